Context: an optimization exercise on an open-source flow, tuned for small area and a short achievable clock period. The choices shown serve that exercise and are no tape-out recipe. At most, simulation tests tie the RTL to the original design; equivalence was not proved. The runs stand in the order in which they began. Some may have run side by side, so a run need not build on the results above it, and the first need not be the original design. The series may have gaps, and a smaller design here may also do less where the tests do not look. The RTL of runs 2 to 4 was laid out without a check of its function. Power is estimated from default activity; no workload was simulated.

==> flow/design.v <==
package pipe_pkg;
  localparam int DEF_DATA_W = 32;
  localparam int DEF_ADDR_W = 5;
  localparam int DEF_PEND_W = 2;
  typedef logic [DEF_ADDR_W-1:0] reg_sel_t;
  typedef logic [DEF_DATA_W-1:0] word_t;
endpackage
import pipe_pkg::*;
module wb_scoreboard
#(
  parameter int ADDR_W = DEF_ADDR_W,
  parameter int PEND_W = DEF_PEND_W
) (
  input  logic              clk,
  input  logic              reset,
  input  logic              wb_en,
  input  logic [ADDR_W-1:0] wb_sel,
  input  logic              iss_en,
  input  logic [ADDR_W-1:0] iss_sel,
  input  logic [ADDR_W-1:0] rd_sel_a,
  input  logic [ADDR_W-1:0] rd_sel_b,
  output logic              hazard_a,
  output logic              hazard_b,
  output logic              pend_ovf
);
  localparam int NREG = 2**ADDR_W;
  localparam logic [PEND_W-1:0] PEND_MAX = '1;
  logic [NREG-1:0][PEND_W-1:0] w_pend;
  logic [NREG-1:0]             w_ovf_hit;
  logic                        r_ovf;
  logic [PEND_W-1:0]           w_pend_a, w_pend_b;
  for (genvar g = 0; g < NREG; g++) begin : g_reg
    logic              w_iss, w_wb;
    logic [PEND_W-1:0] r_cnt;
    assign w_iss = iss_en && (iss_sel == ADDR_W'(g)) && (g != 0);
    assign w_wb  = wb_en  && (wb_sel  == ADDR_W'(g)) && (g != 0);
    always_ff @(posedge clk) begin
      if (reset)
        r_cnt <= '0;
      else if (w_iss && !w_wb) begin
        if (r_cnt != PEND_MAX) r_cnt <= r_cnt + 1'b1;
      end else if (w_wb && !w_iss) begin
        if (r_cnt != '0) r_cnt <= r_cnt - 1'b1;
      end
    end
    assign w_pend[g]    = r_cnt;
    assign w_ovf_hit[g] = w_iss && !w_wb && (r_cnt == PEND_MAX);
  end
  always_ff @(posedge clk) begin
    if (reset)           r_ovf <= 1'b0;
    else if (|w_ovf_hit) r_ovf <= 1'b1;
  end
  assign pend_ovf = r_ovf;
  assign w_pend_a = w_pend[rd_sel_a];
  assign w_pend_b = w_pend[rd_sel_b];
  always_comb begin
    hazard_a = (rd_sel_a != '0) && (w_pend_a != '0);
    hazard_b = (rd_sel_b != '0) && (w_pend_b != '0);
    if (wb_en && wb_sel == rd_sel_a && w_pend_a == PEND_W'(1)) hazard_a = 1'b0;
    if (wb_en && wb_sel == rd_sel_b && w_pend_b == PEND_W'(1)) hazard_b = 1'b0;
  end
endmodule
import pipe_pkg::*;
module wb_regfile
#(
  parameter int DATA_W = DEF_DATA_W,
  parameter int ADDR_W = DEF_ADDR_W,
  parameter int PEND_W = DEF_PEND_W
) (
  input  logic              clk,
  input  logic              reset,
  input  logic              wb_en,
  input  logic [ADDR_W-1:0] wb_sel,
  input  logic [DATA_W-1:0] wb_data,
  input  logic              iss_en,
  input  logic [ADDR_W-1:0] iss_sel,
  input  logic [ADDR_W-1:0] rd_sel_a,
  input  logic [ADDR_W-1:0] rd_sel_b,
  output logic [DATA_W-1:0] rd_data_a,
  output logic [DATA_W-1:0] rd_data_b,
  output logic              hazard_a,
  output logic              hazard_b,
  output logic              pend_ovf
);
  localparam int NREG = 2**ADDR_W;
  logic [DATA_W-1:0] r_regs [NREG];
  logic              w_wr;
  assign w_wr = wb_en && (wb_sel != '0);
  always_ff @(posedge clk) begin
    if (reset) begin
      for (int i = 0; i < NREG; i++) r_regs[i] <= '0;
    end else if (w_wr) begin
      r_regs[wb_sel] <= wb_data;
    end
  end
  always_comb begin
    rd_data_a = (rd_sel_a == '0) ? '0 : r_regs[rd_sel_a];
    rd_data_b = (rd_sel_b == '0) ? '0 : r_regs[rd_sel_b];
    if (w_wr && wb_sel == rd_sel_a) rd_data_a = wb_data;
    if (w_wr && wb_sel == rd_sel_b) rd_data_b = wb_data;
  end
  wb_scoreboard #(.ADDR_W(ADDR_W), .PEND_W(PEND_W)) u_sb (
    .clk      (clk),
    .reset    (reset),
    .wb_en    (wb_en),
    .wb_sel   (wb_sel),
    .iss_en   (iss_en),
    .iss_sel  (iss_sel),
    .rd_sel_a (rd_sel_a),
    .rd_sel_b (rd_sel_b),
    .hazard_a (hazard_a),
    .hazard_b (hazard_b),
    .pend_ovf (pend_ovf)
  );
endmodule
==> flow/run.sh <==
#!/bin/bash
# synth_recipe.tcl (not shown) runs the flow's synth.tcl, then flattens the netlist and writes it again
# the make line also repeats each setting of config.mk as NAME=value (left out here)
make -C /OpenROAD-flow-scripts/flow DESIGN_CONFIG=/design/flow/config.mk WORK_HOME=/design/flow/orfs CLKGATE_MAP_FILE= SYNTH_SCRIPT=/design/flow/synth_recipe.tcl finish
==> flow/config.mk <==
export PLATFORM = sky130hd
export DESIGN_NAME = wb_regfile
export DESIGN_NICKNAME = wb_regfile
export VERILOG_FILES = /design/flow/design.v
export SDC_FILE = /design/flow/constraint.sdc
export NUM_CORES = 4
export LEC_CHECK = 0
export CAP_MARGIN = 20
export CORE_MARGIN = 2
export CORE_UTILIZATION = 40
export SLEW_MARGIN = 20
==> flow/constraint.sdc <==
create_clock -name core_clock -period 5.5 [get_ports {clk}]
set_input_delay 1.1000 -clock core_clock [delete_from_list [all_inputs] [get_ports {clk}]]
set_output_delay 1.1000 -clock core_clock [all_outputs]
set_load 0.01 [all_outputs]
==> load_flow_metrics.sql, run 1 <==
INSERT INTO impl_metrics (metric_group, metric, value, unit) VALUES
('clock_tree', 'cts_buffer_depth', '3', ''),
('clock_tree', 'tritoncts.num_buffers', '113', ''),
('critical_path', 'crit_path_top_delay_cell', 'sky130_fd_sc_hd__a211oi_1', ''),
('power', 'swShare', '0.262', ''),
('finish', 'num-fill-cells', '12900', ''),
('routing', 'average_via_count_per_standard_cell', '6.39', ''),
('synthesis', 'synth.avg_cell_area', '13.5', 'sq um'),
('critical_path', 'required', '4.40', 'ns'),
('clock_tree', 'post-cts-setup-buffers', '0', ''),
('routing', 'drc_errors', '0', ''),
('place', 'port_buffers', '122', ''),
('floorplan', 'die_w', '391', 'um'),
('routing', 'maxUsedRoutingLayer', 'met5', ''),
('critical_path', 'path_cells', 'buf_8 > buf_4 > buf_12 > mux4_2 > a22o_1 > a211oi_1 > a21oi_1 > a22o_1 > clkdlybuf4s50_1', ''),
('power', 'comb_power_share', '0.139', ''),
('synthesis', 'ys_async_sr_fraction', '0', ''),
('floorplan', 'initial_core_util', '0.402', ''),
('min_path', 'worstHoldPathType', 'reg -> reg', ''),
('synthesis', 'synthCells', '4432', ''),
('grt', 'globalRouteTotalUtil', '0.293', ''),
('status', 'status', 'finished clean', ''),
('finish', 'multi_input_logic_area', '0.0262', 'sq mm'),
('routing', 'drt-wirelength-per-cell', '34.0', 'um'),
('power', 'power.switching', '5.31', 'mW'),
('timing', 'timing_hold_violations_final', '0', ''),
('clock_tree', 'cts_root_buffer', 'sky130_fd_sc_hd__clkbuf_16', ''),
('grt', 'first_global_vias', '41500', ''),
('synthesis', 'synth.yosys.seq_area_share', '0.533', ''),
('routing', 'drt.antenna.violating_nets', '0', ''),
('power', 'ir_drop', '0.270', 'mV'),
('routing', 'detailroute.wirelength.met3', '26.9', 'mm'),
('critical_path', 'crit_path_max_incr_delay', '0.57', 'ns'),
('floorplan', 'die_h', '391', 'um'),
('grt', 'antenna_found_initial', '7', ''),
('routing', 'totalWireLength', '226', 'mm'),
('critical_path', 'startpoint_type', 'input port', ''),
('critical_path', 'crit_arrival', '4.24', 'ns'),
('timing', 'timing_worst_slew_pin_value', '1.23', 'ns'),
('power', 'power_leakage', '23.8', 'nW'),
('routing', 'dr_vias', '42500', ''),
('finish', 'ff_latch_area', '0.0320', 'sq mm'),
('synthesis', 'yosys.area.top_type', 'sky130_fd_sc_hd__edfxtp_1', ''),
('power', 'power_density', '295', 'mW/mm^2'),
('power', 'clkPwrFrac', '0.383', ''),
('floorplan', 'floorplan.die_area', '0.153', 'sq mm'),
('grt', 'pin_count_of_the_biggest_net_entering_global_routing', '92', ''),
('clock_tree', 'htreeDepth', '3', ''),
('synthesis', 'synth_top_area_frac', '0.512', ''),
('synthesis', 'most_area_consuming_cells_after_synthesis', 'sky130_fd_sc_hd__edfxtp_1 51%, sky130_fd_sc_hd__mux4_2 16%, sky130_fd_sc_hd__and2_1 10%', ''),
('finish', 'final_layout_size_suffix_gt1_frac', '0.222', ''),
('timing', 'final.period_utilization', '0.971', ''),
('timing', 'finalSetupViolCount', '0', ''),
('synthesis', 'synth_top_flop_cell', 'sky130_fd_sc_hd__edfxtp_1', ''),
('critical_path', 'timing_worst_setup_path_type', 'in -> out', ''),
('clock_tree', 'worst_setup_hold_path_clk_slew', '0.06', 'ns'),
('finish', 'design.final.nets', '4595', ''),
('synthesis', 'synth.lib_cells_used.distinct', '66', ''),
('timing', 'slew_viol_final', '0', ''),
('grt', 'globalRoute.totalOverflow', '0', ''),
('finish', 'area.growth.synth_to_final', '14.6', '%'),
('routing', 'dr.first_iter.drc_count', '6332', ''),
('routing', 'drt_first_pass_iters', '7', ''),
('timing', 'fin_skew', '0.00802', 'ns'),
('finish', 'layoutNonFillerInstCount', '6652', ''),
('timing', 'finalCriticalPeriod', '5.34', 'ns'),
('synthesis', 'warnings_from_yosys', '2', ''),
('synthesis', 'ys_ff_latch', '1087', ''),
('routing', 'wl_met1', '83.1', 'mm'),
('finish', 'post_route_utilization', '0.461', ''),
('floorplan', 'num_io_pins', '123', ''),
('routing', 'detailroute.wirelength.met2', '106', 'mm');
==> cell type report <==
type                            count  share of cell area
Sequential cell                  1087               0.465
Multi-Input combinational cell   2857               0.381
Timing Repair Buffer              440              0.0614
Clock buffer                      135              0.0424
Tap cell                         2016              0.0367
Clock inverter                     72              0.0107
Inverter                           40             0.00218
Antenna cell                        5            0.000182
==> power groups by stage <==
stage	combinational (mW)	sequential, mW	clock, mW
final	2.82	9.71	7.79
after global routing	2.90	9.75	8.12
after CTS	2.77	9.69	7.82
after detailed placement	2.76	9.87	0
after global placement	2.75	9.84	0
after floorplan	1.55	9.78	0
==> per-stage QoR <==
step | total power, mW | cell area (sq um) | setup WS (ns)
2_1_floorplan | 11.3 | 60200 | 1.53
3_3_place_gp | 12.6 | 65100 | -0.0199
3_5_place_dp | 12.6 | 65100 | -0.0143
4_1_cts | 20.3 | 68800 | 0.112
5_1_grt | 20.8 | 68800 | 0.102
6_report | 20.3 | 68800 | 0.159
==> cells in the final DEF, fill, tap and decap left out, types with 38 or more instances in the layout <==
cell / netlist / layout
sky130_fd_sc_hd__edfxtp_1: 1024 / 1024
sky130_fd_sc_hd__and2_1: 968 / 966
sky130_fd_sc_hd__mux4_2: 433 / 433
sky130_fd_sc_hd__buf_4: 26 / 269
sky130_fd_sc_hd__mux2i_1: 219 / 219
sky130_fd_sc_hd__nand2_1: 189 / 189
sky130_fd_sc_hd__a21oi_1: 124 / 124
sky130_fd_sc_hd__clkbuf_16: 0 / 113
sky130_fd_sc_hd__clkdlybuf4s50_1: 0 / 111
sky130_fd_sc_hd__o21ai_0: 78 / 78
sky130_fd_sc_hd__o221ai_1: 77 / 77
sky130_fd_sc_hd__a22oi_1: 70 / 70
sky130_fd_sc_hd__a211oi_1: 71 / 69
sky130_fd_sc_hd__nand3_1: 67 / 67
sky130_fd_sc_hd__dfxtp_1: 63 / 63
sky130_fd_sc_hd__o211ai_1: 61 / 61
sky130_fd_sc_hd__a22o_1: 55 / 55
sky130_fd_sc_hd__buf_12: 0 / 50
sky130_fd_sc_hd__inv_1: 40 / 38
==> cell usage after synthesis, drive strengths merged (9+ instances only) <==
cell,count
mux2i,219
nor2b,25
clkbuf,335
mux2,12
o22ai,33
nand2,189
buf,144
nor3,35
a22oi,70
a2111o,11
a22o,55
xnor2,10
o211ai,61
a211oi,71
o21ai,79
nor4,12
a221o,16
a21oi,124
nand2b,13
nor2,56
o21a,31
a31oi,9
a32o,25
dfxtp,63
and2,968
a211o,10
nand3,67
or2,18
a221oi,15
mux4,435
a21o,14
inv,40
o221ai,77
edfxtp,1024
==> critical path, delay by kind of cell <==
kind,cells,cell delay (ns)
AO/OA/AOI/OAI,4,1.19
multiplexers,1,0.54
buffers and inverters,4,1.30
==> metal layers <==
metal | global-route usage | vias up
met2 | 0.466 | 2817
met3 | 0.0710 | 540
met5 | 0 | -
met4 | 0.126 | 4
met1 | 0.382 | 21900
li1 | - | 17300
==> sequential cells by signal, indices dropped and copies added, names as in the netlist <==
register      count
r_regs         1024
u_sb.g.r_cnt     62
u_sb.r_ovf        1
==> timing repair <==
item	in CTS	in global routing
setup endpoints to repair	1	1
hold buffers	0	0
gates resized for setup	1	1
==> path summary, 6_finish.rpt <==
path	depth (start not counted)	endpoint	from	slack (ns)
hold / removal	2	u_sb.g_reg[17].r_cnt[1]	u_sb.g_reg[17].r_cnt[1]	0.54
setup / recovery	9	rd_data_b[19]	rd_sel_b[0]	0.16
setup reg to reg	4	u_sb.r_ovf	u_sb.g_reg[18].r_cnt[0]	4.03
hold reg to reg	2	u_sb.g_reg[17].r_cnt[1]	u_sb.g_reg[17].r_cnt[1]	0.54
==> cells by family after synthesis <==
family | after synthesis | synth area share
and+or+nand+nor | 1438 | 0.140
DFF | 1087 | 0.533
AOI/OAI and AO/OA | 711 | 0.0854
muxes | 666 | 0.202
buffers and inverters | 519 | 0.0376
xor gates and xnor gates | 10 | 0.00146
other | 1 | 0.0000624
==> run 2, diff against run 1 <==
--- a/flow/design.v
+++ b/flow/design.v
@@ -62,4 +62,11 @@
 endmodule
 import pipe_pkg::*;
+module wb_rd_slice #(parameter int N = 32) (
+  input  logic [N-1:0] d,
+  input  logic [N-1:0] s,
+  output logic         y
+);
+  assign y = |(d & s);
+endmodule
 module wb_regfile
 #(
@@ -84,19 +91,28 @@
 );
   localparam int NREG = 2**ADDR_W;
-  logic [DATA_W-1:0] r_regs [NREG];
-  logic              w_wr;
-  assign w_wr = wb_en && (wb_sel != '0);
-  always_ff @(posedge clk) begin
-    if (reset) begin
-      for (int i = 0; i < NREG; i++) r_regs[i] <= '0;
-    end else if (w_wr) begin
-      r_regs[wb_sel] <= wb_data;
+  logic [NREG-1:0]   w_wdec;    
+  logic [NREG-1:0]   w_asel, w_bsel;
+  logic [DATA_W-1:0] w_wdata;
+  logic [DATA_W-1:0][NREG-1:0] w_cols;    
+  assign w_wdata = reset ? '0 : wb_data;
+  for (genvar g = 1; g < NREG; g++) begin : g_reg
+    logic [DATA_W-1:0] r_q;
+    assign w_wdec[g] = wb_en && (wb_sel == ADDR_W'(g));
+    always_ff @(posedge clk) begin
+      if (reset || w_wdec[g]) r_q <= w_wdata;
     end
+    for (genvar b = 0; b < DATA_W; b++) begin : g_bit
+      assign w_cols[b][g] = r_q[b];
+    end
+    assign w_asel[g] = (rd_sel_a == ADDR_W'(g)) && !w_wdec[g];
+    assign w_bsel[g] = (rd_sel_b == ADDR_W'(g)) && !w_wdec[g];
   end
-  always_comb begin
-    rd_data_a = (rd_sel_a == '0) ? '0 : r_regs[rd_sel_a];
-    rd_data_b = (rd_sel_b == '0) ? '0 : r_regs[rd_sel_b];
-    if (w_wr && wb_sel == rd_sel_a) rd_data_a = wb_data;
-    if (w_wr && wb_sel == rd_sel_b) rd_data_b = wb_data;
+  assign w_wdec[0] = 1'b0;
+  assign w_asel[0] = wb_en && (wb_sel != '0) && (wb_sel == rd_sel_a);
+  assign w_bsel[0] = wb_en && (wb_sel != '0) && (wb_sel == rd_sel_b);
+  for (genvar b = 0; b < DATA_W; b++) begin : g_col
+    assign w_cols[b][0] = wb_data[b];
+    wb_rd_slice #(.N(NREG)) u_a (.d(w_cols[b]), .s(w_asel), .y(rd_data_a[b]));
+    wb_rd_slice #(.N(NREG)) u_b (.d(w_cols[b]), .s(w_bsel), .y(rd_data_b[b]));
   end
   wb_scoreboard #(.ADDR_W(ADDR_W), .PEND_W(PEND_W)) u_sb (
--- a/flow/config.mk
+++ b/flow/config.mk
@@ -10,2 +10,4 @@
 export CORE_UTILIZATION = 40
 export SLEW_MARGIN = 20
+export SYNTH_HIERARCHICAL = 1
+export SYNTH_MINIMUM_KEEP_SIZE = 0
==> run 2 against run 1 <==
Net effect:
- now fails the layout checks on negative setup slack
- sequential power grew 1%
- flip-flop and latch count shrank 32
- final area decreased by 17%
- area after synthesis is 23% lower
- register-to-register slack got worse by 0.10 ns
- clock skew increased by 0.0045 ns
- cell count decreased by 20%
- synthesized cell count fell by 27%
- count of clock-buffer cells in the layout increased by 8
- critical endpoint is now rd_data_a[0]
==> load_flow_metrics.sql, run 2 <==
INSERT INTO impl_metrics (metric_group, metric, value, unit) VALUES
('place', 'numPlacedInstances', '5089', ''),
('floorplan', 'floorplan.die_area', '0.119', 'sq mm'),
('floorplan', 'rows', '124', ''),
('finish', 'layoutNonFillerInstCount', '5318', ''),
('routing', 'drt.antenna.violating_nets', '0', ''),
('timing', 'timing_hold_violations_final', '0', ''),
('floorplan', 'die_w', '344', 'um'),
('clock_tree', 'tritoncts_clock_tree', 'done', ''),
('grt', 'globalRoute.totalOverflow', '0', ''),
('timing', 'achievable-frequency', '181', 'MHz'),
('synthesis', 'synth_top_area_frac', '0.643', ''),
('synthesis', 'yosys.cell_count.top_type', 'sky130_fd_sc_hd__edfxtp_1', ''),
('place', 'hpwl', '120', 'mm'),
('routing', 'totalWireLength', '187', 'mm'),
('synthesis', 'synth.lib_cells_used.distinct', '57', ''),
('synthesis', 'synth_edf_count', '992', ''),
('grt', 'first_pass_grt_wire_length', '259', 'mm'),
('grt', 'first_global_vias', '35500', ''),
('finish', 'final_layout_size_suffix_gt1_frac', '0.190', ''),
('timing', 'timing_worst_slew_pin_value', '1.20', 'ns'),
('floorplan', 'die_h', '344', 'um'),
('synthesis', 'ys_async_sr_fraction', '0', ''),
('routing', 'drt_first_pass_iters', '9', ''),
('clock_tree', 'cts_buffer_depth', '3', ''),
('routing', 'dr_vias', '37000', ''),
('power', 'power_density', '332', 'mW/mm^2'),
('timing', 'slew_viol_final', '0', ''),
('place', 'port_buffers', '122', ''),
('critical_path', 'required', '4.40', 'ns'),
('timing', 'final.period_utilization', '1.01', ''),
('critical_path', 'critical_path.endpoint_type', 'primary output', ''),
('timing', 'setup_ws', '-0.0330', 'ns'),
('timing', 'grt_setup_unrepaired', 'yes', ''),
('routing', 'average_via_count_per_standard_cell', '6.96', ''),
('finish', 'layout_common_cells', '992 x sky130_fd_sc_hd__edfxtp_1, 955 x sky130_fd_sc_hd__a22oi_1, 264 x sky130_fd_sc_hd__nand4_1', ''),
('synthesis', 'synth_commonest_cells', '992 x sky130_fd_sc_hd__edfxtp_1, 960 x sky130_fd_sc_hd__a22oi_1, 264 x sky130_fd_sc_hd__nand4_1', ''),
('timing', 'finalSetupViolCount', '4', ''),
('synthesis', 'ys_ff_latch', '1055', ''),
('clock_tree', 'clock_latency', '0.71', 'ns'),
('synthesis', 'synth.yosys.seq_area_share', '0.670', ''),
('floorplan', 'initial_core_util', '0.404', ''),
('clock_tree', 'cts_num_sinks', '1055', ''),
('place', 'post_dp_cell_area', '0.0529', 'sq mm'),
('critical_path', 'maximum_net_fanout_on_the_critical_path', '14', ''),
('finish', 'design.final.nets', '3797', ''),
('grt', 'pin_count_of_the_biggest_net_entering_global_routing', '59', ''),
('synthesis', 'yosys.area.top_type', 'sky130_fd_sc_hd__edfxtp_1', ''),
('floorplan', 'coreArea', '0.115', 'sq mm'),
('synthesis', 'mappedNetlistArea', '0.0463', 'sq mm'),
('finish', 'area.growth.synth_to_final', '23.4', '%'),
('routing', 'drt-wirelength-per-cell', '35.1', 'um'),
('routing', 'drc_errors', '0', ''),
('power', 'fin_total_pwr', '19.0', 'mW'),
('timing', 'finalHoldWorstSlack', '0.530', 'ns'),
('place', 'place.gp.congestion', '0.919', ''),
('grt', 'globalRouteTotalUtil', '0.308', ''),
('timing', 'finalCriticalPeriod', '5.53', 'ns'),
('finish', 'num-fill-cells', '9633', ''),
('clock_tree', 'worst_setup_hold_path_clk_slew', '0.06', 'ns'),
('synthesis', 'most_area_consuming_cells_after_synthesis', 'sky130_fd_sc_hd__edfxtp_1 64%, sky130_fd_sc_hd__a22oi_1 16%, sky130_fd_sc_hd__nand4_1 3.6%', ''),
('clock_tree', 'cts_root_buffer', 'sky130_fd_sc_hd__clkbuf_16', ''),
('flow_run', 'max-cap-violations', '0', ''),
('synthesis', 'warnings_from_yosys', '8', ''),
('critical_path', 'crit_arrival', '4.43', 'ns'),
('clock_tree', 'htreeDepth', '3', ''),
('synthesis', 'synthCells', '3227', ''),
('finish', 'number_of_flip_flops_in_the_largest_register', '992', ''),
('power', 'power_leakage', '18.4', 'nW'),
('power', 'ir_drop', '0.262', 'mV'),
('status', 'status', 'complete, but fails checks', ''),
('floorplan', 'num_io_pins', '123', ''),
('synthesis', 'synth_top_flop_cell', 'sky130_fd_sc_hd__edfxtp_1', ''),
('critical_path', 'timing_worst_setup_path_type', 'in -> out', ''),
('min_path', 'worstHoldPathType', 'reg -> reg', ''),
('synthesis', 'synth.avg_cell_area', '14.4', 'sq um'),
('finish', 'registers_with_the_most_flip_flops', 'g.r_q: 992 flops, u_sb.g.r_cnt: 62 flops, u_sb.r_ovf: 1 flops', ''),
('clock_tree', 'tritoncts.num_buffers', '112', ''),
('routing', 'dr.first_iter.drc_count', '5633', ''),
('finish', 'mostFrequentLayoutCell', 'sky130_fd_sc_hd__edfxtp_1', ''),
('finish', 'top_register', 'g.r_q', ''),
('timing', 'slew_headroom', '0.197', ''),
('grt', 'antenna_found_initial', '8', ''),
('finish', 'finalInstanceArea', '0.0572', 'sq mm'),
('critical_path', 'startpoint_type', 'input port', ''),
('status', 'so.violations', 'negative setup slack', ''),
('timing', 'fin_skew', '0.0125', 'ns'),
('finish', 'post_route_utilization', '0.499', '');
[run 2: cell type report]
type	instances	area, sq um	area share
Sequential cell	1055	31000	0.543
Multi-Input combinational cell	2102	15900	0.278
Timing Repair Buffer	422	4740	0.0829
Clock buffer	143	2940	0.0514
Tap cell	1512	1890	0.0331
Clock inverter	66	582	0.0102
Inverter	17	77.6	0.00136
Antenna cell	1	2.50	0.0000438
[run 2: report_power, final]
| part | internal, mW | switching (mW) |
|---|---|---|
| sequential | 9.51 | 0.336 |
| combinational | 0.587 | 1.13 |
| clock | 4.15 | 3.25 |
| total | 14.2 | 4.72 |
[run 2: per-stage QoR]
step	setup slack, ns	setup TNS (ns)
after floorplan	0.0471	0
after global placement	-0.325	-7.42
after detailed placement	-0.269	-7.08
after CTS	-0.0751	-0.468
after global routing	-0.0889	-0.431
final	-0.0330	-0.0693
[run 2: cell families (layout without fill, tap and decap cells)]
logic type      count (synthesis)  count (layout)  share of synthesized area
compound gates               1201            1201                      0.195
fa+ha+maj                      31              31                    0.00837
mux                            46              46                     0.0171
buf+inv                        70             648                    0.00770
flops                        1055            1055                      0.670
simple gates                  804             804                     0.0984
xor+xnor                       20              20                    0.00378
other cells                     0               1                          0
[run 2: final timing paths]
path | from | to | slack [ns] | cells past startpoint
setup / recovery | wb_sel[4] | rd_data_a[0] | -0.03 | 11
hold / removal | u_sb.g_reg[14].r_cnt[1] | u_sb.g_reg[14].r_cnt[0] | 0.53 | 2
setup reg to reg | u_sb.g_reg[6].r_cnt[0] | u_sb.r_ovf | 3.93 | 5
hold reg to reg | u_sb.g_reg[14].r_cnt[1] | u_sb.g_reg[14].r_cnt[0] | 0.53 | 2
[run 2: repair_timing]
item                       in CTS  in global routing
pin swaps                       6                 14
setup endpoints to repair      58                 59
setup buffers                   5                 12
hold buffers                    0                  0
resized for setup              41                 80
[run 2: per-layer routing]
| layer | up-vias | GRT usage | part of all wire |
|---|---|---|---|
| li1 | 15000 | - | - |
| met1 | 18600 | 0.394 | 0.36 |
| met2 | 2797 | 0.483 | 0.45 |
| met3 | 621 | 0.0681 | 0.12 |
| met4 | 6 | 0.178 | 0.069 |
| met5 | - | 0 | 0.00024 |
[run 2: worst max-delay path, cell delays in order]
cell,delay (ns)
sky130_fd_sc_hd__clkdlybuf4s50_1,0.49
sky130_fd_sc_hd__or4b_4,0.61
sky130_fd_sc_hd__nor2_1,0.13
sky130_fd_sc_hd__buf_4,0.15
sky130_fd_sc_hd__nor4_4,0.08
sky130_fd_sc_hd__buf_6,0.17
sky130_fd_sc_hd__buf_4,0.24
sky130_fd_sc_hd__a22oi_1,0.22
sky130_fd_sc_hd__nand4_1,0.12
sky130_fd_sc_hd__or4_1,0.58
sky130_fd_sc_hd__clkdlybuf4s50_1,0.52
==> run 3, diff against run 2 <==
==> flow/design.v (replaced) <==
package pipe_pkg;
  localparam int DEF_DATA_W = 32;
  localparam int DEF_ADDR_W = 5;
  localparam int DEF_PEND_W = 2;
  typedef logic [DEF_ADDR_W-1:0] reg_sel_t;
  typedef logic [DEF_DATA_W-1:0] word_t;
endpackage
import pipe_pkg::*;
module wb_scoreboard (
  input  logic        clk,
  input  logic        reset,
  input  logic [31:0] wdec,
  input  logic [31:0] idec,
  input  logic [31:0] adec,
  input  logic [31:0] bdec,
  output logic        hazard_a,
  output logic        hazard_b,
  output logic        pend_ovf
);
  logic [31:0] w_hz;         
  logic [31:0] w_ovf_hit;
  logic        r_ovf;
  assign w_hz[0]      = 1'b0;
  assign w_ovf_hit[0] = 1'b0;
  for (genvar g = 1; g < 32; g++) begin : g_reg
    logic w_inc, w_dec;
    logic r_g1, r_g0;
    assign w_inc = idec[g] && !wdec[g];
    assign w_dec = wdec[g] && !idec[g];
    always_ff @(posedge clk) begin
      if (reset) begin
        r_g1 <= 1'b0;
        r_g0 <= 1'b0;
      end else if (w_inc) begin       
        r_g1 <= r_g1 | r_g0;
        r_g0 <= !r_g1;
      end else if (w_dec) begin       
        r_g1 <= r_g1 & !r_g0;
        r_g0 <= r_g1;
      end
    end
    assign w_hz[g]      = r_g1 | (r_g0 && !wdec[g]);
    assign w_ovf_hit[g] = w_inc && r_g1 && !r_g0;
  end
  always_ff @(posedge clk) begin
    if (reset)           r_ovf <= 1'b0;
    else if (|w_ovf_hit) r_ovf <= 1'b1;
  end
  assign pend_ovf = r_ovf;
  assign hazard_a = |(w_hz & adec);
  assign hazard_b = |(w_hz & bdec);
endmodule
import pipe_pkg::*;
module wb_g_aoi22 (input logic a1, a2, b1, b2, output logic y);
  assign y = !((a1 & a2) | (b1 & b2));
endmodule
module wb_g_nand4 (input logic a, b, c, d, output logic y);
  assign y = !(a & b & c & d);
endmodule
module wb_g_nor2 (input logic a, b, output logic y);
  assign y = !(a | b);
endmodule
module wb_g_nand2 (input logic a, b, output logic y);
  assign y = !(a & b);
endmodule
module wb_rd_bit (
  input  logic [31:0] d,
  input  logic [31:0] s,
  output logic        y
);
  logic [15:0] w_p;    
  logic [3:0]  w_q;    
  logic [1:0]  w_r;    
  for (genvar i = 0; i < 16; i++) begin : g_p
    wb_g_aoi22 u (.a1(d[2*i]), .a2(s[2*i]), .b1(d[2*i+1]), .b2(s[2*i+1]), .y(w_p[i]));
  end
  for (genvar i = 0; i < 4; i++) begin : g_q
    wb_g_nand4 u (.a(w_p[4*i]), .b(w_p[4*i+1]), .c(w_p[4*i+2]), .d(w_p[4*i+3]), .y(w_q[i]));
  end
  wb_g_nor2  u_r0 (.a(w_q[0]), .b(w_q[1]), .y(w_r[0]));
  wb_g_nor2  u_r1 (.a(w_q[2]), .b(w_q[3]), .y(w_r[1]));
  wb_g_nand2 u_y  (.a(w_r[0]), .b(w_r[1]), .y(y));
endmodule
module wb_dec32 (
  input  logic        en,
  input  logic [4:0]  sel,
  output logic [31:0] y
);
  logic [3:0] w_lo;
  logic [7:0] w_hi;
  for (genvar k = 0; k < 4; k++) begin : g_lo
    assign w_lo[k] = en && (sel[1:0] == 2'(k));
  end
  for (genvar m = 0; m < 8; m++) begin : g_hi
    assign w_hi[m] = (sel[4:2] == 3'(m));
  end
  for (genvar i = 0; i < 32; i++) begin : g_y
    assign y[i] = w_lo[i % 4] && w_hi[i / 4];
  end
endmodule
module wb_regfile
#(
  parameter int DATA_W = DEF_DATA_W,
  parameter int ADDR_W = DEF_ADDR_W,
  parameter int PEND_W = DEF_PEND_W
) (
  input  logic              clk,
  input  logic              reset,
  input  logic              wb_en,
  input  logic [ADDR_W-1:0] wb_sel,
  input  logic [DATA_W-1:0] wb_data,
  input  logic              iss_en,
  input  logic [ADDR_W-1:0] iss_sel,
  input  logic [ADDR_W-1:0] rd_sel_a,
  input  logic [ADDR_W-1:0] rd_sel_b,
  output logic [DATA_W-1:0] rd_data_a,
  output logic [DATA_W-1:0] rd_data_b,
  output logic              hazard_a,
  output logic              hazard_b,
  output logic              pend_ovf
);
  localparam int NREG = 32;
  logic [NREG-1:0]   w_wdec;    
  logic [NREG-1:0]   w_adec, w_bdec, w_idec;
  logic [NREG-1:0]   w_asel, w_bsel;
  logic [DATA_W-1:0] w_wdata;
  logic [DATA_W-1:0][NREG-1:0] w_cols;    
  wb_dec32 u_wdec (.en(wb_en),  .sel(wb_sel),   .y(w_wdec));
  wb_dec32 u_idec (.en(iss_en), .sel(iss_sel),  .y(w_idec));
  wb_dec32 u_adec (.en(1'b1),   .sel(rd_sel_a), .y(w_adec));
  wb_dec32 u_bdec (.en(1'b1),   .sel(rd_sel_b), .y(w_bdec));
  assign w_wdata = reset ? '0 : wb_data;
  for (genvar g = 1; g < NREG; g++) begin : g_reg
    logic [DATA_W-1:0] r_q;
    always_ff @(posedge clk) begin
      if (reset || w_wdec[g]) r_q <= w_wdata;
    end
    for (genvar b = 0; b < DATA_W; b++) begin : g_bit
      assign w_cols[b][g] = r_q[b];
    end
    assign w_asel[g] = w_adec[g] && !w_wdec[g];
    assign w_bsel[g] = w_bdec[g] && !w_wdec[g];
  end
  assign w_asel[0] = wb_en && (wb_sel != '0) && (wb_sel == rd_sel_a);
  assign w_bsel[0] = wb_en && (wb_sel != '0) && (wb_sel == rd_sel_b);
  for (genvar b = 0; b < DATA_W; b++) begin : g_col
    assign w_cols[b][0] = wb_data[b];
    wb_rd_bit u_a (.d(w_cols[b]), .s(w_asel), .y(rd_data_a[b]));
    wb_rd_bit u_b (.d(w_cols[b]), .s(w_bsel), .y(rd_data_b[b]));
  end
  wb_scoreboard u_sb (
    .clk      (clk),
    .reset    (reset),
    .wdec     (w_wdec),
    .idec     (w_idec),
    .adec     (w_adec),
    .bdec     (w_bdec),
    .hazard_a (hazard_a),
    .hazard_b (hazard_b),
    .pend_ovf (pend_ovf)
  );
endmodule
==> flow/flow/run.sh (new file) <==
#!/bin/bash
# Standard layout, with port buffers from the plain buffer family and the resizer allowed to
# change a cell's footprint (so those buffers can be sized like any other).
set -o pipefail
bash standard.sh MATCH_CELL_FOOTPRINT=0 "BUFFER_PORTS_ARGS=-buffer_cell sky130_fd_sc_hd__buf_2" finish > flow.log 2>&1
==> flow/standard.sh (new file) <==
#!/bin/bash
# synth_recipe.tcl (not shown) runs the flow's synth.tcl, then flattens the netlist and writes it again
# the make line also repeats each setting of config.mk as NAME=value (left out here)
make -C /OpenROAD-flow-scripts/flow DESIGN_CONFIG=/design/flow/config.mk WORK_HOME=/design/flow/orfs CLKGATE_MAP_FILE= SYNTH_SCRIPT=/design/flow/synth_recipe.tcl "${@:-finish}"
--- a/flow/config.mk
+++ b/flow/config.mk
@@ -6,4 +6,5 @@
 export NUM_CORES = 4
 export LEC_CHECK = 0
+export ABC_AREA = 1
 export CAP_MARGIN = 20
 export CORE_MARGIN = 2
removed: flow/run.sh
==> run 3 against run 2 <==
Net effect:
- the run now finishes clean
- cell count up 90%
- setup slack better by 0.36 ns
- synthesized cell count up 140%
- clock skew up 0.0064 ns
- combinational power down 21%
- area after synthesis up 23%
- sequential share of layout area down 7.2 points
- via count up 32%
- sequential power down 0.4%
- hold slack worse by 0.041 ns
- final area up 15%
- largest power group unchanged
- count of clock-buffer cells in the layout up 4
==> load_flow_metrics.sql, run 3 <==
INSERT INTO impl_metrics (metric_group, metric, value, unit) VALUES
('floorplan', 'initial_core_util', '0.403', ''),
('critical_path', 'startpoint_type', 'input port', ''),
('floorplan', 'die_w', '381', 'um'),
('finish', 'layoutNonFillerInstCount', '10100', ''),
('place', 'port_buffers', '122', ''),
('clock_tree', 'worst_setup_hold_path_clk_slew', '0.06', 'ns'),
('routing', 'drt_first_pass_iters', '7', ''),
('grt', 'first_global_vias', '46400', ''),
('finish', 'mostFrequentLayoutCell', 'sky130_fd_sc_hd__nand2_1', ''),
('routing', 'dr_vias', '48700', ''),
('timing', 'totalNegativeSetupSlack', '0', 'ns'),
('routing', 'totalWireLength', '197', 'mm'),
('clock_tree', 'tritoncts_clock_tree', 'done', ''),
('synthesis', 'synthCells', '7676', ''),
('critical_path', 'critical_path.endpoint_type', 'primary output', ''),
('finish', 'design.final.nets', '8228', ''),
('grt', 'pin_count_of_the_biggest_net_entering_global_routing', '70', ''),
('timing', 'setup_ws', '0.329', 'ns'),
('clock_tree', 'cts-hold-fix-buffers', '0', ''),
('power', 'power_leakage', '31.6', 'nW'),
('power', 'clkPwrFrac', '0.394', ''),
('finish', 'final_layout_size_suffix_gt1_frac', '0.0787', ''),
('critical_path', 'required', '4.40', 'ns'),
('grt', 'globalRoute.totalOverflow', '0', ''),
('timing', 'timing_worst_slew_pin_value', '1.19', 'ns'),
('grt', 'globalRouteTotalUtil', '0.268', ''),
('timing', 'timing_hold_violations_final', '0', ''),
('routing', 'drt.antenna.violating_nets', '0', ''),
('timing', 'fin_skew', '0.0189', 'ns'),
('timing', 'slew_headroom', '0.203', ''),
('routing', 'drt-wirelength-per-cell', '19.5', 'um'),
('critical_path', 'crit_path_top_delay_cell', 'sky130_fd_sc_hd__nor2_1', ''),
('floorplan', 'coreArea', '0.141', 'sq mm'),
('power', 'comb_power_share', '0.074', ''),
('clock_tree', 'clock_latency', '0.74', 'ns'),
('finish', 'area.growth.synth_to_final', '15.8', '%'),
('timing', 'achievable-frequency', '193', 'MHz'),
('clock_tree', 'cts_root_buffer', 'sky130_fd_sc_hd__clkbuf_16', ''),
('critical_path', 'crit_family', 'simple AND/OR/NAND/NOR gates', ''),
('clock_tree', 'tritoncts.num_buffers', '114', ''),
('floorplan', 'floorplan.die_area', '0.145', 'sq mm'),
('timing', 'finalCriticalPeriod', '5.17', 'ns'),
('place', 'hpwl', '130', 'mm'),
('power', 'power.switching', '4.66', 'mW'),
('place', 'numPlacedInstances', '9879', ''),
('power', 'ir_drop', '0.263', 'mV'),
('routing', 'average_via_count_per_standard_cell', '4.82', ''),
('finish', 'top_register', 'g.r_q', ''),
('finish', 'number_of_flip_flops_in_the_largest_register', '992', ''),
('clock_tree', 'post-cts-setup-buffers', '0', ''),
('timing', 'final.period_utilization', '0.940', ''),
('floorplan', 'rows', '138', ''),
('clock_tree', 'htreeDepth', '3', ''),
('power', 'power.sequential.fraction', '0.532', ''),
('routing', 'dr.first_iter.drc_count', '4872', ''),
('synthesis', 'mappedNetlistArea', '0.0570', 'sq mm'),
('clock_tree', 'post_cts.resized_instances', '0', ''),
('critical_path', 'path_cells', 'buf_2 > nor2_1 > nand2_1 > nor2_1 > nor2_4 > buf_4 > nand2_1 > nand2_1 > inv_1 > nand2_1 > inv_1 > nand2_1 > nor2_1 > buf_4 > nand2_1 > buf_2', ''),
('floorplan', 'num_io_pins', '123', ''),
('synthesis', 'synth.avg_cell_area', '7.42', 'sq um'),
('min_path', 'worstHoldPathType', 'reg -> reg', ''),
('critical_path', 'crit_path_max_incr_delay', '0.66', 'ns'),
('finish', 'layout_common_cells', '4159 x sky130_fd_sc_hd__nand2_1, 1740 x sky130_fd_sc_hd__inv_1, 992 x sky130_fd_sc_hd__edfxtp_1', ''),
('flow_run', 'max-cap-violations', '0', ''),
('critical_path', 'crit_arrival', '4.07', 'ns'),
('place', 'dp_worst_setup_slack', '0.411', 'ns'),
('floorplan', 'die_h', '381', 'um'),
('synthesis', 'warnings_from_yosys', '8', ''),
('critical_path', 'timing_worst_setup_path_type', 'in -> out', ''),
('timing', 'finalSetupViolCount', '0', ''),
('clock_tree', 'cts_num_sinks', '1055', ''),
('clock_tree', 'cts_buffer_depth', '3', ''),
('critical_path', 'maximum_net_fanout_on_the_critical_path', '9', ''),
('critical_path', 'critPathBufInv', '6', ''),
('power', 'power_density', '280', 'mW/mm^2'),
('timing', 'grt_setup_unrepaired', 'no', ''),
('power', 'swShare', '0.253', ''),
('grt', 'antenna_found_initial', '9', ''),
('power', 'p_int', '13.8', 'mW'),
('timing', 'slew_viol_final', '0', ''),
('status', 'status', 'finished clean', ''),
('grt', 'first_pass_grt_wire_length', '287', 'mm'),
('place', 'place.gp.congestion', '0.944', ''),
('critical_path', 'timing.critical_path.mode_cell', 'sky130_fd_sc_hd__nand2_1', ''),
('routing', 'drc_errors', '0', ''),
('finish', 'registers_with_the_most_flip_flops', 'g.r_q: 992 flops, u_sb.g.r_g0: 31 flops, u_sb.r_ovf: 1 flops', '');
run 3: cell type report:
class / instances / area [sq um]
diodes: 1 / 2.50
repair buffers: 325 / 2640
multi-input cells: 4856 / 19800
flip-flops and latches: 1055 / 31000
clock inverters: 69 / 439
well taps: 1890 / 2360
inverters: 1758 / 6600
fillers: 13700 / 75500
clock buffers: 147 / 3010
run 3: final timing paths:
kind,start,to,slack (ns),cells past startpoint
worst max-delay path,wb_sel[1],rd_data_a[10],0.33,16
worst min-delay path,u_sb.g_reg[20].r_g0,u_sb.g_reg[20].r_g0,0.49,2
worst max register to register,flop,u_sb.r_ovf,4.15,7
worst min register to register,u_sb.g_reg[20].r_g0,u_sb.g_reg[20].r_g0,0.49,2
run 3: tightest hold or removal path, stage by stage (launching register included):
cell,delay [ns]
sky130_fd_sc_hd__dfxtp_1,0.33
sky130_fd_sc_hd__nand2_1,0.06
sky130_fd_sc_hd__a21oi_1,0.05
run 3: per-layer routing:
metal	vias to the layer above	share of wire	track usage	routed length (um)
li1	23500	-	-	-
met2	2081	0.46	0.447	91500
met3	507	0.088	0.0429	17300
met1	22600	0.40	0.337	78200
met5	-	0.00019	0	37
met4	6	0.052	0.132	10200
run 3: power groups by stage:
stage	sequential (mW)	combinational, mW	clock (mW)
3_3_place_gp	9.94	1.32	0
5_1_grt	9.89	1.45	7.64
4_1_cts	9.81	1.34	7.36
2_1_floorplan	9.90	0.589	0
6_report	9.81	1.36	7.27
3_5_place_dp	9.97	1.34	0
run 3: through the flow:
step                      hold slack (ns)  instance area (sq um)  utilization  power [mW]
after floorplan                     0.458                  57000            -        10.5
after global placement              0.473                  62300        0.440        11.3
after detailed placement            0.477                  62400        0.441        11.3
after CTS                           0.485                  65800        0.465        18.5
after global routing                0.513                  65900        0.466        19.0
final                               0.489                  65900        0.466        18.4
==> run 4, diff against run 3 <==
--- a/flow/design.v
+++ b/flow/design.v
@@ -7,4 +7,26 @@
 endpackage
 import pipe_pkg::*;
+module wb_sb_cnt (
+  input  logic clk,
+  input  logic reset,
+  input  logic inc,       
+  input  logic dec,       
+  input  logic wb,        
+  output logic hz,        
+  output logic ovf_hit    
+);
+  logic r_g1, r_g0;
+  always_ff @(posedge clk) begin
+    if (reset) begin
+      r_g1 <= 1'b0;
+      r_g0 <= 1'b0;
+    end else begin
+      r_g1 <= (r_g1 & !(dec & r_g0)) | (inc & r_g0);
+      r_g0 <= dec ? r_g1 : (inc ? !r_g1 : r_g0);
+    end
+  end
+  assign hz      = r_g1 | (r_g0 & !wb);
+  assign ovf_hit = inc & r_g1 & !r_g0;
+endmodule
 module wb_scoreboard (
   input  logic        clk,
@@ -18,5 +40,5 @@
   output logic        pend_ovf
 );
-  logic [31:0] w_hz;         
+  logic [31:0] w_hz;
   logic [31:0] w_ovf_hit;
   logic        r_ovf;
@@ -24,22 +46,9 @@
   assign w_ovf_hit[0] = 1'b0;
   for (genvar g = 1; g < 32; g++) begin : g_reg
-    logic w_inc, w_dec;
-    logic r_g1, r_g0;
-    assign w_inc = idec[g] && !wdec[g];
-    assign w_dec = wdec[g] && !idec[g];
-    always_ff @(posedge clk) begin
-      if (reset) begin
-        r_g1 <= 1'b0;
-        r_g0 <= 1'b0;
-      end else if (w_inc) begin       
-        r_g1 <= r_g1 | r_g0;
-        r_g0 <= !r_g1;
-      end else if (w_dec) begin       
-        r_g1 <= r_g1 & !r_g0;
-        r_g0 <= r_g1;
-      end
-    end
-    assign w_hz[g]      = r_g1 | (r_g0 && !wdec[g]);
-    assign w_ovf_hit[g] = w_inc && r_g1 && !r_g0;
+    wb_sb_cnt u_cnt (
+      .clk(clk), .reset(reset),
+      .inc(idec[g] & !wdec[g]), .dec(wdec[g] & !idec[g]), .wb(wdec[g]),
+      .hz(w_hz[g]), .ovf_hit(w_ovf_hit[g])
+    );
   end
   always_ff @(posedge clk) begin
@@ -48,14 +57,8 @@
   end
   assign pend_ovf = r_ovf;
-  assign hazard_a = |(w_hz & adec);
-  assign hazard_b = |(w_hz & bdec);
+  wb_rd_bit u_hza (.d(w_hz), .s(adec), .y(hazard_a));
+  wb_rd_bit u_hzb (.d(w_hz), .s(bdec), .y(hazard_b));
 endmodule
 import pipe_pkg::*;
-module wb_g_aoi22 (input logic a1, a2, b1, b2, output logic y);
-  assign y = !((a1 & a2) | (b1 & b2));
-endmodule
-module wb_g_nand4 (input logic a, b, c, d, output logic y);
-  assign y = !(a & b & c & d);
-endmodule
 module wb_g_nor2 (input logic a, b, output logic y);
   assign y = !(a | b);
@@ -64,4 +67,11 @@
   assign y = !(a & b);
 endmodule
+module wb_or8 (
+  input  logic [7:0] d,
+  input  logic [7:0] s,
+  output logic       y
+);
+  assign y = |(d & s);
+endmodule
 module wb_rd_bit (
   input  logic [31:0] d,
@@ -69,12 +79,8 @@
   output logic        y
 );
-  logic [15:0] w_p;    
-  logic [3:0]  w_q;    
-  logic [1:0]  w_r;    
-  for (genvar i = 0; i < 16; i++) begin : g_p
-    wb_g_aoi22 u (.a1(d[2*i]), .a2(s[2*i]), .b1(d[2*i+1]), .b2(s[2*i+1]), .y(w_p[i]));
-  end
+  logic [3:0]  w_q;
+  logic [1:0]  w_r;
   for (genvar i = 0; i < 4; i++) begin : g_q
-    wb_g_nand4 u (.a(w_p[4*i]), .b(w_p[4*i+1]), .c(w_p[4*i+2]), .d(w_p[4*i+3]), .y(w_q[i]));
+    wb_or8 u (.d(d[8*i +: 8]), .s(s[8*i +: 8]), .y(w_q[i]));
   end
   wb_g_nor2  u_r0 (.a(w_q[0]), .b(w_q[1]), .y(w_r[0]));
==> flow/flow/run.sh (replaced) <==
#!/bin/bash
# Standard layout, with port buffers from the plain buffer family, the resizer allowed to
# change a cell's footprint, and power (area) recovery on non-critical gates after routing.
set -o pipefail
bash standard.sh MATCH_CELL_FOOTPRINT=0 "BUFFER_PORTS_ARGS=-buffer_cell sky130_fd_sc_hd__buf_2" RECOVER_POWER=100 finish > flow.log 2>&1
--- a/flow/config.mk
+++ b/flow/config.mk
@@ -6,8 +6,9 @@
 export NUM_CORES = 4
 export LEC_CHECK = 0
-export ABC_AREA = 1
 export CAP_MARGIN = 20
 export CORE_MARGIN = 2
-export CORE_UTILIZATION = 40
+export CORE_UTILIZATION = 60
+export CTS_BUF_LIST = sky130_fd_sc_hd__clkbuf_8
+export SETUP_SLACK_MARGIN = 1.5
 export SLEW_MARGIN = 20
 export SYNTH_HIERARCHICAL = 1
==> run 4 against run 3 <==
Net effect:
- now fails the layout checks on max-capacitance violations, max-slew violations
- critical path depth shrank 13
- clock skew grew 0.0061 ns
- highest routed layer unchanged
- cell count shrank 48%
- combinational power shrank 3%
- count of clock-buffer cells in the layout grew 23
==> load_flow_metrics.sql, run 4 <==
INSERT INTO impl_metrics (metric_group, metric, value, unit) VALUES
('power', 'power_density', '299', 'mW/mm^2'),
('finish', 'multi_input_logic_area', '0.0174', 'sq mm'),
('finish', 'layout_common_cells', '992 x sky130_fd_sc_hd__edfxtp_1, 909 x sky130_fd_sc_hd__a22oi_1, 270 x sky130_fd_sc_hd__nand4_1', ''),
('status', 'so.violations', 'max-capacitance violations, max-slew violations', ''),
('routing', 'totalWireLength', '196', 'mm'),
('clock_tree', 'tritoncts_clock_tree', 'done', ''),
('grt', 'globalRoute.totalOverflow', '0', ''),
('floorplan', 'die_h', '281', 'um'),
('timing', 'final.period_utilization', '0.914', ''),
('timing', 'timing_hold_violations_final', '0', ''),
('critical_path', 'r2r.worst_path.cells', '5', ''),
('critical_path', 'path_cells', 'clkbuf_2 > or2_0 > clkbuf_1', ''),
('critical_path', 'maximum_net_fanout_on_the_critical_path', '109', ''),
('critical_path', 'crit_family', 'buffers and inverters', ''),
('critical_path', 'critPathLaunch', 'reset', ''),
('timing', 'finalSetupViolCount', '0', ''),
('min_path', 'worstHoldPathType', 'reg -> reg', ''),
('clock_tree', 'worst_setup_hold_path_clk_slew', '0.06', 'ns'),
('timing', 'totalNegativeSetupSlack', '0', 'ns'),
('critical_path', 'crit_path_max_incr_delay', '1.53', 'ns'),
('clock_tree', 'htreeDepth', '4', ''),
('routing', 'drt-wirelength-per-cell', '37.5', 'um'),
('routing', 'drt_first_pass_iters', '9', ''),
('power', 'power_leakage', '19.8', 'nW'),
('timing', 'achievable-frequency', '199', 'MHz'),
('finish', 'design.final.nets', '4099', ''),
('critical_path', 'crit_path_top_delay_cell', 'sky130_fd_sc_hd__clkbuf_2', ''),
('synthesis', 'warnings_from_yosys', '9', ''),
('finish', 'top_register', 'g.r_q', ''),
('floorplan', 'num_io_pins', '123', ''),
('floorplan', 'coreArea', '0.0759', 'sq mm'),
('floorplan', 'rows', '101', ''),
('critical_path', 'timing_worst_setup_path_type', 'in -> reg', ''),
('routing', 'dr.first_iter.drc_count', '7529', ''),
('routing', 'drt.antenna.violating_nets', '0', ''),
('grt', 'antenna_found_initial', '14', ''),
('timing', 'grt_setup_unrepaired', 'yes', ''),
('synthesis', 'synth.avg_cell_area', '14.0', 'sq um'),
('timing', 'fin_skew', '0.0250', 'ns'),
('grt', 'first_global_vias', '38800', ''),
('routing', 'average_via_count_per_standard_cell', '7.75', ''),
('grt', 'globalRouteTotalUtil', '0.485', ''),
('critical_path', 'r2r-end', 'u_sb.r_ovf', ''),
('power', 'comb_power_share', '0.075', ''),
('clock_tree', 'cts_num_sinks', '1055', ''),
('finish', 'final_layout_size_suffix_gt1_frac', '0.298', ''),
('finish', 'ff_latch_area', '0.0310', 'sq mm'),
('timing', 'slew_viol_final', '1241', ''),
('critical_path', 'critPathBufInv', '2', ''),
('grt', 'pin_count_of_the_biggest_net_entering_global_routing', '110', ''),
('critical_path', 'startpoint_type', 'input port', ''),
('clock_tree', 'tritoncts.num_buffers', '168', ''),
('place', 'hpwl', '99.8', 'mm'),
('critical_path', 'critical_path.endpoint_type', 'flop', ''),
('finish', 'number_of_flip_flops_in_the_largest_register', '992', ''),
('critical_path', 'required', '5.93', 'ns'),
('power', 'swShare', '0.264', ''),
('status', 'status', 'complete, but fails checks', ''),
('synthesis', 'synthCells', '3291', ''),
('synthesis', 'mappedNetlistArea', '0.0460', 'sq mm'),
('critical_path', 'reg2reg_setup_slack', '3.39', 'ns'),
('power', 'clkPwrFrac', '0.357', ''),
('power', 'ir_drop', '0.270', 'mV'),
('timing', 'finalCriticalPeriod', '5.03', 'ns'),
('finish', 'num-fill-cells', '4570', ''),
('routing', 'dr_vias', '40400', ''),
('critical_path', 'worstReg2RegStart', 'u_sb.g_reg[30].u_cnt.r_g1', ''),
('floorplan', 'initial_core_util', '0.605', ''),
('critical_path', 'crit_arrival', '5.45', 'ns'),
('place', 'place.gp.congestion', '0.917', ''),
('power', 'power.switching', '4.62', 'mW'),
('timing', 'timing_worst_slew_pin_value', '3.45', 'ns'),
('clock_tree', 'clock_latency', '0.84', 'ns'),
('finish', 'area.growth.synth_to_final', '27.2', '%'),
('grt', 'first_pass_grt_wire_length', '269', 'mm'),
('timing', 'finalHoldWorstSlack', '0.509', 'ns'),
('timing', 'slew_headroom', '-1.30', ''),
('min_path', 'timing.hold.worst.start', 'u_sb.g_reg[7].u_cnt.r_g0', ''),
('critical_path', 'path_depth', '3', ''),
('power', 'power.sequential.fraction', '0.567', ''),
('finish', 'registers_with_the_most_flip_flops', 'g.r_q: 992 flops, u_sb.g.u_cnt.r_g0: 31 flops, u_sb.g.u_cnt.r_g1: 31 flops', ''),
('floorplan', 'floorplan.die_area', '0.0788', 'sq mm'),
('critical_path', 'worst_setup_path_endpoint', 'g_reg[25].r_q[31]', ''),
('finish', 'mostFrequentLayoutCell', 'sky130_fd_sc_hd__edfxtp_1', ''),
('clock_tree', 'cts_root_buffer', 'sky130_fd_sc_hd__clkbuf_8', ''),
('flow_run', 'max-cap-violations', '43', ''),
('clock_tree', 'cts_buffer_depth', '3', ''),
('floorplan', 'die_w', '281', 'um'),
('place', 'port_buffers', '122', ''),
('power', 'p_int', '12.9', 'mW'),
('routing', 'drc_errors', '0', '');
## run 4: changes by cell type in the layout (fill, tap and decap cells not counted), sizes merged, moves of 39 or more
cell / previous run / this run
buf: 325 / 484
nor2: 442 / 290
ha: 62 / 0
a22oi: 0 / 1056
clkbuf: 147 / 230
nand4: 0 / 270
nand3: 39 / 0
inv: 1762 / 87
nor2b: 0 / 227
nand2: 4166 / 101
## run 4: worst reg2reg max path, stage by stage, from the launching register on
cell                      delay [ns]
sky130_fd_sc_hd__dfxtp_1        0.35
sky130_fd_sc_hd__and2_4         0.18
sky130_fd_sc_hd__nor2b_1        0.13
sky130_fd_sc_hd__nor4_1         0.79
sky130_fd_sc_hd__and4_1         0.36
sky130_fd_sc_hd__a21oi_1        0.07
## run 4: stage by stage
stage               std cells  utilization  power [mW]  worst slack [ns]  cell area, sq um
detailed placement       4560        0.652        11.1             0.465             49600
global route             5205        0.770        17.9             0.530             58500
finish                   5212        0.770        17.5             0.473             58500
floorplan                3307            -        10.4              1.58             46200
CTS                      5165        0.764        17.3              1.16             58000
global placement         4558        0.652        11.0             0.495             49500
## run 4: power by group through the flow
stage                     registers [mW]  logic, mW  clock network (mW)
after floorplan                     9.91      0.483                   0
after global placement              9.96       1.05                   0
after detailed placement            10.0       1.07                   0
after CTS                           9.86       1.25                6.18
after global routing                9.99       1.33                6.55
final                               9.93       1.32                6.25
## run 4: how the worst min path moves through the flow
stage / endpoint / slack, ns / cells after the start
floorplan: u_sb.g_reg[10].u_cnt.r_g1 / 0.47 / 2
global placement: u_sb.g_reg[15].u_cnt.r_g1 / 0.48 / 2
CTS: u_sb.g_reg[6].u_cnt.r_g1 / 0.51 / 2
global route: u_sb.g_reg[21].u_cnt.r_g1 / 0.53 / 2
detailed placement: u_sb.g_reg[22].u_cnt.r_g1 / 0.50 / 2
finish: u_sb.g_reg[7].u_cnt.r_g1 / 0.51 / 2
## run 4: per-layer routing
metal,routed length (um),track usage,part of all wire,vias up
met3,34500,0.193,0.18,1099
li1,-,-,-,15500
met2,81100,0.693,0.41,4351
met1,62400,0.608,0.32,19400
met5,53,0,0.00027,-
met4,17600,0.333,0.090,8
## run 4: repair_timing
action | CTS | global route
hold buffers | 0 | 0
endpoints found under the setup margin | 66 | 66
setup buffers | 261 | 31
pin swaps | 165 | 155
endpoints found under the hold margin | 0 | 0
cloned | 46 | 5
gates resized for setup | 471 | 148
## run 4: layout make-up
cell class / count / area share
Sequential cell: 1055 / 0.531
Multi-Input combinational cell: 2243 / 0.297
Antenna cell: 11 / 0.000471
Timing Repair Buffer: 544 / 0.0961
Tap cell: 1030 / 0.0220
Clock buffer: 170 / 0.0400
Clock inverter: 128 / 0.0115
Inverter: 31 / 0.00199
==> run 5, diff against run 4 <==
--- a/flow/design.v
+++ b/flow/design.v
@@ -7,25 +7,12 @@
 endpackage
 import pipe_pkg::*;
-module wb_sb_cnt (
-  input  logic clk,
-  input  logic reset,
-  input  logic inc,       
-  input  logic dec,       
-  input  logic wb,        
-  output logic hz,        
-  output logic ovf_hit    
-);
-  logic r_g1, r_g0;
-  always_ff @(posedge clk) begin
-    if (reset) begin
-      r_g1 <= 1'b0;
-      r_g0 <= 1'b0;
-    end else begin
-      r_g1 <= (r_g1 & !(dec & r_g0)) | (inc & r_g0);
-      r_g0 <= dec ? r_g1 : (inc ? !r_g1 : r_g0);
-    end
-  end
-  assign hz      = r_g1 | (r_g0 & !wb);
-  assign ovf_hit = inc & r_g1 & !r_g0;
+module wb_sb_step (
+  input  logic [31:0] idec,
+  input  logic [31:0] wdec,
+  output logic [31:0] inc,
+  output logic [31:0] dec
+);
+  assign inc = idec & ~wdec;
+  assign dec = wdec & ~idec;
 endmodule
 module wb_scoreboard (
@@ -45,10 +32,19 @@
   assign w_hz[0]      = 1'b0;
   assign w_ovf_hit[0] = 1'b0;
+  logic [31:0] w_inc, w_dec;
+  wb_sb_step u_step (.idec(idec), .wdec(wdec), .inc(w_inc), .dec(w_dec));
   for (genvar g = 1; g < 32; g++) begin : g_reg
-    wb_sb_cnt u_cnt (
-      .clk(clk), .reset(reset),
-      .inc(idec[g] & !wdec[g]), .dec(wdec[g] & !idec[g]), .wb(wdec[g]),
-      .hz(w_hz[g]), .ovf_hit(w_ovf_hit[g])
-    );
+    logic r_g1, r_g0;
+    always_ff @(posedge clk) begin
+      if (reset) begin
+        r_g1 <= 1'b0;
+        r_g0 <= 1'b0;
+      end else begin
+        r_g1 <= (r_g1 & !(w_dec[g] & r_g0)) | (w_inc[g] & r_g0);
+        r_g0 <= w_dec[g] ? r_g1 : (w_inc[g] ? !r_g1 : r_g0);
+      end
+    end
+    assign w_hz[g]      = r_g1 | (r_g0 & !wdec[g]);
+    assign w_ovf_hit[g] = w_inc[g] & r_g1 & !r_g0;
   end
   always_ff @(posedge clk) begin
@@ -88,20 +84,71 @@
   wb_g_nand2 u_y  (.a(w_r[0]), .b(w_r[1]), .y(y));
 endmodule
-module wb_dec32 (
+module wb_g_inv (input logic a, output logic y);
+  assign y = !a;
+endmodule
+module wb_g_nor3 (input logic a, b, c, output logic y);
+  assign y = !(a | b | c);
+endmodule
+module wb_g_nand3 (input logic a, b, c, output logic y);
+  assign y = !(a & b & c);
+endmodule
+module wb_g_and2 (input logic a, b, output logic y);
+  assign y = a & b;
+endmodule
+module wb_g_o211ai (input logic a1, a2, b1, c1, output logic y);
+  assign y = !((a1 | a2) & b1 & c1);
+endmodule
+module wb_wdec (
   input  logic        en,
   input  logic [4:0]  sel,
+  output logic [3:0]  wlo_n,
+  output logic [7:0]  whi_n,
   output logic [31:0] y
 );
-  logic [3:0] w_lo;
-  logic [7:0] w_hi;
   for (genvar k = 0; k < 4; k++) begin : g_lo
-    assign w_lo[k] = en && (sel[1:0] == 2'(k));
+    assign wlo_n[k] = !(en && (sel[1:0] == 2'(k)));
   end
   for (genvar m = 0; m < 8; m++) begin : g_hi
-    assign w_hi[m] = (sel[4:2] == 3'(m));
+    assign whi_n[m] = !(sel[4:2] == 3'(m));
   end
   for (genvar i = 0; i < 32; i++) begin : g_y
-    assign y[i] = w_lo[i % 4] && w_hi[i / 4];
-  end
+    assign y[i] = !(wlo_n[i % 4] | whi_n[i / 4]);
+  end
+endmodule
+module wb_rdec (
+  input  logic [4:0]  sel,
+  input  logic [3:0]  wlo_n,
+  input  logic [7:0]  whi_n,
+  output logic [31:0] dec,
+  output logic [31:0] sel_t
+);
+  logic [4:0]  w_n;
+  logic [3:0]  w_lo;
+  logic [7:0]  w_hi;
+  logic [31:0] w_sel_n;
+  for (genvar j = 0; j < 5; j++) begin : g_inv
+    wb_g_inv u (.a(sel[j]), .y(w_n[j]));
+  end
+  for (genvar k = 0; k < 4; k++) begin : g_lo
+    wb_g_nor2 u (.a(k[0] ? w_n[0] : sel[0]), .b(k[1] ? w_n[1] : sel[1]), .y(w_lo[k]));
+  end
+  for (genvar m = 0; m < 8; m++) begin : g_hi
+    wb_g_nor3 u (.a(m[0] ? w_n[2] : sel[2]), .b(m[1] ? w_n[3] : sel[3]),
+                 .c(m[2] ? w_n[4] : sel[4]), .y(w_hi[m]));
+  end
+  for (genvar i = 0; i < 32; i++) begin : g_y
+    wb_g_and2   u_d (.a(w_lo[i % 4]), .b(w_hi[i / 4]), .y(dec[i]));
+    wb_g_o211ai u_s (.a1(wlo_n[i % 4]), .a2(whi_n[i / 4]), .b1(w_lo[i % 4]), .c1(w_hi[i / 4]),
+                     .y(w_sel_n[i]));
+    wb_g_inv    u_i (.a(w_sel_n[i]), .y(sel_t[i]));
+  end
+endmodule
+module wb_byp_eq (
+  input  logic       en,
+  input  logic [4:0] sel_w,
+  input  logic [4:0] sel_r,
+  output logic       y
+);
+  assign y = en && (sel_w != '0) && (sel_w == sel_r);
 endmodule
 module wb_regfile
@@ -129,11 +176,15 @@
   logic [NREG-1:0]   w_wdec;    
   logic [NREG-1:0]   w_adec, w_bdec, w_idec;
-  logic [NREG-1:0]   w_asel, w_bsel;
+  logic [NREG-1:0]   w_asel, w_bsel;        
+  logic [NREG-1:0]   w_asel_t, w_bsel_t;    
+  logic              w_abyp, w_bbyp;
   logic [DATA_W-1:0] w_wdata;
   logic [DATA_W-1:0][NREG-1:0] w_cols;    
-  wb_dec32 u_wdec (.en(wb_en),  .sel(wb_sel),   .y(w_wdec));
-  wb_dec32 u_idec (.en(iss_en), .sel(iss_sel),  .y(w_idec));
-  wb_dec32 u_adec (.en(1'b1),   .sel(rd_sel_a), .y(w_adec));
-  wb_dec32 u_bdec (.en(1'b1),   .sel(rd_sel_b), .y(w_bdec));
+  logic [3:0] w_wlo_n, w_ilo_n;
+  logic [7:0] w_whi_n, w_ihi_n;
+  wb_wdec u_wdec (.en(wb_en),  .sel(wb_sel),  .wlo_n(w_wlo_n), .whi_n(w_whi_n), .y(w_wdec));
+  wb_wdec u_idec (.en(iss_en), .sel(iss_sel), .wlo_n(w_ilo_n), .whi_n(w_ihi_n), .y(w_idec));
+  wb_rdec u_adec (.sel(rd_sel_a), .wlo_n(w_wlo_n), .whi_n(w_whi_n), .dec(w_adec), .sel_t(w_asel));
+  wb_rdec u_bdec (.sel(rd_sel_b), .wlo_n(w_wlo_n), .whi_n(w_whi_n), .dec(w_bdec), .sel_t(w_bsel));
   assign w_wdata = reset ? '0 : wb_data;
   for (genvar g = 1; g < NREG; g++) begin : g_reg
@@ -145,13 +196,13 @@
       assign w_cols[b][g] = r_q[b];
     end
-    assign w_asel[g] = w_adec[g] && !w_wdec[g];
-    assign w_bsel[g] = w_bdec[g] && !w_wdec[g];
-  end
-  assign w_asel[0] = wb_en && (wb_sel != '0) && (wb_sel == rd_sel_a);
-  assign w_bsel[0] = wb_en && (wb_sel != '0) && (wb_sel == rd_sel_b);
+  end
+  wb_byp_eq u_abyp (.en(wb_en), .sel_w(wb_sel), .sel_r(rd_sel_a), .y(w_abyp));
+  wb_byp_eq u_bbyp (.en(wb_en), .sel_w(wb_sel), .sel_r(rd_sel_b), .y(w_bbyp));
+  assign w_asel_t = {w_asel[NREG-1:1], w_abyp};
+  assign w_bsel_t = {w_bsel[NREG-1:1], w_bbyp};
   for (genvar b = 0; b < DATA_W; b++) begin : g_col
     assign w_cols[b][0] = wb_data[b];
-    wb_rd_bit u_a (.d(w_cols[b]), .s(w_asel), .y(rd_data_a[b]));
-    wb_rd_bit u_b (.d(w_cols[b]), .s(w_bsel), .y(rd_data_b[b]));
+    wb_rd_bit u_a (.d(w_cols[b]), .s(w_asel_t), .y(rd_data_a[b]));
+    wb_rd_bit u_b (.d(w_cols[b]), .s(w_bsel_t), .y(rd_data_b[b]));
   end
   wb_scoreboard u_sb (
==> flow/flow/run.sh (replaced) <==
#!/bin/bash
# Standard layout, with port buffers from the plain buffer family and the resizer allowed to
# change a cell's footprint (so those buffers can be sized like any other).
set -o pipefail
bash standard.sh MATCH_CELL_FOOTPRINT=0 "BUFFER_PORTS_ARGS=-buffer_cell sky130_fd_sc_hd__buf_2" finish > flow.log 2>&1
--- a/flow/config.mk
+++ b/flow/config.mk
@@ -8,7 +8,7 @@
 export CAP_MARGIN = 20
 export CORE_MARGIN = 2
-export CORE_UTILIZATION = 60
+export CORE_UTILIZATION = 50
 export CTS_BUF_LIST = sky130_fd_sc_hd__clkbuf_8
-export SETUP_SLACK_MARGIN = 1.5
+export SETUP_SLACK_MARGIN = 1.6
 export SLEW_MARGIN = 20
 export SYNTH_HIERARCHICAL = 1
==> run 5 against run 4 <==
Net effect:
- the run now finishes clean
- critical path type is now in -> out
- area after synthesis up 1.1%
- combinational power rose by 33%
- hold slack gained 0.042 ns
- sequential power is essentially flat
- cell count up 2.2%
- first-iteration DRC count down 12%
- synthesized cell count grew 3.3%
- critical path depth up 9
- core utilization is 15 points lower
- register-to-register slack improved by 0.38 ns
- flip-flop and latch count unchanged
- fmax grew 13%
- highest routed layer unchanged
==> load_flow_metrics.sql, run 5 <==
INSERT INTO impl_metrics (metric_group, metric, value, unit) VALUES
('grt', 'pin_count_of_the_biggest_net_entering_global_routing', '74', ''),
('finish', 'multi_input_logic_area', '0.0166', 'sq mm'),
('grt', 'globalRouteTotalUtil', '0.387', ''),
('status', 'status', 'finished clean', ''),
('finish', 'design.final.nets', '4002', ''),
('routing', 'totalWireLength', '189', 'mm'),
('synthesis', 'mappedNetlistArea', '0.0465', 'sq mm'),
('synthesis', 'warnings_from_yosys', '8', ''),
('clock_tree', 'tritoncts_clock_tree', 'done', ''),
('critical_path', 'required', '4.40', 'ns'),
('power', 'ir_drop', '0.248', 'mV'),
('grt', 'first_pass_grt_wire_length', '262', 'mm'),
('timing', 'grt_setup_unrepaired', 'yes', ''),
('finish', 'top_register', 'g.r_q', ''),
('critical_path', 'r2r.worst_path.cells', '4', ''),
('finish', 'layout_common_cells', '992 x sky130_fd_sc_hd__edfxtp_1, 932 x sky130_fd_sc_hd__a22oi_1, 266 x sky130_fd_sc_hd__nand4_1', ''),
('place', 'place.gp.congestion', '0.954', ''),
('min_path', 'worst_hold_path.endpoint', 'u_sb.g_reg[17].r_g0', ''),
('timing', 'timing_hold_violations_final', '0', ''),
('place', 'hpwl', '109', 'mm'),
('clock_tree', 'cts_num_sinks', '1055', ''),
('power', 'power_leakage', '19.8', 'nW'),
('clock_tree', 'cts_buffer_depth', '3', ''),
('finish', 'mostFrequentLayoutCell', 'sky130_fd_sc_hd__edfxtp_1', ''),
('timing', 'achievable-frequency', '226', 'MHz'),
('min_path', 'min_delay_path_depth', '2', ''),
('critical_path', 'crit_arrival', '3.33', 'ns'),
('place', 'numPlacedInstances', '4910', ''),
('min_path', 'timing.hold.worst.start', 'u_sb.g_reg[17].r_g1', ''),
('clock_tree', 'cts_root_buffer', 'sky130_fd_sc_hd__clkbuf_8', ''),
('timing', 'totalNegativeSetupSlack', '0', 'ns'),
('flow_run', 'max-cap-violations', '0', ''),
('timing', 'slew_viol_final', '0', ''),
('place', 'port_buffers', '122', ''),
('finish', 'num-fill-cells', '7008', ''),
('floorplan', 'die_w', '309', 'um'),
('critical_path', 'startpoint_type', 'input port', ''),
('floorplan', 'num_io_pins', '123', ''),
('critical_path', 'worstReg2RegStart', 'u_sb.g_reg[9].r_g0', ''),
('power', 'power_density', '321', 'mW/mm^2'),
('critical_path', 'timing_worst_setup_path_type', 'in -> out', ''),
('finish', 'registers_with_the_most_flip_flops', 'g.r_q: 992 flops, u_sb.g.r_g0: 31 flops, u_sb.g.r_g1: 31 flops', ''),
('routing', 'average_via_count_per_standard_cell', '7.24', ''),
('timing', 'finalCriticalPeriod', '4.43', 'ns'),
('critical_path', 'critical_path.endpoint_type', 'primary output', ''),
('floorplan', 'floorplan.die_area', '0.0954', 'sq mm'),
('synthesis', 'synth.avg_cell_area', '13.7', 'sq um'),
('critical_path', 'maximum_net_fanout_on_the_critical_path', '32', ''),
('timing', 'finalSetupViolCount', '0', ''),
('min_path', 'worstHoldPathType', 'reg -> reg', ''),
('synthesis', 'synthCells', '3399', ''),
('routing', 'drt_first_pass_iters', '7', ''),
('critical_path', 'r2r-end', 'u_sb.r_ovf', ''),
('finish', 'number_of_flip_flops_in_the_largest_register', '992', ''),
('floorplan', 'die_h', '309', 'um'),
('finish', 'final_layout_size_suffix_gt1_frac', '0.282', ''),
('critical_path', 'reg2reg_setup_slack', '3.77', 'ns'),
('timing', 'fin_skew', '0.0236', 'ns'),
('clock_tree', 'worst_setup_hold_path_clk_slew', '0.06', 'ns'),
('clock_tree', 'htreeDepth', '4', ''),
('clock_tree', 'clock_latency', '0.85', 'ns'),
('timing', 'slew_headroom', '0.205', ''),
('grt', 'antenna_found_initial', '7', ''),
('routing', 'drt.antenna.violating_nets', '0', ''),
('clock_tree', 'tritoncts.num_buffers', '171', ''),
('finish', 'ff_latch_area', '0.0310', 'sq mm'),
('floorplan', 'coreArea', '0.0919', 'sq mm'),
('floorplan', 'rows', '111', ''),
('timing', 'final.period_utilization', '0.806', ''),
('finish', 'area.growth.synth_to_final', '23.3', '%'),
('routing', 'drt-wirelength-per-cell', '35.4', 'um'),
('routing', 'dr_vias', '38600', ''),
('routing', 'drc_errors', '0', ''),
('routing', 'dr.first_iter.drc_count', '6610', ''),
('grt', 'globalRoute.totalOverflow', '0', ''),
('floorplan', 'initial_core_util', '0.506', ''),
('grt', 'first_global_vias', '37100', ''),
('timing', 'timing_worst_slew_pin_value', '1.19', 'ns'),
('finish', 'layoutNonFillerInstCount', '5328', '');
## run 5: worst max-delay path, cell delays in order
cell,delay (ns)
sky130_fd_sc_hd__buf_12,0.11
sky130_fd_sc_hd__nand3b_1,0.25
sky130_fd_sc_hd__buf_6,0.20
sky130_fd_sc_hd__buf_4,0.13
sky130_fd_sc_hd__o211ai_2,0.12
sky130_fd_sc_hd__inv_1,0.09
sky130_fd_sc_hd__buf_12,0.18
sky130_fd_sc_hd__a22oi_2,0.16
sky130_fd_sc_hd__nand4_1,0.33
sky130_fd_sc_hd__nor2_4,0.35
sky130_fd_sc_hd__nand2_1,0.11
sky130_fd_sc_hd__buf_2,0.15
## run 5: worst max path at each step
stage	startpoint	end	slack, ns	cells past startpoint
6_report	wb_sel[1]	rd_data_a[31]	1.07	12
5_1_grt	wb_sel[2]	rd_data_b[22]	1.06	10
4_1_cts	wb_sel[3]	rd_data_a[31]	1.16	10
3_5_place_dp	wb_sel[3]	rd_data_a[29]	0.49	11
3_3_place_gp	wb_sel[3]	rd_data_b[23]	0.59	11
2_1_floorplan	wb_en	rd_data_a[0]	1.30	8
## run 5: where the power goes
group	switching, mW	leakage, nW	internal [mW]
registers	0.377	10.1	9.52
clock network	3.25	1.86	3.51
logic	1.25	7.88	0.495
## run 5: layer usage
metal	wire, um	global-route usage	part of all wire
met5	11	0	0.000058
met4	10400	0.200	0.055
met3	25400	0.112	0.13
met2	83500	0.580	0.44
met1	69200	0.514	0.37
## run 5: repair_timing
item / 4_1_cts / 5_1_grt
setup buffers: 68 / 6
pin swaps: 212 / 119
cloned: 27 / 5
gates resized for setup: 466 / 109
endpoints found under the setup margin: 66 / 66
hold buffers: 0 / 0
## run 5: cell type report
cell class	instances	area share
antenna	1	0.0000436
clock buffer	177	0.0425
clock inverter	134	0.0154
inverter	103	0.00766
timing repair buffer	404	0.0757
multi-input combinational	2211	0.290
sequential	1055	0.542
tap	1243	0.0271
## run 5: through the flow
step / hold WS [ns] / worst slack (ns) / cell area, sq um / total power [mW] / utilization
2_1_floorplan: 0.524 / 1.30 / 46500 / 10.6 / -
3_3_place_gp: 0.536 / 0.590 / 50300 / 11.4 / 0.547
3_5_place_dp: 0.554 / 0.491 / 50300 / 11.5 / 0.547
4_1_cts: 0.537 / 1.16 / 56600 / 18.3 / 0.616
5_1_grt: 0.569 / 1.06 / 57300 / 18.9 / 0.624
6_report: 0.551 / 1.07 / 57300 / 18.4 / 0.624
==> run 6, diff against run 5 <==
--- a/flow/config.mk
+++ b/flow/config.mk
@@ -10,5 +10,5 @@
 export CORE_UTILIZATION = 50
 export CTS_BUF_LIST = sky130_fd_sc_hd__clkbuf_8
-export SETUP_SLACK_MARGIN = 1.6
+export SETUP_SLACK_MARGIN = 1.0
 export SLEW_MARGIN = 20
 export SYNTH_HIERARCHICAL = 1
==> run 6 against run 5 <==
Net effect:
- setup slack lost 0.11 ns
- fmax shrank 2.4%
- sequential share of layout area grew 1.6 points
- sequential power shrank 0.4%
- register-to-register slack gained 0.13 ns
- first-iteration DRC count shrank 9.9%
- combinational power shrank 5%
- die area is the same
- critical path type unchanged
- via count shrank 1.8%
- area after synthesis is the same
==> load_flow_metrics.sql, run 6 <==
INSERT INTO impl_metrics (metric_group, metric, value, unit) VALUES
('routing', 'detailroute.wirelength.met3', '27.2', 'mm'),
('critical_path', 'r2r-end', 'u_sb.r_ovf', ''),
('timing', 'grt_setup_unrepaired', 'yes', ''),
('floorplan', 'coreArea', '0.0919', 'sq mm'),
('clock_tree', 'clock_latency', '0.86', 'ns'),
('floorplan', 'num_io_pins', '123', ''),
('power', 'p_int', '13.2', 'mW'),
('critical_path', 'r2r.worst_path.cells', '4', ''),
('min_path', 'timing.hold.worst.start', 'u_sb.g_reg[16].r_g0', ''),
('critical_path', 'timing.critical_path.mode_cell', 'sky130_fd_sc_hd__buf_12', ''),
('place', 'port_buffers', '122', ''),
('power', 'power_density', '324', 'mW/mm^2'),
('routing', 'wl_met1', '66.6', 'mm'),
('routing', 'drc_errors', '0', ''),
('timing', 'totalNegativeSetupSlack', '0', 'ns'),
('routing', 'drt.antenna.violating_nets', '0', ''),
('finish', 'registers_with_the_most_flip_flops', 'g.r_q: 992 flops, u_sb.g.r_g0: 31 flops, u_sb.g.r_g1: 31 flops', ''),
('critical_path', 'reg2reg_setup_slack', '3.90', 'ns'),
('place', 'post_dp_cell_area', '0.0503', 'sq mm'),
('flow_run', 'max-cap-violations', '0', ''),
('place', 'hpwl', '108', 'mm'),
('finish', 'layout_common_cells', '1069 x sky130_fd_sc_hd__a22oi_1, 992 x sky130_fd_sc_hd__edfxtp_1, 266 x sky130_fd_sc_hd__nand4_1', ''),
('routing', 'dr.first_iter.drc_count', '5955', ''),
('timing', 'setup_ws', '0.957', 'ns'),
('finish', 'layoutNonFillerInstCount', '5318', ''),
('min_path', 'worst_hold_path.endpoint', 'u_sb.g_reg[16].r_g1', ''),
('critical_path', 'maximum_net_fanout_on_the_critical_path', '10', ''),
('clock_tree', 'tritoncts.num_buffers', '175', ''),
('timing', 'slew_viol_final', '0', ''),
('timing', 'finalSetupViolCount', '0', ''),
('critical_path', 'critical_path.endpoint_type', 'primary output', ''),
('routing', 'drt-wirelength-per-cell', '34.2', 'um'),
('floorplan', 'floorplan.die_area', '0.0954', 'sq mm'),
('critical_path', 'worstReg2RegStart', 'u_sb.g_reg[9].r_g0', ''),
('status', 'status', 'finished clean', ''),
('grt', 'first_global_vias', '36600', ''),
('grt', 'globalRouteTotalUtil', '0.369', ''),
('power', 'swShare', '0.267', ''),
('clock_tree', 'cts_root_buffer', 'sky130_fd_sc_hd__clkbuf_8', ''),
('finish', 'num-fill-cells', '7229', ''),
('timing', 'timing_worst_slew_pin_value', '1.16', 'ns'),
('synthesis', 'synthCells', '3399', ''),
('timing', 'final.period_utilization', '0.826', ''),
('critical_path', 'crit_arrival', '3.44', 'ns'),
('finish', 'top_register', 'g.r_q', ''),
('routing', 'average_via_count_per_standard_cell', '7.12', ''),
('critical_path', 'critPathBufInv', '6', ''),
('power', 'ir_drop', '0.272', 'mV'),
('finish', 'mostFrequentLayoutCell', 'sky130_fd_sc_hd__a22oi_1', ''),
('finish', 'area.growth.synth_to_final', '19.8', '%'),
('critical_path', 'crit_path_max_incr_delay', '0.27', 'ns'),
('synthesis', 'warnings_from_yosys', '8', ''),
('clock_tree', 'worst_setup_hold_path_clk_slew', '0.05', 'ns'),
('critical_path', 'timing_worst_setup_path_type', 'in -> out', ''),
('routing', 'drt_first_pass_iters', '9', ''),
('place', 'numPlacedInstances', '4914', ''),
('finish', 'finalInstanceArea', '0.0557', 'sq mm'),
('grt', 'pin_count_of_the_biggest_net_entering_global_routing', '57', ''),
('floorplan', 'die_h', '309', 'um'),
('critical_path', 'crit_path_top_delay_cell', 'sky130_fd_sc_hd__nand4_1', ''),
('floorplan', 'initial_core_util', '0.506', ''),
('clock_tree', 'tritoncts_clock_tree', 'done', ''),
('routing', 'detailroute.wirelength.met2', '79.9', 'mm'),
('power', 'fin_total_pwr', '18.1', 'mW'),
('routing', 'maxUsedRoutingLayer', 'met5', ''),
('finish', 'number_of_flip_flops_in_the_largest_register', '992', ''),
('critical_path', 'critPathLaunch', 'wb_sel[1]', ''),
('critical_path', 'required', '4.40', 'ns'),
('critical_path', 'startpoint_type', 'input port', ''),
('floorplan', 'die_w', '309', 'um'),
('place', 'dp_worst_setup_slack', '0.478', 'ns'),
('power', 'power.sequential.fraction', '0.546', ''),
('power', 'power_leakage', '19.4', 'nW'),
('synthesis', 'synth.avg_cell_area', '13.7', 'sq um'),
('finish', 'final_layout_size_suffix_gt1_frac', '0.234', ''),
('finish', 'design.final.nets', '3988', ''),
('grt', 'first_pass_grt_wire_length', '251', 'mm'),
('grt', 'globalRoute.totalOverflow', '0', ''),
('clock_tree', 'cts_buffer_depth', '3', ''),
('floorplan', 'rows', '111', ''),
('timing', 'slew_headroom', '0.229', ''),
('place', 'place.gp.congestion', '0.945', ''),
('clock_tree', 'htreeDepth', '4', ''),
('routing', 'dr_vias', '37900', ''),
('timing', 'achievable-frequency', '220', 'MHz'),
('power', 'clkPwrFrac', '0.362', ''),
('clock_tree', 'cts-hold-fix-buffers', '0', ''),
('timing', 'fin_skew', '0.0146', 'ns'),
('critical_path', 'crit_family', 'simple AND/OR/NAND/NOR gates', ''),
('timing', 'finalCriticalPeriod', '4.54', 'ns'),
('timing', 'timing_hold_violations_final', '0', ''),
('synthesis', 'mappedNetlistArea', '0.0465', 'sq mm'),
('min_path', 'min_delay_path_depth', '3', ''),
('clock_tree', 'cts_num_sinks', '1055', ''),
('grt', 'antenna_found_initial', '7', ''),
('critical_path', 'path_cells', 'clkbuf_4 > buf_6 > xor2_2 > nor3_4 > buf_12 > buf_4 > and4_4 > buf_12 > a22oi_1 > nand4_1 > nor2_4 > nand2_1 > buf_2', ''),
('min_path', 'worstHoldPathType', 'reg -> reg', ''),
('power', 'comb_power_share', '0.092', ''),
('routing', 'totalWireLength', '182', 'mm'),
('power', 'power.switching', '4.82', 'mW');
## run 6: per-layer routing
| layer | up-vias | global-route usage |
|---|---|---|
| met5 | - | 0.00202 |
| met2 | 3080 | 0.549 |
| met1 | 18800 | 0.492 |
| li1 | 15400 | - |
| met3 | 554 | 0.122 |
| met4 | 6 | 0.168 |
## run 6: worst max-delay path by stage
| stage | endpoint | cells past startpoint |
|---|---|---|
| final | rd_data_b[31] | 13 |
| after global routing | rd_data_a[27] | 11 |
| after CTS | rd_data_b[25] | 11 |
| after detailed placement | rd_data_b[25] | 11 |
| after global placement | rd_data_b[25] | 11 |
| after floorplan | rd_data_a[0] | 8 |
## run 6: per-stage QoR
step | hold WS [ns] | util
floorplan | 0.524 | -
global placement | 0.539 | 0.546
detailed placement | 0.559 | 0.547
CTS | 0.569 | 0.594
global route | 0.612 | 0.605
finish | 0.571 | 0.606
## run 6: what timing repair did
item,in CTS,in global routing
gates cloned,1,7
setup endpoints to repair,66,66
hold endpoints to repair,0,0
setup buffers,44,32
pin swaps,21,56
resized for setup,154,142
## run 6: tightest hold or removal path, stage by stage, from the launching register on
cell and delay [ns]:
sky130_fd_sc_hd__dfxtp_1 0.33, sky130_fd_sc_hd__nand2_1 0.06, sky130_fd_sc_hd__a22oi_1 0.06, sky130_fd_sc_hd__nor2_1 0.08
## run 6: cell type report
class / instances / area, sq um / share of cell area
diodes: 4 / 10.0 / 0.000180
repair buffers: 383 / 3540 / 0.0635
inverters: 103 / 444 / 0.00798
clock buffers: 182 / 2500 / 0.0450
multi-input cells: 2213 / 15800 / 0.284
flip-flops and latches: 1055 / 31000 / 0.558
well taps: 1243 / 1560 / 0.0279
clock inverters: 134 / 738 / 0.0133
repair inverters: 1 / 5.00 / 0.0000899
## run 6: power by group through the flow
| stage | registers, mW | clock network [mW] | logic (mW) |
|---|---|---|---|
| final | 9.86 | 6.54 | 1.66 |
| after global routing | 9.92 | 6.91 | 1.71 |
| after floorplan | 9.91 | 0 | 0.658 |
| after detailed placement | 10.0 | 0 | 1.45 |
| after global placement | 9.97 | 0 | 1.43 |
| after CTS | 9.85 | 6.57 | 1.52 |
==> run 7, diff against run 6 <==
--- a/flow/design.v
+++ b/flow/design.v
@@ -106,12 +106,17 @@
   output logic [31:0] y
 );
+  logic [4:0] w_n;
+  for (genvar j = 0; j < 5; j++) begin : g_inv
+    wb_g_inv u (.a(sel[j]), .y(w_n[j]));
+  end
   for (genvar k = 0; k < 4; k++) begin : g_lo
-    assign wlo_n[k] = !(en && (sel[1:0] == 2'(k)));
+    wb_g_nand3 u (.a(en), .b(k[0] ? sel[0] : w_n[0]), .c(k[1] ? sel[1] : w_n[1]), .y(wlo_n[k]));
   end
   for (genvar m = 0; m < 8; m++) begin : g_hi
-    assign whi_n[m] = !(sel[4:2] == 3'(m));
+    wb_g_nand3 u (.a(m[0] ? sel[2] : w_n[2]), .b(m[1] ? sel[3] : w_n[3]),
+                  .c(m[2] ? sel[4] : w_n[4]), .y(whi_n[m]));
   end
   for (genvar i = 0; i < 32; i++) begin : g_y
-    assign y[i] = !(wlo_n[i % 4] | whi_n[i / 4]);
+    wb_g_nor2 u (.a(wlo_n[i % 4]), .b(whi_n[i / 4]), .y(y[i]));
   end
 endmodule
@@ -144,11 +149,21 @@
   end
 endmodule
+module wb_g_xnor2 (input logic a, b, output logic y);
+  assign y = !(a ^ b);
+endmodule
 module wb_byp_eq (
-  input  logic       en,
+  input  logic       en_nz,
   input  logic [4:0] sel_w,
   input  logic [4:0] sel_r,
   output logic       y
 );
-  assign y = en && (sel_w != '0) && (sel_w == sel_r);
+  logic [4:0] w_eq;
+  logic [1:0] w_p;
+  for (genvar j = 0; j < 5; j++) begin : g_eq
+    wb_g_xnor2 u (.a(sel_w[j]), .b(sel_r[j]), .y(w_eq[j]));
+  end
+  wb_g_nand3 u_p0 (.a(w_eq[0]), .b(w_eq[1]), .c(w_eq[2]), .y(w_p[0]));
+  wb_g_nand3 u_p1 (.a(w_eq[3]), .b(w_eq[4]), .c(en_nz),   .y(w_p[1]));
+  wb_g_nor2  u_y  (.a(w_p[0]), .b(w_p[1]), .y(y));
 endmodule
 module wb_regfile
@@ -179,4 +194,5 @@
   logic [NREG-1:0]   w_asel_t, w_bsel_t;    
   logic              w_abyp, w_bbyp;
+  logic              w_wen_nz;
   logic [DATA_W-1:0] w_wdata;
   logic [DATA_W-1:0][NREG-1:0] w_cols;    
@@ -197,6 +213,7 @@
     end
   end
-  wb_byp_eq u_abyp (.en(wb_en), .sel_w(wb_sel), .sel_r(rd_sel_a), .y(w_abyp));
-  wb_byp_eq u_bbyp (.en(wb_en), .sel_w(wb_sel), .sel_r(rd_sel_b), .y(w_bbyp));
+  assign w_wen_nz = wb_en && (wb_sel != '0);
+  wb_byp_eq u_abyp (.en_nz(w_wen_nz), .sel_w(wb_sel), .sel_r(rd_sel_a), .y(w_abyp));
+  wb_byp_eq u_bbyp (.en_nz(w_wen_nz), .sel_w(wb_sel), .sel_r(rd_sel_b), .y(w_bbyp));
   assign w_asel_t = {w_asel[NREG-1:1], w_abyp};
   assign w_bsel_t = {w_bsel[NREG-1:1], w_bbyp};
==> flow/flow/run.sh (replaced) <==
#!/bin/bash
# Standard layout, with port buffers from the plain buffer family, the resizer allowed to
# change a cell's footprint (so those buffers can be sized like any other), and a clock tree
# of clkbuf_8 in sink clusters of up to 16 within 50 um, without dummy loads.
set -o pipefail
CTS="-sink_clustering_enable -repair_clock_nets -sink_clustering_size 16 -sink_clustering_max_diameter 50 -buf_list sky130_fd_sc_hd__clkbuf_8 -dont_use_dummy_load"
bash standard.sh MATCH_CELL_FOOTPRINT=0 "BUFFER_PORTS_ARGS=-buffer_cell sky130_fd_sc_hd__buf_2" "CTS_ARGS=$CTS" finish > flow.log 2>&1
--- a/flow/config.mk
+++ b/flow/config.mk
@@ -9,5 +9,4 @@
 export CORE_MARGIN = 2
 export CORE_UTILIZATION = 50
-export CTS_BUF_LIST = sky130_fd_sc_hd__clkbuf_8
 export SETUP_SLACK_MARGIN = 1.0
 export SLEW_MARGIN = 20
==> run 7 against run 6 <==
Net effect:
- setup slack got worse by 0.035 ns
- combinational power fell by 2%
- synthesized cell count fell by 0.71%
- via count fell by 1.3%
- flip-flop and latch count did not move
- clock skew rose by 0.071 ns
==> load_flow_metrics.sql, run 7 <==
INSERT INTO impl_metrics (metric_group, metric, value, unit) VALUES
('floorplan', 'floorplan.die_area', '0.0949', 'sq mm'),
('clock_tree', 'worst_setup_hold_path_clk_slew', '0.09', 'ns'),
('finish', 'finalInstanceArea', '0.0537', 'sq mm'),
('clock_tree', 'htreeDepth', '3', ''),
('synthesis', 'warnings_from_yosys', '8', ''),
('floorplan', 'initial_core_util', '0.505', ''),
('timing', 'totalNegativeSetupSlack', '0', 'ns'),
('synthesis', 'synth.avg_cell_area', '13.7', 'sq um'),
('routing', 'dr_vias', '37400', ''),
('critical_path', 'critPathBufInv', '7', ''),
('clock_tree', 'clock_latency', '0.77', 'ns'),
('timing', 'final.period_utilization', '0.832', ''),
('finish', 'top_register', 'g.r_q', ''),
('timing', 'timing_worst_slew_pin_value', '1.15', 'ns'),
('floorplan', 'die_h', '308', 'um'),
('flow_run', 'max-cap-violations', '0', ''),
('finish', 'registers_with_the_most_flip_flops', 'g.r_q: 992 flops, u_sb.g.r_g0: 31 flops, u_sb.g.r_g1: 31 flops', ''),
('grt', 'pin_count_of_the_biggest_net_entering_global_routing', '67', ''),
('synthesis', 'mappedNetlistArea', '0.0462', 'sq mm'),
('routing', 'totalWireLength', '179', 'mm'),
('finish', 'area.growth.synth_to_final', '16.2', '%'),
('critical_path', 'crit_arrival', '3.48', 'ns'),
('timing', 'timing_hold_violations_final', '0', ''),
('clock_tree', 'cts_num_sinks', '1055', ''),
('routing', 'average_via_count_per_standard_cell', '7.39', ''),
('grt', 'globalRouteTotalUtil', '0.370', ''),
('critical_path', 'required', '4.40', 'ns'),
('floorplan', 'num_io_pins', '123', ''),
('routing', 'dr.first_iter.drc_count', '6386', ''),
('critical_path', 'path_cells', 'buf_4 > inv_4 > nand3_2 > buf_8 > o211ai_4 > clkinvlp_4 > buf_6 > buf_4 > a22oi_1 > nand4_1 > nor2_2 > nand2_1 > buf_2', ''),
('place', 'post_dp_cell_area', '0.0504', 'sq mm'),
('grt', 'grt.met2_usage', '0.551', ''),
('routing', 'drt-wirelength-per-cell', '35.3', 'um'),
('critical_path', 'maximum_net_fanout_on_the_critical_path', '8', ''),
('timing', 'finalCriticalPeriod', '4.58', 'ns'),
('floorplan', 'coreArea', '0.0917', 'sq mm'),
('clock_tree', 'tritoncts_clock_tree', 'done', ''),
('critical_path', 'startpoint_type', 'input port', ''),
('clock_tree', 'cts_root_buffer', 'sky130_fd_sc_hd__clkbuf_8', ''),
('grt', 'grt_use_met1', '0.513', ''),
('finish', 'layout_common_cells', '1064 x sky130_fd_sc_hd__a22oi_1, 992 x sky130_fd_sc_hd__edfxtp_1, 264 x sky130_fd_sc_hd__nand4_1', ''),
('critical_path', 'timing.critical_path.mode_cell', 'sky130_fd_sc_hd__buf_4', ''),
('finish', 'number_of_flip_flops_in_the_largest_register', '992', ''),
('power', 'ir_drop', '0.265', 'mV'),
('grt', 'first_pass_grt_wire_length', '251', 'mm'),
('routing', 'drt.antenna.violating_nets', '0', ''),
('timing', 'grt_setup_unrepaired', 'yes', ''),
('floorplan', 'rows', '111', ''),
('finish', 'mostFrequentLayoutCell', 'sky130_fd_sc_hd__a22oi_1', ''),
('place', 'place.gp.congestion', '0.923', ''),
('clock_tree', 'tritoncts.num_buffers', '107', ''),
('status', 'status', 'finished clean', ''),
('place', 'hpwl', '108', 'mm'),
('power', 'power_density', '293', 'mW/mm^2'),
('timing', 'achievable-frequency', '218', 'MHz'),
('critical_path', 'crit_path_top_delay_cell', 'sky130_fd_sc_hd__clkinvlp_4', ''),
('critical_path', 'crit_path_max_incr_delay', '0.31', 'ns'),
('grt', 'antenna_found_initial', '6', ''),
('finish', 'layoutNonFillerInstCount', '5058', ''),
('grt', 'top_usage_layer', 'met2', ''),
('grt', 'grt_util_met3', '0.0967', ''),
('finish', 'final_layout_size_suffix_gt1_frac', '0.218', ''),
('timing', 'setup_ws', '0.923', 'ns'),
('finish', 'num-fill-cells', '7187', ''),
('finish', 'design.final.nets', '3926', ''),
('timing', 'finalSetupViolCount', '0', ''),
('clock_tree', 'cts_buffer_depth', '3', ''),
('critical_path', 'crit_family', 'buffers and inverters', ''),
('place', 'dp_worst_setup_slack', '0.453', 'ns'),
('place', 'numPlacedInstances', '4866', ''),
('floorplan', 'die_w', '308', 'um'),
('grt', 'first_global_vias', '35700', ''),
('timing', 'fin_skew', '0.0857', 'ns'),
('critical_path', 'timing_worst_setup_path_type', 'in -> out', ''),
('timing', 'slew_viol_final', '0', ''),
('min_path', 'worstHoldPathType', 'reg -> reg', ''),
('routing', 'drc_errors', '0', ''),
('routing', 'drt_first_pass_iters', '8', ''),
('timing', 'slew_headroom', '0.234', ''),
('place', 'port_buffers', '122', ''),
('critical_path', 'critical_path.endpoint_type', 'primary output', ''),
('power', 'power_leakage', '18.2', 'nW'),
('synthesis', 'synthCells', '3375', ''),
('power', 'fin_total_pwr', '15.7', 'mW'),
('grt', 'globalRoute.totalOverflow', '0', '');
run 7: cell types whose count changed in the layout (fill, tap and decap cells not counted), moves of 20 or more:
cell	delta
sky130_fd_sc_hd__buf_4	+29
sky130_fd_sc_hd__clkbuf_8	-74
sky130_fd_sc_hd__nand3_1	+20
sky130_fd_sc_hd__clkinv_2	-20
sky130_fd_sc_hd__buf_6	-33
sky130_fd_sc_hd__inv_1	-54
sky130_fd_sc_hd__clkinv_1	-43
run 7: per-layer routing:
metal | share of wire | up-vias | routed length, um
met2 | 0.44 | 3082 | 78600
met5 | 0 | - | 0
met1 | 0.37 | 18600 | 67000
met4 | 0.046 | 0 | 8240
met3 | 0.14 | 565 | 25000
li1 | - | 15100 | -
run 7: power by group:
group	total [mW]	leakage, nW	internal [mW]	switching (mW)
Combinational	1.62	7.37	0.427	1.19
Clock	4.27	0.769	1.72	2.55
Sequential	9.84	10.1	9.51	0.336
Total	15.7	18.2	11.7	4.08
run 7: tightest hold or removal path: stages (launching register included):
cell and delay (ns):
sky130_fd_sc_hd__dfxtp_1 0.34, sky130_fd_sc_hd__nand2_1 0.07, sky130_fd_sc_hd__a22oi_1 0.06, sky130_fd_sc_hd__nor2_1 0.08
run 7: per-stage QoR:
| step | hold slack, ns | util |
|---|---|---|
| after floorplan | 0.524 | - |
| final | 0.549 | 0.586 |
| after global routing | 0.577 | 0.586 |
| after CTS | 0.535 | 0.577 |
| after global placement | 0.537 | 0.550 |
| after detailed placement | 0.549 | 0.550 |
run 7: layout make-up:
type,count,area [sq um],area share
sequential,1055,31000,0.578
multi-input combinational,2196,15500,0.289
timing repair buffer,397,3660,0.0681
tap,1186,1480,0.0276
clock buffer,107,1470,0.0274
inverter,113,526,0.00978
antenna,4,10.0,0.000186
run 7: repair_timing:
item	4_1_cts	5_1_grt
pin swaps	2	55
cloned	0	1
hold buffers	0	0
setup buffers	54	24
hold endpoints to repair	0	0
resized for setup	102	125
endpoints found under the setup margin	66	66
run 7: worst paths after layout:
check | slack (ns) | start | cells past startpoint | to
min | 0.55 | u_sb.g_reg[26].r_g0 | 3 | u_sb.g_reg[26].r_g1
max reg2reg | 3.73 | u_sb.g_reg[17].r_g0 | 4 | u_sb.r_ovf
max | 0.92 | wb_sel[2] | 13 | rd_data_b[2]
min reg2reg | 0.55 | u_sb.g_reg[26].r_g0 | 3 | u_sb.g_reg[26].r_g1
==> run 8, diff against run 7 <==
--- a/flow/config.mk
+++ b/flow/config.mk
@@ -8,5 +8,5 @@
 export CAP_MARGIN = 20
 export CORE_MARGIN = 2
-export CORE_UTILIZATION = 50
+export CORE_UTILIZATION = 40
 export SETUP_SLACK_MARGIN = 1.0
 export SLEW_MARGIN = 20
==> run 8 against run 7 <==
Net effect:
- sequential power is essentially flat
- final area fell by 0.87%
- total power fell by 0.24%
- clock skew fell by 0.055 ns
- first-iteration DRC count decreased by 18%
- critical endpoint is now rd_data_b[22]
- largest cell class unchanged
==> load_flow_metrics.sql, run 8 <==
INSERT INTO impl_metrics (metric_group, metric, value, unit) VALUES
('grt', 'first_global_vias', '33900', ''),
('critical_path', 'crit_path_top_delay_cell', 'sky130_fd_sc_hd__nand4_1', ''),
('critical_path', 'startpoint_type', 'input port', ''),
('timing', 'fin_skew', '0.0304', 'ns'),
('floorplan', 'coreArea', '0.115', 'sq mm'),
('synthesis', 'warnings_from_yosys', '8', ''),
('power', 'power.switching', '4.07', 'mW'),
('timing', 'finalSetupViolCount', '0', ''),
('clock_tree', 'tritoncts_clock_tree', 'done', ''),
('min_path', 'worst_hold_path.endpoint', 'u_sb.g_reg[6].r_g0', ''),
('finish', 'top_register', 'g.r_q', ''),
('timing', 'final.period_utilization', '0.828', ''),
('finish', 'number_of_flip_flops_in_the_largest_register', '992', ''),
('timing', 'totalNegativeSetupSlack', '0', 'ns'),
('clock_tree', 'htreeDepth', '3', ''),
('grt', 'antenna_found_initial', '9', ''),
('critical_path', 'maximum_net_fanout_on_the_critical_path', '12', ''),
('finish', 'area.growth.synth_to_final', '15.1', '%'),
('critical_path', 'critical_path.endpoint_type', 'primary output', ''),
('grt', 'globalRoute.totalOverflow', '0', ''),
('routing', 'drt-wirelength-per-cell', '32.4', 'um'),
('clock_tree', 'worst_setup_hold_path_clk_slew', '0.06', 'ns'),
('finish', 'final_layout_size_suffix_gt1_frac', '0.197', ''),
('floorplan', 'num_io_pins', '123', ''),
('routing', 'dr_vias', '35700', ''),
('power', 'swShare', '0.259', ''),
('timing', 'timing_hold_violations_final', '0', ''),
('grt', 'globalRouteTotalUtil', '0.282', ''),
('critical_path', 'required', '4.40', 'ns'),
('routing', 'totalWireLength', '172', 'mm'),
('floorplan', 'floorplan.die_area', '0.118', 'sq mm'),
('timing', 'slew_headroom', '0.214', ''),
('critical_path', 'crit_path_max_incr_delay', '0.30', 'ns'),
('synthesis', 'synthCells', '3375', ''),
('floorplan', 'die_h', '344', 'um'),
('critical_path', 'path_depth', '12', ''),
('power', 'power.sequential.fraction', '0.626', ''),
('finish', 'design.final.nets', '3857', ''),
('clock_tree', 'cts_num_sinks', '1055', ''),
('floorplan', 'initial_core_util', '0.404', ''),
('power', 'power_density', '295', 'mW/mm^2'),
('place', 'place.gp.congestion', '0.888', ''),
('timing', 'grt_setup_unrepaired', 'yes', ''),
('timing', 'timing_worst_slew_pin_value', '1.18', 'ns'),
('timing', 'finalCriticalPeriod', '4.55', 'ns'),
('critical_path', 'timing_worst_setup_path_type', 'in -> out', ''),
('finish', 'layout_common_cells', '1083 x sky130_fd_sc_hd__a22oi_1, 992 x sky130_fd_sc_hd__edfxtp_1, 264 x sky130_fd_sc_hd__nand4_1', ''),
('power', 'p_int', '11.6', 'mW'),
('critical_path', 'r2r-end', 'u_sb.r_ovf', ''),
('min_path', 'timing.hold.worst.start', 'u_sb.g_reg[6].r_g1', ''),
('critical_path', 'critPathBufInv', '6', ''),
('routing', 'average_via_count_per_standard_cell', '6.71', ''),
('critical_path', 'reg2reg_setup_slack', '3.77', 'ns'),
('routing', 'drt_first_pass_iters', '6', ''),
('critical_path', 'crit_arrival', '3.45', 'ns'),
('critical_path', 'crit_family', 'buffers and inverters', ''),
('min_path', 'worstHoldPathType', 'reg -> reg', ''),
('power', 'clkPwrFrac', '0.273', ''),
('clock_tree', 'tritoncts.num_buffers', '107', ''),
('grt', 'first_pass_grt_wire_length', '241', 'mm'),
('critical_path', 'path_cells', 'buf_2 > inv_2 > nand3_4 > buf_12 > o211ai_4 > clkinvlp_4 > buf_6 > a22oi_1 > nand4_1 > nor2_2 > nand2_2 > buf_2', ''),
('critical_path', 'worstReg2RegStart', 'u_sb.g_reg[9].r_g0', ''),
('routing', 'dr.first_iter.drc_count', '5216', ''),
('flow_run', 'max-cap-violations', '0', ''),
('timing', 'achievable-frequency', '220', 'MHz'),
('routing', 'drc_errors', '0', ''),
('timing', 'slew_viol_final', '0', ''),
('min_path', 'min_delay_path_depth', '2', ''),
('power', 'power_leakage', '17.9', 'nW'),
('power', 'ir_drop', '0.185', 'mV'),
('synthesis', 'mappedNetlistArea', '0.0462', 'sq mm'),
('critical_path', 'r2r.worst_path.cells', '4', ''),
('synthesis', 'synth.avg_cell_area', '13.7', 'sq um'),
('clock_tree', 'cts_buffer_depth', '3', ''),
('finish', 'post_route_utilization', '0.465', ''),
('grt', 'pin_count_of_the_biggest_net_entering_global_routing', '73', ''),
('finish', 'mostFrequentLayoutCell', 'sky130_fd_sc_hd__a22oi_1', ''),
('floorplan', 'die_w', '344', 'um'),
('clock_tree', 'cts_root_buffer', 'sky130_fd_sc_hd__clkbuf_8', ''),
('place', 'hpwl', '104', 'mm'),
('place', 'port_buffers', '122', ''),
('finish', 'registers_with_the_most_flip_flops', 'g.r_q: 992 flops, u_sb.g.r_g0: 31 flops, u_sb.g.r_g1: 31 flops', ''),
('floorplan', 'rows', '124', ''),
('clock_tree', 'clock_latency', '0.71', 'ns'),
('status', 'status', 'finished clean', ''),
('routing', 'drt.antenna.violating_nets', '0', ''),
('power', 'comb_power_share', '0.100', ''),
('critical_path', 'timing.critical_path.mode_cell', 'sky130_fd_sc_hd__buf_2', '');
-- run 8: changes by cell type in the layout (fill, tap and decap cells not counted), moves of 4 or more --
cell                         delta
sky130_fd_sc_hd__buf_4         -53
sky130_fd_sc_hd__buf_12        -21
sky130_fd_sc_hd__a22oi_1       +19
sky130_fd_sc_hd__a22oi_2       -19
sky130_fd_sc_hd__inv_1         +16
sky130_fd_sc_hd__clkinvlp_4    -15
sky130_fd_sc_hd__nor2b_2        +6
sky130_fd_sc_hd__nor2b_4        -6
sky130_fd_sc_hd__nor2_1         -5
sky130_fd_sc_hd__nor2_2         +5
sky130_fd_sc_hd__clkbuf_16      +4
-- run 8: routing by layer --
layer	global-route usage	part of all wire	vias up
met3	0.0672	0.12	380
met1	0.385	0.38	17900
met4	0.111	0.038	2
met2	0.436	0.46	2448
li1	-	-	15000
met5	0	0.000081	-
-- run 8: how the worst max path moves through the flow --
stage / start / end
final: wb_sel[0] / rd_data_b[22]
after global routing: wb_sel[0] / rd_data_a[23]
after CTS: wb_sel[2] / rd_data_a[0]
after detailed placement: wb_sel[1] / rd_data_b[31]
after global placement: wb_sel[1] / rd_data_b[23]
after floorplan: wb_sel[1] / rd_data_a[0]
-- run 8: worst min-delay path, cell delays in order, from the launching register on --
cell                      delay, ns
sky130_fd_sc_hd__dfxtp_1       0.38
sky130_fd_sc_hd__a21oi_1       0.09
sky130_fd_sc_hd__nor2_1        0.07
-- run 8: repair_timing --
action | CTS | global route
hold buffers | 0 | 0
setup buffers | 11 | 18
endpoints found under the setup margin | 66 | 66
gates cloned | 0 | 5
resized for setup | 96 | 94
pin swaps | 9 | 29
-- run 8: stage by stage --
stage                     power [mW]  area, sq um  instances  hold WS (ns)  setup WS [ns]
final                           15.7        53300       5318         0.551          0.949
after global routing            16.1        53300       5316         0.590          0.944
after CTS                       15.6        52600       5288         0.558          0.979
after detailed placement        11.4        50600       5170         0.557          0.582
after global placement          11.4        50600       5168         0.543          0.589
after floorplan                 10.6        46300       3376         0.524           1.38
-- run 8: cell type report --
type / instances / area, sq um
Antenna cell: 7 / 17.5
Clock buffer: 107 / 1470
Fill cell: 10200 / 61200
Inverter: 113 / 467
Multi-Input combinational cell: 2195 / 15400
Sequential cell: 1055 / 31000
Tap cell: 1512 / 1890
Timing Repair Buffer: 328 / 2920
Timing Repair inverter: 1 / 5.00
-- run 8: power groups by stage --
stage          Clock, mW  Combinational, mW  Sequential (mW)
2_1_floorplan          0              0.650             9.91
3_3_place_gp           0               1.42             9.97
3_5_place_dp           0               1.44             9.99
4_1_cts             4.33               1.48             9.82
5_1_grt             4.60               1.64             9.90
6_report            4.29               1.57             9.83
==> run 9, diff against run 8 <==
==> flow/flow/run.sh (replaced) <==
#!/bin/bash
# Standard layout, with port buffers from the plain buffer family, the resizer allowed to
# change a cell's footprint (so those buffers can be sized like any other), and a clock tree
# of clkbuf_16 in sink clusters of up to 30 within 70 um, without dummy loads.
set -o pipefail
CTS="-sink_clustering_enable -repair_clock_nets -sink_clustering_size 30 -sink_clustering_max_diameter 70 -buf_list sky130_fd_sc_hd__clkbuf_16 -dont_use_dummy_load"
bash standard.sh MATCH_CELL_FOOTPRINT=0 "BUFFER_PORTS_ARGS=-buffer_cell sky130_fd_sc_hd__buf_2" "CTS_ARGS=$CTS" finish > flow.log 2>&1
==> run 9 against run 8 <==
Net effect:
- still clean
- non-clock buffer count up 2
- clock skew is 0.011 ns higher
- via count shrank 0.11%
- global-route usage is 0.20 points lower
- setup slack better by 0.030 ns
- first-iteration DRC count up 0.23%
- synthesized cell count unchanged
- flip-flop and latch count is the same
- routed wire length down 0.71%
- count of clock-buffer cells in the layout down 52
- core utilization hardly changed
- area after synthesis did not move
- largest power group unchanged
==> load_flow_metrics.sql, run 9 <==
INSERT INTO impl_metrics (metric_group, metric, value, unit) VALUES
('status', 'status', 'finished clean', ''),
('timing', 'fin_skew', '0.0414', 'ns'),
('routing', 'average_via_count_per_standard_cell', '6.77', ''),
('synthesis', 'warnings_from_yosys', '8', ''),
('place', 'port_buffers', '122', ''),
('timing', 'slew_viol_final', '0', ''),
('critical_path', 'timing_worst_setup_path_type', 'in -> out', ''),
('critical_path', 'required', '4.40', 'ns'),
('grt', 'first_pass_grt_wire_length', '240', 'mm'),
('finish', 'number_of_flip_flops_in_the_largest_register', '992', ''),
('timing', 'slew_headroom', '0.216', ''),
('routing', 'drt.antenna.violating_nets', '0', ''),
('clock_tree', 'clock_latency', '0.64', 'ns'),
('flow_run', 'max-cap-violations', '0', ''),
('timing', 'grt_setup_unrepaired', 'yes', ''),
('critical_path', 'crit_arrival', '3.42', 'ns'),
('place', 'place.gp.congestion', '0.888', ''),
('floorplan', 'die_h', '344', 'um'),
('floorplan', 'floorplan.die_area', '0.118', 'sq mm'),
('finish', 'final_layout_size_suffix_gt1_frac', '0.189', ''),
('critical_path', 'path_cells', 'clkbuf_4 > clkinvlp_4 > nand3_1 > buf_6 > o211ai_2 > inv_1 > buf_12 > a22oi_1 > nand4_1 > nor2_2 > nand2_1 > buf_2', ''),
('synthesis', 'mappedNetlistArea', '0.0462', 'sq mm'),
('critical_path', 'maximum_net_fanout_on_the_critical_path', '32', ''),
('clock_tree', 'cts_num_sinks', '1055', ''),
('synthesis', 'synth.avg_cell_area', '13.7', 'sq um'),
('finish', 'registers_with_the_most_flip_flops', 'g.r_q: 992 flops, u_sb.g.r_g0: 31 flops, u_sb.g.r_g1: 31 flops', ''),
('finish', 'design.final.nets', '3809', ''),
('routing', 'totalWireLength', '171', 'mm'),
('critical_path', 'crit_path_top_delay_cell', 'sky130_fd_sc_hd__nand4_1', ''),
('critical_path', 'startpoint_type', 'input port', ''),
('power', 'ir_drop', '0.266', 'mV'),
('finish', 'layoutNonFillerInstCount', '5269', ''),
('floorplan', 'initial_core_util', '0.404', ''),
('floorplan', 'die_w', '344', 'um'),
('routing', 'drt_first_pass_iters', '6', ''),
('finish', 'layout_common_cells', '1078 x sky130_fd_sc_hd__a22oi_1, 992 x sky130_fd_sc_hd__edfxtp_1, 264 x sky130_fd_sc_hd__nand4_1', ''),
('critical_path', 'critical_path.endpoint_type', 'primary output', ''),
('power', 'fin_total_pwr', '15.7', 'mW'),
('critical_path', 'crit_path_max_incr_delay', '0.32', 'ns'),
('finish', 'top_register', 'g.r_q', ''),
('timing', 'finalCriticalPeriod', '4.52', 'ns'),
('timing', 'timing_hold_violations_final', '0', ''),
('grt', 'antenna_found_initial', '6', ''),
('place', 'numPlacedInstances', '5170', ''),
('timing', 'totalNegativeSetupSlack', '0', 'ns'),
('routing', 'dr_vias', '35700', ''),
('finish', 'mostFrequentLayoutCell', 'sky130_fd_sc_hd__a22oi_1', ''),
('floorplan', 'rows', '124', ''),
('clock_tree', 'cts_buffer_depth', '3', ''),
('clock_tree', 'tritoncts_clock_tree', 'done', ''),
('grt', 'pin_count_of_the_biggest_net_entering_global_routing', '73', ''),
('clock_tree', 'cts_root_buffer', 'sky130_fd_sc_hd__clkbuf_16', ''),
('routing', 'drc_errors', '0', ''),
('clock_tree', 'htreeDepth', '2', ''),
('clock_tree', 'cts-hold-fix-buffers', '0', ''),
('timing', 'timing_worst_slew_pin_value', '1.18', 'ns'),
('grt', 'globalRouteTotalUtil', '0.280', ''),
('power', 'power_leakage', '17.9', 'nW'),
('floorplan', 'num_io_pins', '123', ''),
('timing', 'final.period_utilization', '0.822', ''),
('min_path', 'worstHoldPathType', 'reg -> reg', ''),
('timing', 'finalSetupViolCount', '0', ''),
('grt', 'first_global_vias', '33700', ''),
('timing', 'finalHoldWorstSlack', '0.556', 'ns'),
('timing', 'achievable-frequency', '221', 'MHz'),
('synthesis', 'synthCells', '3375', ''),
('clock_tree', 'tritoncts.num_buffers', '55', ''),
('routing', 'drt-wirelength-per-cell', '32.4', 'um'),
('power', 'power_density', '294', 'mW/mm^2'),
('grt', 'globalRoute.totalOverflow', '0', ''),
('floorplan', 'coreArea', '0.115', 'sq mm'),
('finish', 'area.growth.synth_to_final', '15.1', '%'),
('clock_tree', 'worst_setup_hold_path_clk_slew', '0.06', 'ns'),
('routing', 'dr.first_iter.drc_count', '5228', ''),
('place', 'hpwl', '104', 'mm');
## run 9: timing repair
item / CTS / global route
endpoints found under the setup margin: 66 / 66
gates cloned: 1 / 4
setup buffers: 12 / 21
gates resized for setup: 98 / 114
pin swaps: 11 / 45
## run 9: critical path: cells and delay by family
| kind | cells | cell delay (ns) |
|---|---|---|
| compound gates | 2 | 0.39 |
| simple gates | 4 | 0.86 |
| buf+inv | 6 | 1.03 |
## run 9: cell type report
class	count	area (sq um)
Fill cell	10100	61200
Sequential cell	1055	31000
Multi-Input combinational cell	2197	15500
Timing Repair Buffer	330	2920
Tap cell	1512	1890
Clock buffer	55	1380
Inverter	113	477
Antenna cell	6	15.0
Timing Repair inverter	1	5.00
## run 9: metrics by stage
stage / setup WS [ns] / utilization / instance area (sq um)
3_3_place_gp: 0.589 / 0.442 / 50600
2_1_floorplan: 1.38 / - / 46300
4_1_cts: 0.959 / 0.459 / 52500
5_1_grt: 0.946 / 0.465 / 53200
6_report: 0.979 / 0.465 / 53300
3_5_place_dp: 0.582 / 0.442 / 50600
## run 9: where the power goes
group	total [mW]	internal (mW)	switching [mW]
sequential	9.82	9.50	0.323
clock	4.26	1.77	2.49
combinational	1.58	0.410	1.17
total	15.7	11.7	3.98
## run 9: layer usage
layer	up-vias	track usage	wire length (um)
li1	14900	-	-
met1	18100	0.384	66100
met2	2328	0.433	77400
met3	397	0.0645	20200
met4	0	0.109	7160
met5	-	0	0
## run 9: final timing paths
kind              slack [ns]                  to          startpoint  depth (start not counted)
hold / removal          0.56  u_sb.g_reg[6].r_g0  u_sb.g_reg[6].r_g1                          2
hold reg to reg         0.56  u_sb.g_reg[6].r_g0  u_sb.g_reg[6].r_g1                          2
setup reg to reg        3.74          u_sb.r_ovf  u_sb.g_reg[9].r_g0                          4
setup / recovery        0.98        rd_data_b[4]           wb_sel[4]                         12
==> run 10, diff against run 9 <==
--- a/flow/config.mk
+++ b/flow/config.mk
@@ -9,5 +9,5 @@
 export CORE_MARGIN = 2
 export CORE_UTILIZATION = 40
-export SETUP_SLACK_MARGIN = 1.0
+export SETUP_SLACK_MARGIN = 1.3
 export SLEW_MARGIN = 20
 export SYNTH_HIERARCHICAL = 1
==> run 10 against run 9 <==
Net effect:
- count of clock-buffer cells in the layout is the same
- highest routed layer unchanged
- sequential share of layout area is 2.9 points lower
- hold slack hardly changed
- clock skew fell by 0.0010 ns
- synthesized cell count stayed put
- register-to-register slack barely moved
- still clean
- routed wire length increased by 6.3%
==> load_flow_metrics.sql, run 10 <==
INSERT INTO impl_metrics (metric_group, metric, value, unit) VALUES
('clock_tree', 'cts-hold-fix-buffers', '0', ''),
('synthesis', 'synth.avg_cell_area', '13.7', 'sq um'),
('critical_path', 'crit_family', 'simple AND/OR/NAND/NOR gates', ''),
('place', 'place.gp.congestion', '0.888', ''),
('floorplan', 'num_io_pins', '123', ''),
('critical_path', 'worstReg2RegStart', 'u_sb.g_reg[9].r_g0', ''),
('finish', 'final_layout_size_suffix_gt1_frac', '0.259', ''),
('power', 'p_int', '11.8', 'mW'),
('timing', 'slew_headroom', '0.209', ''),
('min_path', 'timing.hold.worst.start', 'u_sb.g_reg[6].r_g1', ''),
('critical_path', 'crit_path_top_delay_cell', 'sky130_fd_sc_hd__or4_4', ''),
('critical_path', 'r2r.worst_path.cells', '4', ''),
('finish', 'layoutNonFillerInstCount', '5334', ''),
('floorplan', 'initial_core_util', '0.404', ''),
('grt', 'pin_count_of_the_biggest_net_entering_global_routing', '73', ''),
('power', 'power_density', '285', 'mW/mm^2'),
('min_path', 'worst_hold_path.endpoint', 'u_sb.g_reg[6].r_g0', ''),
('critical_path', 'crit_path_max_incr_delay', '0.54', 'ns'),
('timing', 'finalHoldWorstSlack', '0.557', 'ns'),
('power', 'power_leakage', '18.7', 'nW'),
('routing', 'totalWireLength', '182', 'mm'),
('critical_path', 'critical_path.endpoint_type', 'primary output', ''),
('grt', 'first_pass_grt_wire_length', '249', 'mm'),
('critical_path', 'path_cells', 'buf_12 > or4_4 > o21a_4 > nand3_4 > nor2_4 > buf_12 > a22oi_2 > nand4_1 > nor2_4 > nand2_4 > buf_6', ''),
('critical_path', 'startpoint_type', 'input port', ''),
('min_path', 'worstHoldPathType', 'reg -> reg', ''),
('routing', 'drc_errors', '0', ''),
('critical_path', 'maximum_net_fanout_on_the_critical_path', '8', ''),
('timing', 'timing_hold_violations_final', '0', ''),
('place', 'port_buffers', '122', ''),
('grt', 'antenna_found_initial', '6', ''),
('critical_path', 'crit_arrival', '3.29', 'ns'),
('timing', 'timing_worst_slew_pin_value', '1.19', 'ns'),
('clock_tree', 'htreeDepth', '2', ''),
('clock_tree', 'cts_root_buffer', 'sky130_fd_sc_hd__clkbuf_16', ''),
('clock_tree', 'worst_setup_hold_path_clk_slew', '0.06', 'ns'),
('synthesis', 'warnings_from_yosys', '8', ''),
('floorplan', 'floorplan.die_area', '0.118', 'sq mm'),
('timing', 'final.period_utilization', '0.799', ''),
('clock_tree', 'clock_latency', '0.64', 'ns'),
('place', 'numPlacedInstances', '5170', ''),
('power', 'ir_drop', '0.267', 'mV'),
('critical_path', 'timing_worst_setup_path_type', 'in -> out', ''),
('grt', 'globalRoute.totalOverflow', '0', ''),
('floorplan', 'die_w', '344', 'um'),
('routing', 'dr_vias', '36700', ''),
('finish', 'top_register', 'g.r_q', ''),
('timing', 'achievable-frequency', '228', 'MHz'),
('clock_tree', 'tritoncts.num_buffers', '55', ''),
('synthesis', 'mappedNetlistArea', '0.0462', 'sq mm'),
('power', 'comb_power_share', '0.114', ''),
('timing', 'finalCriticalPeriod', '4.39', 'ns'),
('timing', 'totalNegativeSetupSlack', '0', 'ns'),
('routing', 'drt.antenna.violating_nets', '0', ''),
('finish', 'area.growth.synth_to_final', '21.1', '%'),
('timing', 'grt_setup_unrepaired', 'yes', ''),
('floorplan', 'die_h', '344', 'um'),
('clock_tree', 'tritoncts_clock_tree', 'done', ''),
('flow_run', 'max-cap-violations', '0', ''),
('timing', 'fin_skew', '0.0404', 'ns'),
('finish', 'post_route_utilization', '0.489', ''),
('critical_path', 'required', '4.40', 'ns'),
('status', 'status', 'finished clean', ''),
('power', 'power.switching', '4.12', 'mW'),
('timing', 'slew_viol_final', '0', ''),
('power', 'fin_total_pwr', '15.9', 'mW'),
('clock_tree', 'cts_buffer_depth', '3', ''),
('place', 'hpwl', '104', 'mm'),
('routing', 'drt_first_pass_iters', '6', ''),
('power', 'swShare', '0.258', ''),
('finish', 'number_of_flip_flops_in_the_largest_register', '992', ''),
('finish', 'design.final.nets', '3877', ''),
('floorplan', 'rows', '124', ''),
('finish', 'layout_common_cells', '992 x sky130_fd_sc_hd__edfxtp_1, 956 x sky130_fd_sc_hd__a22oi_1, 264 x sky130_fd_sc_hd__nand4_1', ''),
('synthesis', 'synthCells', '3375', ''),
('min_path', 'min_delay_path_depth', '2', ''),
('critical_path', 'reg2reg_setup_slack', '3.75', 'ns'),
('grt', 'first_global_vias', '34400', ''),
('clock_tree', 'cts_num_sinks', '1055', ''),
('floorplan', 'coreArea', '0.115', 'sq mm'),
('timing', 'finalSetupViolCount', '0', ''),
('critical_path', 'critPathBufInv', '3', ''),
('critical_path', 'r2r-end', 'u_sb.r_ovf', ''),
('routing', 'average_via_count_per_standard_cell', '6.88', ''),
('grt', 'globalRouteTotalUtil', '0.292', ''),
('power', 'clkPwrFrac', '0.268', ''),
('finish', 'registers_with_the_most_flip_flops', 'g.r_q: 992 flops, u_sb.g.r_g0: 31 flops, u_sb.g.r_g1: 31 flops', ''),
('finish', 'mostFrequentLayoutCell', 'sky130_fd_sc_hd__edfxtp_1', ''),
('routing', 'dr.first_iter.drc_count', '5580', ''),
('power', 'power.sequential.fraction', '0.618', ''),
('routing', 'drt-wirelength-per-cell', '34.1', 'um');
==> run 10: worst min-delay path, delay by kind of cell, from the launching register on <==
family	cells	cell delay (ns)
flops	1	0.38
compound gates	1	0.09
simple gates	1	0.07
==> run 10: power by group through the flow <==
stage               clock network, mW  registers, mW  logic (mW)
floorplan                           0           9.91       0.650
detailed placement                  0           9.99        1.44
CTS                              4.28           9.82        1.63
global placement                    0           9.97        1.42
finish                           4.28           9.85        1.81
global route                     4.53           9.92        1.87
==> run 10: stage by stage <==
stage	instance area [sq um]	setup WS, ns
final	56000	1.11
after global routing	56000	1.09
after CTS	54400	1.18
after detailed placement	50600	0.582
after global placement	50600	0.589
after floorplan	46300	1.38
==> run 10: worst max-delay path by stage <==
stage / from / to / slack [ns] / depth (start not counted)
final: wb_sel[3] / rd_data_b[27] / 1.11 / 11
after global routing: wb_sel[3] / rd_data_a[30] / 1.09 / 11
after CTS: wb_sel[3] / rd_data_a[27] / 1.18 / 11
after detailed placement: wb_sel[1] / rd_data_b[31] / 0.58 / 11
after global placement: wb_sel[1] / rd_data_b[23] / 0.59 / 11
after floorplan: wb_sel[1] / rd_data_a[0] / 1.38 / 8
==> run 10: final cells by class <==
| type | count | area (sq um) |
|---|---|---|
| flip-flops and latches | 1055 | 31000 |
| inverters | 113 | 527 |
| diodes | 3 | 7.51 |
| fillers | 9786 | 58500 |
| clock buffers | 55 | 1380 |
| repair buffers | 398 | 4540 |
| multi-input cells | 2198 | 16600 |
| well taps | 1512 | 1890 |
==> run 10: per-layer routing <==
metal,global-route usage,vias up,share of wire
li1,-,15000,-
met1,0.393,18500,0.37
met2,0.451,2672,0.45
met3,0.0716,478,0.13
met4,0.125,0,0.048
met5,0,-,0
==> run 10: repair_timing <==
item	4_1_cts	5_1_grt
pin swaps	147	196
setup buffers	42	30
setup endpoints to repair	66	66
cloned	21	13
resized for setup	366	229
==> run 11, diff against run 10 <==
--- a/flow/config.mk
+++ b/flow/config.mk
@@ -8,6 +8,6 @@
 export CAP_MARGIN = 20
 export CORE_MARGIN = 2
-export CORE_UTILIZATION = 40
-export SETUP_SLACK_MARGIN = 1.3
+export CORE_UTILIZATION = 33
+export SETUP_SLACK_MARGIN = 1.0
 export SLEW_MARGIN = 20
 export SYNTH_HIERARCHICAL = 1
==> run 11 against run 10 <==
Net effect:
- routed wire length rose by 1.3%
- register-to-register slack lost 0.07 ns
- core utilization decreased by 9.8 points
- non-clock buffer count increased by 1
- highest routed layer is now met5
==> load_flow_metrics.sql, run 11 <==
INSERT INTO impl_metrics (metric_group, metric, value, unit) VALUES
('status', 'status', 'finished clean', ''),
('clock_tree', 'cts_buffer_depth', '3', ''),
('floorplan', 'die_w', '378', 'um'),
('clock_tree', 'tritoncts_clock_tree', 'done', ''),
('place', 'hpwl', '113', 'mm'),
('critical_path', 'startpoint_type', 'input port', ''),
('critical_path', 'crit_path_top_delay_cell', 'sky130_fd_sc_hd__a22oi_2', ''),
('clock_tree', 'tritoncts.num_buffers', '58', ''),
('routing', 'drt_first_pass_iters', '8', ''),
('timing', 'timing_worst_slew_pin_value', '1.17', 'ns'),
('floorplan', 'coreArea', '0.139', 'sq mm'),
('timing', 'finalCriticalPeriod', '4.62', 'ns'),
('clock_tree', 'cts_root_buffer', 'sky130_fd_sc_hd__clkbuf_16', ''),
('critical_path', 'required', '4.40', 'ns'),
('critical_path', 'maximum_net_fanout_on_the_critical_path', '8', ''),
('routing', 'drt.antenna.violating_nets', '0', ''),
('routing', 'drc_errors', '0', ''),
('clock_tree', 'cts_num_sinks', '1055', ''),
('floorplan', 'floorplan.die_area', '0.143', 'sq mm'),
('critical_path', 'critPathLaunch', 'wb_sel[2]', ''),
('min_path', 'worstHoldPathType', 'reg -> reg', ''),
('synthesis', 'synth.avg_cell_area', '13.7', 'sq um'),
('timing', 'timing_hold_violations_final', '0', ''),
('clock_tree', 'clock_latency', '0.66', 'ns'),
('timing', 'finalSetupViolCount', '0', ''),
('routing', 'totalWireLength', '184', 'mm'),
('timing', 'finalHoldWorstSlack', '0.542', 'ns'),
('finish', 'area.growth.synth_to_final', '17.7', '%'),
('finish', 'final_layout_size_suffix_gt1_frac', '0.209', ''),
('timing', 'setup_ws', '0.883', 'ns'),
('floorplan', 'initial_core_util', '0.332', ''),
('synthesis', 'warnings_from_yosys', '8', ''),
('critical_path', 'crit_arrival', '3.52', 'ns'),
('min_path', 'timing.hold.worst.start', 'u_sb.g_reg[16].r_g0', ''),
('grt', 'first_pass_grt_wire_length', '252', 'mm'),
('place', 'numPlacedInstances', '5558', ''),
('clock_tree', 'htreeDepth', '2', ''),
('finish', 'top_register', 'g.r_q', ''),
('finish', 'post_route_utilization', '0.391', ''),
('finish', 'registers_with_the_most_flip_flops', 'g.r_q: 992 flops, u_sb.g.r_g0: 31 flops, u_sb.g.r_g1: 31 flops', ''),
('finish', 'layoutNonFillerInstCount', '5699', ''),
('place', 'place.gp.congestion', '0.938', ''),
('floorplan', 'die_h', '378', 'um'),
('power', 'power_leakage', '18.2', 'nW'),
('timing', 'slew_headroom', '0.221', ''),
('grt', 'first_global_vias', '34400', ''),
('routing', 'average_via_count_per_standard_cell', '6.43', ''),
('clock_tree', 'worst_setup_hold_path_clk_slew', '0.08', 'ns'),
('finish', 'number_of_flip_flops_in_the_largest_register', '992', ''),
('timing', 'totalNegativeSetupSlack', '0', 'ns'),
('critical_path', 'path_cells', 'buf_6 > inv_4 > nand3_4 > o211ai_4 > clkinvlp_4 > buf_8 > a22oi_2 > nand4_1 > nor2_4 > nand2_4 > buf_6', ''),
('critical_path', 'critical_path.endpoint_type', 'primary output', ''),
('timing', 'fin_skew', '0.0267', 'ns'),
('place', 'dp_worst_setup_slack', '-0.311', 'ns'),
('finish', 'mostFrequentLayoutCell', 'sky130_fd_sc_hd__a22oi_1', ''),
('floorplan', 'rows', '137', ''),
('finish', 'design.final.nets', '3879', ''),
('power', 'power_density', '291', 'mW/mm^2'),
('grt', 'antenna_found_initial', '5', ''),
('power', 'ir_drop', '0.213', 'mV'),
('routing', 'dr.first_iter.drc_count', '6136', ''),
('floorplan', 'num_io_pins', '123', ''),
('synthesis', 'synthCells', '3375', ''),
('timing', 'final.period_utilization', '0.839', ''),
('critical_path', 'crit_path_max_incr_delay', '0.46', 'ns'),
('timing', 'grt_setup_unrepaired', 'yes', ''),
('timing', 'achievable-frequency', '217', 'MHz'),
('power', 'fin_total_pwr', '15.8', 'mW'),
('routing', 'dr_vias', '36700', ''),
('finish', 'layout_common_cells', '1068 x sky130_fd_sc_hd__a22oi_1, 992 x sky130_fd_sc_hd__edfxtp_1, 264 x sky130_fd_sc_hd__nand4_1', ''),
('critical_path', 'timing.critical_path.mode_cell', 'sky130_fd_sc_hd__buf_6', ''),
('finish', 'finalInstanceArea', '0.0544', 'sq mm'),
('place', 'post_dp_cell_area', '0.0511', 'sq mm'),
('grt', 'globalRouteTotalUtil', '0.246', ''),
('routing', 'drt-wirelength-per-cell', '32.3', 'um'),
('critical_path', 'worstReg2RegStart', 'u_sb.g_reg[9].r_g0', ''),
('timing', 'slew_viol_final', '0', ''),
('place', 'port_buffers', '122', ''),
('grt', 'pin_count_of_the_biggest_net_entering_global_routing', '56', ''),
('critical_path', 'timing_worst_setup_path_type', 'in -> out', ''),
('flow_run', 'max-cap-violations', '0', ''),
('grt', 'globalRoute.totalOverflow', '0', ''),
('synthesis', 'mappedNetlistArea', '0.0462', 'sq mm');
## run 11: what timing repair did
item                                    4_1_cts  5_1_grt
resized for setup                           121      141
pin swaps                                    15       42
hold buffers                                  0        0
cloned                                        2        4
endpoints found under the setup margin       66       64
setup buffers                                43       32
## run 11: worst max-delay path, delay by kind of cell
kind                   cells  cell delay [ns]
and+or+nand+nor            4             1.03
AOI/OAI and AO/OA          2             0.70
buffers and inverters      5             0.67
## run 11: layout make-up
type / instances / area, sq um
Fill cell: 12900 / 84900
Sequential cell: 1055 / 31000
Multi-Input combinational cell: 2196 / 15400
Timing Repair Buffer: 399 / 3640
Tap cell: 1876 / 2350
Clock buffer: 58 / 1450
Inverter: 113 / 519
Antenna cell: 2 / 5.00
## run 11: per-layer routing
metal  share of wire  GRT usage  routed length [um]
met1            0.37      0.316               67300
met2            0.45      0.380               82600
met3            0.13     0.0642               23200
met4           0.059      0.129               10900
met5         0.00056          0                 103
## run 11: where the power goes
group | total, mW | internal, mW | switching (mW)
sequential | 9.84 | 9.50 | 0.334
combinational | 1.64 | 0.427 | 1.22
clock | 4.37 | 1.86 | 2.51
total | 15.8 | 11.8 | 4.06
## run 11: final timing paths
path                                       endpoint  slack, ns  cells past startpoint
worst min register to register  u_sb.g_reg[16].r_g1       0.54                      3
worst max register to register           u_sb.r_ovf       3.68                      4
worst min-delay path            u_sb.g_reg[16].r_g1       0.54                      3
worst max-delay path                  rd_data_a[30]       0.88                     11
==> run 12, diff against run 11 <==
==> flow/design.v (replaced) <==
package pipe_pkg;
  localparam int DEF_DATA_W = 32;
  localparam int DEF_ADDR_W = 5;
  localparam int DEF_PEND_W = 2;
  typedef logic [DEF_ADDR_W-1:0] reg_sel_t;
  typedef logic [DEF_DATA_W-1:0] word_t;
endpackage
import pipe_pkg::*;
module wb_sb_step (
  input  logic [31:0] idec,
  input  logic [31:0] wdec,
  output logic [31:0] inc,
  output logic [31:0] dec
);
  assign inc = idec & ~wdec;
  assign dec = wdec & ~idec;
endmodule
module wb_scoreboard (
  input  logic        clk,
  input  logic        reset,
  input  logic [31:0] wdec,
  input  logic [31:0] idec,
  input  logic [31:0] adec,
  input  logic [31:0] bdec,
  output logic        hazard_a,
  output logic        hazard_b,
  output logic        pend_ovf
);
  logic [31:0] w_hz;
  logic [31:0] w_ovf_hit;
  logic        r_ovf;
  assign w_hz[0]      = 1'b0;
  assign w_ovf_hit[0] = 1'b0;
  logic [31:0] w_inc, w_dec;
  wb_sb_step u_step (.idec(idec), .wdec(wdec), .inc(w_inc), .dec(w_dec));
  for (genvar g = 1; g < 32; g++) begin : g_reg
    logic r_g1, r_g0;
    always_ff @(posedge clk) begin
      if (reset) begin
        r_g1 <= 1'b0;
        r_g0 <= 1'b0;
      end else begin
        r_g1 <= (r_g1 & !(w_dec[g] & r_g0)) | (w_inc[g] & r_g0);
        r_g0 <= w_dec[g] ? r_g1 : (w_inc[g] ? !r_g1 : r_g0);
      end
    end
    assign w_hz[g]      = r_g1 | (r_g0 & !wdec[g]);
    assign w_ovf_hit[g] = w_inc[g] & r_g1 & !r_g0;
  end
  always_ff @(posedge clk) begin
    if (reset)           r_ovf <= 1'b0;
    else if (|w_ovf_hit) r_ovf <= 1'b1;
  end
  assign pend_ovf = r_ovf;
  wb_rd_bit u_hza (.byp(1'b0), .byp_n(1'b1), .wdn(1'b1), .d(w_hz[31:1]), .s(adec[31:1]),
                   .y(hazard_a));
  wb_rd_bit u_hzb (.byp(1'b0), .byp_n(1'b1), .wdn(1'b1), .d(w_hz[31:1]), .s(bdec[31:1]),
                   .y(hazard_b));
endmodule
import pipe_pkg::*;
module wb_g_inv (input logic a, output logic y);
  assign y = !a;
endmodule
module wb_g_nand2 (input logic a, b, output logic y);
  assign y = !(a & b);
endmodule
module wb_g_nor2 (input logic a, b, output logic y);
  assign y = !(a | b);
endmodule
module wb_g_nand3 (input logic a, b, c, output logic y);
  assign y = !(a & b & c);
endmodule
module wb_g_xnor2 (input logic a, b, output logic y);
  assign y = !(a ^ b);
endmodule
module wb_g_a32oi (input logic a1, a2, a3, b1, b2, output logic y);
  assign y = !((a1 & a2 & a3) | (b1 & b2));
endmodule
module wb_or8 (
  input  logic [7:0] d,
  input  logic [7:0] s,
  output logic       y
);
  assign y = |(d & s);
endmodule
module wb_or7 (
  input  logic [6:0] d,
  input  logic [6:0] s,
  output logic       y
);
  assign y = |(d & s);
endmodule
module wb_rd_bit (
  input  logic        byp,
  input  logic        byp_n,
  input  logic        wdn,
  input  logic [31:1] d,
  input  logic [31:1] s,
  output logic        y
);
  logic [3:0] w_q;    
  logic [1:0] w_r;    
  wb_or7 u_q0 (.d(d[7:1]), .s(s[7:1]), .y(w_q[0]));
  for (genvar j = 1; j < 4; j++) begin : g_q
    wb_or8 u (.d(d[8*j +: 8]), .s(s[8*j +: 8]), .y(w_q[j]));
  end
  wb_g_nor2  u_r0 (.a(w_q[0]), .b(w_q[1]), .y(w_r[0]));
  wb_g_nor2  u_r1 (.a(w_q[2]), .b(w_q[3]), .y(w_r[1]));
  wb_g_a32oi u_y  (.a1(byp_n), .a2(w_r[0]), .a3(w_r[1]), .b1(byp), .b2(wdn), .y(y));
endmodule
module wb_dec (
  input  logic        en,
  input  logic [4:0]  sel,
  output logic [31:0] y
);
  logic [4:0] w_n;
  logic [3:0] w_lo_n;
  logic [7:0] w_hi_n;
  for (genvar j = 0; j < 5; j++) begin : g_inv
    wb_g_inv u (.a(sel[j]), .y(w_n[j]));
  end
  for (genvar k = 0; k < 4; k++) begin : g_lo
    wb_g_nand3 u (.a(en), .b(k[0] ? sel[0] : w_n[0]), .c(k[1] ? sel[1] : w_n[1]), .y(w_lo_n[k]));
  end
  for (genvar m = 0; m < 8; m++) begin : g_hi
    wb_g_nand3 u (.a(m[0] ? sel[2] : w_n[2]), .b(m[1] ? sel[3] : w_n[3]),
                  .c(m[2] ? sel[4] : w_n[4]), .y(w_hi_n[m]));
  end
  for (genvar i = 0; i < 32; i++) begin : g_y
    wb_g_nor2 u (.a(w_lo_n[i % 4]), .b(w_hi_n[i / 4]), .y(y[i]));
  end
endmodule
module wb_rdec (
  input  logic [4:0]  sel,
  output logic [31:0] y
);
  logic [4:0] w_n;
  logic [3:0] w_lo_n;
  logic [7:0] w_hi_n;
  for (genvar j = 0; j < 5; j++) begin : g_inv
    wb_g_inv u (.a(sel[j]), .y(w_n[j]));
  end
  for (genvar k = 0; k < 4; k++) begin : g_lo
    wb_g_nand2 u (.a(k[0] ? sel[0] : w_n[0]), .b(k[1] ? sel[1] : w_n[1]), .y(w_lo_n[k]));
  end
  for (genvar m = 0; m < 8; m++) begin : g_hi
    wb_g_nand3 u (.a(m[0] ? sel[2] : w_n[2]), .b(m[1] ? sel[3] : w_n[3]),
                  .c(m[2] ? sel[4] : w_n[4]), .y(w_hi_n[m]));
  end
  for (genvar i = 0; i < 32; i++) begin : g_y
    wb_g_nor2 u (.a(w_lo_n[i % 4]), .b(w_hi_n[i / 4]), .y(y[i]));
  end
endmodule
module wb_byp_eq (
  input  logic       en_nz,
  input  logic [4:0] sel_w,
  input  logic [4:0] sel_r,
  output logic       y,
  output logic       y_n
);
  logic [4:0] w_eq;
  logic [1:0] w_p;
  for (genvar j = 0; j < 5; j++) begin : g_eq
    wb_g_xnor2 u (.a(sel_w[j]), .b(sel_r[j]), .y(w_eq[j]));
  end
  wb_g_nand3 u_p0 (.a(w_eq[0]), .b(w_eq[1]), .c(w_eq[2]), .y(w_p[0]));
  wb_g_nand3 u_p1 (.a(w_eq[3]), .b(w_eq[4]), .c(en_nz),   .y(w_p[1]));
  wb_g_nor2  u_y  (.a(w_p[0]), .b(w_p[1]), .y(y));
  wb_g_inv   u_yn (.a(y), .y(y_n));
endmodule
module wb_regfile
#(
  parameter int DATA_W = DEF_DATA_W,
  parameter int ADDR_W = DEF_ADDR_W,
  parameter int PEND_W = DEF_PEND_W
) (
  input  logic              clk,
  input  logic              reset,
  input  logic              wb_en,
  input  logic [ADDR_W-1:0] wb_sel,
  input  logic [DATA_W-1:0] wb_data,
  input  logic              iss_en,
  input  logic [ADDR_W-1:0] iss_sel,
  input  logic [ADDR_W-1:0] rd_sel_a,
  input  logic [ADDR_W-1:0] rd_sel_b,
  output logic [DATA_W-1:0] rd_data_a,
  output logic [DATA_W-1:0] rd_data_b,
  output logic              hazard_a,
  output logic              hazard_b,
  output logic              pend_ovf
);
  localparam int NREG = 32;
  logic [NREG-1:0]   w_wdec, w_idec;         
  logic [NREG-1:0]   w_asel, w_bsel;         
  logic              w_wen_nz, w_abyp, w_abyp_n, w_bbyp, w_bbyp_n;
  logic [DATA_W-1:0] w_wdata, w_wdn;
  logic [DATA_W-1:0][NREG-1:1] w_cols;       
  wb_dec  u_wdec (.en(wb_en),  .sel(wb_sel),   .y(w_wdec));
  wb_dec  u_idec (.en(iss_en), .sel(iss_sel),  .y(w_idec));
  wb_rdec u_adec (.sel(rd_sel_a), .y(w_asel));
  wb_rdec u_bdec (.sel(rd_sel_b), .y(w_bsel));
  assign w_wdata = reset ? '0 : wb_data;
  for (genvar g = 1; g < NREG; g++) begin : g_reg
    logic [DATA_W-1:0] r_q;
    always_ff @(posedge clk) begin
      if (reset || w_wdec[g]) r_q <= w_wdata;
    end
    for (genvar b = 0; b < DATA_W; b++) begin : g_bit
      assign w_cols[b][g] = r_q[b];
    end
  end
  assign w_wen_nz = wb_en && (wb_sel != '0);
  wb_byp_eq u_abyp (.en_nz(w_wen_nz), .sel_w(wb_sel), .sel_r(rd_sel_a), .y(w_abyp),
                    .y_n(w_abyp_n));
  wb_byp_eq u_bbyp (.en_nz(w_wen_nz), .sel_w(wb_sel), .sel_r(rd_sel_b), .y(w_bbyp),
                    .y_n(w_bbyp_n));
  for (genvar b = 0; b < DATA_W; b++) begin : g_col
    wb_g_inv  u_wdn (.a(wb_data[b]), .y(w_wdn[b]));
    wb_rd_bit u_a (.byp(w_abyp), .byp_n(w_abyp_n), .wdn(w_wdn[b]), .d(w_cols[b]),
                   .s(w_asel[NREG-1:1]), .y(rd_data_a[b]));
    wb_rd_bit u_b (.byp(w_bbyp), .byp_n(w_bbyp_n), .wdn(w_wdn[b]), .d(w_cols[b]),
                   .s(w_bsel[NREG-1:1]), .y(rd_data_b[b]));
  end
  wb_scoreboard u_sb (
    .clk      (clk),
    .reset    (reset),
    .wdec     (w_wdec),
    .idec     (w_idec),
    .adec     (w_asel),
    .bdec     (w_bsel),
    .hazard_a (hazard_a),
    .hazard_b (hazard_b),
    .pend_ovf (pend_ovf)
  );
endmodule
--- a/flow/config.mk
+++ b/flow/config.mk
@@ -8,5 +8,5 @@
 export CAP_MARGIN = 20
 export CORE_MARGIN = 2
-export CORE_UTILIZATION = 33
+export CORE_UTILIZATION = 40
 export SETUP_SLACK_MARGIN = 1.0
 export SLEW_MARGIN = 20
==> run 12 against run 11 <==
Net effect:
- critical path depth is 1 lower
- synthesized cell count down 4.7%
- still clean on timing, DRC and antenna
- via count is 4.1% lower
==> load_flow_metrics.sql, run 12 <==
INSERT INTO impl_metrics (metric_group, metric, value, unit) VALUES
('min_path', 'timing.hold.worst.start', 'u_sb.g_reg[4].r_g0', ''),
('critical_path', 'worstReg2RegStart', 'u_sb.g_reg[3].r_g0', ''),
('clock_tree', 'cts_num_sinks', '1055', ''),
('timing', 'timing_hold_violations_final', '0', ''),
('critical_path', 'required', '4.40', 'ns'),
('routing', 'drc_errors', '0', ''),
('critical_path', 'critPathBufInv', '4', ''),
('floorplan', 'die_w', '340', 'um'),
('flow_run', 'max-cap-violations', '0', ''),
('timing', 'final.period_utilization', '0.829', ''),
('floorplan', 'initial_core_util', '0.402', ''),
('routing', 'dr_vias', '35200', ''),
('timing', 'setup_ws', '0.942', 'ns'),
('critical_path', 'r2r.worst_path.cells', '4', ''),
('grt', 'antenna_found_initial', '5', ''),
('place', 'post_dp_cell_area', '0.0499', 'sq mm'),
('finish', 'registers_with_the_most_flip_flops', 'g.r_q: 992 flops, u_sb.g.r_g0: 31 flops, u_sb.g.r_g1: 31 flops', ''),
('routing', 'average_via_count_per_standard_cell', '6.90', ''),
('clock_tree', 'worst_setup_hold_path_clk_slew', '0.11', 'ns'),
('finish', 'top_register', 'g.r_q', ''),
('min_path', 'worst_hold_path.endpoint', 'u_sb.g_reg[4].r_g1', ''),
('min_path', 'worstHoldPathType', 'reg -> reg', ''),
('place', 'dp_worst_setup_slack', '0.712', 'ns'),
('critical_path', 'crit_path_top_delay_cell', 'sky130_fd_sc_hd__a32oi_1', ''),
('floorplan', 'rows', '123', ''),
('finish', 'mostFrequentLayoutCell', 'sky130_fd_sc_hd__edfxtp_1', ''),
('timing', 'fin_skew', '0.0473', 'ns'),
('finish', 'finalInstanceArea', '0.0522', 'sq mm'),
('power', 'power_density', '299', 'mW/mm^2'),
('clock_tree', 'clock_latency', '0.67', 'ns'),
('finish', 'area.growth.synth_to_final', '16.0', '%'),
('clock_tree', 'cts-hold-fix-buffers', '0', ''),
('finish', 'number_of_flip_flops_in_the_largest_register', '992', ''),
('critical_path', 'reg2reg_setup_slack', '3.82', 'ns'),
('timing', 'grt_setup_unrepaired', 'yes', ''),
('clock_tree', 'tritoncts_clock_tree', 'done', ''),
('critical_path', 'maximum_net_fanout_on_the_critical_path', '33', ''),
('critical_path', 'crit_arrival', '3.46', 'ns'),
('critical_path', 'r2r-end', 'u_sb.r_ovf', ''),
('grt', 'pin_count_of_the_biggest_net_entering_global_routing', '106', ''),
('clock_tree', 'tritoncts.num_buffers', '53', ''),
('finish', 'final_layout_size_suffix_gt1_frac', '0.177', ''),
('status', 'status', 'finished clean', ''),
('floorplan', 'num_io_pins', '123', ''),
('synthesis', 'synth.avg_cell_area', '14.0', 'sq um'),
('synthesis', 'warnings_from_yosys', '8', ''),
('timing', 'slew_viol_final', '0', ''),
('grt', 'first_global_vias', '32700', ''),
('timing', 'finalCriticalPeriod', '4.56', 'ns'),
('critical_path', 'path_cells', 'buf_2 > inv_1 > nand3_1 > nor2_4 > buf_12 > a22oi_1 > nand4_1 > nor2_1 > a32oi_1 > buf_2', ''),
('finish', 'diodes', '0', ''),
('finish', 'layout_common_cells', '992 x sky130_fd_sc_hd__edfxtp_1, 955 x sky130_fd_sc_hd__a22oi_1, 266 x sky130_fd_sc_hd__nor2_1', ''),
('grt', 'globalRouteTotalUtil', '0.285', ''),
('place', 'hpwl', '105', 'mm'),
('clock_tree', 'cts_buffer_depth', '3', ''),
('critical_path', 'critical_path.endpoint_type', 'primary output', ''),
('critical_path', 'crit_path_max_incr_delay', '0.56', 'ns'),
('clock_tree', 'cts_root_buffer', 'sky130_fd_sc_hd__clkbuf_16', ''),
('timing', 'slew_headroom', '0.223', ''),
('routing', 'drt_first_pass_iters', '9', ''),
('routing', 'drt-wirelength-per-cell', '33.5', 'um'),
('finish', 'design.final.nets', '3655', ''),
('grt', 'first_pass_grt_wire_length', '239', 'mm'),
('critical_path', 'timing_worst_setup_path_type', 'in -> out', ''),
('grt', 'globalRoute.totalOverflow', '0', ''),
('routing', 'dr.first_iter.drc_count', '5681', ''),
('timing', 'finalSetupViolCount', '0', ''),
('timing', 'timing_worst_slew_pin_value', '1.16', 'ns'),
('critical_path', 'crit_family', 'buffers and inverters', ''),
('clock_tree', 'htreeDepth', '2', ''),
('floorplan', 'coreArea', '0.112', 'sq mm'),
('critical_path', 'timing.critical_path.mode_cell', 'sky130_fd_sc_hd__buf_2', ''),
('routing', 'totalWireLength', '171', 'mm'),
('synthesis', 'synthCells', '3218', ''),
('routing', 'drt.antenna.violating_nets', '0', ''),
('timing', 'totalNegativeSetupSlack', '0', 'ns'),
('place', 'place.gp.congestion', '0.965', ''),
('floorplan', 'die_h', '340', 'um'),
('place', 'port_buffers', '122', ''),
('power', 'power_leakage', '16.8', 'nW'),
('timing', 'achievable-frequency', '219', 'MHz'),
('synthesis', 'mappedNetlistArea', '0.0450', 'sq mm'),
('finish', 'layoutNonFillerInstCount', '5097', ''),
('min_path', 'min_delay_path_depth', '3', ''),
('place', 'numPlacedInstances', '4994', ''),
('floorplan', 'floorplan.die_area', '0.115', 'sq mm'),
('critical_path', 'startpoint_type', 'input port', ''),
('power', 'ir_drop', '0.274', 'mV');
-- run 12: cell types whose count changed in the layout (fill, tap and decap cells not counted), moves of 51 or more --
cell and change:
sky130_fd_sc_hd__a222oi_1 +66, sky130_fd_sc_hd__a22oi_1 -113, sky130_fd_sc_hd__a32oi_1 +51, sky130_fd_sc_hd__and2_1 -64
sky130_fd_sc_hd__buf_4 -61, sky130_fd_sc_hd__nand2_1 -51, sky130_fd_sc_hd__nand3_1 +76, sky130_fd_sc_hd__nand4_1 -66
sky130_fd_sc_hd__o211ai_2 -59
-- run 12: worst max path at each step --
stage,startpoint,endpoint,cells after the start
global route,rd_sel_b[2],rd_data_b[3],10
detailed placement,rd_sel_a[0],rd_data_a[16],10
global placement,rd_sel_a[0],rd_data_a[16],10
floorplan,rd_sel_a[2],hazard_a,7
finish,rd_sel_a[2],rd_data_a[29],10
CTS,rd_sel_b[4],rd_data_b[28],10
-- run 12: stage by stage --
| step | utilization | hold WS, ns | total power, mW |
|---|---|---|---|
| 5_1_grt | 0.466 | 0.569 | 16.0 |
| 2_1_floorplan | - | 0.524 | 10.6 |
| 4_1_cts | 0.464 | 0.534 | 15.6 |
| 3_5_place_dp | 0.446 | 0.551 | 11.5 |
| 6_report | 0.466 | 0.542 | 15.6 |
| 3_3_place_gp | 0.446 | 0.543 | 11.5 |
-- run 12: cell type report --
| cell class | instances | area (sq um) |
|---|---|---|
| Clock buffer | 53 | 1330 |
| Multi-Input combinational cell | 2070 | 14500 |
| Sequential cell | 1055 | 31000 |
| Fill cell | 9947 | 59800 |
| Timing Repair Buffer | 334 | 3180 |
| Inverter | 85 | 323 |
| Tap cell | 1500 | 1880 |
-- run 12: what timing repair did --
item / 4_1_cts / 5_1_grt
pin swaps: 18 / 6
cloned: 1 / 0
setup buffers: 46 / 3
endpoints found under the setup margin: 66 / 49
resized for setup: 19 / 46
endpoints found under the hold margin: 0 / 0
-- run 12: power by group --
part	internal [mW]	switching, mW
clock	1.71	2.49
combinational	0.418	1.19
sequential	9.50	0.324
-- run 12: worst min-delay path: stages, from the launching register on --
cell,delay (ns)
sky130_fd_sc_hd__dfxtp_1,0.35
sky130_fd_sc_hd__nand2_1,0.07
sky130_fd_sc_hd__a22oi_1,0.06
sky130_fd_sc_hd__nor2_1,0.08
-- run 12: metal layers --
layer / global-route usage / routed length (um)
met5: 0 / 49
met3: 0.0778 / 24200
met4: 0.116 / 7970
met2: 0.416 / 72700
met1: 0.401 / 66100
==> run 13, diff against run 12 <==
==> flow/design.v: back to that of run 7 <==
--- a/flow/config.mk
+++ b/flow/config.mk
@@ -9,4 +9,5 @@
 export CORE_MARGIN = 2
 export CORE_UTILIZATION = 40
+export PLACE_DENSITY = 0.75
 export SETUP_SLACK_MARGIN = 1.0
 export SLEW_MARGIN = 20
==> run 13 against run 12 <==
Net effect:
- still clean
- non-clock buffer count grew 19
- combinational power decreased by 3%
- sequential share of layout area is 1.0 points lower
- total power down 1.9%
- core utilization down 0.18 points
- global-route usage down 2.1 points
- register-to-register slack improved by 0.09 ns
- sequential power hardly changed
- setup slack improved by 0.021 ns
- largest power group unchanged
==> load_flow_metrics.sql, run 13 <==
INSERT INTO impl_metrics (metric_group, metric, value, unit) VALUES
('min_path', 'min_delay_path_depth', '2', ''),
('finish', 'num-fill-cells', '9742', ''),
('timing', 'setup_ws', '0.962', 'ns'),
('grt', 'grt_util_met3', '0.0752', ''),
('synthesis', 'warnings_from_yosys', '8', ''),
('finish', 'layout_common_cells', '1076 x sky130_fd_sc_hd__a22oi_1, 992 x sky130_fd_sc_hd__edfxtp_1, 264 x sky130_fd_sc_hd__nand4_1', ''),
('routing', 'drc_errors', '0', ''),
('finish', 'design.final.nets', '3824', ''),
('critical_path', 'required', '4.40', 'ns'),
('timing', 'timing_hold_violations_final', '0', ''),
('place', 'hpwl', '98.4', 'mm'),
('critical_path', 'crit_family', 'buffers and inverters', ''),
('status', 'status', 'finished clean', ''),
('place', 'dp_worst_setup_slack', '0.547', 'ns'),
('floorplan', 'die_h', '344', 'um'),
('timing', 'achievable-frequency', '220', 'MHz'),
('timing', 'finalSetupViolCount', '0', ''),
('finish', 'final_layout_size_suffix_gt1_frac', '0.190', ''),
('flow_run', 'max-cap-violations', '0', ''),
('floorplan', 'coreArea', '0.115', 'sq mm'),
('routing', 'dr.first_iter.drc_count', '6394', ''),
('clock_tree', 'worst_setup_hold_path_clk_slew', '0.09', 'ns'),
('critical_path', 'worstReg2RegStart', 'u_sb.g_reg[3].r_g0', ''),
('synthesis', 'synth.avg_cell_area', '13.7', 'sq um'),
('timing', 'timing_worst_slew_pin_value', '1.20', 'ns'),
('clock_tree', 'tritoncts.num_buffers', '47', ''),
('synthesis', 'synthCells', '3375', ''),
('critical_path', 'reg2reg_setup_slack', '3.91', 'ns'),
('floorplan', 'floorplan.die_area', '0.118', 'sq mm'),
('grt', 'top_usage_layer', 'met2', ''),
('finish', 'multi_input_logic_area', '0.0154', 'sq mm'),
('critical_path', 'r2r-end', 'u_sb.r_ovf', ''),
('place', 'post_dp_cell_area', '0.0502', 'sq mm'),
('power', 'clkPwrFrac', '0.256', ''),
('grt', 'first_pass_grt_wire_length', '232', 'mm'),
('routing', 'drt-wirelength-per-cell', '30.9', 'um'),
('critical_path', 'crit_path_top_delay_cell', 'sky130_fd_sc_hd__clkinvlp_4', ''),
('clock_tree', 'tritoncts_clock_tree', 'done', ''),
('timing', 'totalNegativeSetupSlack', '0', 'ns'),
('power', 'power.switching', '3.89', 'mW'),
('critical_path', 'timing_worst_setup_path_type', 'in -> out', ''),
('critical_path', 'path_cells', 'buf_2 > inv_2 > nand3_4 > buf_12 > o211ai_2 > clkinvlp_4 > buf_4 > buf_4 > a22oi_1 > nand4_1 > nor2_2 > nand2_1 > buf_2', ''),
('routing', 'totalWireLength', '163', 'mm'),
('clock_tree', 'htreeDepth', '2', ''),
('clock_tree', 'cts_num_sinks', '1055', ''),
('timing', 'fin_skew', '0.0351', 'ns'),
('critical_path', 'startpoint_type', 'input port', ''),
('critical_path', 'r2r.worst_path.cells', '4', ''),
('timing', 'slew_viol_final', '0', ''),
('floorplan', 'num_io_pins', '123', ''),
('power', 'power.sequential.fraction', '0.642', ''),
('clock_tree', 'clock_latency', '0.62', 'ns'),
('floorplan', 'die_w', '344', 'um'),
('finish', 'finalInstanceArea', '0.0532', 'sq mm'),
('critical_path', 'critical_path.endpoint_type', 'primary output', ''),
('routing', 'average_via_count_per_standard_cell', '6.98', ''),
('routing', 'dr_vias', '36900', ''),
('power', 'power_density', '288', 'mW/mm^2'),
('place', 'place.gp.congestion', '0.922', ''),
('min_path', 'worst_hold_path.endpoint', 'u_sb.g_reg[14].r_g0', ''),
('place', 'port_buffers', '122', ''),
('power', 'p_int', '11.4', 'mW'),
('finish', 'mostFrequentLayoutCell', 'sky130_fd_sc_hd__a22oi_1', ''),
('finish', 'number_of_flip_flops_in_the_largest_register', '992', ''),
('grt', 'globalRoute.totalOverflow', '0', ''),
('min_path', 'timing.hold.worst.start', 'u_sb.g_reg[14].r_g1', ''),
('power', 'swShare', '0.254', ''),
('grt', 'globalRouteTotalUtil', '0.264', ''),
('clock_tree', 'cts_root_buffer', 'sky130_fd_sc_hd__clkbuf_16', ''),
('finish', 'ff_latch_area', '0.0310', 'sq mm'),
('finish', 'area.growth.synth_to_final', '15.0', '%'),
('critical_path', 'maximum_net_fanout_on_the_critical_path', '9', ''),
('timing', 'finalCriticalPeriod', '4.54', 'ns'),
('clock_tree', 'cts_buffer_depth', '3', ''),
('power', 'power_leakage', '17.8', 'nW'),
('grt', 'grt_use_met1', '0.331', ''),
('timing', 'final.period_utilization', '0.825', ''),
('critical_path', 'critPathBufInv', '7', ''),
('timing', 'slew_headroom', '0.199', ''),
('floorplan', 'rows', '124', ''),
('finish', 'top_register', 'g.r_q', ''),
('min_path', 'worstHoldPathType', 'reg -> reg', ''),
('routing', 'drt.antenna.violating_nets', '0', ''),
('grt', 'pin_count_of_the_biggest_net_entering_global_routing', '65', ''),
('power', 'ir_drop', '0.264', 'mV'),
('critical_path', 'crit_path_max_incr_delay', '0.27', 'ns'),
('critical_path', 'crit_arrival', '3.44', 'ns'),
('synthesis', 'mappedNetlistArea', '0.0462', 'sq mm'),
('power', 'comb_power_share', '0.102', ''),
('routing', 'drt_first_pass_iters', '6', ''),
('grt', 'first_global_vias', '35100', ''),
('timing', 'grt_setup_unrepaired', 'yes', ''),
('power', 'fin_total_pwr', '15.3', 'mW'),
('floorplan', 'initial_core_util', '0.404', ''),
('grt', 'antenna_found_initial', '6', ''),
('finish', 'registers_with_the_most_flip_flops', 'g.r_q: 992 flops, u_sb.g.r_g0: 31 flops, u_sb.g.r_g1: 31 flops', ''),
('grt', 'grt.met2_usage', '0.413', '');
-- run 13: final cells by class --
cell class / count / share of cell area
diodes: 3 / 0.000141
well taps: 1512 / 0.0356
multi-input cells: 2197 / 0.291
clock buffers: 47 / 0.0221
repair buffers: 353 / 0.0577
repair inverters: 1 / 0.000141
flip-flops and latches: 1055 / 0.584
inverters: 113 / 0.00984
-- run 13: stage by stage --
stage	hold slack [ns]	cells	utilization
floorplan	0.524	3376	-
global placement	0.536	5151	0.438
detailed placement	0.557	5152	0.438
CTS	0.572	5249	0.455
global route	0.606	5280	0.464
finish	0.565	5281	0.464
-- run 13: worst max-delay path by stage --
| stage | startpoint | to | cells after the start |
|---|---|---|---|
| 4_1_cts | wb_sel[2] | rd_data_b[20] | 10 |
| 3_3_place_gp | wb_sel[4] | rd_data_a[31] | 10 |
| 3_5_place_dp | wb_sel[4] | rd_data_a[18] | 11 |
| 6_report | wb_sel[1] | rd_data_b[30] | 13 |
| 5_1_grt | wb_sel[1] | rd_data_a[13] | 12 |
| 2_1_floorplan | wb_sel[1] | rd_data_a[0] | 8 |
-- run 13: worst reg2reg max path, delay by kind of cell (launching register included) --
family / cells / cell delay [ns]
compound gates: 2 / 0.46
flops: 1 / 0.40
simple gates: 2 / 0.58
-- run 13: metal layers --
metal | wire length [um] | part of all wire
met5 | 89 | 0.00055
met4 | 10500 | 0.064
met3 | 23000 | 0.14
met2 | 73300 | 0.45
met1 | 56100 | 0.34
-- run 13: power by group through the flow --
| stage | clock (mW) | combinational [mW] | sequential, mW |
|---|---|---|---|
| detailed placement | 0 | 1.37 | 10.0 |
| CTS | 3.91 | 1.41 | 9.83 |
| finish | 3.93 | 1.56 | 9.85 |
| global route | 4.14 | 1.60 | 9.91 |
| floorplan | 0 | 0.650 | 9.91 |
| global placement | 0 | 1.35 | 9.97 |
-- run 13: what timing repair did --
| action | in CTS | in global routing |
|---|---|---|
| gates cloned | 1 | 4 |
| setup endpoints to repair | 66 | 66 |
| resized for setup | 67 | 149 |
| hold buffers | 0 | 0 |
| pin swaps | 4 | 39 |
| setup buffers | 49 | 24 |
==> run 14, diff against run 13 <==
==> flow/design.v: back to that of run 12 <==
--- a/flow/config.mk
+++ b/flow/config.mk
@@ -9,6 +9,5 @@
 export CORE_MARGIN = 2
 export CORE_UTILIZATION = 40
-export PLACE_DENSITY = 0.75
-export SETUP_SLACK_MARGIN = 1.0
+export SETUP_SLACK_MARGIN = 1.2
 export SLEW_MARGIN = 20
 export SYNTH_HIERARCHICAL = 1
==> run 14 against run 13 <==
Net effect:
- routed wire length rose by 6.0%
- register-to-register slack got worse by 0.07 ns
- largest power group unchanged
- core utilization rose by 1.2 points
- clock power rose by 7.1%
- highest routed layer unchanged
- final area rose by 0.28%
- area after synthesis fell by 2.6%
- still clean on timing, DRC and antenna
- fmax rose by 2.6%
==> load_flow_metrics.sql, run 14 <==
INSERT INTO impl_metrics (metric_group, metric, value, unit) VALUES
('status', 'status', 'finished clean', ''),
('flow_run', 'max-cap-violations', '0', ''),
('timing', 'grt_setup_unrepaired', 'yes', ''),
('timing', 'slew_headroom', '0.210', ''),
('timing', 'slew_viol_final', '0', ''),
('timing', 'achievable-frequency', '226', 'MHz'),
('grt', 'globalRoute.totalOverflow', '0', ''),
('critical_path', 'crit_path_max_incr_delay', '0.33', 'ns'),
('routing', 'drt-wirelength-per-cell', '33.7', 'um'),
('floorplan', 'floorplan.die_area', '0.115', 'sq mm'),
('clock_tree', 'clock_latency', '0.67', 'ns'),
('timing', 'finalSetupViolCount', '0', ''),
('clock_tree', 'tritoncts.num_buffers', '53', ''),
('routing', 'drt_first_pass_iters', '9', ''),
('grt', 'first_global_vias', '32800', ''),
('critical_path', 'critical_path.endpoint_type', 'primary output', ''),
('min_path', 'worstHoldPathType', 'reg -> reg', ''),
('timing', 'fin_skew', '0.0490', 'ns'),
('floorplan', 'initial_core_util', '0.402', ''),
('critical_path', 'required', '4.40', 'ns'),
('clock_tree', 'cts_buffer_depth', '3', ''),
('finish', 'design.final.nets', '3691', ''),
('power', 'power_density', '295', 'mW/mm^2'),
('clock_tree', 'htreeDepth', '2', ''),
('synthesis', 'mappedNetlistArea', '0.0450', 'sq mm'),
('routing', 'totalWireLength', '173', 'mm'),
('synthesis', 'warnings_from_yosys', '8', ''),
('synthesis', 'synth.avg_cell_area', '14.0', 'sq um'),
('place', 'hpwl', '105', 'mm'),
('finish', 'finalInstanceArea', '0.0533', 'sq mm'),
('place', 'place.gp.congestion', '0.965', ''),
('power', 'fin_total_pwr', '15.7', 'mW'),
('timing', 'finalCriticalPeriod', '4.42', 'ns'),
('place', 'post_dp_cell_area', '0.0499', 'sq mm'),
('finish', 'area.growth.synth_to_final', '18.4', '%'),
('clock_tree', 'worst_setup_hold_path_clk_slew', '0.12', 'ns'),
('critical_path', 'path_cells', 'buf_6 > clkinvlp_4 > nand3_4 > nor2_4 > buf_12 > buf_4 > a22oi_1 > nand4_1 > nor2_2 > a32oi_1 > buf_2', ''),
('routing', 'drt.antenna.violating_nets', '0', ''),
('floorplan', 'die_w', '340', 'um'),
('clock_tree', 'tritoncts_clock_tree', 'done', ''),
('critical_path', 'crit_path_top_delay_cell', 'sky130_fd_sc_hd__nand4_1', ''),
('clock_tree', 'cts_root_buffer', 'sky130_fd_sc_hd__clkbuf_16', ''),
('power', 'power_leakage', '17.2', 'nW'),
('floorplan', 'coreArea', '0.112', 'sq mm'),
('place', 'dp_worst_setup_slack', '0.712', 'ns'),
('finish', 'layout_common_cells', '992 x sky130_fd_sc_hd__edfxtp_1, 947 x sky130_fd_sc_hd__a22oi_1, 219 x sky130_fd_sc_hd__nor2_1', ''),
('clock_tree', 'cts_num_sinks', '1055', ''),
('grt', 'globalRouteTotalUtil', '0.287', ''),
('timing', 'timing_hold_violations_final', '0', ''),
('floorplan', 'die_h', '340', 'um'),
('finish', 'post_route_utilization', '0.476', ''),
('timing', 'setup_ws', '1.08', 'ns'),
('timing', 'totalNegativeSetupSlack', '0', 'ns'),
('finish', 'registers_with_the_most_flip_flops', 'g.r_q: 992 flops, u_sb.g.r_g0: 31 flops, u_sb.g.r_g1: 31 flops', ''),
('floorplan', 'num_io_pins', '123', ''),
('finish', 'top_register', 'g.r_q', ''),
('routing', 'drc_errors', '0', ''),
('timing', 'timing_worst_slew_pin_value', '1.18', 'ns'),
('routing', 'dr.first_iter.drc_count', '5901', ''),
('timing', 'final.period_utilization', '0.804', ''),
('grt', 'antenna_found_initial', '7', ''),
('critical_path', 'startpoint_type', 'input port', ''),
('critical_path', 'maximum_net_fanout_on_the_critical_path', '12', ''),
('finish', 'mostFrequentLayoutCell', 'sky130_fd_sc_hd__edfxtp_1', ''),
('power', 'ir_drop', '0.274', 'mV'),
('finish', 'number_of_flip_flops_in_the_largest_register', '992', ''),
('critical_path', 'timing_worst_setup_path_type', 'in -> out', ''),
('finish', 'final_layout_size_suffix_gt1_frac', '0.211', ''),
('critical_path', 'crit_arrival', '3.32', 'ns'),
('routing', 'dr_vias', '35600', ''),
('floorplan', 'rows', '123', ''),
('grt', 'first_pass_grt_wire_length', '240', 'mm'),
('synthesis', 'synthCells', '3218', ''),
('grt', 'pin_count_of_the_biggest_net_entering_global_routing', '106', ''),
('routing', 'average_via_count_per_standard_cell', '6.93', ''),
('place', 'port_buffers', '122', '');
==> run 14: path summary, 6_finish.rpt <==
kind	from	end	slack, ns	depth (start not counted)
max reg2reg	u_sb.g_reg[17].r_g0	u_sb.r_ovf	3.84	4
max	rd_sel_a[2]	rd_data_a[6]	1.08	11
min reg2reg	u_sb.g_reg[16].r_g0	u_sb.g_reg[16].r_g1	0.55	3
min	u_sb.g_reg[16].r_g0	u_sb.g_reg[16].r_g1	0.55	3
==> run 14: critical path: cells and delay by family <==
kind | cells | cell delay [ns]
compound gates | 2 | 0.39
simple gates | 4 | 0.91
buf+inv | 5 | 0.90
==> run 14: per-stage QoR <==
step	hold slack (ns)	instances
floorplan	0.524	3222
global placement	0.543	4994
detailed placement	0.551	4994
CTS	0.534	5102
global route	0.569	5133
finish	0.546	5134
==> run 14: layer usage <==
| layer | track usage | up-vias | wire length (um) |
|---|---|---|---|
| li1 | - | 14500 | - |
| met2 | 0.422 | 2822 | 74400 |
| met1 | 0.406 | 17800 | 66800 |
| met3 | 0.0743 | 445 | 24200 |
| met5 | 0 | - | 22 |
| met4 | 0.111 | 6 | 7260 |
==> run 14: area by class of cell <==
type,count,area [sq um]
fill,9836,58700
sequential,1055,31000
multi-input combinational,2070,15100
timing repair buffer,370,3620
tap,1500,1880
clock buffer,53,1330
inverter,85,342
antenna,1,2.50
==> run 14: repair_timing <==
| item | in CTS | in global routing |
|---|---|---|
| hold buffers | 0 | 0 |
| pin swaps | 32 | 57 |
| gates resized for setup | 98 | 139 |
| setup endpoints to repair | 66 | 65 |
| setup buffers | 53 | 30 |
| cloned | 2 | 1 |
==> run 14: power breakdown <==
part	internal (mW)	total, mW	switching, mW
combinational	0.475	1.71	1.23
sequential	9.50	9.83	0.327
clock	1.71	4.21	2.50
total	11.7	15.7	4.06
==> run 15, diff against run 14 <==
--- a/flow/config.mk
+++ b/flow/config.mk
@@ -9,5 +9,5 @@
 export CORE_MARGIN = 2
 export CORE_UTILIZATION = 40
-export SETUP_SLACK_MARGIN = 1.2
+export SETUP_SLACK_MARGIN = 1.4
 export SLEW_MARGIN = 20
 export SYNTH_HIERARCHICAL = 1
==> run 15 against run 14 <==
Net effect:
- highest routed layer is now met4
- largest power group unchanged
- critical endpoint is now rd_data_a[26]
- flip-flop and latch count is the same
- combinational power grew 9%
- non-clock buffer count grew 161
- sequential power is essentially flat
- core utilization grew 2.6 points
- total power grew 1.2%
- clock power is essentially flat
- synthesized cell count is the same
- sequential share of layout area shrank 3.0 points
- still clean on timing, DRC and antenna
==> load_flow_metrics.sql, run 15 <==
INSERT INTO impl_metrics (metric_group, metric, value, unit) VALUES
('timing', 'timing_hold_violations_final', '0', ''),
('grt', 'first_global_vias', '33900', ''),
('synthesis', 'warnings_from_yosys', '8', ''),
('power', 'fin_total_pwr', '15.9', 'mW'),
('timing', 'achievable-frequency', '235', 'MHz'),
('timing', 'timing_worst_slew_pin_value', '1.17', 'ns'),
('floorplan', 'num_io_pins', '123', ''),
('critical_path', 'crit_path_max_incr_delay', '0.34', 'ns'),
('routing', 'drt.antenna.violating_nets', '0', ''),
('timing', 'setup_ws', '1.24', 'ns'),
('synthesis', 'mappedNetlistArea', '0.0450', 'sq mm'),
('min_path', 'worstHoldPathType', 'reg -> reg', ''),
('routing', 'drt-wirelength-per-cell', '32.7', 'um'),
('timing', 'slew_viol_final', '0', ''),
('clock_tree', 'cts_buffer_depth', '3', ''),
('critical_path', 'crit_path_top_delay_cell', 'sky130_fd_sc_hd__a222oi_1', ''),
('finish', 'mostFrequentLayoutCell', 'sky130_fd_sc_hd__edfxtp_1', ''),
('flow_run', 'max-cap-violations', '0', ''),
('floorplan', 'rows', '123', ''),
('clock_tree', 'cts_root_buffer', 'sky130_fd_sc_hd__clkbuf_16', ''),
('power', 'power_density', '284', 'mW/mm^2'),
('floorplan', 'initial_core_util', '0.402', ''),
('clock_tree', 'tritoncts_clock_tree', 'done', ''),
('floorplan', 'coreArea', '0.112', 'sq mm'),
('timing', 'fin_skew', '0.0377', 'ns'),
('finish', 'number_of_flip_flops_in_the_largest_register', '992', ''),
('place', 'post_dp_cell_area', '0.0497', 'sq mm'),
('finish', 'design.final.nets', '3859', ''),
('timing', 'finalSetupViolCount', '0', ''),
('timing', 'grt_setup_unrepaired', 'yes', ''),
('grt', 'pin_count_of_the_biggest_net_entering_global_routing', '75', ''),
('critical_path', 'crit_arrival', '3.16', 'ns'),
('finish', 'top_register', 'g.r_q', ''),
('power', 'power_leakage', '18.4', 'nW'),
('synthesis', 'synthCells', '3218', ''),
('critical_path', 'critical_path.endpoint_type', 'primary output', ''),
('place', 'dp_worst_setup_slack', '0.542', 'ns'),
('routing', 'dr_vias', '36000', ''),
('routing', 'drc_errors', '0', ''),
('critical_path', 'timing_worst_setup_path_type', 'in -> out', ''),
('power', 'ir_drop', '0.200', 'mV'),
('finish', 'final_layout_size_suffix_gt1_frac', '0.283', ''),
('floorplan', 'die_h', '340', 'um'),
('critical_path', 'required', '4.40', 'ns'),
('critical_path', 'startpoint_type', 'input port', ''),
('timing', 'final.period_utilization', '0.775', ''),
('critical_path', 'critPathBufInv', '5', ''),
('critical_path', 'crit_family', 'simple AND/OR/NAND/NOR gates', ''),
('grt', 'globalRoute.totalOverflow', '0', ''),
('clock_tree', 'worst_setup_hold_path_clk_slew', '0.10', 'ns'),
('place', 'port_buffers', '122', ''),
('status', 'status', 'finished clean', ''),
('finish', 'layout_common_cells', '992 x sky130_fd_sc_hd__edfxtp_1, 882 x sky130_fd_sc_hd__a22oi_1, 258 x sky130_fd_sc_hd__buf_4', ''),
('clock_tree', 'tritoncts.num_buffers', '54', ''),
('floorplan', 'floorplan.die_area', '0.115', 'sq mm'),
('clock_tree', 'cts-hold-fix-buffers', '0', ''),
('critical_path', 'timing.critical_path.mode_cell', 'sky130_fd_sc_hd__buf_12', ''),
('timing', 'finalCriticalPeriod', '4.26', 'ns'),
('synthesis', 'synth.avg_cell_area', '14.0', 'sq um'),
('clock_tree', 'cts_num_sinks', '1055', ''),
('finish', 'finalInstanceArea', '0.0562', 'sq mm'),
('clock_tree', 'htreeDepth', '2', ''),
('finish', 'area.growth.synth_to_final', '24.9', '%'),
('routing', 'dr.first_iter.drc_count', '5778', ''),
('place', 'place.gp.congestion', '0.932', ''),
('grt', 'globalRouteTotalUtil', '0.288', ''),
('critical_path', 'maximum_net_fanout_on_the_critical_path', '8', ''),
('grt', 'first_pass_grt_wire_length', '242', 'mm'),
('timing', 'totalNegativeSetupSlack', '0', 'ns'),
('routing', 'drt_first_pass_iters', '9', ''),
('grt', 'antenna_found_initial', '2', ''),
('clock_tree', 'clock_latency', '0.66', 'ns'),
('finish', 'post_route_utilization', '0.502', ''),
('floorplan', 'die_w', '340', 'um'),
('timing', 'finalHoldWorstSlack', '0.542', 'ns'),
('critical_path', 'path_cells', 'buf_12 > clkinvlp_4 > nand2_8 > nor2_4 > buf_12 > buf_4 > a222oi_1 > nand3_1 > nor2_2 > a32oi_2 > buf_2', ''),
('routing', 'average_via_count_per_standard_cell', '6.79', ''),
('finish', 'layoutNonFillerInstCount', '5302', ''),
('routing', 'totalWireLength', '174', 'mm'),
('place', 'hpwl', '109', 'mm'),
('finish', 'registers_with_the_most_flip_flops', 'g.r_q: 992 flops, u_sb.g.r_g0: 31 flops, u_sb.g.r_g1: 31 flops', ''),
('timing', 'slew_headroom', '0.220', ''),
('place', 'numPlacedInstances', '5004', '');
run 15: changes by cell type in the layout (fill, tap and decap cells not counted), moves of 8 or more:
| cell | before | now |
|---|---|---|
| sky130_fd_sc_hd__nor2_1 | 219 | 170 |
| sky130_fd_sc_hd__buf_2 | 112 | 102 |
| sky130_fd_sc_hd__a32oi_4 | 3 | 17 |
| sky130_fd_sc_hd__nand3_1 | 87 | 79 |
| sky130_fd_sc_hd__buf_4 | 158 | 258 |
| sky130_fd_sc_hd__a32oi_1 | 31 | 16 |
| sky130_fd_sc_hd__nor2_4 | 80 | 130 |
| sky130_fd_sc_hd__a22oi_2 | 8 | 73 |
| sky130_fd_sc_hd__a22oi_1 | 947 | 882 |
| sky130_fd_sc_hd__buf_6 | 11 | 61 |
| sky130_fd_sc_hd__buf_8 | 1 | 14 |
run 15: routing by layer:
| layer | vias to the layer above | track usage | share of wire |
|---|---|---|---|
| met5 | - | 0.00899 | 0 |
| met4 | 0 | 0.125 | 0.052 |
| met3 | 513 | 0.0691 | 0.12 |
| met2 | 2665 | 0.454 | 0.46 |
| met1 | 18000 | 0.379 | 0.37 |
| li1 | 14900 | - | - |
run 15: path summary, 6_finish.rpt:
kind,startpoint,to,slack [ns],cells past startpoint
worst max register to register,u_sb.g_reg[17].r_g0,u_sb.r_ovf,3.95,4
worst max-delay path,rd_sel_a[0],rd_data_a[26],1.24,11
worst min-delay path,u_sb.g_reg[29].r_g1,u_sb.g_reg[29].r_g0,0.54,2
worst min register to register,u_sb.g_reg[29].r_g1,u_sb.g_reg[29].r_g0,0.54,2
run 15: cell type report:
cell class | instances | area, sq um
Tap cell | 1500 | 1880
Multi-Input combinational cell | 2076 | 16300
Sequential cell | 1055 | 31000
Fill cell | 9517 | 55800
Antenna cell | 1 | 2.50
Inverter | 85 | 394
Clock buffer | 54 | 1350
Timing Repair Buffer | 531 | 5300
run 15: timing repair:
action                                  CTS  global route
pin swaps                               142           192
endpoints found under the setup margin   66            66
gates resized for setup                 406           211
gates cloned                              8             2
setup buffers                           173            58
run 15: where the power goes:
group,switching [mW],total (mW),internal [mW]
logic,1.28,1.87,0.594
registers,0.356,9.86,9.50
clock network,2.47,4.21,1.74
total,4.10,15.9,11.8
run 15: tightest hold or removal path, cell delays in order, from the launching register on:
cell	delay (ns)
sky130_fd_sc_hd__dfxtp_1	0.34
sky130_fd_sc_hd__a21oi_1	0.16
sky130_fd_sc_hd__nor2_1	0.04
==> run 16, diff against run 15 <==
==> flow/flow/run.sh (replaced) <==
#!/bin/bash
# Standard layout, with port buffers from the plain buffer family, the resizer allowed to
# change a cell's footprint (so those buffers can be sized like any other), and a clock tree
# of clkbuf_4 in sink clusters of up to 10 within 35 um, without dummy loads.
set -o pipefail
CTS="-sink_clustering_enable -repair_clock_nets -sink_clustering_size 10 -sink_clustering_max_diameter 35 -buf_list sky130_fd_sc_hd__clkbuf_4 -dont_use_dummy_load"
bash standard.sh MATCH_CELL_FOOTPRINT=0 "BUFFER_PORTS_ARGS=-buffer_cell sky130_fd_sc_hd__buf_2" "CTS_ARGS=$CTS" finish > flow.log 2>&1
--- a/flow/config.mk
+++ b/flow/config.mk
@@ -9,5 +9,5 @@
 export CORE_MARGIN = 2
 export CORE_UTILIZATION = 40
-export SETUP_SLACK_MARGIN = 1.4
+export SETUP_SLACK_MARGIN = 1.2
 export SLEW_MARGIN = 20
 export SYNTH_HIERARCHICAL = 1
==> run 16 against run 15 <==
Net effect:
- still clean on timing, DRC and antenna
- combinational power fell by 8%
- critical path depth stayed put
- count of clock-buffer cells in the layout is 109 higher
- register-to-register slack lost 0.11 ns
- routed wire length is 0.58% higher
- first-iteration DRC count grew 1.4%
- sequential power about the same
- clock power fell by 5.5%
- global-route usage is 0.38 points higher
- total power shrank 2.6%
- flip-flop and latch count unchanged
- non-clock buffer count fell by 162
==> load_flow_metrics.sql, run 16 <==
INSERT INTO impl_metrics (metric_group, metric, value, unit) VALUES
('critical_path', 'path_cells', 'buf_6 > clkinvlp_4 > nand3_4 > nor2_4 > buf_12 > buf_4 > a22oi_1 > nand4_1 > nor2_2 > a32oi_1 > buf_2', ''),
('routing', 'totalWireLength', '175', 'mm'),
('status', 'status', 'finished clean', ''),
('finish', 'ff_latch_area', '0.0310', 'sq mm'),
('floorplan', 'initial_core_util', '0.402', ''),
('timing', 'fin_skew', '0.0437', 'ns'),
('power', 'ir_drop', '0.189', 'mV'),
('place', 'post_dp_cell_area', '0.0499', 'sq mm'),
('clock_tree', 'htreeDepth', '4', ''),
('timing', 'finalCriticalPeriod', '4.39', 'ns'),
('clock_tree', 'worst_setup_hold_path_clk_slew', '0.09', 'ns'),
('critical_path', 'r2r-end', 'u_sb.r_ovf', ''),
('finish', 'final_layout_size_suffix_gt1_frac', '0.234', ''),
('critical_path', 'crit_path_top_delay_cell', 'sky130_fd_sc_hd__nand4_1', ''),
('finish', 'finalInstanceArea', '0.0533', 'sq mm'),
('finish', 'design.final.nets', '3800', ''),
('timing', 'grt_setup_unrepaired', 'yes', ''),
('place', 'hpwl', '105', 'mm'),
('critical_path', 'r2r.worst_path.cells', '4', ''),
('finish', 'layoutNonFillerInstCount', '5248', ''),
('critical_path', 'worstReg2RegStart', 'u_sb.g_reg[17].r_g0', ''),
('floorplan', 'num_io_pins', '123', ''),
('place', 'port_buffers', '122', ''),
('timing', 'final.period_utilization', '0.798', ''),
('critical_path', 'required', '4.40', 'ns'),
('place', 'place.gp.congestion', '0.965', ''),
('clock_tree', 'cts_buffer_depth', '3', ''),
('power', 'power_density', '291', 'mW/mm^2'),
('critical_path', 'maximum_net_fanout_on_the_critical_path', '11', ''),
('timing', 'slew_headroom', '0.228', ''),
('routing', 'drt.antenna.violating_nets', '0', ''),
('timing', 'timing_hold_violations_final', '0', ''),
('critical_path', 'reg2reg_setup_slack', '3.84', 'ns'),
('critical_path', 'critical_path.endpoint_type', 'primary output', ''),
('grt', 'pin_count_of_the_biggest_net_entering_global_routing', '106', ''),
('timing', 'totalNegativeSetupSlack', '0', 'ns'),
('timing', 'timing_worst_slew_pin_value', '1.16', 'ns'),
('place', 'numPlacedInstances', '4994', ''),
('finish', 'layout_common_cells', '992 x sky130_fd_sc_hd__edfxtp_1, 946 x sky130_fd_sc_hd__a22oi_1, 217 x sky130_fd_sc_hd__nor2_1', ''),
('finish', 'area.growth.synth_to_final', '18.3', '%'),
('synthesis', 'synthCells', '3218', ''),
('routing', 'drc_errors', '0', ''),
('synthesis', 'mappedNetlistArea', '0.0450', 'sq mm'),
('floorplan', 'floorplan.die_area', '0.115', 'sq mm'),
('critical_path', 'crit_path_max_incr_delay', '0.32', 'ns'),
('grt', 'globalRouteTotalUtil', '0.292', ''),
('min_path', 'min_delay_path_depth', '3', ''),
('min_path', 'timing.hold.worst.start', 'u_sb.g_reg[9].r_g0', ''),
('timing', 'slew_viol_final', '0', ''),
('timing', 'achievable-frequency', '228', 'MHz'),
('floorplan', 'die_w', '340', 'um'),
('flow_run', 'max-cap-violations', '0', ''),
('place', 'dp_worst_setup_slack', '0.712', 'ns'),
('grt', 'globalRoute.totalOverflow', '0', ''),
('routing', 'drt-wirelength-per-cell', '33.3', 'um'),
('clock_tree', 'cts_root_buffer', 'sky130_fd_sc_hd__clkbuf_4', ''),
('synthesis', 'warnings_from_yosys', '8', ''),
('timing', 'setup_ws', '1.11', 'ns'),
('floorplan', 'die_h', '340', 'um'),
('power', 'power_leakage', '17.3', 'nW'),
('finish', 'top_register', 'g.r_q', ''),
('finish', 'num-fill-cells', '9941', ''),
('critical_path', 'timing_worst_setup_path_type', 'in -> out', ''),
('critical_path', 'crit_arrival', '3.29', 'ns'),
('critical_path', 'startpoint_type', 'input port', ''),
('floorplan', 'coreArea', '0.112', 'sq mm'),
('routing', 'dr_vias', '36100', ''),
('clock_tree', 'cts_num_sinks', '1055', ''),
('timing', 'finalSetupViolCount', '0', ''),
('routing', 'average_via_count_per_standard_cell', '6.88', ''),
('min_path', 'worst_hold_path.endpoint', 'u_sb.g_reg[9].r_g1', ''),
('synthesis', 'synth.avg_cell_area', '14.0', 'sq um'),
('finish', 'number_of_flip_flops_in_the_largest_register', '992', ''),
('routing', 'drt_first_pass_iters', '9', ''),
('clock_tree', 'tritoncts.num_buffers', '163', ''),
('floorplan', 'rows', '123', ''),
('grt', 'first_pass_grt_wire_length', '243', 'mm'),
('grt', 'first_global_vias', '33800', ''),
('finish', 'registers_with_the_most_flip_flops', 'g.r_q: 992 flops, u_sb.g.r_g0: 31 flops, u_sb.g.r_g1: 31 flops', ''),
('routing', 'dr.first_iter.drc_count', '5857', ''),
('finish', 'mostFrequentLayoutCell', 'sky130_fd_sc_hd__edfxtp_1', ''),
('grt', 'antenna_found_initial', '6', ''),
('clock_tree', 'clock_latency', '1.05', 'ns'),
('finish', 'multi_input_logic_area', '0.0152', 'sq mm'),
('clock_tree', 'tritoncts_clock_tree', 'done', ''),
('min_path', 'worstHoldPathType', 'reg -> reg', '');
-- run 16: cell type report --
class	count	area share
clock buffers	163	0.0230
flip-flops and latches	1055	0.583
well taps	1500	0.0352
inverters	85	0.00646
diodes	6	0.000282
repair buffers	369	0.0681
multi-input cells	2070	0.284
-- run 16: timing repair --
item,CTS,global route
gates resized for setup,100,141
endpoints found under the setup margin,66,65
setup buffers,53,29
hold buffers,0,0
cloned,2,1
pin swaps,32,65
-- run 16: worst max-delay path by stage --
stage	to	cells past startpoint	startpoint	slack, ns
floorplan	hazard_a	7	rd_sel_a[2]	1.33
global placement	rd_data_a[16]	10	rd_sel_a[0]	0.74
detailed placement	rd_data_a[16]	10	rd_sel_a[0]	0.71
CTS	rd_data_a[16]	11	rd_sel_a[2]	1.11
global route	rd_data_a[27]	11	rd_sel_a[3]	1.13
finish	rd_data_a[6]	11	rd_sel_a[2]	1.11
-- run 16: power by group --
group          internal, mW  switching (mW)
logic                 0.484            1.24
registers              9.50           0.327
clock network          1.35            2.63
-- run 16: critical path, delay by kind of cell --
family,cells,cell delay [ns]
buffers and inverters,5,0.89
AO/OA/AOI/OAI,2,0.38
AND/OR/NAND/NOR,4,0.89
-- run 16: per-stage QoR --
stage	utilization	power, mW	hold WS [ns]
after floorplan	-	10.6	0.524
after global placement	0.446	11.5	0.543
after detailed placement	0.446	11.5	0.551
after CTS	0.467	15.4	0.457
after global routing	0.476	16.0	0.483
final	0.476	15.5	0.522
-- run 16: layer usage --
metal,vias to the layer above,global-route usage,share of wire,routed length (um)
li1,14800,-,-,-
met1,18000,0.405,0.39,67300
met2,2888,0.424,0.43,74600
met3,453,0.0864,0.14,25200
met4,2,0.125,0.043,7530
met5,-,0,0.000040,7
==> run 17, diff against run 16 <==
==> flow/flow/run.sh (replaced) <==
#!/bin/bash
# Standard layout, with port buffers from the plain buffer family, the resizer allowed to
# change a cell's footprint (so those buffers can be sized like any other), and a clock tree
# of clkbuf_16 in sink clusters of up to 30 within 70 um, without dummy loads.
set -o pipefail
CTS="-sink_clustering_enable -repair_clock_nets -sink_clustering_size 30 -sink_clustering_max_diameter 70 -buf_list sky130_fd_sc_hd__clkbuf_16 -dont_use_dummy_load"
bash standard.sh MATCH_CELL_FOOTPRINT=0 "BUFFER_PORTS_ARGS=-buffer_cell sky130_fd_sc_hd__buf_2" "CTS_ARGS=$CTS" finish > flow.log 2>&1
--- a/flow/config.mk
+++ b/flow/config.mk
@@ -9,4 +9,5 @@
 export CORE_MARGIN = 2
 export CORE_UTILIZATION = 40
+export GPL_ROUTABILITY_DRIVEN = 0
 export SETUP_SLACK_MARGIN = 1.2
 export SLEW_MARGIN = 20
==> run 17 against run 16 <==
Net effect:
- critical path depth did not move
- critical path type unchanged
- hold slack improved by 0.024 ns
- fmax fell by 0.79%
- count of clock-buffer cells in the layout fell by 110
- total power rose by 1.4%
- sequential power barely moved
- core utilization barely moved
- still clean
- largest cell class unchanged
- area after synthesis did not move
==> load_flow_metrics.sql, run 17 <==
INSERT INTO impl_metrics (metric_group, metric, value, unit) VALUES
('status', 'status', 'finished clean', ''),
('timing', 'finalHoldWorstSlack', '0.546', 'ns'),
('floorplan', 'coreArea', '0.112', 'sq mm'),
('routing', 'average_via_count_per_standard_cell', '6.93', ''),
('clock_tree', 'cts_root_buffer', 'sky130_fd_sc_hd__clkbuf_16', ''),
('synthesis', 'warnings_from_yosys', '8', ''),
('place', 'port_buffers', '122', ''),
('routing', 'dr.first_iter.drc_count', '5901', ''),
('clock_tree', 'worst_setup_hold_path_clk_slew', '0.12', 'ns'),
('routing', 'dr_vias', '35600', ''),
('critical_path', 'required', '4.40', 'ns'),
('floorplan', 'initial_core_util', '0.402', ''),
('critical_path', 'reg2reg_setup_slack', '3.84', 'ns'),
('floorplan', 'floorplan.die_area', '0.115', 'sq mm'),
('finish', 'finalInstanceArea', '0.0533', 'sq mm'),
('clock_tree', 'htreeDepth', '2', ''),
('clock_tree', 'tritoncts_clock_tree', 'done', ''),
('routing', 'maxUsedRoutingLayer', 'met5', ''),
('power', 'fin_total_pwr', '15.7', 'mW'),
('timing', 'grt_setup_unrepaired', 'yes', ''),
('finish', 'design.final.nets', '3691', ''),
('timing', 'timing_hold_violations_final', '0', ''),
('min_path', 'worstHoldPathType', 'reg -> reg', ''),
('critical_path', 'crit_path_top_delay_cell', 'sky130_fd_sc_hd__nand4_1', ''),
('clock_tree', 'clock_latency', '0.67', 'ns'),
('clock_tree', 'tritoncts.num_buffers', '53', ''),
('finish', 'layout_common_cells', '992 x sky130_fd_sc_hd__edfxtp_1, 947 x sky130_fd_sc_hd__a22oi_1, 219 x sky130_fd_sc_hd__nor2_1', ''),
('place', 'post_dp_cell_area', '0.0499', 'sq mm'),
('routing', 'detailroute.wirelength.met3', '24.2', 'mm'),
('synthesis', 'synth.avg_cell_area', '14.0', 'sq um'),
('routing', 'drt.antenna.violating_nets', '0', ''),
('grt', 'pin_count_of_the_biggest_net_entering_global_routing', '106', ''),
('timing', 'finalCriticalPeriod', '4.42', 'ns'),
('floorplan', 'die_h', '340', 'um'),
('critical_path', 'crit_path_max_incr_delay', '0.33', 'ns'),
('timing', 'totalNegativeSetupSlack', '0', 'ns'),
('timing', 'final.period_utilization', '0.804', ''),
('critical_path', 'path_cells', 'buf_6 > clkinvlp_4 > nand3_4 > nor2_4 > buf_12 > buf_4 > a22oi_1 > nand4_1 > nor2_2 > a32oi_1 > buf_2', ''),
('power', 'power.sequential.fraction', '0.624', ''),
('critical_path', 'worst_setup_path_endpoint', 'rd_data_a[6]', ''),
('timing', 'slew_headroom', '0.210', ''),
('power', 'power_leakage', '17.2', 'nW'),
('power', 'clkPwrFrac', '0.268', ''),
('critical_path', 'crit_family', 'simple AND/OR/NAND/NOR gates', ''),
('finish', 'mostFrequentLayoutCell', 'sky130_fd_sc_hd__edfxtp_1', ''),
('critical_path', 'path_depth', '11', ''),
('floorplan', 'rows', '123', ''),
('critical_path', 'r2r.worst_path.cells', '4', ''),
('routing', 'totalWireLength', '173', 'mm'),
('power', 'power_density', '295', 'mW/mm^2'),
('timing', 'timing_worst_slew_pin_value', '1.18', 'ns'),
('critical_path', 'timing_worst_setup_path_type', 'in -> out', ''),
('power', 'swShare', '0.258', ''),
('power', 'power.switching', '4.06', 'mW'),
('finish', 'number_of_flip_flops_in_the_largest_register', '992', ''),
('critical_path', 'crit_arrival', '3.32', 'ns'),
('flow_run', 'max-cap-violations', '0', ''),
('finish', 'num-fill-cells', '9836', ''),
('floorplan', 'num_io_pins', '123', ''),
('critical_path', 'critical_path.endpoint_type', 'primary output', ''),
('routing', 'wl_met1', '66.8', 'mm'),
('place', 'numPlacedInstances', '4994', ''),
('timing', 'slew_viol_final', '0', ''),
('power', 'comb_power_share', '0.108', ''),
('routing', 'drt-wirelength-per-cell', '33.7', 'um'),
('finish', 'top_register', 'g.r_q', ''),
('finish', 'layoutNonFillerInstCount', '5134', ''),
('critical_path', 'maximum_net_fanout_on_the_critical_path', '12', ''),
('grt', 'globalRouteTotalUtil', '0.287', ''),
('place', 'hpwl', '105', 'mm'),
('clock_tree', 'cts-hold-fix-buffers', '0', ''),
('place', 'dp_worst_setup_slack', '0.712', 'ns'),
('power', 'ir_drop', '0.274', 'mV'),
('critical_path', 'r2r-end', 'u_sb.r_ovf', ''),
('finish', 'final_layout_size_suffix_gt1_frac', '0.211', ''),
('routing', 'detailroute.wirelength.met2', '74.4', 'mm'),
('critical_path', 'startpoint_type', 'input port', ''),
('critical_path', 'critPathBufInv', '5', ''),
('finish', 'post_route_utilization', '0.476', ''),
('synthesis', 'synthCells', '3218', ''),
('timing', 'fin_skew', '0.0490', 'ns'),
('routing', 'drc_errors', '0', ''),
('power', 'p_int', '11.7', 'mW'),
('timing', 'setup_ws', '1.08', 'ns'),
('grt', 'first_pass_grt_wire_length', '240', 'mm'),
('floorplan', 'die_w', '340', 'um'),
('timing', 'finalSetupViolCount', '0', ''),
('clock_tree', 'cts_buffer_depth', '3', ''),
('finish', 'registers_with_the_most_flip_flops', 'g.r_q: 992 flops, u_sb.g.r_g0: 31 flops, u_sb.g.r_g1: 31 flops', ''),
('timing', 'achievable-frequency', '226', 'MHz'),
('synthesis', 'mappedNetlistArea', '0.0450', 'sq mm'),
('grt', 'antenna_found_initial', '7', ''),
('grt', 'globalRoute.totalOverflow', '0', ''),
('grt', 'first_global_vias', '32800', ''),
('clock_tree', 'cts_num_sinks', '1055', ''),
('critical_path', 'worstReg2RegStart', 'u_sb.g_reg[17].r_g0', ''),
('critical_path', 'critPathLaunch', 'rd_sel_a[2]', ''),
('routing', 'drt_first_pass_iters', '9', ''),
('finish', 'area.growth.synth_to_final', '18.4', '%');
==> run 17: final cells by class <==
type | count | area (sq um) | share of cell area
sequential | 1055 | 31000 | 0.582
multi-input combinational | 2070 | 15100 | 0.283
timing repair buffer | 370 | 3620 | 0.0679
tap | 1500 | 1880 | 0.0352
clock buffer | 53 | 1330 | 0.0249
inverter | 85 | 342 | 0.00641
antenna | 1 | 2.50 | 0.0000469
==> run 17: what timing repair did <==
action / 4_1_cts / 5_1_grt
setup endpoints to repair: 66 / 65
gates resized for setup: 98 / 139
cloned: 2 / 1
endpoints found under the hold margin: 0 / 0
pin swaps: 32 / 57
setup buffers: 53 / 30
==> run 17: how the worst min path moves through the flow <==
stage | start | cells past startpoint | slack (ns) | to
floorplan | u_sb.g_reg[1].r_g0 | 3 | 0.52 | u_sb.g_reg[1].r_g1
global placement | u_sb.g_reg[3].r_g0 | 3 | 0.54 | u_sb.g_reg[3].r_g1
detailed placement | u_sb.g_reg[15].r_g0 | 3 | 0.55 | u_sb.g_reg[15].r_g1
CTS | u_sb.g_reg[4].r_g0 | 3 | 0.53 | u_sb.g_reg[4].r_g1
global route | u_sb.g_reg[16].r_g0 | 3 | 0.57 | u_sb.g_reg[16].r_g1
finish | u_sb.g_reg[16].r_g0 | 3 | 0.55 | u_sb.g_reg[16].r_g1
==> run 17: worst register-to-register path: stages (launching register included) <==
cell and delay (ns):
sky130_fd_sc_hd__dfxtp_1 0.39, sky130_fd_sc_hd__nand3b_1 0.26, sky130_fd_sc_hd__o2111ai_1 0.28, sky130_fd_sc_hd__nor4_1 0.36, sky130_fd_sc_hd__a41oi_1 0.20
==> run 17: layer usage <==
layer / track usage / up-vias
li1: - / 14500
met1: 0.406 / 17800
met2: 0.422 / 2822
met3: 0.0743 / 445
met4: 0.111 / 6
met5: 0 / -
==> run 17: power groups by stage <==
stage	clock, mW	combinational (mW)	sequential, mW
after detailed placement	0	1.49	10.0
after floorplan	0	0.654	9.91
after global placement	0	1.48	9.97
after CTS	4.22	1.56	9.81
after global routing	4.49	1.74	9.90
final	4.21	1.71	9.83
==> run 18, diff against run 17 <==
--- a/flow/design.v
+++ b/flow/design.v
@@ -152,6 +152,10 @@
   end
 endmodule
+module wb_g_nand4 (input logic a, b, c, d, output logic y);
+  assign y = !(a & b & c & d);
+endmodule
 module wb_byp_eq (
-  input  logic       en_nz,
+  input  logic       en,
+  input  logic       nz,
   input  logic [4:0] sel_w,
   input  logic [4:0] sel_r,
@@ -165,7 +169,19 @@
   end
   wb_g_nand3 u_p0 (.a(w_eq[0]), .b(w_eq[1]), .c(w_eq[2]), .y(w_p[0]));
-  wb_g_nand3 u_p1 (.a(w_eq[3]), .b(w_eq[4]), .c(en_nz),   .y(w_p[1]));
+  wb_g_nand4 u_p1 (.a(w_eq[3]), .b(w_eq[4]), .c(en), .d(nz), .y(w_p[1]));
   wb_g_nor2  u_y  (.a(w_p[0]), .b(w_p[1]), .y(y));
   wb_g_inv   u_yn (.a(y), .y(y_n));
+endmodule
+module wb_g_nor3 (input logic a, b, c, output logic y);
+  assign y = !(a | b | c);
+endmodule
+module wb_nz (
+  input  logic [4:0] sel,
+  output logic       nz
+);
+  logic w_z0, w_z1;
+  wb_g_nor3  u_z0 (.a(sel[0]), .b(sel[1]), .c(sel[2]), .y(w_z0));
+  wb_g_nor2  u_z1 (.a(sel[3]), .b(sel[4]), .y(w_z1));
+  wb_g_nand2 u_nz (.a(w_z0), .b(w_z1), .y(nz));
 endmodule
 module wb_regfile
@@ -193,5 +209,5 @@
   logic [NREG-1:0]   w_wdec, w_idec;         
   logic [NREG-1:0]   w_asel, w_bsel;         
-  logic              w_wen_nz, w_abyp, w_abyp_n, w_bbyp, w_bbyp_n;
+  logic              w_wnz, w_abyp, w_abyp_n, w_bbyp, w_bbyp_n;
   logic [DATA_W-1:0] w_wdata, w_wdn;
   logic [DATA_W-1:0][NREG-1:1] w_cols;       
@@ -210,8 +226,8 @@
     end
   end
-  assign w_wen_nz = wb_en && (wb_sel != '0);
-  wb_byp_eq u_abyp (.en_nz(w_wen_nz), .sel_w(wb_sel), .sel_r(rd_sel_a), .y(w_abyp),
+  wb_nz     u_wnz  (.sel(wb_sel), .nz(w_wnz));
+  wb_byp_eq u_abyp (.en(wb_en), .nz(w_wnz), .sel_w(wb_sel), .sel_r(rd_sel_a), .y(w_abyp),
                     .y_n(w_abyp_n));
-  wb_byp_eq u_bbyp (.en_nz(w_wen_nz), .sel_w(wb_sel), .sel_r(rd_sel_b), .y(w_bbyp),
+  wb_byp_eq u_bbyp (.en(wb_en), .nz(w_wnz), .sel_w(wb_sel), .sel_r(rd_sel_b), .y(w_bbyp),
                     .y_n(w_bbyp_n));
   for (genvar b = 0; b < DATA_W; b++) begin : g_col
--- a/flow/config.mk
+++ b/flow/config.mk
@@ -9,5 +9,4 @@
 export CORE_MARGIN = 2
 export CORE_UTILIZATION = 40
-export GPL_ROUTABILITY_DRIVEN = 0
 export SETUP_SLACK_MARGIN = 1.2
 export SLEW_MARGIN = 20
==> run 18 against run 17 <==
Net effect:
- critical path depth unchanged
- non-clock buffer count up 60
- die area barely moved
- area after synthesis is essentially flat
- combinational power decreased by 3%
- cell count up 1.3%
- final area grew 0.92%
- synthesized cell count is essentially flat
- still clean on timing, DRC and antenna
==> load_flow_metrics.sql, run 18 <==
INSERT INTO impl_metrics (metric_group, metric, value, unit) VALUES
('grt', 'globalRouteTotalUtil', '0.282', ''),
('finish', 'ff_latch_area', '0.0310', 'sq mm'),
('synthesis', 'warnings_from_yosys', '8', ''),
('critical_path', 'path_cells', 'buf_6 > clkinvlp_4 > nand2_8 > buf_4 > nor2_4 > buf_12 > a22oi_1 > nand4_1 > nor2_2 > a32oi_1 > buf_2', ''),
('clock_tree', 'clock_latency', '0.69', 'ns'),
('clock_tree', 'htreeDepth', '2', ''),
('synthesis', 'mappedNetlistArea', '0.0451', 'sq mm'),
('routing', 'average_via_count_per_standard_cell', '6.77', ''),
('critical_path', 'crit_path_top_delay_cell', 'sky130_fd_sc_hd__nor2_2', ''),
('floorplan', 'num_io_pins', '123', ''),
('finish', 'area.growth.synth_to_final', '19.4', '%'),
('finish', 'layout_common_cells', '992 x sky130_fd_sc_hd__edfxtp_1, 943 x sky130_fd_sc_hd__a22oi_1, 220 x sky130_fd_sc_hd__buf_4', ''),
('critical_path', 'crit_arrival', '3.24', 'ns'),
('routing', 'drt.antenna.violating_nets', '0', ''),
('timing', 'slew_viol_final', '0', ''),
('clock_tree', 'cts_buffer_depth', '3', ''),
('floorplan', 'coreArea', '0.112', 'sq mm'),
('critical_path', 'crit_path_max_incr_delay', '0.34', 'ns'),
('finish', 'number_of_flip_flops_in_the_largest_register', '992', ''),
('min_path', 'worstHoldPathType', 'reg -> reg', ''),
('clock_tree', 'worst_setup_hold_path_clk_slew', '0.09', 'ns'),
('clock_tree', 'cts_num_sinks', '1055', ''),
('floorplan', 'initial_core_util', '0.402', ''),
('finish', 'multi_input_logic_area', '0.0152', 'sq mm'),
('grt', 'first_global_vias', '33700', ''),
('finish', 'num-fill-cells', '9738', ''),
('timing', 'achievable-frequency', '230', 'MHz'),
('timing', 'fin_skew', '0.0408', 'ns'),
('critical_path', 'timing_worst_setup_path_type', 'in -> out', ''),
('timing', 'final.period_utilization', '0.789', ''),
('timing', 'timing_hold_violations_final', '0', ''),
('floorplan', 'rows', '123', ''),
('routing', 'dr.first_iter.drc_count', '5631', ''),
('critical_path', 'crit_family', 'buffers and inverters', ''),
('power', 'power_density', '294', 'mW/mm^2'),
('timing', 'finalCriticalPeriod', '4.34', 'ns'),
('critical_path', 'critical_path.endpoint_type', 'primary output', ''),
('place', 'port_buffers', '122', ''),
('flow_run', 'max-cap-violations', '0', ''),
('finish', 'mostFrequentLayoutCell', 'sky130_fd_sc_hd__edfxtp_1', ''),
('grt', 'first_pass_grt_wire_length', '237', 'mm'),
('floorplan', 'die_w', '340', 'um'),
('routing', 'drt_first_pass_iters', '12', ''),
('grt', 'pin_count_of_the_biggest_net_entering_global_routing', '92', ''),
('place', 'place.gp.congestion', '0.917', ''),
('finish', 'top_register', 'g.r_q', ''),
('power', 'ir_drop', '0.236', 'mV'),
('clock_tree', 'tritoncts_clock_tree', 'done', ''),
('clock_tree', 'tritoncts.num_buffers', '57', ''),
('timing', 'grt_setup_unrepaired', 'yes', ''),
('critical_path', 'critPathBufInv', '5', ''),
('power', 'fin_total_pwr', '15.8', 'mW'),
('power', 'power_leakage', '17.6', 'nW'),
('grt', 'globalRoute.totalOverflow', '0', ''),
('floorplan', 'die_h', '340', 'um'),
('timing', 'slew_headroom', '0.232', ''),
('synthesis', 'synth.avg_cell_area', '14.0', 'sq um'),
('critical_path', 'required', '4.40', 'ns'),
('routing', 'totalWireLength', '169', 'mm'),
('place', 'hpwl', '104', 'mm'),
('clock_tree', 'cts_root_buffer', 'sky130_fd_sc_hd__clkbuf_16', ''),
('timing', 'totalNegativeSetupSlack', '0', 'ns'),
('timing', 'timing_worst_slew_pin_value', '1.15', 'ns'),
('finish', 'diodes', '0', ''),
('timing', 'finalSetupViolCount', '0', ''),
('finish', 'final_layout_size_suffix_gt1_frac', '0.225', ''),
('status', 'status', 'finished clean', ''),
('routing', 'drc_errors', '0', ''),
('finish', 'design.final.nets', '3760', ''),
('routing', 'drt-wirelength-per-cell', '32.5', 'um'),
('critical_path', 'startpoint_type', 'input port', ''),
('critical_path', 'maximum_net_fanout_on_the_critical_path', '33', ''),
('routing', 'dr_vias', '35200', ''),
('finish', 'registers_with_the_most_flip_flops', 'g.r_q: 992 flops, u_sb.g.r_g0: 31 flops, u_sb.g.r_g1: 31 flops', ''),
('synthesis', 'synthCells', '3219', ''),
('grt', 'antenna_found_initial', '4', ''),
('floorplan', 'floorplan.die_area', '0.115', 'sq mm');
run 18: per-layer routing:
metal / up-vias / part of all wire / wire length (um) / GRT usage
li1: 14600 / - / - / -
met1: 17600 / 0.38 / 64000 / 0.381
met2: 2598 / 0.45 / 76500 / 0.437
met3: 419 / 0.12 / 20900 / 0.0633
met4: 4 / 0.044 / 7430 / 0.123
met5: - / 0.00013 / 22 / 0
run 18: tightest hold or removal path: cells and delay by family (launching register included):
kind             cells  cell delay (ns)
AND/OR/NAND/NOR      1             0.04
flip-flops           1             0.35
AO/OA/AOI/OAI        1             0.15
run 18: report_power, final:
group          switching, mW  total [mW]  leakage [nW]  internal, mW
clock network           2.49        4.33         0.702          1.83
registers              0.333        9.83          10.1          9.50
logic                   1.18        1.66          6.77         0.476
run 18: cell type report:
type / instances / share of cell area
clock buffers: 57 / 0.0265
inverters: 85 / 0.00642
repair buffers: 430 / 0.0729
well taps: 1500 / 0.0349
multi-input cells: 2075 / 0.282
flip-flops and latches: 1055 / 0.577
run 18: timing repair:
item                       in CTS  in global routing
hold buffers                    0                  0
setup buffers                 108                 27
hold endpoints to repair        0                  0
setup endpoints to repair      66                 66
pin swaps                      48                 49
gates resized for setup       174                102
gates cloned                    4                  1
run 18: path summary, 6_finish.rpt:
kind | startpoint | to | slack [ns] | cells after the start
worst max-delay path | rd_sel_b[1] | rd_data_b[20] | 1.16 | 11
worst min-delay path | u_sb.g_reg[29].r_g1 | u_sb.g_reg[29].r_g0 | 0.55 | 2
worst max register to register | u_sb.g_reg[9].r_g0 | u_sb.r_ovf | 3.91 | 4
worst min register to register | u_sb.g_reg[29].r_g1 | u_sb.g_reg[29].r_g0 | 0.55 | 2
run 18: through the flow:
stage | area [sq um] | util | setup slack, ns | cells | hold WS [ns]
after floorplan | 45100 | - | 1.33 | 3223 | 0.524
after detailed placement | 49700 | 0.443 | 0.629 | 5004 | 0.554
after global routing | 53800 | 0.480 | 1.13 | 5202 | 0.569
after global placement | 49600 | 0.443 | 0.618 | 5004 | 0.541
final | 53800 | 0.480 | 1.16 | 5202 | 0.552
after CTS | 53000 | 0.473 | 1.15 | 5173 | 0.545
==> run 19, diff against run 18 <==
==> flow/flow/run.sh (replaced) <==
#!/bin/bash
# Standard layout, with port buffers from the plain buffer family, the resizer allowed to
# change a cell's footprint (so those buffers can be sized like any other), and a clock tree
# of clkbuf_4 in sink clusters of up to 10 within 35 um, without dummy loads.
set -o pipefail
CTS="-sink_clustering_enable -repair_clock_nets -sink_clustering_size 10 -sink_clustering_max_diameter 35 -buf_list sky130_fd_sc_hd__clkbuf_4 -dont_use_dummy_load"
bash standard.sh MATCH_CELL_FOOTPRINT=0 "BUFFER_PORTS_ARGS=-buffer_cell sky130_fd_sc_hd__buf_2" "CTS_ARGS=$CTS" finish > flow.log 2>&1
==> run 19 against run 18 <==
Net effect:
- die area unchanged
- largest cell class unchanged
- area after synthesis did not move
- first-iteration DRC count up 0.36%
- synthesized cell count unchanged
- non-clock buffer count decreased by 5
- critical path type unchanged
- hold slack lost 0.052 ns
- sequential power about the same
- final area down 0.51%
==> load_flow_metrics.sql, run 19 <==
INSERT INTO impl_metrics (metric_group, metric, value, unit) VALUES
('clock_tree', 'clock_latency', '1.09', 'ns'),
('finish', 'layout_common_cells', '992 x sky130_fd_sc_hd__edfxtp_1, 947 x sky130_fd_sc_hd__a22oi_1, 218 x sky130_fd_sc_hd__buf_4', ''),
('routing', 'totalWireLength', '170', 'mm'),
('power', 'power_leakage', '17.6', 'nW'),
('critical_path', 'required', '4.40', 'ns'),
('power', 'ir_drop', '0.241', 'mV'),
('grt', 'first_pass_grt_wire_length', '238', 'mm'),
('floorplan', 'rows', '123', ''),
('place', 'place.gp.congestion', '0.917', ''),
('synthesis', 'synthCells', '3219', ''),
('routing', 'drt_first_pass_iters', '8', ''),
('grt', 'globalRoute.totalOverflow', '0', ''),
('critical_path', 'path_cells', 'clkbuf_4 > inv_2 > nand3_4 > nor2_4 > buf_12 > buf_4 > a22oi_1 > nand4_1 > nor2_2 > a32oi_2 > buf_2', ''),
('routing', 'dr.first_iter.drc_count', '5651', ''),
('timing', 'final.period_utilization', '0.791', ''),
('clock_tree', 'cts_num_sinks', '1055', ''),
('finish', 'top_register', 'g.r_q', ''),
('critical_path', 'crit_path_max_incr_delay', '0.37', 'ns'),
('finish', 'post_route_utilization', '0.478', ''),
('place', 'port_buffers', '122', ''),
('flow_run', 'max-cap-violations', '0', ''),
('critical_path', 'critical_path.endpoint_type', 'primary output', ''),
('clock_tree', 'htreeDepth', '4', ''),
('critical_path', 'startpoint_type', 'input port', ''),
('timing', 'fin_skew', '0.0499', 'ns'),
('timing', 'slew_viol_final', '0', ''),
('place', 'hpwl', '104', 'mm'),
('finish', 'area.growth.synth_to_final', '18.8', '%'),
('clock_tree', 'worst_setup_hold_path_clk_slew', '0.10', 'ns'),
('floorplan', 'floorplan.die_area', '0.115', 'sq mm'),
('power', 'power_density', '288', 'mW/mm^2'),
('critical_path', 'maximum_net_fanout_on_the_critical_path', '24', ''),
('floorplan', 'coreArea', '0.112', 'sq mm'),
('finish', 'registers_with_the_most_flip_flops', 'g.r_q: 992 flops, u_sb.g.r_g0: 31 flops, u_sb.g.r_g1: 31 flops', ''),
('floorplan', 'die_h', '340', 'um'),
('routing', 'dr_vias', '35900', ''),
('finish', 'final_layout_size_suffix_gt1_frac', '0.245', ''),
('grt', 'first_global_vias', '34500', ''),
('critical_path', 'crit_arrival', '3.25', 'ns'),
('critical_path', 'reg2reg_setup_slack', '3.94', 'ns'),
('timing', 'grt_setup_unrepaired', 'yes', ''),
('grt', 'pin_count_of_the_biggest_net_entering_global_routing', '92', ''),
('critical_path', 'timing_worst_setup_path_type', 'in -> out', ''),
('grt', 'globalRouteTotalUtil', '0.285', ''),
('synthesis', 'warnings_from_yosys', '8', ''),
('timing', 'finalCriticalPeriod', '4.35', 'ns'),
('min_path', 'worstHoldPathType', 'in -> reg', ''),
('clock_tree', 'cts_buffer_depth', '3', ''),
('timing', 'totalNegativeSetupSlack', '0', 'ns'),
('clock_tree', 'cts_root_buffer', 'sky130_fd_sc_hd__clkbuf_4', ''),
('timing', 'timing_worst_slew_pin_value', '1.15', 'ns'),
('floorplan', 'die_w', '340', 'um'),
('finish', 'ff_latch_area', '0.0310', 'sq mm'),
('finish', 'multi_input_logic_area', '0.0152', 'sq mm'),
('routing', 'drt-wirelength-per-cell', '32.0', 'um'),
('finish', 'mostFrequentLayoutCell', 'sky130_fd_sc_hd__edfxtp_1', ''),
('floorplan', 'initial_core_util', '0.402', ''),
('timing', 'finalSetupViolCount', '0', ''),
('timing', 'finalHoldWorstSlack', '0.500', 'ns'),
('routing', 'drc_errors', '0', ''),
('floorplan', 'num_io_pins', '123', ''),
('synthesis', 'synth.avg_cell_area', '14.0', 'sq um'),
('routing', 'drt.antenna.violating_nets', '0', ''),
('power', 'fin_total_pwr', '15.4', 'mW'),
('status', 'status', 'finished clean', ''),
('timing', 'timing_hold_violations_final', '0', ''),
('clock_tree', 'cts-hold-fix-buffers', '0', ''),
('finish', 'design.final.nets', '3862', ''),
('finish', 'number_of_flip_flops_in_the_largest_register', '992', ''),
('grt', 'antenna_found_initial', '4', ''),
('routing', 'average_via_count_per_standard_cell', '6.76', ''),
('timing', 'slew_headroom', '0.235', ''),
('synthesis', 'mappedNetlistArea', '0.0451', 'sq mm'),
('clock_tree', 'tritoncts.num_buffers', '164', ''),
('finish', 'num-fill-cells', '9850', ''),
('critical_path', 'crit_path_top_delay_cell', 'sky130_fd_sc_hd__a32oi_2', ''),
('timing', 'achievable-frequency', '230', 'MHz'),
('clock_tree', 'tritoncts_clock_tree', 'done', '');
-- run 19: path summary, 6_finish.rpt --
check                       from                   to  depth (start not counted)
max                  rd_sel_a[4]        rd_data_a[27]                         11
max reg2reg   u_sb.g_reg[9].r_g0           u_sb.r_ovf                          4
min reg2reg  u_sb.g_reg[26].r_g1  u_sb.g_reg[26].r_g0                          2
min                  wb_data[12]    g_reg[10].r_q[12]                          2
-- run 19: what timing repair did --
item,in CTS,in global routing
endpoints found under the setup margin,66,66
cloned,4,1
setup buffers,105,25
pin swaps,49,53
gates resized for setup,173,101
-- run 19: worst max-delay path, delay by kind of cell --
| kind | cells | cell delay, ns |
|---|---|---|
| AO/OA/AOI/OAI | 2 | 0.48 |
| AND/OR/NAND/NOR | 4 | 0.57 |
| buffers and inverters | 5 | 1.07 |
-- run 19: final cells by class --
type	instances	area share
tap	1500	0.0351
inverter	85	0.00659
clock buffer	164	0.0230
antenna	1	0.0000467
sequential	1055	0.580
timing repair buffer	425	0.0720
multi-input combinational	2075	0.283
-- run 19: per-layer routing --
layer,part of all wire,GRT usage,up-vias
met5,0.00017,0,-
met4,0.050,0.134,6
met3,0.13,0.0727,522
met2,0.45,0.439,2703
met1,0.37,0.379,17700
li1,-,-,14900
-- run 19: power breakdown --
group,total (mW),leakage [nW],switching (mW),internal [mW]
sequential,9.83,10.1,0.330,9.50
clock,3.93,0.755,2.57,1.36
combinational,1.66,6.72,1.18,0.474
total,15.4,17.6,4.08,11.3
-- run 19: per-stage QoR --
step,instances,setup slack (ns),cell area (sq um)
global placement,5004,0.618,49600
finish,5305,1.15,53500
global route,5305,1.14,53500
CTS,5277,1.13,52800
detailed placement,5004,0.629,49700
floorplan,3223,1.33,45100
==> run 20, diff against run 19 <==
--- a/flow/config.mk
+++ b/flow/config.mk
@@ -8,5 +8,5 @@
 export CAP_MARGIN = 20
 export CORE_MARGIN = 2
-export CORE_UTILIZATION = 40
+export CORE_UTILIZATION = 45
 export SETUP_SLACK_MARGIN = 1.2
 export SLEW_MARGIN = 20
==> run 20 against run 19 <==
Net effect:
- die area shrank 11%
- largest cell class unchanged
- still clean on timing, DRC and antenna
- critical path type unchanged
- final area shrank 2.4%
- area after synthesis is the same
- register-to-register slack lost 0.08 ns
==> load_flow_metrics.sql, run 20 <==
INSERT INTO impl_metrics (metric_group, metric, value, unit) VALUES
('status', 'status', 'finished clean', ''),
('synthesis', 'synthCells', '3219', ''),
('place', 'port_buffers', '122', ''),
('floorplan', 'floorplan.die_area', '0.103', 'sq mm'),
('critical_path', 'crit_arrival', '3.31', 'ns'),
('grt', 'antenna_found_initial', '4', ''),
('timing', 'timing_worst_slew_pin_value', '1.19', 'ns'),
('grt', 'pin_count_of_the_biggest_net_entering_global_routing', '95', ''),
('place', 'place.gp.congestion', '0.945', ''),
('timing', 'finalCriticalPeriod', '4.41', 'ns'),
('finish', 'design.final.nets', '3760', ''),
('power', 'power_density', '296', 'mW/mm^2'),
('finish', 'final_layout_size_suffix_gt1_frac', '0.220', ''),
('synthesis', 'synth.avg_cell_area', '14.0', 'sq um'),
('finish', 'layoutNonFillerInstCount', '5009', ''),
('floorplan', 'rows', '116', ''),
('synthesis', 'mappedNetlistArea', '0.0451', 'sq mm'),
('routing', 'drt-wirelength-per-cell', '34.5', 'um'),
('routing', 'drc_errors', '0', ''),
('flow_run', 'max-cap-violations', '0', ''),
('timing', 'achievable-frequency', '227', 'MHz'),
('critical_path', 'critical_path.endpoint_type', 'primary output', ''),
('finish', 'mostFrequentLayoutCell', 'sky130_fd_sc_hd__edfxtp_1', ''),
('timing', 'finalHoldWorstSlack', '0.468', 'ns'),
('clock_tree', 'worst_setup_hold_path_clk_slew', '0.11', 'ns'),
('clock_tree', 'tritoncts_clock_tree', 'done', ''),
('routing', 'drt_first_pass_iters', '9', ''),
('routing', 'totalWireLength', '173', 'mm'),
('routing', 'dr.first_iter.drc_count', '5588', ''),
('finish', 'top_register', 'g.r_q', ''),
('timing', 'slew_viol_final', '0', ''),
('synthesis', 'warnings_from_yosys', '8', ''),
('min_path', 'worstHoldPathType', 'in -> reg', ''),
('critical_path', 'crit_path_max_incr_delay', '0.35', 'ns'),
('finish', 'number_of_flip_flops_in_the_largest_register', '992', ''),
('clock_tree', 'cts_buffer_depth', '3', ''),
('clock_tree', 'htreeDepth', '4', ''),
('finish', 'area.growth.synth_to_final', '16.0', '%'),
('clock_tree', 'tritoncts.num_buffers', '166', ''),
('power', 'fin_total_pwr', '15.5', 'mW'),
('routing', 'drt.antenna.violating_nets', '0', ''),
('routing', 'dr_vias', '35800', ''),
('place', 'hpwl', '105', 'mm'),
('grt', 'globalRoute.totalOverflow', '0', ''),
('finish', 'layout_common_cells', '992 x sky130_fd_sc_hd__edfxtp_1, 951 x sky130_fd_sc_hd__a22oi_1, 221 x sky130_fd_sc_hd__nor2_1', ''),
('critical_path', 'required', '4.40', 'ns'),
('floorplan', 'coreArea', '0.0997', 'sq mm'),
('critical_path', 'path_cells', 'buf_2 > inv_1 > nand2_4 > nor2_4 > buf_12 > a222oi_1 > nand3_1 > nor2_1 > a32oi_2 > buf_2', ''),
('grt', 'first_pass_grt_wire_length', '241', 'mm'),
('timing', 'fin_skew', '0.0324', 'ns'),
('critical_path', 'startpoint_type', 'input port', ''),
('floorplan', 'initial_core_util', '0.452', ''),
('floorplan', 'num_io_pins', '123', ''),
('timing', 'timing_hold_violations_final', '0', ''),
('timing', 'slew_headroom', '0.202', ''),
('timing', 'finalSetupViolCount', '0', ''),
('clock_tree', 'cts_num_sinks', '1055', ''),
('critical_path', 'crit_path_top_delay_cell', 'sky130_fd_sc_hd__a222oi_1', ''),
('clock_tree', 'clock_latency', '1.08', 'ns'),
('grt', 'globalRouteTotalUtil', '0.329', ''),
('place', 'post_dp_cell_area', '0.0496', 'sq mm'),
('critical_path', 'maximum_net_fanout_on_the_critical_path', '33', ''),
('critical_path', 'timing.critical_path.mode_cell', 'sky130_fd_sc_hd__buf_2', ''),
('timing', 'final.period_utilization', '0.802', ''),
('finish', 'registers_with_the_most_flip_flops', 'g.r_q: 992 flops, u_sb.g.r_g0: 31 flops, u_sb.g.r_g1: 31 flops', ''),
('finish', 'num-fill-cells', '8336', ''),
('critical_path', 'timing_worst_setup_path_type', 'in -> out', ''),
('power', 'ir_drop', '0.184', 'mV'),
('clock_tree', 'cts_root_buffer', 'sky130_fd_sc_hd__clkbuf_4', ''),
('place', 'numPlacedInstances', '4778', ''),
('clock_tree', 'cts-hold-fix-buffers', '0', ''),
('grt', 'first_global_vias', '34100', ''),
('power', 'power_leakage', '17.0', 'nW'),
('floorplan', 'die_h', '320', 'um'),
('timing', 'totalNegativeSetupSlack', '0', 'ns'),
('routing', 'average_via_count_per_standard_cell', '7.14', ''),
('timing', 'grt_setup_unrepaired', 'yes', ''),
('finish', 'finalInstanceArea', '0.0523', 'sq mm'),
('floorplan', 'die_w', '320', 'um');
==> run 20: worst paths after layout <==
check                      from                 end  slack [ns]  cells after the start
max                 rd_sel_b[0]        rd_data_b[4]        1.09                     10
min reg2reg  u_sb.g_reg[1].r_g1  u_sb.g_reg[1].r_g0        0.55                      2
max reg2reg  u_sb.g_reg[3].r_g0          u_sb.r_ovf        3.86                      4
min                  wb_data[9]    g_reg[16].r_q[9]        0.47                      2
==> run 20: final cells by class <==
class                      instances  area (sq um)  share of cell area
sequential                      1055         31000               0.594
tap                             1298          1620              0.0311
multi-input combinational       2070         14900               0.286
inverter                          85           338             0.00646
timing repair buffer             326          3060              0.0586
antenna                            9          22.5            0.000431
clock buffer                     166          1250              0.0238
==> run 20: metal layers <==
metal | GRT usage | part of all wire | vias to the layer above
met5 | 0 | 0 | -
met1 | 0.441 | 0.38 | 17700
met2 | 0.476 | 0.42 | 2880
met4 | 0.175 | 0.056 | 0
li1 | - | - | 14700
met3 | 0.106 | 0.14 | 533
==> run 20: worst max-delay path, delay by kind of cell <==
family          cells  cell delay (ns)
simple gates        4             0.79
buf+inv             4             0.74
compound gates      2             0.61
==> run 20: where the power goes <==
| group | switching, mW | internal [mW] |
|---|---|---|
| Sequential | 0.325 | 9.50 |
| Clock | 2.61 | 1.38 |
| Combinational | 1.21 | 0.447 |
==> run 20: timing repair <==
item	4_1_cts	5_1_grt
cloned	0	1
setup endpoints to repair	66	65
pin swaps	35	52
setup buffers	35	20
gates resized for setup	105	102
==> run 20: stage by stage <==
step            util  setup slack, ns
2_1_floorplan      -             1.33
3_3_place_gp   0.497            0.733
3_5_place_dp   0.497            0.687
4_1_cts        0.518             1.15
5_1_grt        0.524             1.13
6_report       0.524             1.09
==> run 21, diff against run 20 <==
==> flow/flow/run.sh (replaced) <==
#!/bin/bash
# Standard layout, with port buffers from the plain buffer family, the resizer allowed to
# change a cell's footprint (so those buffers can be sized like any other), and a clock tree
# of clkbuf_16 in sink clusters of up to 30 within 70 um, without dummy loads.
set -o pipefail
CTS="-sink_clustering_enable -repair_clock_nets -sink_clustering_size 30 -sink_clustering_max_diameter 70 -buf_list sky130_fd_sc_hd__clkbuf_16 -dont_use_dummy_load"
bash standard.sh MATCH_CELL_FOOTPRINT=0 "BUFFER_PORTS_ARGS=-buffer_cell sky130_fd_sc_hd__buf_2" "CTS_ARGS=$CTS" finish > flow.log 2>&1
--- a/flow/config.mk
+++ b/flow/config.mk
@@ -8,6 +8,6 @@
 export CAP_MARGIN = 20
 export CORE_MARGIN = 2
-export CORE_UTILIZATION = 45
-export SETUP_SLACK_MARGIN = 1.2
+export CORE_UTILIZATION = 40
+export SETUP_SLACK_MARGIN = 1.5
 export SLEW_MARGIN = 20
 export SYNTH_HIERARCHICAL = 1
==> run 21 against run 20 <==
Net effect:
- final area grew 8.9%
- critical endpoint is now rd_data_a[18]
- still clean
- die area increased by 12%
- critical path type unchanged
- first-iteration DRC count grew 13%
- count of clock-buffer cells in the layout down 111
- critical path depth rose by 2
- area after synthesis unchanged
- sequential power grew 0.4%
- flip-flop and latch count unchanged
==> load_flow_metrics.sql, run 21 <==
INSERT INTO impl_metrics (metric_group, metric, value, unit) VALUES
('finish', 'number_of_flip_flops_in_the_largest_register', '992', ''),
('place', 'dp_worst_setup_slack', '0.633', 'ns'),
('critical_path', 'maximum_net_fanout_on_the_critical_path', '8', ''),
('floorplan', 'num_io_pins', '123', ''),
('floorplan', 'rows', '123', ''),
('finish', 'ff_latch_area', '0.0310', 'sq mm'),
('clock_tree', 'clock_latency', '0.69', 'ns'),
('critical_path', 'crit_arrival', '3.15', 'ns'),
('timing', 'final.period_utilization', '0.773', ''),
('clock_tree', 'cts_num_sinks', '1055', ''),
('timing', 'setup_ws', '1.25', 'ns'),
('routing', 'drt-wirelength-per-cell', '33.7', 'um'),
('clock_tree', 'htreeDepth', '2', ''),
('min_path', 'worstHoldPathType', 'reg -> reg', ''),
('clock_tree', 'tritoncts_clock_tree', 'done', ''),
('place', 'port_buffers', '122', ''),
('routing', 'average_via_count_per_standard_cell', '6.90', ''),
('timing', 'slew_headroom', '0.214', ''),
('timing', 'finalCriticalPeriod', '4.25', 'ns'),
('power', 'ir_drop', '0.263', 'mV'),
('finish', 'num-fill-cells', '9389', ''),
('critical_path', 'timing_worst_setup_path_type', 'in -> out', ''),
('floorplan', 'coreArea', '0.112', 'sq mm'),
('synthesis', 'synthCells', '3219', ''),
('grt', 'pin_count_of_the_biggest_net_entering_global_routing', '65', ''),
('timing', 'grt_setup_unrepaired', 'yes', ''),
('timing', 'finalHoldWorstSlack', '0.553', 'ns'),
('timing', 'timing_hold_violations_final', '0', ''),
('routing', 'drt.antenna.violating_nets', '0', ''),
('grt', 'globalRouteTotalUtil', '0.297', ''),
('finish', 'layout_common_cells', '992 x sky130_fd_sc_hd__edfxtp_1, 850 x sky130_fd_sc_hd__a22oi_1, 287 x sky130_fd_sc_hd__buf_4', ''),
('clock_tree', 'cts-hold-fix-buffers', '0', ''),
('critical_path', 'startpoint_type', 'input port', ''),
('status', 'status', 'finished clean', ''),
('finish', 'mostFrequentLayoutCell', 'sky130_fd_sc_hd__edfxtp_1', ''),
('critical_path', 'required', '4.40', 'ns'),
('floorplan', 'die_w', '340', 'um'),
('routing', 'drt_first_pass_iters', '7', ''),
('finish', 'area.growth.synth_to_final', '26.3', '%'),
('floorplan', 'floorplan.die_area', '0.115', 'sq mm'),
('routing', 'drc_errors', '0', ''),
('grt', 'first_global_vias', '34700', ''),
('finish', 'top_register', 'g.r_q', ''),
('clock_tree', 'cts_root_buffer', 'sky130_fd_sc_hd__clkbuf_16', ''),
('floorplan', 'initial_core_util', '0.402', ''),
('grt', 'first_pass_grt_wire_length', '248', 'mm'),
('timing', 'totalNegativeSetupSlack', '0', 'ns'),
('place', 'place.gp.congestion', '0.933', ''),
('timing', 'slew_viol_final', '0', ''),
('synthesis', 'warnings_from_yosys', '8', ''),
('flow_run', 'max-cap-violations', '0', ''),
('finish', 'multi_input_logic_area', '0.0165', 'sq mm'),
('power', 'power_density', '282', 'mW/mm^2'),
('place', 'numPlacedInstances', '5021', ''),
('place', 'hpwl', '109', 'mm'),
('synthesis', 'synth.avg_cell_area', '14.0', 'sq um'),
('timing', 'finalSetupViolCount', '0', ''),
('routing', 'totalWireLength', '181', 'mm'),
('power', 'fin_total_pwr', '16.0', 'mW'),
('finish', 'final_layout_size_suffix_gt1_frac', '0.305', ''),
('synthesis', 'mappedNetlistArea', '0.0451', 'sq mm'),
('clock_tree', 'cts_buffer_depth', '3', ''),
('routing', 'dr_vias', '36900', ''),
('critical_path', 'critical_path.endpoint_type', 'primary output', ''),
('timing', 'fin_skew', '0.0343', 'ns'),
('clock_tree', 'worst_setup_hold_path_clk_slew', '0.09', 'ns'),
('routing', 'dr.first_iter.drc_count', '6312', ''),
('grt', 'antenna_found_initial', '5', ''),
('finish', 'design.final.nets', '3912', ''),
('finish', 'registers_with_the_most_flip_flops', 'g.r_q: 992 flops, u_sb.g.r_g0: 31 flops, u_sb.g.r_g1: 31 flops', ''),
('power', 'power_leakage', '18.8', 'nW'),
('finish', 'layoutNonFillerInstCount', '5357', ''),
('clock_tree', 'tritoncts.num_buffers', '55', ''),
('floorplan', 'die_h', '340', 'um'),
('timing', 'timing_worst_slew_pin_value', '1.18', 'ns'),
('grt', 'globalRoute.totalOverflow', '0', ''),
('timing', 'achievable-frequency', '235', 'MHz');
## run 21: cell type report
type / count / area share
Sequential cell: 1055 / 0.545
Multi-Input combinational cell: 2080 / 0.289
Timing Repair Buffer: 579 / 0.101
Tap cell: 1500 / 0.0330
Clock buffer: 55 / 0.0242
Inverter: 85 / 0.00703
Antenna cell: 3 / 0.000132
## run 21: final timing paths
check                       from  slack [ns]  depth (start not counted)                  end
max                  rd_sel_a[2]        1.25                         12        rd_data_a[18]
min          u_sb.g_reg[31].r_g0        0.55                          3  u_sb.g_reg[31].r_g1
max reg2reg  u_sb.g_reg[17].r_g0        3.94                          4           u_sb.r_ovf
min reg2reg  u_sb.g_reg[31].r_g0        0.55                          3  u_sb.g_reg[31].r_g1
## run 21: critical path, cell delays in order
cell	delay [ns]
sky130_fd_sc_hd__buf_12	0.10
sky130_fd_sc_hd__clkinvlp_4	0.16
sky130_fd_sc_hd__buf_4	0.19
sky130_fd_sc_hd__nand3_4	0.14
sky130_fd_sc_hd__nor2_4	0.08
sky130_fd_sc_hd__buf_4	0.15
sky130_fd_sc_hd__buf_4	0.17
sky130_fd_sc_hd__a22oi_1	0.18
sky130_fd_sc_hd__nand4_1	0.16
sky130_fd_sc_hd__nor2_4	0.30
sky130_fd_sc_hd__a32oi_2	0.19
sky130_fd_sc_hd__buf_2	0.20
## run 21: stage by stage
step / util / area, sq um
3_3_place_gp: 0.443 / 49600
6_report: 0.508 / 56900
4_1_cts: 0.493 / 55300
2_1_floorplan: - / 45200
5_1_grt: 0.508 / 56900
3_5_place_dp: 0.443 / 49600
## run 21: where the power goes
group          internal (mW)  switching (mW)  total, mW
sequential              9.50           0.362       9.87
clock                   1.78            2.54       4.32
combinational          0.576            1.28       1.85
## run 21: routing by layer
| metal | track usage | wire, um |
|---|---|---|
| met5 | 0 | 33 |
| met4 | 0.154 | 10800 |
| met3 | 0.0819 | 23900 |
| met1 | 0.382 | 64100 |
| met2 | 0.459 | 81800 |
## run 21: timing repair
action                     in CTS  in global routing
setup endpoints to repair      66                 66
gates cloned                   10                  9
pin swaps                     219                215
setup buffers                 205                 54
gates resized for setup       484                201
==> run 22, diff against run 21 <==
--- a/flow/config.mk
+++ b/flow/config.mk
@@ -9,5 +9,5 @@
 export CORE_MARGIN = 2
 export CORE_UTILIZATION = 40
-export SETUP_SLACK_MARGIN = 1.5
+export SETUP_SLACK_MARGIN = 1.7
 export SLEW_MARGIN = 20
 export SYNTH_HIERARCHICAL = 1
==> run 22 against run 21 <==
Net effect:
- setup slack got worse by 0.026 ns
- hold slack worse by 0.0025 ns
- global-route usage is 0.49 points higher
- combinational power fell by 3%
- flip-flop and latch count stayed put
- critical path depth is 1 lower
- largest cell class unchanged
- largest power group unchanged
- highest routed layer unchanged
==> load_flow_metrics.sql, run 22 <==
INSERT INTO impl_metrics (metric_group, metric, value, unit) VALUES
('status', 'status', 'finished clean', ''),
('critical_path', 'startpoint_type', 'input port', ''),
('timing', 'finalSetupViolCount', '0', ''),
('finish', 'mostFrequentLayoutCell', 'sky130_fd_sc_hd__edfxtp_1', ''),
('finish', 'finalInstanceArea', '0.0564', 'sq mm'),
('critical_path', 'maximum_net_fanout_on_the_critical_path', '5', ''),
('finish', 'final_layout_size_suffix_gt1_frac', '0.282', ''),
('critical_path', 'crit_arrival', '3.18', 'ns'),
('grt', 'antenna_found_initial', '4', ''),
('timing', 'slew_headroom', '0.239', ''),
('synthesis', 'mappedNetlistArea', '0.0451', 'sq mm'),
('grt', 'grt_util_met3', '0.0785', ''),
('clock_tree', 'worst_setup_hold_path_clk_slew', '0.07', 'ns'),
('clock_tree', 'cts_num_sinks', '1055', ''),
('timing', 'finalCriticalPeriod', '4.28', 'ns'),
('floorplan', 'die_w', '340', 'um'),
('place', 'post_dp_cell_area', '0.0497', 'sq mm'),
('power', 'p_int', '12.0', 'mW'),
('timing', 'timing_hold_violations_final', '0', ''),
('timing', 'timing_worst_slew_pin_value', '1.14', 'ns'),
('clock_tree', 'cts_root_buffer', 'sky130_fd_sc_hd__clkbuf_16', ''),
('clock_tree', 'clock_latency', '0.68', 'ns'),
('power', 'power.sequential.fraction', '0.613', ''),
('power', 'power_leakage', '18.4', 'nW'),
('grt', 'grt_use_met1', '0.395', ''),
('synthesis', 'synthCells', '3219', ''),
('min_path', 'worstHoldPathType', 'reg -> reg', ''),
('timing', 'totalNegativeSetupSlack', '0', 'ns'),
('power', 'ir_drop', '0.222', 'mV'),
('place', 'port_buffers', '122', ''),
('clock_tree', 'cts-hold-fix-buffers', '0', ''),
('finish', 'top_register', 'g.r_q', ''),
('floorplan', 'initial_core_util', '0.402', ''),
('routing', 'totalWireLength', '181', 'mm'),
('power', 'clkPwrFrac', '0.275', ''),
('timing', 'slew_viol_final', '0', ''),
('finish', 'area.growth.synth_to_final', '25.2', '%'),
('routing', 'drt.antenna.violating_nets', '0', ''),
('grt', 'first_global_vias', '34800', ''),
('routing', 'average_via_count_per_standard_cell', '6.89', ''),
('critical_path', 'required', '4.40', 'ns'),
('synthesis', 'synth.avg_cell_area', '14.0', 'sq um'),
('routing', 'drc_errors', '0', ''),
('place', 'hpwl', '112', 'mm'),
('place', 'place.gp.congestion', '0.887', ''),
('finish', 'layout_common_cells', '992 x sky130_fd_sc_hd__edfxtp_1, 860 x sky130_fd_sc_hd__a22oi_1, 217 x sky130_fd_sc_hd__buf_4', ''),
('timing', 'achievable-frequency', '234', 'MHz'),
('grt', 'globalRoute.totalOverflow', '0', ''),
('grt', 'grt.met2_usage', '0.465', ''),
('power', 'swShare', '0.256', ''),
('clock_tree', 'tritoncts.num_buffers', '59', ''),
('power', 'fin_total_pwr', '16.1', 'mW'),
('clock_tree', 'tritoncts_clock_tree', 'done', ''),
('routing', 'dr_vias', '36400', ''),
('finish', 'num-fill-cells', '9396', ''),
('grt', 'globalRouteTotalUtil', '0.302', ''),
('flow_run', 'max-cap-violations', '0', ''),
('power', 'power.switching', '4.10', 'mW'),
('synthesis', 'warnings_from_yosys', '8', ''),
('floorplan', 'rows', '123', ''),
('timing', 'finalHoldWorstSlack', '0.550', 'ns'),
('floorplan', 'num_io_pins', '123', ''),
('grt', 'first_pass_grt_wire_length', '251', 'mm'),
('critical_path', 'timing_worst_setup_path_type', 'in -> out', ''),
('grt', 'pin_count_of_the_biggest_net_entering_global_routing', '70', ''),
('grt', 'top_usage_layer', 'met2', ''),
('power', 'comb_power_share', '0.112', ''),
('timing', 'fin_skew', '0.0321', 'ns'),
('timing', 'grt_setup_unrepaired', 'yes', ''),
('timing', 'final.period_utilization', '0.778', ''),
('power', 'power_density', '285', 'mW/mm^2'),
('floorplan', 'coreArea', '0.112', 'sq mm'),
('routing', 'drt_first_pass_iters', '9', ''),
('finish', 'registers_with_the_most_flip_flops', 'g.r_q: 992 flops, u_sb.g.r_g0: 31 flops, u_sb.g.r_g1: 31 flops', ''),
('floorplan', 'die_h', '340', 'um'),
('finish', 'number_of_flip_flops_in_the_largest_register', '992', ''),
('routing', 'drt-wirelength-per-cell', '34.2', 'um'),
('clock_tree', 'cts_buffer_depth', '3', ''),
('finish', 'design.final.nets', '3840', ''),
('routing', 'dr.first_iter.drc_count', '6116', ''),
('floorplan', 'floorplan.die_area', '0.115', 'sq mm'),
('critical_path', 'critical_path.endpoint_type', 'primary output', ''),
('clock_tree', 'htreeDepth', '2', '');
[run 22: cell count changes in the layout (fill, tap and decap cells not counted), sizes merged]
cell / before / now
clkbuf: 64 / 79
buf: 570 / 490
inv: 77 / 80
nor2: 364 / 357
clkinvlp: 7 / 4
diode: 3 / 2
[run 22: power by group through the flow]
stage,clock network (mW),logic [mW],registers [mW]
floorplan,0,0.678,9.91
detailed placement,0,1.43,9.99
global placement,0,1.41,9.97
CTS,4.42,1.67,9.82
global route,4.69,1.85,9.92
finish,4.41,1.80,9.85
[run 22: cell type report]
class                   instances  area, sq um  share of cell area
inverters                      85          389             0.00690
flip-flops and latches       1055        31000               0.551
clock buffers                  59         1480              0.0262
diodes                          2         5.00           0.0000888
repair buffers                510         5410              0.0959
well taps                    1500         1880              0.0333
multi-input cells            2073        16200               0.287
[run 22: timing repair]
action                     in CTS  in global routing
gates resized for setup       492                152
setup buffers                 156                 26
cloned                         22                  3
hold endpoints to repair        0                  0
setup endpoints to repair      66                 66
pin swaps                     224                165
[run 22: metal layers]
layer / routed length (um) / vias to the layer above
met5: 13 / -
met4: 9800 / 2
met3: 22900 / 584
met2: 81800 / 2755
met1: 66400 / 18200
li1: - / 14800
[run 22: through the flow]
stage               setup slack, ns   util  instances
floorplan                      1.72      -       3223
global placement              0.747  0.443       5013
detailed placement            0.746  0.443       5015
CTS                            1.37  0.494       5252
global route                   1.23  0.503       5284
finish                         1.22  0.503       5284
[run 22: worst max-delay path: stages]
cell                         delay [ns]
sky130_fd_sc_hd__buf_12            0.09
sky130_fd_sc_hd__clkinvlp_4        0.18
sky130_fd_sc_hd__nand3_4           0.21
sky130_fd_sc_hd__nor2_4            0.06
sky130_fd_sc_hd__buf_8             0.15
sky130_fd_sc_hd__buf_12            0.16
sky130_fd_sc_hd__a22oi_2           0.16
sky130_fd_sc_hd__nand4_1           0.41
sky130_fd_sc_hd__nor2_4            0.31
sky130_fd_sc_hd__a32oi_2           0.13
sky130_fd_sc_hd__buf_2             0.20
[run 22: path summary, 6_finish.rpt]
kind | startpoint | endpoint | slack [ns] | cells after the start
min reg2reg | u_sb.g_reg[13].r_g0 | u_sb.g_reg[13].r_g1 | 0.55 | 3
max reg2reg | u_sb.g_reg[17].r_g0 | u_sb.r_ovf | 3.92 | 4
max | rd_sel_b[2] | rd_data_b[13] | 1.22 | 11
min | u_sb.g_reg[13].r_g0 | u_sb.g_reg[13].r_g1 | 0.55 | 3
==> run 23, diff against run 22 <==
--- a/flow/config.mk
+++ b/flow/config.mk
@@ -9,5 +9,5 @@
 export CORE_MARGIN = 2
 export CORE_UTILIZATION = 40
-export SETUP_SLACK_MARGIN = 1.7
+export SETUP_SLACK_MARGIN = 1.35
 export SLEW_MARGIN = 20
 export SYNTH_HIERARCHICAL = 1
==> run 23 against run 22 <==
Net effect:
- fmax up 2.4%
- first-iteration DRC count up 1.9%
- routed wire length up 1.7%
- sequential share of layout area up 2.4 points
- critical endpoint is now rd_data_b[3]
- core utilization down 2.1 points
==> load_flow_metrics.sql, run 23 <==
INSERT INTO impl_metrics (metric_group, metric, value, unit) VALUES
('power', 'power_leakage', '17.6', 'nW'),
('synthesis', 'synthCells', '3219', ''),
('synthesis', 'synth.avg_cell_area', '14.0', 'sq um'),
('synthesis', 'warnings_from_yosys', '8', ''),
('min_path', 'worst_hold_path.endpoint', 'u_sb.g_reg[3].r_g1', ''),
('routing', 'dr_vias', '36300', ''),
('critical_path', 'worstReg2RegStart', 'u_sb.g_reg[10].r_g0', ''),
('routing', 'drt.antenna.violating_nets', '0', ''),
('timing', 'timing_worst_slew_pin_value', '1.21', 'ns'),
('power', 'power_density', '299', 'mW/mm^2'),
('critical_path', 'startpoint_type', 'input port', ''),
('grt', 'pin_count_of_the_biggest_net_entering_global_routing', '83', ''),
('timing', 'grt_setup_unrepaired', 'yes', ''),
('timing', 'achievable-frequency', '240', 'MHz'),
('clock_tree', 'htreeDepth', '3', ''),
('critical_path', 'r2r-end', 'u_sb.r_ovf', ''),
('clock_tree', 'clock_latency', '0.66', 'ns'),
('finish', 'number_of_flip_flops_in_the_largest_register', '992', ''),
('critical_path', 'critical_path.endpoint_type', 'primary output', ''),
('min_path', 'min_delay_path_depth', '3', ''),
('finish', 'area.growth.synth_to_final', '19.9', '%'),
('critical_path', 'crit_arrival', '3.07', 'ns'),
('finish', 'num-fill-cells', '9805', ''),
('timing', 'final.period_utilization', '0.759', ''),
('finish', 'top_register', 'g.r_q', ''),
('finish', 'layout_common_cells', '992 x sky130_fd_sc_hd__edfxtp_1, 946 x sky130_fd_sc_hd__a22oi_1, 230 x sky130_fd_sc_hd__nor2_1', ''),
('routing', 'dr.first_iter.drc_count', '6233', ''),
('min_path', 'worstHoldPathType', 'reg -> reg', ''),
('place', 'hpwl', '111', 'mm'),
('timing', 'finalSetupViolCount', '0', ''),
('timing', 'totalNegativeSetupSlack', '0', 'ns'),
('floorplan', 'die_w', '340', 'um'),
('finish', 'registers_with_the_most_flip_flops', 'g.r_q: 992 flops, u_sb.g.r_g0: 31 flops, u_sb.g.r_g1: 31 flops', ''),
('timing', 'slew_headroom', '0.190', ''),
('floorplan', 'floorplan.die_area', '0.115', 'sq mm'),
('clock_tree', 'worst_setup_hold_path_clk_slew', '0.11', 'ns'),
('timing', 'finalCriticalPeriod', '4.17', 'ns'),
('critical_path', 'r2r.worst_path.cells', '4', ''),
('floorplan', 'coreArea', '0.112', 'sq mm'),
('grt', 'globalRoute.totalOverflow', '0', ''),
('clock_tree', 'cts_buffer_depth', '3', ''),
('finish', 'post_route_utilization', '0.482', ''),
('floorplan', 'die_h', '340', 'um'),
('critical_path', 'reg2reg_setup_slack', '3.92', 'ns'),
('floorplan', 'initial_core_util', '0.402', ''),
('timing', 'setup_ws', '1.33', 'ns'),
('timing', 'fin_skew', '0.0306', 'ns'),
('power', 'ir_drop', '0.247', 'mV'),
('place', 'dp_worst_setup_slack', '0.661', 'ns'),
('critical_path', 'required', '4.40', 'ns'),
('floorplan', 'num_io_pins', '123', ''),
('routing', 'drc_errors', '0', ''),
('routing', 'average_via_count_per_standard_cell', '6.98', ''),
('finish', 'design.final.nets', '3762', ''),
('finish', 'final_layout_size_suffix_gt1_frac', '0.217', ''),
('grt', 'first_pass_grt_wire_length', '251', 'mm'),
('floorplan', 'rows', '123', ''),
('synthesis', 'mappedNetlistArea', '0.0451', 'sq mm'),
('routing', 'totalWireLength', '184', 'mm'),
('critical_path', 'maximum_net_fanout_on_the_critical_path', '16', ''),
('status', 'status', 'finished clean', ''),
('routing', 'drt-wirelength-per-cell', '35.4', 'um'),
('routing', 'drt_first_pass_iters', '9', ''),
('place', 'place.gp.congestion', '0.927', ''),
('timing', 'timing_hold_violations_final', '0', ''),
('grt', 'first_global_vias', '34800', ''),
('clock_tree', 'tritoncts_clock_tree', 'done', ''),
('clock_tree', 'cts_num_sinks', '1055', ''),
('grt', 'antenna_found_initial', '7', ''),
('finish', 'mostFrequentLayoutCell', 'sky130_fd_sc_hd__edfxtp_1', ''),
('min_path', 'timing.hold.worst.start', 'u_sb.g_reg[3].r_g0', ''),
('grt', 'globalRouteTotalUtil', '0.303', ''),
('timing', 'slew_viol_final', '0', ''),
('clock_tree', 'cts_root_buffer', 'sky130_fd_sc_hd__clkbuf_16', ''),
('flow_run', 'max-cap-violations', '0', ''),
('critical_path', 'timing_worst_setup_path_type', 'in -> out', ''),
('clock_tree', 'tritoncts.num_buffers', '66', ''),
('place', 'port_buffers', '122', '');
## run 23: how the worst max path moves through the flow
stage / startpoint / end / slack, ns / cells after the start
2_1_floorplan: rd_sel_a[1] / hazard_a / 1.36 / 7
3_3_place_gp: rd_sel_a[1] / hazard_a / 0.71 / 9
3_5_place_dp: rd_sel_a[0] / hazard_a / 0.66 / 9
4_1_cts: wb_sel[2] / hazard_a / 1.30 / 11
5_1_grt: rd_sel_b[2] / rd_data_b[24] / 1.31 / 11
6_report: rd_sel_b[2] / rd_data_b[3] / 1.33 / 12
## run 23: stage by stage
stage	hold WS (ns)	power [mW]	area (sq um)	std cells
2_1_floorplan	0.524	10.6	45200	3223
3_3_place_gp	0.544	11.4	49900	5027
3_5_place_dp	0.558	11.4	49900	5027
4_1_cts	0.549	16.0	53100	5171
5_1_grt	0.577	16.6	54000	5204
6_report	0.542	16.2	54000	5206
## run 23: repair_timing
item,4_1_cts,5_1_grt
pin swaps,57,49
hold buffers,0,0
setup endpoints to repair,66,56
resized for setup,176,121
cloned,2,9
setup buffers,76,24
## run 23: cell type report
type	count	area (sq um)	area share
Sequential cell	1055	31000	0.575
Multi-Input combinational cell	2070	14900	0.276
Timing Repair Buffer	428	4160	0.0769
Tap cell	1500	1880	0.0347
Clock buffer	66	1650	0.0306
Inverter	85	363	0.00672
Antenna cell	2	5.00	0.0000926
## run 23: metal layers
metal	GRT usage	share of wire	vias up
li1	-	-	14700
met1	0.388	0.36	18100
met2	0.470	0.45	2861
met3	0.0778	0.13	695
met4	0.169	0.064	8
met5	0.00245	0.00063	-
## run 23: power by group
group	internal, mW	leakage [nW]	total, mW	switching (mW)
Sequential	9.50	10.1	9.83	0.327
Clock	2.14	0.813	4.72	2.59
Combinational	0.464	6.71	1.61	1.14
Total	12.1	17.6	16.2	4.06
## run 23: worst max-delay path: stages
cell	delay, ns
sky130_fd_sc_hd__buf_12	0.09
sky130_fd_sc_hd__clkinvlp_4	0.14
sky130_fd_sc_hd__buf_4	0.18
sky130_fd_sc_hd__nand3_4	0.15
sky130_fd_sc_hd__nor2_4	0.07
sky130_fd_sc_hd__buf_12	0.14
sky130_fd_sc_hd__clkbuf_16	0.20
sky130_fd_sc_hd__a22oi_1	0.20
sky130_fd_sc_hd__nand4_1	0.16
sky130_fd_sc_hd__nor2_1	0.25
sky130_fd_sc_hd__a32oi_1	0.17
sky130_fd_sc_hd__buf_2	0.20
==> run 24, diff against run 23 <==
==> flow/flow/run.sh (replaced) <==
#!/bin/bash
# Standard layout, with port buffers from the plain buffer family, the resizer allowed to
# change a cell's footprint (so those buffers can be sized like any other), and a clock tree
# of clkbuf_4 in sink clusters of up to 10 within 35 um, without dummy loads.
set -o pipefail
CTS="-sink_clustering_enable -repair_clock_nets -sink_clustering_size 10 -sink_clustering_max_diameter 35 -buf_list sky130_fd_sc_hd__clkbuf_4 -dont_use_dummy_load"
bash standard.sh MATCH_CELL_FOOTPRINT=0 "BUFFER_PORTS_ARGS=-buffer_cell sky130_fd_sc_hd__buf_2" "CTS_ARGS=$CTS" finish > flow.log 2>&1
--- a/flow/config.mk
+++ b/flow/config.mk
@@ -8,5 +8,5 @@
 export CAP_MARGIN = 20
 export CORE_MARGIN = 2
-export CORE_UTILIZATION = 40
+export CORE_UTILIZATION = 45
 export SETUP_SLACK_MARGIN = 1.35
 export SLEW_MARGIN = 20
==> run 24 against run 23 <==
Net effect:
- still clean
- critical path depth is 1 lower
- core utilization rose by 7.6 points
- clock skew is 0.0068 ns higher
- count of clock-buffer cells in the layout increased by 98
- sequential power about the same
- routed wire length down 3.7%
- sequential share of layout area down 1.7 points
- first-iteration DRC count shrank 0.47%
- highest routed layer unchanged
==> load_flow_metrics.sql, run 24 <==
INSERT INTO impl_metrics (metric_group, metric, value, unit) VALUES
('grt', 'first_global_vias', '35100', ''),
('grt', 'globalRoute.totalOverflow', '0', ''),
('routing', 'detailroute.wirelength.met2', '76.0', 'mm'),
('finish', 'final_layout_size_suffix_gt1_frac', '0.300', ''),
('grt', 'globalRouteTotalUtil', '0.331', ''),
('routing', 'drt_first_pass_iters', '9', ''),
('synthesis', 'synth.avg_cell_area', '14.0', 'sq um'),
('place', 'hpwl', '105', 'mm'),
('timing', 'finalCriticalPeriod', '4.33', 'ns'),
('finish', 'number_of_flip_flops_in_the_largest_register', '992', ''),
('clock_tree', 'htreeDepth', '4', ''),
('routing', 'drt.antenna.violating_nets', '0', ''),
('timing', 'totalNegativeSetupSlack', '0', 'ns'),
('critical_path', 'startpoint_type', 'input port', ''),
('min_path', 'worstHoldPathType', 'in -> reg', ''),
('critical_path', 'crit_path_top_delay_cell', 'sky130_fd_sc_hd__nand3_4', ''),
('place', 'place.gp.congestion', '0.950', ''),
('finish', 'layout_common_cells', '992 x sky130_fd_sc_hd__edfxtp_1, 879 x sky130_fd_sc_hd__a22oi_1, 239 x sky130_fd_sc_hd__buf_4', ''),
('floorplan', 'rows', '116', ''),
('routing', 'drc_errors', '0', ''),
('place', 'post_dp_cell_area', '0.0495', 'sq mm'),
('critical_path', 'path_cells', 'buf_12 > clkinvlp_4 > nand3_4 > nor2_4 > buf_12 > buf_4 > a22oi_1 > nand4_1 > nor2_4 > a32oi_2 > buf_2', ''),
('timing', 'final.period_utilization', '0.788', ''),
('critical_path', 'required', '4.40', 'ns'),
('finish', 'finalInstanceArea', '0.0556', 'sq mm'),
('timing', 'timing_worst_slew_pin_value', '1.17', 'ns'),
('floorplan', 'num_io_pins', '123', ''),
('finish', 'mostFrequentLayoutCell', 'sky130_fd_sc_hd__edfxtp_1', ''),
('flow_run', 'max-cap-violations', '0', ''),
('timing', 'timing_hold_violations_final', '0', ''),
('clock_tree', 'clock_latency', '1.09', 'ns'),
('grt', 'first_pass_grt_wire_length', '244', 'mm'),
('finish', 'area.growth.synth_to_final', '23.5', '%'),
('finish', 'design.final.nets', '3942', ''),
('finish', 'top_register', 'g.r_q', ''),
('routing', 'average_via_count_per_standard_cell', '7.18', ''),
('status', 'status', 'finished clean', ''),
('power', 'power.sequential.fraction', '0.628', ''),
('power', 'power_density', '282', 'mW/mm^2'),
('synthesis', 'mappedNetlistArea', '0.0451', 'sq mm'),
('timing', 'finalSetupViolCount', '0', ''),
('power', 'power_leakage', '18.3', 'nW'),
('grt', 'antenna_found_initial', '9', ''),
('place', 'port_buffers', '122', ''),
('clock_tree', 'cts_num_sinks', '1055', ''),
('routing', 'dr.first_iter.drc_count', '6204', ''),
('clock_tree', 'cts_buffer_depth', '3', ''),
('timing', 'slew_headroom', '0.218', ''),
('power', 'comb_power_share', '0.119', ''),
('routing', 'drt-wirelength-per-cell', '34.2', 'um'),
('critical_path', 'maximum_net_fanout_on_the_critical_path', '10', ''),
('critical_path', 'timing_worst_setup_path_type', 'in -> out', ''),
('clock_tree', 'cts_root_buffer', 'sky130_fd_sc_hd__clkbuf_4', ''),
('finish', 'registers_with_the_most_flip_flops', 'g.r_q: 992 flops, u_sb.g.r_g0: 31 flops, u_sb.g.r_g1: 31 flops', ''),
('clock_tree', 'worst_setup_hold_path_clk_slew', '0.12', 'ns'),
('floorplan', 'coreArea', '0.0997', 'sq mm'),
('routing', 'totalWireLength', '177', 'mm'),
('power', 'swShare', '0.271', ''),
('critical_path', 'critical_path.endpoint_type', 'primary output', ''),
('floorplan', 'die_w', '320', 'um'),
('timing', 'slew_viol_final', '0', ''),
('timing', 'fin_skew', '0.0375', 'ns'),
('routing', 'wl_met1', '66.4', 'mm'),
('routing', 'detailroute.wirelength.met3', '24.3', 'mm'),
('power', 'clkPwrFrac', '0.253', ''),
('clock_tree', 'tritoncts_clock_tree', 'done', ''),
('power', 'ir_drop', '0.175', 'mV'),
('floorplan', 'floorplan.die_area', '0.103', 'sq mm'),
('clock_tree', 'tritoncts.num_buffers', '164', ''),
('floorplan', 'initial_core_util', '0.452', ''),
('power', 'power.switching', '4.25', 'mW'),
('timing', 'achievable-frequency', '231', 'MHz'),
('floorplan', 'die_h', '320', 'um'),
('critical_path', 'crit_path_max_incr_delay', '0.27', 'ns'),
('synthesis', 'synthCells', '3219', ''),
('routing', 'dr_vias', '37300', ''),
('grt', 'pin_count_of_the_biggest_net_entering_global_routing', '101', ''),
('critical_path', 'crit_arrival', '3.23', 'ns'),
('synthesis', 'warnings_from_yosys', '8', ''),
('power', 'p_int', '11.4', 'mW'),
('timing', 'grt_setup_unrepaired', 'yes', ''),
('routing', 'maxUsedRoutingLayer', 'met5', '');
==> run 24: changes by cell type in the layout (fill, tap and decap cells not counted), moves of 45 or more <==
cell	before	now
sky130_fd_sc_hd__nor2_1	230	167
sky130_fd_sc_hd__clkbuf_4	0	165
sky130_fd_sc_hd__a22oi_1	946	879
sky130_fd_sc_hd__clkbuf_16	77	7
sky130_fd_sc_hd__nor2_4	82	127
sky130_fd_sc_hd__a22oi_2	9	76
==> run 24: cell type report <==
type	count	area, sq um
inverters	85	372
flip-flops and latches	1055	31000
repair buffers	504	5140
clock buffers	164	1230
diodes	7	17.5
fillers	7999	44100
well taps	1298	1620
multi-input cells	2076	16200
==> run 24: worst paths after layout <==
check / from / to / slack, ns / cells past startpoint
min: wb_data[11] / g_reg[1].r_q[11] / 0.50 / 2
max reg2reg: u_sb.g_reg[3].r_g0 / u_sb.r_ovf / 3.95 / 4
min reg2reg: u_sb.g_reg[18].r_g0 / u_sb.g_reg[18].r_g1 / 0.55 / 3
max: rd_sel_b[2] / rd_data_b[9] / 1.17 / 11
==> run 24: power groups by stage <==
| stage | logic, mW | registers, mW | clock network [mW] |
|---|---|---|---|
| final | 1.88 | 9.85 | 3.97 |
| after global routing | 1.91 | 9.92 | 4.34 |
| after floorplan | 0.657 | 9.91 | 0 |
| after detailed placement | 1.46 | 10.0 | 0 |
| after global placement | 1.45 | 9.98 | 0 |
| after CTS | 1.65 | 9.82 | 4.01 |
==> run 24: metal layers <==
metal | up-vias | GRT usage
met2 | 3085 | 0.484
met5 | - | 0
met1 | 18400 | 0.452
met4 | 10 | 0.176
li1 | 15100 | -
met3 | 619 | 0.0903
==> run 24: worst max-delay path: cells and delay by family <==
kind / cells / cell delay (ns)
and+or+nand+nor: 4 / 0.81
buffers and inverters: 5 / 0.90
AOI/OAI and AO/OA: 2 / 0.40
==> run 24: metrics by stage <==
stage	power [mW]	worst slack [ns]	cells	hold slack, ns	utilization
4_1_cts	15.5	1.33	5132	0.435	0.539
6_report	15.7	1.17	5189	0.500	0.558
3_3_place_gp	11.4	0.654	4812	0.543	0.496
3_5_place_dp	11.5	0.615	4813	0.552	0.497
2_1_floorplan	10.6	1.36	3223	0.524	-
5_1_grt	16.2	1.15	5187	0.450	0.558
==> run 24: timing repair <==
action | CTS | global route
hold buffers | 0 | 0
gates resized for setup | 294 | 282
setup endpoints to repair | 66 | 66
setup buffers | 148 | 43
pin swaps | 119 | 187
cloned | 7 | 7
endpoints found under the hold margin | 0 | 0
==> run 25, diff against run 24 <==
==> flow/flow/run.sh (replaced) <==
#!/bin/bash
# Standard layout, with port buffers from the plain buffer family, the resizer allowed to
# change a cell's footprint (so those buffers can be sized like any other), and a clock tree
# of clkbuf_16 in sink clusters of up to 30 within 70 um, without dummy loads.
set -o pipefail
CTS="-sink_clustering_enable -repair_clock_nets -sink_clustering_size 30 -sink_clustering_max_diameter 70 -buf_list sky130_fd_sc_hd__clkbuf_16 -dont_use_dummy_load"
bash standard.sh MATCH_CELL_FOOTPRINT=0 "BUFFER_PORTS_ARGS=-buffer_cell sky130_fd_sc_hd__buf_2" "CTS_ARGS=$CTS" finish > flow.log 2>&1
==> run 25 against run 24 <==
Net effect:
- highest routed layer unchanged
- critical endpoint is now rd_data_b[24]
- die area stayed put
- hold slack better by 0.054 ns
- clock power is 9.3% higher
- sequential share of layout area is 0.17 points higher
- count of clock-buffer cells in the layout is 107 lower
- still clean
- area after synthesis stayed put
- via count is 1.4% lower
- core utilization is 0.17 points lower
==> load_flow_metrics.sql, run 25 <==
INSERT INTO impl_metrics (metric_group, metric, value, unit) VALUES
('status', 'status', 'finished clean', ''),
('critical_path', 'required', '4.40', 'ns'),
('timing', 'finalHoldWorstSlack', '0.554', 'ns'),
('critical_path', 'timing.critical_path.mode_cell', 'sky130_fd_sc_hd__buf_6', ''),
('power', 'ir_drop', '0.244', 'mV'),
('finish', 'registers_with_the_most_flip_flops', 'g.r_q: 992 flops, u_sb.g.r_g0: 31 flops, u_sb.g.r_g1: 31 flops', ''),
('critical_path', 'path_cells', 'buf_12 > clkinvlp_4 > buf_6 > nand3_4 > buf_6 > nor2_4 > buf_12 > buf_6 > a22oi_2 > nand4_1 > nor2_4 > a32oi_4 > buf_2', ''),
('grt', 'antenna_found_initial', '5', ''),
('power', 'power.sequential.fraction', '0.616', ''),
('synthesis', 'warnings_from_yosys', '8', ''),
('routing', 'dr.first_iter.drc_count', '6592', ''),
('routing', 'totalWireLength', '177', 'mm'),
('timing', 'slew_headroom', '0.231', ''),
('timing', 'finalCriticalPeriod', '4.27', 'ns'),
('floorplan', 'die_h', '320', 'um'),
('critical_path', 'crit_path_max_incr_delay', '0.28', 'ns'),
('critical_path', 'startpoint_type', 'input port', ''),
('clock_tree', 'tritoncts.num_buffers', '57', ''),
('timing', 'slew_viol_final', '0', ''),
('critical_path', 'timing_worst_setup_path_type', 'in -> out', ''),
('grt', 'first_global_vias', '34400', ''),
('finish', 'final_layout_size_suffix_gt1_frac', '0.268', ''),
('clock_tree', 'tritoncts_clock_tree', 'done', ''),
('finish', 'diodes', '0', ''),
('synthesis', 'mappedNetlistArea', '0.0451', 'sq mm'),
('place', 'place.gp.congestion', '0.950', ''),
('floorplan', 'floorplan.die_area', '0.103', 'sq mm'),
('floorplan', 'rows', '116', ''),
('power', 'power.switching', '4.11', 'mW'),
('clock_tree', 'cts-hold-fix-buffers', '0', ''),
('clock_tree', 'worst_setup_hold_path_clk_slew', '0.10', 'ns'),
('timing', 'finalSetupViolCount', '0', ''),
('synthesis', 'synthCells', '3219', ''),
('finish', 'top_register', 'g.r_q', ''),
('floorplan', 'die_w', '320', 'um'),
('routing', 'drt-wirelength-per-cell', '34.7', 'um'),
('timing', 'achievable-frequency', '234', 'MHz'),
('routing', 'average_via_count_per_standard_cell', '7.21', ''),
('place', 'port_buffers', '122', ''),
('timing', 'fin_skew', '0.0288', 'ns'),
('routing', 'drt.antenna.violating_nets', '0', ''),
('critical_path', 'maximum_net_fanout_on_the_critical_path', '8', ''),
('min_path', 'worstHoldPathType', 'reg -> reg', ''),
('finish', 'design.final.nets', '3853', ''),
('finish', 'mostFrequentLayoutCell', 'sky130_fd_sc_hd__edfxtp_1', ''),
('critical_path', 'crit_path_top_delay_cell', 'sky130_fd_sc_hd__nor2_4', ''),
('timing', 'final.period_utilization', '0.776', ''),
('power', 'p_int', '11.9', 'mW'),
('finish', 'ff_latch_area', '0.0310', 'sq mm'),
('finish', 'number_of_flip_flops_in_the_largest_register', '992', ''),
('routing', 'drt_first_pass_iters', '10', ''),
('place', 'hpwl', '105', 'mm'),
('clock_tree', 'clock_latency', '0.66', 'ns'),
('clock_tree', 'cts_root_buffer', 'sky130_fd_sc_hd__clkbuf_16', ''),
('critical_path', 'critPathBufInv', '7', ''),
('grt', 'pin_count_of_the_biggest_net_entering_global_routing', '101', ''),
('routing', 'drc_errors', '0', ''),
('synthesis', 'synth.avg_cell_area', '14.0', 'sq um'),
('critical_path', 'crit_arrival', '3.17', 'ns'),
('finish', 'layout_common_cells', '992 x sky130_fd_sc_hd__edfxtp_1, 913 x sky130_fd_sc_hd__a22oi_1, 265 x sky130_fd_sc_hd__buf_4', ''),
('finish', 'area.growth.synth_to_final', '23.1', '%'),
('timing', 'totalNegativeSetupSlack', '0', 'ns'),
('floorplan', 'num_io_pins', '123', ''),
('power', 'power_leakage', '18.3', 'nW'),
('flow_run', 'max-cap-violations', '0', ''),
('grt', 'globalRoute.totalOverflow', '0', ''),
('timing', 'timing_worst_slew_pin_value', '1.15', 'ns'),
('finish', 'num-fill-cells', '7961', ''),
('critical_path', 'crit_family', 'buffers and inverters', ''),
('routing', 'dr_vias', '36700', ''),
('floorplan', 'initial_core_util', '0.452', ''),
('finish', 'multi_input_logic_area', '0.0157', 'sq mm'),
('grt', 'globalRouteTotalUtil', '0.329', ''),
('critical_path', 'critical_path.endpoint_type', 'primary output', ''),
('power', 'comb_power_share', '0.113', ''),
('power', 'power_density', '288', 'mW/mm^2'),
('clock_tree', 'cts_num_sinks', '1055', ''),
('power', 'clkPwrFrac', '0.271', ''),
('clock_tree', 'cts_buffer_depth', '3', ''),
('floorplan', 'coreArea', '0.0997', 'sq mm'),
('timing', 'grt_setup_unrepaired', 'yes', ''),
('grt', 'first_pass_grt_wire_length', '243', 'mm'),
('timing', 'timing_hold_violations_final', '0', ''),
('clock_tree', 'htreeDepth', '2', ''),
('power', 'swShare', '0.257', '');
-- run 25: repair_timing --
action / CTS / global route
setup endpoints to repair: 66 / 66
cloned: 12 / 5
pin swaps: 103 / 109
setup buffers: 162 / 44
gates resized for setup: 259 / 188
-- run 25: layer usage --
metal  global-route usage  vias to the layer above  wire length (um)
met5                    0                        -                26
met1                0.460                    18300             66300
met4                0.156                        4             10100
met3               0.0727                      546             24000
met2                0.490                     3044             76300
li1                     -                    14900                 -
-- run 25: final cells by class --
type / count / share of cell area
clock buffer: 57 / 0.0257
inverter: 85 / 0.00686
multi-input combinational: 2076 / 0.283
sequential: 1055 / 0.560
tap: 1298 / 0.0293
timing repair buffer: 522 / 0.0952
-- run 25: worst register-to-register path, stage by stage, from the launching register on --
cell and delay (ns):
sky130_fd_sc_hd__dfxtp_1 0.39, sky130_fd_sc_hd__nand3b_1 0.29, sky130_fd_sc_hd__o2111ai_1 0.23, sky130_fd_sc_hd__nor4_1 0.35, sky130_fd_sc_hd__a41oi_1 0.16
-- run 25: stage by stage --
stage	cells	util	setup WS, ns	power (mW)	instance area [sq um]
after global routing	5093	0.556	1.21	16.4	55500
after CTS	5044	0.542	1.32	15.8	54000
after detailed placement	4813	0.497	0.615	11.5	49500
final	5093	0.556	1.23	16.0	55500
after global placement	4812	0.496	0.654	11.4	49500
after floorplan	3223	-	1.36	10.6	45200
-- run 25: path summary, 6_finish.rpt --
| kind | start | end | slack, ns | cells after the start |
|---|---|---|---|---|
| setup / recovery | rd_sel_b[3] | rd_data_b[24] | 1.23 | 13 |
| hold / removal | u_sb.g_reg[19].r_g0 | u_sb.g_reg[19].r_g1 | 0.55 | 3 |
| setup reg to reg | u_sb.g_reg[17].r_g0 | u_sb.r_ovf | 3.91 | 4 |
| hold reg to reg | u_sb.g_reg[19].r_g0 | u_sb.g_reg[19].r_g1 | 0.55 | 3 |
-- run 25: power by group through the flow --
stage	Clock, mW	Sequential (mW)	Combinational [mW]
4_1_cts	4.36	9.82	1.64
3_5_place_dp	0	10.0	1.46
3_3_place_gp	0	9.98	1.45
2_1_floorplan	0	9.91	0.657
5_1_grt	4.62	9.91	1.85
6_report	4.34	9.84	1.81
==> run 26, diff against run 25 <==
--- a/flow/config.mk
+++ b/flow/config.mk
@@ -8,6 +8,6 @@
 export CAP_MARGIN = 20
 export CORE_MARGIN = 2
-export CORE_UTILIZATION = 45
-export SETUP_SLACK_MARGIN = 1.35
+export CORE_UTILIZATION = 40
+export SETUP_SLACK_MARGIN = 1.42
 export SLEW_MARGIN = 20
 export SYNTH_HIERARCHICAL = 1
==> run 26 against run 25 <==
Net effect:
- register-to-register slack gained 0.04 ns
- flip-flop and latch count is the same
- sequential share of layout area shrank 1.2 points
- still clean on timing, DRC and antenna
- clock power is essentially flat
- sequential power is essentially flat
- fmax grew 0.18%
- setup slack gained 0.0079 ns
- final area grew 2.2%
- die area grew 12%
- global-route usage shrank 3.3 points
==> load_flow_metrics.sql, run 26 <==
INSERT INTO impl_metrics (metric_group, metric, value, unit) VALUES
('status', 'status', 'finished clean', ''),
('clock_tree', 'cts_num_sinks', '1055', ''),
('critical_path', 'critical_path.endpoint_type', 'primary output', ''),
('timing', 'totalNegativeSetupSlack', '0', 'ns'),
('grt', 'antenna_found_initial', '5', ''),
('synthesis', 'synthCells', '3219', ''),
('timing', 'finalSetupViolCount', '0', ''),
('finish', 'top_register', 'g.r_q', ''),
('finish', 'mostFrequentLayoutCell', 'sky130_fd_sc_hd__edfxtp_1', ''),
('grt', 'grt_util_met3', '0.0790', ''),
('routing', 'drt.antenna.violating_nets', '0', ''),
('finish', 'area.growth.synth_to_final', '25.9', '%'),
('timing', 'slew_viol_final', '0', ''),
('finish', 'num-fill-cells', '9373', ''),
('floorplan', 'coreArea', '0.112', 'sq mm'),
('place', 'place.gp.congestion', '0.933', ''),
('power', 'ir_drop', '0.256', 'mV'),
('routing', 'dr.first_iter.drc_count', '6286', ''),
('grt', 'globalRouteTotalUtil', '0.296', ''),
('finish', 'diodes', '0', ''),
('place', 'post_dp_cell_area', '0.0496', 'sq mm'),
('critical_path', 'crit_path_top_delay_cell', 'sky130_fd_sc_hd__a32oi_2', ''),
('clock_tree', 'tritoncts_clock_tree', 'done', ''),
('grt', 'first_pass_grt_wire_length', '248', 'mm'),
('timing', 'achievable-frequency', '235', 'MHz'),
('grt', 'pin_count_of_the_biggest_net_entering_global_routing', '65', ''),
('critical_path', 'path_cells', 'buf_12 > inv_4 > nand2_8 > buf_12 > nor2_4 > buf_6 > a222oi_1 > nand3_1 > nor2_1 > a32oi_2 > buf_2', ''),
('clock_tree', 'cts_root_buffer', 'sky130_fd_sc_hd__clkbuf_16', ''),
('clock_tree', 'cts_buffer_depth', '3', ''),
('clock_tree', 'tritoncts.num_buffers', '55', ''),
('finish', 'finalInstanceArea', '0.0567', 'sq mm'),
('routing', 'average_via_count_per_standard_cell', '6.90', ''),
('routing', 'drt_first_pass_iters', '9', ''),
('clock_tree', 'clock_latency', '0.69', 'ns'),
('grt', 'globalRoute.totalOverflow', '0', ''),
('min_path', 'worstHoldPathType', 'reg -> reg', ''),
('critical_path', 'required', '4.40', 'ns'),
('synthesis', 'mappedNetlistArea', '0.0451', 'sq mm'),
('floorplan', 'num_io_pins', '123', ''),
('finish', 'number_of_flip_flops_in_the_largest_register', '992', ''),
('floorplan', 'die_h', '340', 'um'),
('power', 'power_leakage', '18.7', 'nW'),
('grt', 'first_global_vias', '34600', ''),
('critical_path', 'timing.critical_path.mode_cell', 'sky130_fd_sc_hd__buf_12', ''),
('critical_path', 'crit_arrival', '3.16', 'ns'),
('floorplan', 'initial_core_util', '0.402', ''),
('grt', 'grt.met2_usage', '0.458', ''),
('grt', 'grt_use_met1', '0.382', ''),
('routing', 'drt-wirelength-per-cell', '33.6', 'um'),
('floorplan', 'rows', '123', ''),
('grt', 'top_usage_layer', 'met2', ''),
('flow_run', 'max-cap-violations', '0', ''),
('clock_tree', 'worst_setup_hold_path_clk_slew', '0.09', 'ns'),
('routing', 'dr_vias', '36900', ''),
('clock_tree', 'htreeDepth', '2', ''),
('finish', 'design.final.nets', '3899', ''),
('power', 'power_density', '282', 'mW/mm^2'),
('critical_path', 'timing_worst_setup_path_type', 'in -> out', ''),
('finish', 'registers_with_the_most_flip_flops', 'g.r_q: 992 flops, u_sb.g.r_g0: 31 flops, u_sb.g.r_g1: 31 flops', ''),
('timing', 'final.period_utilization', '0.774', ''),
('place', 'port_buffers', '122', ''),
('timing', 'timing_worst_slew_pin_value', '1.16', 'ns'),
('routing', 'drc_errors', '0', ''),
('place', 'hpwl', '109', 'mm'),
('timing', 'fin_skew', '0.0353', 'ns'),
('critical_path', 'maximum_net_fanout_on_the_critical_path', '15', ''),
('critical_path', 'crit_path_max_incr_delay', '0.34', 'ns'),
('floorplan', 'floorplan.die_area', '0.115', 'sq mm'),
('timing', 'grt_setup_unrepaired', 'yes', ''),
('synthesis', 'synth.avg_cell_area', '14.0', 'sq um'),
('floorplan', 'die_w', '340', 'um'),
('finish', 'layout_common_cells', '992 x sky130_fd_sc_hd__edfxtp_1, 848 x sky130_fd_sc_hd__a22oi_1, 288 x sky130_fd_sc_hd__buf_4', ''),
('timing', 'finalCriticalPeriod', '4.26', 'ns'),
('synthesis', 'warnings_from_yosys', '8', ''),
('timing', 'slew_headroom', '0.226', ''),
('timing', 'timing_hold_violations_final', '0', ''),
('critical_path', 'startpoint_type', 'input port', ''),
('finish', 'final_layout_size_suffix_gt1_frac', '0.303', ''),
('routing', 'totalWireLength', '179', 'mm');
run 26: critical path: cells and delay by family:
kind                   cells  cell delay (ns)
buffers and inverters      5             0.87
AOI/OAI and AO/OA          2             0.47
and+or+nand+nor            4             0.67
run 26: report_power, final:
part | switching [mW] | internal [mW]
Clock | 2.53 | 1.78
Combinational | 1.27 | 0.569
Sequential | 0.361 | 9.50
Total | 4.16 | 11.8
run 26: area by class of cell:
type / instances / area (sq um) / area share
timing repair buffer: 566 / 5570 / 0.0982
multi-input combinational: 2080 / 16500 / 0.290
tap: 1500 / 1880 / 0.0331
clock buffer: 55 / 1380 / 0.0243
sequential: 1055 / 31000 / 0.548
inverter: 85 / 380 / 0.00671
run 26: worst paths after layout:
path                            slack, ns                start                   to  cells after the start
worst max-delay path                 1.24          rd_sel_a[1]         rd_data_a[8]                     11
worst min-delay path                 0.55  u_sb.g_reg[31].r_g0  u_sb.g_reg[31].r_g1                      3
worst max register to register       3.95  u_sb.g_reg[17].r_g0           u_sb.r_ovf                      4
worst min register to register       0.55  u_sb.g_reg[31].r_g0  u_sb.g_reg[31].r_g1                      3
run 26: routing by layer:
metal | vias up | share of wire | routed length, um
met5 | - | 0.00029 | 52
met3 | 642 | 0.13 | 23900
met4 | 8 | 0.060 | 10800
met1 | 18300 | 0.36 | 64100
met2 | 2992 | 0.45 | 80600
li1 | 15000 | - | -
run 26: per-stage QoR:
step                 util  power, mW  hold WS (ns)  cells  worst slack, ns
floorplan               -       10.6         0.524   3223             1.68
global placement    0.443       11.4         0.546   5020            0.602
detailed placement  0.443       11.4         0.557   5021            0.633
CTS                 0.491       15.8         0.548   5286             1.39
global route        0.506       16.4         0.566   5341             1.22
finish              0.506       16.0         0.546   5341             1.24
run 26: timing repair:
action	4_1_cts	5_1_grt
pin swaps	164	208
endpoints found under the setup margin	66	66
hold buffers	0	0
setup buffers	199	51
gates cloned	11	4
resized for setup	415	241
==> run 27, diff against run 26 <==
==> flow/flow/run.sh (replaced) <==
#!/bin/bash
# Standard layout, with port buffers from the plain buffer family, the resizer allowed to
# change a cell's footprint (so those buffers can be sized like any other), and a clock tree
# of clkbuf_8 in sink clusters of up to 18 within 50 um, without dummy loads.
set -o pipefail
CTS="-sink_clustering_enable -repair_clock_nets -sink_clustering_size 18 -sink_clustering_max_diameter 50 -buf_list sky130_fd_sc_hd__clkbuf_8 -dont_use_dummy_load"
bash standard.sh MATCH_CELL_FOOTPRINT=0 "BUFFER_PORTS_ARGS=-buffer_cell sky130_fd_sc_hd__buf_2" "CTS_ARGS=$CTS" finish > flow.log 2>&1
--- a/flow/config.mk
+++ b/flow/config.mk
@@ -9,5 +9,5 @@
 export CORE_MARGIN = 2
 export CORE_UTILIZATION = 40
-export SETUP_SLACK_MARGIN = 1.42
+export SETUP_SLACK_MARGIN = 1.35
 export SLEW_MARGIN = 20
 export SYNTH_HIERARCHICAL = 1
==> run 27 against run 26 <==
Net effect:
- critical path type unchanged
- global-route usage increased by 0.82 points
- critical endpoint is now rd_data_b[24]
- critical path depth fell by 1
- flip-flop and latch count is the same
- first-iteration DRC count is 3.5% lower
- fmax grew 1.4%
- synthesized cell count unchanged
- count of clock-buffer cells in the layout grew 52
- total power decreased by 1.6%
- combinational power is 13% lower
==> load_flow_metrics.sql, run 27 <==
INSERT INTO impl_metrics (metric_group, metric, value, unit) VALUES
('timing', 'timing_hold_violations_final', '0', ''),
('floorplan', 'die_w', '340', 'um'),
('finish', 'layout_common_cells', '992 x sky130_fd_sc_hd__edfxtp_1, 948 x sky130_fd_sc_hd__a22oi_1, 235 x sky130_fd_sc_hd__nor2_1', ''),
('floorplan', 'die_h', '340', 'um'),
('place', 'numPlacedInstances', '5027', ''),
('grt', 'globalRoute.totalOverflow', '0', ''),
('routing', 'drc_errors', '0', ''),
('finish', 'design.final.nets', '3793', ''),
('clock_tree', 'htreeDepth', '3', ''),
('synthesis', 'synthCells', '3219', ''),
('power', 'ir_drop', '0.243', 'mV'),
('timing', 'fin_skew', '0.0734', 'ns'),
('timing', 'finalCriticalPeriod', '4.20', 'ns'),
('critical_path', 'required', '4.40', 'ns'),
('finish', 'final_layout_size_suffix_gt1_frac', '0.221', ''),
('timing', 'grt_setup_unrepaired', 'yes', ''),
('grt', 'grt_use_met1', '0.387', ''),
('timing', 'slew_headroom', '0.234', ''),
('routing', 'average_via_count_per_standard_cell', '7.01', ''),
('clock_tree', 'clock_latency', '0.79', 'ns'),
('power', 'power_density', '294', 'mW/mm^2'),
('timing', 'totalNegativeSetupSlack', '0', 'ns'),
('synthesis', 'synth.avg_cell_area', '14.0', 'sq um'),
('synthesis', 'warnings_from_yosys', '8', ''),
('routing', 'drt-wirelength-per-cell', '35.3', 'um'),
('grt', 'first_pass_grt_wire_length', '252', 'mm'),
('min_path', 'worstHoldPathType', 'reg -> reg', ''),
('finish', 'layoutNonFillerInstCount', '5237', ''),
('critical_path', 'startpoint_type', 'input port', ''),
('timing', 'achievable-frequency', '238', 'MHz'),
('finish', 'number_of_flip_flops_in_the_largest_register', '992', ''),
('timing', 'setup_ws', '1.30', 'ns'),
('routing', 'dr_vias', '36700', ''),
('grt', 'pin_count_of_the_biggest_net_entering_global_routing', '83', ''),
('grt', 'globalRouteTotalUtil', '0.304', ''),
('finish', 'registers_with_the_most_flip_flops', 'g.r_q: 992 flops, u_sb.g.r_g0: 31 flops, u_sb.g.r_g1: 31 flops', ''),
('floorplan', 'coreArea', '0.112', 'sq mm'),
('finish', 'post_route_utilization', '0.479', ''),
('place', 'port_buffers', '122', ''),
('floorplan', 'initial_core_util', '0.402', ''),
('floorplan', 'rows', '123', ''),
('clock_tree', 'cts_num_sinks', '1055', ''),
('critical_path', 'crit_arrival', '3.10', 'ns'),
('flow_run', 'max-cap-violations', '0', ''),
('critical_path', 'timing_worst_setup_path_type', 'in -> out', ''),
('finish', 'top_register', 'g.r_q', ''),
('finish', 'mostFrequentLayoutCell', 'sky130_fd_sc_hd__edfxtp_1', ''),
('clock_tree', 'tritoncts_clock_tree', 'done', ''),
('timing', 'finalSetupViolCount', '0', ''),
('place', 'hpwl', '111', 'mm'),
('routing', 'totalWireLength', '185', 'mm'),
('place', 'dp_worst_setup_slack', '0.661', 'ns'),
('status', 'status', 'finished clean', ''),
('timing', 'slew_viol_final', '0', ''),
('clock_tree', 'cts_root_buffer', 'sky130_fd_sc_hd__clkbuf_8', ''),
('grt', 'antenna_found_initial', '6', ''),
('grt', 'top_usage_layer', 'met2', ''),
('clock_tree', 'cts_buffer_depth', '3', ''),
('floorplan', 'floorplan.die_area', '0.115', 'sq mm'),
('routing', 'drt_first_pass_iters', '13', ''),
('timing', 'finalHoldWorstSlack', '0.524', 'ns'),
('floorplan', 'num_io_pins', '123', ''),
('clock_tree', 'worst_setup_hold_path_clk_slew', '0.10', 'ns'),
('critical_path', 'maximum_net_fanout_on_the_critical_path', '17', ''),
('timing', 'timing_worst_slew_pin_value', '1.14', 'ns'),
('clock_tree', 'tritoncts.num_buffers', '107', ''),
('synthesis', 'mappedNetlistArea', '0.0451', 'sq mm'),
('grt', 'grt_util_met3', '0.0814', ''),
('place', 'place.gp.congestion', '0.927', ''),
('finish', 'area.growth.synth_to_final', '19.1', '%'),
('critical_path', 'critical_path.endpoint_type', 'primary output', ''),
('routing', 'dr.first_iter.drc_count', '6068', ''),
('grt', 'first_global_vias', '35100', ''),
('grt', 'grt.met2_usage', '0.467', ''),
('power', 'power_leakage', '17.5', 'nW'),
('timing', 'final.period_utilization', '0.763', ''),
('routing', 'drt.antenna.violating_nets', '0', '');
==> run 27: changes by cell type in the layout (fill, tap and decap cells not counted), sizes merged <==
cell	previous run	this run
diode	0	2
inv	78	84
clkinvlp	7	1
buf	560	407
clkbuf	61	118
nor2	363	354
nand2	60	59
==> run 27: path summary, 6_finish.rpt <==
path / endpoint / slack [ns] / startpoint / depth (start not counted)
setup / recovery: rd_data_b[24] / 1.30 / rd_sel_b[4] / 10
hold / removal: u_sb.g_reg[1].r_g1 / 0.52 / u_sb.g_reg[1].r_g0 / 3
setup reg to reg: u_sb.r_ovf / 3.90 / u_sb.g_reg[10].r_g0 / 4
hold reg to reg: u_sb.g_reg[1].r_g1 / 0.52 / u_sb.g_reg[1].r_g0 / 3
==> run 27: layout make-up <==
class,instances,area [sq um]
diodes,2,5.00
multi-input cells,2070,14900
flip-flops and latches,1055,31000
repair buffers,418,3980
clock buffers,107,1470
inverters,85,360
fillers,9853,58400
well taps,1500,1880
==> run 27: worst max-delay path: stages <==
cell and delay, ns:
sky130_fd_sc_hd__buf_6 0.13, sky130_fd_sc_hd__inv_2 0.16, sky130_fd_sc_hd__nand3_2 0.26, sky130_fd_sc_hd__nor2_4 0.23, sky130_fd_sc_hd__buf_12 0.25, sky130_fd_sc_hd__a22oi_1 0.16
sky130_fd_sc_hd__nand4_1 0.20, sky130_fd_sc_hd__nor2_1 0.10, sky130_fd_sc_hd__a32oi_1 0.30, sky130_fd_sc_hd__buf_2 0.19
==> run 27: through the flow <==
| step | cell area (sq um) | power [mW] |
|---|---|---|
| global route | 53700 | 16.2 |
| detailed placement | 49900 | 11.4 |
| CTS | 52900 | 15.7 |
| floorplan | 45200 | 10.6 |
| finish | 53700 | 15.8 |
| global placement | 49900 | 11.4 |
==> run 27: power breakdown <==
group	switching, mW	internal [mW]
logic	1.15	0.457
clock network	2.61	1.72
registers	0.326	9.50
total	4.08	11.7
==> run 27: layer usage <==
metal,share of wire,vias to the layer above,wire length (um)
li1,-,14700,-
met1,0.36,18200,66600
met2,0.44,3055,81600
met3,0.13,748,24000
met4,0.068,6,12700
met5,0.00078,-,144
==> run 27: repair_timing <==
item / CTS / global route
hold buffers: 0 / 0
gates cloned: 2 / 8
setup buffers: 76 / 15
resized for setup: 177 / 108
pin swaps: 57 / 47
endpoints found under the setup margin: 66 / 57
==> run 28, diff against run 27 <==
==> flow/flow/run.sh (replaced) <==
#!/bin/bash
# Standard layout, with port buffers from the plain buffer family, the resizer allowed to
# change a cell's footprint (so those buffers can be sized like any other), and a clock tree
# of clkbuf_16 in sink clusters of up to 30 within 70 um, without dummy loads; no gate cloning in timing repair.
set -o pipefail
CTS="-sink_clustering_enable -repair_clock_nets -sink_clustering_size 30 -sink_clustering_max_diameter 70 -buf_list sky130_fd_sc_hd__clkbuf_16 -dont_use_dummy_load"
bash standard.sh MATCH_CELL_FOOTPRINT=0 "BUFFER_PORTS_ARGS=-buffer_cell sky130_fd_sc_hd__buf_2" "CTS_ARGS=$CTS" SKIP_GATE_CLONING=1 finish > flow.log 2>&1
==> run 28 against run 27 <==
Net effect:
- via count shrank 1.5%
- final area grew 0.18%
- register-to-register slack is essentially flat
- fmax grew 0.44%
- synthesized cell count is the same
- die area is the same
- hold slack gained 0.026 ns
- combinational power is essentially flat
- first-iteration DRC count shrank 5.8%
- critical path depth is the same
- critical endpoint is now rd_data_a[30]
==> load_flow_metrics.sql, run 28 <==
INSERT INTO impl_metrics (metric_group, metric, value, unit) VALUES
('grt', 'top_usage_layer', 'met2', ''),
('grt', 'grt_use_met1', '0.386', ''),
('critical_path', 'r2r.worst_path.cells', '4', ''),
('timing', 'setup_ws', '1.32', 'ns'),
('routing', 'drc_errors', '0', ''),
('clock_tree', 'tritoncts.num_buffers', '66', ''),
('finish', 'post_route_utilization', '0.480', ''),
('synthesis', 'synth.avg_cell_area', '14.0', 'sq um'),
('finish', 'layoutNonFillerInstCount', '5208', ''),
('finish', 'mostFrequentLayoutCell', 'sky130_fd_sc_hd__edfxtp_1', ''),
('grt', 'first_pass_grt_wire_length', '251', 'mm'),
('min_path', 'worstHoldPathType', 'reg -> reg', ''),
('routing', 'average_via_count_per_standard_cell', '6.94', ''),
('flow_run', 'max-cap-violations', '0', ''),
('finish', 'layout_common_cells', '992 x sky130_fd_sc_hd__edfxtp_1, 951 x sky130_fd_sc_hd__a22oi_1, 232 x sky130_fd_sc_hd__nor2_1', ''),
('critical_path', 'worstReg2RegStart', 'u_sb.g_reg[10].r_g0', ''),
('floorplan', 'coreArea', '0.112', 'sq mm'),
('timing', 'timing_worst_slew_pin_value', '1.17', 'ns'),
('floorplan', 'num_io_pins', '123', ''),
('grt', 'grt_util_met3', '0.0808', ''),
('floorplan', 'initial_core_util', '0.402', ''),
('synthesis', 'warnings_from_yosys', '8', ''),
('floorplan', 'floorplan.die_area', '0.115', 'sq mm'),
('critical_path', 'startpoint_type', 'input port', ''),
('place', 'place.gp.congestion', '0.927', ''),
('timing', 'timing_hold_violations_final', '0', ''),
('routing', 'dr.first_iter.drc_count', '5714', ''),
('timing', 'finalCriticalPeriod', '4.18', 'ns'),
('floorplan', 'rows', '123', ''),
('grt', 'globalRoute.totalOverflow', '0', ''),
('grt', 'antenna_found_initial', '5', ''),
('finish', 'top_register', 'g.r_q', ''),
('clock_tree', 'cts-hold-fix-buffers', '0', ''),
('critical_path', 'critical_path.endpoint_type', 'primary output', ''),
('timing', 'fin_skew', '0.0269', 'ns'),
('timing', 'finalSetupViolCount', '0', ''),
('min_path', 'worst_hold_path.endpoint', 'u_sb.g_reg[25].r_g1', ''),
('finish', 'num-fill-cells', '9847', ''),
('min_path', 'min_delay_path_depth', '3', ''),
('clock_tree', 'cts_num_sinks', '1055', ''),
('routing', 'drt_first_pass_iters', '13', ''),
('grt', 'grt.met2_usage', '0.468', ''),
('timing', 'totalNegativeSetupSlack', '0', 'ns'),
('finish', 'area.growth.synth_to_final', '19.3', '%'),
('timing', 'slew_headroom', '0.218', ''),
('clock_tree', 'cts_root_buffer', 'sky130_fd_sc_hd__clkbuf_16', ''),
('timing', 'final.period_utilization', '0.760', ''),
('routing', 'dr_vias', '36100', ''),
('clock_tree', 'clock_latency', '0.65', 'ns'),
('place', 'hpwl', '111', 'mm'),
('critical_path', 'maximum_net_fanout_on_the_critical_path', '13', ''),
('grt', 'pin_count_of_the_biggest_net_entering_global_routing', '83', ''),
('synthesis', 'synthCells', '3219', ''),
('floorplan', 'die_h', '340', 'um'),
('routing', 'totalWireLength', '180', 'mm'),
('critical_path', 'reg2reg_setup_slack', '3.90', 'ns'),
('place', 'numPlacedInstances', '5027', ''),
('critical_path', 'required', '4.40', 'ns'),
('place', 'dp_worst_setup_slack', '0.661', 'ns'),
('clock_tree', 'htreeDepth', '3', ''),
('grt', 'globalRouteTotalUtil', '0.303', ''),
('synthesis', 'mappedNetlistArea', '0.0451', 'sq mm'),
('grt', 'first_global_vias', '34700', ''),
('critical_path', 'timing_worst_setup_path_type', 'in -> out', ''),
('status', 'status', 'finished clean', ''),
('routing', 'drt.antenna.violating_nets', '0', ''),
('timing', 'achievable-frequency', '239', 'MHz'),
('clock_tree', 'tritoncts_clock_tree', 'done', ''),
('routing', 'drt-wirelength-per-cell', '34.6', 'um'),
('power', 'power_density', '300', 'mW/mm^2'),
('timing', 'grt_setup_unrepaired', 'yes', ''),
('power', 'ir_drop', '0.248', 'mV'),
('clock_tree', 'cts_buffer_depth', '3', ''),
('finish', 'number_of_flip_flops_in_the_largest_register', '992', ''),
('timing', 'slew_viol_final', '0', ''),
('finish', 'design.final.nets', '3762', ''),
('place', 'port_buffers', '122', ''),
('min_path', 'timing.hold.worst.start', 'u_sb.g_reg[25].r_g0', ''),
('finish', 'final_layout_size_suffix_gt1_frac', '0.215', ''),
('critical_path', 'r2r-end', 'u_sb.r_ovf', ''),
('clock_tree', 'worst_setup_hold_path_clk_slew', '0.08', 'ns'),
('floorplan', 'die_w', '340', 'um'),
('critical_path', 'crit_arrival', '3.08', 'ns'),
('finish', 'registers_with_the_most_flip_flops', 'g.r_q: 992 flops, u_sb.g.r_g0: 31 flops, u_sb.g.r_g1: 31 flops', ''),
('critical_path', 'critPathLaunch', 'rd_sel_a[4]', ''),
('power', 'power_leakage', '17.5', 'nW');
==> run 28: per-layer routing <==
| metal | part of all wire | routed length, um |
|---|---|---|
| met5 | 0.0011 | 207 |
| met4 | 0.063 | 11400 |
| met3 | 0.13 | 23000 |
| met2 | 0.45 | 80700 |
| met1 | 0.36 | 65200 |
==> run 28: worst max-delay path by stage <==
| stage | to | depth (start not counted) |
|---|---|---|
| CTS | hazard_a | 10 |
| finish | rd_data_a[30] | 10 |
| global placement | hazard_a | 9 |
| global route | rd_data_b[13] | 13 |
| detailed placement | hazard_a | 9 |
| floorplan | hazard_a | 7 |
==> run 28: metrics by stage <==
stage / hold WS, ns / power, mW / instance area (sq um)
finish: 0.550 / 16.1 / 53800
global route: 0.577 / 16.5 / 53800
CTS: 0.549 / 16.1 / 53100
detailed placement: 0.558 / 11.4 / 49900
global placement: 0.544 / 11.4 / 49900
floorplan: 0.524 / 10.6 / 45200
==> run 28: final cells by class <==
type                    instances  area [sq um]  share of cell area
flip-flops and latches       1055         31000               0.578
repair buffers                428          3910              0.0727
clock buffers                  66          1650              0.0307
diodes                          4          10.0            0.000186
multi-input cells            2070         14900               0.277
well taps                    1500          1880              0.0349
inverters                      85           362             0.00673
==> run 28: power by group <==
part	total, mW	switching, mW	leakage, nW	internal, mW
registers	9.83	0.325	10.1	9.50
logic	1.60	1.13	6.64	0.463
clock network	4.72	2.58	0.813	2.14
==> run 28: critical path, stage by stage <==
cell and delay, ns:
sky130_fd_sc_hd__buf_8 0.13, sky130_fd_sc_hd__inv_4 0.12, sky130_fd_sc_hd__nand3_2 0.22, sky130_fd_sc_hd__nor2_4 0.22
sky130_fd_sc_hd__buf_4 0.33, sky130_fd_sc_hd__a22oi_1 0.15, sky130_fd_sc_hd__nand4_1 0.15, sky130_fd_sc_hd__nor2_1 0.10
sky130_fd_sc_hd__a32oi_1 0.35, sky130_fd_sc_hd__buf_2 0.21
==> run 28: what timing repair did <==
item,4_1_cts,5_1_grt
pin swaps,57,40
setup endpoints to repair,66,62
resized for setup,188,107
hold endpoints to repair,0,0
setup buffers,81,30
==> run 29, diff against run 28 <==
==> flow/flow/run.sh (replaced) <==
#!/bin/bash
# Standard layout, with port buffers from the plain buffer family, the resizer allowed to
# change a cell's footprint (so those buffers can be sized like any other), and a clock tree
# of clkbuf_8 in sink clusters of up to 18 within 50 um, without dummy loads; no gate cloning in timing repair.
set -o pipefail
CTS="-sink_clustering_enable -repair_clock_nets -sink_clustering_size 18 -sink_clustering_max_diameter 50 -buf_list sky130_fd_sc_hd__clkbuf_8 -dont_use_dummy_load"
bash standard.sh MATCH_CELL_FOOTPRINT=0 "BUFFER_PORTS_ARGS=-buffer_cell sky130_fd_sc_hd__buf_2" "CTS_ARGS=$CTS" SKIP_GATE_CLONING=1 finish > flow.log 2>&1
==> run 29 against run 28 <==
Net effect:
- still clean
- clock power down 8.7%
- core utilization decreased by 0.050 points
- register-to-register slack worse by 0.04 ns
- flip-flop and latch count unchanged
- count of clock-buffer cells in the layout grew 41
- synthesized cell count did not move
- sequential power hardly changed
- final area shrank 0.10%
- setup slack got worse by 0.047 ns
- total power decreased by 2.5%
- combinational power hardly changed
- routed wire length is 0.63% higher
- highest routed layer unchanged
==> load_flow_metrics.sql, run 29 <==
INSERT INTO impl_metrics (metric_group, metric, value, unit) VALUES
('critical_path', 'r2r.worst_path.cells', '4', ''),
('finish', 'number_of_flip_flops_in_the_largest_register', '992', ''),
('timing', 'finalCriticalPeriod', '4.23', 'ns'),
('timing', 'slew_viol_final', '0', ''),
('timing', 'finalHoldWorstSlack', '0.526', 'ns'),
('timing', 'setup_ws', '1.27', 'ns'),
('finish', 'top_register', 'g.r_q', ''),
('power', 'power.switching', '4.06', 'mW'),
('timing', 'slew_headroom', '0.228', ''),
('critical_path', 'reg2reg_setup_slack', '3.86', 'ns'),
('timing', 'grt_setup_unrepaired', 'yes', ''),
('min_path', 'min_delay_path_depth', '3', ''),
('power', 'power_density', '293', 'mW/mm^2'),
('timing', 'fin_skew', '0.0712', 'ns'),
('routing', 'totalWireLength', '182', 'mm'),
('timing', 'final.period_utilization', '0.769', ''),
('min_path', 'timing.hold.worst.start', 'u_sb.g_reg[1].r_g0', ''),
('floorplan', 'rows', '123', ''),
('finish', 'mostFrequentLayoutCell', 'sky130_fd_sc_hd__edfxtp_1', ''),
('critical_path', 'maximum_net_fanout_on_the_critical_path', '32', ''),
('clock_tree', 'htreeDepth', '3', ''),
('floorplan', 'die_h', '340', 'um'),
('timing', 'achievable-frequency', '237', 'MHz'),
('timing', 'totalNegativeSetupSlack', '0', 'ns'),
('clock_tree', 'cts-hold-fix-buffers', '0', ''),
('grt', 'first_pass_grt_wire_length', '252', 'mm'),
('synthesis', 'synthCells', '3219', ''),
('min_path', 'worstHoldPathType', 'reg -> reg', ''),
('floorplan', 'die_w', '340', 'um'),
('power', 'ir_drop', '0.242', 'mV'),
('critical_path', 'crit_arrival', '3.13', 'ns'),
('clock_tree', 'clock_latency', '0.79', 'ns'),
('clock_tree', 'tritoncts.num_buffers', '107', ''),
('timing', 'timing_worst_slew_pin_value', '1.15', 'ns'),
('synthesis', 'warnings_from_yosys', '8', ''),
('flow_run', 'max-cap-violations', '0', ''),
('routing', 'drc_errors', '0', ''),
('place', 'port_buffers', '122', ''),
('critical_path', 'critical_path.endpoint_type', 'primary output', ''),
('routing', 'drt.antenna.violating_nets', '0', ''),
('power', 'comb_power_share', '0.102', ''),
('power', 'power_leakage', '17.5', 'nW'),
('critical_path', 'worstReg2RegStart', 'u_sb.g_reg[10].r_g0', ''),
('critical_path', 'startpoint_type', 'input port', ''),
('power', 'swShare', '0.258', ''),
('critical_path', 'r2r-end', 'u_sb.r_ovf', ''),
('routing', 'drt-wirelength-per-cell', '34.6', 'um'),
('grt', 'pin_count_of_the_biggest_net_entering_global_routing', '83', ''),
('finish', 'layout_common_cells', '992 x sky130_fd_sc_hd__edfxtp_1, 949 x sky130_fd_sc_hd__a22oi_1, 228 x sky130_fd_sc_hd__nor2_1', ''),
('power', 'clkPwrFrac', '0.274', ''),
('timing', 'timing_hold_violations_final', '0', ''),
('critical_path', 'timing.critical_path.mode_cell', 'sky130_fd_sc_hd__buf_4', ''),
('synthesis', 'mappedNetlistArea', '0.0451', 'sq mm'),
('routing', 'average_via_count_per_standard_cell', '6.94', ''),
('grt', 'globalRouteTotalUtil', '0.305', ''),
('critical_path', 'required', '4.40', 'ns'),
('clock_tree', 'cts_buffer_depth', '3', ''),
('finish', 'design.final.nets', '3800', ''),
('clock_tree', 'worst_setup_hold_path_clk_slew', '0.10', 'ns'),
('place', 'place.gp.congestion', '0.927', ''),
('routing', 'dr.first_iter.drc_count', '5549', ''),
('critical_path', 'crit_path_top_delay_cell', 'sky130_fd_sc_hd__buf_4', ''),
('synthesis', 'synth.avg_cell_area', '14.0', 'sq um'),
('status', 'status', 'finished clean', ''),
('min_path', 'worst_hold_path.endpoint', 'u_sb.g_reg[1].r_g1', ''),
('critical_path', 'crit_path_max_incr_delay', '0.53', 'ns'),
('floorplan', 'floorplan.die_area', '0.115', 'sq mm'),
('clock_tree', 'cts_num_sinks', '1055', ''),
('finish', 'final_layout_size_suffix_gt1_frac', '0.224', ''),
('routing', 'drt_first_pass_iters', '14', ''),
('clock_tree', 'tritoncts_clock_tree', 'done', ''),
('routing', 'dr_vias', '36400', ''),
('floorplan', 'initial_core_util', '0.402', ''),
('critical_path', 'timing_worst_setup_path_type', 'in -> out', ''),
('timing', 'finalSetupViolCount', '0', ''),
('power', 'fin_total_pwr', '15.7', 'mW'),
('place', 'dp_worst_setup_slack', '0.661', 'ns'),
('power', 'power.sequential.fraction', '0.624', ''),
('critical_path', 'path_cells', 'buf_12 > buf_4 > xnor2_1 > nand4_1 > nor2_4 > buf_4 > a32oi_1 > buf_4 > buf_2', ''),
('finish', 'post_route_utilization', '0.479', ''),
('grt', 'globalRoute.totalOverflow', '0', ''),
('place', 'hpwl', '111', 'mm'),
('clock_tree', 'cts_root_buffer', 'sky130_fd_sc_hd__clkbuf_8', ''),
('floorplan', 'coreArea', '0.112', 'sq mm'),
('grt', 'antenna_found_initial', '4', ''),
('power', 'p_int', '11.7', 'mW'),
('grt', 'first_global_vias', '35100', ''),
('floorplan', 'num_io_pins', '123', ''),
('finish', 'registers_with_the_most_flip_flops', 'g.r_q: 992 flops, u_sb.g.r_g0: 31 flops, u_sb.g.r_g1: 31 flops', ''),
('finish', 'area.growth.synth_to_final', '19.2', '%');
run 29: repair_timing:
| action | 4_1_cts | 5_1_grt |
|---|---|---|
| endpoints found under the setup margin | 66 | 53 |
| resized for setup | 196 | 114 |
| pin swaps | 64 | 50 |
| cloned | 0 | 0 |
| setup buffers | 89 | 18 |
run 29: worst max-delay path by stage:
stage                            from       endpoint  slack [ns]  depth (start not counted)
after global placement    rd_sel_a[1]       hazard_a        0.71                          9
after detailed placement  rd_sel_a[0]       hazard_a        0.66                          9
after floorplan           rd_sel_a[1]       hazard_a        1.36                          7
final                     rd_sel_b[3]  rd_data_b[13]        1.27                          9
after global routing      rd_sel_b[3]   rd_data_b[9]        1.29                         12
after CTS                   wb_sel[2]       hazard_a        1.30                         10
run 29: stage by stage:
step / instance area [sq um] / instances
after floorplan: 45200 / 3223
after global placement: 49900 / 5027
after detailed placement: 49900 / 5027
after CTS: 53000 / 5223
after global routing: 53700 / 5244
final: 53700 / 5247
run 29: power groups by stage:
| stage | Clock (mW) | Combinational (mW) | Sequential (mW) |
|---|---|---|---|
| 3_3_place_gp | 0 | 1.41 | 9.97 |
| 3_5_place_dp | 0 | 1.42 | 9.99 |
| 6_report | 4.31 | 1.60 | 9.83 |
| 2_1_floorplan | 0 | 0.657 | 9.91 |
| 5_1_grt | 4.62 | 1.65 | 9.90 |
| 4_1_cts | 4.34 | 1.51 | 9.82 |
run 29: per-layer routing:
layer  global-route usage  part of all wire  wire, um  vias to the layer above
met5                    0            0.0013       231                        -
met4                0.175             0.063     11500                        8
met3               0.0791              0.12     22600                      723
met2                0.469              0.45     80900                     2914
met1                0.390              0.37     66300                    18000
li1                     -                 -         -                    14700
run 29: critical path: cells and delay by family:
family	cells	cell delay, ns
xor+xnor	1	0.21
buf+inv	5	1.17
simple gates	2	0.33
compound gates	1	0.16
run 29: layout make-up:
class | count | area, sq um
fill | 9857 | 58300
sequential | 1055 | 31000
multi-input combinational | 2070 | 15000
timing repair buffer | 425 | 3970
tap | 1500 | 1880
clock buffer | 107 | 1470
inverter | 85 | 372
antenna | 5 | 12.5

re-timing with driven ports:
How much do the figures lean on ideal ports? The routed layouts below were timed once more, with nothing changed but the port constraints. Step 1, drivers: a clkbuf_16 drives clk and a buf_2 each remaining input, both assumed. Step 2 adds t to the input delays and takes it off the output delays; t is the mean of the earliest and latest rising clock arrival at the registers after step 1. Input paths then give back, and output paths get back, about the clock's delay inside the block. a / b / c = ideal / step 1 / step 2; a / b = the first two.
run	shift t [ns]	slack for setup (ns)	hold WS [ns]	latest minus earliest clock arrival (ns)	pins driven straight from the clock port
run 1	0.824	0.159 / 0.109 / 0.109	0.536 / 0.536 / 0.536	0.053 / 0.053	1
run 2	0.769	-0.033 / -0.058 / -0.058	0.530 / 0.530 / 0.530	0.058 / 0.058	1
run 3	0.796	0.329 / 0.311 / 0.311	0.489 / 0.489 / 0.489	0.042 / 0.042	1
run 4	0.907	0.473 / 0.439 / -0.382	0.509 / 0.509 / 0.509	0.065 / 0.066	1
run 5	0.911	1.066 / 0.969 / 0.969	0.551 / 0.551 / 0.551	0.042 / 0.041	1
run 6	0.925	0.957 / 0.929 / 0.929	0.571 / 0.571 / 0.571	0.042 / 0.042	1
run 7	0.799	0.923 / 0.901 / 0.901	0.549 / 0.549 / 0.549	0.141 / 0.141	1
run 8	0.826	0.949 / 0.918 / 0.918	0.551 / 0.551 / 0.551	0.154 / 0.154	1
run 9	0.738	0.979 / 0.916 / 0.916	0.556 / 0.556 / 0.556	0.129 / 0.130	1
run 10	0.741	1.107 / 1.034 / 1.034	0.557 / 0.557 / 0.557	0.127 / 0.127	1
run 11	0.757	0.883 / 0.741 / 0.741	0.542 / 0.542 / 0.542	0.130 / 0.130	1
run 12	0.732	0.942 / 0.914 / 0.914	0.542 / 0.542 / 0.542	0.080 / 0.080	1
run 13	0.709	0.962 / 0.908 / 0.908	0.565 / 0.565 / 0.565	0.093 / 0.094	1
run 14	0.733	1.076 / 1.025 / 1.025	0.546 / 0.546 / 0.546	0.081 / 0.080	1
run 15	0.740	1.240 / 1.150 / 1.150	0.542 / 0.542 / 0.542	0.093 / 0.093	1
run 16	1.135	1.111 / 1.062 / 1.062	0.522 / 0.500 / 0.522	0.142 / 0.143	1
run 17	0.733	1.076 / 1.025 / 1.025	0.546 / 0.546 / 0.546	0.081 / 0.080	1
run 18	0.756	1.161 / 1.119 / 1.119	0.552 / 0.552 / 0.552	0.067 / 0.068	1
run 19	1.138	1.151 / 1.099 / 1.099	0.500 / 0.456 / 0.544	0.157 / 0.156	1
run 20	1.168	1.086 / 1.064 / 1.064	0.468 / 0.420 / 0.551	0.156 / 0.156	1
run 21	0.744	1.249 / 1.187 / 1.187	0.553 / 0.553 / 0.553	0.107 / 0.107	1
run 22	0.754	1.223 / 1.068 / 1.068	0.550 / 0.550 / 0.550	0.102 / 0.102	1
run 23	0.723	1.325 / 1.124 / 1.124	0.542 / 0.542 / 0.542	0.118 / 0.118	1
run 24	1.170	1.166 / 1.092 / 1.092	0.500 / 0.449 / 0.546	0.134 / 0.134	1
run 25	0.740	1.234 / 1.167 / 1.167	0.554 / 0.554 / 0.554	0.093 / 0.093	1
run 26	0.744	1.242 / 1.182 / 1.182	0.546 / 0.546 / 0.546	0.099 / 0.099	1
run 27	0.850	1.302 / 1.113 / 1.113	0.524 / 0.524 / 0.524	0.109 / 0.109	1
run 28	0.719	1.320 / 1.107 / 1.107	0.550 / 0.550 / 0.550	0.117 / 0.118	1
run 29	0.843	1.273 / 1.115 / 1.115	0.526 / 0.526 / 0.526	0.113 / 0.113	1
The setup slack of run 4, which loses most, moves by -0.034 ns with the drivers and by -0.855 ns with both steps.
